Context: an optimization exercise on an open-source flow, tuned for small area and a short achievable clock period. The choices shown serve that exercise and are no tape-out recipe.
RTL that was checked went through simulation tests only; none was proved equivalent to the original.
Runs are listed by start time; runs that overlapped did not see each other's results, and the first one shown may already differ from the original design.
The series may have gaps, and a smaller design here may also do less where the tests do not look.
For runs 2, 3, 5, 6, 9 to 15, 18 and 23, only the layout was checked, not whether the RTL still works.

## config.mk

```make
export PLATFORM = sky130hd
export DESIGN_NAME = grad_top
export DESIGN_NICKNAME = grad_top
export VERILOG_FILES = /design/flow/design.v
export SDC_FILE = /design/flow/constraint.sdc
export NUM_CORES = 4
export LEC_CHECK = 0
export CAP_MARGIN = 20
export CORE_MARGIN = 2
export CORE_UTILIZATION = 40
export SLEW_MARGIN = 20
```

## constraint.sdc

```tcl
create_clock -name core_clock -period 26.0 [get_ports {clk}]
set_input_delay 5.2000 -clock core_clock [delete_from_list [all_inputs] [get_ports {clk}]]
set_output_delay 5.2000 -clock core_clock [all_outputs]
set_load 0.01 [all_outputs]
```

## design.v

```verilog
`default_nettype none
package grad_pkg;
    localparam int pix_w = 8;
    localparam int mag_f = 4;                   
    localparam int mag_w = pix_w + 1 + mag_f;   
    localparam int tan_i = 4;                   
    localparam int tan_f = 16;
    localparam int tan_w = tan_i + tan_f;
    localparam int img_w = 16;
    localparam int row_w = 8;
    localparam int col_w = 4;
    localparam logic [col_w-1:0] last_col = col_w'(img_w - 1);
    localparam int diff_lat = 1;
    localparam int sum_lat  = 3;
    localparam int root_lat = 13;
    localparam int div_lat  = 3;
    localparam int calc_lat = sum_lat + root_lat;
    localparam int top_lat  = calc_lat + 1;    
    localparam int tan_dly  = calc_lat - diff_lat - div_lat;
    localparam int rad_w  = 2 * root_lat;      
    localparam int rem_w  = mag_w + 3;         
    localparam int quo_w  = pix_w + tan_f;     
    localparam int half_w = quo_w / 2;         
    typedef logic [pix_w-1:0]        pixel_t;
    typedef logic signed [pix_w:0]   diff_t;
    typedef logic [2*pix_w:0]        sum_sq_t;
    typedef logic [mag_w-1:0]        mag_t;
    typedef logic signed [tan_w-1:0] tan_t;
    localparam tan_t tan_max = {1'b0, {(tan_w - 1){1'b1}}};
    localparam tan_t tan_min = {1'b1, {(tan_w - 1){1'b0}}};
    typedef struct packed {
        pixel_t top;
        pixel_t bot;
        pixel_t left;
        pixel_t right;
    } quad_pix_t;
    typedef struct packed {
        mag_t magnitude;
        tan_t tan;
    } grad_t;
endpackage
`default_nettype wire
`timescale 1ns/100ps
`default_nettype none
module window_gen (
    input  wire logic                 clk,
    input  wire logic                 rst,
    input  wire logic                 in_valid,
    input  wire logic                 sof,
    input  grad_pkg::pixel_t          pixel,
    output logic                      quad_valid,
    output grad_pkg::quad_pix_t       quad
);
    grad_pkg::pixel_t line_mem [2][grad_pkg::img_w];
    logic                        wr_sel;      
    logic [grad_pkg::col_w-1:0]  col_cnt;
    logic [grad_pkg::row_w-1:0]  row_cnt;
    logic [grad_pkg::col_w-1:0]  cur_col;
    logic [grad_pkg::row_w-1:0]  cur_row;
    grad_pkg::pixel_t            mid_sr [2];  
    grad_pkg::pixel_t            top_d;       
    grad_pkg::pixel_t            last_pix;    
    grad_pkg::pixel_t            up_pix;
    grad_pkg::pixel_t            mid_pix;
    logic                        interior;
    assign cur_col = sof ? '0 : col_cnt;
    assign cur_row = sof ? '0 : row_cnt;
    assign up_pix   = line_mem[wr_sel][cur_col];
    assign mid_pix  = line_mem[!wr_sel][cur_col];
    assign interior = (cur_row >= 2) && (cur_col >= 2);
    always_ff @(posedge clk) begin
        if (!rst) begin
            col_cnt    <= '0;
            row_cnt    <= '0;
            wr_sel     <= 1'b0;
            quad_valid <= 1'b0;
        end else begin
            quad_valid <= in_valid && interior;
            if (in_valid) begin
                if (cur_col == grad_pkg::last_col) begin
                    col_cnt <= '0;
                    wr_sel  <= !wr_sel;
                    if (cur_row != '1)
                        row_cnt <= cur_row + 1'b1;
                    else
                        row_cnt <= cur_row;   
                end else begin
                    col_cnt <= cur_col + 1'b1;
                    row_cnt <= cur_row;
                end
            end
        end
    end
    always_ff @(posedge clk) begin
        if (in_valid) begin
            line_mem[wr_sel][cur_col] <= pixel;
            top_d     <= up_pix;
            mid_sr[0] <= mid_pix;
            mid_sr[1] <= mid_sr[0];
            last_pix  <= pixel;
            quad.top   <= top_d;
            quad.bot   <= last_pix;
            quad.left  <= mid_sr[1];
            quad.right <= mid_pix;
        end
    end
endmodule
`default_nettype wire
`timescale 1ns/100ps
`default_nettype none
module sum_sq_diff (
    input  wire logic              clk,
    input  grad_pkg::quad_pix_t    quad,
    output grad_pkg::diff_t        ver_diff,
    output grad_pkg::diff_t        hor_diff,
    output grad_pkg::sum_sq_t      sum_sq
);
    logic signed [2*grad_pkg::pix_w-1:0] ver_ext;
    logic signed [2*grad_pkg::pix_w-1:0] hor_ext;
    logic [2*grad_pkg::pix_w-1:0]        ver_sq;
    logic [2*grad_pkg::pix_w-1:0]        hor_sq;
    always_ff @(posedge clk) begin
        ver_diff <= $signed({1'b0, quad.bot}) - $signed({1'b0, quad.top});
        hor_diff <= $signed({1'b0, quad.right}) - $signed({1'b0, quad.left});
    end
    assign ver_ext = {{(grad_pkg::pix_w - 1){ver_diff[grad_pkg::pix_w]}}, ver_diff};
    assign hor_ext = {{(grad_pkg::pix_w - 1){hor_diff[grad_pkg::pix_w]}}, hor_diff};
    always_ff @(posedge clk) begin
        ver_sq <= ver_ext * ver_ext;
        hor_sq <= hor_ext * hor_ext;
    end
    always_ff @(posedge clk) begin
        sum_sq <= {1'b0, ver_sq} + {1'b0, hor_sq};
    end
endmodule
`default_nettype wire
`timescale 1ns/100ps
`default_nettype none
module sqrt (
    input  wire logic            clk,
    input  grad_pkg::sum_sq_t    sum_sq,
    output grad_pkg::mag_t       magnitude
);
    logic [grad_pkg::rad_w-1:0] rad_q  [grad_pkg::root_lat];
    logic [grad_pkg::rem_w-1:0] rem_q  [grad_pkg::root_lat];
    grad_pkg::mag_t             root_q [grad_pkg::root_lat];
    for (genvar s = 0; s < grad_pkg::root_lat; s++) begin : g_stage
        logic [grad_pkg::rad_w-1:0] rad_prev;
        logic [grad_pkg::rem_w-1:0] rem_prev;
        logic [grad_pkg::rem_w-1:0] rem_cat;
        logic [grad_pkg::rem_w-1:0] trial;
        grad_pkg::mag_t             root_prev;
        if (s == 0) begin : g_first
            assign rad_prev  = {1'b0, sum_sq, {(2 * grad_pkg::mag_f){1'b0}}};
            assign rem_prev  = '0;
            assign root_prev = '0;
        end else begin : g_next
            assign rad_prev  = rad_q[s-1];
            assign rem_prev  = rem_q[s-1];
            assign root_prev = root_q[s-1];
        end
        assign rem_cat = {rem_prev[grad_pkg::rem_w-3:0],
                          rad_prev[grad_pkg::rad_w-1 -: 2]};
        assign trial   = {1'b0, root_prev, 2'b01};   
        always_ff @(posedge clk) begin
            rad_q[s] <= rad_prev << 2;
            if (rem_cat >= trial) begin
                rem_q[s]  <= rem_cat - trial;
                root_q[s] <= {root_prev[grad_pkg::mag_w-2:0], 1'b1};
            end else begin
                rem_q[s]  <= rem_cat;   
                root_q[s] <= {root_prev[grad_pkg::mag_w-2:0], 1'b0};
            end
        end
    end
    assign magnitude = root_q[grad_pkg::root_lat-1];
endmodule
`default_nettype wire
`timescale 1ns/100ps
`default_nettype none
module div (
    input  wire logic          clk,
    input  grad_pkg::diff_t    ver_diff,
    input  grad_pkg::diff_t    hor_diff,
    output grad_pkg::tan_t     tan
);
    function automatic logic [grad_pkg::half_w+grad_pkg::pix_w-1:0] long_div(
        input logic [grad_pkg::pix_w-1:0]  rem_in,
        input logic [grad_pkg::half_w-1:0] num_bits,
        input logic [grad_pkg::pix_w-1:0]  dsr
    );
        logic [grad_pkg::pix_w:0]    part;
        logic [grad_pkg::pix_w-1:0]  rem;
        logic [grad_pkg::half_w-1:0] quo;
        rem = rem_in;
        quo = '0;
        for (int i = grad_pkg::half_w - 1; i >= 0; i--) begin
            part = {rem, num_bits[i]};
            if (part >= {1'b0, dsr}) begin
                part   = part - {1'b0, dsr};
                quo[i] = 1'b1;
            end
            rem = part[grad_pkg::pix_w-1:0];
        end
        long_div = {quo, rem};
    endfunction
    grad_pkg::diff_t             ver_abs;
    grad_pkg::diff_t             hor_abs;
    logic [grad_pkg::pix_w-1:0]  s1_num;
    logic [grad_pkg::pix_w-1:0]  s1_dsr;
    logic                        s1_neg;
    logic                        s1_ver_zero;
    logic                        s1_hor_zero;
    logic [grad_pkg::half_w+grad_pkg::pix_w-1:0] hi_res;
    logic [grad_pkg::half_w+grad_pkg::pix_w-1:0] lo_res;
    logic [grad_pkg::half_w-1:0] s2_quo_hi;
    logic [grad_pkg::pix_w-1:0]  s2_rem;
    logic [grad_pkg::pix_w-1:0]  s2_dsr;
    logic                        s2_neg;
    logic                        s2_ver_zero;
    logic                        s2_hor_zero;
    logic [grad_pkg::quo_w-1:0]  quo;
    logic                        ovf;
    grad_pkg::tan_t              quo_tan;
    assign ver_abs = ver_diff[grad_pkg::pix_w] ? -ver_diff : ver_diff;
    assign hor_abs = hor_diff[grad_pkg::pix_w] ? -hor_diff : hor_diff;
    always_ff @(posedge clk) begin
        s1_num      <= ver_abs[grad_pkg::pix_w-1:0];
        s1_dsr      <= hor_abs[grad_pkg::pix_w-1:0];
        s1_neg      <= ver_diff[grad_pkg::pix_w] ^ hor_diff[grad_pkg::pix_w];
        s1_ver_zero <= (ver_diff == '0);
        s1_hor_zero <= (hor_diff == '0);
    end
    assign hi_res = long_div('0, {s1_num, {(grad_pkg::half_w - grad_pkg::pix_w){1'b0}}},
                             s1_dsr);
    always_ff @(posedge clk) begin
        s2_quo_hi   <= hi_res[grad_pkg::half_w+grad_pkg::pix_w-1 -: grad_pkg::half_w];
        s2_rem      <= hi_res[grad_pkg::pix_w-1:0];
        s2_dsr      <= s1_dsr;
        s2_neg      <= s1_neg;
        s2_ver_zero <= s1_ver_zero;
        s2_hor_zero <= s1_hor_zero;
    end
    assign lo_res  = long_div(s2_rem, '0, s2_dsr);
    assign quo     = {s2_quo_hi, lo_res[grad_pkg::half_w+grad_pkg::pix_w-1 -: grad_pkg::half_w]};
    assign ovf     = |quo[grad_pkg::quo_w-1:grad_pkg::tan_w-1];   
    assign quo_tan = {1'b0, quo[grad_pkg::tan_w-2:0]};
    always_ff @(posedge clk) begin
        if (s2_ver_zero)
            tan <= '0;
        else if (s2_hor_zero || ovf)
            tan <= s2_neg ? grad_pkg::tan_min : grad_pkg::tan_max;
        else if (s2_neg)
            tan <= -quo_tan;
        else
            tan <= quo_tan;
    end
endmodule
`default_nettype wire
`timescale 1ns/100ps
`default_nettype none
module mag_cal (
    input  wire logic              clk,
    input  wire logic              rst,
    input  wire logic              quad_valid,
    input  grad_pkg::quad_pix_t    quad,
    output logic                   out_valid,
    output grad_pkg::grad_t        grad
);
    grad_pkg::diff_t   ver_diff;
    grad_pkg::diff_t   hor_diff;
    grad_pkg::sum_sq_t sum_sq;
    grad_pkg::mag_t    magnitude;
    grad_pkg::tan_t    tan_div;
    grad_pkg::tan_t               tan_q [grad_pkg::tan_dly];
    logic [grad_pkg::calc_lat-1:0] valid_q;
    sum_sq_diff u_sum_sq_diff (
        .clk      (clk),
        .quad     (quad),
        .ver_diff (ver_diff),
        .hor_diff (hor_diff),
        .sum_sq   (sum_sq)
    );
    sqrt u_sqrt (
        .clk       (clk),
        .sum_sq    (sum_sq),
        .magnitude (magnitude)
    );
    div u_div (
        .clk      (clk),
        .ver_diff (ver_diff),
        .hor_diff (hor_diff),
        .tan      (tan_div)
    );
    always_ff @(posedge clk) begin
        tan_q[0] <= tan_div;
        for (int i = 1; i < grad_pkg::tan_dly; i++)
            tan_q[i] <= tan_q[i-1];
    end
    always_ff @(posedge clk) begin
        if (!rst)
            valid_q <= '0;
        else
            valid_q <= {valid_q[grad_pkg::calc_lat-2:0], quad_valid};
    end
    assign out_valid      = valid_q[grad_pkg::calc_lat-1];
    assign grad.magnitude = magnitude;
    assign grad.tan       = tan_q[grad_pkg::tan_dly-1];
endmodule
`default_nettype wire
`timescale 1ns/100ps
`default_nettype none
module grad_top (
    input  wire logic           clk,
    input  wire logic           rst,
    input  wire logic           in_valid,
    input  wire logic           sof,
    input  grad_pkg::pixel_t    pixel,
    output logic                out_valid,
    output grad_pkg::grad_t     grad
);
    logic                quad_valid;
    grad_pkg::quad_pix_t quad;
    window_gen u_window_gen (
        .clk        (clk),
        .rst        (rst),
        .in_valid   (in_valid),
        .sof        (sof),
        .pixel      (pixel),
        .quad_valid (quad_valid),
        .quad       (quad)
    );
    mag_cal u_mag_cal (
        .clk        (clk),
        .rst        (rst),
        .quad_valid (quad_valid),
        .quad       (quad),
        .out_valid  (out_valid),
        .grad       (grad)
    );
endmodule
`default_nettype wire
```

## run.sh

```bash
#!/bin/bash
# synth_recipe.tcl (not shown) runs the flow's synth.tcl, then flattens the netlist and writes it again
# the make line also repeats each setting of config.mk as NAME=value (left out here)
make -C /OpenROAD-flow-scripts/flow DESIGN_CONFIG=/design/flow/config.mk WORK_HOME=/design/flow/orfs CLKGATE_MAP_FILE= SYNTH_SCRIPT=/design/flow/synth_recipe.tcl finish
```

==> reports/metrics.csv, run 1 <==
metric,value,unit
global placement routability congestion,0.879,
proportion of synthesized flip-flops having asynchronous set or reset,0,%
result of the run,timing/DRC/antenna clean,
via count of the routed design,32100,
number of clock buffers inserted by TritonCTS,103,
Detailed Place HPWL,68700,µm
# placed instances,6169,
Root Buffer Master,clkbuf_16,
die outline area,124000,µm²
most frequent cell on the critical path,a21o_1,
Slew @ Worst Pin,960,ps
start-to-end type of the worst setup path,flip-flop to flip-flop,
min Tclk post-route,24540,ps
maximum capacitance violations,0,
clock-pin slew of the registers on the worst-case setup and hold paths,70,ps
diode count,0,
total congestion overflow,0,
Worst Hold Depth,0,
slowest library cell on the worst path,or4_1,
cells on worst reg2reg path,133,
vertical die dimension,352,µm
total buffers and inverters traversed by the critical path,8,
peak per-stage delay on the critical path,520,ps
pin count of the biggest net entering global routing,69,
IO Port Bufs,45,
top area cells in the synthesized netlist,"dfxtp_1 29%, edfxtp_1 19%, ha_1 9.8%",
top-area cell type share of the netlist area,29.5,%
required time reported for the critical path endpoint,26650,ps
number of standard cells after synthesis,4522,
met2 GRT Util,27.6,%
crit path capture type,flip-flop,
CTS tree,built,
post-route insts no fill,6403,
share of post-route cells with drive strength above 1,11.4,%
Starting DRT DRC Count,1781,
instance count on the critical path,133,
number of endpoints failing setup at the final stage,0,
Worst EP arrival,25190,ps
clock latency at the later pin of the worst-skew pair,720,ps
worst relative slew slack,36.0,%
maximum fanout count along the critical path,9,
post-route cell area,55700,µm²
post-synthesis average cell area,10.7,µm²
clk_skew,55.4,ps
initial antenna violation count,0,
number of flops mapped to enable cells by yosys,312,
top cell type by total area after synthesis,dfxtp_1,
final-report max-slew violation count,0,
CTS Buffer Depth,3,
Most Crowded Layer GR,met2,
IO Pins,46,
cell area after technology mapping,48500,µm²
placed inst area,51300,µm²
met3 global-route usage,2.52,%
vias in the first global route,31700,
startpoint type of the worst setup path,flip-flop,
final net count,5217,
number of hold violations in the final report,0,
vias per inst,5.01,
width of the chip,352,µm
Area growth syn-to-layout,14.9,%
number of levels the H-tree was split into,3,
part of the cycle the worst path needs,94.4,%
number of standard-cell rows in the floorplan,127,
GR Util met1,19.4,%
clk sinks,1026,
number of antenna-violating nets in the routed design,0,
core area,120000,µm²
count of different cell masters after synthesis,104,
top flip-flop cell by instance count after synthesis,dfxtp_1,
number of optimization iterations in the first detailed-route pass,5,
Residual DRC,0,
part of the Yosys area used for sequential elements,48.8,%
Layout fillers,11100,
starting density of the core,40.4,%
class of the tightest hold or removal check,flip-flop to flip-flop,
aggregate global-route resource usage,15.8,%
post-detailed-route wirelength per cell,15.5,µm
timing-limited maximum frequency,40.7,MHz
Worst path top cell family by delay,compound AO/OA/AOI/OAI gates,
post-synthesis sequential element count,1026,
yosys synthesis warning count,10,
wire length after detailed routing,99100,µm
first-pass GRT wire length,161000,µm
## stage by stage
| stage | setup slack [ps] | TNS [ps] | hold slack, ps | util, % |
|---|---|---|---|---|
| finish | 1460 | 0 | 274 | 46.4 |
| floorplan | 44.8 | 0 | 310 | - |
| global placement | -498 | -3080 | 310 | 42.7 |
| CTS | 8.54 | 0 | 269 | 45.7 |
| global route | -165 | -1300 | 279 | 46.4 |
| detailed placement | -774 | -9300 | 312 | 42.7 |
## cell type report
class                   count  area (µm²)  area share [%]
repair buffers            197        1590            2.85
clock inverters            57         611            1.10
flip-flops and latches   1026       23700            42.5
well taps                1612        2020            3.62
inverters                 381        1430            2.57
multi-input cells        2997       23600            42.3
clock buffers             133        2840            5.10
## metal layers
metal / wire, µm / vias to the layer above / part of all wire, %
met5: 0 / - / 0
met4: 3370 / 0 / 3.4
met3: 3790 / 212 / 3.8
met2: 48900 / 567 / 49
met1: 43000 / 15200 / 43
li1: - / 16100 / -
## cell families after synthesis
| family | count (synthesis) | synth area share (%) |
|---|---|---|
| other | 1 | 0.00774 |
| DFF | 1026 | 48.8 |
| buffers and inverters | 499 | 3.92 |
| xor gates and xnor gates | 266 | 4.81 |
| and+or+nand+nor | 1143 | 11.5 |
| AOI/OAI and AO/OA | 886 | 11.9 |
| adders and majority gates | 499 | 14.7 |
| muxes | 202 | 4.38 |
## cells in the final DEF, fill, tap and decap left out, types with 12 or more instances in the layout
master / count
a21o_1: 90
nand3_1: 37
nor4_1: 27
a21oi_1: 217
clkinv_2: 18
o22ai_1: 18
nor2_1: 296
o21ai_1: 23
a31oi_1: 29
nand2_1: 322
clkinv_1: 19
a211oi_1: 14
o21a_1: 59
o21ai_0: 181
xnor2_1: 173
o31ai_1: 19
nand2b_1: 66
or2_2: 12
mux2i_1: 112
and3_1: 21
and2_1: 81
edfxtp_1: 312
o21ai_2: 15
mux2_2: 71
dfxtp_1: 712
a21oi_2: 15
or3_1: 21
o21bai_1: 45
fa_1: 117
nor3_1: 82
clkdlybuf4s50_1: 42
clkbuf_16: 105
buf_4: 149
ha_1: 369
o211ai_1: 33
clkbuf_1: 17
nand4_1: 30
xor2_1: 92
inv_1: 369
nor2b_1: 57
## flip-flops by register name, indices dropped and copies added, names as in the netlist, 9 cells and up
register and count:
u_mag_cal.u_sqrt.root_q 91, u_mag_cal.tan_q 240, u_mag_cal.u_sum_sq_diff.ver_sq 15, u_mag_cal.u_div.tan 20, u_mag_cal.u_sum_sq_diff.ver_diff 9, u_mag_cal.u_div.s2_quo_hi 12, u_mag_cal.u_sum_sq_diff.sum_sq 17, u_window_gen.line_mem 256
u_mag_cal.u_sum_sq_diff.hor_sq 15, u_mag_cal.valid_q 16, u_window_gen.quad 25, u_mag_cal.u_sqrt.rad_q 72, u_mag_cal.u_sum_sq_diff.hor_diff 9, u_mag_cal.u_sqrt.rem_q 148, u_window_gen.mid_sr 15
## timing repair
action / in CTS / in global routing
pin swaps: 1 / 56
gates resized for setup: 27 / 135
hold buffers: 0 / 0
setup buffers: 3 / 41
hold endpoints to repair: 0 / 0
setup endpoints to repair: 25 / 29
## cell usage after synthesis, drive strengths merged (35+ instances only)
cell type and instances:
a21o 91, a21oi 233, and2 86, clkbuf 95, dfxtp 714, edfxtp 312
fa 118, ha 381, inv 377, mux2 80, mux2i 122, nand2 326
nand2b 67, nand3 40, nor2 305, nor2b 59, nor3 93, o211ai 35
o21a 60, o21ai 219, o21bai 47, xnor2 174, xor2 92
## worst reg2reg max path: cells and delay by family (launching register included)
family | cells | cell delay (ps)
AOI/OAI and AO/OA | 61 | 10730
adders and majority gates | 14 | 3790
buffers and inverters | 8 | 1100
DFF | 1 | 390
muxes | 6 | 1500
and+or+nand+nor | 44 | 6980
## final timing paths
kind / from / to / slack, ps
worst max-delay path: u_mag_cal.u_div.s2_dsr[1] / u_mag_cal.u_div.tan[8] / 1460
worst min-delay path: u_mag_cal.u_sqrt.rad_q[0][21] / u_mag_cal.u_sqrt.rad_q[1][23] / 270
worst max register to register: u_mag_cal.u_div.s2_dsr[1] / u_mag_cal.u_div.tan[8] / 1460
worst min register to register: u_mag_cal.u_sqrt.rad_q[0][21] / u_mag_cal.u_sqrt.rad_q[1][23] / 270
Testbench counts, summed over its fixed seeds: latency cycles 1,275,935, results 75,055.
Power of run 1 is not shown: default switching activity piles up to over one toggle a cycle in this logic, so the estimate is an artifact.
## Run 2: large edit since run 1, in outline
design.v: 342 -> 4111 lines; modules unchanged: 0
  grad_top: edited, 29 -> 174 lines, shown in part
  absdiff_v: new, 154 lines, not shown
  absdiff_h: new, 154 lines, not shown
  sqsum: new, 23 lines, not shown
  times3: new, 64 lines, not shown
  div_r0: new, 76 lines, not shown
  div_r1: new, 277 lines, not shown
  div_r2: new, 273 lines, not shown
  sq_r0: new, 12 lines
  sq_r1: new, 27 lines
  sq_r2: new, 38 lines
  div_r3: new, 273 lines, not shown
  div_r4: new, 273 lines, not shown
  div_r5: new, 273 lines, not shown
  div_r6: new, 273 lines, not shown
  sq_r3: new, 49 lines
  sq_r4: new, 60 lines
  sq_r5: new, 71 lines, not shown
  sq_r6: new, 84 lines, not shown
  sq_r7: new, 97 lines, not shown
  sq_r8: new, 110 lines, not shown
  sq_r9: new, 111 lines, not shown
  sq_r10: new, 124 lines, not shown
  div_r7: new, 273 lines, not shown
  div_r8: new, 273 lines, not shown
  div_r9: new, 194 lines, not shown
  sq_r11: new, 137 lines, not shown
  sq_r12: new, 109 lines, not shown
  tanfix: new, 11 lines
  removed: window_gen, sum_sq_diff, sqrt, div, mag_cal
  code outside the modules changed too, not shown
==> module grad_top, changes in run 2, first 56 of 201 lines <==
@@ -1,29 +1,174 @@
 module grad_top (
-    input  wire logic           clk,
-    input  wire logic           rst,
-    input  wire logic           in_valid,
-    input  wire logic           sof,
-    input  grad_pkg::pixel_t    pixel,
-    output logic                out_valid,
-    output grad_pkg::grad_t     grad
+    input  wire logic        clk,
+    input  wire logic        rst,
+    input  wire logic        in_valid,
+    input  wire logic        sof,
+    input  wire logic [7:0]  pixel,
+    output logic             out_valid,
+    output logic [32:0]      grad
 );
-    logic                quad_valid;
-    grad_pkg::quad_pix_t quad;
-    window_gen u_window_gen (
-        .clk        (clk),
-        .rst        (rst),
-        .in_valid   (in_valid),
-        .sof        (sof),
-        .pixel      (pixel),
-        .quad_valid (quad_valid),
-        .quad       (quad)
-    );
-    mag_cal u_mag_cal (
-        .clk        (clk),
-        .rst        (rst),
-        .quad_valid (quad_valid),
-        .quad       (quad),
-        .out_valid  (out_valid),
-        .grad       (grad)
-    );
+    logic [7:0] sr [32];
+    always_ff @(posedge clk) begin
+        if (in_valid) begin
+            sr[0] <= pixel;
+            for (int i = 1; i < 32; i++)
+                sr[i] <= sr[i-1];
+        end
+    end
+    logic [3:0] col_cnt;
+    logic [1:0] row_cnt;
+    wire  [3:0] cur_col = sof ? 4'd0 : col_cnt;
+    wire  [1:0] cur_row = sof ? 2'd0 : row_cnt;
+    wire        interior = cur_row[1] && (cur_col >= 4'd2);
+    always_ff @(posedge clk) begin
+        if (!rst) begin
+            col_cnt   <= '0;
+            row_cnt   <= '0;
+            out_valid <= 1'b0;
+        end else begin
+            out_valid <= in_valid && interior;
==> module sq_r0 as of run 2 <==
module sq_r0 (
    input  wire [0:0] c,
    output wire [0:0] o_ge,
    output wire [1:0] o_rem
);
    wire i946 = ~c[0];
    wire i947 = ~c[0];
    wire m948 = c[0] ? i946 : c[0];
    wire m949 = c[0] ? i947 : 1'b0;
    assign o_ge = {c[0]};
    assign o_rem = {m949, m948};
endmodule
==> module sq_r1 as of run 2 <==
module sq_r1 (
    input  wire [3:0] c,
    input  wire [0:0] root,
    output wire [0:0] o_ge,
    output wire [2:0] o_rem
);
    wire i950 = ~root[0];
    wire a951 = c[2] & i950;
    wire o952 = c[2] | i950;
    wire o953 = c[1] | c[0];
    wire c954 = a951 | (o952 & c[1]);
    wire o955 = c[3] | a951;
    wire c956 = c954 | (o952 & c[0]);
    wire c957 = o955 | (o952 & o953);
    wire i958 = ~c[0];
    wire i959 = ~c[0];
    wire x960 = c[1] ^ i959;
    wire x961 = i950 ^ o953;
    wire x962 = c[2] ^ x961;
    wire i963 = ~c956;
    wire x964 = c[3] ^ i963;
    wire m965 = c957 ? i958 : c[0];
    wire m966 = c957 ? x960 : c[1];
    wire m967 = c957 ? x962 : c[2];
    assign o_ge = {c957};
    assign o_rem = {m967, m966, m965};
endmodule
==> module sq_r2 as of run 2 <==
module sq_r2 (
    input  wire [4:0] c,
    input  wire [1:0] root,
    output wire [0:0] o_ge,
    output wire [3:0] o_rem
);
    wire i968 = ~root[0];
    wire i969 = ~root[1];
    wire a970 = c[2] & i968;
    wire a971 = c[3] & i969;
    wire o972 = c[2] | i968;
    wire o973 = c[3] | i969;
    wire o974 = c[1] | c[0];
    wire c975 = a970 | (o972 & c[1]);
    wire c976 = a971 | (o973 & a970);
    wire a977 = o973 & o972;
    wire o978 = c[4] | a971;
    wire c979 = c975 | (o972 & c[0]);
    wire c980 = c976 | (a977 & o974);
    wire c981 = o978 | (o973 & c975);
    wire a982 = o973 & o972;
    wire c983 = c981 | (a982 & c[0]);
    wire i984 = ~c[0];
    wire i985 = ~c[0];
    wire x986 = c[1] ^ i985;
    wire x987 = i968 ^ o974;
    wire x988 = c[2] ^ x987;
    wire x989 = i969 ^ c979;
    wire x990 = c[3] ^ x989;
    wire i991 = ~c980;
    wire x992 = c[4] ^ i991;
    wire m993 = c983 ? i984 : c[0];
    wire m994 = c983 ? x986 : c[1];
    wire m995 = c983 ? x988 : c[2];
    wire m996 = c983 ? x990 : c[3];
    assign o_ge = {c983};
    assign o_rem = {m996, m995, m994, m993};
endmodule
==> module sq_r3 as of run 2 <==
module sq_r3 (
    input  wire [5:0] c,
    input  wire [2:0] root,
    output wire [0:0] o_ge,
    output wire [4:0] o_rem
);
    wire i2049 = ~root[0];
    wire i2050 = ~root[1];
    wire i2051 = ~root[2];
    wire a2052 = c[2] & i2049;
    wire a2053 = c[3] & i2050;
    wire a2054 = c[4] & i2051;
    wire o2055 = c[2] | i2049;
    wire o2056 = c[3] | i2050;
    wire o2057 = c[4] | i2051;
    wire o2058 = c[1] | c[0];
    wire c2059 = a2052 | (o2055 & c[1]);
    wire c2060 = a2053 | (o2056 & a2052);
    wire a2061 = o2056 & o2055;
    wire c2062 = a2054 | (o2057 & a2053);
    wire a2063 = o2057 & o2056;
    wire o2064 = c[5] | a2054;
    wire c2065 = c2059 | (o2055 & c[0]);
    wire c2066 = c2060 | (a2061 & o2058);
    wire c2067 = c2062 | (a2063 & c2059);
    wire a2068 = a2063 & o2055;
    wire c2069 = o2064 | (o2057 & c2060);
    wire a2070 = o2057 & a2061;
    wire c2071 = c2067 | (a2068 & c[0]);
    wire c2072 = c2069 | (a2070 & o2058);
    wire i2073 = ~c[0];
    wire i2074 = ~c[0];
    wire x2075 = c[1] ^ i2074;
    wire x2076 = i2049 ^ o2058;
    wire x2077 = c[2] ^ x2076;
    wire x2078 = i2050 ^ c2065;
    wire x2079 = c[3] ^ x2078;
    wire x2080 = i2051 ^ c2066;
    wire x2081 = c[4] ^ x2080;
    wire i2082 = ~c2071;
    wire x2083 = c[5] ^ i2082;
    wire m2084 = c2072 ? i2073 : c[0];
    wire m2085 = c2072 ? x2075 : c[1];
    wire m2086 = c2072 ? x2077 : c[2];
    wire m2087 = c2072 ? x2079 : c[3];
    wire m2088 = c2072 ? x2081 : c[4];
    assign o_ge = {c2072};
    assign o_rem = {m2088, m2087, m2086, m2085, m2084};
endmodule
==> module sq_r4 as of run 2 <==
module sq_r4 (
    input  wire [6:0] c,
    input  wire [3:0] root,
    output wire [0:0] o_ge,
    output wire [5:0] o_rem
);
    wire i2089 = ~root[0];
    wire i2090 = ~root[1];
    wire i2091 = ~root[2];
    wire i2092 = ~root[3];
    wire a2093 = c[2] & i2089;
    wire a2094 = c[3] & i2090;
    wire a2095 = c[4] & i2091;
    wire a2096 = c[5] & i2092;
    wire o2097 = c[2] | i2089;
    wire o2098 = c[3] | i2090;
    wire o2099 = c[4] | i2091;
    wire o2100 = c[5] | i2092;
    wire o2101 = c[1] | c[0];
    wire c2102 = a2093 | (o2097 & c[1]);
    wire c2103 = a2094 | (o2098 & a2093);
    wire a2104 = o2098 & o2097;
    wire c2105 = a2095 | (o2099 & a2094);
    wire a2106 = o2099 & o2098;
    wire c2107 = a2096 | (o2100 & a2095);
    wire a2108 = o2100 & o2099;
    wire o2109 = c[6] | a2096;
    wire c2110 = c2102 | (o2097 & c[0]);
    wire c2111 = c2103 | (a2104 & o2101);
    wire c2112 = c2105 | (a2106 & c2102);
    wire a2113 = a2106 & o2097;
    wire c2114 = c2107 | (a2108 & c2103);
    wire a2115 = a2108 & a2104;
    wire c2116 = o2109 | (o2100 & c2105);
    wire a2117 = o2100 & a2106;
    wire c2118 = c2112 | (a2113 & c[0]);
    wire c2119 = c2114 | (a2115 & o2101);
    wire c2120 = c2116 | (a2117 & c2110);
    wire i2121 = ~c[0];
    wire i2122 = ~c[0];
    wire x2123 = c[1] ^ i2122;
    wire x2124 = i2089 ^ o2101;
    wire x2125 = c[2] ^ x2124;
    wire x2126 = i2090 ^ c2110;
    wire x2127 = c[3] ^ x2126;
    wire x2128 = i2091 ^ c2111;
    wire x2129 = c[4] ^ x2128;
    wire x2130 = i2092 ^ c2118;
    wire x2131 = c[5] ^ x2130;
    wire i2132 = ~c2119;
    wire x2133 = c[6] ^ i2132;
    wire m2134 = c2120 ? i2121 : c[0];
    wire m2135 = c2120 ? x2123 : c[1];
    wire m2136 = c2120 ? x2125 : c[2];
    wire m2137 = c2120 ? x2127 : c[3];
    wire m2138 = c2120 ? x2129 : c[4];
    wire m2139 = c2120 ? x2131 : c[5];
    assign o_ge = {c2120};
    assign o_rem = {m2139, m2138, m2137, m2136, m2135, m2134};
endmodule
==> module tanfix as of run 2 <==
module tanfix (
    input  wire [18:0] q,
    input  wire [2:0] f,
    output wire [19:0] o_tan
);
    wire [19:0] tpos = {1'b0, q};
    wire [19:0] t = f[1] ? 20'd0 :
                    f[2] ? (f[0] ? 20'h80000 : 20'h7ffff) :
                    f[0] ? -tpos : tpos;
    assign o_tan = {t[19], t[18], t[17], t[16], t[15], t[14], t[13], t[12], t[11], t[10], t[9], t[8], t[7], t[6], t[5], t[4], t[3], t[2], t[1], t[0]};
endmodule
--- a/config.mk
+++ b/config.mk
@@ -11 +11,2 @@
 export SLEW_MARGIN = 20
+export SYNTH_HIERARCHICAL = 1
==> reports/metrics.csv, run 2 <==
metric,value,unit,change
biggest registers after layout,"sr (256), r2_q (13)",,"was u_window_gen.line_mem (256), u_mag_cal.tan_q (240), u_mag_cal.u_sqrt.rem_q (148)"
die outline area,86300,µm²,was 124000 µm²
clk sinks,381,,was 1026
post-synthesis sequential element count,381,,was 1026
top cell type by total area after synthesis,edfxtp_1,,was dfxtp_1
multi-input gate area in the final layout,19600,µm²,was 23600 µm²
peak per-stage delay on the critical path,920,ps,was 520 ps
number of clock buffers inserted by TritonCTS,42,,was 103
pin count of the biggest net entering global routing,140,,was 69
post-synthesis average cell area,9.43,µm²,was 10.7 µm²
Layout fillers,8056,,was 11100
top area cells in the synthesized netlist,"edfxtp_1 28%, xnor2_1 5.4%, buf_4 5.0%",,"was dfxtp_1 29%, edfxtp_1 19%, ha_1 9.8%"
total congestion overflow,0,,unchanged
worst relative slew slack,26.4,%,was 36.0%
startpoint type of the worst setup path,flip-flop,,unchanged
proportion of synthesized flip-flops having asynchronous set or reset,0,%,unchanged
setup TNS,0,ps,unchanged
clk_skew,31.7,ps,was 55.4 ps
maximum capacitance violations,0,,unchanged
number of standard-cell rows in the floorplan,106,,was 127
number of optimization iterations in the first detailed-route pass,5,,unchanged
post-detailed-route wirelength per cell,16.5,µm,was 15.5 µm
via count of the routed design,24700,,was 32100
global placement routability congestion,0.856,,was 0.879
timing-limited maximum frequency,67.9,MHz,was 40.7 MHz
largest register by flop count,sr,,was u_window_gen.line_mem
startpoint of the worst register-to-register path,r1_root[0],,was u_mag_cal.u_div.s2_dsr[1]
slowest library cell on the worst path,o311ai_0,,was or4_1
Worst Hold Depth,0,,unchanged
core area,83400,µm²,was 120000 µm²
Worst EP arrival,9530,ps,was 25190 ps
crit path capture type,output pin,,was flip-flop
top flip-flop cell by instance count after synthesis,edfxtp_1,,was dfxtp_1
initial antenna violation count,1,,was 0
number of levels the H-tree was split into,2,,was 3
top-area cell type share of the netlist area,27.6,%,was 29.5%
hold-critical path endpoint,r2_q[1],,was u_mag_cal.u_sqrt.rad_q[1][23]
reg-to-reg setup timing slack,11370,ps,was 1460 ps
part of the cycle the worst path needs,56.6,%,was 94.4%
maximum fanout count along the critical path,19,,was 9
diode count,0,,unchanged
width of the chip,294,µm,was 352 µm
result of the run,timing/DRC/antenna clean,,unchanged
CTS Hold Buffers Added,0,,unchanged
start-to-end type of the worst setup path,flip-flop to output pin,,was flip-flop to flip-flop
IO Port Bufs,45,,unchanged
Slew @ Worst Pin,1100,ps,was 960 ps
yosys synthesis warning count,8,,was 10
vias per inst,5.49,,was 5.01
Residual DRC,0,,unchanged
starting density of the core,40.3,%,was 40.4%
total buffers and inverters traversed by the critical path,4,,was 8
vertical die dimension,294,µm,was 352 µm
clock latency at the later pin of the worst-skew pair,590,ps,was 720 ps
cell area after technology mapping,33600,µm²,was 48500 µm²
aggregate global-route resource usage,17.0,%,was 15.8%
area used by sequential logic in the layout,10700,µm²,was 23700 µm²
count of different cell masters after synthesis,143,,was 104
Commonest cells post-synth,"309 x edfxtp_1, 309 x inv_1, 225 x buf_4",,"was 714 x dfxtp_1, 381 x ha_1, 371 x inv_1"
IO Pins,46,,unchanged
number of flops mapped to enable cells by yosys,309,,was 312
"flip-flop count of the largest register, all copies and words added",256,,unchanged
unrepaired setup endpoints after global routing,no,,
final-report max-slew violation count,0,,unchanged
number of hold violations in the final report,0,,unchanged
worst hold path startpoint,r1_q[1],,was u_mag_cal.u_sqrt.rad_q[0][21]
Detailed Place HPWL,52800,µm,was 68700 µm
required time reported for the critical path endpoint,20800,ps,was 26650 ps
number of standard cells after synthesis,3564,,was 4522
cells on worst reg2reg path,49,,was 133
clock-pin slew of the registers on the worst-case setup and hold paths,70,ps,about the same
post-CTS setup-driven buffer insertion count,0,,was 3
vias in the first global route,23200,,was 31700
wire length after detailed routing,74400,µm,was 99100 µm
Root Buffer Master,clkbuf_16,,unchanged
most used cells in the layout excluding fill and tap cells,"309 x inv_1, 309 x edfxtp_1, 212 x nand2_1, 204 x xnor2_1, 188 x nor2b_1",,"was 712 x dfxtp_1, 369 x inv_1, 369 x ha_1, 322 x nand2_1, 312 x edfxtp_1"
Starting DRT DRC Count,1580,,was 1781
min Tclk post-route,14730,ps,was 24540 ps
class of the tightest hold or removal check,flip-flop to flip-flop,,unchanged
number of endpoints failing setup at the final stage,0,,unchanged
first-pass GRT wire length,121000,µm,was 161000 µm
CTS Buffer Depth,3,,unchanged
final net count,3555,,was 5217
number of antenna-violating nets in the routed design,0,,unchanged
part of the Yosys area used for sequential elements,31.9,%,was 48.8%
CTS tree,built,,unchanged
terminus of the critical flop-to-flop path,r2_rem[10],,was u_mag_cal.u_div.tan[8]
share of post-route cells with drive strength above 1,11.0,%,was 11.4%
Area growth syn-to-layout,4.49,%,was 14.9%
Worst path top cell family by delay,compound AO/OA/AOI/OAI gates,,unchanged
post-cts repair resize count,0,,was 27
[run 2: how the worst max path moves through the flow]
stage | start | endpoint | cells past startpoint
after floorplan | r1_root[0] | r2_rem[2] | 58
after global placement | r1_root[0] | r2_rem[10] | 49
after detailed placement | r1_root[0] | r2_rem[10] | 49
after CTS | r1_root[0] | r2_rem[10] | 49
after global routing | r1_root[0] | r2_rem[10] | 49
final | r2_D[6] | grad[12] | 25
[run 2: per-module statistics from Yosys (local to each module, per instance), excerpt]
module,cells,flops+latches,area [µm²],copies in the design
sq_r12,32,0,208,1
tanfix,126,0,806,1
div_r2,198,0,1380,1
sq_r4,49,0,375,1
sq_r2,41,0,287,1
sq_r5,63,0,430,1
sq_r9,81,0,651,1
sq_r10,100,0,696,1
absdiff_v,112,0,805,1
times3,63,0,439,1
[run 2: layer usage]
metal | global-route usage, % | share of wire, % | wire [µm]
met1 | 24.3 | 49 | 36400
met2 | 27.0 | 45 | 33200
met3 | 1.96 | 4.1 | 3070
met4 | 4.62 | 2.3 | 1690
met5 | 0 | 0 | 0
[run 2: cells by family (layout without fill, tap and decap cells)]
group,count (synthesis),after routing,synth area share [%]
buffers and inverters,631,490,9.98
adder cells (fa/ha/maj),213,213,8.95
AND/OR/NAND/NOR,1148,1148,19.3
XOR/XNOR,276,276,7.20
AO/OA/AOI/OAI,849,849,20.6
multiplexers,65,65,2.04
other,1,2,0.0112
flip-flops,381,381,31.9
[run 2: area by class of cell]
class	count	area share (%)
Sequential cell	381	30.5
Tap cell	1080	3.85
Clock buffer	54	3.24
Multi-Input combinational cell	2553	55.8
Inverter	319	3.46
Clock inverter	24	0.781
Timing Repair Buffer	93	2.32
[run 2: metrics by stage]
stage / area (µm²) / hold WS [ps] / setup WS, ps / utilization [%] / instances
floorplan: 33600 / 323 / 12940 / - / 3565
CTS: 35100 / 338 / 11240 / 42.1 / 4504
global route: 35100 / 352 / 10200 / 42.1 / 4504
finish: 35100 / 335 / 11270 / 42.1 / 4504
detailed placement: 33700 / 327 / 11310 / 40.4 / 4426
global placement: 33700 / 327 / 11660 / 40.4 / 4426
Power of run 2 is left out for the same reason.
## Run 3: large edit since run 2, in outline
design.v: 4111 -> 4111 lines; modules unchanged: 12
  grad_top: edited, 174 -> 174 lines, shown in part
  div_r3: edited, 273 -> 273 lines, not shown
  div_r4: edited, 273 -> 273 lines, not shown
  div_r5: edited, 273 -> 273 lines, not shown
  div_r6: edited, 273 -> 273 lines, not shown
  div_r7: edited, 273 -> 273 lines, not shown
  sq_r2: edited, 38 -> 38 lines
  sq_r3: edited, 49 -> 49 lines
  sq_r4: edited, 60 -> 60 lines
  sq_r5: edited, 71 -> 71 lines
  sq_r6: edited, 84 -> 84 lines, not shown
  sq_r7: edited, 97 -> 97 lines, not shown
  sq_r8: edited, 110 -> 110 lines, not shown
  sq_r9: edited, 111 -> 111 lines, not shown
  div_r8: edited, 273 -> 273 lines, not shown
  div_r9: edited, 194 -> 194 lines, not shown
  sq_r10: edited, 124 -> 124 lines, not shown
==> module grad_top, changes in run 3, first 27 of 113 lines <==
@@ -68,5 +68,2 @@
     sq_r1 u_sq_r1 (.c({sq_r0_rem[1], sq_r0_rem[0], sqsum_m[15], sqsum_m[14]}), .root({sq_r0_ge[0]}), .o_ge(sq_r1_ge), .o_rem(sq_r1_rem));
-    wire [0:0] sq_r2_ge;
-    wire [3:0] sq_r2_rem;
-    sq_r2 u_sq_r2 (.c({sq_r1_rem[2], sq_r1_rem[1], sq_r1_rem[0], sqsum_m[13], sqsum_m[12]}), .root({sq_r0_ge[0], sq_r1_ge[0]}), .o_ge(sq_r2_ge), .o_rem(sq_r2_rem));
     logic [9:0] r1_D3;
@@ -89,10 +86,10 @@
     end
-    logic [11:0] r1_M;
-    logic [3:0] r1_rem;
-    logic [2:0] r1_root;
+    logic [13:0] r1_M;
+    logic [2:0] r1_rem;
+    logic [1:0] r1_root;
     always_ff @(posedge clk) begin
         if (in_valid) begin
-            r1_M <= {sqsum_m[0], sqsum_m[1], sqsum_m[2], sqsum_m[3], sqsum_m[4], sqsum_m[5], sqsum_m[6], sqsum_m[7], sqsum_m[8], sqsum_m[9], sqsum_m[10], sqsum_m[11]};
-            r1_rem <= {sq_r2_rem[3], sq_r2_rem[2], sq_r2_rem[1], sq_r2_rem[0]};
-            r1_root <= {sq_r0_ge[0], sq_r1_ge[0], sq_r2_ge[0]};
+            r1_M <= {sqsum_m[0], sqsum_m[1], sqsum_m[2], sqsum_m[3], sqsum_m[4], sqsum_m[5], sqsum_m[6], sqsum_m[7], sqsum_m[8], sqsum_m[9], sqsum_m[10], sqsum_m[11], sqsum_m[12], sqsum_m[13]};
+            r1_rem <= {sq_r1_rem[2], sq_r1_rem[1], sq_r1_rem[0]};
+            r1_root <= {sq_r0_ge[0], sq_r1_ge[0]};
         end
@@ -111,26 +108,29 @@
     div_r6 u_div_r6 (.t({div_r5_r[7], div_r5_r[6], div_r5_r[5], div_r5_r[4], div_r5_r[3], div_r5_r[2], div_r5_r[1], div_r5_r[0]}), .d({r1_D[7], r1_D[6], r1_D[5], r1_D[4], r1_D[3], r1_D[2], r1_D[1], r1_D[0]}), .d3({r1_D3[9], r1_D3[8], r1_D3[7], r1_D3[6], r1_D3[5], r1_D3[4], r1_D3[3], r1_D3[2], r1_D3[1], r1_D3[0]}), .o_q(div_r6_q), .o_r(div_r6_r));
+    wire [1:0] div_r7_q;
+    wire [7:0] div_r7_r;
==> module sq_r2 as of run 3 <==
module sq_r2 (
    input  wire [4:0] c,
    input  wire [1:0] root,
    output wire [0:0] o_ge,
    output wire [3:0] o_rem
);
    wire i2283 = ~root[0];
    wire i2284 = ~root[1];
    wire a2285 = c[2] & i2283;
    wire a2286 = c[3] & i2284;
    wire o2287 = c[2] | i2283;
    wire o2288 = c[3] | i2284;
    wire o2289 = c[1] | c[0];
    wire c2290 = a2285 | (o2287 & c[1]);
    wire c2291 = a2286 | (o2288 & a2285);
    wire a2292 = o2288 & o2287;
    wire o2293 = c[4] | a2286;
    wire c2294 = c2290 | (o2287 & c[0]);
    wire c2295 = c2291 | (a2292 & o2289);
    wire c2296 = o2293 | (o2288 & c2290);
    wire a2297 = o2288 & o2287;
    wire c2298 = c2296 | (a2297 & c[0]);
    wire i2299 = ~c[0];
    wire i2300 = ~c[0];
    wire x2301 = c[1] ^ i2300;
    wire x2302 = i2283 ^ o2289;
    wire x2303 = c[2] ^ x2302;
    wire x2304 = i2284 ^ c2294;
    wire x2305 = c[3] ^ x2304;
    wire i2306 = ~c2295;
    wire x2307 = c[4] ^ i2306;
    wire m2308 = c2298 ? i2299 : c[0];
    wire m2309 = c2298 ? x2301 : c[1];
    wire m2310 = c2298 ? x2303 : c[2];
    wire m2311 = c2298 ? x2305 : c[3];
    assign o_ge = {c2298};
    assign o_rem = {m2311, m2310, m2309, m2308};
endmodule
==> module sq_r3 as of run 3 <==
module sq_r3 (
    input  wire [5:0] c,
    input  wire [2:0] root,
    output wire [0:0] o_ge,
    output wire [4:0] o_rem
);
    wire i2312 = ~root[0];
    wire i2313 = ~root[1];
    wire i2314 = ~root[2];
    wire a2315 = c[2] & i2312;
    wire a2316 = c[3] & i2313;
    wire a2317 = c[4] & i2314;
    wire o2318 = c[2] | i2312;
    wire o2319 = c[3] | i2313;
    wire o2320 = c[4] | i2314;
    wire o2321 = c[1] | c[0];
    wire c2322 = a2315 | (o2318 & c[1]);
    wire c2323 = a2316 | (o2319 & a2315);
    wire a2324 = o2319 & o2318;
    wire c2325 = a2317 | (o2320 & a2316);
    wire a2326 = o2320 & o2319;
    wire o2327 = c[5] | a2317;
    wire c2328 = c2322 | (o2318 & c[0]);
    wire c2329 = c2323 | (a2324 & o2321);
    wire c2330 = c2325 | (a2326 & c2322);
    wire a2331 = a2326 & o2318;
    wire c2332 = o2327 | (o2320 & c2323);
    wire a2333 = o2320 & a2324;
    wire c2334 = c2330 | (a2331 & c[0]);
    wire c2335 = c2332 | (a2333 & o2321);
    wire i2336 = ~c[0];
    wire i2337 = ~c[0];
    wire x2338 = c[1] ^ i2337;
    wire x2339 = i2312 ^ o2321;
    wire x2340 = c[2] ^ x2339;
    wire x2341 = i2313 ^ c2328;
    wire x2342 = c[3] ^ x2341;
    wire x2343 = i2314 ^ c2329;
    wire x2344 = c[4] ^ x2343;
    wire i2345 = ~c2334;
    wire x2346 = c[5] ^ i2345;
    wire m2347 = c2335 ? i2336 : c[0];
    wire m2348 = c2335 ? x2338 : c[1];
    wire m2349 = c2335 ? x2340 : c[2];
    wire m2350 = c2335 ? x2342 : c[3];
    wire m2351 = c2335 ? x2344 : c[4];
    assign o_ge = {c2335};
    assign o_rem = {m2351, m2350, m2349, m2348, m2347};
endmodule
==> module sq_r4 as of run 3 <==
module sq_r4 (
    input  wire [6:0] c,
    input  wire [3:0] root,
    output wire [0:0] o_ge,
    output wire [5:0] o_rem
);
    wire i2352 = ~root[0];
    wire i2353 = ~root[1];
    wire i2354 = ~root[2];
    wire i2355 = ~root[3];
    wire a2356 = c[2] & i2352;
    wire a2357 = c[3] & i2353;
    wire a2358 = c[4] & i2354;
    wire a2359 = c[5] & i2355;
    wire o2360 = c[2] | i2352;
    wire o2361 = c[3] | i2353;
    wire o2362 = c[4] | i2354;
    wire o2363 = c[5] | i2355;
    wire o2364 = c[1] | c[0];
    wire c2365 = a2356 | (o2360 & c[1]);
    wire c2366 = a2357 | (o2361 & a2356);
    wire a2367 = o2361 & o2360;
    wire c2368 = a2358 | (o2362 & a2357);
    wire a2369 = o2362 & o2361;
    wire c2370 = a2359 | (o2363 & a2358);
    wire a2371 = o2363 & o2362;
    wire o2372 = c[6] | a2359;
    wire c2373 = c2365 | (o2360 & c[0]);
    wire c2374 = c2366 | (a2367 & o2364);
    wire c2375 = c2368 | (a2369 & c2365);
    wire a2376 = a2369 & o2360;
    wire c2377 = c2370 | (a2371 & c2366);
    wire a2378 = a2371 & a2367;
    wire c2379 = o2372 | (o2363 & c2368);
    wire a2380 = o2363 & a2369;
    wire c2381 = c2375 | (a2376 & c[0]);
    wire c2382 = c2377 | (a2378 & o2364);
    wire c2383 = c2379 | (a2380 & c2373);
    wire i2384 = ~c[0];
    wire i2385 = ~c[0];
    wire x2386 = c[1] ^ i2385;
    wire x2387 = i2352 ^ o2364;
    wire x2388 = c[2] ^ x2387;
    wire x2389 = i2353 ^ c2373;
    wire x2390 = c[3] ^ x2389;
    wire x2391 = i2354 ^ c2374;
    wire x2392 = c[4] ^ x2391;
    wire x2393 = i2355 ^ c2381;
    wire x2394 = c[5] ^ x2393;
    wire i2395 = ~c2382;
    wire x2396 = c[6] ^ i2395;
    wire m2397 = c2383 ? i2384 : c[0];
    wire m2398 = c2383 ? x2386 : c[1];
    wire m2399 = c2383 ? x2388 : c[2];
    wire m2400 = c2383 ? x2390 : c[3];
    wire m2401 = c2383 ? x2392 : c[4];
    wire m2402 = c2383 ? x2394 : c[5];
    assign o_ge = {c2383};
    assign o_rem = {m2402, m2401, m2400, m2399, m2398, m2397};
endmodule
==> module sq_r5 as of run 3 <==
module sq_r5 (
    input  wire [7:0] c,
    input  wire [4:0] root,
    output wire [0:0] o_ge,
    output wire [6:0] o_rem
);
    wire i2403 = ~root[0];
    wire i2404 = ~root[1];
    wire i2405 = ~root[2];
    wire i2406 = ~root[3];
    wire i2407 = ~root[4];
    wire a2408 = c[2] & i2403;
    wire a2409 = c[3] & i2404;
    wire a2410 = c[4] & i2405;
    wire a2411 = c[5] & i2406;
    wire a2412 = c[6] & i2407;
    wire o2413 = c[2] | i2403;
    wire o2414 = c[3] | i2404;
    wire o2415 = c[4] | i2405;
    wire o2416 = c[5] | i2406;
    wire o2417 = c[6] | i2407;
    wire o2418 = c[1] | c[0];
    wire c2419 = a2408 | (o2413 & c[1]);
    wire c2420 = a2409 | (o2414 & a2408);
    wire a2421 = o2414 & o2413;
    wire c2422 = a2410 | (o2415 & a2409);
    wire a2423 = o2415 & o2414;
    wire c2424 = a2411 | (o2416 & a2410);
    wire a2425 = o2416 & o2415;
    wire c2426 = a2412 | (o2417 & a2411);
    wire a2427 = o2417 & o2416;
    wire o2428 = c[7] | a2412;
    wire c2429 = c2419 | (o2413 & c[0]);
    wire c2430 = c2420 | (a2421 & o2418);
    wire c2431 = c2422 | (a2423 & c2419);
    wire a2432 = a2423 & o2413;
    wire c2433 = c2424 | (a2425 & c2420);
    wire a2434 = a2425 & a2421;
    wire c2435 = c2426 | (a2427 & c2422);
    wire a2436 = a2427 & a2423;
    wire c2437 = o2428 | (o2417 & c2424);
    wire a2438 = o2417 & a2425;
    wire c2439 = c2431 | (a2432 & c[0]);
    wire c2440 = c2433 | (a2434 & o2418);
    wire c2441 = c2435 | (a2436 & c2429);
    wire c2442 = c2437 | (a2438 & c2430);
    wire i2443 = ~c[0];
    wire i2444 = ~c[0];
    wire x2445 = c[1] ^ i2444;
    wire x2446 = i2403 ^ o2418;
    wire x2447 = c[2] ^ x2446;
    wire x2448 = i2404 ^ c2429;
    wire x2449 = c[3] ^ x2448;
    wire x2450 = i2405 ^ c2430;
    wire x2451 = c[4] ^ x2450;
    wire x2452 = i2406 ^ c2439;
    wire x2453 = c[5] ^ x2452;
    wire x2454 = i2407 ^ c2440;
    wire x2455 = c[6] ^ x2454;
    wire i2456 = ~c2441;
    wire x2457 = c[7] ^ i2456;
    wire m2458 = c2442 ? i2443 : c[0];
    wire m2459 = c2442 ? x2445 : c[1];
    wire m2460 = c2442 ? x2447 : c[2];
    wire m2461 = c2442 ? x2449 : c[3];
    wire m2462 = c2442 ? x2451 : c[4];
    wire m2463 = c2442 ? x2453 : c[5];
    wire m2464 = c2442 ? x2455 : c[6];
    assign o_ge = {c2442};
    assign o_rem = {m2464, m2463, m2462, m2461, m2460, m2459, m2458};
endmodule
==> reports/metrics.csv, run 3 <==
metric,value,unit,change
post-CTS setup-driven buffer insertion count,0,,unchanged
setup TNS,0,ps,unchanged
count of different cell masters after synthesis,143,,unchanged
wire length after detailed routing,74800,µm,was 74400 µm
Setup crit start,pixel[0],,was r2_D[6]
number of standard-cell rows in the floorplan,106,,unchanged
most frequent cell on the critical path,inv_1,,
initial antenna violation count,0,,was 1
clock latency at the later pin of the worst-skew pair,600,ps,was 590 ps
total congestion overflow,0,,unchanged
number of antenna-violating nets in the routed design,0,,unchanged
post-synthesis average cell area,9.43,µm²,about the same
part of the Yosys area used for sequential elements,31.9,%,about the same
required time reported for the critical path endpoint,26300,ps,was 20800 ps
aggregate global-route resource usage,16.9,%,was 17.0%
via count of the routed design,24800,,was 24700
pin count of the biggest net entering global routing,88,,was 140
die outline area,86300,µm²,about the same
"flip-flop count of the largest register, all copies and words added",256,,unchanged
terminus of the critical flop-to-flop path,r2_rem[10],,unchanged
IO Port Bufs,45,,unchanged
number of hold violations in the final report,0,,unchanged
Slew @ Worst Pin,1070,ps,was 1100 ps
starting density of the core,40.3,%,about the same
vias per inst,5.50,,was 5.49
top flip-flop cell by instance count after synthesis,edfxtp_1,,unchanged
crit path capture type,flip-flop,,was output pin
top area cells in the synthesized netlist,"edfxtp_1 28%, xnor2_1 5.4%, buf_4 5.0%",,unchanged
number of clock buffers inserted by TritonCTS,44,,was 42
unrepaired setup endpoints after global routing,no,,unchanged
startpoint type of the worst setup path,primary input,,was flip-flop
placed inst area,33700,µm²,about the same
CTS tree,built,,unchanged
most used cells in the layout excluding fill and tap cells,"309 x inv_1, 309 x edfxtp_1, 212 x nand2_1, 204 x xnor2_1, 188 x nor2b_1",,unchanged
class of the tightest hold or removal check,flip-flop to flip-flop,,unchanged
Setup crit end,r1_R[6],,was grad[12]
instance count on the critical path,37,,was 25
share of post-route cells with drive strength above 1,11.3,%,was 11.0%
Residual DRC,0,,unchanged
Worst EP arrival,14410,ps,was 9530 ps
hold slack final,339,ps,was 335 ps
Worst path top cell family by delay,compound AO/OA/AOI/OAI gates,,unchanged
clk sinks,381,,unchanged
maximum fanout count along the critical path,12,,was 19
post-detailed-route wirelength per cell,16.6,µm,was 16.5 µm
final net count,3559,,was 3555
vias in the first global route,23000,,was 23200
clock-pin slew of the registers on the worst-case setup and hold paths,50,ps,was 70 ps
post-synthesis sequential element count,381,,unchanged
IO Pins,46,,unchanged
number of levels the H-tree was split into,2,,unchanged
proportion of synthesized flip-flops having asynchronous set or reset,0,%,unchanged
final-report max-slew violation count,0,,unchanged
number of flops mapped to enable cells by yosys,309,,unchanged
start-to-end type of the worst setup path,primary input to flip-flop,,was flip-flop to output pin
result of the run,timing/DRC/antenna clean,,unchanged
number of standard cells after synthesis,3565,,was 3564
CTS Hold Buffers Added,0,,unchanged
Starting DRT DRC Count,1429,,was 1580
number of endpoints failing setup at the final stage,0,,unchanged
post-route cell area,35200,µm²,was 35100 µm²
part of the cycle the worst path needs,54.3,%,was 56.6%
global placement routability congestion,0.887,,was 0.856
clk_skew,37.2,ps,was 31.7 ps
yosys synthesis warning count,8,,unchanged
core area,83400,µm²,unchanged
Root Buffer Master,clkbuf_16,,unchanged
vertical die dimension,294,µm,about the same
cell area after technology mapping,33600,µm²,about the same
reg-to-reg setup timing slack,12460,ps,was 11370 ps
first-pass GRT wire length,121000,µm,about the same
CTS Buffer Depth,3,,unchanged
worst relative slew slack,28.2,%,was 26.4%
Area growth syn-to-layout,4.83,%,was 4.49%
startpoint of the worst register-to-register path,r1_root[0],,unchanged
largest register by flop count,sr,,unchanged
slowest library cell on the worst path,xnor2_1,,was o311ai_0
total buffers and inverters traversed by the critical path,7,,was 4
top-area cell type share of the netlist area,27.6,%,about the same
Commonest cells post-synth,"309 x edfxtp_1, 309 x inv_1, 226 x buf_4",,"was 309 x edfxtp_1, 309 x inv_1, 225 x buf_4"
maximum capacitance violations,0,,unchanged
peak per-stage delay on the critical path,850,ps,was 920 ps
min Tclk post-route,14110,ps,was 14730 ps
width of the chip,294,µm,about the same
number of optimization iterations in the first detailed-route pass,5,,unchanged
post-cts repair resize count,0,,unchanged
timing-limited maximum frequency,70.9,MHz,was 67.9 MHz
biggest registers after layout,"sr (256), r2_q (15), r1_M (14)",,"was sr (256), r2_q (13)"
cells on worst reg2reg path,49,,unchanged
Detailed Place HPWL,53100,µm,was 52800 µm
top cell type by total area after synthesis,edfxtp_1,,unchanged
## run 3: cell types whose count changed after synthesis, sizes merged
cell  before  now
buf      287  288
## run 3: metrics by stage
step / std cells / util [%] / worst slack [ps]
finish: 4509 / 42.2 / 11890
floorplan: 3566 / - / 13670
detailed placement: 4427 / 40.4 / 11370
global placement: 4427 / 40.4 / 11500
CTS: 4507 / 42.2 / 11990
global route: 4508 / 42.2 / 11140
## run 3: kinds of logic after synthesis
family / after synthesis / synth area share, %
buffers and inverters: 632 / 10.0
and+or+nand+nor: 1148 / 19.3
adders and majority gates: 213 / 8.95
AOI/OAI and AO/OA: 849 / 20.6
muxes: 65 / 2.04
DFF: 381 / 31.9
other: 1 / 0.0112
xor gates and xnor gates: 276 / 7.19
## run 3: how the worst min path moves through the flow
stage	start	endpoint	slack (ps)	depth (start not counted)
floorplan	r1_neg	r2_neg	320	0
global placement	r1_ovf	r2_ovf	330	0
detailed placement	r1_vz	r2_vz	330	0
CTS	r1_vz	r2_vz	340	0
global route	r1_q[3]	r2_q[3]	350	0
finish	r1_vz	r2_vz	340	0
## run 3: cell type report
cell class	count	area [µm²]
tap	1080	1350
fill	8042	48200
inverter	319	1210
clock inverter	26	344
sequential	381	10700
multi-input combinational	2553	19600
antenna	1	2.50
timing repair buffer	95	838
clock buffer	54	1160
## run 3: modules after synthesis, one instance, submodules excluded, excerpt
module | cells | flops+latches | times used | area, µm²
sq_r8 | 102 | 0 | 1 | 696
div_r3 | 198 | 0 | 1 | 1380
absdiff_h | 112 | 0 | 1 | 805
sq_r12 | 32 | 0 | 1 | 208
sq_r7 | 77 | 0 | 1 | 531
div_r0 | 49 | 0 | 1 | 389
div_r4 | 198 | 0 | 1 | 1380
sq_r6 | 62 | 0 | 1 | 460
div_r2 | 198 | 0 | 1 | 1380
div_r5 | 198 | 0 | 1 | 1380
div_r6 | 198 | 0 | 1 | 1380
sq_r11 | 121 | 0 | 1 | 866
sq_r3 | 31 | 0 | 1 | 225
times3 | 63 | 0 | 1 | 439
absdiff_v | 112 | 0 | 1 | 805
## run 3: layer usage
metal | part of all wire [%] | vias to the layer above | track usage (%)
met5 | 0 | - | 0
met4 | 1.9 | 0 | 4.13
met3 | 3.6 | 77 | 1.74
met2 | 46 | 429 | 27.6
met1 | 49 | 12000 | 24.0
li1 | - | 12300 | -
Power of run 3 is left out for the same reason.
## Run 4: large edit since run 3, in outline
design.v: 4111 -> 4111 lines; modules unchanged: 22
  grad_top: edited, 174 -> 174 lines, not shown
  sq_r2: edited, 38 -> 38 lines
  div_r3: edited, 273 -> 273 lines, not shown
  div_r4: edited, 273 -> 273 lines, shown in part
  div_r5: edited, 273 -> 273 lines, not shown
  div_r6: edited, 273 -> 273 lines, not shown
  div_r7: edited, 273 -> 273 lines, not shown
==> module sq_r2 as of run 4 <==
module sq_r2 (
    input  wire [4:0] c,
    input  wire [1:0] root,
    output wire [0:0] o_ge,
    output wire [3:0] o_rem
);
    wire i968 = ~root[0];
    wire i969 = ~root[1];
    wire a970 = c[2] & i968;
    wire a971 = c[3] & i969;
    wire o972 = c[2] | i968;
    wire o973 = c[3] | i969;
    wire o974 = c[1] | c[0];
    wire c975 = a970 | (o972 & c[1]);
    wire c976 = a971 | (o973 & a970);
    wire a977 = o973 & o972;
    wire o978 = c[4] | a971;
    wire c979 = c975 | (o972 & c[0]);
    wire c980 = c976 | (a977 & o974);
    wire c981 = o978 | (o973 & c975);
    wire a982 = o973 & o972;
    wire c983 = c981 | (a982 & c[0]);
    wire i984 = ~c[0];
    wire i985 = ~c[0];
    wire x986 = c[1] ^ i985;
    wire x987 = i968 ^ o974;
    wire x988 = c[2] ^ x987;
    wire x989 = i969 ^ c979;
    wire x990 = c[3] ^ x989;
    wire i991 = ~c980;
    wire x992 = c[4] ^ i991;
    wire m993 = c983 ? i984 : c[0];
    wire m994 = c983 ? x986 : c[1];
    wire m995 = c983 ? x988 : c[2];
    wire m996 = c983 ? x990 : c[3];
    assign o_ge = {c983};
    assign o_rem = {m996, m995, m994, m993};
endmodule
==> module div_r4 as of run 4, first 56 of 273 lines <==
module div_r4 (
    input  wire [7:0] t,
    input  wire [7:0] d,
    input  wire [9:0] d3,
    output wire [1:0] o_q,
    output wire [7:0] o_r
);
    wire i1260 = ~d[0];
    wire i1261 = ~d[1];
    wire i1262 = ~d[2];
    wire i1263 = ~d[3];
    wire i1264 = ~d[4];
    wire i1265 = ~d[5];
    wire i1266 = ~d[6];
    wire i1267 = ~d[7];
    wire a1268 = t[0] & i1262;
    wire a1269 = t[1] & i1263;
    wire a1270 = t[2] & i1264;
    wire a1271 = t[3] & i1265;
    wire a1272 = t[4] & i1266;
    wire a1273 = t[5] & i1267;
    wire o1274 = t[0] | i1262;
    wire o1275 = t[1] | i1263;
    wire o1276 = t[2] | i1264;
    wire o1277 = t[3] | i1265;
    wire o1278 = t[4] | i1266;
    wire o1279 = t[5] | i1267;
    wire a1280 = i1261 & i1260;
    wire a1281 = o1274 & i1261;
    wire c1282 = a1269 | (o1275 & a1268);
    wire a1283 = o1275 & o1274;
    wire c1284 = a1270 | (o1276 & a1269);
    wire a1285 = o1276 & o1275;
    wire c1286 = a1271 | (o1277 & a1270);
    wire a1287 = o1277 & o1276;
    wire c1288 = a1272 | (o1278 & a1271);
    wire a1289 = o1278 & o1277;
    wire c1290 = a1273 | (o1279 & a1272);
    wire a1291 = o1279 & o1278;
    wire o1292 = t[6] | a1273;
    wire o1293 = t[7] | t[6];
    wire c1294 = a1268 | (a1281 & i1260);
    wire c1295 = c1282 | (a1283 & a1280);
    wire c1296 = c1284 | (a1285 & a1268);
    wire a1297 = a1285 & a1281;
    wire c1298 = c1286 | (a1287 & c1282);
    wire a1299 = a1287 & a1283;
    wire c1300 = c1288 | (a1289 & c1284);
    wire a1301 = a1289 & a1285;
    wire c1302 = c1290 | (a1291 & c1286);
    wire a1303 = a1291 & a1287;
    wire c1304 = o1292 | (o1279 & c1288);
    wire a1305 = o1279 & a1289;
    wire o1306 = o1293 | c1290;
    wire c1307 = c1296 | (a1297 & i1260);
    wire c1308 = c1298 | (a1299 & a1280);
==> reports/metrics.csv, run 4 <==
metric,value,unit,change
start-to-end type of the worst setup path,primary input to flip-flop,,unchanged
peak per-stage delay on the critical path,820,ps,was 850 ps
vias per inst,5.47,,was 5.50
"post-synthesis share of cell area spent on and, or, nand and nor gates",19.3,%,unchanged
final-report max-slew violation count,0,,unchanged
number of optimization iterations in the first detailed-route pass,5,,unchanged
placed inst area,33700,µm²,unchanged
timing-limited maximum frequency,70.6,MHz,was 70.9 MHz
post-synthesis average cell area,9.43,µm²,unchanged
multi-input gate area in the final layout,19600,µm²,about the same
via count of the routed design,24600,,was 24800
met2 GRT Util,27.3,%,was 27.6%
clk_skew,18.5,ps,was 37.2 ps
"flip-flop count of the largest register, all copies and words added",256,,unchanged
Slew @ Worst Pin,1090,ps,was 1070 ps
xor/xnor cell area share of the yosys netlist,7.19,%,unchanged
total congestion overflow,0,,unchanged
clock-pin slew of the registers on the worst-case setup and hold paths,60,ps,was 50 ps
wire length after detailed routing,73400,µm,was 74800 µm
cell area after technology mapping,33600,µm²,unchanged
worst relative slew slack,27.1,%,was 28.2%
maximum capacitance violations,0,,unchanged
Layout fillers,8080,,was 8042
Detailed Place HPWL,51900,µm,was 53100 µm
post-route cell area,35200,µm²,about the same
diode count,0,,was 1
part of the cycle the worst path needs,54.5,%,was 54.3%
unrepaired setup endpoints after global routing,no,,unchanged
total buffers and inverters traversed by the critical path,7,,unchanged
result of the run,timing/DRC/antenna clean,,unchanged
number of hold violations in the final report,0,,unchanged
startpoint of the worst register-to-register path,r1_root[0],,unchanged
Worst Setup Slack post-DPL,11240,ps,was 11370 ps
clock latency at the later pin of the worst-skew pair,590,ps,was 600 ps
CTS Hold Buffers Added,0,,unchanged
post-cts repair resize count,0,,unchanged
area used by sequential logic in the layout,10700,µm²,unchanged
required time reported for the critical path endpoint,26310,ps,was 26300 ps
Worst path top cell family by delay,compound AO/OA/AOI/OAI gates,,unchanged
terminus of the critical flop-to-flop path,r2_rem[10],,unchanged
GR Util met1,23.1,%,was 24.0%
CTS tree,built,,unchanged
startpoint type of the worst setup path,primary input,,unchanged
reg-to-reg setup timing slack,13470,ps,was 12460 ps
most used cells in the layout excluding fill and tap cells,"309 x inv_1, 309 x edfxtp_1, 212 x nand2_1, 204 x xnor2_1, 188 x nor2b_1",,unchanged
min Tclk post-route,14160,ps,was 14110 ps
global placement routability congestion,0.853,,was 0.887
number of clock buffers inserted by TritonCTS,42,,was 44
width of the chip,294,µm,unchanged
share of post-route cells with drive strength above 1,11.1,%,was 11.3%
most frequent cell on the critical path,inv_1,,unchanged
number of levels the H-tree was split into,2,,unchanged
top cell type by total area after synthesis,edfxtp_1,,unchanged
class of the tightest hold or removal check,flip-flop to flip-flop,,unchanged
vias in the first global route,23400,,was 23000
proportion of synthesized flip-flops having asynchronous set or reset,0,%,unchanged
final net count,3554,,was 3559
cells on worst reg2reg path,44,,was 49
starting density of the core,40.3,%,unchanged
first-pass GRT wire length,120000,µm,was 121000 µm
Final Core Density,42.2,%,about the same
number of standard cells after synthesis,3565,,unchanged
hold-critical path endpoint,r2_q[1],,was r2_vz
die outline area,86300,µm²,unchanged
post-CTS setup-driven buffer insertion count,0,,unchanged
Adder-Cell Fraction of Synth Area,8.95,%,unchanged
largest family of logic cells by synthesized area,compound AO/OA/AOI/OAI gates,,unchanged
maximum fanout count along the critical path,12,,unchanged
Most Crowded Layer GR,met2,,unchanged
initial antenna violation count,0,,unchanged
post-synthesis sequential element count,381,,unchanged
core area,83400,µm²,unchanged
top area cells in the synthesized netlist,"edfxtp_1 28%, xnor2_1 5.4%, buf_4 5.0%",,unchanged
Commonest cells post-synth,"309 x edfxtp_1, 309 x inv_1, 226 x buf_4",,unchanged
Root Buffer Master,clkbuf_16,,unchanged
top flip-flop cell by instance count after synthesis,edfxtp_1,,unchanged
Worst EP arrival,14470,ps,was 14410 ps
number of standard-cell rows in the floorplan,106,,unchanged
met3 global-route usage,1.81,%,was 1.74%
aggregate global-route resource usage,16.7,%,was 16.9%
number of flops mapped to enable cells by yosys,309,,unchanged
mux contribution to synthesized area,2.04,%,unchanged
setup TNS,0,ps,unchanged
Starting DRT DRC Count,1599,,was 1429
clk sinks,381,,unchanged
number of endpoints failing setup at the final stage,0,,unchanged
CTS Buffer Depth,3,,unchanged
number of antenna-violating nets in the routed design,0,,unchanged
largest register by flop count,sr,,unchanged
Area growth syn-to-layout,4.68,%,was 4.83%
slowest library cell on the worst path,xnor2_1,,unchanged
IO Pins,46,,unchanged
worst hold path startpoint,r1_q[1],,was r1_vz
Residual DRC,0,,unchanged
Worst Hold Depth,0,,unchanged
part of the Yosys area used for sequential elements,31.9,%,unchanged
Compound-Gate Fraction of Synth Area,20.6,%,unchanged
count of different cell masters after synthesis,143,,unchanged
pin count of the biggest net entering global routing,184,,was 88
top-area cell type share of the netlist area,27.6,%,unchanged
crit path capture type,flip-flop,,unchanged
vertical die dimension,294,µm,unchanged
biggest registers after layout,"sr (256), r2_q (15), r1_M (12)",,"was sr (256), r2_q (15), r1_M (14)"
IO Port Bufs,45,,unchanged
final setup slack of the worst path,11840,ps,was 11890 ps
post-detailed-route wirelength per cell,16.3,µm,was 16.6 µm
yosys synthesis warning count,8,,unchanged
-- run 4: cell counts after synthesis --
No cell type changed its count.
-- run 4: how the worst max path moves through the flow --
stage / start / to / slack, ps / depth (start not counted)
2_1_floorplan: pixel[0] / r1_rem[3] / 13310 / 37
3_3_place_gp: pixel[0] / r1_R[7] / 11630 / 35
3_5_place_dp: pixel[0] / r1_R[7] / 11240 / 34
4_1_cts: pixel[0] / r1_R[7] / 11890 / 34
5_1_grt: pixel[0] / r1_R[4] / 11120 / 35
6_report: pixel[0] / r1_R[2] / 11840 / 35
-- run 4: metrics by stage --
step / hold WS (ps) / cells
2_1_floorplan: 323 / 3566
3_3_place_gp: 327 / 4424
3_5_place_dp: 330 / 4425
4_1_cts: 343 / 4503
5_1_grt: 358 / 4503
6_report: 342 / 4503
-- run 4: layout make-up --
type	count	share of cell area, %
well taps	1080	3.84
repair buffers	92	2.35
clock buffers	58	3.52
flip-flops and latches	381	30.5
multi-input cells	2553	55.7
clock inverters	20	0.669
inverters	319	3.45
-- run 4: cell families after synthesis --
group,after synthesis
AOI/OAI and AO/OA,849
xor gates and xnor gates,276
adders and majority gates,213
buffers and inverters,632
DFF,381
muxes,65
other,1
and+or+nand+nor,1148
-- run 4: routing by layer --
metal  vias to the layer above  routed length, µm
li1                      12300                  -
met1                     11800              35200
met2                       390              33700
met3                       109               2310
met4                         2               2070
met5                         -                 77
-- run 4: modules after synthesis (local to each module, per instance), a selection --
module  flops+latches  times used
div_r6              0           1
sq_r9               0           1
sq_r5               0           1
sq_r3               0           1
div_r3              0           1
times3              0           1
div_r2              0           1
sq_r10              0           1
div_r9              0           1
sq_r6               0           1
-- run 4: worst reg2reg max path, delay by kind of cell (launching register included) --
kind,cells,cell delay [ps]
and+or+nand+nor,12,2190
DFF,1,790
AOI/OAI and AO/OA,18,5380
buffers and inverters,4,1210
xor gates and xnor gates,4,650
muxes,2,710
adders and majority gates,4,1440
Testbench counts for the RTL of run 4, summed over its fixed seeds: latency cycles 75,055, results 75,055.
Power of run 4 is left out for the same reason.
--- run 5: outline of the changes from run 4 ---
design.v: 4111 -> 4114 lines; modules unchanged: 4
  grad_top: edited, 174 -> 172 lines, shown in part
  div_r0: edited, 76 -> 263 lines, not shown
  div_r1: edited, 277 -> 279 lines, not shown
  sq_r0: edited, 12 -> 12 lines
  sq_r1: edited, 27 -> 27 lines
  sq_r2: edited, 38 -> 38 lines
  div_r2: edited, 273 -> 89 lines, not shown
  div_r3: edited, 273 -> 273 lines, not shown
  div_r4: edited, 273 -> 273 lines, not shown
  div_r5: edited, 273 -> 273 lines, not shown
  div_r6: edited, 273 -> 273 lines, not shown
  sq_r3: edited, 49 -> 49 lines
  sq_r4: edited, 60 -> 60 lines
  sq_r5: edited, 71 -> 71 lines, not shown
  sq_r6: edited, 84 -> 84 lines, not shown
  sq_r7: edited, 97 -> 97 lines, not shown
  sq_r8: edited, 110 -> 110 lines, not shown
  sq_r9: edited, 111 -> 111 lines, not shown
  div_r7: edited, 273 -> 273 lines, not shown
  div_r8: edited, 273 -> 273 lines, not shown
  div_r9: edited, 194 -> 205 lines, not shown
  sq_r10: edited, 124 -> 124 lines, not shown
  sq_r11: edited, 137 -> 137 lines, not shown
  sq_r12: edited, 109 -> 109 lines, not shown
  removed: tanfix
==> module grad_top, changes in run 5, first 14 of 79 lines <==
@@ -53,11 +53,8 @@
     times3 u_times3 (.d({ah[7], ah[6], ah[5], ah[4], ah[3], ah[2], ah[1], ah[0]}), .o_d3(times3_d3));
-    wire [0:0] div_r0_q;
-    wire [5:0] div_r0_r;
-    div_r0 u_div_r0 (.t({av[7], av[6], av[5], av[4], av[3], av[2]}), .d({ah[7], ah[6], ah[5], ah[4], ah[3], ah[2], ah[1], ah[0]}), .o_q(div_r0_q), .o_r(div_r0_r));
+    wire [1:0] div_r0_q;
+    wire [6:0] div_r0_r;
+    div_r0 u_div_r0 (.t({av[7], av[6], av[5], av[4], av[3], av[2], av[1]}), .d({ah[7], ah[6], ah[5], ah[4], ah[3], ah[2], ah[1], ah[0]}), .d3({times3_d3[9], times3_d3[8], times3_d3[7], times3_d3[6], times3_d3[5], times3_d3[4], times3_d3[3], times3_d3[2], times3_d3[1], times3_d3[0]}), .o_q(div_r0_q), .o_r(div_r0_r));
     wire [1:0] div_r1_q;
     wire [7:0] div_r1_r;
-    div_r1 u_div_r1 (.t({div_r0_r[5], div_r0_r[4], div_r0_r[3], div_r0_r[2], div_r0_r[1], div_r0_r[0], av[1], av[0]}), .d({ah[7], ah[6], ah[5], ah[4], ah[3], ah[2], ah[1], ah[0]}), .d3({times3_d3[9], times3_d3[8], times3_d3[7], times3_d3[6], times3_d3[5], times3_d3[4], times3_d3[3], times3_d3[2], times3_d3[1], times3_d3[0]}), .o_q(div_r1_q), .o_r(div_r1_r));
-    wire [1:0] div_r2_q;
-    wire [7:0] div_r2_r;
-    div_r2 u_div_r2 (.t({div_r1_r[7], div_r1_r[6], div_r1_r[5], div_r1_r[4], div_r1_r[3], div_r1_r[2], div_r1_r[1], div_r1_r[0]}), .d({ah[7], ah[6], ah[5], ah[4], ah[3], ah[2], ah[1], ah[0]}), .d3({times3_d3[9], times3_d3[8], times3_d3[7], times3_d3[6], times3_d3[5], times3_d3[4], times3_d3[3], times3_d3[2], times3_d3[1], times3_d3[0]}), .o_q(div_r2_q), .o_r(div_r2_r));
==> module sq_r0 as of run 5 <==
module sq_r0 (
    input  wire [0:0] c,
    output wire [0:0] o_ge,
    output wire [1:0] o_rem
);
    wire i871 = ~c[0];
    wire i872 = ~c[0];
    wire m873 = c[0] ? i871 : c[0];
    wire m874 = c[0] ? i872 : 1'b0;
    assign o_ge = {c[0]};
    assign o_rem = {m874, m873};
endmodule
==> module sq_r1 as of run 5 <==
module sq_r1 (
    input  wire [3:0] c,
    input  wire [0:0] root,
    output wire [0:0] o_ge,
    output wire [2:0] o_rem
);
    wire i875 = ~root[0];
    wire a876 = c[2] & i875;
    wire o877 = c[2] | i875;
    wire o878 = c[1] | c[0];
    wire c879 = a876 | (o877 & c[1]);
    wire o880 = c[3] | a876;
    wire c881 = c879 | (o877 & c[0]);
    wire c882 = o880 | (o877 & o878);
    wire i883 = ~c[0];
    wire i884 = ~c[0];
    wire x885 = c[1] ^ i884;
    wire x886 = i875 ^ o878;
    wire x887 = c[2] ^ x886;
    wire i888 = ~c881;
    wire x889 = c[3] ^ i888;
    wire m890 = c882 ? i883 : c[0];
    wire m891 = c882 ? x885 : c[1];
    wire m892 = c882 ? x887 : c[2];
    assign o_ge = {c882};
    assign o_rem = {m892, m891, m890};
endmodule
==> module sq_r2 as of run 5 <==
module sq_r2 (
    input  wire [4:0] c,
    input  wire [1:0] root,
    output wire [0:0] o_ge,
    output wire [3:0] o_rem
);
    wire i893 = ~root[0];
    wire i894 = ~root[1];
    wire a895 = c[2] & i893;
    wire a896 = c[3] & i894;
    wire o897 = c[2] | i893;
    wire o898 = c[3] | i894;
    wire o899 = c[1] | c[0];
    wire c900 = a895 | (o897 & c[1]);
    wire c901 = a896 | (o898 & a895);
    wire a902 = o898 & o897;
    wire o903 = c[4] | a896;
    wire c904 = c900 | (o897 & c[0]);
    wire c905 = c901 | (a902 & o899);
    wire c906 = o903 | (o898 & c900);
    wire a907 = o898 & o897;
    wire c908 = c906 | (a907 & c[0]);
    wire i909 = ~c[0];
    wire i910 = ~c[0];
    wire x911 = c[1] ^ i910;
    wire x912 = i893 ^ o899;
    wire x913 = c[2] ^ x912;
    wire x914 = i894 ^ c904;
    wire x915 = c[3] ^ x914;
    wire i916 = ~c905;
    wire x917 = c[4] ^ i916;
    wire m918 = c908 ? i909 : c[0];
    wire m919 = c908 ? x911 : c[1];
    wire m920 = c908 ? x913 : c[2];
    wire m921 = c908 ? x915 : c[3];
    assign o_ge = {c908};
    assign o_rem = {m921, m920, m919, m918};
endmodule
==> module sq_r3 as of run 5 <==
module sq_r3 (
    input  wire [5:0] c,
    input  wire [2:0] root,
    output wire [0:0] o_ge,
    output wire [4:0] o_rem
);
    wire i2054 = ~root[0];
    wire i2055 = ~root[1];
    wire i2056 = ~root[2];
    wire a2057 = c[2] & i2054;
    wire a2058 = c[3] & i2055;
    wire a2059 = c[4] & i2056;
    wire o2060 = c[2] | i2054;
    wire o2061 = c[3] | i2055;
    wire o2062 = c[4] | i2056;
    wire o2063 = c[1] | c[0];
    wire c2064 = a2057 | (o2060 & c[1]);
    wire c2065 = a2058 | (o2061 & a2057);
    wire a2066 = o2061 & o2060;
    wire c2067 = a2059 | (o2062 & a2058);
    wire a2068 = o2062 & o2061;
    wire o2069 = c[5] | a2059;
    wire c2070 = c2064 | (o2060 & c[0]);
    wire c2071 = c2065 | (a2066 & o2063);
    wire c2072 = c2067 | (a2068 & c2064);
    wire a2073 = a2068 & o2060;
    wire c2074 = o2069 | (o2062 & c2065);
    wire a2075 = o2062 & a2066;
    wire c2076 = c2072 | (a2073 & c[0]);
    wire c2077 = c2074 | (a2075 & o2063);
    wire i2078 = ~c[0];
    wire i2079 = ~c[0];
    wire x2080 = c[1] ^ i2079;
    wire x2081 = i2054 ^ o2063;
    wire x2082 = c[2] ^ x2081;
    wire x2083 = i2055 ^ c2070;
    wire x2084 = c[3] ^ x2083;
    wire x2085 = i2056 ^ c2071;
    wire x2086 = c[4] ^ x2085;
    wire i2087 = ~c2076;
    wire x2088 = c[5] ^ i2087;
    wire m2089 = c2077 ? i2078 : c[0];
    wire m2090 = c2077 ? x2080 : c[1];
    wire m2091 = c2077 ? x2082 : c[2];
    wire m2092 = c2077 ? x2084 : c[3];
    wire m2093 = c2077 ? x2086 : c[4];
    assign o_ge = {c2077};
    assign o_rem = {m2093, m2092, m2091, m2090, m2089};
endmodule
==> module sq_r4 as of run 5 <==
module sq_r4 (
    input  wire [6:0] c,
    input  wire [3:0] root,
    output wire [0:0] o_ge,
    output wire [5:0] o_rem
);
    wire i2094 = ~root[0];
    wire i2095 = ~root[1];
    wire i2096 = ~root[2];
    wire i2097 = ~root[3];
    wire a2098 = c[2] & i2094;
    wire a2099 = c[3] & i2095;
    wire a2100 = c[4] & i2096;
    wire a2101 = c[5] & i2097;
    wire o2102 = c[2] | i2094;
    wire o2103 = c[3] | i2095;
    wire o2104 = c[4] | i2096;
    wire o2105 = c[5] | i2097;
    wire o2106 = c[1] | c[0];
    wire c2107 = a2098 | (o2102 & c[1]);
    wire c2108 = a2099 | (o2103 & a2098);
    wire a2109 = o2103 & o2102;
    wire c2110 = a2100 | (o2104 & a2099);
    wire a2111 = o2104 & o2103;
    wire c2112 = a2101 | (o2105 & a2100);
    wire a2113 = o2105 & o2104;
    wire o2114 = c[6] | a2101;
    wire c2115 = c2107 | (o2102 & c[0]);
    wire c2116 = c2108 | (a2109 & o2106);
    wire c2117 = c2110 | (a2111 & c2107);
    wire a2118 = a2111 & o2102;
    wire c2119 = c2112 | (a2113 & c2108);
    wire a2120 = a2113 & a2109;
    wire c2121 = o2114 | (o2105 & c2110);
    wire a2122 = o2105 & a2111;
    wire c2123 = c2117 | (a2118 & c[0]);
    wire c2124 = c2119 | (a2120 & o2106);
    wire c2125 = c2121 | (a2122 & c2115);
    wire i2126 = ~c[0];
    wire i2127 = ~c[0];
    wire x2128 = c[1] ^ i2127;
    wire x2129 = i2094 ^ o2106;
    wire x2130 = c[2] ^ x2129;
    wire x2131 = i2095 ^ c2115;
    wire x2132 = c[3] ^ x2131;
    wire x2133 = i2096 ^ c2116;
    wire x2134 = c[4] ^ x2133;
    wire x2135 = i2097 ^ c2123;
    wire x2136 = c[5] ^ x2135;
    wire i2137 = ~c2124;
    wire x2138 = c[6] ^ i2137;
    wire m2139 = c2125 ? i2126 : c[0];
    wire m2140 = c2125 ? x2128 : c[1];
    wire m2141 = c2125 ? x2130 : c[2];
    wire m2142 = c2125 ? x2132 : c[3];
    wire m2143 = c2125 ? x2134 : c[4];
    wire m2144 = c2125 ? x2136 : c[5];
    assign o_ge = {c2125};
    assign o_rem = {m2144, m2143, m2142, m2141, m2140, m2139};
endmodule
==> reports/metrics.csv, run 5 <==
metric,value,unit,change
start-to-end type of the worst setup path,flip-flop to output pin,,was primary input to flip-flop
core area,82000,µm²,was 83400 µm²
slowest library cell on the worst path,xnor2_1,,unchanged
number of hold violations in the final report,0,,unchanged
setup TNS,0,ps,unchanged
min Tclk post-route,14780,ps,was 14160 ps
peak per-stage delay on the critical path,870,ps,was 820 ps
maximum fanout count along the critical path,14,,was 12
most frequent standard cell in the layout excluding fill and tap cells,edfxtp_1,,
Detailed Place HPWL,50800,µm,was 51900 µm
number of standard cells after synthesis,3508,,was 3565
part of the cycle the worst path needs,56.8,%,was 54.5%
Adder-Cell Fraction of Synth Area,9.24,%,was 8.95%
Residual DRC,0,,unchanged
unrepaired setup endpoints after global routing,no,,unchanged
yosys synthesis warning count,8,,unchanged
Worst path top cell family by delay,simple AND/OR/NAND/NOR gates,,was compound AO/OA/AOI/OAI gates
crit path capture type,output pin,,was flip-flop
Commonest cells post-synth,"308 x edfxtp_1, 304 x inv_1, 222 x buf_4",,"was 309 x edfxtp_1, 309 x inv_1, 226 x buf_4"
Worst EP arrival,9580,ps,was 14470 ps
startpoint type of the worst setup path,flip-flop,,was primary input
number of antenna-violating nets in the routed design,0,,unchanged
number of standard-cell rows in the floorplan,105,,was 106
clock latency at the later pin of the worst-skew pair,570,ps,was 590 ps
post-synthesis average cell area,9.43,µm²,about the same
aggregate global-route resource usage,16.5,%,was 16.7%
vertical die dimension,292,µm,was 294 µm
class of the tightest hold or removal check,flip-flop to flip-flop,,unchanged
share of post-route cells with drive strength above 1,10.3,%,was 11.1%
Slew @ Worst Pin,1150,ps,was 1090 ps
vias in the first global route,22600,,was 23400
top-area cell type share of the netlist area,27.9,%,was 27.6%
post-cts repair resize count,0,,unchanged
CTS tree,built,,unchanged
total buffers and inverters traversed by the critical path,4,,was 7
top cell type by total area after synthesis,edfxtp_1,,unchanged
"flip-flop count of the largest register, all copies and words added",256,,unchanged
clock-pin slew of the registers on the worst-case setup and hold paths,60,ps,about the same
IO Port Bufs,45,,unchanged
first-pass GRT wire length,117000,µm,was 120000 µm
die outline area,85100,µm²,was 86300 µm²
global placement routability congestion,0.895,,was 0.853
maximum capacitance violations,0,,unchanged
result of the run,timing/DRC/antenna clean,,unchanged
timing-limited maximum frequency,67.7,MHz,was 70.6 MHz
final net count,3502,,was 3554
post-CTS setup-driven buffer insertion count,0,,unchanged
pin count of the biggest net entering global routing,100,,was 184
starting density of the core,40.4,%,was 40.3%
width of the chip,292,µm,was 294 µm
top flip-flop cell by instance count after synthesis,edfxtp_1,,unchanged
cell area after technology mapping,33100,µm²,was 33600 µm²
xor/xnor cell area share of the yosys netlist,7.30,%,was 7.19%
diode count,0,,unchanged
CTS Buffer Depth,3,,unchanged
top area cells in the synthesized netlist,"edfxtp_1 28%, xnor2_1 5.6%, buf_4 5.0%",,"was edfxtp_1 28%, xnor2_1 5.4%, buf_4 5.0%"
wire length after detailed routing,71500,µm,was 73400 µm
number of levels the H-tree was split into,2,,unchanged
initial antenna violation count,0,,unchanged
largest family of logic cells by synthesized area,compound AO/OA/AOI/OAI gates,,unchanged
Area growth syn-to-layout,4.25,%,was 4.68%
Layout fillers,8023,,was 8080
CTS Hold Buffers Added,0,,unchanged
via count of the routed design,24200,,was 24600
number of clock buffers inserted by TritonCTS,40,,was 42
post-detailed-route wirelength per cell,16.1,µm,was 16.3 µm
final-report max-slew violation count,0,,unchanged
proportion of synthesized flip-flops having asynchronous set or reset,0,%,unchanged
post-synthesis sequential element count,378,,was 381
Starting DRT DRC Count,1694,,was 1599
clk sinks,378,,was 381
part of the Yosys area used for sequential elements,32.2,%,was 31.9%
number of endpoints failing setup at the final stage,0,,unchanged
leading cell type by number of instances after synthesis,edfxtp_1,,
Compound-Gate Fraction of Synth Area,19.9,%,was 20.6%
clk_skew,22.2,ps,was 18.5 ps
number of optimization iterations in the first detailed-route pass,6,,was 5
"post-synthesis share of cell area spent on and, or, nand and nor gates",18.9,%,was 19.3%
IO Pins,46,,unchanged
largest register by flop count,sr,,unchanged
required time reported for the critical path endpoint,20800,ps,was 26310 ps
worst relative slew slack,22.7,%,was 27.1%
biggest registers after layout,"sr (256), r2_q (13), r1_M (12)",,"was sr (256), r2_q (15), r1_M (12)"
count of different cell masters after synthesis,139,,was 143
most used cells in the layout excluding fill and tap cells,"308 x edfxtp_1, 304 x inv_1, 211 x nand2_1, 206 x xnor2_1, 198 x nor2_1",,"was 309 x inv_1, 309 x edfxtp_1, 212 x nand2_1, 204 x xnor2_1, 188 x nor2b_1"
Root Buffer Master,clkbuf_16,,unchanged
mux contribution to synthesized area,2.64,%,was 2.04%
total congestion overflow,0,,unchanged
number of flops mapped to enable cells by yosys,308,,was 309
vias per inst,5.46,,was 5.47
## run 5: worst paths after layout
| kind | start | to | slack (ps) | depth (start not counted) |
|---|---|---|---|---|
| hold / removal | r1_q[3] | r2_q[3] | 340 | 0 |
| setup / recovery | r2_D3[0] | grad[11] | 11220 | 29 |
| hold reg to reg | r1_q[3] | r2_q[3] | 340 | 0 |
| setup reg to reg | r1_root[0] | r2_rem[10] | 13360 | 44 |
## run 5: per-stage QoR
| stage | instances | util, % | setup WS, ps | area [µm²] | hold slack [ps] |
|---|---|---|---|---|---|
| after global placement | 4364 | 40.5 | 12030 | 33200 | 325 |
| after global routing | 4434 | 42.1 | 10740 | 34500 | 349 |
| after floorplan | 3509 | - | 13380 | 33100 | 323 |
| after detailed placement | 4364 | 40.5 | 12020 | 33200 | 329 |
| final | 4434 | 42.1 | 11220 | 34500 | 340 |
| after CTS | 4434 | 42.1 | 11320 | 34500 | 342 |
## run 5: cell type report
cell class / instances / area (µm²) / area share (%)
Timing Repair Buffer: 84 / 752 / 2.18
Multi-Input combinational cell: 2518 / 19300 / 55.8
Clock buffer: 46 / 1060 / 3.06
Inverter: 314 / 1190 / 3.46
Clock inverter: 24 / 260 / 0.754
Sequential cell: 378 / 10700 / 30.9
Tap cell: 1070 / 1340 / 3.88
## run 5: per-module statistics from Yosys (local to each module, per instance), a selection
module / flip-flops and latches / area (µm²) / cells inside / copies in the design
absdiff_h: 0 / 805 / 112 / 1
div_r3: 0 / 1380 / 198 / 1
div_r4: 0 / 1380 / 198 / 1
div_r5: 0 / 1380 / 198 / 1
grad_top: 378 / 11000 / 433 / 1
sq_r10: 0 / 696 / 100 / 1
sq_r2: 0 / 287 / 41 / 1
sq_r3: 0 / 225 / 31 / 1
sq_r5: 0 / 430 / 63 / 1
sq_r7: 0 / 531 / 77 / 1
sq_r8: 0 / 696 / 102 / 1
sq_r9: 0 / 651 / 81 / 1
sqsum: 0 / 2240 / 250 / 1
times3: 0 / 439 / 63 / 1
## run 5: layer usage
| metal | wire, µm | vias up | GRT usage (%) |
|---|---|---|---|
| met1 | 34200 | 11600 | 23.3 |
| met5 | 0 | - | 0 |
| met4 | 1710 | 0 | 4.65 |
| li1 | - | 12100 | - |
| met3 | 2940 | 98 | 1.89 |
| met2 | 32600 | 469 | 26.6 |
## run 5: cell families (layout without fill, tap and decap cells)
logic type | after synthesis | in the layout
XOR/XNOR | 276 | 276
AO/OA/AOI/OAI | 811 | 811
buffers and inverters | 613 | 468
adder cells (fa/ha/maj) | 217 | 217
flip-flops | 378 | 378
multiplexers | 84 | 84
other | 1 | 2
AND/OR/NAND/NOR | 1128 | 1128
## run 5: worst reg2reg max path, delay by kind of cell, from the launching register on
family / cells / cell delay, ps
flip-flops: 1 / 810
buffers and inverters: 4 / 1220
adder cells (fa/ha/maj): 4 / 1460
multiplexers: 2 / 700
AO/OA/AOI/OAI: 18 / 5440
AND/OR/NAND/NOR: 12 / 2200
XOR/XNOR: 4 / 650
Power of run 5 is left out for the same reason.
==> run 6, diff against run 5 <==
==> flow/run.sh (new file) <==
#!/bin/bash
# The standard layout (standard.sh: ORFS with the standard synthesis
# and the standard flow's config.mk and SDC), with a larger setup margin for ORFS's timing
# repair so that it keeps shortening paths past the design's generous period.
set -euo pipefail
MARGIN=$(cat flow/margin.txt)
bash standard.sh SETUP_SLACK_MARGIN=$MARGIN finish > standard.log 2>&1
==> flow/margin.txt (new file) <==
14
==> standard.sh (new file) <==
#!/bin/bash
# synth_recipe.tcl (not shown) runs the flow's synth.tcl, then flattens the netlist and writes it again
# the make line also repeats each setting of config.mk as NAME=value (left out here)
make -C /OpenROAD-flow-scripts/flow DESIGN_CONFIG=/design/flow/config.mk WORK_HOME=/design/flow/orfs CLKGATE_MAP_FILE= SYNTH_SCRIPT=/design/flow/synth_recipe.tcl "${@:-finish}"
removed: run.sh
==> reports/metrics.csv, run 6 <==
metric,value,unit,change
maximum fanout count along the critical path,11,,was 14
biggest registers after layout,"sr (256), r2_q (13), r1_M (12)",,unchanged
Adder-Cell Fraction of Synth Area,9.24,%,unchanged
number of antenna-violating nets in the routed design,0,,unchanged
# placed instances,4371,,was 4364
vertical die dimension,292,µm,unchanged
CTS Buffer Depth,3,,unchanged
width of the chip,292,µm,unchanged
cells on worst reg2reg path,43,,was 44
startpoint type of the worst setup path,flip-flop,,unchanged
post-synthesis average cell area,9.43,µm²,unchanged
worst relative slew slack,23.2,%,was 22.7%
Slew @ Worst Pin,1150,ps,about the same
vias in the first global route,23200,,was 22600
mux contribution to synthesized area,2.64,%,unchanged
die outline area,85100,µm²,unchanged
clk_skew,36.3,ps,was 22.2 ps
Starting DRT DRC Count,1708,,was 1694
Final Core Density,44.8,%,was 42.1%
worst hold path startpoint,r1_q[3],,unchanged
"flip-flop count of the largest register, all copies and words added",256,,unchanged
required time reported for the critical path endpoint,20800,ps,about the same
largest register by flop count,sr,,unchanged
clock-pin slew of the registers on the worst-case setup and hold paths,60,ps,about the same
top cell type by total area after synthesis,edfxtp_1,,unchanged
number of optimization iterations in the first detailed-route pass,5,,was 6
number of endpoints failing setup at the final stage,0,,unchanged
final-report max-slew violation count,0,,unchanged
CTS Hold Buffers Added,0,,unchanged
reg-to-reg setup timing slack,14880,ps,was 13360 ps
number of clock buffers inserted by TritonCTS,44,,was 40
IO Pins,46,,unchanged
Residual DRC,0,,unchanged
first-pass GRT wire length,121000,µm,was 117000 µm
number of flops mapped to enable cells by yosys,308,,unchanged
global placement routability congestion,0.879,,was 0.895
top flip-flop cell by instance count after synthesis,edfxtp_1,,unchanged
share of post-route cells with drive strength above 1,19.1,%,was 10.3%
result of the run,timing/DRC/antenna clean,,unchanged
via count of the routed design,24900,,was 24200
CTS tree,built,,unchanged
timing-limited maximum frequency,77.4,MHz,was 67.7 MHz
post-detailed-route wirelength per cell,16.4,µm,was 16.1 µm
number of levels the H-tree was split into,2,,unchanged
aggregate global-route resource usage,17.1,%,was 16.5%
diode count,0,,unchanged
Compound-Gate Fraction of Synth Area,19.9,%,unchanged
number of standard-cell rows in the floorplan,105,,unchanged
wire length after detailed routing,75100,µm,was 71500 µm
unrepaired setup endpoints after global routing,yes,,was no
setup TNS,0,ps,unchanged
most frequent standard cell in the layout excluding fill and tap cells,edfxtp_1,,unchanged
total congestion overflow,0,,unchanged
Worst Hold Depth,0,,unchanged
final net count,3643,,was 3502
peak per-stage delay on the critical path,510,ps,was 870 ps
Setup crit start,r2_D3[0],,unchanged
starting density of the core,40.4,%,unchanged
post-synthesis sequential element count,378,,unchanged
terminus of the critical flop-to-flop path,r2_rem[10],,unchanged
clock latency at the later pin of the worst-skew pair,600,ps,was 570 ps
Worst EP arrival,7720,ps,was 9580 ps
vias per inst,5.43,,was 5.46
startpoint of the worst register-to-register path,r1_root[1],,was r1_root[0]
xor/xnor cell area share of the yosys netlist,7.30,%,unchanged
initial antenna violation count,0,,unchanged
post-route insts no fill,4583,,was 4434
pin count of the biggest net entering global routing,99,,was 100
count of different cell masters after synthesis,139,,unchanged
most used cells in the layout excluding fill and tap cells,"308 x edfxtp_1, 289 x inv_1, 207 x nand2_1, 194 x xnor2_1, 188 x nor2_1",,"was 308 x edfxtp_1, 304 x inv_1, 211 x nand2_1, 206 x xnor2_1, 198 x nor2_1"
most frequent cell on the critical path,buf_4,,
cell area after technology mapping,33100,µm²,unchanged
leading cell type by number of instances after synthesis,edfxtp_1,,unchanged
largest family of logic cells by synthesized area,compound AO/OA/AOI/OAI gates,,unchanged
core area,82000,µm²,unchanged
proportion of synthesized flip-flops having asynchronous set or reset,0,%,unchanged
start-to-end type of the worst setup path,flip-flop to output pin,,unchanged
Commonest cells post-synth,"308 x edfxtp_1, 304 x inv_1, 222 x buf_4",,unchanged
number of hold violations in the final report,0,,unchanged
part of the Yosys area used for sequential elements,32.2,%,unchanged
crit path capture type,output pin,,unchanged
maximum capacitance violations,0,,unchanged
top area cells in the synthesized netlist,"edfxtp_1 28%, xnor2_1 5.6%, buf_4 5.0%",,unchanged
min Tclk post-route,12920,ps,was 14780 ps
top-area cell type share of the netlist area,27.9,%,unchanged
clk sinks,378,,unchanged
IO Port Bufs,45,,unchanged
"post-synthesis share of cell area spent on and, or, nand and nor gates",18.9,%,unchanged
hold-critical path endpoint,r2_q[3],,unchanged
number of standard cells after synthesis,3508,,unchanged
slowest library cell on the worst path,or4_4,,was xnor2_1
Area growth syn-to-layout,11.1,%,was 4.25%
Root Buffer Master,clkbuf_16,,unchanged
part of the cycle the worst path needs,49.7,%,was 56.8%
Detailed Place HPWL,51500,µm,was 50800 µm
class of the tightest hold or removal check,flip-flop to flip-flop,,unchanged
yosys synthesis warning count,8,,unchanged
-- run 6: cell counts after synthesis --
Identical to the previous run, type by type.
-- run 6: cell type report --
class	instances	area (µm²)
well taps	1070	1340
repair inverters	1	5.00
clock inverters	34	358
clock buffers	48	1130
multi-input cells	2520	20300
fillers	7837	45200
inverters	314	1220
flip-flops and latches	378	10700
repair buffers	218	1720
-- run 6: routing by layer --
layer	GRT usage, %	up-vias	share of wire (%)
li1	-	12400	-
met5	0	-	0
met2	27.6	489	46
met3	2.13	105	4.2
met1	24.0	11900	47
met4	4.78	0	2.3
-- run 6: worst max-delay path, delay by kind of cell (launching register included) --
family,cells,cell delay (ps)
mux,1,130
buf+inv,6,920
compound gates,13,3230
flops,1,350
fa+ha+maj,2,560
simple gates,7,1920
-- run 6: how the worst max path moves through the flow --
stage,to,slack [ps],depth (start not counted)
final,grad[11],13080,29
after CTS,grad[11],13040,31
after global placement,r1_rem[2],12120,34
after detailed placement,r1_rem[2],12100,34
after global routing,grad[11],12800,29
after floorplan,r1_rem[3],13700,37
-- run 6: cell families after synthesis --
| logic type | after synthesis |
|---|---|
| buf+inv | 613 |
| mux | 84 |
| xor+xnor | 276 |
| flops | 378 |
| simple gates | 1128 |
| compound gates | 811 |
| fa+ha+maj | 217 |
| other cells | 1 |
-- run 6: Yosys stat by module (local to each module, per instance), excerpt --
module,cells,copies in the design
div_r7,198,1
div_r0,147,1
div_r9,178,1
sq_r11,121,1
absdiff_h,112,1
sq_r8,102,1
sq_r7,77,1
sq_r5,63,1
sq_r4,49,1
sq_r1,15,1
-- run 6: what timing repair did --
item                       in CTS  in global routing
gates resized for setup       210                113
pin swaps                      58                 63
setup endpoints to repair      47                 55
setup buffers                  76                 50
gates cloned                    4                  0
-- run 6: stage by stage --
stage | area, µm² | worst slack (ps) | hold slack (ps)
final | 36800 | 13080 | 318
after global routing | 36800 | 12800 | 339
after CTS | 35900 | 13040 | 332
after detailed placement | 33400 | 12100 | 327
after global placement | 33400 | 12120 | 324
after floorplan | 33200 | 13700 | 323
Power of run 6 is left out for the same reason.
==> run 7: too many edits to list; what changed since run 6 <==
design.v: 4114 -> 4114 lines; modules unchanged: 14
  grad_top: edited, 172 -> 172 lines, not shown
  div_r2: edited, 89 -> 273 lines, not shown
  div_r3: edited, 273 -> 273 lines, shown in part
  div_r4: edited, 273 -> 273 lines, not shown
  div_r5: edited, 273 -> 273 lines, not shown
  div_r6: edited, 273 -> 273 lines, not shown
  sq_r3: edited, 49 -> 49 lines
  sq_r4: edited, 60 -> 60 lines
  sq_r5: edited, 71 -> 71 lines
  sq_r6: edited, 84 -> 84 lines, not shown
  sq_r7: edited, 97 -> 97 lines, not shown
  sq_r8: edited, 110 -> 110 lines, not shown
  sq_r9: edited, 111 -> 111 lines, not shown
  div_r7: edited, 273 -> 89 lines, not shown
==> module div_r3 as of run 7, first 56 of 273 lines <==
module div_r3 (
    input  wire [7:0] t,
    input  wire [7:0] d,
    input  wire [9:0] d3,
    output wire [1:0] o_q,
    output wire [7:0] o_r
);
    wire i1185 = ~d[0];
    wire i1186 = ~d[1];
    wire i1187 = ~d[2];
    wire i1188 = ~d[3];
    wire i1189 = ~d[4];
    wire i1190 = ~d[5];
    wire i1191 = ~d[6];
    wire i1192 = ~d[7];
    wire a1193 = t[0] & i1187;
    wire a1194 = t[1] & i1188;
    wire a1195 = t[2] & i1189;
    wire a1196 = t[3] & i1190;
    wire a1197 = t[4] & i1191;
    wire a1198 = t[5] & i1192;
    wire o1199 = t[0] | i1187;
    wire o1200 = t[1] | i1188;
    wire o1201 = t[2] | i1189;
    wire o1202 = t[3] | i1190;
    wire o1203 = t[4] | i1191;
    wire o1204 = t[5] | i1192;
    wire a1205 = i1186 & i1185;
    wire a1206 = o1199 & i1186;
    wire c1207 = a1194 | (o1200 & a1193);
    wire a1208 = o1200 & o1199;
    wire c1209 = a1195 | (o1201 & a1194);
    wire a1210 = o1201 & o1200;
    wire c1211 = a1196 | (o1202 & a1195);
    wire a1212 = o1202 & o1201;
    wire c1213 = a1197 | (o1203 & a1196);
    wire a1214 = o1203 & o1202;
    wire c1215 = a1198 | (o1204 & a1197);
    wire a1216 = o1204 & o1203;
    wire o1217 = t[6] | a1198;
    wire o1218 = t[7] | t[6];
    wire c1219 = a1193 | (a1206 & i1185);
    wire c1220 = c1207 | (a1208 & a1205);
    wire c1221 = c1209 | (a1210 & a1193);
    wire a1222 = a1210 & a1206;
    wire c1223 = c1211 | (a1212 & c1207);
    wire a1224 = a1212 & a1208;
    wire c1225 = c1213 | (a1214 & c1209);
    wire a1226 = a1214 & a1210;
    wire c1227 = c1215 | (a1216 & c1211);
    wire a1228 = a1216 & a1212;
    wire c1229 = o1217 | (o1204 & c1213);
    wire a1230 = o1204 & a1214;
    wire o1231 = o1218 | c1215;
    wire c1232 = c1221 | (a1222 & i1185);
    wire c1233 = c1223 | (a1224 & a1205);
==> module sq_r3 as of run 7 <==
module sq_r3 (
    input  wire [5:0] c,
    input  wire [2:0] root,
    output wire [0:0] o_ge,
    output wire [4:0] o_rem
);
    wire i2237 = ~root[0];
    wire i2238 = ~root[1];
    wire i2239 = ~root[2];
    wire a2240 = c[2] & i2237;
    wire a2241 = c[3] & i2238;
    wire a2242 = c[4] & i2239;
    wire o2243 = c[2] | i2237;
    wire o2244 = c[3] | i2238;
    wire o2245 = c[4] | i2239;
    wire o2246 = c[1] | c[0];
    wire c2247 = a2240 | (o2243 & c[1]);
    wire c2248 = a2241 | (o2244 & a2240);
    wire a2249 = o2244 & o2243;
    wire c2250 = a2242 | (o2245 & a2241);
    wire a2251 = o2245 & o2244;
    wire o2252 = c[5] | a2242;
    wire c2253 = c2247 | (o2243 & c[0]);
    wire c2254 = c2248 | (a2249 & o2246);
    wire c2255 = c2250 | (a2251 & c2247);
    wire a2256 = a2251 & o2243;
    wire c2257 = o2252 | (o2245 & c2248);
    wire a2258 = o2245 & a2249;
    wire c2259 = c2255 | (a2256 & c[0]);
    wire c2260 = c2257 | (a2258 & o2246);
    wire i2261 = ~c[0];
    wire i2262 = ~c[0];
    wire x2263 = c[1] ^ i2262;
    wire x2264 = i2237 ^ o2246;
    wire x2265 = c[2] ^ x2264;
    wire x2266 = i2238 ^ c2253;
    wire x2267 = c[3] ^ x2266;
    wire x2268 = i2239 ^ c2254;
    wire x2269 = c[4] ^ x2268;
    wire i2270 = ~c2259;
    wire x2271 = c[5] ^ i2270;
    wire m2272 = c2260 ? i2261 : c[0];
    wire m2273 = c2260 ? x2263 : c[1];
    wire m2274 = c2260 ? x2265 : c[2];
    wire m2275 = c2260 ? x2267 : c[3];
    wire m2276 = c2260 ? x2269 : c[4];
    assign o_ge = {c2260};
    assign o_rem = {m2276, m2275, m2274, m2273, m2272};
endmodule
==> module sq_r4 as of run 7 <==
module sq_r4 (
    input  wire [6:0] c,
    input  wire [3:0] root,
    output wire [0:0] o_ge,
    output wire [5:0] o_rem
);
    wire i2277 = ~root[0];
    wire i2278 = ~root[1];
    wire i2279 = ~root[2];
    wire i2280 = ~root[3];
    wire a2281 = c[2] & i2277;
    wire a2282 = c[3] & i2278;
    wire a2283 = c[4] & i2279;
    wire a2284 = c[5] & i2280;
    wire o2285 = c[2] | i2277;
    wire o2286 = c[3] | i2278;
    wire o2287 = c[4] | i2279;
    wire o2288 = c[5] | i2280;
    wire o2289 = c[1] | c[0];
    wire c2290 = a2281 | (o2285 & c[1]);
    wire c2291 = a2282 | (o2286 & a2281);
    wire a2292 = o2286 & o2285;
    wire c2293 = a2283 | (o2287 & a2282);
    wire a2294 = o2287 & o2286;
    wire c2295 = a2284 | (o2288 & a2283);
    wire a2296 = o2288 & o2287;
    wire o2297 = c[6] | a2284;
    wire c2298 = c2290 | (o2285 & c[0]);
    wire c2299 = c2291 | (a2292 & o2289);
    wire c2300 = c2293 | (a2294 & c2290);
    wire a2301 = a2294 & o2285;
    wire c2302 = c2295 | (a2296 & c2291);
    wire a2303 = a2296 & a2292;
    wire c2304 = o2297 | (o2288 & c2293);
    wire a2305 = o2288 & a2294;
    wire c2306 = c2300 | (a2301 & c[0]);
    wire c2307 = c2302 | (a2303 & o2289);
    wire c2308 = c2304 | (a2305 & c2298);
    wire i2309 = ~c[0];
    wire i2310 = ~c[0];
    wire x2311 = c[1] ^ i2310;
    wire x2312 = i2277 ^ o2289;
    wire x2313 = c[2] ^ x2312;
    wire x2314 = i2278 ^ c2298;
    wire x2315 = c[3] ^ x2314;
    wire x2316 = i2279 ^ c2299;
    wire x2317 = c[4] ^ x2316;
    wire x2318 = i2280 ^ c2306;
    wire x2319 = c[5] ^ x2318;
    wire i2320 = ~c2307;
    wire x2321 = c[6] ^ i2320;
    wire m2322 = c2308 ? i2309 : c[0];
    wire m2323 = c2308 ? x2311 : c[1];
    wire m2324 = c2308 ? x2313 : c[2];
    wire m2325 = c2308 ? x2315 : c[3];
    wire m2326 = c2308 ? x2317 : c[4];
    wire m2327 = c2308 ? x2319 : c[5];
    assign o_ge = {c2308};
    assign o_rem = {m2327, m2326, m2325, m2324, m2323, m2322};
endmodule
==> module sq_r5 as of run 7 <==
module sq_r5 (
    input  wire [7:0] c,
    input  wire [4:0] root,
    output wire [0:0] o_ge,
    output wire [6:0] o_rem
);
    wire i2328 = ~root[0];
    wire i2329 = ~root[1];
    wire i2330 = ~root[2];
    wire i2331 = ~root[3];
    wire i2332 = ~root[4];
    wire a2333 = c[2] & i2328;
    wire a2334 = c[3] & i2329;
    wire a2335 = c[4] & i2330;
    wire a2336 = c[5] & i2331;
    wire a2337 = c[6] & i2332;
    wire o2338 = c[2] | i2328;
    wire o2339 = c[3] | i2329;
    wire o2340 = c[4] | i2330;
    wire o2341 = c[5] | i2331;
    wire o2342 = c[6] | i2332;
    wire o2343 = c[1] | c[0];
    wire c2344 = a2333 | (o2338 & c[1]);
    wire c2345 = a2334 | (o2339 & a2333);
    wire a2346 = o2339 & o2338;
    wire c2347 = a2335 | (o2340 & a2334);
    wire a2348 = o2340 & o2339;
    wire c2349 = a2336 | (o2341 & a2335);
    wire a2350 = o2341 & o2340;
    wire c2351 = a2337 | (o2342 & a2336);
    wire a2352 = o2342 & o2341;
    wire o2353 = c[7] | a2337;
    wire c2354 = c2344 | (o2338 & c[0]);
    wire c2355 = c2345 | (a2346 & o2343);
    wire c2356 = c2347 | (a2348 & c2344);
    wire a2357 = a2348 & o2338;
    wire c2358 = c2349 | (a2350 & c2345);
    wire a2359 = a2350 & a2346;
    wire c2360 = c2351 | (a2352 & c2347);
    wire a2361 = a2352 & a2348;
    wire c2362 = o2353 | (o2342 & c2349);
    wire a2363 = o2342 & a2350;
    wire c2364 = c2356 | (a2357 & c[0]);
    wire c2365 = c2358 | (a2359 & o2343);
    wire c2366 = c2360 | (a2361 & c2354);
    wire c2367 = c2362 | (a2363 & c2355);
    wire i2368 = ~c[0];
    wire i2369 = ~c[0];
    wire x2370 = c[1] ^ i2369;
    wire x2371 = i2328 ^ o2343;
    wire x2372 = c[2] ^ x2371;
    wire x2373 = i2329 ^ c2354;
    wire x2374 = c[3] ^ x2373;
    wire x2375 = i2330 ^ c2355;
    wire x2376 = c[4] ^ x2375;
    wire x2377 = i2331 ^ c2364;
    wire x2378 = c[5] ^ x2377;
    wire x2379 = i2332 ^ c2365;
    wire x2380 = c[6] ^ x2379;
    wire i2381 = ~c2366;
    wire x2382 = c[7] ^ i2381;
    wire m2383 = c2367 ? i2368 : c[0];
    wire m2384 = c2367 ? x2370 : c[1];
    wire m2385 = c2367 ? x2372 : c[2];
    wire m2386 = c2367 ? x2374 : c[3];
    wire m2387 = c2367 ? x2376 : c[4];
    wire m2388 = c2367 ? x2378 : c[5];
    wire m2389 = c2367 ? x2380 : c[6];
    assign o_ge = {c2367};
    assign o_rem = {m2389, m2388, m2387, m2386, m2385, m2384, m2383};
endmodule
--- a/config.mk
+++ b/config.mk
@@ -9,3 +9,3 @@
 export CORE_MARGIN = 2
-export CORE_UTILIZATION = 40
+export CORE_UTILIZATION = 60
 export SLEW_MARGIN = 20
==> reports/metrics.csv, run 7 <==
metric,value,unit,change
result of the run,timing/DRC/antenna clean,,unchanged
CTS tree,built,,unchanged
wire length after detailed routing,78400,µm,was 75100 µm
core area,54900,µm²,was 82000 µm²
post-synthesis average cell area,9.44,µm²,was 9.43 µm²
terminus of the critical flop-to-flop path,r2_R[7],,was r2_rem[10]
yosys synthesis warning count,8,,unchanged
via count of the routed design,25900,,was 24900
crit path capture type,output pin,,unchanged
global placement routability congestion,0.925,,was 0.879
Starting DRT DRC Count,1663,,was 1708
diode count,0,,unchanged
Root Buffer Master,clkbuf_16,,unchanged
required time reported for the critical path endpoint,20800,ps,about the same
IO Port Bufs,45,,unchanged
width of the chip,239,µm,was 292 µm
top area cells in the synthesized netlist,"edfxtp_1 28%, xnor2_1 5.6%, buf_4 5.0%",,unchanged
proportion of synthesized flip-flops having asynchronous set or reset,0,%,unchanged
Commonest cells post-synth,"308 x edfxtp_1, 304 x inv_1, 222 x buf_4",,unchanged
Compound-Gate Fraction of Synth Area,19.9,%,about the same
number of optimization iterations in the first detailed-route pass,6,,was 5
most used cells in the layout excluding fill and tap cells,"308 x edfxtp_1, 293 x inv_1, 204 x nand2_1, 195 x xnor2_1, 182 x nor2_1",,"was 308 x edfxtp_1, 289 x inv_1, 207 x nand2_1, 194 x xnor2_1, 188 x nor2_1"
number of antenna-violating nets in the routed design,0,,unchanged
largest family of logic cells by synthesized area,compound AO/OA/AOI/OAI gates,,unchanged
count of different cell masters after synthesis,139,,unchanged
most frequent cell on the critical path,buf_6,,was buf_4
Adder-Cell Fraction of Synth Area,9.23,%,was 9.24%
number of clock buffers inserted by TritonCTS,39,,was 44
number of standard-cell rows in the floorplan,86,,was 105
number of hold violations in the final report,0,,unchanged
"flip-flop count of the largest register, all copies and words added",256,,unchanged
top flip-flop cell by instance count after synthesis,edfxtp_1,,unchanged
clock latency at the later pin of the worst-skew pair,570,ps,was 600 ps
maximum capacitance violations,0,,unchanged
biggest registers after layout,"sr (256), r2_q (14), r1_M (12)",,"was sr (256), r2_q (13), r1_M (12)"
start-to-end type of the worst setup path,flip-flop to output pin,,unchanged
largest register by flop count,sr,,unchanged
class of the tightest hold or removal check,flip-flop to flip-flop,,unchanged
worst relative slew slack,30.7,%,was 23.2%
vias in the first global route,24600,,was 23200
part of the Yosys area used for sequential elements,32.2,%,about the same
slowest library cell on the worst path,or4b_4,,was or4_4
min Tclk post-route,12690,ps,was 12920 ps
post-detailed-route wirelength per cell,18.5,µm,was 16.4 µm
xor/xnor cell area share of the yosys netlist,7.30,%,about the same
leading cell type by number of instances after synthesis,edfxtp_1,,unchanged
initial antenna violation count,0,,unchanged
unrepaired setup endpoints after global routing,yes,,unchanged
Slew @ Worst Pin,1040,ps,was 1150 ps
Layout fillers,4253,,was 7837
part of the cycle the worst path needs,48.8,%,was 49.7%
Final Core Density,66.8,%,was 44.8%
Worst EP arrival,7490,ps,was 7720 ps
mux contribution to synthesized area,2.64,%,about the same
pin count of the biggest net entering global routing,191,,was 99
startpoint of the worst register-to-register path,r1_D3[0],,was r1_root[1]
final net count,3669,,was 3643
Residual DRC,0,,unchanged
"post-synthesis share of cell area spent on and, or, nand and nor gates",18.9,%,about the same
final-report max-slew violation count,0,,unchanged
number of levels the H-tree was split into,2,,unchanged
worst hold path startpoint,r1_q[3],,unchanged
peak per-stage delay on the critical path,480,ps,was 510 ps
clk sinks,379,,was 378
timing-limited maximum frequency,78.8,MHz,was 77.4 MHz
IO Pins,46,,unchanged
top-area cell type share of the netlist area,27.9,%,about the same
maximum fanout count along the critical path,9,,was 11
die outline area,57100,µm²,was 85100 µm²
Worst Hold Depth,0,,unchanged
most frequent standard cell in the layout excluding fill and tap cells,edfxtp_1,,unchanged
Area growth syn-to-layout,10.7,%,was 11.1%
startpoint type of the worst setup path,flip-flop,,unchanged
Detailed Place HPWL,51700,µm,was 51500 µm
vias per inst,6.12,,was 5.43
clock-pin slew of the registers on the worst-case setup and hold paths,60,ps,about the same
total congestion overflow,0,,unchanged
clk_skew,32.6,ps,was 36.3 ps
first-pass GRT wire length,123000,µm,was 121000 µm
starting density of the core,60.3,%,was 40.4%
hold-critical path endpoint,r2_q[3],,unchanged
setup TNS,0,ps,unchanged
number of endpoints failing setup at the final stage,0,,unchanged
number of flops mapped to enable cells by yosys,308,,unchanged
share of post-route cells with drive strength above 1,19.6,%,was 19.1%
post-synthesis sequential element count,379,,was 378
vertical die dimension,239,µm,was 292 µm
aggregate global-route resource usage,26.3,%,was 17.1%
cells on worst reg2reg path,39,,was 43
number of standard cells after synthesis,3509,,was 3508
CTS Buffer Depth,3,,unchanged
cell area after technology mapping,33100,µm²,about the same
top cell type by total area after synthesis,edfxtp_1,,unchanged
reg-to-reg setup timing slack,14760,ps,was 14880 ps
[run 7: worst max path at each step]
stage,from,endpoint,depth (start not counted)
global route,r2_D[3],grad[11],29
CTS,r2_D[1],grad[11],30
floorplan,pixel[0],r1_rem[3],37
global placement,pixel[0],r1_rem[2],34
detailed placement,pixel[0],r1_rem[2],34
finish,r2_D[1],grad[11],26
[run 7: cell type report]
class,count,area (µm²),area share (%)
well taps,704,881,2.40
repair inverters,1,5.00,0.0137
multi-input cells,2518,20500,55.8
clock inverters,21,216,0.591
inverters,314,1210,3.31
clock buffers,49,1060,2.88
repair buffers,250,2120,5.77
flip-flops and latches,379,10700,29.2
[run 7: through the flow]
| stage | setup slack, ps | cells | hold slack (ps) | instance area, µm² |
|---|---|---|---|---|
| after floorplan | 13700 | 3510 | 323 | 33200 |
| after global placement | 12200 | 4007 | 325 | 32900 |
| after detailed placement | 12050 | 4007 | 329 | 32900 |
| after CTS | 13450 | 4178 | 318 | 35600 |
| after global routing | 13100 | 4236 | 334 | 36600 |
| final | 13310 | 4236 | 312 | 36600 |
[run 7: critical path, delay by kind of cell, from the launching register on]
family / cells / cell delay, ps
buffers and inverters: 3 / 420
AND/OR/NAND/NOR: 7 / 2150
AO/OA/AOI/OAI: 12 / 2920
multiplexers: 2 / 490
flip-flops: 1 / 370
adder cells (fa/ha/maj): 2 / 590
[run 7: cell families (layout without fill, tap and decap cells)]
group,after synthesis,in the layout
flip-flops,379,379
buffers and inverters,613,635
other,1,2
AND/OR/NAND/NOR,1128,1128
XOR/XNOR,276,276
AO/OA/AOI/OAI,811,811
adder cells (fa/ha/maj),217,217
multiplexers,84,84
[run 7: per-module statistics from Yosys (local to each module, per instance), excerpt]
module	cell area, µm²	times used	flops+latches
sq_r7	531	1	0
absdiff_h	805	1	0
div_r7	450	1	0
div_r4	1380	1	0
div_r5	1380	1	0
sq_r5	430	1	0
sq_r8	696	1	0
sq_r3	225	1	0
sq_r11	866	1	0
div_r1	1310	1	0
sq_r10	696	1	0
sqsum	2240	1	0
times3	439	1	0
div_r6	1380	1	0
grad_top	11100	1	379
sq_r9	651	1	0
[run 7: timing repair]
item                                    CTS  global route
pin swaps                                70            83
hold buffers                              0             0
gates resized for setup                 199           167
endpoints found under the setup margin   48            55
gates cloned                              2             0
setup buffers                            99            58
[run 7: layer usage]
metal  routed length [µm]  up-vias  GRT usage, %
met5                    0        -             0
met4                 2260        0          7.92
met3                 3830      187          2.94
met2                38200      807          45.2
met1                34200    12600          34.8
li1                     -    12400             -
Testbench counts for the RTL of run 7, summed over its fixed seeds: latency cycles 75,055, results 75,055.
Power of run 7 is left out for the same reason.
==> run 8, diff against run 7 <==
--- a/config.mk
+++ b/config.mk
@@ -9,3 +9,3 @@
 export CORE_MARGIN = 2
-export CORE_UTILIZATION = 60
+export CORE_UTILIZATION = 40
 export SLEW_MARGIN = 20
==> reports/metrics.csv, run 8 <==
metric,value,unit,change
share of post-route cells with drive strength above 1,18.1,%,was 19.6%
clock-pin slew of the registers on the worst-case setup and hold paths,60,ps,about the same
top-area cell type share of the netlist area,27.9,%,unchanged
timing-limited maximum frequency,79.0,MHz,was 78.8 MHz
crit path capture type,output pin,,unchanged
number of optimization iterations in the first detailed-route pass,7,,was 6
yosys synthesis warning count,8,,unchanged
core area,82000,µm²,was 54900 µm²
startpoint type of the worst setup path,flip-flop,,unchanged
vertical die dimension,292,µm,was 239 µm
highest metal layer used by the detailed router,met4,,unchanged
biggest registers after layout,"sr (256), r2_q (14), r1_M (12)",,unchanged
vias per inst,5.47,,was 6.12
CTS tree,built,,unchanged
post-synthesis sequential element count,379,,unchanged
wire length after detailed routing,76700,µm,was 78400 µm
number of clock buffers inserted by TritonCTS,43,,was 39
most used cells in the layout excluding fill and tap cells,"308 x edfxtp_1, 294 x inv_1, 206 x nand2_1, 190 x xnor2_1, 187 x nor2_1",,"was 308 x edfxtp_1, 293 x inv_1, 204 x nand2_1, 195 x xnor2_1, 182 x nor2_1"
global placement routability congestion,0.869,,was 0.925
top flip-flop cell by instance count after synthesis,edfxtp_1,,unchanged
Commonest cells post-synth,"308 x edfxtp_1, 304 x inv_1, 222 x buf_4",,unchanged
aggregate global-route resource usage,17.6,%,was 26.3%
number of standard-cell rows in the floorplan,105,,was 86
clock latency at the later pin of the worst-skew pair,600,ps,was 570 ps
number of endpoints failing setup at the final stage,0,,unchanged
Root Buffer Master,clkbuf_16,,unchanged
pin count of the biggest net entering global routing,105,,was 191
initial antenna violation count,0,,unchanged
via count of the routed design,25000,,was 25900
largest register by flop count,sr,,unchanged
first-pass GRT wire length,125000,µm,was 123000 µm
class of the tightest hold or removal check,flip-flop to flip-flop,,unchanged
leading cell type by number of instances after synthesis,edfxtp_1,,unchanged
setup TNS,0,ps,unchanged
vias in the first global route,23800,,was 24600
width of the chip,292,µm,was 239 µm
part of the Yosys area used for sequential elements,32.2,%,unchanged
Slew @ Worst Pin,1010,ps,was 1040 ps
Residual DRC,0,,unchanged
number of antenna-violating nets in the routed design,0,,unchanged
IO Port Bufs,45,,unchanged
number of standard cells after synthesis,3509,,unchanged
part of the cycle the worst path needs,48.7,%,was 48.8%
IO Pins,46,,unchanged
number of hold violations in the final report,0,,unchanged
proportion of synthesized flip-flops having asynchronous set or reset,0,%,unchanged
number of levels the H-tree was split into,2,,unchanged
Area growth syn-to-layout,10.2,%,was 10.7%
Layout fillers,7814,,was 4253
"flip-flop count of the largest register, all copies and words added",256,,unchanged
final net count,3628,,was 3669
# placed instances,4373,,was 4007
number of flops mapped to enable cells by yosys,308,,unchanged
count of different cell masters after synthesis,139,,unchanged
unrepaired setup endpoints after global routing,yes,,unchanged
CTS Buffer Depth,3,,unchanged
cell area after technology mapping,33100,µm²,unchanged
most frequent standard cell in the layout excluding fill and tap cells,edfxtp_1,,unchanged
starting density of the core,40.4,%,was 60.3%
top area cells in the synthesized netlist,"edfxtp_1 28%, xnor2_1 5.6%, buf_4 5.0%",,unchanged
Met1 Routed Length,36100,µm,was 34200 µm
maximum fanout count along the critical path,6,,was 9
WL met3,2720,µm,was 3830 µm
min Tclk post-route,12660,ps,was 12690 ps
start-to-end type of the worst setup path,flip-flop to output pin,,unchanged
post-synthesis average cell area,9.44,µm²,unchanged
result of the run,timing/DRC/antenna clean,,unchanged
peak per-stage delay on the critical path,520,ps,was 480 ps
top cell type by total area after synthesis,edfxtp_1,,unchanged
clk sinks,379,,unchanged
maximum capacitance violations,0,,unchanged
final-report max-slew violation count,0,,unchanged
clk_skew,32.8,ps,was 32.6 ps
slowest library cell on the worst path,a222oi_1,,was or4b_4
cells along the critical path,"nor2b_4, maj3_2, maj3_2, a311oi_4, buf_4, mux2_4, a211o_1, o2111ai_4, a31oi_4, or3_4, o31ai_4, xnor2_2, inv_2, a222oi_1, a221oi_4, a211oi_4, ha_2, or4b_4, or4_4, or4_4, mux2i_1, o22a_1, nor2_1, buf_2",,
required time reported for the critical path endpoint,20800,ps,about the same
total congestion overflow,0,,unchanged
metal2 WL,36100,µm,was 38200 µm
Starting DRT DRC Count,1769,,was 1663
post-route insts no fill,4566,,was 4236
Detailed Place HPWL,51600,µm,was 51700 µm
die outline area,85100,µm²,was 57100 µm²
post-detailed-route wirelength per cell,16.8,µm,was 18.5 µm
Worst EP arrival,7460,ps,was 7490 ps
worst relative slew slack,32.1,%,was 30.7%
## run 8: layout make-up
type,instances,area [µm²],area share [%]
clock inverter,26,236,0.648
tap,1070,1340,3.67
timing repair buffer,203,1640,4.51
clock buffer,52,1140,3.12
multi-input combinational,2520,20200,55.4
sequential,379,10700,29.3
inverter,314,1220,3.33
antenna,1,2.50,0.00686
timing repair inverter,1,5.00,0.0137
## run 8: routing by layer
metal  global-route usage (%)  vias to the layer above
met5                        0                        -
met4                     4.29                        0
met3                     1.74                      110
met2                     29.4                      469
met1                     24.4                    12100
li1                         -                    12300
## run 8: metrics by stage
step	util [%]	instance area, µm²	setup WS (ps)	hold slack [ps]
floorplan	-	33200	13700	323
global placement	40.7	33300	12170	325
detailed placement	40.7	33300	12060	329
CTS	43.7	35800	13300	342
global route	44.5	36500	13110	346
finish	44.5	36500	13340	340
## run 8: repair_timing
| item | CTS | global route |
|---|---|---|
| endpoints found under the setup margin | 46 | 55 |
| pin swaps | 57 | 51 |
| setup buffers | 81 | 29 |
| resized for setup | 192 | 111 |
| gates cloned | 3 | 1 |
| hold buffers | 0 | 0 |
## run 8: per-module statistics from Yosys (local to each module, per instance), a selection
module    area, µm²  times used  flops+latches
div_r2         1380           1              0
sq_r1           108           1              0
div_r8         1380           1              0
sq_r8           696           1              0
grad_top      11100           1            379
sqsum          2240           1              0
div_r6         1380           1              0
sq_r12          208           1              0
## run 8: final timing paths
path / startpoint / end / slack (ps) / cells past startpoint
setup / recovery: r2_R[4] / grad[11] / 13340 / 24
hold / removal: r1_ovf / r2_ovf / 340 / 0
setup reg to reg: r1_D3[0] / r2_R[7] / 14750 / 41
hold reg to reg: r1_ovf / r2_ovf / 340 / 0
## run 8: worst max-delay path, delay by kind of cell, from the launching register on
family / cells / cell delay [ps]
AO/OA/AOI/OAI: 9 / 2550
AND/OR/NAND/NOR: 6 / 2040
multiplexers: 2 / 480
buffers and inverters: 3 / 420
adder cells (fa/ha/maj): 3 / 870
flip-flops: 1 / 340
XOR/XNOR: 1 / 140
## run 8: kinds of logic (layout without fill, tap and decap cells)
logic type	after synthesis	count (layout)	synth area share [%]
and+or+nand+nor	1128	1129	18.9
AOI/OAI and AO/OA	811	812	19.9
buffers and inverters	613	596	9.81
DFF	379	379	32.2
xor gates and xnor gates	276	276	7.30
adders and majority gates	217	217	9.23
muxes	84	84	2.64
other	1	3	0.0113
Power of run 8 is left out for the same reason.
==> run 9, diff against run 8 <==
--- a/design.v
+++ b/design.v
@@ -203,4 +203,7 @@
     div_r8 u_div_r8 (.t({div_r7_r[7], div_r7_r[6], div_r7_r[5], div_r7_r[4], div_r7_r[3], div_r7_r[2], div_r7_r[1], div_r7_r[0]}), .d({r2_D[7], r2_D[6], r2_D[5], r2_D[4], r2_D[3], r2_D[2], r2_D[1], r2_D[0]}), .d3({r2_D3[9], r2_D3[8], r2_D3[7], r2_D3[6], r2_D3[5], r2_D3[4], r2_D3[3], r2_D3[2], r2_D3[1], r2_D3[0]}), .o_q(div_r8_q), .o_r(div_r8_r));
+    wire [17:0] tan_pre_ha;
+    wire [17:0] tan_pre_hb;
+    tan_pre u_tan_pre (.qh({r2_q[0], r2_q[1], r2_q[2], r2_q[3], r2_q[4], r2_q[5], r2_q[6], r2_q[7], r2_q[8], r2_q[9], r2_q[10], r2_q[11], r2_q[12], r2_q[13], div_r7_q[0], div_r8_q[1], div_r8_q[0]}), .f({r2_ovf[0], r2_vz[0], r2_neg[0]}), .o_ha(tan_pre_ha), .o_hb(tan_pre_hb));
     wire [19:0] div_r9_tan;
-    div_r9 u_div_r9 (.t({div_r8_r[7], div_r8_r[6], div_r8_r[5], div_r8_r[4], div_r8_r[3], div_r8_r[2], div_r8_r[1], div_r8_r[0]}), .d({r2_D[7], r2_D[6], r2_D[5], r2_D[4], r2_D[3], r2_D[2], r2_D[1], r2_D[0]}), .qh({r2_q[0], r2_q[1], r2_q[2], r2_q[3], r2_q[4], r2_q[5], r2_q[6], r2_q[7], r2_q[8], r2_q[9], r2_q[10], r2_q[11], r2_q[12], r2_q[13], div_r7_q[0], div_r8_q[1], div_r8_q[0]}), .f({r2_ovf[0], r2_vz[0], r2_neg[0]}), .d3({r2_D3[9], r2_D3[8], r2_D3[7], r2_D3[6], r2_D3[5], r2_D3[4], r2_D3[3], r2_D3[2], r2_D3[1], r2_D3[0]}), .o_tan(div_r9_tan));
+    div_r9 u_div_r9 (.t({div_r8_r[7], div_r8_r[6], div_r8_r[5], div_r8_r[4], div_r8_r[3], div_r8_r[2], div_r8_r[1], div_r8_r[0]}), .d({r2_D[7], r2_D[6], r2_D[5], r2_D[4], r2_D[3], r2_D[2], r2_D[1], r2_D[0]}), .ha({tan_pre_ha[17], tan_pre_ha[16], tan_pre_ha[15], tan_pre_ha[14], tan_pre_ha[13], tan_pre_ha[12], tan_pre_ha[11], tan_pre_ha[10], tan_pre_ha[9], tan_pre_ha[8], tan_pre_ha[7], tan_pre_ha[6], tan_pre_ha[5], tan_pre_ha[4], tan_pre_ha[3], tan_pre_ha[2], tan_pre_ha[1], tan_pre_ha[0]}), .hb({tan_pre_hb[17], tan_pre_hb[16], tan_pre_hb[15], tan_pre_hb[14], tan_pre_hb[13], tan_pre_hb[12], tan_pre_hb[11], tan_pre_hb[10], tan_pre_hb[9], tan_pre_hb[8], tan_pre_hb[7], tan_pre_hb[6], tan_pre_hb[5], tan_pre_hb[4], tan_pre_hb[3], tan_pre_hb[2], tan_pre_hb[1], tan_pre_hb[0]}), .f({r2_ovf[0], r2_vz[0], r2_neg[0]}), .d3({r2_D3[9], r2_D3[8], r2_D3[7], r2_D3[6], r2_D3[5], r2_D3[4], r2_D3[3], r2_D3[2], r2_D3[1], r2_D3[0]}), .o_tan(div_r9_tan));
     wire [0:0] sq_r10_ge;
@@ -3538,2 +3541,16 @@
 endmodule
+module tan_pre (
+    input  wire [16:0] qh,
+    input  wire [2:0] f,
+    output wire [17:0] o_ha,
+    output wire [17:0] o_hb
+);
+    wire [17:0] qh_e = {1'b0, {qh[16], qh[15], qh[14], qh[13], qh[12], qh[11], qh[10], qh[9], qh[8], qh[7], qh[6], qh[5], qh[4], qh[3], qh[2], qh[1], qh[0]}};
+    wire [17:0] qh_n = -qh_e;
+    wire [17:0] sat = f[0] ? {1'b1, 17'd0} : {1'b0, {17{1'b1}}};
+    wire [17:0] ha = f[1] ? 18'd0 : f[2] ? sat : f[0] ? qh_n : qh_e;
+    wire [17:0] hb = f[1] ? 18'd0 : f[2] ? sat : f[0] ? ~qh_e : qh_e;
+    assign o_ha = {ha[17], ha[16], ha[15], ha[14], ha[13], ha[12], ha[11], ha[10], ha[9], ha[8], ha[7], ha[6], ha[5], ha[4], ha[3], ha[2], ha[1], ha[0]};
+    assign o_hb = {hb[17], hb[16], hb[15], hb[14], hb[13], hb[12], hb[11], hb[10], hb[9], hb[8], hb[7], hb[6], hb[5], hb[4], hb[3], hb[2], hb[1], hb[0]};
+endmodule
 module div_r9 (
@@ -3541,3 +3558,4 @@
     input  wire [7:0] d,
-    input  wire [16:0] qh,
+    input  wire [17:0] ha,
+    input  wire [17:0] hb,
     input  wire [2:0] f,
@@ -3732,11 +3750,7 @@
     wire o3284 = c3281 | a3283;
-    wire [17:0] qh_e = {1'b0, {qh[16], qh[15], qh[14], qh[13], qh[12], qh[11], qh[10], qh[9], qh[8], qh[7], qh[6], qh[5], qh[4], qh[3], qh[2], qh[1], qh[0]}};
-    wire [17:0] qh_n = -qh_e;
     wire [1:0] ql_v = {c3215, o3284};
     wire [1:0] ql_n = -ql_v;
-    wire [19:0] tneg = (ql_v == 2'd0) ? {qh_n, 2'd0} : {~qh_e, ql_n};
-    wire [19:0] tpos = {qh_e, ql_v};
-    wire [19:0] tn = f[1] ? 20'd0 :
-                     f[2] ? (f[0] ? 20'h80000 : 20'h7ffff) :
-                     f[0] ? tneg : tpos;
+    wire [1:0] lo = f[1] ? 2'd0 : f[2] ? {2{~f[0]}} : f[0] ? ql_n : ql_v;
+    wire [17:0] hi = (ql_v == 2'd0) ? {ha[17], ha[16], ha[15], ha[14], ha[13], ha[12], ha[11], ha[10], ha[9], ha[8], ha[7], ha[6], ha[5], ha[4], ha[3], ha[2], ha[1], ha[0]} : {hb[17], hb[16], hb[15], hb[14], hb[13], hb[12], hb[11], hb[10], hb[9], hb[8], hb[7], hb[6], hb[5], hb[4], hb[3], hb[2], hb[1], hb[0]};
+    wire [19:0] tn = {hi, lo};
     assign o_tan = {tn[19], tn[18], tn[17], tn[16], tn[15], tn[14], tn[13], tn[12], tn[11], tn[10], tn[9], tn[8], tn[7], tn[6], tn[5], tn[4], tn[3], tn[2], tn[1], tn[0]};
==> reports/metrics.csv, run 9 <==
metric,value,unit,change
core area,83400,µm²,was 82000 µm²
number of antenna-violating nets in the routed design,0,,unchanged
final net count,3669,,was 3628
Commonest cells post-synth,"308 x edfxtp_1, 306 x inv_1, 222 x buf_4",,"was 308 x edfxtp_1, 304 x inv_1, 222 x buf_4"
width of the chip,294,µm,was 292 µm
biggest registers after layout,"sr (256), r2_q (14), r1_M (12)",,unchanged
Residual DRC,0,,unchanged
initial antenna violation count,2,,was 0
number of standard cells after synthesis,3581,,was 3509
most frequent standard cell in the layout excluding fill and tap cells,edfxtp_1,,unchanged
IO Pins,46,,unchanged
"flip-flop count of the largest register, all copies and words added",256,,unchanged
vias in the first global route,23500,,was 23800
clk sinks,379,,unchanged
top cell type by total area after synthesis,edfxtp_1,,unchanged
Final Core Density,43.8,%,was 44.5%
crit path capture type,flip-flop,,was output pin
peak per-stage delay on the critical path,550,ps,was 520 ps
unrepaired setup endpoints after global routing,yes,,unchanged
largest register by flop count,sr,,unchanged
top flip-flop cell by instance count after synthesis,edfxtp_1,,unchanged
Root Buffer Master,clkbuf_16,,unchanged
timing-limited maximum frequency,83.1,MHz,was 79.0 MHz
aggregate global-route resource usage,16.7,%,was 17.6%
result of the run,timing/DRC/antenna clean,,unchanged
Starting DRT DRC Count,1592,,was 1769
Slew @ Worst Pin,999,ps,was 1010 ps
total congestion overflow,0,,unchanged
Detailed Place HPWL,50800,µm,was 51600 µm
maximum capacitance violations,0,,unchanged
startpoint type of the worst setup path,primary input,,was flip-flop
IO Port Bufs,45,,unchanged
count of different cell masters after synthesis,143,,was 139
final-report max-slew violation count,0,,unchanged
proportion of synthesized flip-flops having asynchronous set or reset,0,%,unchanged
top area cells in the synthesized netlist,"edfxtp_1 28%, xnor2_1 5.4%, buf_4 5.0%",,"was edfxtp_1 28%, xnor2_1 5.6%, buf_4 5.0%"
required time reported for the critical path endpoint,26320,ps,was 20800 ps
vertical die dimension,294,µm,was 292 µm
top-area cell type share of the netlist area,27.5,%,was 27.9%
CTS Buffer Depth,3,,unchanged
number of clock buffers inserted by TritonCTS,42,,was 43
min Tclk post-route,12040,ps,was 12660 ps
start-to-end type of the worst setup path,primary input to flip-flop,,was flip-flop to output pin
clock latency at the later pin of the worst-skew pair,590,ps,was 600 ps
yosys synthesis warning count,8,,unchanged
number of endpoints failing setup at the final stage,0,,unchanged
most frequent cell on the critical path,fa_1,,
Worst EP arrival,12360,ps,was 7460 ps
leading cell type by number of instances after synthesis,edfxtp_1,,unchanged
part of the Yosys area used for sequential elements,31.7,%,was 32.2%
# placed instances,4452,,was 4373
number of hold violations in the final report,0,,unchanged
CTS tree,built,,unchanged
part of the cycle the worst path needs,46.3,%,was 48.7%
post-detailed-route wirelength per cell,16.1,µm,was 16.8 µm
cell area after technology mapping,33600,µm²,was 33100 µm²
cells on worst reg2reg path,43,,was 41
wire length after detailed routing,74100,µm,was 76700 µm
vias per inst,5.41,,was 5.47
starting density of the core,40.3,%,was 40.4%
share of post-route cells with drive strength above 1,16.4,%,was 18.1%
setup TNS,0,ps,unchanged
post-route insts no fill,4618,,was 4566
class of the tightest hold or removal check,flip-flop to flip-flop,,unchanged
slowest library cell on the worst path,fa_1,,was a222oi_1
clk_skew,35.3,ps,was 32.8 ps
post-synthesis average cell area,9.39,µm²,was 9.44 µm²
number of flops mapped to enable cells by yosys,308,,unchanged
via count of the routed design,25000,,about the same
pin count of the biggest net entering global routing,193,,was 105
global placement routability congestion,0.853,,was 0.869
most used cells in the layout excluding fill and tap cells,"308 x edfxtp_1, 296 x inv_1, 216 x nand2_1, 197 x nor2_1, 194 x xnor2_1",,"was 308 x edfxtp_1, 294 x inv_1, 206 x nand2_1, 190 x xnor2_1, 187 x nor2_1"
Area growth syn-to-layout,8.62,%,was 10.2%
first-pass GRT wire length,120000,µm,was 125000 µm
number of optimization iterations in the first detailed-route pass,5,,was 7
worst relative slew slack,33.4,%,was 32.1%
die outline area,86400,µm²,was 85100 µm²
number of standard-cell rows in the floorplan,106,,was 105
number of levels the H-tree was split into,2,,unchanged
maximum fanout count along the critical path,6,,unchanged
post-synthesis sequential element count,379,,unchanged
clock-pin slew of the registers on the worst-case setup and hold paths,60,ps,about the same
Worst Hold Depth,0,,unchanged
==> run 9: routing by layer <==
metal | global-route usage (%) | share of wire (%)
met5 | 0 | 0
met4 | 4.36 | 2.2
met3 | 1.72 | 3.6
met2 | 27.3 | 46
met1 | 23.6 | 48
==> run 9: cells by family after synthesis <==
kind of cell | after synthesis | share of synthesized area [%]
AND/OR/NAND/NOR | 1160 | 19.1
AO/OA/AOI/OAI | 824 | 19.9
buffers and inverters | 621 | 9.84
flip-flops | 379 | 31.7
XOR/XNOR | 287 | 7.48
adder cells (fa/ha/maj) | 214 | 9.00
multiplexers | 95 | 3.00
other | 1 | 0.0112
==> run 9: cell type report <==
class / instances / area, µm²
sequential: 379 / 10700
timing repair buffer: 178 / 1580
antenna: 1 / 2.50
timing repair inverter: 1 / 5.00
inverter: 318 / 1230
clock inverter: 29 / 292
tap: 1080 / 1350
fill: 8005 / 46900
clock buffer: 49 / 1100
multi-input combinational: 2583 / 20300
==> run 9: timing repair <==
item / in CTS / in global routing
hold buffers: 0 / 0
endpoints found under the hold margin: 0 / 0
gates resized for setup: 71 / 102
pin swaps: 21 / 49
endpoints found under the setup margin: 46 / 55
cloned: 2 / 1
setup buffers: 43 / 41
==> run 9: modules after synthesis, one instance, submodules excluded, excerpt <==
module / times used / area, µm² / flops+latches
times3: 1 / 439 / 0
tan_pre: 1 / 910 / 0
div_r0: 1 / 1100 / 0
div_r1: 1 / 1310 / 0
grad_top: 1 / 11100 / 379
sq_r1: 1 / 108 / 0
div_r6: 1 / 1380 / 0
sq_r3: 1 / 225 / 0
sq_r5: 1 / 430 / 0
absdiff_v: 1 / 805 / 0
div_r2: 1 / 1380 / 0
div_r4: 1 / 1380 / 0
==> run 9: path summary, 6_finish.rpt <==
| path | start | to | slack (ps) |
|---|---|---|---|
| min reg2reg | r1_ovf | r2_ovf | 340 |
| max | pixel[0] | r1_rem[2] | 13960 |
| max reg2reg | r1_root[1] | r2_rem[10] | 14770 |
| min | r1_ovf | r2_ovf | 340 |
==> run 9: metrics by stage <==
| stage | hold WS [ps] | worst slack (ps) | cell area, µm² |
|---|---|---|---|
| after global routing | 346 | 13710 | 36500 |
| after floorplan | 323 | 13630 | 33700 |
| after global placement | 328 | 12170 | 33900 |
| final | 341 | 13960 | 36500 |
| after detailed placement | 327 | 11990 | 33900 |
| after CTS | 341 | 14000 | 35800 |
==> run 9: worst max-delay path: cells and delay by family <==
family | cells | cell delay [ps]
AO/OA/AOI/OAI | 8 | 1590
buffers and inverters | 8 | 560
adder cells (fa/ha/maj) | 9 | 3320
AND/OR/NAND/NOR | 6 | 660
XOR/XNOR | 2 | 430
multiplexers | 2 | 580
Power of run 9 is left out for the same reason.
--- run 10: outline of the changes from run 9 ---
design.v: 4128 -> 4128 lines; modules unchanged: 22
  grad_top: edited, 175 -> 175 lines, not shown
  div_r2: edited, 273 -> 273 lines, not shown
  div_r3: edited, 273 -> 273 lines, shown in part
  div_r4: edited, 273 -> 273 lines, not shown
  div_r5: edited, 273 -> 273 lines, not shown
  div_r6: edited, 273 -> 273 lines, not shown
  sq_r2: edited, 38 -> 38 lines
==> module div_r3 as of run 10, first 56 of 273 lines <==
module div_r3 (
    input  wire [7:0] t,
    input  wire [7:0] d,
    input  wire [9:0] d3,
    output wire [1:0] o_q,
    output wire [7:0] o_r
);
    wire i1156 = ~d[0];
    wire i1157 = ~d[1];
    wire i1158 = ~d[2];
    wire i1159 = ~d[3];
    wire i1160 = ~d[4];
    wire i1161 = ~d[5];
    wire i1162 = ~d[6];
    wire i1163 = ~d[7];
    wire a1164 = t[0] & i1158;
    wire a1165 = t[1] & i1159;
    wire a1166 = t[2] & i1160;
    wire a1167 = t[3] & i1161;
    wire a1168 = t[4] & i1162;
    wire a1169 = t[5] & i1163;
    wire o1170 = t[0] | i1158;
    wire o1171 = t[1] | i1159;
    wire o1172 = t[2] | i1160;
    wire o1173 = t[3] | i1161;
    wire o1174 = t[4] | i1162;
    wire o1175 = t[5] | i1163;
    wire a1176 = i1157 & i1156;
    wire a1177 = o1170 & i1157;
    wire c1178 = a1165 | (o1171 & a1164);
    wire a1179 = o1171 & o1170;
    wire c1180 = a1166 | (o1172 & a1165);
    wire a1181 = o1172 & o1171;
    wire c1182 = a1167 | (o1173 & a1166);
    wire a1183 = o1173 & o1172;
    wire c1184 = a1168 | (o1174 & a1167);
    wire a1185 = o1174 & o1173;
    wire c1186 = a1169 | (o1175 & a1168);
    wire a1187 = o1175 & o1174;
    wire o1188 = t[6] | a1169;
    wire o1189 = t[7] | t[6];
    wire c1190 = a1164 | (a1177 & i1156);
    wire c1191 = c1178 | (a1179 & a1176);
    wire c1192 = c1180 | (a1181 & a1164);
    wire a1193 = a1181 & a1177;
    wire c1194 = c1182 | (a1183 & c1178);
    wire a1195 = a1183 & a1179;
    wire c1196 = c1184 | (a1185 & c1180);
    wire a1197 = a1185 & a1181;
    wire c1198 = c1186 | (a1187 & c1182);
    wire a1199 = a1187 & a1183;
    wire c1200 = o1188 | (o1175 & c1184);
    wire a1201 = o1175 & a1185;
    wire o1202 = o1189 | c1186;
    wire c1203 = c1192 | (a1193 & i1156);
    wire c1204 = c1194 | (a1195 & a1176);
==> module sq_r2 as of run 10 <==
module sq_r2 (
    input  wire [4:0] c,
    input  wire [1:0] root,
    output wire [0:0] o_ge,
    output wire [3:0] o_rem
);
    wire i2208 = ~root[0];
    wire i2209 = ~root[1];
    wire a2210 = c[2] & i2208;
    wire a2211 = c[3] & i2209;
    wire o2212 = c[2] | i2208;
    wire o2213 = c[3] | i2209;
    wire o2214 = c[1] | c[0];
    wire c2215 = a2210 | (o2212 & c[1]);
    wire c2216 = a2211 | (o2213 & a2210);
    wire a2217 = o2213 & o2212;
    wire o2218 = c[4] | a2211;
    wire c2219 = c2215 | (o2212 & c[0]);
    wire c2220 = c2216 | (a2217 & o2214);
    wire c2221 = o2218 | (o2213 & c2215);
    wire a2222 = o2213 & o2212;
    wire c2223 = c2221 | (a2222 & c[0]);
    wire i2224 = ~c[0];
    wire i2225 = ~c[0];
    wire x2226 = c[1] ^ i2225;
    wire x2227 = i2208 ^ o2214;
    wire x2228 = c[2] ^ x2227;
    wire x2229 = i2209 ^ c2219;
    wire x2230 = c[3] ^ x2229;
    wire i2231 = ~c2220;
    wire x2232 = c[4] ^ i2231;
    wire m2233 = c2223 ? i2224 : c[0];
    wire m2234 = c2223 ? x2226 : c[1];
    wire m2235 = c2223 ? x2228 : c[2];
    wire m2236 = c2223 ? x2230 : c[3];
    assign o_ge = {c2223};
    assign o_rem = {m2236, m2235, m2234, m2233};
endmodule
==> reports/metrics.csv, run 10 <==
metric,value,unit,change
result of the run,timing/DRC/antenna clean,,unchanged
Area growth syn-to-layout,7.43,%,was 8.62%
most used cells in the layout excluding fill and tap cells,"308 x edfxtp_1, 303 x inv_1, 218 x nand2_1, 199 x nor2_1, 192 x xnor2_1",,"was 308 x edfxtp_1, 296 x inv_1, 216 x nand2_1, 197 x nor2_1, 194 x xnor2_1"
top cell type by total area after synthesis,edfxtp_1,,unchanged
pin count of the biggest net entering global routing,120,,was 193
Layout fillers,7986,,was 8005
start-to-end type of the worst setup path,flip-flop to output pin,,was primary input to flip-flop
diode count,0,,was 1
die outline area,86400,µm²,unchanged
width of the chip,294,µm,unchanged
class of the tightest hold or removal check,flip-flop to flip-flop,,unchanged
count of different cell masters after synthesis,143,,unchanged
number of clock buffers inserted by TritonCTS,42,,unchanged
post-synthesis average cell area,9.39,µm²,unchanged
startpoint type of the worst setup path,flip-flop,,was primary input
"flip-flop count of the largest register, all copies and words added",256,,unchanged
clock latency at the later pin of the worst-skew pair,590,ps,about the same
aggregate global-route resource usage,16.6,%,was 16.7%
number of optimization iterations in the first detailed-route pass,5,,unchanged
starting density of the core,40.3,%,unchanged
initial antenna violation count,1,,was 2
proportion of synthesized flip-flops having asynchronous set or reset,0,%,unchanged
Detailed Place HPWL,51500,µm,was 50800 µm
total congestion overflow,0,,unchanged
hold slack final,345,ps,was 341 ps
part of the cycle the worst path needs,45.6,%,was 46.3%
crit path capture type,output pin,,was flip-flop
maximum capacitance violations,0,,unchanged
Root Buffer Master,clkbuf_16,,unchanged
number of antenna-violating nets in the routed design,0,,unchanged
IO Port Bufs,45,,unchanged
clock-pin slew of the registers on the worst-case setup and hold paths,60,ps,about the same
Starting DRT DRC Count,1537,,was 1592
Slew @ Worst Pin,989,ps,was 999 ps
number of standard-cell rows in the floorplan,106,,unchanged
number of endpoints failing setup at the final stage,0,,unchanged
share of post-route cells with drive strength above 1,15.1,%,was 16.4%
maximum fanout count along the critical path,12,,was 6
top area cells in the synthesized netlist,"edfxtp_1 28%, xnor2_1 5.4%, buf_4 5.0%",,unchanged
part of the Yosys area used for sequential elements,31.7,%,unchanged
post-synthesis sequential element count,379,,unchanged
final net count,3639,,was 3669
CTS tree,built,,unchanged
wire length after detailed routing,74800,µm,was 74100 µm
final-report max-slew violation count,0,,unchanged
Commonest cells post-synth,"308 x edfxtp_1, 306 x inv_1, 222 x buf_4",,unchanged
vias per inst,5.45,,was 5.41
clk sinks,379,,unchanged
CTS Hold Buffers Added,0,,unchanged
post-detailed-route wirelength per cell,16.3,µm,was 16.1 µm
number of levels the H-tree was split into,2,,unchanged
IO Pins,46,,unchanged
leading cell type by number of instances after synthesis,edfxtp_1,,unchanged
area used by sequential logic in the layout,10700,µm²,about the same
Residual DRC,0,,unchanged
worst relative slew slack,33.6,%,was 33.4%
min Tclk post-route,11870,ps,was 12040 ps
unrepaired setup endpoints after global routing,yes,,unchanged
top flip-flop cell by instance count after synthesis,edfxtp_1,,unchanged
multi-input gate area in the final layout,20200,µm²,was 20300 µm²
yosys synthesis warning count,8,,unchanged
timing-limited maximum frequency,84.3,MHz,was 83.1 MHz
top-area cell type share of the netlist area,27.5,%,unchanged
number of standard cells after synthesis,3581,,unchanged
required time reported for the critical path endpoint,20800,ps,was 26320 ps
clk_skew,28.9,ps,was 35.3 ps
setup TNS,0,ps,unchanged
number of hold violations in the final report,0,,unchanged
largest register by flop count,sr,,unchanged
number of flops mapped to enable cells by yosys,308,,unchanged
first-pass GRT wire length,119000,µm,was 120000 µm
vertical die dimension,294,µm,unchanged
most frequent standard cell in the layout excluding fill and tap cells,edfxtp_1,,unchanged
Worst EP arrival,6670,ps,was 12360 ps
biggest registers after layout,"sr (256), r1_M (14), r2_q (14)",,"was sr (256), r2_q (14), r1_M (12)"
CTS Buffer Depth,3,,unchanged
cell area after technology mapping,33600,µm²,unchanged
vias in the first global route,23300,,was 23500
global placement routability congestion,0.884,,was 0.853
core area,83400,µm²,unchanged
via count of the routed design,25000,,about the same
==> run 10: per-module statistics from Yosys, one instance, submodules excluded, excerpt <==
module,flip-flops and latches,area [µm²],cells inside,copies in the design
sq_r9,0,651,81,1
sq_r5,0,430,63,1
sq_r11,0,866,121,1
div_r9,0,652,87,1
sq_r8,0,696,102,1
div_r1,0,1310,185,1
div_r7,0,450,62,1
sqsum,0,2280,254,1
sq_r1,0,108,15,1
sq_r3,0,225,31,1
absdiff_v,0,805,112,1
==> run 10: final timing paths <==
path / startpoint / end / slack (ps) / cells after the start
hold / removal: r1_ovf / r2_ovf / 340 / 0
hold reg to reg: r1_ovf / r2_ovf / 340 / 0
setup / recovery: r2_R[1] / grad[14] / 14130 / 24
setup reg to reg: r1_root[0] / r2_rem[10] / 14700 / 47
==> run 10: routing by layer <==
metal  GRT usage, %  up-vias  part of all wire [%]
li1               -    12500                     -
met1           22.8    12000                    48
met2           27.3      425                    46
met3           2.10       98                   3.7
met4           4.67        0                   2.1
met5              0        -                     0
==> run 10: timing repair <==
item	CTS	global route
endpoints found under the setup margin	43	52
resized for setup	50	70
cloned	1	3
setup buffers	10	43
pin swaps	8	20
==> run 10: area by class of cell <==
type,count,area share [%]
clock buffers,55,3.21
clock inverters,22,0.689
repair buffers,146,3.50
flip-flops and latches,379,29.6
well taps,1080,3.74
inverters,318,3.36
multi-input cells,2586,55.9
==> run 10: critical path: stages (launching register included) <==
cell and delay (ps):
dfxtp_2 360, nor2b_2 190, o41ai_2 450, o211ai_1 230, a311oi_4 460, nor3_2 120, xor2_2 200, buf_4 150
inv_2 110, a21oi_1 90, o2111ai_2 370, a31oi_4 170, or3_4 450, o41a_1 460, o221ai_4 320, nand2_2 110
o21ai_1 160, a2bb2oi_2 80, o221ai_2 210, nor2_1 110, nor2_2 150, ha_4 190, buf_12 140, mux2_2 330
clkdlybuf4s50_1 470
==> run 10: per-stage QoR <==
step	cells	utilization, %	setup WS (ps)	instance area [µm²]
after floorplan	3582	-	14120	33600
after global placement	4452	40.5	12770	33800
after detailed placement	4452	40.5	12430	33800
after CTS	4540	42.5	14000	35500
after global routing	4586	43.3	13870	36100
final	4586	43.3	14130	36100
==> run 10: cell families after synthesis <==
logic type | Yosys count | share of synthesized area (%)
simple gates | 1160 | 19.1
compound gates | 824 | 19.9
buf+inv | 621 | 9.84
flops | 379 | 31.7
xor+xnor | 287 | 7.48
fa+ha+maj | 214 | 9.00
mux | 95 | 3.00
other cells | 1 | 0.0112
Power of run 10 is left out for the same reason.
==> run 11, diff against run 10 <==
==> design.v: back to that of run 9 <==
==> flow/margin.txt (replaced) <==
15
==> reports/metrics.csv, run 11 <==
metric,value,unit,change
final-report max-slew violation count,0,,unchanged
start-to-end type of the worst setup path,primary input to flip-flop,,was flip-flop to output pin
yosys synthesis warning count,8,,unchanged
share of post-route cells with drive strength above 1,22.9,%,was 15.1%
most frequent cell on the critical path,fa_1,,
final net count,3767,,was 3639
Area growth syn-to-layout,14.2,%,was 7.43%
top-area cell type share of the netlist area,27.5,%,unchanged
part of the cycle the worst path needs,45.8,%,was 45.6%
width of the chip,294,µm,unchanged
maximum fanout count along the critical path,7,,was 12
worst relative slew slack,34.8,%,was 33.6%
biggest registers after layout,"sr (256), r2_q (14), r1_M (12)",,"was sr (256), r1_M (14), r2_q (14)"
result of the run,timing/DRC/antenna clean,,unchanged
leading cell type by number of instances after synthesis,edfxtp_1,,unchanged
number of standard-cell rows in the floorplan,106,,unchanged
clock-pin slew of the registers on the worst-case setup and hold paths,60,ps,about the same
starting density of the core,40.3,%,unchanged
top cell type by total area after synthesis,edfxtp_1,,unchanged
number of endpoints failing setup at the final stage,0,,unchanged
most frequent standard cell in the layout excluding fill and tap cells,edfxtp_1,,unchanged
crit path capture type,flip-flop,,was output pin
Commonest cells post-synth,"308 x edfxtp_1, 306 x inv_1, 222 x buf_4",,unchanged
clk_skew,32.8,ps,was 28.9 ps
most used cells in the layout excluding fill and tap cells,"308 x edfxtp_1, 289 x inv_1, 212 x nand2_1, 188 x nor2_1, 182 x buf_4",,"was 308 x edfxtp_1, 303 x inv_1, 218 x nand2_1, 199 x nor2_1, 192 x xnor2_1"
IO Port Bufs,45,,unchanged
IO Pins,46,,unchanged
Residual DRC,0,,unchanged
Slew @ Worst Pin,979,ps,was 989 ps
number of hold violations in the final report,0,,unchanged
largest register by flop count,sr,,unchanged
proportion of synthesized flip-flops having asynchronous set or reset,0,%,unchanged
diode count,0,,unchanged
aggregate global-route resource usage,17.1,%,was 16.6%
class of the tightest hold or removal check,flip-flop to flip-flop,,unchanged
Detailed Place HPWL,50800,µm,was 51500 µm
clk sinks,379,,unchanged
total congestion overflow,0,,unchanged
count of different cell masters after synthesis,143,,unchanged
post-synthesis average cell area,9.39,µm²,unchanged
number of antenna-violating nets in the routed design,0,,unchanged
number of levels the H-tree was split into,2,,unchanged
core area,83400,µm²,unchanged
first-pass GRT wire length,123000,µm,was 119000 µm
Starting DRT DRC Count,1761,,was 1537
Worst Hold Depth,0,,unchanged
post-synthesis sequential element count,379,,unchanged
timing-limited maximum frequency,84.0,MHz,was 84.3 MHz
number of optimization iterations in the first detailed-route pass,5,,unchanged
number of standard cells after synthesis,3581,,unchanged
vertical die dimension,294,µm,unchanged
min Tclk post-route,11910,ps,was 11870 ps
CTS Buffer Depth,3,,unchanged
cells on worst reg2reg path,43,,was 47
die outline area,86400,µm²,unchanged
top flip-flop cell by instance count after synthesis,edfxtp_1,,unchanged
Worst EP arrival,12230,ps,was 6670 ps
setup TNS,0,ps,unchanged
maximum capacitance violations,0,,unchanged
top area cells in the synthesized netlist,"edfxtp_1 28%, xnor2_1 5.4%, buf_4 5.0%",,unchanged
via count of the routed design,25800,,was 25000
part of the Yosys area used for sequential elements,31.7,%,unchanged
"flip-flop count of the largest register, all copies and words added",256,,unchanged
post-detailed-route wirelength per cell,16.6,µm,was 16.3 µm
unrepaired setup endpoints after global routing,yes,,unchanged
CTS Hold Buffers Added,0,,unchanged
required time reported for the critical path endpoint,26320,ps,was 20800 ps
vias in the first global route,23900,,was 23300
number of flops mapped to enable cells by yosys,308,,unchanged
wire length after detailed routing,78200,µm,was 74800 µm
vias per inst,5.48,,was 5.45
peak per-stage delay on the critical path,540,ps,was 470 ps
pin count of the biggest net entering global routing,100,,was 120
cell area after technology mapping,33600,µm²,unchanged
CTS tree,built,,unchanged
clock latency at the later pin of the worst-skew pair,590,ps,about the same
number of clock buffers inserted by TritonCTS,40,,was 42
startpoint type of the worst setup path,primary input,,was flip-flop
initial antenna violation count,0,,was 1
Root Buffer Master,clkbuf_16,,unchanged
slowest library cell on the worst path,fa_1,,was clkdlybuf4s50_1
global placement routability congestion,0.862,,was 0.884
==> run 11: cell count changes in the layout (fill, tap and decap cells not counted), moves of 13 or more <==
cell,previous run,this run
buf_4,94,182
buf_6,3,58
clkdlybuf4s50_1,37,15
mux2_4,4,24
mux2_2,29,10
xnor2_1,192,177
inv_1,303,289
nor2b_1,185,171
xnor2_2,17,30
==> run 11: final timing paths <==
path | startpoint | endpoint | slack, ps
worst max-delay path | pixel[0] | r1_rem[3] | 14090
worst max register to register | r1_M[1] | r2_rem[10] | 15560
worst min-delay path | r1_q[2] | r2_q[2] | 350
worst min register to register | r1_q[2] | r2_q[2] | 350
==> run 11: area by class of cell <==
cell class	count	area, µm²
Sequential cell	379	10700
Tap cell	1080	1350
Timing Repair inverter	1	5.00
Inverter	318	1250
Timing Repair Buffer	272	2370
Clock inverter	31	320
Fill cell	7698	45000
Multi-Input combinational cell	2589	21400
Clock buffer	42	1020
==> run 11: kinds of logic (layout without fill, tap and decap cells) <==
kind of cell               Yosys count  after routing  share of synthesized area (%)
buffers and inverters              621            664                           9.84
xor gates and xnor gates           287            287                           7.48
adders and majority gates          214            214                           9.00
and+or+nand+nor                   1160           1160                           19.1
DFF                                379            379                           31.7
other                                1              2                         0.0112
muxes                               95             96                           3.00
AOI/OAI and AO/OA                  824            830                           19.9
==> run 11: through the flow <==
| stage | util, % | setup WS (ps) | cell area, µm² | hold WS, ps | instances |
|---|---|---|---|---|---|
| finish | 46.0 | 14090 | 38400 | 346 | 4712 |
| global route | 46.0 | 13880 | 38400 | 352 | 4712 |
| floorplan | - | 13630 | 33700 | 323 | 3582 |
| detailed placement | 40.6 | 12030 | 33900 | 334 | 4452 |
| CTS | 44.1 | 14120 | 36800 | 340 | 4631 |
| global placement | 40.6 | 12210 | 33900 | 326 | 4452 |
==> run 11: metal layers <==
| metal | track usage [%] | up-vias | share of wire [%] |
|---|---|---|---|
| met1 | 23.9 | 12500 | 47 |
| met4 | 3.68 | 0 | 1.6 |
| li1 | - | 12700 | - |
| met5 | 0 | - | 0 |
| met2 | 28.6 | 517 | 48 |
| met3 | 1.98 | 97 | 4.1 |
==> run 11: critical path: cells and delay by family <==
family | cells | cell delay (ps)
compound gates | 8 | 1430
xor+xnor | 3 | 490
fa+ha+maj | 9 | 3270
buf+inv | 11 | 850
mux | 2 | 560
simple gates | 4 | 430
==> run 11: what timing repair did <==
action | CTS | global route
setup buffers | 101 | 76
pin swaps | 61 | 100
cloned | 5 | 5
resized for setup | 289 | 231
setup endpoints to repair | 61 | 57
==> run 11: Yosys stat by module (local to each module, per instance), a selection <==
module  flops+latches  cells inside  cell area (µm²)
sqsum               0           254             2280
div_r3              0           198             1380
sq_r8               0           102              696
sq_r7               0            77              531
sq_r2               0            41              287
sq_r0               0             4             26.3
Power of run 11 is left out for the same reason.
==> run 12, diff against run 11 <==
==> design.v: back to that of run 10 <==
==> flow/margin.txt (replaced) <==
13
==> reports/metrics.csv, run 12 <==
metric,value,unit,change
result of the run,timing/DRC/antenna clean,,unchanged
timing-limited maximum frequency,79.8,MHz,was 84.0 MHz
class of the tightest hold or removal check,flip-flop to flip-flop,,unchanged
clock-pin slew of the registers on the worst-case setup and hold paths,60,ps,about the same
number of endpoints failing setup at the final stage,0,,unchanged
required time reported for the critical path endpoint,20800,ps,was 26320 ps
part of the cycle the worst path needs,48.2,%,was 45.8%
Setup crit start,r2_D[1],,was pixel[0]
initial antenna violation count,1,,was 0
biggest registers after layout,"sr (256), r1_M (14), r2_q (14)",,"was sr (256), r2_q (14), r1_M (12)"
startpoint of the worst register-to-register path,r1_root[0],,was r1_M[1]
Worst Hold Depth,0,,unchanged
area used by sequential logic in the layout,10700,µm²,about the same
Adder-Cell Fraction of Synth Area,9.00,%,unchanged
Slew @ Worst Pin,1030,ps,was 979 ps
IO Pins,46,,unchanged
clock latency at the later pin of the worst-skew pair,570,ps,was 590 ps
via count of the routed design,24400,,was 25800
core area,83400,µm²,unchanged
CTS Hold Buffers Added,0,,unchanged
CTS Buffer Depth,3,,unchanged
number of flops mapped to enable cells by yosys,308,,unchanged
total congestion overflow,0,,unchanged
number of clock buffers inserted by TritonCTS,39,,was 40
setup TNS,0,ps,unchanged
top-area cell type share of the netlist area,27.5,%,unchanged
first-pass GRT wire length,117000,µm,was 123000 µm
min Tclk post-route,12530,ps,was 11910 ps
pin count of the biggest net entering global routing,90,,was 100
start-to-end type of the worst setup path,flip-flop to output pin,,was primary input to flip-flop
cell area after technology mapping,33600,µm²,unchanged
clk sinks,379,,unchanged
reg-to-reg setup timing slack,13850,ps,was 15560 ps
top flip-flop cell by instance count after synthesis,edfxtp_1,,unchanged
Root Buffer Master,clkbuf_16,,unchanged
number of hold violations in the final report,0,,unchanged
cells on worst reg2reg path,48,,was 43
vias in the first global route,22800,,was 23900
"post-synthesis share of cell area spent on and, or, nand and nor gates",19.1,%,unchanged
Layout fillers,8115,,was 7698
top cell type by total area after synthesis,edfxtp_1,,unchanged
terminus of the critical flop-to-flop path,r2_rem[10],,unchanged
starting density of the core,40.3,%,unchanged
worst hold path startpoint,r1_q[2],,unchanged
post-detailed-route wirelength per cell,15.9,µm,was 16.6 µm
Residual DRC,0,,unchanged
top area cells in the synthesized netlist,"edfxtp_1 28%, xnor2_1 5.4%, buf_4 5.0%",,unchanged
vertical die dimension,294,µm,unchanged
post-synthesis average cell area,9.39,µm²,unchanged
Worst EP arrival,7330,ps,was 12230 ps
CTS tree,built,,unchanged
number of antenna-violating nets in the routed design,0,,unchanged
final-report max-slew violation count,0,,unchanged
final net count,3583,,was 3767
number of standard cells after synthesis,3581,,unchanged
startpoint type of the worst setup path,flip-flop,,was primary input
proportion of synthesized flip-flops having asynchronous set or reset,0,%,unchanged
IO Port Bufs,45,,unchanged
multi-input gate area in the final layout,19800,µm²,was 21400 µm²
number of optimization iterations in the first detailed-route pass,5,,unchanged
share of post-route cells with drive strength above 1,12.0,%,was 22.9%
count of different cell masters after synthesis,143,,unchanged
xor/xnor cell area share of the yosys netlist,7.48,%,unchanged
clk_skew,32.2,ps,was 32.8 ps
Area growth syn-to-layout,4.71,%,was 14.2%
yosys synthesis warning count,8,,unchanged
most used cells in the layout excluding fill and tap cells,"308 x edfxtp_1, 305 x inv_1, 219 x nand2_1, 203 x nor2_1, 202 x xnor2_1",,"was 308 x edfxtp_1, 289 x inv_1, 212 x nand2_1, 188 x nor2_1, 182 x buf_4"
Starting DRT DRC Count,1638,,was 1761
mux contribution to synthesized area,3.00,%,unchanged
post-synthesis sequential element count,379,,unchanged
crit path capture type,output pin,,was flip-flop
unrepaired setup endpoints after global routing,no,,was yes
die outline area,86400,µm²,unchanged
leading cell type by number of instances after synthesis,edfxtp_1,,unchanged
wire length after detailed routing,72000,µm,was 78200 µm
Detailed Place HPWL,51000,µm,was 50800 µm
maximum capacitance violations,0,,unchanged
part of the Yosys area used for sequential elements,31.7,%,unchanged
width of the chip,294,µm,unchanged
maximum fanout count along the critical path,18,,was 7
global placement routability congestion,0.880,,was 0.862
number of standard-cell rows in the floorplan,106,,unchanged
largest family of logic cells by synthesized area,compound AO/OA/AOI/OAI gates,,unchanged
Commonest cells post-synth,"308 x edfxtp_1, 306 x inv_1, 222 x buf_4",,unchanged
Compound-Gate Fraction of Synth Area,19.9,%,unchanged
worst relative slew slack,31.1,%,was 34.8%
aggregate global-route resource usage,16.3,%,was 17.1%
hold-critical path endpoint,r2_q[2],,unchanged
"flip-flop count of the largest register, all copies and words added",256,,unchanged
largest register by flop count,sr,,unchanged
number of levels the H-tree was split into,2,,unchanged
most frequent standard cell in the layout excluding fill and tap cells,edfxtp_1,,unchanged
vias per inst,5.40,,was 5.48
## run 12: cell counts after synthesis
Identical to the previous run, type by type.
## run 12: what timing repair did
action,in CTS,in global routing
pin swaps,1,0
gates resized for setup,9,20
cloned,2,0
setup buffers,0,1
endpoints found under the setup margin,30,31
## run 12: worst max path at each step
stage	end	slack, ps
floorplan	r2_rem[10]	13730
global placement	r2_rem[10]	12530
detailed placement	r2_rem[10]	12170
CTS	grad[12]	13030
global route	r2_rem[10]	13000
finish	grad[12]	13470
## run 12: worst max-delay path, stage by stage, from the launching register on
cell and delay [ps]:
dfxtp_1 610, inv_1 120, fa_1 460, nor2b_1 160
a2111oi_1 500, o31ai_1 160, xnor2_1 160, nor2_1 60
xnor2_1 450, inv_1 190, a21oi_1 260, nand3_1 110
a31oi_1 360, or3_4 310, o31ai_1 120, xnor2_1 480
inv_1 130, a221o_1 380, o221ai_2 230, nor2_1 90
nor2_1 190, ha_4 330, mux2_2 400, clkdlybuf4s50_1 490
## run 12: through the flow
step | util, % | hold WS [ps] | instance area, µm² | std cells | worst slack, ps
final | 42.2 | 341 | 35200 | 4528 | 13470
after global routing | 42.2 | 345 | 35200 | 4527 | 13000
after CTS | 42.1 | 341 | 35100 | 4526 | 13030
after detailed placement | 40.5 | 327 | 33800 | 4453 | 12170
after global placement | 40.5 | 327 | 33800 | 4453 | 12530
after floorplan | - | 323 | 33600 | 3582 | 13730
## run 12: routing by layer
metal | wire length (µm) | vias up | share of wire (%) | GRT usage, %
met2 | 33300 | 366 | 46 | 27.1
met4 | 1330 | 0 | 1.8 | 3.78
met3 | 2530 | 99 | 3.5 | 1.99
li1 | - | 12300 | - | -
met1 | 34800 | 11700 | 48 | 22.6
met5 | 0 | - | 0 | 0
## run 12: modules after synthesis, one instance, submodules excluded, excerpt
module	flops+latches	times used	cells	area, µm²
sq_r8	0	1	102	696
div_r1	0	1	185	1310
sq_r4	0	1	49	375
div_r6	0	1	198	1380
div_r2	0	1	198	1380
tan_pre	0	1	159	910
div_r7	0	1	62	450
sq_r11	0	1	121	866
div_r3	0	1	198	1380
absdiff_v	0	1	112	805
div_r9	0	1	87	652
sq_r0	0	1	4	26.3
## run 12: final cells by class
type                       count  share of cell area (%)
antenna                        1                 0.00711
clock buffer                  47                    2.89
clock inverter                24                   0.753
inverter                     318                    3.45
multi-input combinational   2583                    56.3
sequential                   379                    30.3
tap                         1080                    3.84
timing repair buffer          95                    2.39
timing repair inverter         1                  0.0142
## run 12: kinds of logic after synthesis
logic type	after synthesis
muxes	95
and+or+nand+nor	1160
buffers and inverters	621
DFF	379
AOI/OAI and AO/OA	824
adders and majority gates	214
xor gates and xnor gates	287
other	1
Power of run 12 is left out for the same reason.
==> run 13, diff against run 12 <==
==> flow/margin.txt (replaced) <==
14.5
==> reports/metrics.csv, run 13 <==
metric,value,unit,change
crit path capture type,output pin,,unchanged
Starting DRT DRC Count,1551,,was 1638
cells along the critical path,"nor2b_1, maj3_2, maj3_2, a311oi_4, buf_6, buf_4, mux2_4, a211o_1, o2111ai_4, a31oi_4, or3_4, o41a_1, o221ai_4, buf_6, o221ai_2, a2bb2oi_2, o221ai_2, nor2_2, nor2_2, ha_4, buf_6, buf_16, mux2_2, buf_2",,"was inv_1, fa_1, nor2b_1, a2111oi_1, o31ai_1, xnor2_1, nor2_1, xnor2_1, inv_1, a21oi_1, nand3_1, a31oi_1, or3_4, o31ai_1, xnor2_1, inv_1, a221o_1, o221ai_2, nor2_1, nor2_1, ha_4, mux2_2, clkdlybuf4s50_1"
wire length after detailed routing,76600,µm,was 72000 µm
post-synthesis average cell area,9.39,µm²,unchanged
initial antenna violation count,2,,was 1
clock-pin slew of the registers on the worst-case setup and hold paths,60,ps,about the same
top-area cell type share of the netlist area,27.5,%,unchanged
count of different cell masters after synthesis,143,,unchanged
final-report max-slew violation count,0,,unchanged
starting density of the core,40.3,%,unchanged
number of flops mapped to enable cells by yosys,308,,unchanged
yosys synthesis warning count,8,,unchanged
number of standard-cell rows in the floorplan,106,,unchanged
global placement routability congestion,0.884,,was 0.880
proportion of synthesized flip-flops having asynchronous set or reset,0,%,unchanged
biggest registers after layout,"sr (256), r1_M (14), r2_q (14)",,unchanged
largest register by flop count,sr,,unchanged
Area growth syn-to-layout,10.9,%,was 4.71%
required time reported for the critical path endpoint,20800,ps,about the same
number of antenna-violating nets in the routed design,0,,unchanged
Detailed Place HPWL,51800,µm,was 51000 µm
largest family of logic cells by synthesized area,compound AO/OA/AOI/OAI gates,,unchanged
xor/xnor cell area share of the yosys netlist,7.48,%,unchanged
Worst EP arrival,6140,ps,was 7330 ps
top cell type by total area after synthesis,edfxtp_1,,unchanged
Slew @ Worst Pin,1010,ps,was 1030 ps
vertical die dimension,294,µm,unchanged
start-to-end type of the worst setup path,flip-flop to output pin,,unchanged
number of standard cells after synthesis,3581,,unchanged
number of endpoints failing setup at the final stage,0,,unchanged
most frequent cell on the critical path,buf_6,,
number of hold violations in the final report,0,,unchanged
most frequent standard cell in the layout excluding fill and tap cells,edfxtp_1,,unchanged
width of the chip,294,µm,unchanged
top flip-flop cell by instance count after synthesis,edfxtp_1,,unchanged
Compound-Gate Fraction of Synth Area,19.9,%,unchanged
unrepaired setup endpoints after global routing,yes,,was no
clock latency at the later pin of the worst-skew pair,590,ps,was 570 ps
part of the cycle the worst path needs,43.6,%,was 48.2%
IO Port Bufs,45,,unchanged
CTS Hold Buffers Added,0,,unchanged
post-synthesis sequential element count,379,,unchanged
min Tclk post-route,11340,ps,was 12530 ps
pin count of the biggest net entering global routing,124,,was 90
setup TNS,0,ps,unchanged
most used cells in the layout excluding fill and tap cells,"308 x edfxtp_1, 294 x inv_1, 216 x nand2_1, 191 x nor2_1, 179 x xnor2_1",,"was 308 x edfxtp_1, 305 x inv_1, 219 x nand2_1, 203 x nor2_1, 202 x xnor2_1"
part of the Yosys area used for sequential elements,31.7,%,unchanged
leading cell type by number of instances after synthesis,edfxtp_1,,unchanged
mux contribution to synthesized area,3.00,%,unchanged
startpoint type of the worst setup path,flip-flop,,unchanged
class of the tightest hold or removal check,flip-flop to flip-flop,,unchanged
worst relative slew slack,32.6,%,was 31.1%
CTS Buffer Depth,3,,unchanged
number of levels the H-tree was split into,2,,unchanged
"flip-flop count of the largest register, all copies and words added",256,,unchanged
vias in the first global route,23800,,was 22800
timing-limited maximum frequency,88.2,MHz,was 79.8 MHz
Residual DRC,0,,unchanged
via count of the routed design,25300,,was 24400
final setup slack of the worst path,14660,ps,was 13470 ps
final net count,3696,,was 3583
post-detailed-route wirelength per cell,16.5,µm,was 15.9 µm
first-pass GRT wire length,123000,µm,was 117000 µm
core area,83400,µm²,unchanged
clk sinks,379,,unchanged
Worst path top cell family by delay,compound AO/OA/AOI/OAI gates,,unchanged
share of post-route cells with drive strength above 1,19.5,%,was 12.0%
die outline area,86400,µm²,unchanged
IO Pins,46,,unchanged
vias per inst,5.44,,was 5.40
peak per-stage delay on the critical path,480,ps,was 610 ps
cell area after technology mapping,33600,µm²,unchanged
"post-synthesis share of cell area spent on and, or, nand and nor gates",19.1,%,unchanged
Worst Setup Slack post-DPL,12850,ps,was 12170 ps
total buffers and inverters traversed by the critical path,6,,was 4
total congestion overflow,0,,unchanged
number of clock buffers inserted by TritonCTS,42,,was 39
result of the run,timing/DRC/antenna clean,,unchanged
maximum capacitance violations,0,,unchanged
Root Buffer Master,clkbuf_16,,unchanged
top area cells in the synthesized netlist,"edfxtp_1 28%, xnor2_1 5.4%, buf_4 5.0%",,unchanged
slowest library cell on the worst path,o41a_1,,was dfxtp_1
CTS tree,built,,unchanged
diode count,0,,was 1
Adder-Cell Fraction of Synth Area,9.00,%,unchanged
maximum fanout count along the critical path,7,,was 18
clk_skew,32.3,ps,was 32.2 ps
Commonest cells post-synth,"308 x edfxtp_1, 306 x inv_1, 222 x buf_4",,unchanged
number of optimization iterations in the first detailed-route pass,6,,was 5
aggregate global-route resource usage,17.2,%,was 16.3%
run 13: cell count changes in the layout (fill, tap and decap cells not counted), moves of 10 or more:
cell	delta
clkdlybuf4s50_1	-28
buf_4	+88
buf_6	+14
nor2_1	-12
dfxtp_1	-13
xnor2_2	+20
clkbuf_2	+16
xnor2_1	-23
inv_2	+10
inv_1	-11
nor2b_1	-10
run 13: cells by family after synthesis:
kind of cell             Yosys count
AND/OR/NAND/NOR                 1160
other                              1
flip-flops                       379
adder cells (fa/ha/maj)          214
AO/OA/AOI/OAI                    824
XOR/XNOR                         287
buffers and inverters            621
multiplexers                      95
run 13: worst reg2reg max path: cells and delay by family, from the launching register on:
| kind | cells | cell delay [ps] |
|---|---|---|
| buf+inv | 5 | 830 |
| fa+ha+maj | 3 | 1010 |
| compound gates | 20 | 4940 |
| simple gates | 14 | 2350 |
| xor+xnor | 5 | 750 |
| flops | 1 | 370 |
| mux | 2 | 540 |
run 13: repair_timing:
action,CTS,global route
endpoints found under the setup margin,49,54
gates cloned,3,3
resized for setup,154,194
setup buffers,46,59
pin swaps,30,65
run 13: layer usage:
layer  global-route usage, %  routed length, µm  vias to the layer above
met4                    3.75               1210                        0
li1                        -                  -                    12500
met2                    28.6              36200                      445
met1                    24.1              36200                    12200
met3                    1.65               2900                       94
met5                       0                  0                        -
run 13: through the flow:
| step | area (µm²) | util [%] | hold slack [ps] | instances |
|---|---|---|---|---|
| floorplan | 33700 | - | 323 | 3582 |
| global placement | 33800 | 40.5 | 328 | 4455 |
| detailed placement | 33800 | 40.5 | 335 | 4455 |
| CTS | 36100 | 43.2 | 349 | 4581 |
| global route | 37300 | 44.7 | 356 | 4643 |
| finish | 37300 | 44.7 | 346 | 4643 |
run 13: final cells by class:
type	instances	area, µm²
tap	1080	1350
clock inverter	21	285
clock buffer	56	1170
fill	7921	46100
sequential	379	10700
timing repair buffer	203	1700
multi-input combinational	2586	20800
inverter	318	1230
run 13: final timing paths:
| path | startpoint | endpoint | slack [ps] | cells past startpoint |
|---|---|---|---|---|
| worst max-delay path | r2_R[4] | grad[5] | 14660 | 24 |
| worst min-delay path | r1_vz | r2_vz | 350 | 0 |
| worst max register to register | r1_root[0] | r2_rem[10] | 15120 | 49 |
| worst min register to register | r1_vz | r2_vz | 350 | 0 |
run 13: Yosys stat by module (local to each module, per instance), excerpt:
module / times used / flip-flops and latches
sq_r9: 1 / 0
sq_r6: 1 / 0
sq_r1: 1 / 0
div_r3: 1 / 0
times3: 1 / 0
div_r9: 1 / 0
sq_r5: 1 / 0
sq_r7: 1 / 0
sq_r2: 1 / 0
div_r5: 1 / 0
Power of run 13 is left out for the same reason.
==> run 14, diff against run 13 <==
==> flow/margin.txt (replaced) <==
15
==> reports/metrics.csv, run 14 <==
metric,value,unit,change
CTS tree,built,,unchanged
leading cell type by number of instances after synthesis,edfxtp_1,,unchanged
Area growth syn-to-layout,14.5,%,was 10.9%
starting density of the core,40.3,%,unchanged
met3 global-route usage,1.75,%,was 1.65%
final-report max-slew violation count,0,,unchanged
IO Pins,46,,unchanged
top-area cell type share of the netlist area,27.5,%,unchanged
biggest registers after layout,"sr (256), r1_M (14), r2_q (14)",,unchanged
proportion of synthesized flip-flops having asynchronous set or reset,0,%,unchanged
crit path capture type,output pin,,unchanged
number of flops mapped to enable cells by yosys,308,,unchanged
Setup crit start,r2_D[1],,was r2_R[4]
clock-pin slew of the registers on the worst-case setup and hold paths,50,ps,was 60 ps
GR Util met1,23.5,%,was 24.1%
vias in the first global route,23700,,was 23800
terminus of the critical flop-to-flop path,r2_rem[2],,was r2_rem[10]
vertical die dimension,294,µm,unchanged
unrepaired setup endpoints after global routing,yes,,unchanged
part of the cycle the worst path needs,43.3,%,was 43.6%
post-synthesis average cell area,9.39,µm²,unchanged
initial antenna violation count,1,,was 2
Worst Hold Depth,0,,unchanged
startpoint of the worst register-to-register path,r1_M[1],,was r1_root[0]
pin count of the biggest net entering global routing,110,,was 124
top area cells in the synthesized netlist,"edfxtp_1 28%, xnor2_1 5.4%, buf_4 5.0%",,unchanged
diode count,0,,unchanged
Root Buffer Master,clkbuf_16,,unchanged
most frequent cell on the critical path,buf_6,,unchanged
IO Port Bufs,45,,unchanged
post-synthesis sequential element count,379,,unchanged
vias per inst,5.44,,about the same
largest register by flop count,sr,,unchanged
number of optimization iterations in the first detailed-route pass,5,,was 6
wire length after detailed routing,77200,µm,was 76600 µm
required time reported for the critical path endpoint,20800,ps,about the same
number of clock buffers inserted by TritonCTS,43,,was 42
total congestion overflow,0,,unchanged
yosys synthesis warning count,8,,unchanged
core area,83400,µm²,unchanged
hold-critical path endpoint,r2_q[2],,was r2_vz
cell area after technology mapping,33600,µm²,unchanged
share of post-route cells with drive strength above 1,22.9,%,was 19.5%
class of the tightest hold or removal check,flip-flop to flip-flop,,unchanged
maximum capacitance violations,0,,unchanged
reg-to-reg setup timing slack,15370,ps,was 15120 ps
post-detailed-route wirelength per cell,16.4,µm,was 16.5 µm
clk sinks,379,,unchanged
number of standard-cell rows in the floorplan,106,,unchanged
most used cells in the layout excluding fill and tap cells,"308 x edfxtp_1, 287 x inv_1, 213 x nand2_1, 188 x nor2_1, 177 x buf_4",,"was 308 x edfxtp_1, 294 x inv_1, 216 x nand2_1, 191 x nor2_1, 179 x xnor2_1"
number of levels the H-tree was split into,2,,unchanged
Commonest cells post-synth,"308 x edfxtp_1, 306 x inv_1, 222 x buf_4",,unchanged
number of endpoints failing setup at the final stage,0,,unchanged
count of different cell masters after synthesis,143,,unchanged
clock latency at the later pin of the worst-skew pair,580,ps,was 590 ps
part of the Yosys area used for sequential elements,31.7,%,unchanged
Worst EP arrival,6050,ps,was 6140 ps
start-to-end type of the worst setup path,flip-flop to output pin,,unchanged
Starting DRT DRC Count,1581,,was 1551
Most Crowded Layer GR,met2,,unchanged
top flip-flop cell by instance count after synthesis,edfxtp_1,,unchanged
timing-limited maximum frequency,88.9,MHz,was 88.2 MHz
slowest library cell on the worst path,o41a_1,,unchanged
most frequent standard cell in the layout excluding fill and tap cells,edfxtp_1,,unchanged
width of the chip,294,µm,unchanged
peak per-stage delay on the critical path,460,ps,was 480 ps
die outline area,86400,µm²,unchanged
startpoint type of the worst setup path,flip-flop,,unchanged
top cell type by total area after synthesis,edfxtp_1,,unchanged
clk_skew,29.8,ps,was 32.3 ps
number of standard cells after synthesis,3581,,unchanged
met2 GRT Util,29.1,%,was 28.6%
maximum fanout count along the critical path,8,,was 7
CTS Buffer Depth,3,,unchanged
aggregate global-route resource usage,17.1,%,was 17.2%
Residual DRC,0,,unchanged
worst relative slew slack,30.2,%,was 32.6%
cells on worst reg2reg path,46,,was 49
result of the run,timing/DRC/antenna clean,,unchanged
area used by sequential logic in the layout,10700,µm²,about the same
Detailed Place HPWL,51400,µm,was 51800 µm
first-pass GRT wire length,123000,µm,about the same
worst hold path startpoint,r1_q[2],,was r1_vz
setup TNS,0,ps,unchanged
Layout fillers,7798,,was 7921
number of antenna-violating nets in the routed design,0,,unchanged
via count of the routed design,25500,,was 25300
multi-input gate area in the final layout,21600,µm²,was 20800 µm²
"flip-flop count of the largest register, all copies and words added",256,,unchanged
global placement routability congestion,0.887,,was 0.884
number of hold violations in the final report,0,,unchanged
final net count,3748,,was 3696
Slew @ Worst Pin,1040,ps,was 1010 ps
min Tclk post-route,11250,ps,was 11340 ps
-- run 14: cell counts after synthesis --
No cell type changed its count.
-- run 14: stage by stage --
| stage | worst slack [ps] | hold WS (ps) | util [%] | cells | area [µm²] |
|---|---|---|---|---|---|
| 6_report | 14750 | 344 | 46.2 | 4696 | 38500 |
| 3_5_place_dp | 13160 | 330 | 40.7 | 4453 | 33900 |
| 3_3_place_gp | 13210 | 327 | 40.7 | 4453 | 33900 |
| 4_1_cts | 14770 | 345 | 44.3 | 4628 | 37000 |
| 5_1_grt | 14490 | 346 | 46.2 | 4696 | 38500 |
| 2_1_floorplan | 14570 | 323 | - | 3582 | 33800 |
-- run 14: logic make-up (layout without fill, tap and decap cells) --
kind of cell | after synthesis | in the layout | share of synthesized area, %
other | 1 | 2 | 0.0112
multiplexers | 95 | 95 | 3.00
XOR/XNOR | 287 | 288 | 7.48
flip-flops | 379 | 379 | 31.7
buffers and inverters | 621 | 648 | 9.84
AO/OA/AOI/OAI | 824 | 828 | 19.9
adder cells (fa/ha/maj) | 214 | 214 | 9.00
AND/OR/NAND/NOR | 1160 | 1162 | 19.1
-- run 14: worst max path at each step --
stage,to,slack [ps]
2_1_floorplan,r1_rem[0],14570
3_3_place_gp,r1_R[4],13210
3_5_place_dp,r1_R[7],13160
4_1_cts,grad[12],14770
5_1_grt,grad[12],14490
6_report,grad[12],14750
-- run 14: repair_timing --
action	in CTS	in global routing
endpoints found under the hold margin	0	0
pin swaps	64	81
resized for setup	308	206
setup buffers	90	64
endpoints found under the setup margin	60	55
hold buffers	0	0
cloned	6	4
-- run 14: worst max-delay path, delay by kind of cell, from the launching register on --
family | cells | cell delay (ps)
buffers and inverters | 9 | 1110
adders and majority gates | 2 | 600
and+or+nand+nor | 3 | 250
muxes | 1 | 310
xor gates and xnor gates | 2 | 450
DFF | 1 | 360
AOI/OAI and AO/OA | 11 | 2390
-- run 14: layout make-up --
cell class	count	share of cell area [%]
Clock buffer	51	2.93
Clock inverter	28	0.789
Inverter	318	3.24
Multi-Input combinational cell	2589	56.0
Sequential cell	379	27.8
Tap cell	1080	3.51
Timing Repair Buffer	251	5.65
-- run 14: modules after synthesis (local to each module, per instance), excerpt --
module	cell area, µm²	copies in the design	flip-flops and latches
div_r8	1380	1	0
div_r2	1380	1	0
sq_r11	866	1	0
sq_r9	651	1	0
div_r6	1380	1	0
sqsum	2280	1	0
sq_r5	430	1	0
tan_pre	910	1	0
div_r1	1310	1	0
sq_r1	108	1	0
sq_r6	460	1	0
div_r0	1100	1	0
-- run 14: routing by layer --
| layer | routed length (µm) | vias to the layer above |
|---|---|---|
| li1 | - | 12700 |
| met1 | 36600 | 12400 |
| met2 | 36800 | 436 |
| met3 | 2660 | 81 |
| met4 | 1150 | 0 |
| met5 | 0 | - |
Power of run 14 is left out for the same reason.
==> run 15, diff against run 14 <==
==> flow/margin.txt (replaced) <==
15.5
==> reports/metrics.csv, run 15 <==
metric,value,unit,change
required time reported for the critical path endpoint,20800,ps,about the same
"flip-flop count of the largest register, all copies and words added",256,,unchanged
Layout fillers,7659,,was 7798
CTS Hold Buffers Added,0,,unchanged
startpoint type of the worst setup path,flip-flop,,unchanged
part of the Yosys area used for sequential elements,31.7,%,unchanged
leading cell type by number of instances after synthesis,edfxtp_1,,unchanged
Detailed Place HPWL,51900,µm,was 51400 µm
width of the chip,294,µm,unchanged
class of the tightest hold or removal check,flip-flop to flip-flop,,unchanged
first-pass GRT wire length,125000,µm,was 123000 µm
top-area cell type share of the netlist area,27.5,%,unchanged
number of hold violations in the final report,0,,unchanged
number of levels the H-tree was split into,2,,unchanged
top cell type by total area after synthesis,edfxtp_1,,unchanged
largest register by flop count,sr,,unchanged
yosys synthesis warning count,8,,unchanged
Area growth syn-to-layout,18.0,%,was 14.5%
IO Port Bufs,45,,unchanged
number of antenna-violating nets in the routed design,0,,unchanged
global placement routability congestion,0.913,,was 0.887
number of standard cells after synthesis,3581,,unchanged
maximum fanout count along the critical path,8,,unchanged
worst relative slew slack,36.0,%,was 30.2%
# placed instances,4452,,was 4453
biggest registers after layout,"sr (256), r1_M (14), r2_q (14)",,unchanged
Slew @ Worst Pin,961,ps,was 1040 ps
most frequent standard cell in the layout excluding fill and tap cells,edfxtp_1,,unchanged
number of clock buffers inserted by TritonCTS,40,,was 43
min Tclk post-route,11410,ps,was 11250 ps
starting density of the core,40.3,%,unchanged
CTS Buffer Depth,3,,unchanged
total congestion overflow,0,,unchanged
unrepaired setup endpoints after global routing,yes,,unchanged
cell area after technology mapping,33600,µm²,unchanged
clock-pin slew of the registers on the worst-case setup and hold paths,70,ps,was 50 ps
diode count,0,,unchanged
most used cells in the layout excluding fill and tap cells,"308 x edfxtp_1, 283 x inv_1, 266 x buf_4, 210 x nand2_1, 181 x nor2_1",,"was 308 x edfxtp_1, 287 x inv_1, 213 x nand2_1, 188 x nor2_1, 177 x buf_4"
post-synthesis average cell area,9.39,µm²,unchanged
vias in the first global route,24300,,was 23700
setup TNS,0,ps,unchanged
Worst Hold Depth,0,,unchanged
timing-limited maximum frequency,87.7,MHz,was 88.9 MHz
Starting DRT DRC Count,1577,,was 1581
number of flops mapped to enable cells by yosys,308,,unchanged
clk sinks,379,,unchanged
start-to-end type of the worst setup path,flip-flop to output pin,,unchanged
via count of the routed design,26200,,was 25500
maximum capacitance violations,0,,unchanged
top flip-flop cell by instance count after synthesis,edfxtp_1,,unchanged
die outline area,86400,µm²,unchanged
Worst EP arrival,6210,ps,was 6050 ps
number of standard-cell rows in the floorplan,106,,unchanged
IO Pins,46,,unchanged
share of post-route cells with drive strength above 1,26.6,%,was 22.9%
crit path capture type,output pin,,unchanged
pin count of the biggest net entering global routing,88,,was 110
wire length after detailed routing,79100,µm,was 77200 µm
number of optimization iterations in the first detailed-route pass,5,,unchanged
proportion of synthesized flip-flops having asynchronous set or reset,0,%,unchanged
CTS tree,built,,unchanged
vertical die dimension,294,µm,unchanged
part of the cycle the worst path needs,43.9,%,was 43.3%
count of different cell masters after synthesis,143,,unchanged
cells on worst reg2reg path,47,,was 46
clk_skew,19.8,ps,was 29.8 ps
post-detailed-route wirelength per cell,16.5,µm,was 16.4 µm
top area cells in the synthesized netlist,"edfxtp_1 28%, xnor2_1 5.4%, buf_4 5.0%",,unchanged
Root Buffer Master,clkbuf_16,,unchanged
Commonest cells post-synth,"308 x edfxtp_1, 306 x inv_1, 222 x buf_4",,unchanged
result of the run,timing/DRC/antenna clean,,unchanged
initial antenna violation count,2,,was 1
Residual DRC,0,,unchanged
post-synthesis sequential element count,379,,unchanged
final-report max-slew violation count,0,,unchanged
final net count,3861,,was 3748
vias per inst,5.44,,about the same
post-route insts no fill,4805,,was 4696
core area,83400,µm²,unchanged
Final Core Density,47.6,%,was 46.2%
clock latency at the later pin of the worst-skew pair,580,ps,about the same
number of endpoints failing setup at the final stage,0,,unchanged
aggregate global-route resource usage,17.5,%,was 17.1%
[run 15: cell counts after synthesis]
No cell type changed its count.
[run 15: path summary, 6_finish.rpt]
kind / endpoint / startpoint / slack (ps)
worst max-delay path: grad[13] / r2_R[1] / 14590
worst min-delay path: r2_vz / r1_vz / 340
worst max register to register: r2_rem[10] / r1_M[0] / 15590
worst min register to register: r2_vz / r1_vz / 340
[run 15: cells by family (layout without fill, tap and decap cells)]
group / count (synthesis) / in the layout / share of synthesized area, %
AOI/OAI and AO/OA: 824 / 830 / 19.9
xor gates and xnor gates: 287 / 287 / 7.48
adders and majority gates: 214 / 214 / 9.00
buffers and inverters: 621 / 755 / 9.84
DFF: 379 / 379 / 31.7
muxes: 95 / 95 / 3.00
other: 1 / 2 / 0.0112
and+or+nand+nor: 1160 / 1163 / 19.1
[run 15: critical path, cell delays in order (launching register included)]
cell       delay, ps
dfxtp_4          360
nor2b_4          140
o41ai_4          380
o211ai_1         210
a311oi_4         430
buf_6            170
mux2_4           350
a211o_1          330
o2111ai_4        130
a31oi_4          170
or3_4            430
buf_6            130
o211ai_1         230
o221ai_4         220
buf_6            160
a22oi_2          190
o221ai_2         160
a2111oi_4        320
nor2_2           100
nor2_2           140
ha_4             240
buf_12           140
buf_6             90
mux2_4           290
buf_6            120
[run 15: repair_timing]
item	CTS	global route
pin swaps	110	134
endpoints found under the setup margin	65	60
setup buffers	146	120
cloned	10	4
gates resized for setup	336	234
[run 15: metrics by stage]
stage	hold WS, ps	setup WS, ps	cell area (µm²)
2_1_floorplan	323	14570	33900
3_3_place_gp	325	13240	34000
3_5_place_dp	327	13200	34000
4_1_cts	342	14670	37800
5_1_grt	351	14360	39700
6_report	338	14590	39700
[run 15: per-layer routing]
layer	routed length [µm]	share of wire, %	track usage [%]	vias up
met4	2230	2.8	5.67	0
met5	0	0	0	-
met1	36600	46	23.7	12600
li1	-	-	-	12900
met3	2990	3.8	2.27	153
met2	37300	47	28.9	473
[run 15: Yosys stat by module, one instance, submodules excluded, a selection]
module     cell area, µm²  cells inside  flops+latches
div_r5               1380           198              0
grad_top            11100           434            379
sq_r12                208            32              0
absdiff_v             805           112              0
times3                439            63              0
div_r4               1380           198              0
sq_r6                 460            62              0
sq_r3                 225            31              0
[run 15: final cells by class]
type,count,area [µm²],share of cell area [%]
clock buffer,45,1030,2.60
clock inverter,27,249,0.627
inverter,318,1260,3.17
multi-input combinational,2591,21900,55.3
sequential,379,10700,27.1
tap,1080,1350,3.40
timing repair buffer,365,3130,7.88
Power of run 15 is left out for the same reason.
--- run 16: outline of the changes from run 15 ---
design.v: 4128 -> 3390 lines; modules unchanged: 3
  absdiff_v: edited, 154 -> 134 lines, not shown
  absdiff_h: edited, 154 -> 134 lines, not shown
  times3: edited, 64 -> 64 lines
  div_r0: edited, 263 -> 207 lines, not shown
  div_r1: edited, 279 -> 221 lines, not shown
  sq_r0: edited, 12 -> 12 lines
  sq_r1: edited, 27 -> 26 lines
  div_r2: edited, 273 -> 218 lines, not shown
  div_r3: edited, 273 -> 218 lines, not shown
  div_r4: edited, 273 -> 218 lines, shown in part
  div_r5: edited, 273 -> 218 lines, not shown
  div_r6: edited, 273 -> 218 lines, not shown
  sq_r2: edited, 38 -> 34 lines
  sq_r3: edited, 49 -> 42 lines
  sq_r4: edited, 60 -> 51 lines
  sq_r5: edited, 71 -> 62 lines, not shown
  sq_r6: edited, 84 -> 70 lines, not shown
  sq_r7: edited, 97 -> 78 lines, not shown
  sq_r8: edited, 110 -> 87 lines, not shown
  sq_r9: edited, 111 -> 91 lines, not shown
  div_r7: edited, 89 -> 74 lines, not shown
  div_r8: edited, 273 -> 218 lines, not shown
  div_r9: edited, 202 -> 147 lines, not shown
  sq_r10: edited, 124 -> 100 lines, not shown
  sq_r11: edited, 137 -> 111 lines, not shown
  sq_r12: edited, 109 -> 81 lines, not shown
==> module times3 as of run 16 <==
module times3 (
    input  wire [7:0] d,
    output wire [9:0] o_d3
);
    wire a251 = d[1] & d[0];
    wire a252 = d[2] & d[1];
    wire a253 = d[3] & d[2];
    wire a254 = d[4] & d[3];
    wire a255 = d[5] & d[4];
    wire a256 = d[6] & d[5];
    wire a257 = d[7] & d[6];
    wire o258 = d[1] | d[0];
    wire o259 = d[2] | d[1];
    wire o260 = d[3] | d[2];
    wire o261 = d[4] | d[3];
    wire o262 = d[5] | d[4];
    wire o263 = d[6] | d[5];
    wire o264 = d[7] | d[6];
    wire c265 = a252 | (o259 & a251);
    wire a266 = o259 & o258;
    wire c267 = a253 | (o260 & a252);
    wire a268 = o260 & o259;
    wire c269 = a254 | (o261 & a253);
    wire a270 = o261 & o260;
    wire c271 = a255 | (o262 & a254);
    wire a272 = o262 & o261;
    wire c273 = a256 | (o263 & a255);
    wire a274 = o263 & o262;
    wire c275 = a257 | (o264 & a256);
    wire a276 = o264 & o263;
    wire a277 = d[7] & a257;
    wire a278 = d[7] & o264;
    wire c279 = c267 | (a268 & a251);
    wire c280 = c269 | (a270 & c265);
    wire a281 = a270 & a266;
    wire c282 = c271 | (a272 & c267);
    wire a283 = a272 & a268;
    wire c284 = c273 | (a274 & c269);
    wire a285 = a274 & a270;
    wire c286 = c275 | (a276 & c271);
    wire a287 = a276 & a272;
    wire c288 = a277 | (a278 & c273);
    wire a289 = a278 & a274;
    wire c290 = c282 | (a283 & a251);
    wire c291 = c284 | (a285 & c265);
    wire c292 = c286 | (a287 & c279);
    wire c293 = c288 | (a289 & c280);
    wire a294 = a289 & a281;
    wire x295 = d[1] ^ d[0];
    wire x296 = d[1] ^ a251;
    wire x297 = d[2] ^ x296;
    wire x298 = d[2] ^ c265;
    wire x299 = d[3] ^ x298;
    wire x300 = d[3] ^ c279;
    wire x301 = d[4] ^ x300;
    wire x302 = d[4] ^ c280;
    wire x303 = d[5] ^ x302;
    wire x304 = d[5] ^ c290;
    wire x305 = d[6] ^ x304;
    wire x306 = d[6] ^ c291;
    wire x307 = d[7] ^ x306;
    wire x308 = d[7] ^ c292;
    assign o_d3 = {c293, x308, x307, x305, x303, x301, x299, x297, x295, d[0]};
endmodule
==> module sq_r0 as of run 16 <==
module sq_r0 (
    input  wire [0:0] c,
    output wire [0:0] o_ge,
    output wire [1:0] o_rem
);
    wire i717 = ~c[0];
    wire i718 = ~c[0];
    wire m719 = c[0] ? i717 : c[0];
    wire m720 = c[0] ? i718 : 1'b0;
    assign o_ge = {c[0]};
    assign o_rem = {m720, m719};
endmodule
==> module sq_r1 as of run 16 <==
module sq_r1 (
    input  wire [3:0] c,
    input  wire [0:0] root,
    output wire [0:0] o_ge,
    output wire [2:0] o_rem
);
    wire i721 = ~root[0];
    wire a722 = c[2] & i721;
    wire o723 = c[2] | i721;
    wire o724 = c[1] | c[0];
    wire o725 = c[3] | a722;
    wire c726 = a722 | (o723 & o724);
    wire c727 = o725 | (o723 & o724);
    wire i728 = ~c[0];
    wire i729 = ~c[0];
    wire x730 = c[1] ^ i729;
    wire x731 = i721 ^ o724;
    wire x732 = c[2] ^ x731;
    wire i733 = ~c726;
    wire x734 = c[3] ^ i733;
    wire m735 = c727 ? i728 : c[0];
    wire m736 = c727 ? x730 : c[1];
    wire m737 = c727 ? x732 : c[2];
    assign o_ge = {c727};
    assign o_rem = {m737, m736, m735};
endmodule
==> module div_r4 as of run 16, first 57 of 218 lines <==
module div_r4 (
    input  wire [7:0] t,
    input  wire [7:0] d,
    input  wire [9:0] d3,
    output wire [1:0] o_q,
    output wire [7:0] o_r
);
    wire i1154 = ~d[0];
    wire i1155 = ~d[1];
    wire i1156 = ~d[2];
    wire i1157 = ~d[3];
    wire i1158 = ~d[4];
    wire i1159 = ~d[5];
    wire i1160 = ~d[6];
    wire i1161 = ~d[7];
    wire a1162 = t[0] & i1156;
    wire a1163 = t[1] & i1157;
    wire a1164 = t[2] & i1158;
    wire a1165 = t[3] & i1159;
    wire a1166 = t[4] & i1160;
    wire a1167 = t[5] & i1161;
    wire o1168 = t[0] | i1156;
    wire o1169 = t[1] | i1157;
    wire o1170 = t[2] | i1158;
    wire o1171 = t[3] | i1159;
    wire o1172 = t[4] | i1160;
    wire o1173 = t[5] | i1161;
    wire a1174 = i1155 & i1154;
    wire c1175 = a1163 | (o1169 & a1162);
    wire a1176 = o1169 & o1168;
    wire c1177 = a1165 | (o1171 & a1164);
    wire a1178 = o1171 & o1170;
    wire c1179 = a1167 | (o1173 & a1166);
    wire a1180 = o1173 & o1172;
    wire o1181 = t[7] | t[6];
    wire c1182 = a1162 | (o1168 & a1174);
    wire c1183 = c1175 | (a1176 & a1174);
    wire c1184 = a1166 | (o1172 & c1177);
    wire a1185 = o1172 & a1178;
    wire c1186 = c1179 | (a1180 & c1177);
    wire a1187 = a1180 & a1178;
    wire c1188 = a1164 | (o1170 & c1183);
    wire c1189 = c1177 | (a1178 & c1183);
    wire c1190 = c1184 | (a1185 & c1183);
    wire c1191 = c1186 | (a1187 & c1183);
    wire o1192 = t[6] | c1191;
    wire o1193 = o1181 | c1191;
    wire i1194 = ~i1154;
    wire x1195 = i1155 ^ i1154;
    wire x1196 = i1156 ^ a1174;
    wire x1197 = t[0] ^ x1196;
    wire x1198 = i1157 ^ c1182;
    wire x1199 = t[1] ^ x1198;
    wire x1200 = i1158 ^ c1183;
    wire x1201 = t[2] ^ x1200;
    wire x1202 = i1159 ^ c1188;
    wire x1203 = t[3] ^ x1202;
==> module sq_r2 as of run 16 <==
module sq_r2 (
    input  wire [4:0] c,
    input  wire [1:0] root,
    output wire [0:0] o_ge,
    output wire [3:0] o_rem
);
    wire i1778 = ~root[0];
    wire i1779 = ~root[1];
    wire a1780 = c[2] & i1778;
    wire a1781 = c[3] & i1779;
    wire o1782 = c[2] | i1778;
    wire o1783 = c[3] | i1779;
    wire o1784 = c[1] | c[0];
    wire c1785 = a1781 | (o1783 & a1780);
    wire a1786 = o1783 & o1782;
    wire c1787 = a1780 | (o1782 & o1784);
    wire c1788 = c1785 | (a1786 & o1784);
    wire o1789 = c[4] | c1788;
    wire i1790 = ~c[0];
    wire i1791 = ~c[0];
    wire x1792 = c[1] ^ i1791;
    wire x1793 = i1778 ^ o1784;
    wire x1794 = c[2] ^ x1793;
    wire x1795 = i1779 ^ c1787;
    wire x1796 = c[3] ^ x1795;
    wire i1797 = ~c1788;
    wire x1798 = c[4] ^ i1797;
    wire m1799 = o1789 ? i1790 : c[0];
    wire m1800 = o1789 ? x1792 : c[1];
    wire m1801 = o1789 ? x1794 : c[2];
    wire m1802 = o1789 ? x1796 : c[3];
    assign o_ge = {o1789};
    assign o_rem = {m1802, m1801, m1800, m1799};
endmodule
==> module sq_r3 as of run 16 <==
module sq_r3 (
    input  wire [5:0] c,
    input  wire [2:0] root,
    output wire [0:0] o_ge,
    output wire [4:0] o_rem
);
    wire i1803 = ~root[0];
    wire i1804 = ~root[1];
    wire i1805 = ~root[2];
    wire a1806 = c[2] & i1803;
    wire a1807 = c[3] & i1804;
    wire a1808 = c[4] & i1805;
    wire o1809 = c[2] | i1803;
    wire o1810 = c[3] | i1804;
    wire o1811 = c[4] | i1805;
    wire o1812 = c[1] | c[0];
    wire c1813 = a1807 | (o1810 & a1806);
    wire a1814 = o1810 & o1809;
    wire o1815 = c[5] | a1808;
    wire c1816 = a1806 | (o1809 & o1812);
    wire c1817 = c1813 | (a1814 & o1812);
    wire c1818 = a1808 | (o1811 & c1817);
    wire c1819 = o1815 | (o1811 & c1817);
    wire i1820 = ~c[0];
    wire i1821 = ~c[0];
    wire x1822 = c[1] ^ i1821;
    wire x1823 = i1803 ^ o1812;
    wire x1824 = c[2] ^ x1823;
    wire x1825 = i1804 ^ c1816;
    wire x1826 = c[3] ^ x1825;
    wire x1827 = i1805 ^ c1817;
    wire x1828 = c[4] ^ x1827;
    wire i1829 = ~c1818;
    wire x1830 = c[5] ^ i1829;
    wire m1831 = c1819 ? i1820 : c[0];
    wire m1832 = c1819 ? x1822 : c[1];
    wire m1833 = c1819 ? x1824 : c[2];
    wire m1834 = c1819 ? x1826 : c[3];
    wire m1835 = c1819 ? x1828 : c[4];
    assign o_ge = {c1819};
    assign o_rem = {m1835, m1834, m1833, m1832, m1831};
endmodule
==> module sq_r4 as of run 16 <==
module sq_r4 (
    input  wire [6:0] c,
    input  wire [3:0] root,
    output wire [0:0] o_ge,
    output wire [5:0] o_rem
);
    wire i1836 = ~root[0];
    wire i1837 = ~root[1];
    wire i1838 = ~root[2];
    wire i1839 = ~root[3];
    wire a1840 = c[2] & i1836;
    wire a1841 = c[3] & i1837;
    wire a1842 = c[4] & i1838;
    wire a1843 = c[5] & i1839;
    wire o1844 = c[2] | i1836;
    wire o1845 = c[3] | i1837;
    wire o1846 = c[4] | i1838;
    wire o1847 = c[5] | i1839;
    wire o1848 = c[1] | c[0];
    wire c1849 = a1841 | (o1845 & a1840);
    wire a1850 = o1845 & o1844;
    wire c1851 = a1843 | (o1847 & a1842);
    wire a1852 = o1847 & o1846;
    wire c1853 = a1840 | (o1844 & o1848);
    wire c1854 = c1849 | (a1850 & o1848);
    wire o1855 = c[6] | c1851;
    wire c1856 = a1842 | (o1846 & c1854);
    wire c1857 = c1851 | (a1852 & c1854);
    wire c1858 = o1855 | (a1852 & c1854);
    wire i1859 = ~c[0];
    wire i1860 = ~c[0];
    wire x1861 = c[1] ^ i1860;
    wire x1862 = i1836 ^ o1848;
    wire x1863 = c[2] ^ x1862;
    wire x1864 = i1837 ^ c1853;
    wire x1865 = c[3] ^ x1864;
    wire x1866 = i1838 ^ c1854;
    wire x1867 = c[4] ^ x1866;
    wire x1868 = i1839 ^ c1856;
    wire x1869 = c[5] ^ x1868;
    wire i1870 = ~c1857;
    wire x1871 = c[6] ^ i1870;
    wire m1872 = c1858 ? i1859 : c[0];
    wire m1873 = c1858 ? x1861 : c[1];
    wire m1874 = c1858 ? x1863 : c[2];
    wire m1875 = c1858 ? x1865 : c[3];
    wire m1876 = c1858 ? x1867 : c[4];
    wire m1877 = c1858 ? x1869 : c[5];
    assign o_ge = {c1858};
    assign o_rem = {m1877, m1876, m1875, m1874, m1873, m1872};
endmodule
==> flow/margin.txt (replaced) <==
14.5
==> reports/metrics.csv, run 16 <==
metric,value,unit,change
Residual DRC,0,,unchanged
CTS tree,built,,unchanged
number of hold violations in the final report,0,,unchanged
worst relative slew slack,38.5,%,was 36.0%
final-report max-slew violation count,0,,unchanged
start-to-end type of the worst setup path,flip-flop to output pin,,unchanged
result of the run,timing/DRC/antenna clean,,unchanged
top-area cell type share of the netlist area,29.4,%,was 27.5%
Worst Setup Slack post-DPL,12780,ps,was 13200 ps
clock-pin slew of the registers on the worst-case setup and hold paths,60,ps,was 70 ps
CTS Buffer Depth,3,,unchanged
number of optimization iterations in the first detailed-route pass,5,,unchanged
Root Buffer Master,clkbuf_16,,unchanged
part of the cycle the worst path needs,44.0,%,was 43.9%
IO Pins,46,,unchanged
first-pass GRT wire length,106000,µm,was 125000 µm
aggregate global-route resource usage,15.7,%,was 17.5%
"flip-flop count of the largest register, all copies and words added",256,,unchanged
top flip-flop cell by instance count after synthesis,edfxtp_1,,unchanged
IO Port Bufs,45,,unchanged
number of flops mapped to enable cells by yosys,308,,unchanged
class of the tightest hold or removal check,flip-flop to flip-flop,,unchanged
Final Core Density,45.3,%,was 47.6%
crit path capture type,output pin,,unchanged
Worst EP arrival,6240,ps,was 6210 ps
Area growth syn-to-layout,12.0,%,was 18.0%
total congestion overflow,0,,unchanged
number of endpoints failing setup at the final stage,0,,unchanged
Setup crit end,grad[7],,was grad[13]
width of the chip,284,µm,was 294 µm
timing-limited maximum frequency,87.4,MHz,was 87.7 MHz
top area cells in the synthesized netlist,"edfxtp_1 29%, fa_1 8.5%, buf_4 5.0%",,"was edfxtp_1 28%, xnor2_1 5.4%, buf_4 5.0%"
startpoint of the worst register-to-register path,r1_M[1],,was r1_M[0]
number of standard-cell rows in the floorplan,102,,was 106
hold slack final,325,ps,was 338 ps
unrepaired setup endpoints after global routing,yes,,unchanged
die outline area,80900,µm²,was 86400 µm²
vias per inst,5.10,,was 5.44
vertical die dimension,284,µm,was 294 µm
Starting DRT DRC Count,1286,,was 1577
diode count,0,,unchanged
terminus of the critical flop-to-flop path,r2_rem[2],,was r2_rem[10]
Met1 Routed Length,31700,µm,was 36600 µm
setup TNS,0,ps,unchanged
wire length after detailed routing,64700,µm,was 79100 µm
clk_skew,33.8,ps,was 19.8 ps
most frequent standard cell in the layout excluding fill and tap cells,inv_1,,was edfxtp_1
final setup slack of the worst path,14560,ps,was 14590 ps
clk sinks,379,,unchanged
post-detailed-route wirelength per cell,15.6,µm,was 16.5 µm
Layout fillers,7219,,was 7659
maximum capacitance violations,0,,unchanged
via count of the routed design,21100,,was 26200
clock latency at the later pin of the worst-skew pair,570,ps,was 580 ps
final net count,3305,,was 3861
yosys synthesis warning count,8,,unchanged
required time reported for the critical path endpoint,20800,ps,about the same
highest metal layer used by the detailed router,met4,,unchanged
part of the Yosys area used for sequential elements,33.9,%,was 31.7%
global placement routability congestion,0.826,,was 0.913
biggest registers after layout,"sr (256), r1_M (14), r2_q (14)",,unchanged
starting density of the core,40.5,%,was 40.3%
CTS Hold Buffers Added,0,,unchanged
vias in the first global route,20400,,was 24300
share of post-route cells with drive strength above 1,19.8,%,was 26.6%
Slew @ Worst Pin,923,ps,was 961 ps
cells on worst reg2reg path,46,,was 47
maximum fanout count along the critical path,6,,was 8
reg-to-reg setup timing slack,14950,ps,was 15590 ps
leading cell type by number of instances after synthesis,inv_1,,was edfxtp_1
post-synthesis average cell area,10.2,µm²,was 9.39 µm²
core area,77700,µm²,was 83400 µm²
number of antenna-violating nets in the routed design,0,,unchanged
number of levels the H-tree was split into,2,,unchanged
WL met3,1800,µm,was 2990 µm
number of standard cells after synthesis,3082,,was 3581
most used cells in the layout excluding fill and tap cells,"347 x inv_1, 308 x edfxtp_1, 152 x nor2_1, 140 x nand2_1",,"was 308 x edfxtp_1, 283 x inv_1, 266 x buf_4, 210 x nand2_1, 181 x nor2_1"
startpoint type of the worst setup path,flip-flop,,unchanged
Detailed Place HPWL,44100,µm,was 51900 µm
initial antenna violation count,1,,was 2
number of clock buffers inserted by TritonCTS,42,,was 40
largest register by flop count,sr,,unchanged
Commonest cells post-synth,"356 x inv_1, 308 x edfxtp_1, 210 x buf_4",,"was 308 x edfxtp_1, 306 x inv_1, 222 x buf_4"
cell area after technology mapping,31500,µm²,was 33600 µm²
count of different cell masters after synthesis,140,,was 143
top cell type by total area after synthesis,edfxtp_1,,unchanged
min Tclk post-route,11440,ps,was 11410 ps
pin count of the biggest net entering global routing,118,,was 88
post-synthesis sequential element count,379,,unchanged
Setup crit start,r2_D[1],,was r2_R[1]
metal2 WL,30200,µm,was 37300 µm
proportion of synthesized flip-flops having asynchronous set or reset,0,%,unchanged
-- run 16: changes by cell type in the layout (fill, tap and decap cells not counted), sizes merged, moves of 28 or more --
cell / previous run / this run
a2111oi: 35 / 7
buf: 340 / 171
nor2b: 192 / 146
nand2b: 179 / 141
inv: 319 / 383
mux2: 37 / 70
fa: 63 / 134
nand2: 223 / 156
nor2: 207 / 164
mux2i: 58 / 124
xnor2: 209 / 108
o31ai: 34 / 5
a21oi: 138 / 86
o21ai: 136 / 101
-- run 16: cell families after synthesis --
group                      synth area share [%]
muxes                                      6.46
other                                    0.0119
DFF                                        33.9
xor gates and xnor gates                   5.79
adders and majority gates                  14.6
AOI/OAI and AO/OA                          14.3
buffers and inverters                      10.3
and+or+nand+nor                            14.6
-- run 16: cell type report --
cell class | count | area (µm²) | area share, %
Clock inverter | 29 | 412 | 1.17
Inverter | 381 | 1450 | 4.11
Clock buffer | 48 | 1120 | 3.19
Sequential cell | 379 | 10700 | 30.3
Tap cell | 1040 | 1300 | 3.69
Timing Repair Buffer | 196 | 1720 | 4.89
Multi-Input combinational cell | 2074 | 18500 | 52.6
-- run 16: layer usage --
| layer | GRT usage (%) | vias to the layer above |
|---|---|---|
| li1 | - | 10500 |
| met1 | 22.0 | 10300 |
| met2 | 26.0 | 254 |
| met3 | 1.82 | 65 |
| met4 | 3.11 | 0 |
| met5 | 0 | - |
-- run 16: timing repair --
item,4_1_cts,5_1_grt
endpoints found under the setup margin,57,54
resized for setup,150,156
gates cloned,2,0
setup buffers,67,58
pin swaps,32,62
-- run 16: through the flow --
stage          cells  cell area, µm²
2_1_floorplan   3083           31600
3_3_place_gp    3943           31800
3_5_place_dp    3943           31800
4_1_cts         4089           34200
5_1_grt         4147           35200
6_report        4147           35200
-- run 16: how the worst min path moves through the flow --
stage	start	end	cells after the start
6_report	r1_q[1]	r2_q[1]	0
3_3_place_gp	r1_q[2]	r2_q[2]	0
3_5_place_dp	r1_q[2]	r2_q[2]	0
2_1_floorplan	r1_neg	r2_neg	0
5_1_grt	r1_q[1]	r2_q[1]	0
4_1_cts	r1_q[1]	r2_q[1]	0
-- run 16: Yosys stat by module (local to each module, per instance), excerpt --
module | cell area [µm²] | copies in the design | flops+latches | cells inside
div_r0 | 957 | 1 | 0 | 112
div_r3 | 1190 | 1 | 0 | 158
div_r9 | 608 | 1 | 0 | 80
sq_r0 | 26.3 | 1 | 0 | 4
sq_r1 | 108 | 1 | 0 | 15
sq_r12 | 205 | 1 | 0 | 31
sqsum | 2270 | 1 | 0 | 254
-- run 16: critical path, stage by stage (launching register included) --
cell and delay, ps:
dfxtp_4 350, fa_2 440, nor2b_4 150, o41ai_4 90
buf_4 160, fa_1 370, xor2_1 180, nand3_2 150
xnor2_4 200, nor2b_1 90, maj3_1 360, maj3_2 340
a31oi_2 170, nand2_2 120, mux2i_1 150, xnor2_1 210
inv_2 100, a221o_1 360, a211o_1 260, a32oi_2 240
a31oi_2 90, nor2_2 160, ha_4 180, buf_12 110
buf_12 110, mux2_2 360, buf_4 170
Testbench counts for the RTL of run 16, summed over its fixed seeds: latency cycles 75,055, results 75,055.
Power of run 16 is left out for the same reason.
==> run 17, diff against run 16 <==
==> flow/margin.txt (replaced) <==
15
==> reports/metrics.csv, run 17 <==
metric,value,unit,change
pin count of the biggest net entering global routing,123,,was 118
Slew @ Worst Pin,996,ps,was 923 ps
Layout fillers,7225,,was 7219
global placement routability congestion,0.812,,was 0.826
top cell type by total area after synthesis,edfxtp_1,,unchanged
number of endpoints failing setup at the final stage,0,,unchanged
most used cells in the layout excluding fill and tap cells,"339 x inv_1, 308 x edfxtp_1, 180 x buf_4, 151 x nor2_1, 139 x nand2_1",,"was 347 x inv_1, 308 x edfxtp_1, 152 x nor2_1, 140 x nand2_1"
start-to-end type of the worst setup path,flip-flop to output pin,,unchanged
Area growth syn-to-layout,13.9,%,was 12.0%
total buffers and inverters traversed by the critical path,6,,was 5
unrepaired setup endpoints after global routing,yes,,unchanged
Commonest cells post-synth,"356 x inv_1, 308 x edfxtp_1, 210 x buf_4",,unchanged
share of post-route cells with drive strength above 1,22.5,%,was 19.8%
vertical die dimension,284,µm,unchanged
"flip-flop count of the largest register, all copies and words added",256,,unchanged
number of standard cells after synthesis,3082,,unchanged
total congestion overflow,0,,unchanged
count of different cell masters after synthesis,140,,unchanged
number of clock buffers inserted by TritonCTS,43,,was 42
vias per inst,5.09,,was 5.10
leading cell type by number of instances after synthesis,inv_1,,unchanged
IO Pins,46,,unchanged
maximum fanout count along the critical path,5,,was 6
die outline area,80900,µm²,unchanged
Starting DRT DRC Count,1046,,was 1286
aggregate global-route resource usage,15.6,%,was 15.7%
timing-limited maximum frequency,88.4,MHz,was 87.4 MHz
largest register by flop count,sr,,unchanged
result of the run,timing/DRC/antenna clean,,unchanged
Detailed Place HPWL,43300,µm,was 44100 µm
top-area cell type share of the netlist area,29.4,%,unchanged
Residual DRC,0,,unchanged
final-report max-slew violation count,0,,unchanged
number of optimization iterations in the first detailed-route pass,5,,unchanged
Worst path top cell family by delay,compound AO/OA/AOI/OAI gates,,was adder cells
setup TNS,0,ps,unchanged
clock-pin slew of the registers on the worst-case setup and hold paths,60,ps,about the same
number of hold violations in the final report,0,,unchanged
maximum capacitance violations,0,,unchanged
yosys synthesis warning count,8,,unchanged
width of the chip,284,µm,unchanged
clk sinks,379,,unchanged
diode count,0,,unchanged
most frequent standard cell in the layout excluding fill and tap cells,inv_1,,unchanged
Root Buffer Master,clkbuf_16,,unchanged
worst relative slew slack,33.6,%,was 38.5%
post-synthesis sequential element count,379,,unchanged
vias in the first global route,20500,,was 20400
CTS Buffer Depth,3,,unchanged
min Tclk post-route,11320,ps,was 11440 ps
CTS tree,built,,unchanged
number of flops mapped to enable cells by yosys,308,,unchanged
post-synthesis average cell area,10.2,µm²,unchanged
startpoint type of the worst setup path,flip-flop,,unchanged
final net count,3359,,was 3305
number of standard-cell rows in the floorplan,102,,unchanged
Worst EP arrival,6120,ps,was 6240 ps
part of the cycle the worst path needs,43.5,%,was 44.0%
top area cells in the synthesized netlist,"edfxtp_1 29%, fa_1 8.5%, buf_4 5.0%",,unchanged
wire length after detailed routing,65000,µm,was 64700 µm
number of antenna-violating nets in the routed design,0,,unchanged
initial antenna violation count,1,,unchanged
biggest registers after layout,"sr (256), r1_M (14), r2_q (14)",,unchanged
crit path capture type,output pin,,unchanged
core area,77700,µm²,unchanged
top flip-flop cell by instance count after synthesis,edfxtp_1,,unchanged
proportion of synthesized flip-flops having asynchronous set or reset,0,%,unchanged
CTS Hold Buffers Added,0,,unchanged
first-pass GRT wire length,106000,µm,about the same
via count of the routed design,21400,,was 21100
clock latency at the later pin of the worst-skew pair,590,ps,was 570 ps
IO Port Bufs,45,,unchanged
class of the tightest hold or removal check,flip-flop to flip-flop,,unchanged
part of the Yosys area used for sequential elements,33.9,%,unchanged
number of levels the H-tree was split into,2,,unchanged
cell area after technology mapping,31500,µm²,unchanged
slowest library cell on the worst path,o41ai_4,,was fa_2
clk_skew,34.9,ps,was 33.8 ps
post-detailed-route wirelength per cell,15.5,µm,was 15.6 µm
required time reported for the critical path endpoint,20800,ps,about the same
starting density of the core,40.5,%,unchanged
peak per-stage delay on the critical path,400,ps,was 440 ps
[run 17: routing by layer]
metal	vias up	share of wire, %	GRT usage, %
li1	10600	-	-
met1	10400	48	21.9
met2	256	47	25.8
met3	82	3.2	2.05
met4	0	1.8	3.49
met5	-	0	0
[run 17: through the flow]
stage	hold WS [ps]	worst slack, ps	utilization [%]	std cells	instance area (µm²)
floorplan	323	14210	-	3083	31700
global placement	327	13010	40.9	3942	31800
detailed placement	327	12800	40.9	3942	31800
CTS	304	14720	44.7	4124	34800
global route	328	14440	46.1	4202	35800
finish	313	14680	46.1	4202	35800
[run 17: worst paths after layout]
check | startpoint | end | slack [ps] | cells past startpoint
worst max-delay path | r2_R[0] | grad[11] | 14680 | 30
worst min-delay path | r1_q[2] | r2_q[2] | 310 | 0
worst max register to register | r1_M[0] | r2_rem[9] | 15230 | 51
worst min register to register | r1_q[2] | r2_q[2] | 310 | 0
[run 17: layout make-up]
type                       count  area, µm²  area share, %
multi-input combinational   2074      18800           52.6
clock buffer                  51       1120           3.11
timing repair buffer         249       2140           5.97
inverter                     381       1460           4.06
sequential                   379      10700           29.8
clock inverter                28        282          0.786
tap                         1040       1300           3.63
[run 17: Yosys stat by module, one instance, submodules excluded, a selection]
module	cells	cell area, µm²	flops+latches
div_r8	158	1190	0
sq_r6	53	427	0
div_r4	158	1190	0
absdiff_v	82	717	0
div_r6	158	1190	0
div_r1	159	1210	0
tan_pre	159	910	0
sq_r2	26	199	0
sqsum	254	2270	0
div_r7	57	474	0
sq_r9	73	566	0
absdiff_h	90	672	0
sq_r12	31	205	0
sq_r10	86	637	0
sq_r5	45	384	0
div_r3	158	1190	0
[run 17: cell families after synthesis]
family | Yosys count | share of synthesized area, %
AND/OR/NAND/NOR | 836 | 14.6
adder cells (fa/ha/maj) | 302 | 14.6
multiplexers | 194 | 6.46
AO/OA/AOI/OAI | 531 | 14.3
other | 1 | 0.0119
flip-flops | 379 | 33.9
XOR/XNOR | 207 | 5.79
buffers and inverters | 632 | 10.3
[run 17: repair_timing]
item	CTS	global route
setup buffers	100	78
gates cloned	3	0
gates resized for setup	257	116
pin swaps	71	81
setup endpoints to repair	62	55
Power of run 17 is left out for the same reason.
==> run 18, diff against run 17 <==
--- a/design.v
+++ b/design.v
@@ -2942,9 +2942,212 @@
 );
-    wire [17:0] qh_e = {1'b0, {qh[16], qh[15], qh[14], qh[13], qh[12], qh[11], qh[10], qh[9], qh[8], qh[7], qh[6], qh[5], qh[4], qh[3], qh[2], qh[1], qh[0]}};
-    wire [17:0] qh_n = -qh_e;
-    wire [17:0] sat = f[0] ? {1'b1, 17'd0} : {1'b0, {17{1'b1}}};
-    wire [17:0] ha = f[1] ? 18'd0 : f[2] ? sat : f[0] ? qh_n : qh_e;
-    wire [17:0] hb = f[1] ? 18'd0 : f[2] ? sat : f[0] ? ~qh_e : qh_e;
-    assign o_ha = {ha[17], ha[16], ha[15], ha[14], ha[13], ha[12], ha[11], ha[10], ha[9], ha[8], ha[7], ha[6], ha[5], ha[4], ha[3], ha[2], ha[1], ha[0]};
-    assign o_hb = {hb[17], hb[16], hb[15], hb[14], hb[13], hb[12], hb[11], hb[10], hb[9], hb[8], hb[7], hb[6], hb[5], hb[4], hb[3], hb[2], hb[1], hb[0]};
+    wire o2494 = qh[1] | qh[0];
+    wire o2495 = qh[3] | qh[2];
+    wire o2496 = qh[5] | qh[4];
+    wire o2497 = qh[7] | qh[6];
+    wire o2498 = qh[9] | qh[8];
+    wire o2499 = qh[11] | qh[10];
+    wire o2500 = qh[13] | qh[12];
+    wire o2501 = qh[15] | qh[14];
+    wire o2502 = qh[2] | o2494;
+    wire o2503 = o2495 | o2494;
+    wire o2504 = qh[6] | o2496;
+    wire o2505 = o2497 | o2496;
+    wire o2506 = qh[10] | o2498;
+    wire o2507 = o2499 | o2498;
+    wire o2508 = qh[14] | o2500;
+    wire o2509 = o2501 | o2500;
+    wire o2510 = qh[4] | o2503;
+    wire o2511 = o2496 | o2503;
+    wire o2512 = o2504 | o2503;
+    wire o2513 = o2505 | o2503;
+    wire o2514 = qh[12] | o2507;
+    wire o2515 = o2500 | o2507;
+    wire o2516 = o2508 | o2507;
+    wire o2517 = o2509 | o2507;
+    wire o2518 = qh[8] | o2513;
+    wire o2519 = o2498 | o2513;
+    wire o2520 = o2506 | o2513;
+    wire o2521 = o2507 | o2513;
+    wire o2522 = o2514 | o2513;
+    wire o2523 = o2515 | o2513;
+    wire o2524 = o2516 | o2513;
+    wire o2525 = o2517 | o2513;
+    wire o2526 = qh[16] | o2525;
+    wire o2527 = qh[16] | o2525;
+    wire i2528 = ~f[0];
+    wire x2529 = qh[0] ^ f[0];
+    wire i2530 = ~f[1];
+    wire m2531 = f[2] ? i2528 : qh[0];
+    wire a2532 = i2530 & m2531;
+    wire i2533 = ~f[1];
+    wire m2534 = f[2] ? i2528 : x2529;
+    wire a2535 = i2533 & m2534;
+    wire i2536 = ~f[0];
+    wire a2537 = f[0] & qh[0];
+    wire x2538 = qh[1] ^ a2537;
+    wire x2539 = qh[1] ^ f[0];
+    wire i2540 = ~f[1];
+    wire m2541 = f[2] ? i2536 : x2538;
+    wire a2542 = i2540 & m2541;
+    wire i2543 = ~f[1];
+    wire m2544 = f[2] ? i2536 : x2539;
+    wire a2545 = i2543 & m2544;
+    wire i2546 = ~f[0];
+    wire a2547 = f[0] & o2494;
+    wire x2548 = qh[2] ^ a2547;
+    wire x2549 = qh[2] ^ f[0];
+    wire i2550 = ~f[1];
+    wire m2551 = f[2] ? i2546 : x2548;
+    wire a2552 = i2550 & m2551;
+    wire i2553 = ~f[1];
+    wire m2554 = f[2] ? i2546 : x2549;
+    wire a2555 = i2553 & m2554;
+    wire i2556 = ~f[0];
+    wire a2557 = f[0] & o2502;
+    wire x2558 = qh[3] ^ a2557;
+    wire x2559 = qh[3] ^ f[0];
+    wire i2560 = ~f[1];
+    wire m2561 = f[2] ? i2556 : x2558;
+    wire a2562 = i2560 & m2561;
+    wire i2563 = ~f[1];
+    wire m2564 = f[2] ? i2556 : x2559;
+    wire a2565 = i2563 & m2564;
+    wire i2566 = ~f[0];
+    wire a2567 = f[0] & o2503;
+    wire x2568 = qh[4] ^ a2567;
+    wire x2569 = qh[4] ^ f[0];
+    wire i2570 = ~f[1];
+    wire m2571 = f[2] ? i2566 : x2568;
+    wire a2572 = i2570 & m2571;
+    wire i2573 = ~f[1];
+    wire m2574 = f[2] ? i2566 : x2569;
+    wire a2575 = i2573 & m2574;
+    wire i2576 = ~f[0];
+    wire a2577 = f[0] & o2510;
+    wire x2578 = qh[5] ^ a2577;
+    wire x2579 = qh[5] ^ f[0];
+    wire i2580 = ~f[1];
+    wire m2581 = f[2] ? i2576 : x2578;
+    wire a2582 = i2580 & m2581;
+    wire i2583 = ~f[1];
+    wire m2584 = f[2] ? i2576 : x2579;
+    wire a2585 = i2583 & m2584;
+    wire i2586 = ~f[0];
+    wire a2587 = f[0] & o2511;
+    wire x2588 = qh[6] ^ a2587;
+    wire x2589 = qh[6] ^ f[0];
+    wire i2590 = ~f[1];
+    wire m2591 = f[2] ? i2586 : x2588;
+    wire a2592 = i2590 & m2591;
+    wire i2593 = ~f[1];
+    wire m2594 = f[2] ? i2586 : x2589;
+    wire a2595 = i2593 & m2594;
+    wire i2596 = ~f[0];
+    wire a2597 = f[0] & o2512;
+    wire x2598 = qh[7] ^ a2597;
+    wire x2599 = qh[7] ^ f[0];
+    wire i2600 = ~f[1];
+    wire m2601 = f[2] ? i2596 : x2598;
+    wire a2602 = i2600 & m2601;
+    wire i2603 = ~f[1];
+    wire m2604 = f[2] ? i2596 : x2599;
+    wire a2605 = i2603 & m2604;
+    wire i2606 = ~f[0];
+    wire a2607 = f[0] & o2513;
+    wire x2608 = qh[8] ^ a2607;
+    wire x2609 = qh[8] ^ f[0];
+    wire i2610 = ~f[1];
+    wire m2611 = f[2] ? i2606 : x2608;
+    wire a2612 = i2610 & m2611;
+    wire i2613 = ~f[1];
+    wire m2614 = f[2] ? i2606 : x2609;
+    wire a2615 = i2613 & m2614;
+    wire i2616 = ~f[0];
+    wire a2617 = f[0] & o2518;
+    wire x2618 = qh[9] ^ a2617;
+    wire x2619 = qh[9] ^ f[0];
+    wire i2620 = ~f[1];
+    wire m2621 = f[2] ? i2616 : x2618;
+    wire a2622 = i2620 & m2621;
+    wire i2623 = ~f[1];
+    wire m2624 = f[2] ? i2616 : x2619;
+    wire a2625 = i2623 & m2624;
+    wire i2626 = ~f[0];
+    wire a2627 = f[0] & o2519;
+    wire x2628 = qh[10] ^ a2627;
+    wire x2629 = qh[10] ^ f[0];
+    wire i2630 = ~f[1];
+    wire m2631 = f[2] ? i2626 : x2628;
+    wire a2632 = i2630 & m2631;
+    wire i2633 = ~f[1];
+    wire m2634 = f[2] ? i2626 : x2629;
+    wire a2635 = i2633 & m2634;
+    wire i2636 = ~f[0];
+    wire a2637 = f[0] & o2520;
+    wire x2638 = qh[11] ^ a2637;
+    wire x2639 = qh[11] ^ f[0];
+    wire i2640 = ~f[1];
+    wire m2641 = f[2] ? i2636 : x2638;
+    wire a2642 = i2640 & m2641;
+    wire i2643 = ~f[1];
+    wire m2644 = f[2] ? i2636 : x2639;
+    wire a2645 = i2643 & m2644;
+    wire i2646 = ~f[0];
+    wire a2647 = f[0] & o2521;
+    wire x2648 = qh[12] ^ a2647;
+    wire x2649 = qh[12] ^ f[0];
+    wire i2650 = ~f[1];
+    wire m2651 = f[2] ? i2646 : x2648;
+    wire a2652 = i2650 & m2651;
+    wire i2653 = ~f[1];
+    wire m2654 = f[2] ? i2646 : x2649;
+    wire a2655 = i2653 & m2654;
+    wire i2656 = ~f[0];
+    wire a2657 = f[0] & o2522;
+    wire x2658 = qh[13] ^ a2657;
+    wire x2659 = qh[13] ^ f[0];
+    wire i2660 = ~f[1];
+    wire m2661 = f[2] ? i2656 : x2658;
+    wire a2662 = i2660 & m2661;
+    wire i2663 = ~f[1];
+    wire m2664 = f[2] ? i2656 : x2659;
+    wire a2665 = i2663 & m2664;
+    wire i2666 = ~f[0];
+    wire a2667 = f[0] & o2523;
+    wire x2668 = qh[14] ^ a2667;
+    wire x2669 = qh[14] ^ f[0];
+    wire i2670 = ~f[1];
+    wire m2671 = f[2] ? i2666 : x2668;
+    wire a2672 = i2670 & m2671;
+    wire i2673 = ~f[1];
+    wire m2674 = f[2] ? i2666 : x2669;
+    wire a2675 = i2673 & m2674;
+    wire i2676 = ~f[0];
+    wire a2677 = f[0] & o2524;
+    wire x2678 = qh[15] ^ a2677;
+    wire x2679 = qh[15] ^ f[0];
+    wire i2680 = ~f[1];
+    wire m2681 = f[2] ? i2676 : x2678;
+    wire a2682 = i2680 & m2681;
+    wire i2683 = ~f[1];
+    wire m2684 = f[2] ? i2676 : x2679;
+    wire a2685 = i2683 & m2684;
+    wire i2686 = ~f[0];
+    wire a2687 = f[0] & o2525;
+    wire x2688 = qh[16] ^ a2687;
+    wire x2689 = qh[16] ^ f[0];
+    wire i2690 = ~f[1];
+    wire m2691 = f[2] ? i2686 : x2688;
+    wire a2692 = i2690 & m2691;
+    wire i2693 = ~f[1];
+    wire m2694 = f[2] ? i2686 : x2689;
+    wire a2695 = i2693 & m2694;
+    wire a2696 = f[0] & o2526;
+    wire i2697 = ~f[1];
+    wire m2698 = f[2] ? f[0] : a2696;
+    wire a2699 = i2697 & m2698;
+    wire i2700 = ~f[1];
+    wire a2701 = i2700 & f[0];
+    assign o_ha = {a2699, a2692, a2682, a2672, a2662, a2652, a2642, a2632, a2622, a2612, a2602, a2592, a2582, a2572, a2562, a2552, a2542, a2532};
+    assign o_hb = {a2701, a2695, a2685, a2675, a2665, a2655, a2645, a2635, a2625, a2615, a2605, a2595, a2585, a2575, a2565, a2555, a2545, a2535};
 endmodule
@@ -2959,134 +3162,134 @@
 );
-    wire i2494 = ~d[0];
-    wire i2495 = ~d[1];
-    wire i2496 = ~d[2];
-    wire i2497 = ~d[3];
-    wire i2498 = ~d[4];
-    wire i2499 = ~d[5];
-    wire i2500 = ~d[6];
-    wire i2501 = ~d[7];
-    wire a2502 = t[0] & i2496;
-    wire a2503 = t[1] & i2497;
-    wire a2504 = t[2] & i2498;
-    wire a2505 = t[3] & i2499;
-    wire a2506 = t[4] & i2500;
-    wire a2507 = t[5] & i2501;
-    wire o2508 = t[0] | i2496;
-    wire o2509 = t[1] | i2497;
-    wire o2510 = t[2] | i2498;
-    wire o2511 = t[3] | i2499;
-    wire o2512 = t[4] | i2500;
-    wire o2513 = t[5] | i2501;
-    wire a2514 = i2495 & i2494;
-    wire c2515 = a2503 | (o2509 & a2502);
-    wire a2516 = o2509 & o2508;
-    wire c2517 = a2505 | (o2511 & a2504);
-    wire a2518 = o2511 & o2510;
-    wire c2519 = a2507 | (o2513 & a2506);
-    wire a2520 = o2513 & o2512;
-    wire o2521 = t[7] | t[6];
-    wire c2522 = a2502 | (o2508 & a2514);
-    wire c2523 = c2515 | (a2516 & a2514);
-    wire c2524 = a2506 | (o2512 & c2517);
-    wire a2525 = o2512 & a2518;
-    wire c2526 = c2519 | (a2520 & c2517);
-    wire a2527 = a2520 & a2518;
-    wire c2528 = a2504 | (o2510 & c2523);
-    wire c2529 = c2517 | (a2518 & c2523);
-    wire c2530 = c2524 | (a2525 & c2523);
-    wire c2531 = c2526 | (a2527 & c2523);
-    wire o2532 = t[6] | c2531;
-    wire o2533 = o2521 | c2531;
-    wire i2534 = ~d[0];
-    wire i2535 = ~d[1];
-    wire i2536 = ~d[2];
-    wire i2537 = ~d[3];
-    wire i2538 = ~d[4];
-    wire i2539 = ~d[5];
-    wire i2540 = ~d[6];
-    wire i2541 = ~d[7];
-    wire a2542 = t[0] & i2535;
-    wire a2543 = t[1] & i2536;
-    wire a2544 = t[2] & i2537;
-    wire a2545 = t[3] & i2538;
-    wire a2546 = t[4] & i2539;
-    wire a2547 = t[5] & i2540;
-    wire a2548 = t[6] & i2541;
-    wire o2549 = t[0] | i2535;
-    wire o2550 = t[1] | i2536;
-    wire o2551 = t[2] | i2537;
-    wire o2552 = t[3] | i2538;
-    wire o2553 = t[4] | i2539;
-    wire o2554 = t[5] | i2540;
-    wire o2555 = t[6] | i2541;
-    wire c2556 = a2543 | (o2550 & a2542);
-    wire a2557 = o2550 & o2549;
-    wire c2558 = a2545 | (o2552 & a2544);
-    wire a2559 = o2552 & o2551;
-    wire c2560 = a2547 | (o2554 & a2546);
-    wire a2561 = o2554 & o2553;
-    wire o2562 = t[7] | a2548;
-    wire c2563 = a2542 | (o2549 & i2534);
-    wire c2564 = c2556 | (a2557 & i2534);
-    wire c2565 = a2546 | (o2553 & c2558);
-    wire a2566 = o2553 & a2559;
-    wire c2567 = c2560 | (a2561 & c2558);
-    wire a2568 = a2561 & a2559;
-    wire c2569 = a2544 | (o2551 & c2564);
-    wire c2570 = c2558 | (a2559 & c2564);
-    wire c2571 = c2565 | (a2566 & c2564);
-    wire c2572 = c2567 | (a2568 & c2564);
-    wire c2573 = a2548 | (o2555 & c2572);
-    wire c2574 = o2562 | (o2555 & c2572);
-    wire i2575 = ~d3[0];
-    wire i2576 = ~d3[1];
-    wire i2577 = ~d3[2];
-    wire i2578 = ~d3[3];
-    wire i2579 = ~d3[4];
-    wire i2580 = ~d3[5];
-    wire i2581 = ~d3[6];
-    wire i2582 = ~d3[7];
-    wire i2583 = ~d3[8];
-    wire i2584 = ~d3[9];
-    wire a2585 = t[0] & i2577;
-    wire a2586 = t[1] & i2578;
-    wire a2587 = t[2] & i2579;
-    wire a2588 = t[3] & i2580;
-    wire a2589 = t[4] & i2581;
-    wire a2590 = t[5] & i2582;
-    wire a2591 = t[6] & i2583;
-    wire a2592 = t[7] & i2584;
-    wire o2593 = t[0] | i2577;
-    wire o2594 = t[1] | i2578;
-    wire o2595 = t[2] | i2579;
-    wire o2596 = t[3] | i2580;
-    wire o2597 = t[4] | i2581;
-    wire o2598 = t[5] | i2582;
-    wire o2599 = t[6] | i2583;
-    wire o2600 = t[7] | i2584;
-    wire a2601 = i2576 & i2575;
-    wire c2602 = a2586 | (o2594 & a2585);
-    wire a2603 = o2594 & o2593;
-    wire c2604 = a2588 | (o2596 & a2587);
-    wire a2605 = o2596 & o2595;
-    wire c2606 = a2590 | (o2598 & a2589);
-    wire a2607 = o2598 & o2597;
-    wire c2608 = a2592 | (o2600 & a2591);
-    wire a2609 = o2600 & o2599;
-    wire c2610 = a2585 | (o2593 & a2601);
-    wire c2611 = c2602 | (a2603 & a2601);
-    wire c2612 = a2589 | (o2597 & c2604);
-    wire a2613 = o2597 & a2605;
-    wire c2614 = c2606 | (a2607 & c2604);
-    wire a2615 = a2607 & a2605;
-    wire c2616 = a2587 | (o2595 & c2611);
-    wire c2617 = c2604 | (a2605 & c2611);
-    wire c2618 = c2612 | (a2613 & c2611);
-    wire c2619 = c2614 | (a2615 & c2611);
-    wire c2620 = a2591 | (o2599 & c2619);
-    wire c2621 = c2608 | (a2609 & c2619);
-    wire i2622 = ~c2574;
-    wire a2623 = o2533 & i2622;
-    wire o2624 = c2621 | a2623;
-    wire [1:0] ql_v = {c2574, o2624};
+    wire i2702 = ~d[0];
+    wire i2703 = ~d[1];
+    wire i2704 = ~d[2];
+    wire i2705 = ~d[3];
+    wire i2706 = ~d[4];
+    wire i2707 = ~d[5];
+    wire i2708 = ~d[6];
+    wire i2709 = ~d[7];
+    wire a2710 = t[0] & i2704;
+    wire a2711 = t[1] & i2705;
+    wire a2712 = t[2] & i2706;
+    wire a2713 = t[3] & i2707;
+    wire a2714 = t[4] & i2708;
+    wire a2715 = t[5] & i2709;
+    wire o2716 = t[0] | i2704;
+    wire o2717 = t[1] | i2705;
+    wire o2718 = t[2] | i2706;
+    wire o2719 = t[3] | i2707;
+    wire o2720 = t[4] | i2708;
+    wire o2721 = t[5] | i2709;
+    wire a2722 = i2703 & i2702;
+    wire c2723 = a2711 | (o2717 & a2710);
+    wire a2724 = o2717 & o2716;
+    wire c2725 = a2713 | (o2719 & a2712);
+    wire a2726 = o2719 & o2718;
+    wire c2727 = a2715 | (o2721 & a2714);
+    wire a2728 = o2721 & o2720;
+    wire o2729 = t[7] | t[6];
+    wire c2730 = a2710 | (o2716 & a2722);
+    wire c2731 = c2723 | (a2724 & a2722);
+    wire c2732 = a2714 | (o2720 & c2725);
+    wire a2733 = o2720 & a2726;
+    wire c2734 = c2727 | (a2728 & c2725);
+    wire a2735 = a2728 & a2726;
+    wire c2736 = a2712 | (o2718 & c2731);
+    wire c2737 = c2725 | (a2726 & c2731);
+    wire c2738 = c2732 | (a2733 & c2731);
+    wire c2739 = c2734 | (a2735 & c2731);
+    wire o2740 = t[6] | c2739;
+    wire o2741 = o2729 | c2739;
+    wire i2742 = ~d[0];
+    wire i2743 = ~d[1];
+    wire i2744 = ~d[2];
+    wire i2745 = ~d[3];
+    wire i2746 = ~d[4];
+    wire i2747 = ~d[5];
+    wire i2748 = ~d[6];
+    wire i2749 = ~d[7];
+    wire a2750 = t[0] & i2743;
+    wire a2751 = t[1] & i2744;
+    wire a2752 = t[2] & i2745;
+    wire a2753 = t[3] & i2746;
+    wire a2754 = t[4] & i2747;
+    wire a2755 = t[5] & i2748;
+    wire a2756 = t[6] & i2749;
+    wire o2757 = t[0] | i2743;
+    wire o2758 = t[1] | i2744;
+    wire o2759 = t[2] | i2745;
+    wire o2760 = t[3] | i2746;
+    wire o2761 = t[4] | i2747;
+    wire o2762 = t[5] | i2748;
+    wire o2763 = t[6] | i2749;
+    wire c2764 = a2751 | (o2758 & a2750);
+    wire a2765 = o2758 & o2757;
+    wire c2766 = a2753 | (o2760 & a2752);
+    wire a2767 = o2760 & o2759;
+    wire c2768 = a2755 | (o2762 & a2754);
+    wire a2769 = o2762 & o2761;
+    wire o2770 = t[7] | a2756;
+    wire c2771 = a2750 | (o2757 & i2742);
+    wire c2772 = c2764 | (a2765 & i2742);
+    wire c2773 = a2754 | (o2761 & c2766);
+    wire a2774 = o2761 & a2767;
+    wire c2775 = c2768 | (a2769 & c2766);
+    wire a2776 = a2769 & a2767;
+    wire c2777 = a2752 | (o2759 & c2772);
+    wire c2778 = c2766 | (a2767 & c2772);
+    wire c2779 = c2773 | (a2774 & c2772);
+    wire c2780 = c2775 | (a2776 & c2772);
+    wire c2781 = a2756 | (o2763 & c2780);
+    wire c2782 = o2770 | (o2763 & c2780);
+    wire i2783 = ~d3[0];
+    wire i2784 = ~d3[1];
+    wire i2785 = ~d3[2];
+    wire i2786 = ~d3[3];
+    wire i2787 = ~d3[4];
+    wire i2788 = ~d3[5];
+    wire i2789 = ~d3[6];
+    wire i2790 = ~d3[7];
+    wire i2791 = ~d3[8];
+    wire i2792 = ~d3[9];
+    wire a2793 = t[0] & i2785;
+    wire a2794 = t[1] & i2786;
+    wire a2795 = t[2] & i2787;
+    wire a2796 = t[3] & i2788;
+    wire a2797 = t[4] & i2789;
+    wire a2798 = t[5] & i2790;
+    wire a2799 = t[6] & i2791;
+    wire a2800 = t[7] & i2792;
+    wire o2801 = t[0] | i2785;
+    wire o2802 = t[1] | i2786;
+    wire o2803 = t[2] | i2787;
+    wire o2804 = t[3] | i2788;
+    wire o2805 = t[4] | i2789;
+    wire o2806 = t[5] | i2790;
+    wire o2807 = t[6] | i2791;
+    wire o2808 = t[7] | i2792;
+    wire a2809 = i2784 & i2783;
+    wire c2810 = a2794 | (o2802 & a2793);
+    wire a2811 = o2802 & o2801;
+    wire c2812 = a2796 | (o2804 & a2795);
+    wire a2813 = o2804 & o2803;
+    wire c2814 = a2798 | (o2806 & a2797);
+    wire a2815 = o2806 & o2805;
+    wire c2816 = a2800 | (o2808 & a2799);
+    wire a2817 = o2808 & o2807;
+    wire c2818 = a2793 | (o2801 & a2809);
+    wire c2819 = c2810 | (a2811 & a2809);
+    wire c2820 = a2797 | (o2805 & c2812);
+    wire a2821 = o2805 & a2813;
+    wire c2822 = c2814 | (a2815 & c2812);
+    wire a2823 = a2815 & a2813;
+    wire c2824 = a2795 | (o2803 & c2819);
+    wire c2825 = c2812 | (a2813 & c2819);
+    wire c2826 = c2820 | (a2821 & c2819);
+    wire c2827 = c2822 | (a2823 & c2819);
+    wire c2828 = a2799 | (o2807 & c2827);
+    wire c2829 = c2816 | (a2817 & c2827);
+    wire i2830 = ~c2782;
+    wire a2831 = o2741 & i2830;
+    wire o2832 = c2829 | a2831;
+    wire [1:0] ql_v = {c2782, o2832};
     wire [1:0] ql_n = -ql_v;
@@ -3103,95 +3306,95 @@
 );
-    wire i2625 = ~root[0];
-    wire i2626 = ~root[1];
-    wire i2627 = ~root[2];
-    wire i2628 = ~root[3];
-    wire i2629 = ~root[4];
-    wire i2630 = ~root[5];
-    wire i2631 = ~root[6];
-    wire i2632 = ~root[7];
-    wire i2633 = ~root[8];
-    wire i2634 = ~root[9];
-    wire a2635 = c[0] & i2625;
-    wire a2636 = c[1] & i2626;
-    wire a2637 = c[2] & i2627;
-    wire a2638 = c[3] & i2628;
-    wire a2639 = c[4] & i2629;
-    wire a2640 = c[5] & i2630;
-    wire a2641 = c[6] & i2631;
-    wire a2642 = c[7] & i2632;
-    wire a2643 = c[8] & i2633;
-    wire a2644 = c[9] & i2634;
-    wire o2645 = c[0] | i2625;
-    wire o2646 = c[1] | i2626;
-    wire o2647 = c[2] | i2627;
-    wire o2648 = c[3] | i2628;
-    wire o2649 = c[4] | i2629;
-    wire o2650 = c[5] | i2630;
-    wire o2651 = c[6] | i2631;
-    wire o2652 = c[7] | i2632;
-    wire o2653 = c[8] | i2633;
-    wire o2654 = c[9] | i2634;
-    wire c2655 = a2636 | (o2646 & a2635);
-    wire a2656 = o2646 & o2645;
-    wire c2657 = a2638 | (o2648 & a2637);
-    wire a2658 = o2648 & o2647;
-    wire c2659 = a2640 | (o2650 & a2639);
-    wire a2660 = o2650 & o2649;
-    wire c2661 = a2642 | (o2652 & a2641);
-    wire a2662 = o2652 & o2651;
-    wire c2663 = a2644 | (o2654 & a2643);
-    wire a2664 = o2654 & o2653;
-    wire c2665 = a2639 | (o2649 & c2657);
-    wire a2666 = o2649 & a2658;
-    wire c2667 = c2659 | (a2660 & c2657);
-    wire a2668 = a2660 & a2658;
-    wire c2669 = a2643 | (o2653 & c2661);
-    wire a2670 = o2653 & a2662;
-    wire c2671 = c2663 | (a2664 & c2661);
-    wire a2672 = a2664 & a2662;
-    wire c2673 = a2637 | (o2647 & c2655);
-    wire c2674 = c2657 | (a2658 & c2655);
-    wire c2675 = c2665 | (a2666 & c2655);
-    wire c2676 = c2667 | (a2668 & c2655);
-    wire o2677 = c[10] | c2671;
-    wire c2678 = a2641 | (o2651 & c2676);
-    wire c2679 = c2661 | (a2662 & c2676);
-    wire c2680 = c2669 | (a2670 & c2676);
-    wire c2681 = c2671 | (a2672 & c2676);
-    wire c2682 = o2677 | (a2672 & c2676);
-    wire x2683 = c[0] ^ i2625;
-    wire x2684 = i2626 ^ a2635;
-    wire x2685 = c[1] ^ x2684;
-    wire x2686 = i2627 ^ c2655;
-    wire x2687 = c[2] ^ x2686;
-    wire x2688 = i2628 ^ c2673;
-    wire x2689 = c[3] ^ x2688;
-    wire x2690 = i2629 ^ c2674;
-    wire x2691 = c[4] ^ x2690;
-    wire x2692 = i2630 ^ c2675;
-    wire x2693 = c[5] ^ x2692;
-    wire x2694 = i2631 ^ c2676;
-    wire x2695 = c[6] ^ x2694;
-    wire x2696 = i2632 ^ c2678;
-    wire x2697 = c[7] ^ x2696;
-    wire x2698 = i2633 ^ c2679;
-    wire x2699 = c[8] ^ x2698;
-    wire x2700 = i2634 ^ c2680;
-    wire x2701 = c[9] ^ x2700;
-    wire i2702 = ~c2681;
-    wire x2703 = c[10] ^ i2702;
-    wire m2704 = c2682 ? 1'b1 : 1'b0;
-    wire m2705 = c2682 ? 1'b1 : 1'b0;
-    wire m2706 = c2682 ? x2683 : c[0];
-    wire m2707 = c2682 ? x2685 : c[1];
-    wire m2708 = c2682 ? x2687 : c[2];
-    wire m2709 = c2682 ? x2689 : c[3];
-    wire m2710 = c2682 ? x2691 : c[4];
-    wire m2711 = c2682 ? x2693 : c[5];
-    wire m2712 = c2682 ? x2695 : c[6];
-    wire m2713 = c2682 ? x2697 : c[7];
-    wire m2714 = c2682 ? x2699 : c[8];
-    wire m2715 = c2682 ? x2701 : c[9];
-    assign o_ge = {c2682};
-    assign o_rem = {m2715, m2714, m2713, m2712, m2711, m2710, m2709, m2708, m2707, m2706, m2705, m2704};
+    wire i2833 = ~root[0];
+    wire i2834 = ~root[1];
+    wire i2835 = ~root[2];
+    wire i2836 = ~root[3];
+    wire i2837 = ~root[4];
+    wire i2838 = ~root[5];
+    wire i2839 = ~root[6];
+    wire i2840 = ~root[7];
+    wire i2841 = ~root[8];
+    wire i2842 = ~root[9];
+    wire a2843 = c[0] & i2833;
+    wire a2844 = c[1] & i2834;
+    wire a2845 = c[2] & i2835;
+    wire a2846 = c[3] & i2836;
+    wire a2847 = c[4] & i2837;
+    wire a2848 = c[5] & i2838;
+    wire a2849 = c[6] & i2839;
+    wire a2850 = c[7] & i2840;
+    wire a2851 = c[8] & i2841;
+    wire a2852 = c[9] & i2842;
+    wire o2853 = c[0] | i2833;
+    wire o2854 = c[1] | i2834;
+    wire o2855 = c[2] | i2835;
+    wire o2856 = c[3] | i2836;
+    wire o2857 = c[4] | i2837;
+    wire o2858 = c[5] | i2838;
+    wire o2859 = c[6] | i2839;
+    wire o2860 = c[7] | i2840;
+    wire o2861 = c[8] | i2841;
+    wire o2862 = c[9] | i2842;
+    wire c2863 = a2844 | (o2854 & a2843);
+    wire a2864 = o2854 & o2853;
+    wire c2865 = a2846 | (o2856 & a2845);
+    wire a2866 = o2856 & o2855;
+    wire c2867 = a2848 | (o2858 & a2847);
+    wire a2868 = o2858 & o2857;
+    wire c2869 = a2850 | (o2860 & a2849);
+    wire a2870 = o2860 & o2859;
+    wire c2871 = a2852 | (o2862 & a2851);
+    wire a2872 = o2862 & o2861;
+    wire c2873 = a2847 | (o2857 & c2865);
+    wire a2874 = o2857 & a2866;
+    wire c2875 = c2867 | (a2868 & c2865);
+    wire a2876 = a2868 & a2866;
+    wire c2877 = a2851 | (o2861 & c2869);
+    wire a2878 = o2861 & a2870;
+    wire c2879 = c2871 | (a2872 & c2869);
+    wire a2880 = a2872 & a2870;
+    wire c2881 = a2845 | (o2855 & c2863);
+    wire c2882 = c2865 | (a2866 & c2863);
+    wire c2883 = c2873 | (a2874 & c2863);
+    wire c2884 = c2875 | (a2876 & c2863);
+    wire o2885 = c[10] | c2879;
+    wire c2886 = a2849 | (o2859 & c2884);
+    wire c2887 = c2869 | (a2870 & c2884);
+    wire c2888 = c2877 | (a2878 & c2884);
+    wire c2889 = c2879 | (a2880 & c2884);
+    wire c2890 = o2885 | (a2880 & c2884);
+    wire x2891 = c[0] ^ i2833;
+    wire x2892 = i2834 ^ a2843;
+    wire x2893 = c[1] ^ x2892;
+    wire x2894 = i2835 ^ c2863;
+    wire x2895 = c[2] ^ x2894;
+    wire x2896 = i2836 ^ c2881;
+    wire x2897 = c[3] ^ x2896;
+    wire x2898 = i2837 ^ c2882;
+    wire x2899 = c[4] ^ x2898;
+    wire x2900 = i2838 ^ c2883;
+    wire x2901 = c[5] ^ x2900;
+    wire x2902 = i2839 ^ c2884;
+    wire x2903 = c[6] ^ x2902;
+    wire x2904 = i2840 ^ c2886;
+    wire x2905 = c[7] ^ x2904;
+    wire x2906 = i2841 ^ c2887;
+    wire x2907 = c[8] ^ x2906;
+    wire x2908 = i2842 ^ c2888;
+    wire x2909 = c[9] ^ x2908;
+    wire i2910 = ~c2889;
+    wire x2911 = c[10] ^ i2910;
+    wire m2912 = c2890 ? 1'b1 : 1'b0;
+    wire m2913 = c2890 ? 1'b1 : 1'b0;
+    wire m2914 = c2890 ? x2891 : c[0];
+    wire m2915 = c2890 ? x2893 : c[1];
+    wire m2916 = c2890 ? x2895 : c[2];
+    wire m2917 = c2890 ? x2897 : c[3];
+    wire m2918 = c2890 ? x2899 : c[4];
+    wire m2919 = c2890 ? x2901 : c[5];
+    wire m2920 = c2890 ? x2903 : c[6];
+    wire m2921 = c2890 ? x2905 : c[7];
+    wire m2922 = c2890 ? x2907 : c[8];
+    wire m2923 = c2890 ? x2909 : c[9];
+    assign o_ge = {c2890};
+    assign o_rem = {m2923, m2922, m2921, m2920, m2919, m2918, m2917, m2916, m2915, m2914, m2913, m2912};
 endmodule
@@ -3203,106 +3406,106 @@
 );
-    wire i2716 = ~root[0];
-    wire i2717 = ~root[1];
-    wire i2718 = ~root[2];
-    wire i2719 = ~root[3];
-    wire i2720 = ~root[4];
-    wire i2721 = ~root[5];
-    wire i2722 = ~root[6];
-    wire i2723 = ~root[7];
-    wire i2724 = ~root[8];
-    wire i2725 = ~root[9];
-    wire i2726 = ~root[10];
-    wire a2727 = c[0] & i2716;
-    wire a2728 = c[1] & i2717;
-    wire a2729 = c[2] & i2718;
-    wire a2730 = c[3] & i2719;
-    wire a2731 = c[4] & i2720;
-    wire a2732 = c[5] & i2721;
-    wire a2733 = c[6] & i2722;
-    wire a2734 = c[7] & i2723;
-    wire a2735 = c[8] & i2724;
-    wire a2736 = c[9] & i2725;
-    wire a2737 = c[10] & i2726;
-    wire o2738 = c[0] | i2716;
-    wire o2739 = c[1] | i2717;
-    wire o2740 = c[2] | i2718;
-    wire o2741 = c[3] | i2719;
-    wire o2742 = c[4] | i2720;
-    wire o2743 = c[5] | i2721;
-    wire o2744 = c[6] | i2722;
-    wire o2745 = c[7] | i2723;
-    wire o2746 = c[8] | i2724;
-    wire o2747 = c[9] | i2725;
-    wire o2748 = c[10] | i2726;
-    wire c2749 = a2728 | (o2739 & a2727);
-    wire a2750 = o2739 & o2738;
-    wire c2751 = a2730 | (o2741 & a2729);
-    wire a2752 = o2741 & o2740;
-    wire c2753 = a2732 | (o2743 & a2731);
-    wire a2754 = o2743 & o2742;
-    wire c2755 = a2734 | (o2745 & a2733);
-    wire a2756 = o2745 & o2744;
-    wire c2757 = a2736 | (o2747 & a2735);
-    wire a2758 = o2747 & o2746;
-    wire o2759 = c[11] | a2737;
-    wire c2760 = a2731 | (o2742 & c2751);
-    wire a2761 = o2742 & a2752;
-    wire c2762 = c2753 | (a2754 & c2751);
-    wire a2763 = a2754 & a2752;
-    wire c2764 = a2735 | (o2746 & c2755);
-    wire a2765 = o2746 & a2756;
-    wire c2766 = c2757 | (a2758 & c2755);
-    wire a2767 = a2758 & a2756;
-    wire c2768 = a2729 | (o2740 & c2749);
-    wire c2769 = c2751 | (a2752 & c2749);
-    wire c2770 = c2760 | (a2761 & c2749);
-    wire c2771 = c2762 | (a2763 & c2749);
-    wire c2772 = a2737 | (o2748 & c2766);
-    wire a2773 = o2748 & a2767;
-    wire c2774 = o2759 | (o2748 & c2766);
-    wire a2775 = o2748 & a2767;
-    wire c2776 = a2733 | (o2744 & c2771);
-    wire c2777 = c2755 | (a2756 & c2771);
-    wire c2778 = c2764 | (a2765 & c2771);
-    wire c2779 = c2766 | (a2767 & c2771);
-    wire c2780 = c2772 | (a2773 & c2771);
-    wire c2781 = c2774 | (a2775 & c2771);
-    wire x2782 = c[0] ^ i2716;
-    wire x2783 = i2717 ^ a2727;
-    wire x2784 = c[1] ^ x2783;
-    wire x2785 = i2718 ^ c2749;
-    wire x2786 = c[2] ^ x2785;
-    wire x2787 = i2719 ^ c2768;
-    wire x2788 = c[3] ^ x2787;
-    wire x2789 = i2720 ^ c2769;
-    wire x2790 = c[4] ^ x2789;
-    wire x2791 = i2721 ^ c2770;
-    wire x2792 = c[5] ^ x2791;
-    wire x2793 = i2722 ^ c2771;
-    wire x2794 = c[6] ^ x2793;
-    wire x2795 = i2723 ^ c2776;
-    wire x2796 = c[7] ^ x2795;
-    wire x2797 = i2724 ^ c2777;
-    wire x2798 = c[8] ^ x2797;
-    wire x2799 = i2725 ^ c2778;
-    wire x2800 = c[9] ^ x2799;
-    wire x2801 = i2726 ^ c2779;
-    wire x2802 = c[10] ^ x2801;
-    wire i2803 = ~c2780;
-    wire x2804 = c[11] ^ i2803;
-    wire m2805 = c2781 ? 1'b1 : 1'b0;
-    wire m2806 = c2781 ? 1'b1 : 1'b0;
-    wire m2807 = c2781 ? x2782 : c[0];
-    wire m2808 = c2781 ? x2784 : c[1];
-    wire m2809 = c2781 ? x2786 : c[2];
-    wire m2810 = c2781 ? x2788 : c[3];
-    wire m2811 = c2781 ? x2790 : c[4];
-    wire m2812 = c2781 ? x2792 : c[5];
-    wire m2813 = c2781 ? x2794 : c[6];
-    wire m2814 = c2781 ? x2796 : c[7];
-    wire m2815 = c2781 ? x2798 : c[8];
-    wire m2816 = c2781 ? x2800 : c[9];
-    wire m2817 = c2781 ? x2802 : c[10];
-    assign o_ge = {c2781};
-    assign o_rem = {m2817, m2816, m2815, m2814, m2813, m2812, m2811, m2810, m2809, m2808, m2807, m2806, m2805};
+    wire i2924 = ~root[0];
+    wire i2925 = ~root[1];
+    wire i2926 = ~root[2];
+    wire i2927 = ~root[3];
+    wire i2928 = ~root[4];
+    wire i2929 = ~root[5];
+    wire i2930 = ~root[6];
+    wire i2931 = ~root[7];
+    wire i2932 = ~root[8];
+    wire i2933 = ~root[9];
+    wire i2934 = ~root[10];
+    wire a2935 = c[0] & i2924;
+    wire a2936 = c[1] & i2925;
+    wire a2937 = c[2] & i2926;
+    wire a2938 = c[3] & i2927;
+    wire a2939 = c[4] & i2928;
+    wire a2940 = c[5] & i2929;
+    wire a2941 = c[6] & i2930;
+    wire a2942 = c[7] & i2931;
+    wire a2943 = c[8] & i2932;
+    wire a2944 = c[9] & i2933;
+    wire a2945 = c[10] & i2934;
+    wire o2946 = c[0] | i2924;
+    wire o2947 = c[1] | i2925;
+    wire o2948 = c[2] | i2926;
+    wire o2949 = c[3] | i2927;
+    wire o2950 = c[4] | i2928;
+    wire o2951 = c[5] | i2929;
+    wire o2952 = c[6] | i2930;
+    wire o2953 = c[7] | i2931;
+    wire o2954 = c[8] | i2932;
+    wire o2955 = c[9] | i2933;
+    wire o2956 = c[10] | i2934;
+    wire c2957 = a2936 | (o2947 & a2935);
+    wire a2958 = o2947 & o2946;
+    wire c2959 = a2938 | (o2949 & a2937);
+    wire a2960 = o2949 & o2948;
+    wire c2961 = a2940 | (o2951 & a2939);
+    wire a2962 = o2951 & o2950;
+    wire c2963 = a2942 | (o2953 & a2941);
+    wire a2964 = o2953 & o2952;
+    wire c2965 = a2944 | (o2955 & a2943);
+    wire a2966 = o2955 & o2954;
+    wire o2967 = c[11] | a2945;
+    wire c2968 = a2939 | (o2950 & c2959);
+    wire a2969 = o2950 & a2960;
+    wire c2970 = c2961 | (a2962 & c2959);
+    wire a2971 = a2962 & a2960;
+    wire c2972 = a2943 | (o2954 & c2963);
+    wire a2973 = o2954 & a2964;
+    wire c2974 = c2965 | (a2966 & c2963);
+    wire a2975 = a2966 & a2964;
+    wire c2976 = a2937 | (o2948 & c2957);
+    wire c2977 = c2959 | (a2960 & c2957);
+    wire c2978 = c2968 | (a2969 & c2957);
+    wire c2979 = c2970 | (a2971 & c2957);
+    wire c2980 = a2945 | (o2956 & c2974);
+    wire a2981 = o2956 & a2975;
+    wire c2982 = o2967 | (o2956 & c2974);
+    wire a2983 = o2956 & a2975;
+    wire c2984 = a2941 | (o2952 & c2979);
+    wire c2985 = c2963 | (a2964 & c2979);
+    wire c2986 = c2972 | (a2973 & c2979);
+    wire c2987 = c2974 | (a2975 & c2979);
+    wire c2988 = c2980 | (a2981 & c2979);
+    wire c2989 = c2982 | (a2983 & c2979);
+    wire x2990 = c[0] ^ i2924;
+    wire x2991 = i2925 ^ a2935;
+    wire x2992 = c[1] ^ x2991;
+    wire x2993 = i2926 ^ c2957;
+    wire x2994 = c[2] ^ x2993;
+    wire x2995 = i2927 ^ c2976;
+    wire x2996 = c[3] ^ x2995;
+    wire x2997 = i2928 ^ c2977;
+    wire x2998 = c[4] ^ x2997;
+    wire x2999 = i2929 ^ c2978;
+    wire x3000 = c[5] ^ x2999;
+    wire x3001 = i2930 ^ c2979;
+    wire x3002 = c[6] ^ x3001;
+    wire x3003 = i2931 ^ c2984;
+    wire x3004 = c[7] ^ x3003;
+    wire x3005 = i2932 ^ c2985;
+    wire x3006 = c[8] ^ x3005;
+    wire x3007 = i2933 ^ c2986;
+    wire x3008 = c[9] ^ x3007;
+    wire x3009 = i2934 ^ c2987;
+    wire x3010 = c[10] ^ x3009;
+    wire i3011 = ~c2988;
+    wire x3012 = c[11] ^ i3011;
+    wire m3013 = c2989 ? 1'b1 : 1'b0;
+    wire m3014 = c2989 ? 1'b1 : 1'b0;
+    wire m3015 = c2989 ? x2990 : c[0];
+    wire m3016 = c2989 ? x2992 : c[1];
+    wire m3017 = c2989 ? x2994 : c[2];
+    wire m3018 = c2989 ? x2996 : c[3];
+    wire m3019 = c2989 ? x2998 : c[4];
+    wire m3020 = c2989 ? x3000 : c[5];
+    wire m3021 = c2989 ? x3002 : c[6];
+    wire m3022 = c2989 ? x3004 : c[7];
+    wire m3023 = c2989 ? x3006 : c[8];
+    wire m3024 = c2989 ? x3008 : c[9];
+    wire m3025 = c2989 ? x3010 : c[10];
+    assign o_ge = {c2989};
+    assign o_rem = {m3025, m3024, m3023, m3022, m3021, m3020, m3019, m3018, m3017, m3016, m3015, m3014, m3013};
 endmodule
@@ -3313,77 +3516,77 @@
 );
-    wire i2818 = ~root[0];
-    wire i2819 = ~root[1];
-    wire i2820 = ~root[2];
-    wire i2821 = ~root[3];
-    wire i2822 = ~root[4];
-    wire i2823 = ~root[5];
-    wire i2824 = ~root[6];
-    wire i2825 = ~root[7];
-    wire i2826 = ~root[8];
-    wire i2827 = ~root[9];
-    wire i2828 = ~root[10];
-    wire i2829 = ~root[11];
-    wire a2830 = c[0] & i2818;
-    wire a2831 = c[1] & i2819;
-    wire a2832 = c[2] & i2820;
-    wire a2833 = c[3] & i2821;
-    wire a2834 = c[4] & i2822;
-    wire a2835 = c[5] & i2823;
-    wire a2836 = c[6] & i2824;
-    wire a2837 = c[7] & i2825;
-    wire a2838 = c[8] & i2826;
-    wire a2839 = c[9] & i2827;
-    wire a2840 = c[10] & i2828;
-    wire a2841 = c[11] & i2829;
-    wire o2842 = c[0] | i2818;
-    wire o2843 = c[1] | i2819;
-    wire o2844 = c[2] | i2820;
-    wire o2845 = c[3] | i2821;
-    wire o2846 = c[4] | i2822;
-    wire o2847 = c[5] | i2823;
-    wire o2848 = c[6] | i2824;
-    wire o2849 = c[7] | i2825;
-    wire o2850 = c[8] | i2826;
-    wire o2851 = c[9] | i2827;
-    wire o2852 = c[10] | i2828;
-    wire o2853 = c[11] | i2829;
-    wire c2854 = a2831 | (o2843 & a2830);
-    wire a2855 = o2843 & o2842;
-    wire c2856 = a2833 | (o2845 & a2832);
-    wire a2857 = o2845 & o2844;
-    wire c2858 = a2835 | (o2847 & a2834);
-    wire a2859 = o2847 & o2846;
-    wire c2860 = a2837 | (o2849 & a2836);
-    wire a2861 = o2849 & o2848;
-    wire c2862 = a2839 | (o2851 & a2838);
-    wire a2863 = o2851 & o2850;
-    wire c2864 = a2841 | (o2853 & a2840);
-    wire a2865 = o2853 & o2852;
-    wire c2866 = a2834 | (o2846 & c2856);
-    wire a2867 = o2846 & a2857;
-    wire c2868 = c2858 | (a2859 & c2856);
-    wire a2869 = a2859 & a2857;
-    wire c2870 = a2838 | (o2850 & c2860);
-    wire a2871 = o2850 & a2861;
-    wire c2872 = c2862 | (a2863 & c2860);
-    wire a2873 = a2863 & a2861;
-    wire o2874 = c[12] | c2864;
-    wire c2875 = a2832 | (o2844 & c2854);
-    wire c2876 = c2856 | (a2857 & c2854);
-    wire c2877 = c2866 | (a2867 & c2854);
-    wire c2878 = c2868 | (a2869 & c2854);
-    wire c2879 = a2840 | (o2852 & c2872);
-    wire a2880 = o2852 & a2873;
-    wire c2881 = c2864 | (a2865 & c2872);
-    wire a2882 = a2865 & a2873;
-    wire c2883 = o2874 | (a2865 & c2872);
-    wire a2884 = a2865 & a2873;
-    wire c2885 = a2836 | (o2848 & c2878);
-    wire c2886 = c2860 | (a2861 & c2878);
-    wire c2887 = c2870 | (a2871 & c2878);
-    wire c2888 = c2872 | (a2873 & c2878);
-    wire c2889 = c2879 | (a2880 & c2878);
-    wire c2890 = c2881 | (a2882 & c2878);
-    wire c2891 = c2883 | (a2884 & c2878);
-    assign o_ge = {c2891};
+    wire i3026 = ~root[0];
+    wire i3027 = ~root[1];
+    wire i3028 = ~root[2];
+    wire i3029 = ~root[3];
+    wire i3030 = ~root[4];
+    wire i3031 = ~root[5];
+    wire i3032 = ~root[6];
+    wire i3033 = ~root[7];
+    wire i3034 = ~root[8];
+    wire i3035 = ~root[9];
+    wire i3036 = ~root[10];
+    wire i3037 = ~root[11];
+    wire a3038 = c[0] & i3026;
+    wire a3039 = c[1] & i3027;
+    wire a3040 = c[2] & i3028;
+    wire a3041 = c[3] & i3029;
+    wire a3042 = c[4] & i3030;
+    wire a3043 = c[5] & i3031;
+    wire a3044 = c[6] & i3032;
+    wire a3045 = c[7] & i3033;
+    wire a3046 = c[8] & i3034;
+    wire a3047 = c[9] & i3035;
+    wire a3048 = c[10] & i3036;
+    wire a3049 = c[11] & i3037;
+    wire o3050 = c[0] | i3026;
+    wire o3051 = c[1] | i3027;
+    wire o3052 = c[2] | i3028;
+    wire o3053 = c[3] | i3029;
+    wire o3054 = c[4] | i3030;
+    wire o3055 = c[5] | i3031;
+    wire o3056 = c[6] | i3032;
+    wire o3057 = c[7] | i3033;
+    wire o3058 = c[8] | i3034;
+    wire o3059 = c[9] | i3035;
+    wire o3060 = c[10] | i3036;
+    wire o3061 = c[11] | i3037;
+    wire c3062 = a3039 | (o3051 & a3038);
+    wire a3063 = o3051 & o3050;
+    wire c3064 = a3041 | (o3053 & a3040);
+    wire a3065 = o3053 & o3052;
+    wire c3066 = a3043 | (o3055 & a3042);
+    wire a3067 = o3055 & o3054;
+    wire c3068 = a3045 | (o3057 & a3044);
+    wire a3069 = o3057 & o3056;
+    wire c3070 = a3047 | (o3059 & a3046);
+    wire a3071 = o3059 & o3058;
+    wire c3072 = a3049 | (o3061 & a3048);
+    wire a3073 = o3061 & o3060;
+    wire c3074 = a3042 | (o3054 & c3064);
+    wire a3075 = o3054 & a3065;
+    wire c3076 = c3066 | (a3067 & c3064);
+    wire a3077 = a3067 & a3065;
+    wire c3078 = a3046 | (o3058 & c3068);
+    wire a3079 = o3058 & a3069;
+    wire c3080 = c3070 | (a3071 & c3068);
+    wire a3081 = a3071 & a3069;
+    wire o3082 = c[12] | c3072;
+    wire c3083 = a3040 | (o3052 & c3062);
+    wire c3084 = c3064 | (a3065 & c3062);
+    wire c3085 = c3074 | (a3075 & c3062);
+    wire c3086 = c3076 | (a3077 & c3062);
+    wire c3087 = a3048 | (o3060 & c3080);
+    wire a3088 = o3060 & a3081;
+    wire c3089 = c3072 | (a3073 & c3080);
+    wire a3090 = a3073 & a3081;
+    wire c3091 = o3082 | (a3073 & c3080);
+    wire a3092 = a3073 & a3081;
+    wire c3093 = a3044 | (o3056 & c3086);
+    wire c3094 = c3068 | (a3069 & c3086);
+    wire c3095 = c3078 | (a3079 & c3086);
+    wire c3096 = c3080 | (a3081 & c3086);
+    wire c3097 = c3087 | (a3088 & c3086);
+    wire c3098 = c3089 | (a3090 & c3086);
+    wire c3099 = c3091 | (a3092 & c3086);
+    assign o_ge = {c3099};
 endmodule
==> flow/margin.txt (replaced) <==
14.5
==> reports/metrics.csv, run 18 <==
metric,value,unit,change
most frequent standard cell in the layout excluding fill and tap cells,inv_1,,unchanged
Slew @ Worst Pin,1030,ps,was 996 ps
terminus of the critical flop-to-flop path,r2_rem[2],,was r2_rem[9]
Worst Setup Slack post-DPL,12750,ps,was 12800 ps
CTS tree,built,,unchanged
pin count of the biggest net entering global routing,198,,was 123
CTS Hold Buffers Added,0,,unchanged
proportion of synthesized flip-flops having asynchronous set or reset,0,%,unchanged
top area cells in the synthesized netlist,"edfxtp_1 29%, fa_1 8.4%, buf_4 5.8%",,"was edfxtp_1 29%, fa_1 8.5%, buf_4 5.0%"
number of levels the H-tree was split into,2,,unchanged
result of the run,timing/DRC/antenna clean,,unchanged
aggregate global-route resource usage,15.3,%,was 15.6%
Layout fillers,7445,,was 7225
vias in the first global route,20200,,was 20500
"flip-flop count of the largest register, all copies and words added",256,,unchanged
global placement routability congestion,0.804,,was 0.812
vias per inst,5.09,,about the same
final setup slack of the worst path,14670,ps,was 14680 ps
clock latency at the later pin of the worst-skew pair,580,ps,was 590 ps
leading cell type by number of instances after synthesis,inv_1,,unchanged
worst relative slew slack,31.1,%,was 33.6%
Area growth syn-to-layout,9.40,%,was 13.9%
setup TNS,0,ps,unchanged
final-report max-slew violation count,0,,unchanged
number of standard cells after synthesis,3119,,was 3082
core area,78700,µm²,was 77700 µm²
unrepaired setup endpoints after global routing,yes,,unchanged
number of optimization iterations in the first detailed-route pass,5,,unchanged
start-to-end type of the worst setup path,primary input to flip-flop,,was flip-flop to output pin
post-synthesis average cell area,10.2,µm²,about the same
Commonest cells post-synth,"346 x inv_1, 308 x edfxtp_1, 245 x buf_4",,"was 356 x inv_1, 308 x edfxtp_1, 210 x buf_4"
first-pass GRT wire length,104000,µm,was 106000 µm
CTS Buffer Depth,3,,unchanged
initial antenna violation count,0,,was 1
via count of the routed design,21000,,was 21400
startpoint type of the worst setup path,primary input,,was flip-flop
clock-pin slew of the registers on the worst-case setup and hold paths,60,ps,about the same
Root Buffer Master,clkbuf_16,,unchanged
worst hold path startpoint,r1_q[2],,unchanged
clk_skew,27.9,ps,was 34.9 ps
die outline area,81700,µm²,was 80900 µm²
starting density of the core,40.3,%,was 40.5%
number of standard-cell rows in the floorplan,103,,was 102
maximum capacitance violations,0,,unchanged
wire length after detailed routing,62900,µm,was 65000 µm
Detailed Place HPWL,43000,µm,was 43300 µm
post-synthesis sequential element count,379,,unchanged
Residual DRC,0,,unchanged
number of antenna-violating nets in the routed design,0,,unchanged
IO Pins,46,,unchanged
min Tclk post-route,11330,ps,was 11320 ps
number of endpoints failing setup at the final stage,0,,unchanged
class of the tightest hold or removal check,flip-flop to flip-flop,,unchanged
cells on worst reg2reg path,47,,was 51
total congestion overflow,0,,unchanged
largest register by flop count,sr,,unchanged
part of the cycle the worst path needs,43.6,%,was 43.5%
Starting DRT DRC Count,1103,,was 1046
share of post-route cells with drive strength above 1,18.2,%,was 22.5%
most frequent cell on the critical path,fa_1,,
number of flops mapped to enable cells by yosys,308,,unchanged
biggest registers after layout,"sr (256), r1_M (14), r2_q (14)",,unchanged
top flip-flop cell by instance count after synthesis,edfxtp_1,,unchanged
yosys synthesis warning count,8,,unchanged
IO Port Bufs,45,,unchanged
top cell type by total area after synthesis,edfxtp_1,,unchanged
cell area after technology mapping,31800,µm²,was 31500 µm²
Worst EP arrival,11740,ps,was 6120 ps
number of clock buffers inserted by TritonCTS,42,,was 43
timing-limited maximum frequency,88.2,MHz,was 88.4 MHz
final net count,3279,,was 3359
count of different cell masters after synthesis,135,,was 140
reg-to-reg setup timing slack,14860,ps,was 15230 ps
vertical die dimension,286,µm,was 284 µm
Worst Hold Depth,0,,unchanged
slowest library cell on the worst path,fa_1,,was o41ai_4
part of the Yosys area used for sequential elements,33.6,%,was 33.9%
post-detailed-route wirelength per cell,15.2,µm,was 15.5 µm
number of hold violations in the final report,0,,unchanged
crit path capture type,flip-flop,,was output pin
width of the chip,286,µm,was 284 µm
required time reported for the critical path endpoint,26410,ps,was 20800 ps
top-area cell type share of the netlist area,29.1,%,was 29.4%
clk sinks,379,,unchanged
maximum fanout count along the critical path,7,,was 5
startpoint of the worst register-to-register path,r1_M[1],,was r1_M[0]
diode count,0,,unchanged
peak per-stage delay on the critical path,540,ps,was 400 ps
hold-critical path endpoint,r2_q[2],,unchanged
most used cells in the layout excluding fill and tap cells,"336 x inv_1, 308 x edfxtp_1, 144 x nand2b_1, 143 x nand2_1, 136 x nor2_1",,"was 339 x inv_1, 308 x edfxtp_1, 180 x buf_4, 151 x nor2_1, 139 x nand2_1"
## run 18: timing repair
action,in CTS,in global routing
pin swaps,18,46
setup buffers,47,57
cloned,2,0
gates resized for setup,103,147
setup endpoints to repair,57,49
## run 18: per-stage QoR
stage	hold slack (ps)	cell area, µm²	util (%)	instances
2_1_floorplan	323	31900	-	3120
3_3_place_gp	324	31800	40.4	3948
3_5_place_dp	327	31800	40.4	3948
4_1_cts	335	33900	43.0	4071
5_1_grt	334	34700	44.1	4128
6_report	332	34700	44.1	4128
## run 18: cell families after synthesis
kind of cell,count (synthesis),synth area share (%)
buffers and inverters,668,11.1
muxes,194,6.41
AOI/OAI and AO/OA,555,14.5
xor gates and xnor gates,205,5.70
adders and majority gates,300,14.4
DFF,379,33.6
other,1,0.0118
and+or+nand+nor,817,14.3
## run 18: worst max path at each step
stage / startpoint / end / cells past startpoint
detailed placement: r1_root[1] / r2_rem[9] / 45
CTS: r1_M[1] / r2_rem[9] / 51
global route: r1_M[1] / r2_rem[9] / 54
floorplan: r1_root[1] / r2_rem[9] / 55
global placement: r1_root[1] / r2_rem[9] / 45
finish: pixel[0] / r1_rem[1] / 32
## run 18: worst max-delay path, delay by kind of cell
family / cells / cell delay, ps
adders and majority gates: 11 / 4030
AOI/OAI and AO/OA: 5 / 960
buffers and inverters: 8 / 570
muxes: 2 / 390
and+or+nand+nor: 4 / 350
xor gates and xnor gates: 2 / 230
## run 18: modules after synthesis, one instance, submodules excluded, a selection
module     flops+latches  times used  cell area [µm²]  cells inside
absdiff_h              0           1              672            90
div_r2                 0           1             1190           158
div_r4                 0           1             1190           158
div_r5                 0           1             1190           158
sq_r10                 0           1              658            87
sq_r11                 0           1              723            93
sq_r12                 0           1              205            31
sq_r2                  0           1              199            26
sq_r4                  0           1              348            38
sq_r5                  0           1              384            45
times3                 0           1              439            63
## run 18: layout make-up
type	count	area [µm²]	share of cell area, %
multi-input cells	2075	18500	53.1
flip-flops and latches	379	10700	30.8
repair buffers	175	1470	4.22
inverters	375	1430	4.12
well taps	1050	1310	3.78
clock buffers	54	1130	3.26
clock inverters	20	259	0.745
## run 18: layer usage
metal	track usage [%]	vias up	routed length (µm)
met5	0	-	0
met2	25.1	258	29300
met4	3.44	0	1030
li1	-	10500	-
met1	21.6	10200	30800
met3	1.71	64	1830
Power of run 18 is left out for the same reason.
==> run 19: too many edits to list; what changed since run 18 <==
design.v: 3593 -> 3963 lines; modules unchanged: 3
  sqsum: edited, 23 -> 393 lines, shown in part
  times3: edited, 64 -> 64 lines
  div_r0: edited, 207 -> 207 lines, not shown
  div_r1: edited, 221 -> 221 lines, not shown
  sq_r0: edited, 12 -> 12 lines
  sq_r1: edited, 26 -> 26 lines
  div_r2: edited, 218 -> 218 lines, not shown
  div_r3: edited, 218 -> 218 lines, not shown
  div_r4: edited, 218 -> 218 lines, not shown
  div_r5: edited, 218 -> 218 lines, not shown
  div_r6: edited, 218 -> 218 lines, not shown
  sq_r2: edited, 34 -> 34 lines
  sq_r3: edited, 42 -> 42 lines
  sq_r4: edited, 51 -> 51 lines
  sq_r5: edited, 62 -> 62 lines, not shown
  sq_r6: edited, 70 -> 70 lines, not shown
  sq_r7: edited, 78 -> 78 lines, not shown
  sq_r8: edited, 87 -> 87 lines, not shown
  sq_r9: edited, 91 -> 91 lines, not shown
  div_r7: edited, 74 -> 74 lines, not shown
  div_r8: edited, 218 -> 218 lines, not shown
  tan_pre: edited, 217 -> 217 lines, not shown
  div_r9: edited, 147 -> 147 lines, not shown
  sq_r10: edited, 100 -> 100 lines, not shown
  sq_r11: edited, 111 -> 111 lines, not shown
  sq_r12: edited, 81 -> 81 lines, not shown
==> module sqsum as of run 19, first 59 of 393 lines <==
module sqsum (
    input  wire [7:0] av,
    input  wire [7:0] ah,
    output wire [16:0] o_m
);
    wire a251 = av[0] & av[1];
    wire a252 = av[0] & av[2];
    wire a253 = av[0] & av[3];
    wire a254 = av[0] & av[4];
    wire a255 = av[0] & av[5];
    wire a256 = av[0] & av[6];
    wire a257 = av[0] & av[7];
    wire a258 = av[1] & av[2];
    wire a259 = av[1] & av[3];
    wire a260 = av[1] & av[4];
    wire a261 = av[1] & av[5];
    wire a262 = av[1] & av[6];
    wire a263 = av[1] & av[7];
    wire a264 = av[2] & av[3];
    wire a265 = av[2] & av[4];
    wire a266 = av[2] & av[5];
    wire a267 = av[2] & av[6];
    wire a268 = av[2] & av[7];
    wire a269 = av[3] & av[4];
    wire a270 = av[3] & av[5];
    wire a271 = av[3] & av[6];
    wire a272 = av[3] & av[7];
    wire a273 = av[4] & av[5];
    wire a274 = av[4] & av[6];
    wire a275 = av[4] & av[7];
    wire a276 = av[5] & av[6];
    wire a277 = av[5] & av[7];
    wire a278 = av[6] & av[7];
    wire a279 = ah[0] & ah[1];
    wire a280 = ah[0] & ah[2];
    wire a281 = ah[0] & ah[3];
    wire a282 = ah[0] & ah[4];
    wire a283 = ah[0] & ah[5];
    wire a284 = ah[0] & ah[6];
    wire a285 = ah[0] & ah[7];
    wire a286 = ah[1] & ah[2];
    wire a287 = ah[1] & ah[3];
    wire a288 = ah[1] & ah[4];
    wire a289 = ah[1] & ah[5];
    wire a290 = ah[1] & ah[6];
    wire a291 = ah[1] & ah[7];
    wire a292 = ah[2] & ah[3];
    wire a293 = ah[2] & ah[4];
    wire a294 = ah[2] & ah[5];
    wire a295 = ah[2] & ah[6];
    wire a296 = ah[2] & ah[7];
    wire a297 = ah[3] & ah[4];
    wire a298 = ah[3] & ah[5];
    wire a299 = ah[3] & ah[6];
    wire a300 = ah[3] & ah[7];
    wire a301 = ah[4] & ah[5];
    wire a302 = ah[4] & ah[6];
    wire a303 = ah[4] & ah[7];
    wire a304 = ah[5] & ah[6];
==> module times3 as of run 19 <==
module times3 (
    input  wire [7:0] d,
    output wire [9:0] o_d3
);
    wire a637 = d[1] & d[0];
    wire a638 = d[2] & d[1];
    wire a639 = d[3] & d[2];
    wire a640 = d[4] & d[3];
    wire a641 = d[5] & d[4];
    wire a642 = d[6] & d[5];
    wire a643 = d[7] & d[6];
    wire o644 = d[1] | d[0];
    wire o645 = d[2] | d[1];
    wire o646 = d[3] | d[2];
    wire o647 = d[4] | d[3];
    wire o648 = d[5] | d[4];
    wire o649 = d[6] | d[5];
    wire o650 = d[7] | d[6];
    wire c651 = a638 | (o645 & a637);
    wire a652 = o645 & o644;
    wire c653 = a639 | (o646 & a638);
    wire a654 = o646 & o645;
    wire c655 = a640 | (o647 & a639);
    wire a656 = o647 & o646;
    wire c657 = a641 | (o648 & a640);
    wire a658 = o648 & o647;
    wire c659 = a642 | (o649 & a641);
    wire a660 = o649 & o648;
    wire c661 = a643 | (o650 & a642);
    wire a662 = o650 & o649;
    wire a663 = d[7] & a643;
    wire a664 = d[7] & o650;
    wire c665 = c653 | (a654 & a637);
    wire c666 = c655 | (a656 & c651);
    wire a667 = a656 & a652;
    wire c668 = c657 | (a658 & c653);
    wire a669 = a658 & a654;
    wire c670 = c659 | (a660 & c655);
    wire a671 = a660 & a656;
    wire c672 = c661 | (a662 & c657);
    wire a673 = a662 & a658;
    wire c674 = a663 | (a664 & c659);
    wire a675 = a664 & a660;
    wire c676 = c668 | (a669 & a637);
    wire c677 = c670 | (a671 & c651);
    wire c678 = c672 | (a673 & c665);
    wire c679 = c674 | (a675 & c666);
    wire a680 = a675 & a667;
    wire x681 = d[1] ^ d[0];
    wire x682 = d[1] ^ a637;
    wire x683 = d[2] ^ x682;
    wire x684 = d[2] ^ c651;
    wire x685 = d[3] ^ x684;
    wire x686 = d[3] ^ c665;
    wire x687 = d[4] ^ x686;
    wire x688 = d[4] ^ c666;
    wire x689 = d[5] ^ x688;
    wire x690 = d[5] ^ c676;
    wire x691 = d[6] ^ x690;
    wire x692 = d[6] ^ c677;
    wire x693 = d[7] ^ x692;
    wire x694 = d[7] ^ c678;
    assign o_d3 = {c679, x694, x693, x691, x689, x687, x685, x683, x681, d[0]};
endmodule
==> module sq_r0 as of run 19 <==
module sq_r0 (
    input  wire [0:0] c,
    output wire [0:0] o_ge,
    output wire [1:0] o_rem
);
    wire i1103 = ~c[0];
    wire i1104 = ~c[0];
    wire m1105 = c[0] ? i1103 : c[0];
    wire m1106 = c[0] ? i1104 : 1'b0;
    assign o_ge = {c[0]};
    assign o_rem = {m1106, m1105};
endmodule
==> module sq_r1 as of run 19 <==
module sq_r1 (
    input  wire [3:0] c,
    input  wire [0:0] root,
    output wire [0:0] o_ge,
    output wire [2:0] o_rem
);
    wire i1107 = ~root[0];
    wire a1108 = c[2] & i1107;
    wire o1109 = c[2] | i1107;
    wire o1110 = c[1] | c[0];
    wire o1111 = c[3] | a1108;
    wire c1112 = a1108 | (o1109 & o1110);
    wire c1113 = o1111 | (o1109 & o1110);
    wire i1114 = ~c[0];
    wire i1115 = ~c[0];
    wire x1116 = c[1] ^ i1115;
    wire x1117 = i1107 ^ o1110;
    wire x1118 = c[2] ^ x1117;
    wire i1119 = ~c1112;
    wire x1120 = c[3] ^ i1119;
    wire m1121 = c1113 ? i1114 : c[0];
    wire m1122 = c1113 ? x1116 : c[1];
    wire m1123 = c1113 ? x1118 : c[2];
    assign o_ge = {c1113};
    assign o_rem = {m1123, m1122, m1121};
endmodule
==> module sq_r2 as of run 19 <==
module sq_r2 (
    input  wire [4:0] c,
    input  wire [1:0] root,
    output wire [0:0] o_ge,
    output wire [3:0] o_rem
);
    wire i2164 = ~root[0];
    wire i2165 = ~root[1];
    wire a2166 = c[2] & i2164;
    wire a2167 = c[3] & i2165;
    wire o2168 = c[2] | i2164;
    wire o2169 = c[3] | i2165;
    wire o2170 = c[1] | c[0];
    wire c2171 = a2167 | (o2169 & a2166);
    wire a2172 = o2169 & o2168;
    wire c2173 = a2166 | (o2168 & o2170);
    wire c2174 = c2171 | (a2172 & o2170);
    wire o2175 = c[4] | c2174;
    wire i2176 = ~c[0];
    wire i2177 = ~c[0];
    wire x2178 = c[1] ^ i2177;
    wire x2179 = i2164 ^ o2170;
    wire x2180 = c[2] ^ x2179;
    wire x2181 = i2165 ^ c2173;
    wire x2182 = c[3] ^ x2181;
    wire i2183 = ~c2174;
    wire x2184 = c[4] ^ i2183;
    wire m2185 = o2175 ? i2176 : c[0];
    wire m2186 = o2175 ? x2178 : c[1];
    wire m2187 = o2175 ? x2180 : c[2];
    wire m2188 = o2175 ? x2182 : c[3];
    assign o_ge = {o2175};
    assign o_rem = {m2188, m2187, m2186, m2185};
endmodule
==> module sq_r3 as of run 19 <==
module sq_r3 (
    input  wire [5:0] c,
    input  wire [2:0] root,
    output wire [0:0] o_ge,
    output wire [4:0] o_rem
);
    wire i2189 = ~root[0];
    wire i2190 = ~root[1];
    wire i2191 = ~root[2];
    wire a2192 = c[2] & i2189;
    wire a2193 = c[3] & i2190;
    wire a2194 = c[4] & i2191;
    wire o2195 = c[2] | i2189;
    wire o2196 = c[3] | i2190;
    wire o2197 = c[4] | i2191;
    wire o2198 = c[1] | c[0];
    wire c2199 = a2193 | (o2196 & a2192);
    wire a2200 = o2196 & o2195;
    wire o2201 = c[5] | a2194;
    wire c2202 = a2192 | (o2195 & o2198);
    wire c2203 = c2199 | (a2200 & o2198);
    wire c2204 = a2194 | (o2197 & c2203);
    wire c2205 = o2201 | (o2197 & c2203);
    wire i2206 = ~c[0];
    wire i2207 = ~c[0];
    wire x2208 = c[1] ^ i2207;
    wire x2209 = i2189 ^ o2198;
    wire x2210 = c[2] ^ x2209;
    wire x2211 = i2190 ^ c2202;
    wire x2212 = c[3] ^ x2211;
    wire x2213 = i2191 ^ c2203;
    wire x2214 = c[4] ^ x2213;
    wire i2215 = ~c2204;
    wire x2216 = c[5] ^ i2215;
    wire m2217 = c2205 ? i2206 : c[0];
    wire m2218 = c2205 ? x2208 : c[1];
    wire m2219 = c2205 ? x2210 : c[2];
    wire m2220 = c2205 ? x2212 : c[3];
    wire m2221 = c2205 ? x2214 : c[4];
    assign o_ge = {c2205};
    assign o_rem = {m2221, m2220, m2219, m2218, m2217};
endmodule
==> module sq_r4 as of run 19 <==
module sq_r4 (
    input  wire [6:0] c,
    input  wire [3:0] root,
    output wire [0:0] o_ge,
    output wire [5:0] o_rem
);
    wire i2222 = ~root[0];
    wire i2223 = ~root[1];
    wire i2224 = ~root[2];
    wire i2225 = ~root[3];
    wire a2226 = c[2] & i2222;
    wire a2227 = c[3] & i2223;
    wire a2228 = c[4] & i2224;
    wire a2229 = c[5] & i2225;
    wire o2230 = c[2] | i2222;
    wire o2231 = c[3] | i2223;
    wire o2232 = c[4] | i2224;
    wire o2233 = c[5] | i2225;
    wire o2234 = c[1] | c[0];
    wire c2235 = a2227 | (o2231 & a2226);
    wire a2236 = o2231 & o2230;
    wire c2237 = a2229 | (o2233 & a2228);
    wire a2238 = o2233 & o2232;
    wire c2239 = a2226 | (o2230 & o2234);
    wire c2240 = c2235 | (a2236 & o2234);
    wire o2241 = c[6] | c2237;
    wire c2242 = a2228 | (o2232 & c2240);
    wire c2243 = c2237 | (a2238 & c2240);
    wire c2244 = o2241 | (a2238 & c2240);
    wire i2245 = ~c[0];
    wire i2246 = ~c[0];
    wire x2247 = c[1] ^ i2246;
    wire x2248 = i2222 ^ o2234;
    wire x2249 = c[2] ^ x2248;
    wire x2250 = i2223 ^ c2239;
    wire x2251 = c[3] ^ x2250;
    wire x2252 = i2224 ^ c2240;
    wire x2253 = c[4] ^ x2252;
    wire x2254 = i2225 ^ c2242;
    wire x2255 = c[5] ^ x2254;
    wire i2256 = ~c2243;
    wire x2257 = c[6] ^ i2256;
    wire m2258 = c2244 ? i2245 : c[0];
    wire m2259 = c2244 ? x2247 : c[1];
    wire m2260 = c2244 ? x2249 : c[2];
    wire m2261 = c2244 ? x2251 : c[3];
    wire m2262 = c2244 ? x2253 : c[4];
    wire m2263 = c2244 ? x2255 : c[5];
    assign o_ge = {c2244};
    assign o_rem = {m2263, m2262, m2261, m2260, m2259, m2258};
endmodule
==> reports/metrics.csv, run 19 <==
metric,value,unit,change
Setup crit end,r1_rem[1],,unchanged
count of different cell masters after synthesis,138,,was 135
most frequent cell on the critical path,fa_1,,unchanged
number of standard-cell rows in the floorplan,103,,unchanged
starting density of the core,40.4,%,was 40.3%
cell area after technology mapping,32000,µm²,was 31800 µm²
part of the cycle the worst path needs,43.4,%,was 43.6%
unrepaired setup endpoints after global routing,no,,was yes
number of flops mapped to enable cells by yosys,308,,unchanged
top flip-flop cell by instance count after synthesis,edfxtp_1,,unchanged
final-report max-slew violation count,0,,unchanged
clock-pin slew of the registers on the worst-case setup and hold paths,60,ps,about the same
most frequent standard cell in the layout excluding fill and tap cells,inv_1,,unchanged
CTS tree,built,,unchanged
Slew @ Worst Pin,1010,ps,was 1030 ps
part of the Yosys area used for sequential elements,33.4,%,was 33.6%
class of the tightest hold or removal check,flip-flop to flip-flop,,unchanged
IO Port Bufs,45,,unchanged
number of clock buffers inserted by TritonCTS,41,,was 42
maximum fanout count along the critical path,8,,was 7
share of post-route cells with drive strength above 1,17.1,%,was 18.2%
final net count,3293,,was 3279
leading cell type by number of instances after synthesis,inv_1,,unchanged
min Tclk post-route,11290,ps,was 11330 ps
crit path capture type,flip-flop,,unchanged
CTS Hold Buffers Added,0,,unchanged
startpoint of the worst register-to-register path,r1_root[0],,was r1_M[1]
top area cells in the synthesized netlist,"edfxtp_1 29%, fa_1 7.9%, buf_4 6.1%",,"was edfxtp_1 29%, fa_1 8.4%, buf_4 5.8%"
most used cells in the layout excluding fill and tap cells,"355 x inv_1, 308 x edfxtp_1, 147 x nor2_1, 143 x nand2b_1, 142 x nor2b_1",,"was 336 x inv_1, 308 x edfxtp_1, 144 x nand2b_1, 143 x nand2_1, 136 x nor2_1"
die outline area,82300,µm²,was 81700 µm²
proportion of synthesized flip-flops having asynchronous set or reset,0,%,unchanged
Setup crit start,pixel[4],,was pixel[0]
largest register by flop count,sr,,unchanged
aggregate global-route resource usage,15.4,%,was 15.3%
Root Buffer Master,clkbuf_16,,unchanged
global placement routability congestion,0.816,,was 0.804
number of levels the H-tree was split into,2,,unchanged
result of the run,timing/DRC/antenna clean,,unchanged
number of standard cells after synthesis,3172,,was 3119
required time reported for the critical path endpoint,26410,ps,about the same
number of hold violations in the final report,0,,unchanged
Worst path top cell family by delay,adder cells,,unchanged
Layout fillers,7528,,was 7445
post-synthesis average cell area,10.1,µm²,was 10.2 µm²
biggest registers after layout,"sr (256), r1_M (14), r2_q (14)",,unchanged
clk sinks,379,,unchanged
pin count of the biggest net entering global routing,101,,was 198
slowest library cell on the worst path,clkdlybuf4s50_1,,was fa_1
worst relative slew slack,32.4,%,was 31.1%
post-detailed-route wirelength per cell,15.5,µm,was 15.2 µm
top-area cell type share of the netlist area,28.9,%,was 29.1%
top cell type by total area after synthesis,edfxtp_1,,unchanged
cells on worst reg2reg path,48,,was 47
"flip-flop count of the largest register, all copies and words added",256,,unchanged
first-pass GRT wire length,105000,µm,was 104000 µm
total congestion overflow,0,,unchanged
yosys synthesis warning count,8,,unchanged
Commonest cells post-synth,"362 x inv_1, 308 x edfxtp_1, 262 x buf_4",,"was 346 x inv_1, 308 x edfxtp_1, 245 x buf_4"
vias in the first global route,20200,,about the same
number of antenna-violating nets in the routed design,0,,unchanged
clk_skew,13.1,ps,was 27.9 ps
setup TNS,0,ps,unchanged
Residual DRC,0,,unchanged
maximum capacitance violations,0,,unchanged
number of optimization iterations in the first detailed-route pass,5,,unchanged
number of endpoints failing setup at the final stage,0,,unchanged
peak per-stage delay on the critical path,640,ps,was 540 ps
IO Pins,46,,unchanged
Worst EP arrival,11700,ps,was 11740 ps
post-synthesis sequential element count,379,,unchanged
via count of the routed design,21300,,was 21000
diode count,0,,unchanged
reg-to-reg setup timing slack,14980,ps,was 14860 ps
terminus of the critical flop-to-flop path,r2_rem[9],,was r2_rem[2]
instance count on the critical path,26,,was 32
Area growth syn-to-layout,8.53,%,was 9.40%
timing-limited maximum frequency,88.5,MHz,was 88.2 MHz
Detailed Place HPWL,43600,µm,was 43000 µm
clock latency at the later pin of the worst-skew pair,570,ps,was 580 ps
vias per inst,5.13,,was 5.09
Starting DRT DRC Count,1031,,was 1103
wire length after detailed routing,64300,µm,was 62900 µm
width of the chip,287,µm,was 286 µm
initial antenna violation count,0,,unchanged
core area,79100,µm²,was 78700 µm²
vertical die dimension,287,µm,was 286 µm
CTS Buffer Depth,3,,unchanged
startpoint type of the worst setup path,primary input,,unchanged
total buffers and inverters traversed by the critical path,7,,was 8
start-to-end type of the worst setup path,primary input to flip-flop,,unchanged
==> run 19: cell families after synthesis <==
logic type	count (synthesis)	synth area share (%)
simple gates	834	14.6
buf+inv	700	11.6
compound gates	576	14.9
flops	379	33.4
fa+ha+maj	286	13.6
xor+xnor	202	5.58
mux	194	6.36
other cells	1	0.0117
==> run 19: timing repair <==
action / 4_1_cts / 5_1_grt
setup endpoints to repair: 55 / 52
gates cloned: 3 / 1
gates resized for setup: 74 / 100
pin swaps: 21 / 43
setup buffers: 33 / 60
==> run 19: per-layer routing <==
layer	part of all wire, %	global-route usage (%)	vias up	wire [µm]
met5	0	0	-	0
met4	1.2	2.80	0	763
met3	3.4	1.77	48	2160
met2	46	25.3	311	29800
met1	49	22.0	10400	31600
li1	-	-	10600	-
==> run 19: how the worst min path moves through the flow <==
stage / start / endpoint / slack [ps] / cells after the start
after floorplan: r1_neg / r2_neg / 320 / 0
after global routing: r1_vz / r2_vz / 350 / 0
after detailed placement: r1_ovf / r2_ovf / 330 / 0
after global placement: r1_ovf / r2_ovf / 330 / 0
final: r1_vz / r2_vz / 350 / 0
after CTS: r1_ovf / r2_ovf / 350 / 0
==> run 19: final cells by class <==
cell class	count	area (µm²)	area share [%]
Multi-Input combinational cell	2097	18400	53.0
Sequential cell	379	10700	30.8
Timing Repair Buffer	168	1490	4.30
Inverter	388	1470	4.24
Tap cell	1050	1310	3.78
Clock buffer	54	1150	3.31
Clock inverter	16	195	0.562
==> run 19: worst reg2reg max path: cells and delay by family, from the launching register on <==
family                   cells  cell delay [ps]
flip-flops                   1              650
AO/OA/AOI/OAI               19             4740
adder cells (fa/ha/maj)      6             1880
multiplexers                 5             1140
XOR/XNOR                     4              670
buffers and inverters        4              430
AND/OR/NAND/NOR             10             1450
==> run 19: stage by stage <==
step	hold WS, ps	instances	utilization (%)	area [µm²]	setup WS, ps
after floorplan	323	3173	-	32100	14390
after global placement	328	3984	40.3	31900	13160
after detailed placement	334	3984	40.3	31900	12960
after CTS	350	4090	42.7	33800	14410
after global routing	353	4152	43.9	34700	14420
final	346	4152	43.9	34700	14710
==> run 19: Yosys stat by module (local to each module, per instance), a selection <==
| module | flops+latches | cells inside | copies in the design | cell area [µm²] |
|---|---|---|---|---|
| grad_top | 379 | 435 | 1 | 11100 |
| tan_pre | 0 | 197 | 1 | 1230 |
| div_r8 | 0 | 158 | 1 | 1190 |
| div_r3 | 0 | 158 | 1 | 1190 |
| div_r5 | 0 | 158 | 1 | 1190 |
| div_r2 | 0 | 158 | 1 | 1190 |
| div_r4 | 0 | 158 | 1 | 1190 |
| div_r0 | 0 | 112 | 1 | 957 |
| sq_r11 | 0 | 93 | 1 | 723 |
| absdiff_v | 0 | 90 | 1 | 672 |
| absdiff_h | 0 | 90 | 1 | 672 |
| sq_r7 | 0 | 65 | 1 | 507 |
| times3 | 0 | 63 | 1 | 439 |
| sq_r4 | 0 | 38 | 1 | 348 |
| sq_r3 | 0 | 29 | 1 | 236 |
| sq_r2 | 0 | 26 | 1 | 199 |
Testbench counts for the RTL of run 19, summed over its fixed seeds: latency cycles 75,055, results 75,055.
Power of run 19 is left out for the same reason.
==> run 20, diff against run 19 <==
--- a/config.mk
+++ b/config.mk
@@ -10,2 +10,3 @@
 export CORE_UTILIZATION = 40
+export CTS_BUF_LIST = sky130_fd_sc_hd__clkbuf_4 sky130_fd_sc_hd__clkbuf_8
 export SLEW_MARGIN = 20
==> reports/metrics.csv, run 20 <==
metric,value,unit,change
leading cell type by number of instances after synthesis,inv_1,,unchanged
most used cells in the layout excluding fill and tap cells,"351 x inv_1, 308 x edfxtp_1, 147 x nor2_1, 145 x nand2b_1, 141 x nor2b_1",,"was 355 x inv_1, 308 x edfxtp_1, 147 x nor2_1, 143 x nand2b_1, 142 x nor2b_1"
CTS tree,built,,unchanged
largest register by flop count,sr,,unchanged
die outline area,82300,µm²,unchanged
final net count,3316,,was 3293
startpoint of the worst register-to-register path,r1_M[0],,was r1_root[0]
total congestion overflow,0,,unchanged
crit path capture type,output pin,,was flip-flop
class of the tightest hold or removal check,flip-flop to flip-flop,,unchanged
reg-to-reg setup timing slack,15000,ps,was 14980 ps
wire length after detailed routing,64800,µm,was 64300 µm
cells on worst reg2reg path,48,,unchanged
IO Pins,46,,unchanged
number of hold violations in the final report,0,,unchanged
cell area after technology mapping,32000,µm²,unchanged
CTS Buffer Depth,3,,unchanged
IO Port Bufs,45,,unchanged
unrepaired setup endpoints after global routing,yes,,was no
yosys synthesis warning count,8,,unchanged
top flip-flop cell by instance count after synthesis,edfxtp_1,,unchanged
maximum capacitance violations,0,,unchanged
start-to-end type of the worst setup path,flip-flop to output pin,,was primary input to flip-flop
starting density of the core,40.4,%,unchanged
number of flops mapped to enable cells by yosys,308,,unchanged
post-synthesis sequential element count,379,,unchanged
proportion of synthesized flip-flops having asynchronous set or reset,0,%,unchanged
initial antenna violation count,1,,was 0
Worst EP arrival,6140,ps,was 11700 ps
startpoint type of the worst setup path,flip-flop,,was primary input
top-area cell type share of the netlist area,28.9,%,unchanged
Commonest cells post-synth,"362 x inv_1, 308 x edfxtp_1, 262 x buf_4",,unchanged
via count of the routed design,21400,,was 21300
clk_skew,33.9,ps,was 13.1 ps
maximum fanout count along the critical path,6,,was 8
vias per inst,5.11,,was 5.13
Root Buffer Master,clkbuf_8,,was clkbuf_16
pin count of the biggest net entering global routing,101,,unchanged
setup TNS,0,ps,unchanged
"flip-flop count of the largest register, all copies and words added",256,,unchanged
number of clock buffers inserted by TritonCTS,66,,was 41
part of the cycle the worst path needs,43.6,%,was 43.4%
slowest library cell on the worst path,o41a_4,,was clkdlybuf4s50_1
core area,79100,µm²,unchanged
number of standard-cell rows in the floorplan,103,,unchanged
Layout fillers,7557,,was 7528
worst relative slew slack,31.7,%,was 32.4%
share of post-route cells with drive strength above 1,19.2,%,was 17.1%
post-synthesis average cell area,10.1,µm²,unchanged
width of the chip,287,µm,unchanged
part of the Yosys area used for sequential elements,33.4,%,unchanged
min Tclk post-route,11340,ps,was 11290 ps
clock latency at the later pin of the worst-skew pair,660,ps,was 570 ps
number of levels the H-tree was split into,3,,was 2
most frequent cell on the critical path,buf_4,,was fa_1
peak per-stage delay on the critical path,470,ps,was 640 ps
post-detailed-route wirelength per cell,15.4,µm,was 15.5 µm
Starting DRT DRC Count,1058,,was 1031
vias in the first global route,20600,,was 20200
required time reported for the critical path endpoint,20800,ps,was 26410 ps
clock-pin slew of the registers on the worst-case setup and hold paths,60,ps,about the same
Area growth syn-to-layout,8.64,%,was 8.53%
CTS Hold Buffers Added,0,,unchanged
number of standard cells after synthesis,3172,,unchanged
number of optimization iterations in the first detailed-route pass,5,,unchanged
mux contribution to synthesized area,6.36,%,unchanged
timing-limited maximum frequency,88.2,MHz,was 88.5 MHz
vertical die dimension,287,µm,unchanged
clk sinks,379,,unchanged
Slew @ Worst Pin,1030,ps,was 1010 ps
largest family of logic cells by synthesized area,compound AO/OA/AOI/OAI gates,,unchanged
number of endpoints failing setup at the final stage,0,,unchanged
result of the run,timing/DRC/antenna clean,,unchanged
aggregate global-route resource usage,15.6,%,was 15.4%
terminus of the critical flop-to-flop path,r2_rem[9],,unchanged
global placement routability congestion,0.816,,unchanged
Compound-Gate Fraction of Synth Area,14.9,%,unchanged
Adder-Cell Fraction of Synth Area,13.6,%,unchanged
Setup crit end,grad[17],,was r1_rem[1]
top cell type by total area after synthesis,edfxtp_1,,unchanged
"post-synthesis share of cell area spent on and, or, nand and nor gates",14.6,%,unchanged
biggest registers after layout,"sr (256), r1_M (14), r2_q (14)",,unchanged
first-pass GRT wire length,106000,µm,was 105000 µm
most frequent standard cell in the layout excluding fill and tap cells,inv_1,,unchanged
top area cells in the synthesized netlist,"edfxtp_1 29%, fa_1 7.9%, buf_4 6.1%",,unchanged
count of different cell masters after synthesis,138,,unchanged
Residual DRC,0,,unchanged
Setup crit start,r2_R[0],,was pixel[4]
number of antenna-violating nets in the routed design,0,,unchanged
Detailed Place HPWL,43600,µm,unchanged
final-report max-slew violation count,0,,unchanged
xor/xnor cell area share of the yosys netlist,5.58,%,unchanged
[run 20: stage by stage]
stage | area (µm²) | hold slack (ps) | setup WS [ps] | utilization [%] | std cells
finish | 34800 | 322 | 14660 | 43.9 | 4197
global route | 34800 | 344 | 14400 | 43.9 | 4197
CTS | 33900 | 328 | 14310 | 42.9 | 4140
detailed placement | 31900 | 334 | 12960 | 40.3 | 3984
global placement | 31900 | 328 | 13160 | 40.3 | 3984
floorplan | 32100 | 323 | 14390 | - | 3173
[run 20: layout make-up]
class	count	area, µm²	share of cell area (%)
diodes	1	2.50	0.00720
clock buffers	89	1120	3.22
clock inverters	27	303	0.871
inverters	388	1480	4.25
multi-input cells	2097	18500	53.2
flip-flops and latches	379	10700	30.8
well taps	1050	1310	3.78
repair buffers	166	1370	3.94
[run 20: cells by family (layout without fill, tap and decap cells)]
kind of cell | Yosys count | count (layout)
adders and majority gates | 286 | 286
muxes | 194 | 194
xor gates and xnor gates | 202 | 202
and+or+nand+nor | 834 | 835
buffers and inverters | 700 | 670
AOI/OAI and AO/OA | 576 | 578
DFF | 379 | 379
other | 1 | 3
[run 20: repair_timing]
| action | in CTS | in global routing |
|---|---|---|
| setup endpoints to repair | 54 | 53 |
| pin swaps | 22 | 51 |
| gates cloned | 3 | 1 |
| gates resized for setup | 91 | 125 |
| setup buffers | 37 | 54 |
[run 20: how the worst min path moves through the flow]
stage,startpoint,endpoint,slack [ps],cells past startpoint
floorplan,r1_neg,r2_neg,320,0
global placement,r1_ovf,r2_ovf,330,0
detailed placement,r1_ovf,r2_ovf,330,0
CTS,r1_ovf,r2_ovf,330,0
global route,r1_ovf,r2_ovf,340,0
finish,r1_ovf,r2_ovf,320,0
[run 20: metal layers]
| metal | vias to the layer above | part of all wire, % | track usage, % | wire length (µm) |
|---|---|---|---|---|
| met5 | - | 0 | 0 | 0 |
| met4 | 0 | 1.5 | 3.85 | 968 |
| met3 | 62 | 3.2 | 2.17 | 2090 |
| met2 | 285 | 46 | 25.2 | 30100 |
| met1 | 10400 | 49 | 22.0 | 31600 |
| li1 | 10600 | - | - | - |
[run 20: critical path: cells and delay by family, from the launching register on]
family | cells | cell delay [ps]
flops | 1 | 310
fa+ha+maj | 2 | 440
xor+xnor | 1 | 160
buf+inv | 9 | 1320
simple gates | 3 | 320
compound gates | 9 | 2000
mux | 4 | 940
[run 20: Yosys stat by module, one instance, submodules excluded, excerpt]
module | cell area (µm²) | copies in the design | flip-flops and latches
div_r2 | 1190 | 1 | 0
grad_top | 11100 | 1 | 379
sq_r4 | 348 | 1 | 0
sqsum | 2450 | 1 | 0
div_r4 | 1190 | 1 | 0
sq_r5 | 384 | 1 | 0
div_r5 | 1190 | 1 | 0
sq_r10 | 658 | 1 | 0
sq_r12 | 205 | 1 | 0
Power of run 20 is left out for the same reason.
==> run 21, diff against run 20 <==
--- a/config.mk
+++ b/config.mk
@@ -10,3 +10,4 @@
 export CORE_UTILIZATION = 40
-export CTS_BUF_LIST = sky130_fd_sc_hd__clkbuf_4 sky130_fd_sc_hd__clkbuf_8
+export CTS_CLUSTER_DIAMETER = 60
+export CTS_CLUSTER_SIZE = 40
 export SLEW_MARGIN = 20
==> reports/metrics.csv, run 21 <==
metric,value,unit,change
result of the run,timing/DRC/antenna clean,,unchanged
slowest library cell on the worst path,fa_1,,was o41a_4
top area cells in the synthesized netlist,"edfxtp_1 29%, fa_1 7.9%, buf_4 6.1%",,unchanged
width of the chip,287,µm,unchanged
post-synthesis sequential element count,379,,unchanged
Layout fillers,7546,,was 7557
reg-to-reg setup timing slack,14980,ps,was 15000 ps
most used cells in the layout excluding fill and tap cells,"352 x inv_1, 308 x edfxtp_1, 147 x nor2_1, 143 x nand2b_1, 140 x nor2b_1",,"was 351 x inv_1, 308 x edfxtp_1, 147 x nor2_1, 145 x nand2b_1, 141 x nor2b_1"
number of flops mapped to enable cells by yosys,308,,unchanged
part of the cycle the worst path needs,43.3,%,was 43.6%
yosys synthesis warning count,8,,unchanged
most frequent cell on the critical path,fa_1,,was buf_4
number of optimization iterations in the first detailed-route pass,5,,unchanged
post-route cell area,34400,µm²,was 34800 µm²
Slew @ Worst Pin,1020,ps,was 1030 ps
aggregate global-route resource usage,15.2,%,was 15.6%
Root Buffer Master,clkbuf_16,,was clkbuf_8
clk_skew,41.8,ps,was 33.9 ps
unrepaired setup endpoints after global routing,yes,,unchanged
maximum capacitance violations,0,,unchanged
final net count,3283,,was 3316
setup TNS,0,ps,unchanged
Commonest cells post-synth,"362 x inv_1, 308 x edfxtp_1, 262 x buf_4",,unchanged
final-report max-slew violation count,0,,unchanged
most frequent standard cell in the layout excluding fill and tap cells,inv_1,,unchanged
diode count,0,,was 1
post-synthesis average cell area,10.1,µm²,unchanged
CTS Buffer Depth,3,,unchanged
first-pass GRT wire length,104000,µm,was 106000 µm
Area growth syn-to-layout,7.58,%,was 8.64%
startpoint type of the worst setup path,primary input,,was flip-flop
class of the tightest hold or removal check,flip-flop to flip-flop,,unchanged
top flip-flop cell by instance count after synthesis,edfxtp_1,,unchanged
IO Port Bufs,45,,unchanged
leading cell type by number of instances after synthesis,inv_1,,unchanged
maximum fanout count along the critical path,17,,was 6
min Tclk post-route,11250,ps,was 11340 ps
count of different cell masters after synthesis,138,,unchanged
proportion of synthesized flip-flops having asynchronous set or reset,0,%,unchanged
clock latency at the later pin of the worst-skew pair,620,ps,was 660 ps
CTS Hold Buffers Added,0,,unchanged
post-detailed-route wirelength per cell,15.4,µm,about the same
placed inst area,31900,µm²,unchanged
"flip-flop count of the largest register, all copies and words added",256,,unchanged
peak per-stage delay on the critical path,540,ps,was 470 ps
area used by sequential logic in the layout,10700,µm²,unchanged
cell area after technology mapping,32000,µm²,unchanged
largest register by flop count,sr,,unchanged
multi-input gate area in the final layout,18400,µm²,was 18500 µm²
top-area cell type share of the netlist area,28.9,%,unchanged
core area,79100,µm²,unchanged
via count of the routed design,21300,,was 21400
startpoint of the worst register-to-register path,r1_M[0],,unchanged
wire length after detailed routing,63700,µm,was 64800 µm
required time reported for the critical path endpoint,26460,ps,was 20800 ps
biggest registers after layout,"sr (256), r1_M (14), r2_q (14)",,unchanged
initial antenna violation count,0,,was 1
vertical die dimension,287,µm,unchanged
clock-pin slew of the registers on the worst-case setup and hold paths,90,ps,was 60 ps
Worst EP arrival,11720,ps,was 6140 ps
starting density of the core,40.4,%,unchanged
number of hold violations in the final report,0,,unchanged
number of endpoints failing setup at the final stage,0,,unchanged
start-to-end type of the worst setup path,primary input to flip-flop,,was flip-flop to output pin
top cell type by total area after synthesis,edfxtp_1,,unchanged
cells on worst reg2reg path,52,,was 48
crit path capture type,flip-flop,,was output pin
CTS tree,built,,unchanged
number of clock buffers inserted by TritonCTS,28,,was 66
vias per inst,5.14,,was 5.11
worst relative slew slack,32.1,%,was 31.7%
total congestion overflow,0,,unchanged
Starting DRT DRC Count,1023,,was 1058
Setup crit start,pixel[0],,was r2_R[0]
number of standard cells after synthesis,3172,,unchanged
Residual DRC,0,,unchanged
part of the Yosys area used for sequential elements,33.4,%,unchanged
number of antenna-violating nets in the routed design,0,,unchanged
clk sinks,379,,unchanged
Setup crit end,r1_rem[1],,was grad[17]
number of levels the H-tree was split into,1,,was 3
pin count of the biggest net entering global routing,101,,unchanged
Detailed Place HPWL,43600,µm,unchanged
IO Pins,46,,unchanged
terminus of the critical flop-to-flop path,r2_rem[9],,unchanged
share of post-route cells with drive strength above 1,17.5,%,was 19.2%
vias in the first global route,20100,,was 20600
timing-limited maximum frequency,88.9,MHz,was 88.2 MHz
number of standard-cell rows in the floorplan,103,,unchanged
global placement routability congestion,0.816,,unchanged
die outline area,82300,µm²,unchanged
run 21: modules after synthesis (local to each module, per instance), a selection:
module    copies in the design  cell area, µm²  cells
grad_top                     1           11100    435
tan_pre                      1            1230    197
div_r6                       1            1190    158
div_r4                       1            1190    158
div_r5                       1            1190    158
div_r8                       1            1190    158
div_r0                       1             957    112
sq_r11                       1             723     93
sq_r10                       1             658     87
sq_r9                        1             566     73
sq_r7                        1             507     65
div_r7                       1             474     57
sq_r1                        1             108     15
run 21: logic make-up (layout without fill, tap and decap cells):
family / Yosys count / count (layout) / synth area share (%)
compound gates: 576 / 578 / 14.9
other cells: 1 / 2 / 0.0117
fa+ha+maj: 286 / 286 / 13.6
flops: 379 / 379 / 33.4
simple gates: 834 / 835 / 14.6
xor+xnor: 202 / 202 / 5.58
buf+inv: 700 / 609 / 11.6
mux: 194 / 194 / 6.36
run 21: layout make-up:
cell class / instances / area share [%]
Multi-Input combinational cell: 2097 / 53.5
Sequential cell: 379 / 31.1
Inverter: 388 / 4.29
Timing Repair Buffer: 171 / 4.19
Tap cell: 1050 / 3.82
Clock buffer: 28 / 2.04
Clock inverter: 22 / 1.13
run 21: through the flow:
stage                     hold WS, ps  worst slack [ps]  instances  utilization (%)
after floorplan                   323             14390       3173                -
after global placement            328             13160       3984             40.3
after detailed placement          334             12960       3984             40.3
after CTS                         350             14460       4074             42.4
after global routing              356             14390       4135             43.5
final                             346             14750       4135             43.5
run 21: critical path: cells and delay by family:
family          cells  cell delay [ps]
fa+ha+maj          10             3550
compound gates      7             1210
buf+inv             7              900
simple gates        3              610
mux                 2              250
run 21: worst min-delay path by stage:
| stage | cells past startpoint | start | slack (ps) | endpoint |
|---|---|---|---|---|
| 2_1_floorplan | 0 | r1_neg | 320 | r2_neg |
| 3_3_place_gp | 0 | r1_ovf | 330 | r2_ovf |
| 3_5_place_dp | 0 | r1_ovf | 330 | r2_ovf |
| 4_1_cts | 0 | r1_q[0] | 350 | r2_q[0] |
| 5_1_grt | 0 | r1_vz | 360 | r2_vz |
| 6_report | 0 | r1_q[0] | 350 | r2_q[0] |
run 21: what timing repair did:
action	CTS	global route
pin swaps	22	49
resized for setup	84	108
gates cloned	3	1
setup buffers	37	59
setup endpoints to repair	54	51
run 21: per-layer routing:
metal	up-vias	track usage, %	part of all wire, %
met4	0	2.20	1.3
met2	250	25.1	46
li1	10600	-	-
met3	48	1.36	2.8
met1	10400	22.0	49
met5	-	0	0
Power of run 21 is left out for the same reason.
==> run 22, diff against run 21 <==
--- a/config.mk
+++ b/config.mk
@@ -11,3 +11,3 @@
 export CTS_CLUSTER_DIAMETER = 60
-export CTS_CLUSTER_SIZE = 40
+export CTS_CLUSTER_SIZE = 30
 export SLEW_MARGIN = 20
==> reports/metrics.csv, run 22 <==
metric,value,unit,change
Worst Hold Depth,0,,unchanged
Worst Setup Slack post-DPL,12960,ps,unchanged
top-area cell type share of the netlist area,28.9,%,unchanged
min Tclk post-route,11250,ps,about the same
Setup crit start,pixel[0],,unchanged
Area growth syn-to-layout,7.58,%,about the same
vertical die dimension,287,µm,unchanged
width of the chip,287,µm,unchanged
yosys synthesis warning count,8,,unchanged
wire length after detailed routing,63700,µm,about the same
number of antenna-violating nets in the routed design,0,,unchanged
number of clock buffers inserted by TritonCTS,28,,unchanged
largest register by flop count,sr,,unchanged
final net count,3283,,unchanged
clock latency at the later pin of the worst-skew pair,620,ps,about the same
global placement routability congestion,0.816,,unchanged
number of levels the H-tree was split into,1,,unchanged
Worst EP arrival,11720,ps,about the same
clk_skew,42.5,ps,was 41.8 ps
top area cells in the synthesized netlist,"edfxtp_1 29%, fa_1 7.9%, buf_4 6.1%",,unchanged
Commonest cells post-synth,"362 x inv_1, 308 x edfxtp_1, 262 x buf_4",,unchanged
final-report max-slew violation count,0,,unchanged
clock-pin slew of the registers on the worst-case setup and hold paths,90,ps,about the same
most used cells in the layout excluding fill and tap cells,"352 x inv_1, 308 x edfxtp_1, 147 x nor2_1, 143 x nand2b_1, 140 x nor2b_1",,unchanged
biggest registers after layout,"sr (256), r1_M (14), r2_q (14)",,unchanged
count of different cell masters after synthesis,138,,unchanged
most frequent cell on the critical path,fa_1,,unchanged
proportion of synthesized flip-flops having asynchronous set or reset,0,%,unchanged
part of the Yosys area used for sequential elements,33.4,%,unchanged
Layout fillers,7547,,was 7546
peak per-stage delay on the critical path,540,ps,about the same
core area,79100,µm²,unchanged
first-pass GRT wire length,104000,µm,about the same
diode count,0,,unchanged
initial antenna violation count,0,,unchanged
number of flops mapped to enable cells by yosys,308,,unchanged
maximum capacitance violations,0,,unchanged
setup TNS,0,ps,unchanged
terminus of the critical flop-to-flop path,r2_rem[9],,unchanged
total buffers and inverters traversed by the critical path,7,,unchanged
number of endpoints failing setup at the final stage,0,,unchanged
starting density of the core,40.4,%,unchanged
aggregate global-route resource usage,15.2,%,about the same
IO Pins,46,,unchanged
cells on worst reg2reg path,52,,unchanged
class of the tightest hold or removal check,flip-flop to flip-flop,,unchanged
worst relative slew slack,33.0,%,was 32.1%
hold slack final,346,ps,about the same
clk sinks,379,,unchanged
post-detailed-route wirelength per cell,15.4,µm,about the same
top flip-flop cell by instance count after synthesis,edfxtp_1,,unchanged
number of standard-cell rows in the floorplan,103,,unchanged
Residual DRC,0,,unchanged
CTS Buffer Depth,3,,unchanged
vias per inst,5.14,,about the same
number of optimization iterations in the first detailed-route pass,5,,unchanged
post-synthesis average cell area,10.1,µm²,unchanged
total congestion overflow,0,,unchanged
number of hold violations in the final report,0,,unchanged
reg-to-reg setup timing slack,14980,ps,about the same
instance count on the critical path,29,,unchanged
Detailed Place HPWL,43600,µm,unchanged
timing-limited maximum frequency,88.9,MHz,about the same
post-synthesis sequential element count,379,,unchanged
Root Buffer Master,clkbuf_16,,unchanged
die outline area,82300,µm²,unchanged
unrepaired setup endpoints after global routing,yes,,unchanged
final setup slack of the worst path,14750,ps,about the same
part of the cycle the worst path needs,43.3,%,about the same
via count of the routed design,21300,,about the same
share of post-route cells with drive strength above 1,17.5,%,unchanged
Final Core Density,43.5,%,about the same
startpoint type of the worst setup path,primary input,,unchanged
leading cell type by number of instances after synthesis,inv_1,,unchanged
Starting DRT DRC Count,1038,,was 1023
startpoint of the worst register-to-register path,r1_M[0],,unchanged
pin count of the biggest net entering global routing,101,,unchanged
IO Port Bufs,45,,unchanged
start-to-end type of the worst setup path,primary input to flip-flop,,unchanged
Worst path top cell family by delay,adder cells,,unchanged
slowest library cell on the worst path,fa_1,,unchanged
maximum fanout count along the critical path,17,,unchanged
result of the run,timing/DRC/antenna clean,,unchanged
vias in the first global route,20100,,about the same
Setup crit end,r1_rem[1],,unchanged
most frequent standard cell in the layout excluding fill and tap cells,inv_1,,unchanged
Slew @ Worst Pin,1010,ps,was 1020 ps
cell area after technology mapping,32000,µm²,unchanged
CTS tree,built,,unchanged
top cell type by total area after synthesis,edfxtp_1,,unchanged
number of standard cells after synthesis,3172,,unchanged
required time reported for the critical path endpoint,26460,ps,about the same
"flip-flop count of the largest register, all copies and words added",256,,unchanged
crit path capture type,flip-flop,,unchanged
run 22: cell types whose count changed in the layout (fill, tap and decap cells not counted):
cell   delta
inv_6     +1
inv_8     -1
run 22: through the flow:
step | std cells | cell area, µm²
6_report | 4135 | 34400
5_1_grt | 4135 | 34400
4_1_cts | 4074 | 33600
3_5_place_dp | 3984 | 31900
3_3_place_gp | 3984 | 31900
2_1_floorplan | 3173 | 32100
run 22: what timing repair did:
action / 4_1_cts / 5_1_grt
resized for setup: 84 / 108
hold buffers: 0 / 0
setup buffers: 37 / 59
gates cloned: 3 / 1
endpoints found under the setup margin: 54 / 51
pin swaps: 22 / 49
run 22: cell families (layout without fill, tap and decap cells):
| kind of cell | Yosys count | after routing | synth area share (%) |
|---|---|---|---|
| muxes | 194 | 194 | 6.36 |
| buffers and inverters | 700 | 609 | 11.6 |
| other | 1 | 2 | 0.0117 |
| DFF | 379 | 379 | 33.4 |
| and+or+nand+nor | 834 | 835 | 14.6 |
| AOI/OAI and AO/OA | 576 | 578 | 14.9 |
| adders and majority gates | 286 | 286 | 13.6 |
| xor gates and xnor gates | 202 | 202 | 5.58 |
run 22: worst min path at each step:
stage,to,start
after global placement,r2_ovf,r1_ovf
after CTS,r2_q[0],r1_q[0]
after detailed placement,r2_ovf,r1_ovf
final,r2_q[0],r1_q[0]
after floorplan,r2_neg,r1_neg
after global routing,r2_vz,r1_vz
run 22: per-layer routing:
layer	track usage [%]	part of all wire, %
met1	22.0	50
met2	25.1	46
met3	1.36	2.8
met4	2.20	1.4
met5	0	0
run 22: area by class of cell:
class                           instances  area [µm²]  share of cell area (%)
Sequential cell                       379       10700                    31.1
Multi-Input combinational cell       2097       18400                    53.5
Tap cell                             1050        1310                    3.82
Timing Repair Buffer                  171        1440                    4.19
Clock inverter                         22         387                    1.12
Inverter                              388        1480                    4.29
Clock buffer                           28         701                    2.04
run 22: Yosys stat by module, one instance, submodules excluded, excerpt:
module	flip-flops and latches	cells
sq_r5	0	45
sq_r2	0	26
div_r3	0	158
tan_pre	0	197
sq_r6	0	53
sqsum	0	293
div_r9	0	86
div_r7	0	57
div_r4	0	158
div_r2	0	158
absdiff_h	0	90
sq_r10	0	87
div_r8	0	158
sq_r7	0	65
sq_r8	0	83
Power of run 22 is left out for the same reason.
## Run 23: large edit since run 22, in outline
design.v: 3963 -> 3963 lines; modules unchanged: 17
  grad_top: edited, 175 -> 175 lines, shown in part
  div_r2: edited, 218 -> 218 lines, not shown
  div_r3: edited, 218 -> 218 lines, not shown
  div_r4: edited, 218 -> 218 lines, not shown
  div_r5: edited, 218 -> 218 lines, not shown
  div_r6: edited, 218 -> 218 lines, not shown
  sq_r1: edited, 26 -> 26 lines
  div_r7: edited, 74 -> 74 lines
  div_r8: edited, 218 -> 218 lines, not shown
  tan_pre: edited, 217 -> 217 lines, not shown
  div_r9: edited, 147 -> 147 lines, not shown
  sq_r9: edited, 91 -> 91 lines
==> module grad_top, changes in run 23, first 30 of 91 lines <==
@@ -62,5 +62,2 @@
     sq_r0 u_sq_r0 (.c({sqsum_m[16]}), .o_ge(sq_r0_ge), .o_rem(sq_r0_rem));
-    wire [0:0] sq_r1_ge;
-    wire [2:0] sq_r1_rem;
-    sq_r1 u_sq_r1 (.c({sq_r0_rem[1], sq_r0_rem[0], sqsum_m[15], sqsum_m[14]}), .root({sq_r0_ge[0]}), .o_ge(sq_r1_ge), .o_rem(sq_r1_rem));
     logic [9:0] r1_D3;
@@ -83,10 +80,10 @@
     end
-    logic [13:0] r1_M;
-    logic [2:0] r1_rem;
-    logic [1:0] r1_root;
+    logic [15:0] r1_M;
+    logic [1:0] r1_rem;
+    logic [0:0] r1_root;
     always_ff @(posedge clk) begin
         if (in_valid) begin
-            r1_M <= {sqsum_m[0], sqsum_m[1], sqsum_m[2], sqsum_m[3], sqsum_m[4], sqsum_m[5], sqsum_m[6], sqsum_m[7], sqsum_m[8], sqsum_m[9], sqsum_m[10], sqsum_m[11], sqsum_m[12], sqsum_m[13]};
-            r1_rem <= {sq_r1_rem[2], sq_r1_rem[1], sq_r1_rem[0]};
-            r1_root <= {sq_r0_ge[0], sq_r1_ge[0]};
+            r1_M <= {sqsum_m[0], sqsum_m[1], sqsum_m[2], sqsum_m[3], sqsum_m[4], sqsum_m[5], sqsum_m[6], sqsum_m[7], sqsum_m[8], sqsum_m[9], sqsum_m[10], sqsum_m[11], sqsum_m[12], sqsum_m[13], sqsum_m[14], sqsum_m[15]};
+            r1_rem <= {sq_r0_rem[1], sq_r0_rem[0]};
+            r1_root <= {sq_r0_ge[0]};
         end
@@ -108,26 +105,26 @@
     div_r6 u_div_r6 (.t({div_r5_r[7], div_r5_r[6], div_r5_r[5], div_r5_r[4], div_r5_r[3], div_r5_r[2], div_r5_r[1], div_r5_r[0]}), .d({r1_D[7], r1_D[6], r1_D[5], r1_D[4], r1_D[3], r1_D[2], r1_D[1], r1_D[0]}), .d3({r1_D3[9], r1_D3[8], r1_D3[7], r1_D3[6], r1_D3[5], r1_D3[4], r1_D3[3], r1_D3[2], r1_D3[1], r1_D3[0]}), .o_q(div_r6_q), .o_r(div_r6_r));
+    wire [0:0] sq_r1_ge;
+    wire [2:0] sq_r1_rem;
+    sq_r1 u_sq_r1 (.c({r1_rem[1], r1_rem[0], r1_M[0], r1_M[1]}), .root({r1_root[0]}), .o_ge(sq_r1_ge), .o_rem(sq_r1_rem));
     wire [0:0] sq_r2_ge;
     wire [3:0] sq_r2_rem;
==> module sq_r1 as of run 23 <==
module sq_r1 (
    input  wire [3:0] c,
    input  wire [0:0] root,
    output wire [0:0] o_ge,
    output wire [2:0] o_rem
);
    wire i2147 = ~root[0];
    wire a2148 = c[2] & i2147;
    wire o2149 = c[2] | i2147;
    wire o2150 = c[1] | c[0];
    wire o2151 = c[3] | a2148;
    wire c2152 = a2148 | (o2149 & o2150);
    wire c2153 = o2151 | (o2149 & o2150);
    wire i2154 = ~c[0];
    wire i2155 = ~c[0];
    wire x2156 = c[1] ^ i2155;
    wire x2157 = i2147 ^ o2150;
    wire x2158 = c[2] ^ x2157;
    wire i2159 = ~c2152;
    wire x2160 = c[3] ^ i2159;
    wire m2161 = c2153 ? i2154 : c[0];
    wire m2162 = c2153 ? x2156 : c[1];
    wire m2163 = c2153 ? x2158 : c[2];
    assign o_ge = {c2153};
    assign o_rem = {m2163, m2162, m2161};
endmodule
==> module div_r7 as of run 23 <==
module div_r7 (
    input  wire [7:0] t,
    input  wire [7:0] d,
    output wire [0:0] o_q,
    output wire [7:0] o_r
);
    wire i2525 = ~d[0];
    wire i2526 = ~d[1];
    wire i2527 = ~d[2];
    wire i2528 = ~d[3];
    wire i2529 = ~d[4];
    wire i2530 = ~d[5];
    wire i2531 = ~d[6];
    wire i2532 = ~d[7];
    wire a2533 = t[0] & i2526;
    wire a2534 = t[1] & i2527;
    wire a2535 = t[2] & i2528;
    wire a2536 = t[3] & i2529;
    wire a2537 = t[4] & i2530;
    wire a2538 = t[5] & i2531;
    wire a2539 = t[6] & i2532;
    wire o2540 = t[0] | i2526;
    wire o2541 = t[1] | i2527;
    wire o2542 = t[2] | i2528;
    wire o2543 = t[3] | i2529;
    wire o2544 = t[4] | i2530;
    wire o2545 = t[5] | i2531;
    wire o2546 = t[6] | i2532;
    wire c2547 = a2533 | (o2540 & i2525);
    wire c2548 = a2535 | (o2542 & a2534);
    wire a2549 = o2542 & o2541;
    wire c2550 = a2537 | (o2544 & a2536);
    wire a2551 = o2544 & o2543;
    wire c2552 = a2539 | (o2546 & a2538);
    wire a2553 = o2546 & o2545;
    wire c2554 = a2534 | (o2541 & c2547);
    wire c2555 = c2548 | (a2549 & c2547);
    wire c2556 = a2538 | (o2545 & c2550);
    wire a2557 = o2545 & a2551;
    wire c2558 = c2552 | (a2553 & c2550);
    wire a2559 = a2553 & a2551;
    wire c2560 = a2536 | (o2543 & c2555);
    wire c2561 = c2550 | (a2551 & c2555);
    wire c2562 = c2556 | (a2557 & c2555);
    wire c2563 = c2558 | (a2559 & c2555);
    wire o2564 = t[7] | c2563;
    wire i2565 = ~i2525;
    wire x2566 = i2526 ^ i2525;
    wire x2567 = t[0] ^ x2566;
    wire x2568 = i2527 ^ c2547;
    wire x2569 = t[1] ^ x2568;
    wire x2570 = i2528 ^ c2554;
    wire x2571 = t[2] ^ x2570;
    wire x2572 = i2529 ^ c2555;
    wire x2573 = t[3] ^ x2572;
    wire x2574 = i2530 ^ c2560;
    wire x2575 = t[4] ^ x2574;
    wire x2576 = i2531 ^ c2561;
    wire x2577 = t[5] ^ x2576;
    wire x2578 = i2532 ^ c2562;
    wire x2579 = t[6] ^ x2578;
    wire i2580 = ~c2563;
    wire x2581 = t[7] ^ i2580;
    wire m2582 = o2564 ? i2565 : 1'b0;
    wire m2583 = o2564 ? x2567 : t[0];
    wire m2584 = o2564 ? x2569 : t[1];
    wire m2585 = o2564 ? x2571 : t[2];
    wire m2586 = o2564 ? x2573 : t[3];
    wire m2587 = o2564 ? x2575 : t[4];
    wire m2588 = o2564 ? x2577 : t[5];
    wire m2589 = o2564 ? x2579 : t[6];
    assign o_q = {o2564};
    assign o_r = {m2589, m2588, m2587, m2586, m2585, m2584, m2583, m2582};
endmodule
==> module sq_r9 as of run 23 <==
module sq_r9 (
    input  wire [9:0] c,
    input  wire [8:0] root,
    output wire [0:0] o_ge,
    output wire [10:0] o_rem
);
    wire i3137 = ~root[0];
    wire i3138 = ~root[1];
    wire i3139 = ~root[2];
    wire i3140 = ~root[3];
    wire i3141 = ~root[4];
    wire i3142 = ~root[5];
    wire i3143 = ~root[6];
    wire i3144 = ~root[7];
    wire i3145 = ~root[8];
    wire a3146 = c[0] & i3137;
    wire a3147 = c[1] & i3138;
    wire a3148 = c[2] & i3139;
    wire a3149 = c[3] & i3140;
    wire a3150 = c[4] & i3141;
    wire a3151 = c[5] & i3142;
    wire a3152 = c[6] & i3143;
    wire a3153 = c[7] & i3144;
    wire a3154 = c[8] & i3145;
    wire o3155 = c[0] | i3137;
    wire o3156 = c[1] | i3138;
    wire o3157 = c[2] | i3139;
    wire o3158 = c[3] | i3140;
    wire o3159 = c[4] | i3141;
    wire o3160 = c[5] | i3142;
    wire o3161 = c[6] | i3143;
    wire o3162 = c[7] | i3144;
    wire o3163 = c[8] | i3145;
    wire c3164 = a3147 | (o3156 & a3146);
    wire a3165 = o3156 & o3155;
    wire c3166 = a3149 | (o3158 & a3148);
    wire a3167 = o3158 & o3157;
    wire c3168 = a3151 | (o3160 & a3150);
    wire a3169 = o3160 & o3159;
    wire c3170 = a3153 | (o3162 & a3152);
    wire a3171 = o3162 & o3161;
    wire o3172 = c[9] | a3154;
    wire c3173 = a3150 | (o3159 & c3166);
    wire a3174 = o3159 & a3167;
    wire c3175 = c3168 | (a3169 & c3166);
    wire a3176 = a3169 & a3167;
    wire c3177 = a3154 | (o3163 & c3170);
    wire a3178 = o3163 & a3171;
    wire c3179 = o3172 | (o3163 & c3170);
    wire a3180 = o3163 & a3171;
    wire c3181 = a3148 | (o3157 & c3164);
    wire c3182 = c3166 | (a3167 & c3164);
    wire c3183 = c3173 | (a3174 & c3164);
    wire c3184 = c3175 | (a3176 & c3164);
    wire c3185 = a3152 | (o3161 & c3184);
    wire c3186 = c3170 | (a3171 & c3184);
    wire c3187 = c3177 | (a3178 & c3184);
    wire c3188 = c3179 | (a3180 & c3184);
    wire x3189 = c[0] ^ i3137;
    wire x3190 = i3138 ^ a3146;
    wire x3191 = c[1] ^ x3190;
    wire x3192 = i3139 ^ c3164;
    wire x3193 = c[2] ^ x3192;
    wire x3194 = i3140 ^ c3181;
    wire x3195 = c[3] ^ x3194;
    wire x3196 = i3141 ^ c3182;
    wire x3197 = c[4] ^ x3196;
    wire x3198 = i3142 ^ c3183;
    wire x3199 = c[5] ^ x3198;
    wire x3200 = i3143 ^ c3184;
    wire x3201 = c[6] ^ x3200;
    wire x3202 = i3144 ^ c3185;
    wire x3203 = c[7] ^ x3202;
    wire x3204 = i3145 ^ c3186;
    wire x3205 = c[8] ^ x3204;
    wire i3206 = ~c3187;
    wire x3207 = c[9] ^ i3206;
    wire m3208 = c3188 ? 1'b1 : 1'b0;
    wire m3209 = c3188 ? 1'b1 : 1'b0;
    wire m3210 = c3188 ? x3189 : c[0];
    wire m3211 = c3188 ? x3191 : c[1];
    wire m3212 = c3188 ? x3193 : c[2];
    wire m3213 = c3188 ? x3195 : c[3];
    wire m3214 = c3188 ? x3197 : c[4];
    wire m3215 = c3188 ? x3199 : c[5];
    wire m3216 = c3188 ? x3201 : c[6];
    wire m3217 = c3188 ? x3203 : c[7];
    wire m3218 = c3188 ? x3205 : c[8];
    assign o_ge = {c3188};
    assign o_rem = {m3218, m3217, m3216, m3215, m3214, m3213, m3212, m3211, m3210, m3209, m3208};
endmodule
==> reports/metrics.csv, run 23 <==
metric,value,unit,change
post-synthesis average cell area,10.1,µm²,about the same
maximum fanout count along the critical path,5,,was 17
Starting DRT DRC Count,1254,,was 1038
top cell type by total area after synthesis,edfxtp_1,,unchanged
number of flops mapped to enable cells by yosys,308,,unchanged
Worst path top cell family by delay,compound AO/OA/AOI/OAI gates,,was adder cells
number of standard-cell rows in the floorplan,103,,unchanged
vias per inst,5.12,,was 5.14
start-to-end type of the worst setup path,flip-flop to output pin,,was primary input to flip-flop
vias in the first global route,20400,,was 20100
IO Pins,46,,unchanged
initial antenna violation count,0,,unchanged
wire length after detailed routing,63600,µm,was 63700 µm
number of endpoints failing setup at the final stage,0,,unchanged
via count of the routed design,21200,,was 21300
die outline area,82200,µm²,was 82300 µm²
aggregate global-route resource usage,15.2,%,about the same
number of levels the H-tree was split into,1,,unchanged
post-synthesis sequential element count,377,,was 379
worst relative slew slack,31.6,%,was 33.0%
vertical die dimension,287,µm,about the same
setup TNS,0,ps,unchanged
part of the Yosys area used for sequential elements,33.3,%,was 33.4%
first-pass GRT wire length,104000,µm,about the same
leading cell type by number of instances after synthesis,inv_1,,unchanged
post-detailed-route wirelength per cell,15.4,µm,about the same
Residual DRC,0,,unchanged
IO Port Bufs,45,,unchanged
"flip-flop count of the largest register, all copies and words added",256,,unchanged
global placement routability congestion,0.808,,was 0.816
clock-pin slew of the registers on the worst-case setup and hold paths,80,ps,was 90 ps
Area growth syn-to-layout,7.94,%,was 7.58%
class of the tightest hold or removal check,flip-flop to flip-flop,,unchanged
required time reported for the critical path endpoint,20800,ps,was 26460 ps
final-report max-slew violation count,0,,unchanged
cell area after technology mapping,32000,µm²,about the same
Root Buffer Master,clkbuf_16,,unchanged
clk sinks,377,,was 379
share of post-route cells with drive strength above 1,18.3,%,was 17.5%
number of antenna-violating nets in the routed design,0,,unchanged
CTS Hold Buffers Added,0,,unchanged
result of the run,timing/DRC/antenna clean,,unchanged
Worst EP arrival,6760,ps,was 11720 ps
peak per-stage delay on the critical path,430,ps,was 540 ps
maximum capacitance violations,0,,unchanged
crit path capture type,output pin,,was flip-flop
number of hold violations in the final report,0,,unchanged
diode count,0,,unchanged
largest register by flop count,sr,,unchanged
biggest registers after layout,"sr (256), r1_M (16), r2_q (14)",,"was sr (256), r1_M (14), r2_q (14)"
startpoint type of the worst setup path,flip-flop,,was primary input
total congestion overflow,0,,unchanged
proportion of synthesized flip-flops having asynchronous set or reset,0,%,unchanged
area used by sequential logic in the layout,10700,µm²,about the same
core area,79000,µm²,was 79100 µm²
# placed instances,3983,,was 3984
top area cells in the synthesized netlist,"edfxtp_1 29%, fa_1 8.0%, buf_4 6.2%",,"was edfxtp_1 29%, fa_1 7.9%, buf_4 6.1%"
Layout fillers,7471,,was 7547
yosys synthesis warning count,8,,unchanged
number of clock buffers inserted by TritonCTS,31,,was 28
slowest library cell on the worst path,fa_2,,was fa_1
CTS tree,built,,unchanged
total buffers and inverters traversed by the critical path,10,,was 7
pin count of the biggest net entering global routing,190,,was 101
starting density of the core,40.5,%,was 40.4%
multi-input gate area in the final layout,18500,µm²,was 18400 µm²
unrepaired setup endpoints after global routing,yes,,unchanged
min Tclk post-route,11960,ps,was 11250 ps
top-area cell type share of the netlist area,28.9,%,about the same
Final Core Density,43.7,%,was 43.5%
post-route insts no fill,4137,,was 4135
Commonest cells post-synth,"362 x inv_1, 308 x edfxtp_1, 263 x buf_4",,"was 362 x inv_1, 308 x edfxtp_1, 262 x buf_4"
most used cells in the layout excluding fill and tap cells,"351 x inv_1, 308 x edfxtp_1, 147 x nor2_1, 144 x nor2b_1, 142 x nand2b_1",,"was 352 x inv_1, 308 x edfxtp_1, 147 x nor2_1, 143 x nand2b_1, 140 x nor2b_1"
timing-limited maximum frequency,83.6,MHz,was 88.9 MHz
most frequent standard cell in the layout excluding fill and tap cells,inv_1,,unchanged
count of different cell masters after synthesis,138,,unchanged
number of standard cells after synthesis,3171,,was 3172
number of optimization iterations in the first detailed-route pass,5,,unchanged
top flip-flop cell by instance count after synthesis,edfxtp_1,,unchanged
width of the chip,287,µm,about the same
Detailed Place HPWL,43500,µm,was 43600 µm
most frequent cell on the critical path,inv_2,,was fa_1
clk_skew,28.2,ps,was 42.5 ps
clock latency at the later pin of the worst-skew pair,630,ps,was 620 ps
CTS Buffer Depth,3,,unchanged
Slew @ Worst Pin,1030,ps,was 1010 ps
final net count,3280,,was 3283
part of the cycle the worst path needs,46.0,%,was 43.3%
## run 23: worst paths after layout
check / slack [ps] / endpoint / depth (start not counted) / start
worst max register to register: 15160 / r2_R[6] / 36 / r1_D3[0]
worst max-delay path: 14040 / grad[20] / 34 / r2_root[0]
worst min-delay path: 340 / r2_vz / 0 / r1_vz
worst min register to register: 340 / r2_vz / 0 / r1_vz
## run 23: per-layer routing
metal | global-route usage (%) | part of all wire [%] | vias up
li1 | - | - | 10600
met3 | 1.57 | 2.6 | 55
met1 | 21.2 | 48 | 10300
met5 | 0 | 0 | -
met4 | 2.47 | 1.4 | 0
met2 | 26.0 | 48 | 255
## run 23: cell type report
cell class,count,share of cell area [%]
Multi-Input combinational cell,2097,53.7
Clock buffer,33,2.27
Inverter,388,4.25
Clock inverter,25,1.15
Timing Repair Buffer,166,3.91
Timing Repair inverter,1,0.0145
Tap cell,1050,3.81
Sequential cell,377,30.9
## run 23: kinds of logic after synthesis
family / after synthesis / synth area share, %
DFF: 377 / 33.3
xor gates and xnor gates: 202 / 5.58
buffers and inverters: 701 / 11.6
muxes: 194 / 6.37
and+or+nand+nor: 834 / 14.6
AOI/OAI and AO/OA: 576 / 14.9
other: 1 / 0.0117
adders and majority gates: 286 / 13.6
## run 23: repair_timing
| item | in CTS | in global routing |
|---|---|---|
| endpoints found under the hold margin | 0 | 0 |
| setup buffers | 52 | 39 |
| gates resized for setup | 106 | 129 |
| pin swaps | 35 | 45 |
| endpoints found under the setup margin | 47 | 56 |
| cloned | 4 | 1 |
## run 23: per-stage QoR
| stage | hold slack, ps | worst slack (ps) | area (µm²) |
|---|---|---|---|
| 2_1_floorplan | 323 | 14390 | 32100 |
| 3_3_place_gp | 326 | 13300 | 31800 |
| 3_5_place_dp | 329 | 13190 | 31800 |
| 4_1_cts | 342 | 14020 | 33800 |
| 5_1_grt | 341 | 13740 | 34500 |
| 6_report | 337 | 14040 | 34500 |
## run 23: per-module statistics from Yosys (local to each module, per instance), excerpt
module | cells inside | flops+latches
sqsum | 293 | 0
div_r9 | 86 | 0
div_r7 | 57 | 0
times3 | 63 | 0
grad_top | 434 | 377
div_r1 | 159 | 0
Power of run 23 is left out for the same reason.
==> run 24, diff against run 23 <==
==> design.v: back to that of run 19 <==
==> flow/margin.txt (replaced) <==
14.8
==> reports/metrics.csv, run 24 <==
metric,value,unit,change
count of different cell masters after synthesis,138,,unchanged
vias in the first global route,20300,,was 20400
top-area cell type share of the netlist area,28.9,%,about the same
Slew @ Worst Pin,960,ps,was 1030 ps
pin count of the biggest net entering global routing,94,,was 190
timing-limited maximum frequency,89.2,MHz,was 83.6 MHz
die outline area,82300,µm²,was 82200 µm²
top area cells in the synthesized netlist,"edfxtp_1 29%, fa_1 7.9%, buf_4 6.1%",,"was edfxtp_1 29%, fa_1 8.0%, buf_4 6.2%"
aggregate global-route resource usage,15.6,%,was 15.2%
initial antenna violation count,1,,was 0
result of the run,timing/DRC/antenna clean,,unchanged
startpoint of the worst register-to-register path,r1_M[0],,was r1_D3[0]
global placement routability congestion,0.823,,was 0.808
final setup slack of the worst path,14790,ps,was 14040 ps
CTS Hold Buffers Added,0,,unchanged
most frequent standard cell in the layout excluding fill and tap cells,inv_1,,unchanged
leading cell type by number of instances after synthesis,inv_1,,unchanged
diode count,0,,unchanged
first-pass GRT wire length,106000,µm,was 104000 µm
core area,79100,µm²,was 79000 µm²
number of hold violations in the final report,0,,unchanged
CTS Buffer Depth,3,,unchanged
start-to-end type of the worst setup path,flip-flop to output pin,,unchanged
Residual DRC,0,,unchanged
number of standard-cell rows in the floorplan,103,,unchanged
IO Port Bufs,45,,unchanged
final net count,3323,,was 3280
crit path capture type,output pin,,unchanged
Starting DRT DRC Count,1017,,was 1254
wire length after detailed routing,65200,µm,was 63600 µm
number of levels the H-tree was split into,2,,was 1
# placed instances,3983,,unchanged
yosys synthesis warning count,8,,unchanged
width of the chip,287,µm,about the same
CTS tree,built,,unchanged
clock-pin slew of the registers on the worst-case setup and hold paths,70,ps,was 80 ps
part of the cycle the worst path needs,43.1,%,was 46.0%
number of optimization iterations in the first detailed-route pass,5,,unchanged
largest register by flop count,sr,,unchanged
final-report max-slew violation count,0,,unchanged
part of the Yosys area used for sequential elements,33.4,%,was 33.3%
setup TNS,0,ps,unchanged
cells on worst reg2reg path,52,,was 36
Most Crowded Layer GR,met2,,unchanged
post-synthesis average cell area,10.1,µm²,about the same
Setup crit end,grad[12],,was grad[20]
GR Util met1,21.9,%,was 21.2%
Worst EP arrival,6010,ps,was 6760 ps
maximum fanout count along the critical path,6,,was 5
post-synthesis sequential element count,379,,was 377
number of clock buffers inserted by TritonCTS,35,,was 31
top flip-flop cell by instance count after synthesis,edfxtp_1,,unchanged
most used cells in the layout excluding fill and tap cells,"348 x inv_1, 308 x edfxtp_1, 144 x nor2_1, 142 x buf_4, 140 x nand2b_1",,"was 351 x inv_1, 308 x edfxtp_1, 147 x nor2_1, 144 x nor2b_1, 142 x nand2b_1"
met3 global-route usage,1.91,%,was 1.57%
Final Core Density,44.7,%,was 43.7%
min Tclk post-route,11210,ps,was 11960 ps
met2 GRT Util,25.6,%,was 26.0%
number of flops mapped to enable cells by yosys,308,,unchanged
top cell type by total area after synthesis,edfxtp_1,,unchanged
cell area after technology mapping,32000,µm²,about the same
Setup crit start,r2_D[0],,was r2_root[0]
number of standard cells after synthesis,3172,,was 3171
Worst Setup Slack post-DPL,12880,ps,was 13190 ps
class of the tightest hold or removal check,flip-flop to flip-flop,,unchanged
required time reported for the critical path endpoint,20800,ps,about the same
clk_skew,55.4,ps,was 28.2 ps
number of antenna-violating nets in the routed design,0,,unchanged
Detailed Place HPWL,43400,µm,was 43500 µm
Root Buffer Master,clkbuf_16,,unchanged
biggest registers after layout,"sr (256), r1_M (14), r2_q (14)",,"was sr (256), r1_M (16), r2_q (14)"
starting density of the core,40.4,%,was 40.5%
Commonest cells post-synth,"362 x inv_1, 308 x edfxtp_1, 262 x buf_4",,"was 362 x inv_1, 308 x edfxtp_1, 263 x buf_4"
number of endpoints failing setup at the final stage,0,,unchanged
total congestion overflow,0,,unchanged
"flip-flop count of the largest register, all copies and words added",256,,unchanged
clk sinks,379,,was 377
post-route insts no fill,4180,,was 4137
clock latency at the later pin of the worst-skew pair,580,ps,was 630 ps
proportion of synthesized flip-flops having asynchronous set or reset,0,%,unchanged
terminus of the critical flop-to-flop path,r2_rem[9],,was r2_R[6]
reg-to-reg setup timing slack,15180,ps,was 15160 ps
vertical die dimension,287,µm,about the same
via count of the routed design,21400,,was 21200
maximum capacitance violations,0,,unchanged
share of post-route cells with drive strength above 1,20.3,%,was 18.3%
vias per inst,5.11,,was 5.12
startpoint type of the worst setup path,flip-flop,,unchanged
worst relative slew slack,36.0,%,was 31.6%
Area growth syn-to-layout,10.6,%,was 7.94%
post-detailed-route wirelength per cell,15.6,µm,was 15.4 µm
unrepaired setup endpoints after global routing,yes,,unchanged
IO Pins,46,,unchanged
## run 24: cell count changes in the layout (fill, tap and decap cells not counted), moves of 7 or more
cell and delta:
nor2b_1 -7, mux2_2 -16, clkbuf_2 -16, buf_4 +30, mux2_4 +16, dfxtp_1 +7
mux2i_4 +7, buf_6 +27
## run 24: how the worst min path moves through the flow
stage / from / to / slack (ps) / cells after the start
3_3_place_gp: r1_vz / r2_vz / 330 / 0
2_1_floorplan: r1_neg / r2_neg / 320 / 0
3_5_place_dp: r1_q[0] / r2_q[0] / 330 / 0
4_1_cts: r1_ovf / r2_ovf / 330 / 0
5_1_grt: r1_ovf / r2_ovf / 340 / 0
6_report: r1_ovf / r2_ovf / 320 / 0
## run 24: final cells by class
class	count	area (µm²)
Sequential cell	379	10700
Multi-Input combinational cell	2097	18800
Clock inverter	25	399
Tap cell	1050	1310
Clock buffer	37	885
Inverter	388	1490
Timing Repair Buffer	204	1770
Fill cell	7475	43800
## run 24: repair_timing
item / 4_1_cts / 5_1_grt
pin swaps: 37 / 70
gates cloned: 3 / 2
setup buffers: 61 / 69
gates resized for setup: 155 / 189
setup endpoints to repair: 58 / 54
## run 24: through the flow
| stage | cell area (µm²) | hold WS, ps |
|---|---|---|
| final | 35400 | 321 |
| after global routing | 35400 | 343 |
| after CTS | 34200 | 327 |
| after detailed placement | 31900 | 333 |
| after global placement | 31900 | 329 |
| after floorplan | 32100 | 323 |
## run 24: Yosys stat by module (local to each module, per instance), a selection
module / flops+latches / area, µm²
sq_r5: 0 / 384
div_r7: 0 / 474
grad_top: 379 / 11100
times3: 0 / 439
div_r2: 0 / 1190
div_r6: 0 / 1190
sq_r12: 0 / 205
div_r9: 0 / 621
div_r3: 0 / 1190
## run 24: cell families after synthesis
logic type / synth area share (%)
AO/OA/AOI/OAI: 14.9
multiplexers: 6.36
other: 0.0117
AND/OR/NAND/NOR: 14.6
flip-flops: 33.4
adder cells (fa/ha/maj): 13.6
buffers and inverters: 11.6
XOR/XNOR: 5.58
## run 24: worst max-delay path, cell delays in order, from the launching register on
cell       delay (ps)
dfxtp_4           350
fa_2              440
nor2b_4           150
o41ai_4           110
fa_1              390
xor2_1            180
nand3_2           150
xnor2_4           190
buf_4             160
nand2b_1          210
a21boi_2          210
inv_1              80
o211a_4           190
and2b_1           240
a22o_1            180
mux2_2            320
nor2b_1           150
maj3_1            380
o21ai_1           180
o221ai_2          190
nor2_4            170
ha_4              220
clkbuf_16         170
mux2_4            310
buf_6             120
## run 24: per-layer routing
metal | share of wire (%) | up-vias
li1 | - | 10600
met1 | 49 | 10400
met2 | 47 | 280
met3 | 3.1 | 65
met4 | 1.5 | 0
met5 | 0 | -
Testbench counts for the RTL of run 24, summed over its fixed seeds: latency cycles 75,055, results 75,055.
Power of run 24 is left out for the same reason.
==> run 25, diff against run 24 <==
==> flow/margin.txt (replaced) <==
14.5
--- a/config.mk
+++ b/config.mk
@@ -9,3 +9,3 @@
 export CORE_MARGIN = 2
-export CORE_UTILIZATION = 40
+export CORE_UTILIZATION = 50
 export CTS_CLUSTER_DIAMETER = 60
==> reports/metrics.csv, run 25 <==
metric,value,unit,change
result of the run,timing/DRC/antenna clean,,unchanged
starting density of the core,50.6,%,was 40.4%
slowest library cell on the worst path,fa_1,,was fa_2
post-synthesis sequential element count,379,,unchanged
Area growth syn-to-layout,7.43,%,was 10.6%
total buffers and inverters traversed by the critical path,7,,was 4
multi-input gate area in the final layout,18400,µm²,was 18800 µm²
proportion of synthesized flip-flops having asynchronous set or reset,0,%,unchanged
timing-limited maximum frequency,89.0,MHz,was 89.2 MHz
pin count of the biggest net entering global routing,100,,was 94
aggregate global-route resource usage,19.6,%,was 15.6%
required time reported for the critical path endpoint,26300,ps,was 20800 ps
vertical die dimension,257,µm,was 287 µm
first-pass GRT wire length,107000,µm,was 106000 µm
Residual DRC,0,,unchanged
post-detailed-route wirelength per cell,16.8,µm,was 15.6 µm
Slew @ Worst Pin,996,ps,was 960 ps
total congestion overflow,0,,unchanged
class of the tightest hold or removal check,flip-flop to flip-flop,,unchanged
diode count,0,,unchanged
biggest registers after layout,"sr (256), r1_M (14), r2_q (14)",,unchanged
die outline area,66000,µm²,was 82300 µm²
core area,63200,µm²,was 79100 µm²
CTS Buffer Depth,3,,unchanged
maximum capacitance violations,0,,unchanged
maximum fanout count along the critical path,9,,was 6
setup TNS,0,ps,unchanged
"post-synthesis share of cell area spent on and, or, nand and nor gates",14.6,%,unchanged
most used cells in the layout excluding fill and tap cells,"353 x inv_1, 308 x edfxtp_1, 147 x nor2_1, 143 x nand2b_1, 140 x nor2b_1",,"was 348 x inv_1, 308 x edfxtp_1, 144 x nor2_1, 142 x buf_4, 140 x nand2b_1"
IO Pins,46,,unchanged
largest family of logic cells by synthesized area,compound AO/OA/AOI/OAI gates,,unchanged
clk sinks,379,,unchanged
number of standard cells after synthesis,3172,,unchanged
peak per-stage delay on the critical path,540,ps,was 440 ps
via count of the routed design,21700,,was 21400
global placement routability congestion,0.870,,was 0.823
min Tclk post-route,11240,ps,was 11210 ps
number of antenna-violating nets in the routed design,0,,unchanged
worst relative slew slack,33.6,%,was 36.0%
xor/xnor cell area share of the yosys netlist,5.58,%,unchanged
Compound-Gate Fraction of Synth Area,14.9,%,unchanged
Starting DRT DRC Count,1438,,was 1017
final-report max-slew violation count,0,,unchanged
crit path capture type,flip-flop,,was output pin
count of different cell masters after synthesis,138,,unchanged
most frequent standard cell in the layout excluding fill and tap cells,inv_1,,unchanged
Worst path top cell family by delay,adder cells,,unchanged
vias per inst,5.50,,was 5.11
leading cell type by number of instances after synthesis,inv_1,,unchanged
Adder-Cell Fraction of Synth Area,13.6,%,unchanged
unrepaired setup endpoints after global routing,yes,,unchanged
mux contribution to synthesized area,6.36,%,unchanged
start-to-end type of the worst setup path,primary input to flip-flop,,was flip-flop to output pin
yosys synthesis warning count,8,,unchanged
cell area after technology mapping,32000,µm²,unchanged
top area cells in the synthesized netlist,"edfxtp_1 29%, fa_1 7.9%, buf_4 6.1%",,unchanged
clk_skew,49.8,ps,was 55.4 ps
CTS tree,built,,unchanged
clock-pin slew of the registers on the worst-case setup and hold paths,80,ps,was 70 ps
Worst EP arrival,11540,ps,was 6010 ps
number of flops mapped to enable cells by yosys,308,,unchanged
number of standard-cell rows in the floorplan,92,,was 103
number of levels the H-tree was split into,2,,unchanged
wire length after detailed routing,66200,µm,was 65200 µm
CTS Hold Buffers Added,0,,unchanged
largest register by flop count,sr,,unchanged
Detailed Place HPWL,45900,µm,was 43400 µm
initial antenna violation count,3,,was 1
part of the cycle the worst path needs,43.2,%,was 43.1%
number of endpoints failing setup at the final stage,0,,unchanged
number of clock buffers inserted by TritonCTS,34,,was 35
Commonest cells post-synth,"362 x inv_1, 308 x edfxtp_1, 262 x buf_4",,unchanged
clock latency at the later pin of the worst-skew pair,600,ps,was 580 ps
final net count,3283,,was 3323
Layout fillers,5537,,was 7475
top cell type by total area after synthesis,edfxtp_1,,unchanged
vias in the first global route,21000,,was 20300
top flip-flop cell by instance count after synthesis,edfxtp_1,,unchanged
Root Buffer Master,clkbuf_16,,unchanged
number of optimization iterations in the first detailed-route pass,6,,was 5
most frequent cell on the critical path,fa_1,,
post-synthesis average cell area,10.1,µm²,unchanged
number of hold violations in the final report,0,,unchanged
top-area cell type share of the netlist area,28.9,%,unchanged
width of the chip,257,µm,was 287 µm
IO Port Bufs,45,,unchanged
area used by sequential logic in the layout,10700,µm²,about the same
"flip-flop count of the largest register, all copies and words added",256,,unchanged
share of post-route cells with drive strength above 1,17.5,%,was 20.3%
startpoint type of the worst setup path,primary input,,was flip-flop
part of the Yosys area used for sequential elements,33.4,%,unchanged
==> run 25: cell counts after synthesis <==
No cell type changed its count.
==> run 25: cell type report <==
class,count,share of cell area [%]
flip-flops and latches,379,31.1
clock inverters,27,1.35
clock buffers,35,2.49
repair buffers,166,4.06
well taps,846,3.08
inverters,388,4.28
multi-input cells,2096,53.6
==> run 25: worst register-to-register path, delay by kind of cell, from the launching register on <==
kind,cells,cell delay (ps)
AOI/OAI and AO/OA,19,4550
DFF,1,330
muxes,5,1230
adders and majority gates,7,2150
buffers and inverters,7,810
and+or+nand+nor,11,1410
xor gates and xnor gates,4,650
==> run 25: metal layers <==
metal	part of all wire, %	GRT usage, %	up-vias	wire length (µm)
met2	48	33.0	338	31900
met4	2.3	5.83	0	1530
met5	0	0	-	0
li1	-	-	10600	-
met3	3.6	2.27	82	2380
met1	46	26.6	10700	30300
==> run 25: path summary, 6_finish.rpt <==
| kind | startpoint | end | slack, ps | cells past startpoint |
|---|---|---|---|---|
| worst max-delay path | pixel[0] | r1_rem[1] | 14760 | 29 |
| worst min-delay path | r1_ovf | r2_ovf | 350 | 0 |
| worst max register to register | r1_M[1] | r2_rem[9] | 14820 | 53 |
| worst min register to register | r1_ovf | r2_ovf | 350 | 0 |
==> run 25: per-stage QoR <==
stage                     hold slack (ps)  cells  area [µm²]  utilization, %  setup WS (ps)
after detailed placement              329   3779       31600            50.0          12870
after global routing                  348   3937       34400            54.4          14350
after CTS                             349   3881       33500            53.0          14520
final                                 346   3937       34400            54.4          14760
after floorplan                       323   3173       32100               -          14390
after global placement                325   3779       31600            50.0          13240
==> run 25: modules after synthesis (local to each module, per instance), a selection <==
module | flip-flops and latches | times used
tan_pre | 0 | 1
sq_r8 | 0 | 1
sq_r9 | 0 | 1
div_r5 | 0 | 1
div_r9 | 0 | 1
grad_top | 379 | 1
div_r1 | 0 | 1
sq_r5 | 0 | 1
div_r0 | 0 | 1
absdiff_h | 0 | 1
sq_r3 | 0 | 1
sq_r7 | 0 | 1
div_r7 | 0 | 1
==> run 25: what timing repair did <==
action | 4_1_cts | 5_1_grt
pin swaps | 20 | 44
gates resized for setup | 87 | 109
cloned | 2 | 0
setup endpoints to repair | 55 | 53
setup buffers | 38 | 56
==> run 25: cells by family after synthesis <==
logic type / after synthesis
AO/OA/AOI/OAI: 576
XOR/XNOR: 202
adder cells (fa/ha/maj): 286
buffers and inverters: 700
flip-flops: 379
multiplexers: 194
other: 1
AND/OR/NAND/NOR: 834
Power of run 25 is left out for the same reason.
==> run 26, diff against run 25 <==
--- a/config.mk
+++ b/config.mk
@@ -9,5 +9,6 @@
 export CORE_MARGIN = 2
-export CORE_UTILIZATION = 50
+export CORE_UTILIZATION = 40
 export CTS_CLUSTER_DIAMETER = 60
 export CTS_CLUSTER_SIZE = 30
+export PLACE_DENSITY = 0.75
 export SLEW_MARGIN = 20
==> reports/metrics.csv, run 26 <==
metric,value,unit,change
yosys synthesis warning count,8,,unchanged
xor/xnor cell area share of the yosys netlist,5.58,%,unchanged
CTS Buffer Depth,3,,unchanged
unrepaired setup endpoints after global routing,yes,,unchanged
Adder-Cell Fraction of Synth Area,13.6,%,unchanged
mux contribution to synthesized area,6.36,%,unchanged
die outline area,82300,µm²,was 66000 µm²
biggest registers after layout,"sr (256), r1_M (14), r2_q (14)",,unchanged
start-to-end type of the worst setup path,flip-flop to output pin,,was primary input to flip-flop
number of endpoints failing setup at the final stage,0,,unchanged
Commonest cells post-synth,"362 x inv_1, 308 x edfxtp_1, 262 x buf_4",,unchanged
Setup crit start,r2_D[0],,was pixel[0]
post-synthesis sequential element count,379,,unchanged
Compound-Gate Fraction of Synth Area,14.9,%,unchanged
global placement routability congestion,0.875,,was 0.870
share of post-route cells with drive strength above 1,17.3,%,was 17.5%
pin count of the biggest net entering global routing,93,,was 100
startpoint type of the worst setup path,flip-flop,,was primary input
largest family of logic cells by synthesized area,compound AO/OA/AOI/OAI gates,,unchanged
CTS tree,built,,unchanged
post-synthesis average cell area,10.1,µm²,unchanged
clock latency at the later pin of the worst-skew pair,610,ps,was 600 ps
number of clock buffers inserted by TritonCTS,28,,was 34
diode count,0,,unchanged
first-pass GRT wire length,101000,µm,was 107000 µm
final net count,3284,,was 3283
leading cell type by number of instances after synthesis,inv_1,,unchanged
core area,79100,µm²,was 63200 µm²
Root Buffer Master,clkbuf_16,,unchanged
"flip-flop count of the largest register, all copies and words added",256,,unchanged
Area growth syn-to-layout,7.87,%,was 7.43%
crit path capture type,output pin,,was flip-flop
initial antenna violation count,0,,was 3
post-route insts no fill,4137,,was 3937
IO Pins,46,,unchanged
Slew @ Worst Pin,1040,ps,was 996 ps
Layout fillers,7284,,was 5537
most used cells in the layout excluding fill and tap cells,"352 x inv_1, 308 x edfxtp_1, 146 x nor2_1, 142 x nand2b_1, 139 x nor2b_1",,"was 353 x inv_1, 308 x edfxtp_1, 147 x nor2_1, 143 x nand2b_1, 140 x nor2b_1"
total congestion overflow,0,,unchanged
number of standard cells after synthesis,3172,,unchanged
setup TNS,0,ps,unchanged
most frequent standard cell in the layout excluding fill and tap cells,inv_1,,unchanged
result of the run,timing/DRC/antenna clean,,unchanged
number of standard-cell rows in the floorplan,103,,was 92
CTS Hold Buffers Added,0,,unchanged
starting density of the core,40.4,%,was 50.6%
Residual DRC,0,,unchanged
number of antenna-violating nets in the routed design,0,,unchanged
startpoint of the worst register-to-register path,r1_M[0],,was r1_M[1]
maximum capacitance violations,0,,unchanged
final-report max-slew violation count,0,,unchanged
proportion of synthesized flip-flops having asynchronous set or reset,0,%,unchanged
clk_skew,34.6,ps,was 49.8 ps
part of the Yosys area used for sequential elements,33.4,%,unchanged
via count of the routed design,21500,,was 21700
class of the tightest hold or removal check,flip-flop to flip-flop,,unchanged
post-detailed-route wirelength per cell,14.9,µm,was 16.8 µm
number of flops mapped to enable cells by yosys,308,,unchanged
top area cells in the synthesized netlist,"edfxtp_1 29%, fa_1 7.9%, buf_4 6.1%",,unchanged
vias in the first global route,20500,,was 21000
Starting DRT DRC Count,1496,,was 1438
"post-synthesis share of cell area spent on and, or, nand and nor gates",14.6,%,unchanged
Worst EP arrival,6190,ps,was 11540 ps
width of the chip,287,µm,was 257 µm
cell area after technology mapping,32000,µm²,unchanged
number of optimization iterations in the first detailed-route pass,5,,was 6
vertical die dimension,287,µm,was 257 µm
worst relative slew slack,30.5,%,was 33.6%
IO Port Bufs,45,,unchanged
maximum fanout count along the critical path,9,,unchanged
required time reported for the critical path endpoint,20800,ps,was 26300 ps
count of different cell masters after synthesis,138,,unchanged
min Tclk post-route,11390,ps,was 11240 ps
worst hold path startpoint,r1_ovf,,unchanged
part of the cycle the worst path needs,43.8,%,was 43.2%
Detailed Place HPWL,42800,µm,was 45900 µm
aggregate global-route resource usage,14.5,%,was 19.6%
number of levels the H-tree was split into,1,,was 2
top cell type by total area after synthesis,edfxtp_1,,unchanged
timing-limited maximum frequency,87.8,MHz,was 89.0 MHz
top-area cell type share of the netlist area,28.9,%,unchanged
clk sinks,379,,unchanged
vias per inst,5.19,,was 5.50
largest register by flop count,sr,,unchanged
wire length after detailed routing,61500,µm,was 66200 µm
clock-pin slew of the registers on the worst-case setup and hold paths,100,ps,was 80 ps
# placed instances,3984,,was 3779
number of hold violations in the final report,0,,unchanged
top flip-flop cell by instance count after synthesis,edfxtp_1,,unchanged
==> run 26: cell counts after synthesis <==
No cell type changed its count.
==> run 26: worst max-delay path, cell delays in order (launching register included) <==
cell and delay (ps):
dfxtp_4 360, fa_2 440, nor2b_4 140, o41ai_4 100, fa_1 400, xor2_1 200
nand3_2 160, xnor2_4 210, nor2b_1 80, maj3_1 360, maj3_1 400, a31oi_1 220
nand2_2 200, nor2_1 170, a31o_1 180, inv_1 60, maj3_2 320, a211oi_2 260
o32ai_2 120, o41a_2 160, nor2_4 120, ha_4 160, buf_8 130, mux2_2 330
dlygate4sd2_1 280
==> run 26: cell type report <==
class | count | area [µm²] | area share [%]
Sequential cell | 379 | 10700 | 31.0
Multi-Input combinational cell | 2096 | 18400 | 53.4
Clock buffer | 30 | 708 | 2.05
Tap cell | 1050 | 1310 | 3.81
Timing Repair Buffer | 173 | 1430 | 4.13
Inverter | 388 | 1480 | 4.29
Clock inverter | 21 | 460 | 1.33
==> run 26: worst paths after layout <==
kind | end | slack, ps | cells after the start
setup reg to reg | r2_rem[2] | 14760 | 47
setup / recovery | grad[18] | 14610 | 24
hold reg to reg | r2_ovf | 350 | 0
hold / removal | r2_ovf | 350 | 0
==> run 26: timing repair <==
item / 4_1_cts / 5_1_grt
endpoints found under the hold margin: 0 / 0
gates resized for setup: 80 / 132
setup buffers: 33 / 67
gates cloned: 2 / 0
setup endpoints to repair: 45 / 55
pin swaps: 17 / 64
==> run 26: kinds of logic (layout without fill, tap and decap cells) <==
family	after synthesis	count (layout)
flops	379	379
fa+ha+maj	286	286
xor+xnor	202	202
mux	194	194
simple gates	834	834
compound gates	576	578
other cells	1	2
buf+inv	700	612
==> run 26: modules after synthesis (local to each module, per instance), a selection <==
module / flops+latches / cell area [µm²]
sq_r3: 0 / 236
div_r1: 0 / 1210
div_r5: 0 / 1190
div_r4: 0 / 1190
sq_r8: 0 / 676
sq_r12: 0 / 205
sq_r2: 0 / 199
div_r2: 0 / 1190
div_r3: 0 / 1190
==> run 26: metal layers <==
metal / vias to the layer above / track usage [%] / part of all wire [%]
met1: 10500 / 19.8 / 47
li1: 10500 / - / -
met5: - / 0 / 0
met4: 0 / 3.16 / 1.9
met2: 397 / 24.7 / 48
met3: 94 / 1.55 / 3.8
==> run 26: stage by stage <==
stage | setup slack, ps | cell area, µm² | util, % | hold WS [ps]
floorplan | 14390 | 32100 | - | 323
global placement | 13390 | 31900 | 40.3 | 324
detailed placement | 12960 | 31900 | 40.3 | 327
CTS | 14520 | 33600 | 42.4 | 352
global route | 14320 | 34500 | 43.6 | 371
finish | 14610 | 34500 | 43.6 | 352
Power of run 26 is left out for the same reason.

port drivers added, routing unchanged:
The flow's constraints put no driver on any port. The routed layouts listed below were extracted and timed again, unchanged, in two steps.
Step 1 (the two cells are an assumption about what drives the block):
set clk [get_ports {clk}]
set_driving_cell -lib_cell sky130_fd_sc_hd__clkbuf_16 $clk
set_driving_cell -lib_cell sky130_fd_sc_hd__buf_2 [delete_from_list [all_inputs] $clk]
Step 2, shift: input delay + t, output delay - t, t = (earliest + latest rising clock arrival at the registers) / 2. This alone moves slack from input paths to output paths.
Slacks: ideal / step 1 / step 2; pairs: ideal / step 1.
run | t, ns | setup slack, ns | worst setup path after step 2 | worst register clock-pin slew, ns
run 1 | 0.771 | 1.460 / 1.460 / 1.460 | register to register | 0.07 / 0.07
run 2 | 0.636 | 11.273 / 11.212 / 11.367 | register to register | 0.07 / 0.07
run 3 | 0.639 | 11.891 / 11.924 / 11.285 | input to register | 0.07 / 0.07
run 4 | 0.641 | 11.839 / 11.878 / 11.237 | input to register | 0.06 / 0.06
run 5 | 0.619 | 11.221 / 11.162 / 11.781 | register to output | 0.07 / 0.07
run 6 | 0.638 | 13.084 / 13.026 / 13.299 | input to register | 0.07 / 0.07
run 7 | 0.617 | 13.307 / 13.247 / 13.260 | input to register | 0.06 / 0.06
run 8 | 0.643 | 13.338 / 13.279 / 13.376 | input to register | 0.07 / 0.07
run 9 | 0.630 | 13.960 / 13.954 / 13.324 | input to register | 0.06 / 0.06
run 10 | 0.635 | 14.134 / 14.073 / 13.793 | input to register | 0.08 / 0.08
run 11 | 0.636 | 14.091 / 14.091 / 13.455 | input to register | 0.07 / 0.07
run 12 | 0.613 | 13.472 / 13.414 / 13.139 | input to register | 0.07 / 0.07
run 13 | 0.627 | 14.658 / 14.602 / 14.181 | input to register | 0.07 / 0.07
run 14 | 0.623 | 14.751 / 14.692 / 14.274 | input to register | 0.06 / 0.06
run 15 | 0.627 | 14.591 / 14.535 / 14.231 | input to register | 0.07 / 0.07
run 16 | 0.619 | 14.560 / 14.500 / 14.102 | input to register | 0.07 / 0.07
run 17 | 0.633 | 14.682 / 14.624 / 14.106 | input to register | 0.07 / 0.07
run 18 | 0.626 | 14.667 / 14.620 / 14.041 | input to register | 0.07 / 0.07
run 19 | 0.619 | 14.707 / 14.702 / 14.120 | input to register | 0.06 / 0.06
run 20 | 0.702 | 14.660 / 14.604 / 14.086 | input to register | 0.07 / 0.07
run 21 | 0.659 | 14.748 / 14.701 / 14.123 | input to register | 0.10 / 0.10
run 22 | 0.657 | 14.746 / 14.692 / 14.123 | input to register | 0.10 / 0.10
run 23 | 0.670 | 14.038 / 13.980 / 14.319 | input to register | 0.10 / 0.10
run 24 | 0.611 | 14.789 / 14.732 / 14.439 | input to register | 0.10 / 0.10
run 25 | 0.634 | 14.761 / 14.714 / 14.161 | input to register | 0.10 / 0.10
run 26 | 0.653 | 14.606 / 14.546 / 14.048 | input to register | 0.10 / 0.10
After both steps every run listed still meets setup and hold.
